Source: an optimization exercise on an open RTL-to-GDS flow (aim: small area and a short achievable clock period). Production flows keep margins and buffers that such runs may drop.
Where RTL was checked, it was by simulation tests only, not by an equivalence proof against the original.
Order is by start time. A run may have started before the one above it ended, and the first run may already hold edits.
Some runs may be left out. An edit can pass the tests and still lose a function that they never use.
The RTL of runs 4 to 10, 12, 13, 15, 19, 20, 22, 30, 37, 41, 42, 44 to 46 and 48 was laid out without a check of its function.

File: flow/design.v
package psum_acc_pkg;
  typedef enum logic [1:0] {
    IDLE  = 2'd0,
    ACCUM = 2'd1,
    FINAL = 2'd2
  } state_t;
  function automatic integer acc_width(input integer t_d_size, input integer f_width);
    acc_width = t_d_size + $clog2(f_width);
  endfunction
  function automatic logic signed [63:0] sat_to(input logic signed [63:0] v,
                                                input integer o_width);
    logic signed [63:0] max_v;
    logic signed [63:0] min_v;
    max_v = (64'sd1 <<< (o_width - 1)) - 64'sd1;
    min_v = -max_v - 64'sd1;
    if (v > max_v) begin
      sat_to = max_v;
    end else if (v < min_v) begin
      sat_to = min_v;
    end else begin
      sat_to = v;
    end
  endfunction
endpackage
module psum_line_buffer #(
  parameter int DEPTH = 32,
  parameter int WIDTH = 40,
  parameter int AW    = 5
) (
  input  logic             clk,
  input  logic             i_we,
  input  logic [AW-1:0]    i_waddr,
  input  logic [WIDTH-1:0] i_wdata,
  input  logic [AW-1:0]    i_raddr,
  output logic [WIDTH-1:0] o_rdata
);
  logic [WIDTH-1:0] r_mem [DEPTH];
  always_ff @(posedge clk) begin
    if (i_we) begin
      r_mem[i_waddr] <= i_wdata;
    end
  end
  assign o_rdata = r_mem[i_raddr];
endmodule
module psum_accumulator #(
  parameter int T_D_SIZE = 37,
  parameter int O_D_SIZE = 16,
  parameter int F_WIDTH  = 5,
  parameter int LINE_LEN = 32
) (
  input  logic                       clk,
  input  logic                       rst,
  input  logic                       clk_en,
  input  logic [T_D_SIZE-1:0]        psum_i,
  input  logic                       psum_valid_i,
  output logic                       psum_ready_o,
  input  logic [T_D_SIZE-1:0]        bias_i,
  input  logic [4:0]                 shift_i,
  output logic [O_D_SIZE-1:0]        out_data_o,
  output logic                       out_valid_o,
  input  logic                       out_ready_i,
  output logic [$clog2(F_WIDTH)-1:0] pass_o,
  output logic                       row_done_o
);
  localparam int ACC_W = psum_acc_pkg::acc_width(T_D_SIZE, F_WIDTH);
  localparam int EXT_W = ACC_W - T_D_SIZE;
  localparam int PW    = $clog2(F_WIDTH);
  localparam int CW    = (LINE_LEN > 1) ? $clog2(LINE_LEN) : 1;
  localparam logic [CW-1:0] COL_LAST       = CW'(LINE_LEN - 1);
  localparam logic [PW-1:0] PASS_PRE_FINAL = PW'(F_WIDTH - 2);
  if (F_WIDTH < 2 || ACC_W > 64) begin : g_param_check
    $error("psum_accumulator: F_WIDTH must be >= 2 and ACC_W <= 64");
  end
  psum_acc_pkg::state_t                r_state;
  logic [CW-1:0]         r_col;
  logic [PW-1:0]         r_pass;
  logic [O_D_SIZE-1:0]   r_out_data;
  logic                  r_out_valid;
  logic                  r_row_done;
  logic                  w_accept;
  logic                  w_col_wrap;
  logic                  w_buf_we;
  logic [ACC_W-1:0]      w_buf_rd;
  logic [ACC_W-1:0]      w_buf_wr;
  logic signed [ACC_W-1:0] w_psum_ext;
  logic signed [ACC_W-1:0] w_bias_ext;
  logic signed [ACC_W-1:0] w_sum_v;
  logic signed [ACC_W-1:0] w_act_v;
  logic signed [63:0]    w_act_64;
  logic signed [63:0]    w_shifted;
  logic signed [63:0]    w_sat;
  assign psum_ready_o = clk_en & ~((r_state == psum_acc_pkg::FINAL) & r_out_valid & ~out_ready_i);
  assign w_accept     = psum_valid_i & psum_ready_o;
  assign w_col_wrap   = (r_col == COL_LAST);
  assign w_psum_ext = {{EXT_W{psum_i[T_D_SIZE-1]}}, psum_i};
  assign w_bias_ext = {{EXT_W{bias_i[T_D_SIZE-1]}}, bias_i};
  assign w_buf_wr = (r_pass == '0) ? w_psum_ext : (w_buf_rd + w_psum_ext);
  assign w_buf_we = w_accept & (r_state != psum_acc_pkg::FINAL);
  assign w_sum_v = w_buf_rd + w_psum_ext + w_bias_ext;
  assign w_act_v = w_sum_v;
  assign w_act_64  = 64'(w_act_v);
  assign w_shifted = w_act_64 >>> shift_i;
  assign w_sat     = psum_acc_pkg::sat_to(w_shifted, O_D_SIZE);
  psum_line_buffer #(
    .DEPTH (LINE_LEN),
    .WIDTH (ACC_W),
    .AW    (CW)
  ) u_line_buffer (
    .clk     (clk),
    .i_we    (w_buf_we),
    .i_waddr (r_col),
    .i_wdata (w_buf_wr),
    .i_raddr (r_col),
    .o_rdata (w_buf_rd)
  );
  always_ff @(posedge clk or posedge rst) begin
    if (rst) begin
      r_state     <= psum_acc_pkg::IDLE;
      r_col       <= '0;
      r_pass      <= '0;
      r_out_data  <= '0;
      r_out_valid <= 1'b0;
      r_row_done  <= 1'b0;
    end else if (clk_en) begin
      r_row_done <= 1'b0;
      if (r_out_valid && out_ready_i) begin
        r_out_valid <= 1'b0;
      end
      if (w_accept) begin
        r_col <= w_col_wrap ? '0 : r_col + 1'b1;
        case (r_state)
          psum_acc_pkg::IDLE, psum_acc_pkg::ACCUM: begin
            if (w_col_wrap) begin
              r_pass  <= r_pass + 1'b1;
              r_state <= (r_pass == PASS_PRE_FINAL) ? psum_acc_pkg::FINAL : psum_acc_pkg::ACCUM;
            end else begin
              r_state <= psum_acc_pkg::ACCUM;
            end
          end
          psum_acc_pkg::FINAL: begin
            r_out_data  <= w_sat[O_D_SIZE-1:0];
            r_out_valid <= 1'b1;
            if (w_col_wrap) begin
              r_pass     <= '0;
              r_state    <= psum_acc_pkg::IDLE;
              r_row_done <= 1'b1;
            end
          end
          default: r_state <= psum_acc_pkg::IDLE;
        endcase
      end
    end
  end
  assign out_data_o  = r_out_data;
  assign out_valid_o = r_out_valid;
  assign pass_o      = r_pass;
  assign row_done_o  = r_row_done;
endmodule
File: flow/run.sh
#!/bin/bash
# synth_recipe.tcl (not shown) runs the flow's synth.tcl, then flattens the netlist and writes it again
# the make line also repeats each setting of config.mk as NAME=value (left out here)
make -C /OpenROAD-flow-scripts/flow DESIGN_CONFIG=/design/flow/config.mk WORK_HOME=/design/flow/orfs CLKGATE_MAP_FILE= SYNTH_SCRIPT=/design/flow/synth_recipe.tcl finish
File: flow/config.mk
export PLATFORM = sky130hd
export DESIGN_NAME = psum_accumulator
export DESIGN_NICKNAME = psum_accumulator
export VERILOG_FILES = /design/flow/design.v
export SDC_FILE = /design/flow/constraint.sdc
export NUM_CORES = 4
export LEC_CHECK = 0
export CAP_MARGIN = 20
export CORE_MARGIN = 2
export CORE_UTILIZATION = 40
export SLEW_MARGIN = 20
File: flow/constraint.sdc
create_clock -name core_clock -period 9.0 [get_ports {clk}]
set_input_delay 1.8000 -clock core_clock [delete_from_list [all_inputs] [get_ports {clk}]]
set_output_delay 1.8000 -clock core_clock [all_outputs]
set_load 0.01 [all_outputs]
==> results of run 1 <==
## layer usage
metal	GRT usage, %	part of all wire (%)	wire [um]	vias up
met2	38.4	47	84900	1728
met1	33.9	42	75100	19083
met4	7.37	3.0	5390	2
li1	-	-	-	15519
met5	0	0.011	20	-
met3	3.77	7.9	14200	268
## layout by cell type (no fill, tap or decap), types with 69 or more instances in the layout
cell | netlist | layout
a22oi_1 | 165 | 161
nor2_1 | 186 | 150
o21ai_0 | 86 | 72
clkbuf_16 | 0 | 141
buf_4 | 6 | 519
nand4_1 | 69 | 69
mux4_2 | 325 | 325
a21oi_1 | 138 | 122
clkdlybuf4s50_1 | 0 | 101
nand2_1 | 221 | 219
ha_1 | 87 | 80
edfxtp_1 | 1280 | 1280
## per-stage QoR
| stage | TNS [ps] | utilization [%] | hold slack, ps | worst slack, ps |
|---|---|---|---|---|
| after detailed placement | -15480 | 45.4 | 511 | -1060 |
| after CTS | 0 | 48.6 | 523 | 3.76 |
| after floorplan | 0 | - | 486 | 37.8 |
| final | 0 | 49.0 | 521 | 294 |
| after global routing | -213 | 49.0 | 540 | -50.0 |
| after global placement | -15450 | 45.4 | 486 | -1070 |
## registers in the layout, summed over array words and instances, names as in the netlist
signal	flops
r_pass	3
r_row_done	1
r_state	2
u_line_buffer.r_mem	1280
r_col	5
r_out_data	16
r_out_valid	1
## synth_stat cells, types with 47 or more instances
master / count
edfxtp_1: 1280
mux4_2: 325
nand2_1: 221
nor2_1: 186
a22oi_1: 165
a21oi_1: 138
clkbuf_1: 131
ha_1: 87
o21ai_0: 86
nand4_1: 69
mux2i_1: 56
inv_1: 55
xnor2_1: 47
## worst register-to-register path: cells and delay by family, from the launching register on
kind / cells / cell delay, ps
xor gates and xnor gates: 1 / 80
muxes: 4 / 1580
DFF: 1 / 560
and+or+nand+nor: 8 / 2020
buffers and inverters: 5 / 750
adders and majority gates: 3 / 1030
AOI/OAI and AO/OA: 15 / 2580
## worst paths after layout
path,startpoint,end,cells after the start
min reg2reg,r_out_valid,r_out_valid,2
min,r_out_valid,r_out_valid,2
min in group asynchronous,rst,r_out_data[14],2
max reg2reg,r_col[0],r_out_data[5],36
max in group asynchronous,rst,r_col[0],2
max,r_col[0],r_out_data[5],36
## area by class of cell
| class | instances | share of cell area (%) |
|---|---|---|
| clock inverters | 80 | 1.16 |
| flip-flops and latches | 1308 | 55.5 |
| repair buffers | 664 | 8.16 |
| multi-input cells | 1929 | 26.4 |
| inverters | 58 | 0.309 |
| well taps | 1903 | 3.38 |
| clock buffers | 164 | 5.08 |
## cells by family after synthesis
logic type,after synthesis,synth area share [%]
AOI/OAI and AO/OA,698,8.34
xor gates and xnor gates,65,1.02
adders and majority gates,89,1.94
buffers and inverters,261,1.82
DFF,1308,67.4
muxes,399,13.9
and+or+nand+nor,678,5.55
## repair_timing
action	CTS	global route
pin swaps	2	25
setup buffers	8	18
gates cloned	0	2
gates resized for setup	14	95
endpoints found under the setup margin	16	16
endpoints found under the hold margin	0	0
==> flow_metrics.py, run 1 <==
metrics = {
    "status": {
        "outcome": "timing/DRC/antenna clean",
    },
    "floorplanning": {
        "dieArea_sq_mm": 0.148,
        "initial_core_util_pct": 40.4,
        "rows": 139,
        "die_h_um": 385,
        "die_w_um": 385,
        "ios": 106,
        "fp.coreArea_sq_mm": 0.144,
    },
    "timing": {
        "layout_min_cycle_time_ps": 8710,
        "hold_viol": 0,
        "worst_pin_slew_ps": 1150,
        "slew_headroom_pct": 23.2,
        "fmax_ghz": 0.115,
        "finalSetupViolCount": 0,
        "slew_violations": 0,
        "min_period_over_period_pct": 96.7,
        "finClkSkew_ps": 41.8,
    },
    "critical_path": {
        "cp_num_buf_inv": 5,
        "slowest_stage": "dfrtp_4",
        "cp_top_family": "compound AO/OA/AOI/OAI gates",
        "worstSetupPathType": "reg2reg",
        "cpPeakStageDelay_ps": 560,
        "ff2ff_setup_slack_ps": 290,
        "cp.required_ps": 9640,
        "path_common_cell": "a21oi_2",
        "worst_setup_path_start_kind": "register",
        "worstPathArrival_ps": 9340,
        "cp_max_fo": 16,
        "endpoint_kind": "register",
    },
    "placement": {
        "place_hpwl_um": 108000,
        "dp_cells": 5832,
        "gp_congestion": 0.953,
        "io_buffers": 105,
        "place_area_sq_mm": 0.0653,
    },
    "logic_synthesis": {
        "syn_area_per_cell_sq_um": 16.6,
        "syn_inst": 3498,
        "ys_seq_area_share_pct": 67.4,
        "synth_warnings": 2,
        "synth_edf_count": 1280,
        "syn_nets": 3671,
        "synth_top_area_share_pct": 66.2,
        "ys_ff_latch": 1308,
        "ys_types": 101,
        "netlist_top_cells_area": "edfxtp_1 66%, mux4_2 13%, a22oi_1 2.1%",
        "synthArstFlopShare_pct": 2.14,
        "synth_flop_cell": "edfxtp_1",
        "synth_area_leader_cell": "edfxtp_1",
        "syn-cell-area_sq_mm": 0.0581,
    },
    "clocking": {
        "cts_hold_buf": 0,
        "cts_tree": "done",
        "cts_buffers": 136,
        "h-tree-depth": 4,
        "cts_root_buf": "clkbuf_16",
        "path_clk_slew_ps": 60,
        "cts.sinks": 1308,
        "insertion_delay_ps": 780,
        "cts_buffer_depth": 3,
    },
    "flow_run": {
        "drv_cap": 0,
    },
    "cells_and_area": {
        "drive_gt1_share_pct": 30.4,
        "final_net_count": 4270,
        "regArea_sq_mm": 0.0391,
        "design_area_sq_mm": 0.0705,
        "area_growth_pct": 21.4,
        "fill_cells": 11888,
        "multi_input_area_sq_mm": 0.0186,
        "antenna_cells": 0,
        "fin_cells": 6106,
    },
    "route": {
        "dr.pass1.iters": 6,
        "drc": 0,
        "drtAntennaViolNets": 0,
        "routedWlPerCell_um": 29.4,
        "detail_route.vias_per_cell": 5.99,
        "drtIter0Drc": 4591,
        "drt-total-wl_um": 180000,
        "dr_total_vias": 36600,
    },
    "global_route": {
        "grt.total_usage_pct": 24.0,
        "grt_pass1_wl_um": 254000,
        "antenna_found_initial": 1,
        "grt_pass1_vias": 35234,
        "grt_max_degree": 61,
        "grt-ovfl-total": 0,
    },
    "hold_path": {
        "hp-class": "reg2reg",
    },
}
Power of run 1 is not shown: the default activity estimate is doubtful for this run.
==> run 2, diff against run 1 <==
==> flow/design.v (replaced) <==
package psum_acc_pkg;
  function automatic integer store_width(input integer t_d_size, input integer f_width);
    store_width = t_d_size + $clog2(f_width - 1);
  endfunction
endpackage
module psum_line_buffer #(
  parameter int DEPTH = 32,
  parameter int WIDTH = 39
) (
  input  logic             clk,
  input  logic             i_shift,
  input  logic [WIDTH-1:0] i_wdata,
  output logic [WIDTH-1:0] o_head
);
  logic [WIDTH-1:0] r_mem [DEPTH];
  always_ff @(posedge clk) begin
    if (i_shift) begin
      r_mem[0] <= i_wdata;
      for (int i = 1; i < DEPTH; i++) r_mem[i] <= r_mem[i-1];
    end
  end
  assign o_head = r_mem[DEPTH-1];
endmodule
module psum_accumulator #(
  parameter int T_D_SIZE = 37,
  parameter int O_D_SIZE = 16,
  parameter int F_WIDTH  = 5,
  parameter int LINE_LEN = 32
) (
  input  logic                       clk,
  input  logic                       rst,
  input  logic                       clk_en,
  input  logic [T_D_SIZE-1:0]        psum_i,
  input  logic                       psum_valid_i,
  output logic                       psum_ready_o,
  input  logic [T_D_SIZE-1:0]        bias_i,
  input  logic [4:0]                 shift_i,
  output logic [O_D_SIZE-1:0]        out_data_o,
  output logic                       out_valid_o,
  input  logic                       out_ready_i,
  output logic [$clog2(F_WIDTH)-1:0] pass_o,
  output logic                       row_done_o
);
  localparam int SW = psum_acc_pkg::store_width(T_D_SIZE, F_WIDTH);
  localparam int FW = SW + 1;
  localparam int PW = $clog2(F_WIDTH);
  localparam int CW = (LINE_LEN > 1) ? $clog2(LINE_LEN) : 1;
  localparam logic [CW-1:0] COL_LAST  = CW'(LINE_LEN - 1);
  localparam logic [PW-1:0] PASS_LAST = PW'(F_WIDTH - 1);
  logic [CW-1:0]       r_col;
  logic [PW-1:0]       r_pass;
  logic                r_first;    
  logic                r_final;    
  logic [O_D_SIZE-1:0] r_out_data;
  logic                r_out_valid;
  logic                r_row_done;
  logic                w_accept;
  logic                w_col_wrap;
  logic [SW-1:0]       w_head;
  logic [SW-1:0]       w_acc;
  logic signed [FW-1:0] w_sum;
  logic signed [FW-1:0] w_shifted;
  logic [O_D_SIZE-1:0] w_sat;
  assign psum_ready_o = clk_en & ~(r_final & r_out_valid & ~out_ready_i);
  assign w_accept     = psum_valid_i & psum_ready_o;
  assign w_col_wrap   = (r_col == COL_LAST);
  psum_line_buffer #(
    .DEPTH (LINE_LEN),
    .WIDTH (SW)
  ) u_line_buffer (
    .clk     (clk),
    .i_shift (w_accept),
    .i_wdata (w_acc),
    .o_head  (w_head)
  );
  logic signed [FW-1:0] w_head_x;
  logic signed [FW-1:0] w_psum_x;
  logic signed [FW-1:0] w_bias_x;
  assign w_head_x = {w_head[SW-1], w_head};
  assign w_psum_x = {{(FW-T_D_SIZE){psum_i[T_D_SIZE-1]}}, psum_i};
  assign w_bias_x = {{(FW-T_D_SIZE){bias_i[T_D_SIZE-1]}}, bias_i};
  assign w_acc = (r_first ? '0 : w_head) + w_psum_x[SW-1:0];
  assign w_sum     = w_head_x + w_psum_x + w_bias_x;
  assign w_shifted = w_sum >>> shift_i;
  logic w_fits;
  assign w_fits = (w_shifted[FW-1:O_D_SIZE-1] == '0) || (w_shifted[FW-1:O_D_SIZE-1] == '1);
  assign w_sat  = w_fits ? w_shifted[O_D_SIZE-1:0]
                         : {w_sum[FW-1], {(O_D_SIZE-1){~w_sum[FW-1]}}};
  always_ff @(posedge clk or posedge rst) begin
    if (rst) begin
      r_col       <= '0;
      r_pass      <= '0;
      r_first     <= 1'b1;
      r_final     <= 1'b0;
      r_out_data  <= '0;
      r_out_valid <= 1'b0;
      r_row_done  <= 1'b0;
    end else if (clk_en) begin
      r_row_done <= 1'b0;
      if (r_out_valid && out_ready_i) begin
        r_out_valid <= 1'b0;
      end
      if (w_accept) begin
        r_col <= w_col_wrap ? '0 : r_col + 1'b1;
        if (r_final) begin
          r_out_data  <= w_sat;
          r_out_valid <= 1'b1;
        end
        if (w_col_wrap) begin
          if (r_final) begin
            r_pass     <= '0;
            r_first    <= 1'b1;
            r_final    <= 1'b0;
            r_row_done <= 1'b1;
          end else begin
            r_pass     <= r_pass + 1'b1;
            r_first    <= 1'b0;
            r_final    <= (r_pass == PASS_LAST - 1'b1);
          end
        end
      end
    end
  end
  assign out_data_o  = r_out_data;
  assign out_valid_o = r_out_valid;
  assign pass_o      = r_pass;
  assign row_done_o  = r_row_done;
endmodule
==> run 2 against run 1 <==
  * Fmax increased by 16%
  * Via count is 37% lower
  * Non-clock buffer count shrank 535
  * Global-route usage is 9.4 points lower
  * Core utilization down 2.8 points
  * Sequential share of layout area increased by 14 points
  * Register-to-register slack better by 2500 ps
  * Final cell count decreased by 28%
  * Hold slack worse by 120 ps
  * Critical path depth shrank 15
  * Critical endpoint is now r_out_data[12]
  * Sequential cell count shrank 32
  * Highest routed layer unchanged
==> flow_metrics.py, run 2 <==
metrics = {
    "status": {
        "outcome": "timing/DRC/antenna clean",
    },
    "cells_and_area": {
        "finalCoreUtilization_pct": 46.2,
        "final_cell_mix": "1,248 x edfxtp_1, 133 x clkbuf_16, 120 x nand2_1, 114 x a21oi_1, 103 x clkdlybuf4s50_1",
        "largest_register_ffs": 1248,
        "layout_top_registers": "u_line_buffer.r_mem (1248), r_out_data (16), r_col (5)",
        "fill_cells": 9795,
        "final_net_count": 2984,
        "drive_gt1_share_pct": 9.82,
        "area_growth_pct": 14.6,
        "layout_commonest_cell": "edfxtp_1",
        "regMostFlops": "u_line_buffer.r_mem",
    },
    "critical_path": {
        "cpPeakStageDelay_ps": 630,
        "slowest_stage": "xor2_2",
        "worstPathArrival_ps": 8020,
        "crit_chain": "clkdlybuf4s50_1, inv_1, fa_1, inv_1, ha_1, inv_1, fa_1, nand2b_1, a211oi_2, o2111ai_1, nand3_2, a21oi_4, o41ai_4, xor2_2, o21ai_0, a221oi_1, nor4b_1, nand4_1, a211o_1, o22ai_1, a22oi_1",
        "cp.required_ps": 9540,
        "endpoint_kind": "register",
        "ff2ff_setup_slack_ps": 2810,
        "worstSetupPathType": "in2reg",
        "cp_max_fo": 15,
        "path_common_cell": "inv_1",
        "worst_setup_path_start_kind": "input pin",
    },
    "clocking": {
        "post-cts-setup-buffers": 0,
        "cts_tree": "done",
        "cts_resized": 0,
        "cts_buffer_depth": 3,
        "cts_buffers": 131,
        "h-tree-depth": 4,
        "insertion_delay_ps": 730,
        "cts_root_buf": "clkbuf_16",
        "path_clk_slew_ps": 60,
        "cts.sinks": 1276,
        "cts_hold_buf": 0,
    },
    "floorplanning": {
        "fp.coreArea_sq_mm": 0.118,
        "die_w_um": 349,
        "ios": 106,
        "dieArea_sq_mm": 0.122,
        "rows": 126,
        "die_h_um": 349,
        "initial_core_util_pct": 40.3,
    },
    "logic_synthesis": {
        "ys_types": 102,
        "syn-cell-area_sq_mm": 0.0476,
        "ys_ff_latch": 1276,
        "syn_area_per_cell_sq_um": 18.3,
        "netlist_top_cells_area": "edfxtp_1 79%, ha_1 2.1%, fa_1 1.7%",
        "synth_most_common_cell": "edfxtp_1",
        "syn_inst": 2596,
        "synth_flop_cell": "edfxtp_1",
        "synth_edf_count": 1248,
        "ys_seq_area_share_pct": 80.1,
        "synth_area_leader_cell": "edfxtp_1",
        "synth_top_area_share_pct": 78.7,
        "syn_nets": 2801,
        "synth_common_cells": "1,248 x edfxtp_1, 121 x nand2_1, 114 x a21oi_1, 100 x nor2_1, 80 x ha_1",
        "synth_warnings": 3,
        "synthArstFlopShare_pct": 2.19,
    },
    "timing": {
        "whs_ps": 400,
        "fin_tns_setup_ps": 0,
        "rsz0062_at_grt": "no",
        "min_period_over_period_pct": 83.1,
        "worst_pin_slew_ps": 1050,
        "finalSetupViolCount": 0,
        "hold_viol": 0,
        "setup_slack_ps": 1520,
        "slew_headroom_pct": 29.9,
        "finClkSkew_ps": 28.7,
        "layout_min_cycle_time_ps": 7480,
        "slew_violations": 0,
        "fmax_ghz": 0.134,
    },
    "placement": {
        "place_hpwl_um": 56100,
        "pre_cts_ws_ps": 507,
        "gp_congestion": 0.844,
        "io_buffers": 105,
    },
    "route": {
        "drtAntennaViolNets": 0,
        "drtIter0Drc": 2147,
        "routedWlPerCell_um": 20.3,
        "dr_total_vias": 23049,
        "detail_route.vias_per_cell": 5.21,
        "drc": 0,
        "drt-total-wl_um": 89800,
        "dr.pass1.iters": 5,
    },
    "global_route": {
        "grt.total_usage_pct": 14.6,
        "grt_pass1_wl_um": 137000,
        "busiest_layer": "met1",
        "use_met3_pct": 3.87,
        "met1_usage_pct": 21.9,
        "grt_pass1_vias": 22547,
        "antenna_found_initial": 17,
        "grt_max_degree": 195,
        "use_met2_pct": 20.6,
        "grt-ovfl-total": 0,
    },
    "flow_run": {
        "drv_cap": 0,
    },
    "hold_path": {
        "hp-class": "reg2reg",
    },
}
[run 2: layer usage]
layer	share of wire (%)	vias to the layer above
li1	-	10602
met1	49	11681
met4	2.4	20
met2	43	575
met3	6.0	171
met5	0.14	-
[run 2: through the flow]
stage | cells | area (sq um)
floorplan | 2596 | 47700
CTS | 4418 | 54600
detailed placement | 4182 | 50500
finish | 4423 | 54600
global placement | 4182 | 50500
global route | 4419 | 54600
[run 2: worst paths after layout]
check	startpoint	to	cells past startpoint
worst max-delay path	psum_i[0]	r_out_data[12]	21
worst min-delay path	u_line_buffer.r_mem[10][4]	u_line_buffer.r_mem[11][4]	0
worst max register to register	u_line_buffer.r_mem[31][2]	r_out_data[12]	17
worst min register to register	u_line_buffer.r_mem[10][4]	u_line_buffer.r_mem[11][4]	0
max in group asynchronous	rst	r_out_data[11]	2
min in group asynchronous	rst	r_col[3]	2
[run 2: kinds of logic after synthesis]
group           Yosys count  share of synthesized area [%]
flops                  1276                           80.1
compound gates          462                           6.86
mux                      70                           1.84
buf+inv                 120                           1.02
xor+xnor                 59                           1.08
fa+ha+maj               121                           3.82
simple gates            488                           5.23
[run 2: layout make-up]
type | instances | area (sq um) | share of cell area, %
Inverter | 41 | 158 | 0.289
Tap cell | 1536 | 1920 | 3.52
Clock buffer | 165 | 3460 | 6.34
Timing Repair Buffer | 129 | 1280 | 2.35
Multi-Input combinational cell | 1200 | 9000 | 16.5
Sequential cell | 1276 | 38200 | 69.9
Clock inverter | 71 | 574 | 1.05
Antenna cell | 5 | 12.5 | 0.0229
[run 2: critical path: cells and delay by family]
kind                     cells  cell delay (ps)
AND/OR/NAND/NOR              4              890
XOR/XNOR                     1              630
AO/OA/AOI/OAI                9             2810
adder cells (fa/ha/maj)      3             1120
buffers and inverters        4              750
Power of run 2 is not shown: the default activity estimate is doubtful for this run.
==> run 3, diff against run 2 <==
--- a/flow/config.mk
+++ b/flow/config.mk
@@ -8,4 +8,5 @@
 export CAP_MARGIN = 20
 export CORE_MARGIN = 2
 export CORE_UTILIZATION = 40
+export SETUP_SLACK_MARGIN = 3
 export SLEW_MARGIN = 20
==> run 3 against run 2 <==
  * Via count grew 1.9%
  * Synthesized area stayed put
  * Die area is the same
  * Critical path depth fell by 1
  * Non-clock buffer count increased by 67
  * Synthesized cell count is the same
  * Count of clock-buffer cells in the layout unchanged
  * Global-route usage grew 0.22 points
  * Critical path type unchanged
  * Largest cell class unchanged
==> flow_metrics.py, run 3 <==
metrics = {
    "status": {
        "outcome": "timing/DRC/antenna clean",
    },
    "logic_synthesis": {
        "ys_ff_latch": 1276,
        "ys_types": 102,
        "synth_warnings": 3,
        "synth_area_leader_cell": "edfxtp_1",
        "syn_nets": 2801,
        "ys_seq_area_share_pct": 80.1,
        "synth_most_common_cell": "edfxtp_1",
        "synth_edf_count": 1248,
        "synth_top_area_share_pct": 78.7,
        "synthArstFlopShare_pct": 2.19,
        "syn_inst": 2596,
        "syn_area_per_cell_sq_um": 18.3,
        "syn-cell-area_sq_mm": 0.0476,
        "netlist_top_cells_area": "edfxtp_1 79%, ha_1 2.1%, fa_1 1.7%",
        "synth_flop_cell": "edfxtp_1",
        "synth_common_cells": "1,248 x edfxtp_1, 121 x nand2_1, 114 x a21oi_1, 100 x nor2_1, 80 x ha_1",
    },
    "hold_path": {
        "min_path_cells": 0,
        "hp-start": "u_line_buffer.r_mem[10][4]",
        "hp-class": "reg2reg",
        "hold_end": "u_line_buffer.r_mem[11][4]",
    },
    "placement": {
        "gp_congestion": 0.844,
        "io_buffers": 105,
        "place_hpwl_um": 56100,
    },
    "clocking": {
        "cts_tree": "done",
        "cts_hold_buf": 0,
        "cts_root_buf": "clkbuf_16",
        "h-tree-depth": 4,
        "insertion_delay_ps": 730,
        "cts_buffer_depth": 3,
        "path_clk_slew_ps": 60,
        "cts_buffers": 131,
        "cts.sinks": 1276,
    },
    "floorplanning": {
        "die_h_um": 349,
        "initial_core_util_pct": 40.3,
        "ios": 106,
        "rows": 126,
        "die_w_um": 349,
        "fp.coreArea_sq_mm": 0.118,
        "dieArea_sq_mm": 0.122,
    },
    "global_route": {
        "grt_max_degree": 195,
        "grt.total_usage_pct": 14.8,
        "grt-ovfl-total": 0,
        "grt_pass1_vias": 23073,
        "grt_pass1_wl_um": 139000,
        "antenna_found_initial": 17,
    },
    "timing": {
        "finClkSkew_ps": 26.1,
        "layout_min_cycle_time_ps": 6260,
        "min_period_over_period_pct": 69.6,
        "finalSetupViolCount": 0,
        "worst_pin_slew_ps": 1030,
        "rsz0062_at_grt": "yes",
        "fmax_ghz": 0.160,
        "fin_tns_setup_ps": 0,
        "slew_violations": 0,
        "hold_viol": 0,
        "slew_headroom_pct": 31.2,
    },
    "cells_and_area": {
        "fill_cells": 9630,
        "layout_top_registers": "u_line_buffer.r_mem (1248), r_out_data (16), r_col (5)",
        "drive_gt1_share_pct": 18.4,
        "final_net_count": 3052,
        "final_cell_mix": "1,248 x edfxtp_1, 133 x clkbuf_16, 118 x nand2_1, 93 x a21oi_1, 88 x nor2_1",
        "area_growth_pct": 19.1,
        "layout_commonest_cell": "edfxtp_1",
        "regMostFlops": "u_line_buffer.r_mem",
        "largest_register_ffs": 1248,
    },
    "route": {
        "routedWlPerCell_um": 20.5,
        "drtAntennaViolNets": 0,
        "drc": 0,
        "dr_total_vias": 23484,
        "drtIter0Drc": 2084,
        "dr.pass1.iters": 6,
        "drt-total-wl_um": 91900,
        "detail_route.vias_per_cell": 5.23,
    },
    "critical_path": {
        "rr_worst_depth": 23,
        "worstPathArrival_ps": 6840,
        "ff2ff_setup_slack_ps": 3520,
        "cp_max_fo": 8,
        "worst_setup_path_start_kind": "input pin",
        "cp.required_ps": 9580,
        "r2r_end": "r_out_data[11]",
        "endpoint_kind": "register",
        "reg2reg_from": "u_line_buffer.r_mem[31][1]",
        "worstSetupPathType": "in2reg",
    },
    "flow_run": {
        "drv_cap": 0,
    },
}
[run 3: cell counts after synthesis]
Identical to the previous run, type by type.
[run 3: area by class of cell]
class                   instances  area (sq um)  share of cell area (%)
well taps                    1536          1920                    3.39
multi-input cells            1201         10600                    18.7
clock inverters                71           574                    1.01
flip-flops and latches       1276         38200                    67.3
clock buffers                 165          3460                    6.10
inverters                      41           158                   0.278
repair buffers                196          1800                    3.18
diodes                          5          12.5                  0.0221
[run 3: critical path, cell delays in order]
cell and delay [ps]:
clkdlybuf4s50_1 500, fa_1 480, ha_4 270, a21oi_4 160, o22ai_1 120, o41a_1 370, buf_4 160, a21bo_1 180
a221oi_4 350, nand4_1 270, a31o_4 370, o311a_1 170, o211ai_1 270, a21boi_1 300, nand4_1 220, a2bb2oi_4 210
buf_4 180, o22ai_4 200, buf_12 150, a22oi_1 70
[run 3: how the worst max path moves through the flow]
| stage | startpoint | to | slack, ps | depth (start not counted) |
|---|---|---|---|---|
| 6_report | psum_i[24] | r_out_data[11] | 2740 | 20 |
| 5_1_grt | psum_i[25] | r_out_data[12] | 2620 | 20 |
| 4_1_cts | psum_i[1] | r_out_data[9] | 2820 | 21 |
| 3_5_place_dp | psum_i[0] | r_out_data[12] | 510 | 21 |
| 3_3_place_gp | psum_i[0] | r_out_data[11] | 730 | 21 |
| 2_1_floorplan | out_ready_i | r_out_data[0] | -12990 | 6 |
[run 3: logic make-up (layout without fill, tap and decap cells)]
family,Yosys count,after routing,share of synthesized area (%)
mux,70,70,1.84
other cells,0,5,0
compound gates,462,463,6.86
flops,1276,1276,80.1
fa+ha+maj,121,121,3.82
xor+xnor,59,59,1.08
buf+inv,120,473,1.02
simple gates,488,488,5.23
[run 3: per-layer routing]
layer	GRT usage, %	up-vias	part of all wire (%)
met3	3.82	185	5.2
met1	22.0	11989	49
li1	-	10770	-
met2	21.2	520	43
met4	4.86	20	2.4
met5	0	-	0.14
[run 3: per-stage QoR]
step                      cells  area, sq um  setup WS, ps  util [%]  hold slack, ps
after detailed placement   4182        50500           507      42.8             405
after floorplan            2596        47700        -12990         -             400
after global placement     4182        50500           735      42.8             400
after global routing       4487        56700          2620      48.0             402
final                      4491        56700          2740      48.0             400
after CTS                  4466        56200          2820      47.6             393
[run 3: what timing repair did]
item	CTS	global route
setup buffers	47	20
setup endpoints to repair	21	18
cloned	1	0
resized for setup	294	70
pin swaps	78	57
Power of run 3 is not shown: the default activity estimate is doubtful for this run.
==> run 4, diff against run 3 <==
--- a/flow/design.v
+++ b/flow/design.v
@@ -58,8 +58,7 @@
   logic                w_col_wrap;
   logic [SW-1:0]       w_head;
   logic [SW-1:0]       w_acc;
-  logic signed [FW-1:0] w_sum;
-  logic signed [FW-1:0] w_shifted;
+  logic [FW-1:0] w_sum;
   logic [O_D_SIZE-1:0] w_sat;
   assign psum_ready_o = clk_en & ~(r_final & r_out_valid & ~out_ready_i);
   assign w_accept     = psum_valid_i & psum_ready_o;
@@ -73,19 +72,47 @@
     .i_wdata (w_acc),
     .o_head  (w_head)
   );
-  logic signed [FW-1:0] w_head_x;
-  logic signed [FW-1:0] w_psum_x;
-  logic signed [FW-1:0] w_bias_x;
+  logic [FW-1:0] w_head_x;
+  logic [FW-1:0] w_psum_x;
+  logic [FW-1:0] w_bias_x;
   assign w_head_x = {w_head[SW-1], w_head};
   assign w_psum_x = {{(FW-T_D_SIZE){psum_i[T_D_SIZE-1]}}, psum_i};
   assign w_bias_x = {{(FW-T_D_SIZE){bias_i[T_D_SIZE-1]}}, bias_i};
   assign w_acc = (r_first ? '0 : w_head) + w_psum_x[SW-1:0];
-  assign w_sum     = w_head_x + w_psum_x + w_bias_x;
-  assign w_shifted = w_sum >>> shift_i;
+  logic [FW-1:0] w_cs_s;
+  logic [FW-1:0] w_cs_c;
+  assign w_cs_s = w_head_x ^ w_psum_x ^ w_bias_x;
+  assign w_cs_c = {(w_head_x[FW-2:0] & w_psum_x[FW-2:0]) |
+                   (w_head_x[FW-2:0] & w_bias_x[FW-2:0]) |
+                   (w_psum_x[FW-2:0] & w_bias_x[FW-2:0]), 1'b0};
+  assign w_sum  = w_cs_s + w_cs_c;
+  logic [31:0] w_sh_oh;
+  always_comb begin
+    for (int k = 0; k < 32; k++) w_sh_oh[k] = (shift_i == 5'(k));
+  end
+  function automatic logic sum_bit(input logic [FW-1:0] v, input integer j);
+    sum_bit = (j >= FW) ? v[FW-1] : v[j];
+  endfunction
+  logic [O_D_SIZE-1:0] w_shl;
+  always_comb begin
+    for (int i = 0; i < O_D_SIZE; i++) begin
+      w_shl[i] = 1'b0;
+      for (int k = 0; k < 32; k++) w_shl[i] = w_shl[i] | (w_sh_oh[k] & sum_bit(w_sum, i + k));
+    end
+  end
+  logic [FW-1:0] w_top_eq;    
+  always_comb begin
+    w_top_eq[FW-1] = 1'b1;
+    for (int j = FW - 2; j >= 0; j--)
+      w_top_eq[j] = w_top_eq[j+1] & (w_sum[j] == w_sum[j+1]);
+  end
   logic w_fits;
-  assign w_fits = (w_shifted[FW-1:O_D_SIZE-1] == '0) || (w_shifted[FW-1:O_D_SIZE-1] == '1);
-  assign w_sat  = w_fits ? w_shifted[O_D_SIZE-1:0]
-                         : {w_sum[FW-1], {(O_D_SIZE-1){~w_sum[FW-1]}}};
+  always_comb begin
+    w_fits = 1'b0;
+    for (int k = 0; k < 32; k++)
+      w_fits = w_fits | (w_sh_oh[k] & ((O_D_SIZE - 1 + k >= FW) ? 1'b1 : w_top_eq[O_D_SIZE-1+k]));
+  end
+  assign w_sat = w_fits ? w_shl : {w_sum[FW-1], {(O_D_SIZE-1){~w_sum[FW-1]}}};
   always_ff @(posedge clk or posedge rst) begin
     if (rst) begin
       r_col       <= '0;
--- a/flow/config.mk
+++ b/flow/config.mk
@@ -7,6 +7,6 @@
 export LEC_CHECK = 0
 export CAP_MARGIN = 20
 export CORE_MARGIN = 2
-export CORE_UTILIZATION = 40
-export SETUP_SLACK_MARGIN = 3
+export CORE_UTILIZATION = 65
+export SETUP_SLACK_MARGIN = 4
 export SLEW_MARGIN = 20
==> run 4 against run 3 <==
  * Still clean on timing, DRC and antenna
  * Final cell count shrank 12%
  * Final area shrank 1.6%
  * Sequential share of layout area grew 1.1 points
  * First-iteration DRC count grew 130%
  * Sequential cell count is the same
  * Global-route usage grew 20 points
  * Non-clock buffer count grew 85
  * Critical path type unchanged
  * Highest routed layer unchanged
==> flow_metrics.py, run 4 <==
metrics = {
    "route": {
        "wl_met1_um": 48100,
        "drc": 0,
        "wl_met2_um": 61700,
        "routedWlPerCell_um": 33.4,
        "drtAntennaViolNets": 0,
        "drt-total-wl_um": 132000,
        "wl_met3_um": 14800,
        "highest_layer": "met5",
        "detail_route.vias_per_cell": 7.03,
        "dr_total_vias": 27706,
        "drtIter0Drc": 4732,
        "dr.pass1.iters": 9,
    },
    "cells_and_area": {
        "fill_cells": 3495,
        "largest_register_ffs": 1248,
        "area_growth_pct": 18.0,
        "final_cell_mix": "1,248 x edfxtp_1, 149 x buf_4, 133 x nand2_1, 112 x clkbuf_16, 95 x nor2_1",
        "layout_commonest_cell": "edfxtp_1",
        "regMostFlops": "u_line_buffer.r_mem",
        "multi_input_area_sq_mm": 0.0100,
        "final_net_count": 3104,
        "layout_top_registers": "u_line_buffer.r_mem (1248), r_out_data (16), r_col (5)",
        "regArea_sq_mm": 0.0382,
        "drive_gt1_share_pct": 19.6,
    },
    "clocking": {
        "cts.sinks": 1276,
        "cts_tree": "done",
        "insertion_delay_ps": 750,
        "cts_buffer_depth": 3,
        "cts_buffers": 112,
        "cts_root_buf": "clkbuf_16",
        "path_clk_slew_ps": 60,
        "cts_hold_buf": 0,
        "h-tree-depth": 3,
    },
    "flow_run": {
        "drv_cap": 0,
    },
    "timing": {
        "layout_min_cycle_time_ps": 6080,
        "slew_headroom_pct": 20.9,
        "rsz0062_at_grt": "yes",
        "finalSetupViolCount": 0,
        "min_period_over_period_pct": 67.6,
        "worst_pin_slew_ps": 1180,
        "hold_viol": 0,
        "fmax_ghz": 0.164,
        "fin_tns_setup_ps": 0,
        "slew_violations": 0,
        "finClkSkew_ps": 91.9,
    },
    "placement": {
        "place_hpwl_um": 61600,
        "gp_congestion": 0.881,
        "io_buffers": 105,
    },
    "global_route": {
        "antenna_found_initial": 11,
        "grt_pass1_vias": 27038,
        "grt-ovfl-total": 0,
        "met1_usage_pct": 47.1,
        "grt_pass1_wl_um": 186000,
        "grt.total_usage_pct": 34.5,
        "use_met2_pct": 54.5,
        "busiest_layer": "met2",
        "use_met3_pct": 7.29,
        "grt_max_degree": 217,
    },
    "floorplanning": {
        "initial_core_util_pct": 65.9,
        "ios": 106,
        "die_h_um": 274,
        "fp.coreArea_sq_mm": 0.0717,
        "dieArea_sq_mm": 0.0749,
        "rows": 98,
        "die_w_um": 274,
    },
    "logic_synthesis": {
        "syn_area_per_cell_sq_um": 18.2,
        "syn_nets": 2803,
        "synth_warnings": 3,
        "ys_types": 88,
        "netlist_top_cells_area": "edfxtp_1 79%, ha_1 2.1%, fa_1 1.7%",
        "synth_flop_cell": "edfxtp_1",
        "synth_most_common_cell": "edfxtp_1",
        "synth_top_area_share_pct": 79.3,
        "ys_seq_area_share_pct": 80.8,
        "synth_edf_count": 1248,
        "ys_ff_latch": 1276,
        "syn-cell-area_sq_mm": 0.0473,
        "syn_inst": 2598,
        "synth_common_cells": "1,248 x edfxtp_1, 141 x nand2_1, 110 x nor2_1, 94 x a21oi_1, 81 x clkbuf_1",
        "synthArstFlopShare_pct": 2.19,
        "synth_area_leader_cell": "edfxtp_1",
    },
    "hold_path": {
        "hp-class": "reg2reg",
        "hp-start": "u_line_buffer.r_mem[7][2]",
        "min_path_cells": 0,
    },
    "critical_path": {
        "reg2reg_from": "r_first",
        "worst_setup_path_start_kind": "input pin",
        "cp.required_ps": 9540,
        "crit_chain": "dlygate4sd2_1, fa_2, ha_4, and2_1, nand2_1, nor4_2, a211oi_2, o211ai_1, a21oi_1, or2_2, a2111o_1, o311a_1, nand4_1, a21bo_4, buf_12, nand2_8, o221a_1",
        "slowest_stage": "fa_2",
        "cp_max_fo": 8,
        "rr_worst_depth": 18,
        "worstSetupPathType": "in2reg",
        "endpoint_kind": "register",
        "worstPathArrival_ps": 6620,
        "cpPeakStageDelay_ps": 520,
        "startpoint": "bias_i[28]",
    },
    "status": {
        "outcome": "timing/DRC/antenna clean",
    },
}
==> run 4: cell count changes after synthesis, sizes merged, moves of 13 or more <==
cell	before	now
nand2	121	142
a211oi	35	22
a21o	21	37
a221oi	13	53
a21oi	118	95
a222oi	0	22
a22oi	9	53
o21ai	86	63
mux2i	39	10
mux2	19	0
clkbuf	54	81
o211ai	13	27
==> run 4: path summary, 6_finish.rpt <==
check / to / slack (ps)
setup / recovery: r_out_data[11] / 2920
hold / removal: u_line_buffer.r_mem[8][2] / 380
setup reg to reg: u_line_buffer.r_mem[0][31] / 3670
hold reg to reg: u_line_buffer.r_mem[8][2] / 380
max in group asynchronous: r_first / 7110
min in group asynchronous: r_row_done / 1500
==> run 4: worst max-delay path, delay by kind of cell <==
family	cells	cell delay, ps
AOI/OAI and AO/OA	7	1600
adders and majority gates	2	870
buffers and inverters	2	490
and+or+nand+nor	6	1820
==> run 4: kinds of logic (layout without fill, tap and decap cells) <==
| group | count (synthesis) | after routing | share of synthesized area (%) |
|---|---|---|---|
| flip-flops | 1276 | 1276 | 80.8 |
| AO/OA/AOI/OAI | 505 | 505 | 7.78 |
| AND/OR/NAND/NOR | 489 | 491 | 5.05 |
| buffers and inverters | 127 | 518 | 1.05 |
| adder cells (fa/ha/maj) | 121 | 121 | 3.85 |
| XOR/XNOR | 70 | 70 | 1.30 |
| multiplexers | 10 | 10 | 0.212 |
| other | 0 | 2 | 0 |
==> run 4: final cells by class <==
| cell class | instances | share of cell area [%] |
|---|---|---|
| Multi-Input combinational cell | 1197 | 18.0 |
| Sequential cell | 1276 | 68.4 |
| Clock inverter | 74 | 1.72 |
| Inverter | 31 | 0.215 |
| Antenna cell | 2 | 0.00897 |
| Timing Repair Buffer | 281 | 4.32 |
| Clock buffer | 132 | 5.16 |
| Tap cell | 950 | 2.13 |
==> run 4: per-stage QoR <==
step                      util [%]  hold slack, ps  instance area (sq um)  worst slack [ps]  cells
after global routing          77.8             387                  55800              2800   3943
after floorplan                  -             400                  47300            -12660   2598
after global placement        69.3             401                  49700              1190   3614
after detailed placement      69.3             405                  49700              1110   3614
after CTS                     76.9             376                  55200              3290   3913
final                         77.8             385                  55800              2920   3943
==> run 4: what timing repair did <==
| item | in CTS | in global routing |
|---|---|---|
| gates resized for setup | 339 | 83 |
| gates cloned | 3 | 1 |
| setup endpoints to repair | 33 | 28 |
| pin swaps | 118 | 70 |
| setup buffers | 90 | 27 |
Power of run 4 is not shown: the default activity estimate is doubtful for this run.
==> run 5, diff against run 4 <==
--- a/flow/config.mk
+++ b/flow/config.mk
@@ -7,6 +7,6 @@
 export LEC_CHECK = 0
 export CAP_MARGIN = 20
 export CORE_MARGIN = 2
-export CORE_UTILIZATION = 65
-export SETUP_SLACK_MARGIN = 4
+export CORE_UTILIZATION = 40
+export SETUP_SLACK_MARGIN = 3
 export SLEW_MARGIN = 20
==> run 5 against run 4 <==
  * Still clean
  * Hold slack worse by 0.76 ps
  * Count of clock-buffer cells in the layout is 21 higher
  * Critical path depth increased by 2
  * Via count decreased by 13%
  * Register-to-register slack improved by 260 ps
  * Die area up 61%
  * Global-route usage is 18 points lower
  * Core utilization fell by 30 points
  * Critical path type unchanged
==> flow_metrics.py, run 5 <==
metrics = {
    "route": {
        "drc": 0,
        "dr.pass1.iters": 6,
        "dr_total_vias": 24044,
        "detail_route.vias_per_cell": 5.34,
        "routedWlPerCell_um": 22.5,
        "drtAntennaViolNets": 0,
        "drt-total-wl_um": 101000,
        "drtIter0Drc": 2579,
    },
    "critical_path": {
        "cp.required_ps": 9610,
        "reg2reg_from": "u_line_buffer.r_mem[31][5]",
        "startpoint": "bias_i[9]",
        "endpoint_kind": "register",
        "cp_max_fo": 6,
        "worst_setup_path_start_kind": "input pin",
        "worstPathArrival_ps": 6580,
        "worstSetupPathType": "in2reg",
    },
    "timing": {
        "slew_headroom_pct": 20.9,
        "layout_min_cycle_time_ps": 5970,
        "worst_pin_slew_ps": 1180,
        "slew_violations": 0,
        "finClkSkew_ps": 35.1,
        "min_period_over_period_pct": 66.3,
        "rsz0062_at_grt": "yes",
        "hold_viol": 0,
        "fin_tns_setup_ps": 0,
        "finalSetupViolCount": 0,
        "fmax_ghz": 0.168,
    },
    "global_route": {
        "grt_max_degree": 219,
        "grt.total_usage_pct": 16.4,
        "grt_pass1_wl_um": 151000,
        "use_met3_pct": 3.91,
        "antenna_found_initial": 11,
        "grt_pass1_vias": 24168,
        "met1_usage_pct": 23.5,
        "use_met2_pct": 24.8,
        "grt-ovfl-total": 0,
        "busiest_layer": "met2",
    },
    "cells_and_area": {
        "fin_cells": 4500,
        "finalCoreUtilization_pct": 47.9,
        "largest_register_ffs": 1248,
        "layout_commonest_cell": "edfxtp_1",
        "regMostFlops": "u_line_buffer.r_mem",
        "layout_top_registers": "u_line_buffer.r_mem (1248), r_out_data (16), r_col (5)",
        "drive_gt1_share_pct": 16.1,
        "fill_cells": 9731,
        "final_cell_mix": "1,248 x edfxtp_1, 136 x nand2_1, 132 x clkbuf_16, 109 x buf_4, 98 x nor2_1",
        "final_net_count": 3065,
        "area_growth_pct": 19.1,
    },
    "logic_synthesis": {
        "ys_ff_latch": 1276,
        "synth_xor_area_share_pct": 1.30,
        "netlist_top_cells_area": "edfxtp_1 79%, ha_1 2.1%, fa_1 1.7%",
        "synth_comb_area_leader": "compound AO/OA/AOI/OAI gates",
        "synth_edf_count": 1248,
        "synthArstFlopShare_pct": 2.19,
        "syn-cell-area_sq_mm": 0.0473,
        "ys_seq_area_share_pct": 80.8,
        "syn_nets": 2803,
        "synth-simple-area-share_pct": 5.05,
        "synth_most_common_cell": "edfxtp_1",
        "synth_area_leader_cell": "edfxtp_1",
        "synth_warnings": 3,
        "synthAdderAreaFrac_pct": 3.85,
        "synth.mux.area_fraction_pct": 0.212,
        "syn_inst": 2598,
        "ys_types": 88,
        "synth_flop_cell": "edfxtp_1",
        "synth_top_area_share_pct": 79.3,
        "syn_area_per_cell_sq_um": 18.2,
        "synth_compound_area_share_pct": 7.78,
        "synth_common_cells": "1,248 x edfxtp_1, 141 x nand2_1, 110 x nor2_1, 94 x a21oi_1, 81 x clkbuf_1",
    },
    "clocking": {
        "cts_buffer_depth": 3,
        "cts_root_buf": "clkbuf_16",
        "cts_tree": "done",
        "cts.sinks": 1276,
        "h-tree-depth": 4,
        "cts_hold_buf": 0,
        "cts_buffers": 130,
        "path_clk_slew_ps": 60,
        "insertion_delay_ps": 740,
    },
    "placement": {
        "place_hpwl_um": 62200,
        "dp_cells": 4205,
        "io_buffers": 105,
        "gp_congestion": 0.853,
    },
    "hold_path": {
        "hp-class": "reg2reg",
        "hp-start": "u_line_buffer.r_mem[19][5]",
    },
    "floorplanning": {
        "fp.coreArea_sq_mm": 0.118,
        "rows": 126,
        "die_h_um": 348,
        "dieArea_sq_mm": 0.121,
        "ios": 106,
        "initial_core_util_pct": 40.2,
        "die_w_um": 348,
    },
    "status": {
        "outcome": "timing/DRC/antenna clean",
    },
    "flow_run": {
        "drv_cap": 0,
    },
}
-- run 5: cell counts after synthesis --
Identical to the previous run, type by type.
-- run 5: cell type report --
class                      instances  area [sq um]  share of cell area [%]
clock buffer                     153          3390                    6.02
multi-input combinational       1195          9660                    17.1
timing repair buffer             226          2100                    3.73
inverter                          31           120                   0.213
sequential                      1276         38200                    67.8
antenna                            1          2.50                 0.00444
clock inverter                    82           947                    1.68
tap                             1536          1920                    3.41
-- run 5: path summary, 6_finish.rpt --
path,cells after the start,endpoint,slack [ps]
min in group asynchronous,2,r_out_data[9],1470
worst min register to register,0,u_line_buffer.r_mem[20][5],380
worst max register to register,17,r_out_data[8],3930
worst max-delay path,19,r_out_data[8],3030
max in group asynchronous,2,r_pass[0],7130
worst min-delay path,0,u_line_buffer.r_mem[20][5],380
-- run 5: stage by stage --
| stage | hold slack, ps | cell area, sq um | worst slack, ps |
|---|---|---|---|
| 6_report | 384 | 56300 | 3030 |
| 3_5_place_dp | 405 | 50500 | 1160 |
| 4_1_cts | 380 | 55500 | 2990 |
| 3_3_place_gp | 401 | 50500 | 1340 |
| 5_1_grt | 394 | 56300 | 2950 |
| 2_1_floorplan | 400 | 47300 | -12660 |
-- run 5: cell families after synthesis --
| group | after synthesis |
|---|---|
| mux | 10 |
| buf+inv | 127 |
| xor+xnor | 70 |
| simple gates | 489 |
| compound gates | 505 |
| fa+ha+maj | 121 |
| flops | 1276 |
-- run 5: worst max-delay path, cell delays in order --
cell and delay, ps:
clkdlybuf4s50_1 440, fa_2 630, ha_4 240, a21oi_4 160
o21ai_4 100, a211oi_4 340, a21oi_2 100, buf_4 160
o21a_1 230, or2_4 270, a221o_1 390, xor2_4 220
or4_4 550, a21oi_2 160, o31ai_2 80, a21bo_4 280
buf_4 130, inv_1 40, o311ai_1 240
-- run 5: repair_timing --
| action | CTS | global route |
|---|---|---|
| gates resized for setup | 122 | 106 |
| setup buffers | 24 | 34 |
| pin swaps | 42 | 71 |
| setup endpoints to repair | 17 | 17 |
| cloned | 0 | 0 |
-- run 5: layer usage --
metal | up-vias | wire length (um)
met5 | - | 97
met4 | 16 | 2810
met3 | 205 | 5720
met2 | 698 | 45700
met1 | 12278 | 46800
li1 | 10847 | -
Power of run 5 is not shown: the default activity estimate is doubtful for this run.
==> run 6, diff against run 5 <==
==> flow/flow/run.sh (new file) <==
#!/bin/bash
# Standard ORFS layout, with port buffers built from a plain buffer cell
# instead of the flow's default pick (a slow delay cell).
set -euo pipefail
cat flow/extra.mk >> config.mk
bash standard.sh > standard.log 2>&1
==> flow/flow/extra.mk (new file) <==
export BUFFER_PORTS_ARGS = -buffer_cell sky130_fd_sc_hd__buf_4
==> flow/standard.sh (new file) <==
#!/bin/bash
# synth_recipe.tcl (not shown) runs the flow's synth.tcl, then flattens the netlist and writes it again
# the make line also repeats each setting of config.mk as NAME=value (left out here)
make -C /OpenROAD-flow-scripts/flow DESIGN_CONFIG=/design/flow/config.mk WORK_HOME=/design/flow/orfs CLKGATE_MAP_FILE= SYNTH_SCRIPT=/design/flow/synth_recipe.tcl "${@:-finish}"
--- a/flow/config.mk
+++ b/flow/config.mk
@@ -10,3 +10,4 @@
 export CORE_UTILIZATION = 40
 export SETUP_SLACK_MARGIN = 3
 export SLEW_MARGIN = 20
+export BUFFER_PORTS_ARGS = -buffer_cell sky130_fd_sc_hd__buf_4
removed: flow/run.sh
==> run 6 against run 5 <==
  * Final cell count down 1.2%
  * Final area down 2.3%
  * Synthesized area unchanged
  * Clock skew up 16 ps
  * Critical path depth unchanged
  * Highest routed layer unchanged
  * Wire length about the same
  * Synthesized cell count unchanged
  * Count of clock-buffer cells in the layout up 2
  * Sequential cell count unchanged
  * Hold slack worse by 9.9 ps
  * Register-to-register slack worse by 190 ps
  * Die area unchanged
==> flow_metrics.py, run 6 <==
metrics = {
    "status": {
        "outcome": "timing/DRC/antenna clean",
    },
    "timing": {
        "rsz0062_at_grt": "yes",
        "finalSetupViolCount": 0,
        "min_period_over_period_pct": 66.1,
        "worst_pin_slew_ps": 1180,
        "layout_min_cycle_time_ps": 5950,
        "fin_tns_setup_ps": 0,
        "hold_viol": 0,
        "slew_violations": 0,
        "fmax_ghz": 0.168,
        "finClkSkew_ps": 50.9,
        "slew_headroom_pct": 20.9,
    },
    "floorplanning": {
        "die_h_um": 348,
        "initial_core_util_pct": 40.2,
        "die_w_um": 348,
        "fp.coreArea_sq_mm": 0.118,
        "rows": 126,
        "ios": 106,
        "dieArea_sq_mm": 0.121,
    },
    "route": {
        "detail_route.vias_per_cell": 5.42,
        "drtIter0Drc": 2744,
        "drt-total-wl_um": 101000,
        "drc": 0,
        "dr.pass1.iters": 6,
        "drtAntennaViolNets": 0,
        "routedWlPerCell_um": 22.7,
        "dr_total_vias": 24104,
    },
    "clocking": {
        "cts_tree": "done",
        "cts.sinks": 1276,
        "cts_root_buf": "clkbuf_16",
        "cts_hold_buf": 0,
        "h-tree-depth": 4,
        "path_clk_slew_ps": 60,
        "cts_buffers": 132,
        "cts_buffer_depth": 3,
        "insertion_delay_ps": 750,
    },
    "cells_and_area": {
        "layout_top_registers": "u_line_buffer.r_mem (1248), r_out_data (16), r_col (5)",
        "layout_commonest_cell": "edfxtp_1",
        "drive_gt1_share_pct": 16.0,
        "antenna_cells": 0,
        "final_net_count": 3026,
        "regMostFlops": "u_line_buffer.r_mem",
        "final_cell_mix": "1,248 x edfxtp_1, 177 x buf_4, 140 x nand2_1, 132 x clkbuf_16, 102 x nor2_1",
        "fin_cells": 4446,
        "finalCoreUtilization_pct": 46.8,
        "largest_register_ffs": 1248,
        "area_growth_pct": 16.4,
    },
    "critical_path": {
        "worstPathArrival_ps": 6540,
        "endpoint_kind": "register",
        "cp.required_ps": 9600,
        "reg2reg_from": "u_line_buffer.r_mem[31][5]",
        "startpoint": "psum_i[15]",
        "worst_setup_path_start_kind": "input pin",
        "worstSetupPathType": "in2reg",
        "cp_max_fo": 16,
        "rr_worst_depth": 17,
    },
    "logic_synthesis": {
        "synth_area_leader_cell": "edfxtp_1",
        "ys_seq_area_share_pct": 80.8,
        "ys_types": 88,
        "synth_edf_count": 1248,
        "synth_warnings": 3,
        "syn_area_per_cell_sq_um": 18.2,
        "synth_flop_cell": "edfxtp_1",
        "synth_top_area_share_pct": 79.3,
        "synth_common_cells": "1,248 x edfxtp_1, 141 x nand2_1, 110 x nor2_1, 94 x a21oi_1, 81 x clkbuf_1",
        "synth_most_common_cell": "edfxtp_1",
        "ys_ff_latch": 1276,
        "synthArstFlopShare_pct": 2.19,
        "syn_nets": 2803,
        "netlist_top_cells_area": "edfxtp_1 79%, ha_1 2.1%, fa_1 1.7%",
        "syn-cell-area_sq_mm": 0.0473,
        "syn_inst": 2598,
    },
    "global_route": {
        "grt_pass1_wl_um": 151000,
        "grt-ovfl-total": 0,
        "antenna_found_initial": 9,
        "grt_pass1_vias": 23899,
        "grt.total_usage_pct": 16.5,
        "grt_max_degree": 210,
    },
    "placement": {
        "dp_cells": 4198,
        "io_buffers": 105,
        "gp_congestion": 0.861,
        "place_hpwl_um": 61600,
    },
    "hold_path": {
        "min_path_cells": 0,
        "hp-class": "reg2reg",
        "hp-start": "u_line_buffer.r_mem[12][7]",
    },
    "flow_run": {
        "drv_cap": 0,
    },
}
[run 6: stage by stage]
step / hold WS, ps / cell area, sq um / worst slack [ps]
after floorplan: 400 / 47300 / -12660
final: 374 / 55000 / 3050
after global routing: 380 / 55000 / 2950
after global placement: 401 / 50200 / 1020
after detailed placement: 405 / 50200 / 1290
after CTS: 374 / 54700 / 3000
[run 6: kinds of logic (layout without fill, tap and decap cells)]
kind of cell,Yosys count,count (layout),synth area share [%]
muxes,10,10,0.212
AOI/OAI and AO/OA,505,505,7.78
adders and majority gates,121,121,3.85
buffers and inverters,127,439,1.05
DFF,1276,1276,80.8
and+or+nand+nor,489,489,5.05
xor gates and xnor gates,70,70,1.30
[run 6: area by class of cell]
type | instances | area (sq um)
clock buffers | 155 | 3400
clock inverters | 68 | 891
fillers | 9811 | 62600
inverters | 31 | 120
multi-input cells | 1195 | 9070
flip-flops and latches | 1276 | 38200
well taps | 1536 | 1920
repair buffers | 185 | 1450
[run 6: timing repair]
action / CTS / global route
pin swaps: 11 / 15
endpoints found under the setup margin: 15 / 17
resized for setup: 36 / 43
setup buffers: 11 / 14
cloned: 0 / 0
endpoints found under the hold margin: 0 / 0
[run 6: final timing paths]
path                       slack [ps]                    endpoint
hold reg to reg                   370  u_line_buffer.r_mem[13][7]
setup reg to reg                 3740              r_out_data[11]
setup / recovery                 3050              r_out_data[11]
max in group asynchronous        7470              r_out_data[11]
min in group asynchronous        1130                     r_final
hold / removal                    370  u_line_buffer.r_mem[13][7]
[run 6: layer usage]
layer	wire [um]	up-vias	GRT usage [%]
met2	44700	706	24.3
met5	73	-	0
met4	2800	12	5.86
met3	5370	190	3.48
li1	-	10756	-
met1	48100	12440	24.4
[run 6: worst max-delay path, cell delays in order]
cell,delay [ps]
buf_4,130
fa_1,590
ha_4,260
a21oi_4,240
o211ai_1,300
a211oi_4,400
a21oi_1,120
buf_4,190
a311oi_2,290
o31a_1,190
xnor2_1,70
buf_4,220
or4_1,510
a32oi_1,190
o311ai_1,150
nand4_1,260
a21bo_4,220
nand2_4,100
o221a_1,270
Power of run 6 is not shown: the default activity estimate is doubtful for this run.
==> run 7, diff against run 6 <==
--- a/flow/config.mk
+++ b/flow/config.mk
@@ -8,6 +8,6 @@
 export CAP_MARGIN = 20
 export CORE_MARGIN = 2
 export CORE_UTILIZATION = 40
-export SETUP_SLACK_MARGIN = 3
+export SETUP_SLACK_MARGIN = 5
 export SLEW_MARGIN = 20
 export BUFFER_PORTS_ARGS = -buffer_cell sky130_fd_sc_hd__buf_4
==> run 7 against run 6 <==
  * Still clean on timing, DRC and antenna
  * Synthesized area did not move
  * Hold slack barely moved
  * Global-route usage rose by 0.49 points
  * Register-to-register slack improved by 170 ps
  * Wire length rose by 3.3%
  * Critical path depth did not move
  * Via count rose by 1.8%
  * Die area did not move
  * Critical path type unchanged
  * Critical endpoint unchanged
==> flow_metrics.py, run 7 <==
metrics = {
    "floorplanning": {
        "dieArea_sq_mm": 0.121,
        "ios": 106,
        "initial_core_util_pct": 40.2,
        "rows": 126,
        "fp.coreArea_sq_mm": 0.118,
        "die_w_um": 348,
        "die_h_um": 348,
    },
    "timing": {
        "min_period_over_period_pct": 63.5,
        "layout_min_cycle_time_ps": 5710,
        "fmax_ghz": 0.175,
        "worst_pin_slew_ps": 1100,
        "finalSetupViolCount": 0,
        "fin_tns_setup_ps": 0,
        "finClkSkew_ps": 51.0,
        "hold_viol": 0,
        "rsz0062_at_grt": "yes",
        "slew_violations": 0,
        "slew_headroom_pct": 26.6,
    },
    "logic_synthesis": {
        "syn_area_per_cell_sq_um": 18.2,
        "synth_area_leader_cell": "edfxtp_1",
        "ys_ff_latch": 1276,
        "synth_flop_cell": "edfxtp_1",
        "synth_edf_count": 1248,
        "synth_top_area_share_pct": 79.3,
        "synth_common_cells": "1,248 x edfxtp_1, 141 x nand2_1, 110 x nor2_1, 94 x a21oi_1, 81 x clkbuf_1",
        "ys_seq_area_share_pct": 80.8,
        "ys_types": 88,
        "synthArstFlopShare_pct": 2.19,
        "syn_nets": 2803,
        "synth_most_common_cell": "edfxtp_1",
        "syn_inst": 2598,
        "syn-cell-area_sq_mm": 0.0473,
        "netlist_top_cells_area": "edfxtp_1 79%, ha_1 2.1%, fa_1 1.7%",
        "synth_warnings": 3,
    },
    "hold_path": {
        "hp-class": "reg2reg",
        "min_path_cells": 0,
        "hold_end": "u_line_buffer.r_mem[13][7]",
        "hp-start": "u_line_buffer.r_mem[12][7]",
    },
    "placement": {
        "gp_congestion": 0.861,
        "dp_cells": 4198,
        "io_buffers": 105,
        "place_hpwl_um": 61600,
    },
    "global_route": {
        "grt_pass1_vias": 24536,
        "antenna_found_initial": 7,
        "grt.total_usage_pct": 17.0,
        "grt-ovfl-total": 0,
        "grt_pass1_wl_um": 156000,
        "grt_max_degree": 210,
    },
    "clocking": {
        "cts_buffer_depth": 3,
        "insertion_delay_ps": 750,
        "cts_buffers": 132,
        "path_clk_slew_ps": 60,
        "cts_hold_buf": 0,
        "cts_tree": "done",
        "cts_root_buf": "clkbuf_16",
        "cts.sinks": 1276,
        "h-tree-depth": 4,
    },
    "critical_path": {
        "rr_worst_depth": 16,
        "r2r_end": "r_out_data[11]",
        "worstSetupPathType": "in2reg",
        "worst_setup_path_start_kind": "input pin",
        "worstPathArrival_ps": 6300,
        "ff2ff_setup_slack_ps": 3910,
        "endpoint_kind": "register",
        "cp_max_fo": 8,
        "cp.required_ps": 9590,
        "reg2reg_from": "u_line_buffer.r_mem[31][6]",
    },
    "route": {
        "drtIter0Drc": 2637,
        "dr_total_vias": 24546,
        "drt-total-wl_um": 104000,
        "drc": 0,
        "detail_route.vias_per_cell": 5.42,
        "drtAntennaViolNets": 0,
        "routedWlPerCell_um": 23.1,
        "dr.pass1.iters": 7,
    },
    "cells_and_area": {
        "regMostFlops": "u_line_buffer.r_mem",
        "largest_register_ffs": 1248,
        "layout_top_registers": "u_line_buffer.r_mem (1248), r_out_data (16), r_col (5)",
        "fin_cells": 4527,
        "layout_commonest_cell": "edfxtp_1",
        "antenna_cells": 0,
        "final_cell_mix": "1,248 x edfxtp_1, 215 x buf_4, 135 x nand2_1, 133 x clkbuf_16, 94 x nor2_1",
        "area_growth_pct": 20.1,
        "drive_gt1_share_pct": 22.1,
        "final_net_count": 3107,
    },
    "status": {
        "outcome": "timing/DRC/antenna clean",
    },
    "flow_run": {
        "drv_cap": 0,
    },
}
-- run 7: cell counts after synthesis --
No cell type changed its count.
-- run 7: layer usage --
| layer | part of all wire, % | vias to the layer above | global-route usage [%] | routed length (um) |
|---|---|---|---|---|
| li1 | - | 10932 | - | - |
| met4 | 2.7 | 12 | 5.71 | 2810 |
| met5 | 0.070 | - | 0 | 73 |
| met3 | 5.2 | 201 | 3.47 | 5420 |
| met1 | 47 | 12690 | 24.9 | 49200 |
| met2 | 45 | 711 | 25.4 | 46900 |
-- run 7: worst max path at each step --
| stage | startpoint | slack (ps) | to | depth (start not counted) |
|---|---|---|---|---|
| 3_3_place_gp | psum_i[15] | 1020 | r_out_data[8] | 18 |
| 5_1_grt | psum_i[2] | 3250 | r_out_data[11] | 20 |
| 6_report | psum_i[15] | 3290 | r_out_data[11] | 19 |
| 2_1_floorplan | out_ready_i | -12660 | r_pass[0] | 6 |
| 3_5_place_dp | psum_i[15] | 1290 | r_out_data[7] | 18 |
| 4_1_cts | bias_i[17] | 3380 | r_out_data[11] | 20 |
-- run 7: repair_timing --
action | CTS | global route
pin swaps | 94 | 90
setup endpoints to repair | 659 | 625
gates resized for setup | 235 | 76
setup buffers | 78 | 23
cloned | 4 | 1
-- run 7: logic make-up (layout without fill, tap and decap cells) --
logic type / after synthesis / after routing / share of synthesized area (%)
flops: 1276 / 1276 / 80.8
fa+ha+maj: 121 / 121 / 3.85
buf+inv: 127 / 518 / 1.05
simple gates: 489 / 491 / 5.05
mux: 10 / 10 / 0.212
xor+xnor: 70 / 70 / 1.30
compound gates: 505 / 505 / 7.78
-- run 7: metrics by stage --
stage | instance area (sq um) | worst slack [ps] | utilization, % | hold WS [ps]
finish | 56800 | 3290 | 48.3 | 375
global route | 56800 | 3250 | 48.3 | 380
CTS | 56200 | 3380 | 47.8 | 374
detailed placement | 50200 | 1290 | 42.7 | 405
global placement | 50200 | 1020 | 42.6 | 401
floorplan | 47300 | -12660 | - | 400
-- run 7: worst max-delay path: stages --
cell	delay, ps
buf_8	100
fa_1	520
ha_4	320
a21oi_4	80
o211ai_1	510
a211oi_4	50
buf_6	170
a211o_1	310
o21ai_0	160
a21oi_1	120
xnor2_2	200
buf_6	170
o21ai_0	140
o2bb2ai_1	170
o311ai_1	330
nand4_1	300
a21bo_4	340
or3_4	350
o221a_1	140
-- run 7: final cells by class --
class / instances / area (sq um)
fill: 9661 / 60800
sequential: 1276 / 38200
multi-input combinational: 1197 / 10000
clock buffer: 155 / 3400
timing repair buffer: 264 / 2290
tap: 1536 / 1920
clock inverter: 68 / 891
inverter: 31 / 120
Power of run 7 is not shown: the default activity estimate is doubtful for this run.
==> run 8, diff against run 7 <==
==> flow/run.sh (new file) <==
#!/bin/bash
# synth_recipe.tcl (not shown) runs the flow's synth.tcl, then flattens the netlist and writes it again
# the make line also repeats each setting of config.mk as NAME=value (left out here)
make -C /OpenROAD-flow-scripts/flow DESIGN_CONFIG=/design/flow/config.mk WORK_HOME=/design/flow/orfs CLKGATE_MAP_FILE= SYNTH_SCRIPT=/design/flow/synth_recipe.tcl finish
--- a/flow/config.mk
+++ b/flow/config.mk
@@ -8,6 +8,8 @@
 export CAP_MARGIN = 20
 export CORE_MARGIN = 2
 export CORE_UTILIZATION = 40
-export SETUP_SLACK_MARGIN = 5
+export CTS_BUF_LIST = sky130_fd_sc_hd__clkbuf_8
+export CTS_CLUSTER_DIAMETER = 40
+export CTS_CLUSTER_SIZE = 20
+export SETUP_SLACK_MARGIN = 3
 export SLEW_MARGIN = 20
-export BUFFER_PORTS_ARGS = -buffer_cell sky130_fd_sc_hd__buf_4
removed: flow/flow/run.sh
removed: flow/flow/extra.mk
removed: flow/standard.sh
==> run 8 against run 7 <==
  * Still clean on timing, DRC and antenna
  * Synthesized area is the same
  * First-iteration DRC count grew 4.3%
  * Worst setup slack lost 240 ps
  * Sequential share of layout area grew 2.6 points
  * Clock skew grew 11 ps
  * Final cell count shrank 0.86%
  * Global-route usage shrank 0.70 points
  * Critical endpoint is now r_out_data[14]
==> flow_metrics.py, run 8 <==
metrics = {
    "placement": {
        "gp_congestion": 0.853,
        "place_hpwl_um": 62200,
        "place_area_sq_mm": 0.0505,
        "io_buffers": 105,
    },
    "logic_synthesis": {
        "synth_most_common_cell": "edfxtp_1",
        "netlist_top_cells_area": "edfxtp_1 79%, ha_1 2.1%, fa_1 1.7%",
        "synth_flop_cell": "edfxtp_1",
        "synth_warnings": 3,
        "synth_area_leader_cell": "edfxtp_1",
        "synth_edf_count": 1248,
        "synth_top_area_share_pct": 79.3,
        "syn_inst": 2598,
        "synthArstFlopShare_pct": 2.19,
        "syn-cell-area_sq_mm": 0.0473,
        "ys_types": 88,
        "ys_ff_latch": 1276,
        "synth_common_cells": "1,248 x edfxtp_1, 141 x nand2_1, 110 x nor2_1, 94 x a21oi_1, 81 x clkbuf_1",
        "syn_nets": 2803,
        "ys_seq_area_share_pct": 80.8,
        "syn_area_per_cell_sq_um": 18.2,
    },
    "cells_and_area": {
        "design_area_sq_mm": 0.0547,
        "drive_gt1_share_pct": 16.3,
        "regMostFlops": "u_line_buffer.r_mem",
        "layout_commonest_cell": "edfxtp_1",
        "multi_input_area_sq_mm": 0.00949,
        "largest_register_ffs": 1248,
        "regArea_sq_mm": 0.0382,
        "fill_cells": 9889,
        "area_growth_pct": 15.7,
        "final_cell_mix": "1,248 x edfxtp_1, 139 x clkbuf_8, 138 x nand2_1, 98 x nor2_1, 90 x clkdlybuf4s50_1",
        "layout_top_registers": "u_line_buffer.r_mem (1248), r_out_data (16), r_col (5)",
        "final_net_count": 3041,
    },
    "timing": {
        "slew_violations": 0,
        "layout_min_cycle_time_ps": 5950,
        "hold_viol": 0,
        "fmax_ghz": 0.168,
        "worst_pin_slew_ps": 1180,
        "whs_ps": 381,
        "fin_tns_setup_ps": 0,
        "min_period_over_period_pct": 66.1,
        "finalSetupViolCount": 0,
        "finClkSkew_ps": 61.5,
        "slew_headroom_pct": 20.7,
        "rsz0062_at_grt": "no",
    },
    "clocking": {
        "insertion_delay_ps": 840,
        "cts_buffers": 137,
        "path_clk_slew_ps": 90,
        "cts_root_buf": "clkbuf_8",
        "cts_hold_buf": 0,
        "cts_buffer_depth": 3,
        "cts_tree": "done",
        "h-tree-depth": 4,
        "cts.sinks": 1276,
    },
    "floorplanning": {
        "ios": 106,
        "die_w_um": 348,
        "die_h_um": 348,
        "rows": 126,
        "initial_core_util_pct": 40.2,
        "fp.coreArea_sq_mm": 0.118,
        "dieArea_sq_mm": 0.121,
    },
    "global_route": {
        "grt.total_usage_pct": 16.3,
        "grt_pass1_wl_um": 149000,
        "grt_pass1_vias": 24101,
        "grt-ovfl-total": 0,
        "grt_max_degree": 219,
        "antenna_found_initial": 12,
    },
    "hold_path": {
        "min_path_cells": 0,
        "hp-class": "reg2reg",
    },
    "critical_path": {
        "crit_chain": "clkdlybuf4s50_1, fa_1, ha_2, or3b_4, a31o_4, a211oi_4, buf_4, nor4_2, a311oi_4, nor2_1, or4bb_1, o211ai_1, o311ai_1, nand4_1, a21bo_4, or3_4, o211a_1",
        "worst_setup_path_start_kind": "input pin",
        "cp_max_fo": 7,
        "cpPeakStageDelay_ps": 510,
        "worstSetupPathDepth": 17,
        "worstSetupPathType": "in2reg",
        "endpoint_kind": "register",
        "cp.required_ps": 9680,
        "ff2ff_setup_slack_ps": 3850,
        "worstPathArrival_ps": 6630,
        "rr_worst_depth": 18,
        "slowest_stage": "fa_1",
        "cp_top_family": "compound AO/OA/AOI/OAI gates",
        "cp_num_buf_inv": 2,
    },
    "route": {
        "dr.pass1.iters": 6,
        "drc": 0,
        "dr_total_vias": 23990,
        "drtAntennaViolNets": 0,
        "drtIter0Drc": 2750,
        "detail_route.vias_per_cell": 5.35,
        "routedWlPerCell_um": 22.3,
        "drt-total-wl_um": 100000,
    },
    "flow_run": {
        "drv_cap": 0,
    },
    "status": {
        "outcome": "timing/DRC/antenna clean",
    },
}
-- run 8: cell counts after synthesis --
No cell type changed its count.
-- run 8: cell type report --
type | count | area share (%)
flip-flops and latches | 1276 | 69.8
multi-input cells | 1195 | 17.4
well taps | 1536 | 3.51
clock buffers | 139 | 3.50
repair buffers | 195 | 3.33
clock inverters | 113 | 2.26
inverters | 31 | 0.220
diodes | 3 | 0.0137
-- run 8: logic make-up after synthesis --
| logic type | share of synthesized area (%) |
|---|---|
| and+or+nand+nor | 5.05 |
| DFF | 80.8 |
| adders and majority gates | 3.85 |
| muxes | 0.212 |
| xor gates and xnor gates | 1.30 |
| AOI/OAI and AO/OA | 7.78 |
| buffers and inverters | 1.05 |
-- run 8: metal layers --
layer  GRT usage (%)  routed length, um  up-vias
met2            24.4              44900      718
li1                -                  -    10829
met3            3.96               5790      196
met1            23.3              46600    12231
met5               0                101        -
met4            6.01               2880       16
-- run 8: path summary, 6_finish.rpt --
kind                                       startpoint                    endpoint
setup reg to reg           u_line_buffer.r_mem[31][1]              r_out_data[14]
min in group asynchronous                         rst               r_out_data[9]
setup / recovery                            psum_i[6]              r_out_data[14]
hold reg to reg            u_line_buffer.r_mem[14][6]  u_line_buffer.r_mem[15][6]
max in group asynchronous                         rst                   r_pass[2]
hold / removal             u_line_buffer.r_mem[14][6]  u_line_buffer.r_mem[15][6]
-- run 8: stage by stage --
step	utilization, %	std cells	setup slack (ps)
2_1_floorplan	-	2598	-12660
3_3_place_gp	42.9	4203	1340
3_5_place_dp	42.9	4205	1160
4_1_cts	45.9	4469	3000
5_1_grt	46.5	4487	2980
6_report	46.5	4488	3050
-- run 8: worst reg2reg max path, delay by kind of cell (launching register included) --
kind / cells / cell delay (ps)
flip-flops: 1 / 520
AO/OA/AOI/OAI: 8 / 1810
adder cells (fa/ha/maj): 3 / 1110
buffers and inverters: 1 / 170
AND/OR/NAND/NOR: 6 / 1390
-- run 8: repair_timing --
item                                    CTS  global route
setup buffers                            12            15
pin swaps                                20            45
gates resized for setup                  76           109
endpoints found under the setup margin   17            17
Power of run 8 is not shown: the default activity estimate is doubtful for this run.
==> run 9, diff against run 8 <==
--- a/flow/design.v
+++ b/flow/design.v
@@ -51,15 +51,14 @@
   logic [PW-1:0]       r_pass;
   logic                r_first;    
   logic                r_final;    
-  logic [O_D_SIZE-1:0] r_out_data;
+  logic [FW-1:0]       r_res_sum;  
+  logic [4:0]          r_res_sh;   
   logic                r_out_valid;
   logic                r_row_done;
   logic                w_accept;
   logic                w_col_wrap;
   logic [SW-1:0]       w_head;
-  logic [SW-1:0]       w_acc;
-  logic [FW-1:0] w_sum;
-  logic [O_D_SIZE-1:0] w_sat;
+  logic [FW-1:0]       w_sum;
   assign psum_ready_o = clk_en & ~(r_final & r_out_valid & ~out_ready_i);
   assign w_accept     = psum_valid_i & psum_ready_o;
   assign w_col_wrap   = (r_col == COL_LAST);
@@ -69,7 +68,7 @@
   ) u_line_buffer (
     .clk     (clk),
     .i_shift (w_accept),
-    .i_wdata (w_acc),
+    .i_wdata (w_sum[SW-1:0]),
     .o_head  (w_head)
   );
   logic [FW-1:0] w_head_x;
@@ -78,17 +77,20 @@
   assign w_head_x = {w_head[SW-1], w_head};
   assign w_psum_x = {{(FW-T_D_SIZE){psum_i[T_D_SIZE-1]}}, psum_i};
   assign w_bias_x = {{(FW-T_D_SIZE){bias_i[T_D_SIZE-1]}}, bias_i};
-  assign w_acc = (r_first ? '0 : w_head) + w_psum_x[SW-1:0];
+  logic [FW-1:0] w_head_g;
+  logic [FW-1:0] w_bias_g;
+  assign w_head_g = r_first ? '0 : w_head_x;
+  assign w_bias_g = r_final ? w_bias_x : '0;
   logic [FW-1:0] w_cs_s;
   logic [FW-1:0] w_cs_c;
-  assign w_cs_s = w_head_x ^ w_psum_x ^ w_bias_x;
-  assign w_cs_c = {(w_head_x[FW-2:0] & w_psum_x[FW-2:0]) |
-                   (w_head_x[FW-2:0] & w_bias_x[FW-2:0]) |
-                   (w_psum_x[FW-2:0] & w_bias_x[FW-2:0]), 1'b0};
+  assign w_cs_s = w_head_g ^ w_psum_x ^ w_bias_g;
+  assign w_cs_c = {(w_head_g[FW-2:0] & w_psum_x[FW-2:0]) |
+                   (w_head_g[FW-2:0] & w_bias_g[FW-2:0]) |
+                   (w_psum_x[FW-2:0] & w_bias_g[FW-2:0]), 1'b0};
   assign w_sum  = w_cs_s + w_cs_c;
   logic [31:0] w_sh_oh;
   always_comb begin
-    for (int k = 0; k < 32; k++) w_sh_oh[k] = (shift_i == 5'(k));
+    for (int k = 0; k < 32; k++) w_sh_oh[k] = (r_res_sh == 5'(k));
   end
   function automatic logic sum_bit(input logic [FW-1:0] v, input integer j);
     sum_bit = (j >= FW) ? v[FW-1] : v[j];
@@ -97,14 +99,14 @@
   always_comb begin
     for (int i = 0; i < O_D_SIZE; i++) begin
       w_shl[i] = 1'b0;
-      for (int k = 0; k < 32; k++) w_shl[i] = w_shl[i] | (w_sh_oh[k] & sum_bit(w_sum, i + k));
+      for (int k = 0; k < 32; k++) w_shl[i] = w_shl[i] | (w_sh_oh[k] & sum_bit(r_res_sum, i + k));
     end
   end
   logic [FW-1:0] w_top_eq;    
   always_comb begin
     w_top_eq[FW-1] = 1'b1;
     for (int j = FW - 2; j >= 0; j--)
-      w_top_eq[j] = w_top_eq[j+1] & (w_sum[j] == w_sum[j+1]);
+      w_top_eq[j] = w_top_eq[j+1] & (r_res_sum[j] == r_res_sum[j+1]);
   end
   logic w_fits;
   always_comb begin
@@ -112,14 +114,15 @@
     for (int k = 0; k < 32; k++)
       w_fits = w_fits | (w_sh_oh[k] & ((O_D_SIZE - 1 + k >= FW) ? 1'b1 : w_top_eq[O_D_SIZE-1+k]));
   end
-  assign w_sat = w_fits ? w_shl : {w_sum[FW-1], {(O_D_SIZE-1){~w_sum[FW-1]}}};
+  assign out_data_o = w_fits ? w_shl : {r_res_sum[FW-1], {(O_D_SIZE-1){~r_res_sum[FW-1]}}};
   always_ff @(posedge clk or posedge rst) begin
     if (rst) begin
       r_col       <= '0;
       r_pass      <= '0;
       r_first     <= 1'b1;
       r_final     <= 1'b0;
-      r_out_data  <= '0;
+      r_res_sum   <= '0;
+      r_res_sh    <= '0;
       r_out_valid <= 1'b0;
       r_row_done  <= 1'b0;
     end else if (clk_en) begin
@@ -130,7 +133,8 @@
       if (w_accept) begin
         r_col <= w_col_wrap ? '0 : r_col + 1'b1;
         if (r_final) begin
-          r_out_data  <= w_sat;
+          r_res_sum   <= w_sum;
+          r_res_sh    <= shift_i;
           r_out_valid <= 1'b1;
         end
         if (w_col_wrap) begin
@@ -148,7 +152,6 @@
       end
     end
   end
-  assign out_data_o  = r_out_data;
   assign out_valid_o = r_out_valid;
   assign pass_o      = r_pass;
   assign row_done_o  = r_row_done;
==> flow/flow/run.sh (new file) <==
#!/bin/bash
# Standard ORFS layout, with port buffers built from a plain buffer cell
# instead of the flow's default pick (a slow delay cell).
set -euo pipefail
cat flow/extra.mk >> config.mk
bash standard.sh > standard.log 2>&1
==> flow/flow/extra.mk (new file) <==
export BUFFER_PORTS_ARGS = -buffer_cell sky130_fd_sc_hd__buf_4
==> flow/standard.sh (new file) <==
#!/bin/bash
# synth_recipe.tcl (not shown) runs the flow's synth.tcl, then flattens the netlist and writes it again
# the make line also repeats each setting of config.mk as NAME=value (left out here)
make -C /OpenROAD-flow-scripts/flow DESIGN_CONFIG=/design/flow/config.mk WORK_HOME=/design/flow/orfs CLKGATE_MAP_FILE= SYNTH_SCRIPT=/design/flow/synth_recipe.tcl "${@:-finish}"
--- a/flow/config.mk
+++ b/flow/config.mk
@@ -8,8 +8,6 @@
 export CAP_MARGIN = 20
 export CORE_MARGIN = 2
 export CORE_UTILIZATION = 40
-export CTS_BUF_LIST = sky130_fd_sc_hd__clkbuf_8
-export CTS_CLUSTER_DIAMETER = 40
-export CTS_CLUSTER_SIZE = 20
-export SETUP_SLACK_MARGIN = 3
+export SETUP_SLACK_MARGIN = 5
 export SLEW_MARGIN = 20
+export BUFFER_PORTS_ARGS = -buffer_cell sky130_fd_sc_hd__buf_4
removed: flow/run.sh
==> run 9 against run 8 <==
  * Via count decreased by 1.8%
  * Highest routed layer is now met4
  * Sequential share of layout area fell by 0.32 points
  * Critical path depth shrank 2
  * Final area grew 2.4%
  * Fmax rose by 1.5%
  * Synthesized area shrank 1.5%
  * Final cell count fell by 3.3%
  * Critical path type is now reg2out
  * Count of clock-buffer cells in the layout up 27
  * Global-route usage is 0.44 points higher
  * Synthesized cell count down 6.6%
  * Still clean
  * First-iteration DRC count is 5.6% higher
==> flow_metrics.py, run 9 <==
metrics = {
    "status": {
        "outcome": "timing/DRC/antenna clean",
    },
    "cells_and_area": {
        "antenna_cells": 0,
        "layout_top_registers": "u_line_buffer.r_mem (1248), r_res_sum (40)",
        "design_area_sq_mm": 0.0560,
        "final_net_count": 2879,
        "regMostFlops": "u_line_buffer.r_mem",
        "layout_commonest_cell": "edfxtp_1",
        "drive_gt1_share_pct": 23.7,
        "largest_register_ffs": 1248,
        "final_cell_mix": "1,248 x edfxtp_1, 217 x buf_4, 138 x clkbuf_16, 132 x nand2_1, 69 x a22oi_1",
        "area_growth_pct": 20.3,
        "fin_cells": 4340,
    },
    "logic_synthesis": {
        "synth_area_leader_cell": "edfxtp_1",
        "synth_edf_count": 1248,
        "synthArstFlopShare_pct": 4.37,
        "synth_warnings": 3,
        "syn-cell-area_sq_mm": 0.0466,
        "syn_area_per_cell_sq_um": 19.2,
        "synth_common_cells": "1,248 x edfxtp_1, 136 x nand2_1, 97 x clkbuf_1, 69 x a22oi_1, 69 x nor2_1",
        "syn_inst": 2426,
        "ys_seq_area_share_pct": 83.5,
        "synth_top_area_share_pct": 80.5,
        "ys_types": 79,
        "synth_flop_cell": "edfxtp_1",
        "synth_most_common_cell": "edfxtp_1",
        "ys_ff_latch": 1305,
        "syn_nets": 2592,
        "netlist_top_cells_area": "edfxtp_1 80%, dfrtp_1 3.0%, fa_1 1.7%",
    },
    "critical_path": {
        "reg2reg_from": "r_first",
        "rr_worst_depth": 18,
        "cp.required_ps": 7200,
        "endpoint_kind": "output pin",
        "worst_setup_path_start_kind": "register",
        "startpoint": "r_res_sh[3]",
        "worstPathArrival_ps": 4070,
        "cp_max_fo": 5,
        "cp-endpoint": "out_data_o[6]",
        "ff2ff_setup_slack_ps": 4380,
        "worstSetupPathType": "reg2out",
        "r2r_end": "u_line_buffer.r_mem[0][37]",
    },
    "route": {
        "dr_total_vias": 23547,
        "drtIter0Drc": 2903,
        "drc": 0,
        "drt-total-wl_um": 102000,
        "dr.pass1.iters": 9,
        "routedWlPerCell_um": 23.6,
        "drtAntennaViolNets": 0,
        "detail_route.vias_per_cell": 5.43,
    },
    "timing": {
        "min_period_over_period_pct": 65.2,
        "finalSetupViolCount": 0,
        "fin_tns_setup_ps": 0,
        "hold_viol": 0,
        "worst_pin_slew_ps": 1180,
        "layout_min_cycle_time_ps": 5870,
        "finClkSkew_ps": 18.3,
        "fmax_ghz": 0.170,
        "slew_headroom_pct": 21.3,
        "slew_violations": 0,
        "rsz0062_at_grt": "yes",
        "whs_ps": 406,
    },
    "placement": {
        "place_area_sq_mm": 0.0494,
        "io_buffers": 105,
        "place_hpwl_um": 55100,
        "gp_congestion": 0.814,
        "dp_cells": 3987,
    },
    "global_route": {
        "grt_max_degree": 211,
        "antenna_found_initial": 4,
        "grt-ovfl-total": 0,
        "grt_pass1_wl_um": 150000,
        "grt_pass1_vias": 23058,
        "grt.total_usage_pct": 16.8,
    },
    "floorplanning": {
        "dieArea_sq_mm": 0.119,
        "ios": 106,
        "rows": 125,
        "fp.coreArea_sq_mm": 0.116,
        "die_w_um": 345,
        "die_h_um": 345,
        "initial_core_util_pct": 40.2,
    },
    "clocking": {
        "cts_tree": "done",
        "cts_buffers": 133,
        "cts_root_buf": "clkbuf_16",
        "cts.sinks": 1305,
        "insertion_delay_ps": 720,
        "path_clk_slew_ps": 60,
        "cts_buffer_depth": 3,
        "h-tree-depth": 4,
    },
    "flow_run": {
        "drv_cap": 0,
    },
    "hold_path": {
        "hp-class": "reg2reg",
    },
}
[run 9: worst min-delay path by stage]
stage	end	cells past startpoint	startpoint	slack, ps
6_report	u_line_buffer.r_mem[1][11]	0	u_line_buffer.r_mem[0][11]	410
5_1_grt	u_line_buffer.r_mem[1][11]	0	u_line_buffer.r_mem[0][11]	420
4_1_cts	u_line_buffer.r_mem[16][18]	0	u_line_buffer.r_mem[15][18]	410
3_5_place_dp	u_line_buffer.r_mem[10][4]	0	u_line_buffer.r_mem[9][4]	400
3_3_place_gp	u_line_buffer.r_mem[8][38]	0	u_line_buffer.r_mem[7][38]	400
2_1_floorplan	u_line_buffer.r_mem[10][0]	0	u_line_buffer.r_mem[9][0]	400
[run 9: cell families after synthesis]
logic type      Yosys count  synth area share (%)
flops                  1305                  83.5
simple gates            435                  4.74
compound gates          388                  6.28
buf+inv                 151                  1.27
fa+ha+maj                82                  2.85
xor+xnor                 35                 0.658
mux                      30                 0.664
[run 9: stage by stage]
step,utilization [%],worst slack [ps]
floorplan,-,3580
global placement,42.6,2560
detailed placement,42.6,2470
CTS,47.6,3140
global route,48.3,2970
finish,48.3,3130
[run 9: worst max-delay path: stages, from the launching register on]
cell      delay (ps)
dfrtp_4          510
or3b_4           450
o21ai_0          210
nor3b_2          220
o311ai_2         110
a41oi_2          160
o32ai_1          100
a221oi_2         330
a221oi_2          70
buf_4            160
buf_4            150
buf_6            150
nor4_4           330
buf_4            200
nor2_1            50
buf_4            140
[run 9: per-layer routing]
layer / vias up / track usage, % / routed length [um]
li1: 10135 / - / -
met1: 12130 / 25.0 / 47700
met2: 1034 / 23.7 / 44600
met3: 248 / 4.13 / 7040
met4: 0 / 6.55 / 3120
met5: - / 0 / 0
[run 9: timing repair]
item                       CTS  global route
cloned                       3             2
setup buffers               67            43
pin swaps                   75            58
resized for setup          208           101
setup endpoints to repair  163           552
hold buffers                 0             0
[run 9: area by class of cell]
class,count,area [sq um]
clock buffers,166,3570
clock inverters,72,648
fillers,9326,59900
inverters,27,128
multi-input cells,971,8380
flip-flops and latches,1305,38900
well taps,1524,1910
repair buffers,275,2470
Power of run 9 is not shown: the default activity estimate is doubtful for this run.
==> run 10, diff against run 9 <==
--- a/flow/config.mk
+++ b/flow/config.mk
@@ -8,6 +8,9 @@
 export CAP_MARGIN = 20
 export CORE_MARGIN = 2
 export CORE_UTILIZATION = 40
+export CTS_BUF_LIST = sky130_fd_sc_hd__clkbuf_8
+export CTS_CLUSTER_DIAMETER = 40
+export CTS_CLUSTER_SIZE = 20
 export SETUP_SLACK_MARGIN = 5
 export SLEW_MARGIN = 20
 export BUFFER_PORTS_ARGS = -buffer_cell sky130_fd_sc_hd__buf_4
==> run 10 against run 9 <==
  * Still clean on timing, DRC and antenna
  * Via count decreased by 0.52%
  * Fmax decreased by 0.54%
  * Hold slack got worse by 19 ps
  * Sequential share of layout area increased by 1.7 points
  * Final area decreased by 2.4%
  * Worst setup slack got worse by 32 ps
  * Final cell count increased by 0.30%
  * Register-to-register slack improved by 260 ps
  * Wire length decreased by 0.97%
  * Sequential cell count unchanged
  * Critical path type unchanged
==> flow_metrics.py, run 10 <==
metrics = {
    "logic_synthesis": {
        "ys_ff_latch": 1305,
        "syn_area_per_cell_sq_um": 19.2,
        "syn_nets": 2592,
        "synth_compound_area_share_pct": 6.28,
        "synth-simple-area-share_pct": 4.74,
        "synth_comb_area_leader": "compound AO/OA/AOI/OAI gates",
        "synthAdderAreaFrac_pct": 2.85,
        "ys_seq_area_share_pct": 83.5,
        "synth_top_area_share_pct": 80.5,
        "synth_flop_cell": "edfxtp_1",
        "synth_edf_count": 1248,
        "synth.mux.area_fraction_pct": 0.664,
        "ys_types": 79,
        "synthArstFlopShare_pct": 4.37,
        "syn_inst": 2426,
        "syn-cell-area_sq_mm": 0.0466,
        "synth_most_common_cell": "edfxtp_1",
        "synth_area_leader_cell": "edfxtp_1",
        "synth_xor_area_share_pct": 0.658,
        "synth_common_cells": "1,248 x edfxtp_1, 136 x nand2_1, 97 x clkbuf_1, 69 x a22oi_1, 69 x nor2_1",
        "synth_warnings": 3,
        "netlist_top_cells_area": "edfxtp_1 80%, dfrtp_1 3.0%, fa_1 1.7%",
    },
    "timing": {
        "finalSetupViolCount": 0,
        "fmax_ghz": 0.170,
        "fin_tns_setup_ps": 0,
        "rsz0062_at_grt": "yes",
        "slew_headroom_pct": 22.9,
        "layout_min_cycle_time_ps": 5900,
        "worst_pin_slew_ps": 1160,
        "slew_violations": 0,
        "min_period_over_period_pct": 65.5,
        "hold_viol": 0,
        "finClkSkew_ps": 43.2,
    },
    "floorplanning": {
        "initial_core_util_pct": 40.2,
        "rows": 125,
        "die_h_um": 345,
        "ios": 106,
        "fp.coreArea_sq_mm": 0.116,
        "dieArea_sq_mm": 0.119,
        "die_w_um": 345,
    },
    "critical_path": {
        "worstSetupPathType": "reg2out",
        "worst_setup_path_start_kind": "register",
        "endpoint_kind": "output pin",
        "cp.required_ps": 7200,
        "worstPathArrival_ps": 4100,
        "cp_max_fo": 16,
    },
    "route": {
        "dr_total_vias": 23425,
        "drtIter0Drc": 2843,
        "drc": 0,
        "wl_met1_um": 46900,
        "wl_met3_um": 6930,
        "routedWlPerCell_um": 23.3,
        "wl_met2_um": 44500,
        "drtAntennaViolNets": 0,
        "drt-total-wl_um": 101000,
        "detail_route.vias_per_cell": 5.38,
        "dr.pass1.iters": 9,
        "highest_layer": "met5",
    },
    "clocking": {
        "cts_buffer_depth": 3,
        "h-tree-depth": 4,
        "cts_root_buf": "clkbuf_8",
        "cts_buffers": 142,
        "insertion_delay_ps": 840,
        "cts_tree": "done",
        "path_clk_slew_ps": 90,
        "cts.sinks": 1305,
    },
    "cells_and_area": {
        "regArea_sq_mm": 0.0389,
        "drive_gt1_share_pct": 24.2,
        "layout_commonest_cell": "edfxtp_1",
        "final_cell_mix": "1,248 x edfxtp_1, 215 x buf_4, 146 x clkbuf_8, 133 x nand2_1, 69 x a22oi_1",
        "final_net_count": 2873,
        "largest_register_ffs": 1248,
        "multi_input_area_sq_mm": 0.00819,
        "fill_cells": 9505,
        "area_growth_pct": 17.3,
        "regMostFlops": "u_line_buffer.r_mem",
        "layout_top_registers": "u_line_buffer.r_mem (1248), r_res_sum (40)",
    },
    "flow_run": {
        "drv_cap": 0,
    },
    "placement": {
        "io_buffers": 105,
        "gp_congestion": 0.814,
        "place_hpwl_um": 55100,
    },
    "global_route": {
        "antenna_found_initial": 7,
        "grt_pass1_vias": 23199,
        "grt.total_usage_pct": 16.6,
        "grt-ovfl-total": 0,
        "grt_pass1_wl_um": 149000,
        "grt_max_degree": 211,
    },
    "status": {
        "outcome": "timing/DRC/antenna clean",
    },
    "hold_path": {
        "hp-class": "reg2reg",
    },
}
## run 10: timing repair
action                                  in CTS  in global routing
endpoints found under the setup margin     100                322
hold endpoints to repair                     0                  0
resized for setup                          192                 64
setup buffers                               70                 27
pin swaps                                   62                 60
gates cloned                                 2                  1
hold buffers                                 0                  0
## run 10: logic make-up after synthesis
family | count (synthesis)
AOI/OAI and AO/OA | 388
muxes | 30
DFF | 1305
adders and majority gates | 82
and+or+nand+nor | 435
buffers and inverters | 151
xor gates and xnor gates | 35
## run 10: metal layers
metal  track usage [%]  vias up
li1                  -    10147
met1              24.7    12015
met2              24.0      993
met3              4.02      268
met4              5.69        2
met5                 0        -
## run 10: final timing paths
kind	startpoint	to	slack, ps	depth (start not counted)
setup reg to reg	r_first	r_res_sum[35]	4640	14
setup / recovery	r_res_sh[3]	out_data_o[9]	3100	15
hold reg to reg	u_line_buffer.r_mem[10][7]	u_line_buffer.r_mem[11][7]	390	0
max in group asynchronous	rst	r_res_sh[2]	7030	3
min in group asynchronous	rst	r_res_sum[2]	1220	3
hold / removal	u_line_buffer.r_mem[10][7]	u_line_buffer.r_mem[11][7]	390	0
## run 10: final cells by class
| type | count | share of cell area (%) |
|---|---|---|
| diodes | 4 | 0.0183 |
| clock buffers | 146 | 3.68 |
| clock inverters | 116 | 2.23 |
| inverters | 27 | 0.234 |
| multi-input cells | 970 | 15.0 |
| flip-flops and latches | 1305 | 71.2 |
| well taps | 1524 | 3.49 |
| repair buffers | 261 | 4.16 |
## run 10: metrics by stage
stage | utilization (%) | setup slack [ps] | cells | area (sq um) | hold WS [ps]
floorplan | - | 3580 | 2426 | 46600 | 400
global placement | 42.6 | 2560 | 3987 | 49400 | 401
detailed placement | 42.6 | 2470 | 3987 | 49400 | 405
CTS | 46.6 | 3020 | 4321 | 54000 | 372
global route | 47.2 | 2960 | 4352 | 54700 | 386
finish | 47.2 | 3100 | 4353 | 54700 | 387
## run 10: worst max-delay path, cell delays in order (launching register included)
cell      delay (ps)
dfrtp_4          520
buf_4            190
nand2_1          140
nor2_2            50
buf_6            170
o32ai_1          380
a41oi_2           80
o32ai_2          300
a221oi_2         110
a221oi_2         410
buf_6            240
buf_4            130
buf_4            120
nor3_1            60
nor2_2           200
buf_4            160
Power of run 10 is not shown: the default activity estimate is doubtful for this run.
==> run 11, diff against run 10 <==
--- a/flow/design.v
+++ b/flow/design.v
@@ -47,12 +47,17 @@
   localparam int CW = (LINE_LEN > 1) ? $clog2(LINE_LEN) : 1;
   localparam logic [CW-1:0] COL_LAST  = CW'(LINE_LEN - 1);
   localparam logic [PW-1:0] PASS_LAST = PW'(F_WIDTH - 1);
+  localparam int FB = 3;                    
+  localparam int NF = 1 << FB;              
+  localparam int UW = O_D_SIZE + NF - 1;    
   logic [CW-1:0]       r_col;
   logic [PW-1:0]       r_pass;
   logic                r_first;    
   logic                r_final;    
-  logic [FW-1:0]       r_res_sum;  
-  logic [4:0]          r_res_sh;   
+  logic [UW-1:0]       r_res_u;     
+  logic [FB-1:0]       r_res_fine;  
+  logic                r_res_fits;  
+  logic                r_res_neg;   
   logic                r_out_valid;
   logic                r_row_done;
   logic                w_accept;
@@ -88,41 +93,46 @@
                    (w_head_g[FW-2:0] & w_bias_g[FW-2:0]) |
                    (w_psum_x[FW-2:0] & w_bias_g[FW-2:0]), 1'b0};
   assign w_sum  = w_cs_s + w_cs_c;
-  logic [31:0] w_sh_oh;
-  always_comb begin
-    for (int k = 0; k < 32; k++) w_sh_oh[k] = (r_res_sh == 5'(k));
-  end
   function automatic logic sum_bit(input logic [FW-1:0] v, input integer j);
     sum_bit = (j >= FW) ? v[FW-1] : v[j];
   endfunction
+  localparam int NC = 32 / NF;
+  logic [NC-1:0] w_co_oh;
+  always_comb begin
+    for (int k = 0; k < NC; k++) w_co_oh[k] = (shift_i[4:FB] == (5 - FB)'(k));
+  end
+  logic [UW-1:0] w_u;
+  always_comb begin
+    for (int i = 0; i < UW; i++) begin
+      w_u[i] = 1'b0;
+      for (int k = 0; k < NC; k++) w_u[i] = w_u[i] | (w_co_oh[k] & sum_bit(w_sum, i + k * NF));
+    end
+  end
+  logic [FW-2:0] w_top_mask;   
+  logic [FW-2:0] w_nb_eq;      
+  always_comb begin
+    for (int j = 0; j < FW - 1; j++) begin
+      w_top_mask[j] = ({27'd0, shift_i} + O_D_SIZE - 1 <= j);
+      w_nb_eq[j]    = (w_sum[j] == w_sum[j+1]);
+    end
+  end
+  logic w_fits;
+  assign w_fits = &(w_nb_eq | ~w_top_mask);
   logic [O_D_SIZE-1:0] w_shl;
   always_comb begin
-    for (int i = 0; i < O_D_SIZE; i++) begin
-      w_shl[i] = 1'b0;
-      for (int k = 0; k < 32; k++) w_shl[i] = w_shl[i] | (w_sh_oh[k] & sum_bit(r_res_sum, i + k));
-    end
+    for (int i = 0; i < O_D_SIZE; i++) w_shl[i] = r_res_u[i + r_res_fine];
   end
-  logic [FW-1:0] w_top_eq;    
-  always_comb begin
-    w_top_eq[FW-1] = 1'b1;
-    for (int j = FW - 2; j >= 0; j--)
-      w_top_eq[j] = w_top_eq[j+1] & (r_res_sum[j] == r_res_sum[j+1]);
-  end
-  logic w_fits;
-  always_comb begin
-    w_fits = 1'b0;
-    for (int k = 0; k < 32; k++)
-      w_fits = w_fits | (w_sh_oh[k] & ((O_D_SIZE - 1 + k >= FW) ? 1'b1 : w_top_eq[O_D_SIZE-1+k]));
-  end
-  assign out_data_o = w_fits ? w_shl : {r_res_sum[FW-1], {(O_D_SIZE-1){~r_res_sum[FW-1]}}};
+  assign out_data_o = r_res_fits ? w_shl : {r_res_neg, {(O_D_SIZE-1){~r_res_neg}}};
   always_ff @(posedge clk or posedge rst) begin
     if (rst) begin
       r_col       <= '0;
       r_pass      <= '0;
       r_first     <= 1'b1;
       r_final     <= 1'b0;
-      r_res_sum   <= '0;
-      r_res_sh    <= '0;
+      r_res_u     <= '0;
+      r_res_fine  <= '0;
+      r_res_fits  <= 1'b1;
+      r_res_neg   <= 1'b0;
       r_out_valid <= 1'b0;
       r_row_done  <= 1'b0;
     end else if (clk_en) begin
@@ -133,8 +143,10 @@
       if (w_accept) begin
         r_col <= w_col_wrap ? '0 : r_col + 1'b1;
         if (r_final) begin
-          r_res_sum   <= w_sum;
-          r_res_sh    <= shift_i;
+          r_res_u     <= w_u;
+          r_res_fine  <= shift_i[FB-1:0];
+          r_res_fits  <= w_fits;
+          r_res_neg   <= w_sum[FW-1];
           r_out_valid <= 1'b1;
         end
         if (w_col_wrap) begin
==> run 11 against run 10 <==
  * Synthesized cell count shrank 5.8%
  * Count of clock-buffer cells in the layout fell by 4
  * Sequential cell count shrank 17
  * Largest cell class unchanged
  * Fmax is 19% higher
  * Non-clock buffer count shrank 53
  * Wire length shrank 21%
  * Critical path depth is 3 higher
  * Sequential share of layout area is 0.62 points higher
  * Final cell count fell by 3.6%
  * Synthesized area down 2.6%
  * Via count down 13%
  * Die area decreased by 2.6%
==> flow_metrics.py, run 11 <==
metrics = {
    "status": {
        "outcome": "timing/DRC/antenna clean",
    },
    "logic_synthesis": {
        "ys_seq_area_share_pct": 84.9,
        "synth_edf_count": 1248,
        "ys_ff_latch": 1288,
        "syn-cell-area_sq_mm": 0.0453,
        "synth_area_leader_cell": "edfxtp_1",
        "synth_comb_area_leader": "compound AO/OA/AOI/OAI gates",
        "synth_xor_area_share_pct": 1.13,
        "synth-simple-area-share_pct": 3.61,
        "netlist_top_cells_area": "edfxtp_1 83%, dfrtp_1 2.1%, fa_1 1.8%",
        "synth_flop_cell": "edfxtp_1",
        "syn_inst": 2286,
        "syn_area_per_cell_sq_um": 19.8,
        "synth_most_common_cell": "edfxtp_1",
        "syn_nets": 2455,
        "synth_common_cells": "1,248 x edfxtp_1, 147 x nand2_1, 125 x inv_1, 73 x a21oi_1, 55 x nor2_1",
        "synth_top_area_share_pct": 82.7,
        "ys_types": 86,
        "synth_warnings": 3,
        "synth.mux.area_fraction_pct": 1.63,
        "synthArstFlopShare_pct": 3.11,
        "synth_compound_area_share_pct": 4.02,
        "synthAdderAreaFrac_pct": 3.01,
    },
    "placement": {
        "place_hpwl_um": 46900,
        "io_buffers": 105,
        "gp_congestion": 0.869,
    },
    "floorplanning": {
        "die_w_um": 341,
        "ios": 106,
        "dieArea_sq_mm": 0.116,
        "die_h_um": 341,
        "rows": 123,
        "fp.coreArea_sq_mm": 0.112,
        "initial_core_util_pct": 40.3,
    },
    "critical_path": {
        "endpoint_kind": "register",
        "reg2reg_from": "r_first",
        "cp.required_ps": 9710,
        "ff2ff_setup_slack_ps": 4170,
        "rr_worst_depth": 19,
        "worst_setup_path_start_kind": "input pin",
        "worstSetupPathType": "in2reg",
        "cp_max_fo": 3,
        "r2r_end": "r_res_fits",
        "worstPathArrival_ps": 5660,
    },
    "timing": {
        "fmax_ghz": 0.202,
        "min_period_over_period_pct": 55.1,
        "worst_pin_slew_ps": 1080,
        "rsz0062_at_grt": "yes",
        "slew_violations": 0,
        "slew_headroom_pct": 27.8,
        "layout_min_cycle_time_ps": 4960,
        "finalSetupViolCount": 0,
        "hold_viol": 0,
        "finClkSkew_ps": 64.3,
        "fin_tns_setup_ps": 0,
    },
    "cells_and_area": {
        "layout_top_registers": "u_line_buffer.r_mem (1248), r_res_u (23), r_col (5)",
        "largest_register_ffs": 1248,
        "fill_cells": 9193,
        "area_growth_pct": 18.2,
        "final_cell_mix": "1,248 x edfxtp_1, 149 x buf_4, 142 x clkbuf_8, 131 x nand2_1, 116 x inv_1",
        "final_net_count": 2748,
        "regMostFlops": "u_line_buffer.r_mem",
        "finalCoreUtilization_pct": 47.6,
        "regArea_sq_mm": 0.0385,
        "layout_commonest_cell": "edfxtp_1",
        "multi_input_area_sq_mm": 0.00752,
        "drive_gt1_share_pct": 26.4,
    },
    "hold_path": {
        "hp-start": "u_line_buffer.r_mem[6][12]",
        "hold_end": "u_line_buffer.r_mem[7][12]",
        "min_path_cells": 0,
        "hp-class": "reg2reg",
    },
    "route": {
        "dr.pass1.iters": 5,
        "routedWlPerCell_um": 19.2,
        "drc": 0,
        "drt-total-wl_um": 80400,
        "drtAntennaViolNets": 0,
        "detail_route.vias_per_cell": 4.86,
        "drtIter0Drc": 2161,
        "dr_total_vias": 20404,
    },
    "clocking": {
        "cts_root_buf": "clkbuf_8",
        "cts.sinks": 1288,
        "cts_buffer_depth": 3,
        "cts_tree": "done",
        "cts_buffers": 139,
        "insertion_delay_ps": 830,
        "cts_hold_buf": 0,
        "path_clk_slew_ps": 100,
        "h-tree-depth": 4,
    },
    "global_route": {
        "grt_max_degree": 208,
        "grt.total_usage_pct": 13.7,
        "grt-ovfl-total": 0,
        "grt_pass1_wl_um": 121000,
        "grt_pass1_vias": 20422,
        "antenna_found_initial": 7,
    },
    "flow_run": {
        "drv_cap": 0,
    },
}
-- run 11: how the worst max path moves through the flow --
| stage | startpoint | to | slack (ps) | cells after the start |
|---|---|---|---|---|
| 2_1_floorplan | out_ready_i | r_res_fine[2] | 3530 | 7 |
| 3_3_place_gp | psum_i[1] | r_res_u[9] | 2580 | 17 |
| 3_5_place_dp | psum_i[1] | r_res_u[9] | 2580 | 17 |
| 4_1_cts | psum_i[1] | r_res_fits | 4080 | 17 |
| 5_1_grt | psum_i[1] | r_res_fits | 3950 | 17 |
| 6_report | psum_i[1] | r_res_fits | 4040 | 18 |
-- run 11: area by class of cell --
type	count	area share, %
tap	1500	3.50
clock buffer	142	3.65
clock inverter	115	2.36
inverter	129	0.976
multi-input combinational	813	14.0
antenna	2	0.00934
timing repair buffer	208	3.63
sequential	1288	71.8
-- run 11: metrics by stage --
stage / setup WS (ps) / area [sq um] / hold slack [ps] / std cells
floorplan: 3530 / 45400 / 400 / 2286
global placement: 2580 / 47900 / 400 / 3850
detailed placement: 2580 / 48000 / 405 / 3850
CTS: 4080 / 52800 / 367 / 4163
global route: 3950 / 53600 / 383 / 4196
finish: 4040 / 53600 / 381 / 4197
-- run 11: logic make-up after synthesis --
kind of cell,after synthesis
muxes,60
and+or+nand+nor,341
buffers and inverters,185
DFF,1288
xor gates and xnor gates,56
AOI/OAI and AO/OA,271
adders and majority gates,85
-- run 11: critical path, stage by stage --
cell and delay, ps:
buf_6 70, inv_2 30, fa_1 540, inv_2 50
ha_4 180, fa_2 360, a211o_1 310, a21oi_2 160
buf_4 140, o211a_4 220, xnor2_4 110, xor2_1 170
a22oi_1 230, o21ai_1 100, a2111oi_2 330, nand2_1 110
or4_4 560, o31ai_4 180
-- run 11: routing by layer --
layer	vias up	track usage, %	routed length (um)
met5	-	0.163	38
met4	6	4.83	1800
met3	162	4.64	6240
met2	617	18.8	34300
met1	10314	20.2	38000
li1	9305	-	-
-- run 11: repair_timing --
action                     CTS  global route
gates resized for setup    242           114
gates cloned                 3             0
setup buffers               53            31
setup endpoints to repair   72            54
pin swaps                   89            63
Power of run 11 is not shown: the default activity estimate is doubtful for this run.
==> run 12, diff against run 11 <==
--- a/flow/design.v
+++ b/flow/design.v
@@ -47,7 +47,7 @@
   localparam int CW = (LINE_LEN > 1) ? $clog2(LINE_LEN) : 1;
   localparam logic [CW-1:0] COL_LAST  = CW'(LINE_LEN - 1);
   localparam logic [PW-1:0] PASS_LAST = PW'(F_WIDTH - 1);
-  localparam int FB = 3;                    
+  localparam int FB = 2;                    
   localparam int NF = 1 << FB;              
   localparam int UW = O_D_SIZE + NF - 1;    
   logic [CW-1:0]       r_col;
@@ -56,7 +56,8 @@
   logic                r_final;    
   logic [UW-1:0]       r_res_u;     
   logic [FB-1:0]       r_res_fine;  
-  logic                r_res_fits;  
+  logic                r_res_ao;    
+  logic                r_res_az;    
   logic                r_res_neg;   
   logic                r_out_valid;
   logic                r_row_done;
@@ -108,21 +109,27 @@
       for (int k = 0; k < NC; k++) w_u[i] = w_u[i] | (w_co_oh[k] & sum_bit(w_sum, i + k * NF));
     end
   end
-  logic [FW-2:0] w_top_mask;   
-  logic [FW-2:0] w_nb_eq;      
+  logic [FW-1:1] w_up_mask;    
+  logic [FW-1:1] w_one_ok;     
+  logic [FW-1:1] w_zero_ok;    
   always_comb begin
-    for (int j = 0; j < FW - 1; j++) begin
-      w_top_mask[j] = ({27'd0, shift_i} + O_D_SIZE - 1 <= j);
-      w_nb_eq[j]    = (w_sum[j] == w_sum[j+1]);
+    for (int j = 1; j < FW; j++) begin
+      w_up_mask[j] = ({27'd0, shift_i} + O_D_SIZE - 1 < j);
+      w_one_ok[j]  = w_cs_s[j] ^ w_cs_c[j] ^ (w_cs_s[j-1] & w_cs_c[j-1]);
+      w_zero_ok[j] = ~(w_cs_s[j] ^ w_cs_c[j] ^ (w_cs_s[j-1] | w_cs_c[j-1]));
     end
   end
-  logic w_fits;
-  assign w_fits = &(w_nb_eq | ~w_top_mask);
+  logic w_all_ones;
+  logic w_all_zeros;
+  assign w_all_ones  = &(w_one_ok | ~w_up_mask);
+  assign w_all_zeros = &(w_zero_ok | ~w_up_mask);
   logic [O_D_SIZE-1:0] w_shl;
   always_comb begin
     for (int i = 0; i < O_D_SIZE; i++) w_shl[i] = r_res_u[i + r_res_fine];
   end
-  assign out_data_o = r_res_fits ? w_shl : {r_res_neg, {(O_D_SIZE-1){~r_res_neg}}};
+  logic w_fits;
+  assign w_fits     = w_shl[O_D_SIZE-1] ? r_res_ao : r_res_az;
+  assign out_data_o = w_fits ? w_shl : {r_res_neg, {(O_D_SIZE-1){~r_res_neg}}};
   always_ff @(posedge clk or posedge rst) begin
     if (rst) begin
       r_col       <= '0;
@@ -131,7 +138,8 @@
       r_final     <= 1'b0;
       r_res_u     <= '0;
       r_res_fine  <= '0;
-      r_res_fits  <= 1'b1;
+      r_res_ao    <= 1'b1;
+      r_res_az    <= 1'b1;
       r_res_neg   <= 1'b0;
       r_out_valid <= 1'b0;
       r_row_done  <= 1'b0;
@@ -145,7 +153,8 @@
         if (r_final) begin
           r_res_u     <= w_u;
           r_res_fine  <= shift_i[FB-1:0];
-          r_res_fits  <= w_fits;
+          r_res_ao    <= w_all_ones;
+          r_res_az    <= w_all_zeros;
           r_res_neg   <= w_sum[FW-1];
           r_out_valid <= 1'b1;
         end
==> run 12 against run 11 <==
  * Still clean
  * Core utilization grew 0.61 points
  * Count of clock-buffer cells in the layout grew 5
  * Final cell count grew 5.0%
  * Non-clock buffer count grew 23
  * Via count grew 9.0%
  * Global-route usage grew 2.5 points
==> flow_metrics.py, run 12 <==
metrics = {
    "status": {
        "outcome": "timing/DRC/antenna clean",
    },
    "placement": {
        "place_area_sq_mm": 0.0496,
        "gp_congestion": 0.888,
        "io_buffers": 105,
        "place_hpwl_um": 58800,
    },
    "global_route": {
        "use_met2_pct": 21.9,
        "grt-ovfl-total": 0,
        "met1_usage_pct": 24.1,
        "use_met3_pct": 4.47,
        "grt_pass1_wl_um": 143000,
        "busiest_layer": "met1",
        "grt_pass1_vias": 22422,
        "grt.total_usage_pct": 16.1,
        "antenna_found_initial": 8,
        "grt_max_degree": 206,
    },
    "floorplanning": {
        "ios": 106,
        "fp.coreArea_sq_mm": 0.116,
        "dieArea_sq_mm": 0.120,
        "die_w_um": 347,
        "die_h_um": 347,
        "initial_core_util_pct": 40.3,
        "rows": 125,
    },
    "logic_synthesis": {
        "synth_area_leader_cell": "edfxtp_1",
        "syn_area_per_cell_sq_um": 19.2,
        "synth_most_common_cell": "edfxtp_1",
        "syn-cell-area_sq_mm": 0.0469,
        "syn_nets": 2690,
        "synth_edf_count": 1248,
        "ys_seq_area_share_pct": 81.8,
        "syn_inst": 2451,
        "ys_types": 93,
        "netlist_top_cells_area": "edfxtp_1 80%, fa_1 3.2%, ha_1 2.1%",
        "ys_ff_latch": 1284,
        "synth_common_cells": "1,248 x edfxtp_1, 145 x inv_1, 143 x nand2_1, 82 x nor2_1, 79 x ha_1",
        "synth_top_area_share_pct": 79.8,
        "synthArstFlopShare_pct": 2.80,
        "synth_warnings": 3,
        "synth_flop_cell": "edfxtp_1",
    },
    "route": {
        "drtAntennaViolNets": 0,
        "dr.pass1.iters": 6,
        "drt-total-wl_um": 97100,
        "drc": 0,
        "detail_route.vias_per_cell": 5.05,
        "routedWlPerCell_um": 22.0,
        "dr_total_vias": 22242,
        "drtIter0Drc": 2202,
    },
    "timing": {
        "finClkSkew_ps": 52.2,
        "rsz0062_at_grt": "yes",
        "finalSetupViolCount": 0,
        "layout_min_cycle_time_ps": 4730,
        "slew_violations": 0,
        "worst_pin_slew_ps": 1110,
        "min_period_over_period_pct": 52.6,
        "fmax_ghz": 0.211,
        "slew_headroom_pct": 25.8,
        "fin_tns_setup_ps": 0,
        "whs_ps": 379,
        "hold_viol": 0,
    },
    "critical_path": {
        "slowest_stage": "fa_2",
        "crit_chain": "buf_8, nand2_4, fa_2, inv_2, ha_4, fa_2, a211oi_4, a211oi_4, a41oi_4, buf_6, buf_6, o31ai_4, xor2_4, mux2_4, a222oi_1, a31oi_1",
        "cp_max_fo": 3,
        "worstPathArrival_ps": 5390,
        "worst_setup_path_start_kind": "input pin",
        "cp_top_family": "compound AO/OA/AOI/OAI gates",
        "cp.required_ps": 9660,
        "cpPeakStageDelay_ps": 650,
        "cp_num_buf_inv": 4,
        "endpoint_kind": "register",
        "worstSetupPathType": "in2reg",
    },
    "clocking": {
        "cts_buffer_depth": 3,
        "cts_root_buf": "clkbuf_8",
        "cts_tree": "done",
        "path_clk_slew_ps": 100,
        "cts_buffers": 146,
        "h-tree-depth": 4,
        "cts.sinks": 1284,
        "insertion_delay_ps": 850,
    },
    "flow_run": {
        "drv_cap": 0,
    },
    "cells_and_area": {
        "layout_commonest_cell": "edfxtp_1",
        "regMostFlops": "u_line_buffer.r_mem",
        "layout_top_registers": "u_line_buffer.r_mem (1248), r_res_u (19), r_col (5)",
        "drive_gt1_share_pct": 27.9,
        "final_cell_mix": "1,248 x edfxtp_1, 159 x buf_4, 147 x clkbuf_8, 129 x inv_1, 121 x nand2_1",
        "area_growth_pct": 19.6,
        "design_area_sq_mm": 0.0561,
        "final_net_count": 2995,
        "largest_register_ffs": 1248,
    },
    "hold_path": {
        "hp-class": "reg2reg",
    },
}
[run 12: area by class of cell]
type / count / area (sq um)
sequential: 1284 / 38400
fill: 9617 / 60200
multi-input combinational: 947 / 9570
timing repair buffer: 231 / 2250
antenna: 4 / 10.0
clock buffer: 147 / 2020
clock inverter: 125 / 1400
inverter: 146 / 584
tap: 1524 / 1910
[run 12: path summary, 6_finish.rpt]
check | cells past startpoint | slack, ps | endpoint | start
worst max register to register | 16 | 4410 | r_res_u[15] | r_first
min in group asynchronous | 3 | 1130 | r_res_u[0] | rst
worst min-delay path | 0 | 380 | u_line_buffer.r_mem[17][19] | u_line_buffer.r_mem[16][19]
max in group asynchronous | 3 | 7360 | r_final | rst
worst max-delay path | 16 | 4270 | r_res_u[15] | bias_i[5]
worst min register to register | 0 | 380 | u_line_buffer.r_mem[17][19] | u_line_buffer.r_mem[16][19]
[run 12: cell families (layout without fill, tap and decap cells)]
group | Yosys count | count (layout) | share of synthesized area [%]
AOI/OAI and AO/OA | 294 | 294 | 4.54
and+or+nand+nor | 389 | 391 | 3.97
adders and majority gates | 156 | 156 | 5.37
xor gates and xnor gates | 73 | 73 | 1.47
other | 0 | 4 | 0
buffers and inverters | 222 | 649 | 1.85
DFF | 1284 | 1284 | 81.8
muxes | 33 | 33 | 1.04
[run 12: what timing repair did]
item / CTS / global route
hold buffers: 0 / 0
pin swaps: 93 / 69
resized for setup: 333 / 96
cloned: 3 / 0
endpoints found under the setup margin: 71 / 440
setup buffers: 96 / 14
[run 12: routing by layer]
layer	share of wire, %	wire length, um
met2	42	40700
met1	48	46300
met4	3.6	3520
met5	0.035	34
met3	6.8	6560
[run 12: worst reg2reg max path, cell delays in order, from the launching register on]
cell,delay [ps]
dfstp_4,760
buf_12,170
nand2b_4,140
fa_2,500
inv_2,110
ha_4,140
fa_2,260
nor2_2,80
a211oi_4,310
a41oi_4,220
buf_6,190
buf_6,110
o31ai_4,310
xor2_4,160
mux2_4,300
a222oi_1,400
a31oi_1,240
[run 12: per-stage QoR]
stage | cells | utilization [%] | worst slack (ps)
after CTS | 4390 | 47.8 | 4420
after global routing | 4407 | 48.2 | 4320
after detailed placement | 4019 | 42.6 | 2750
after global placement | 4018 | 42.6 | 2160
after floorplan | 2451 | - | 3390
final | 4408 | 48.2 | 4270
Power of run 12 is not shown: the default activity estimate is doubtful for this run.
==> run 13, diff against run 12 <==
--- a/flow/config.mk
+++ b/flow/config.mk
@@ -5,6 +5,7 @@
 export SDC_FILE = /design/flow/constraint.sdc
 export NUM_CORES = 4
 export LEC_CHECK = 0
+export ABC_AREA = 1
 export CAP_MARGIN = 20
 export CORE_MARGIN = 2
 export CORE_UTILIZATION = 40
==> run 13 against run 12 <==
  * Sequential share of layout area up 1.2 points
  * Wire length decreased by 6.4%
  * Critical path type is now reg2out
  * Via count increased by 3.6%
  * Still clean on timing, DRC and antenna
  * Synthesized area increased by 1.6%
==> flow_metrics.py, run 13 <==
metrics = {
    "floorplanning": {
        "fp.coreArea_sq_mm": 0.118,
        "rows": 126,
        "initial_core_util_pct": 40.4,
        "die_h_um": 349,
        "die_w_um": 349,
        "ios": 106,
        "dieArea_sq_mm": 0.122,
    },
    "critical_path": {
        "worst_setup_path_start_kind": "register",
        "worstPathArrival_ps": 2540,
        "endpoint_kind": "output pin",
        "reg2reg_from": "r_first",
        "rr_worst_depth": 21,
        "cp_max_fo": 15,
        "cpPeakStageDelay_ps": 520,
        "cp_num_buf_inv": 4,
        "crit_chain": "o21ai_2, inv_2, o21ai_4, mux2i_2, inv_2, nor2_4, inv_6, o21ai_2, buf_4",
        "slowest_stage": "dfrtp_4",
        "r2r_end": "r_res_u[16]",
        "worstSetupPathType": "reg2out",
        "ff2ff_setup_slack_ps": 5090,
        "cp.required_ps": 7200,
        "cp_top_family": "flip-flops",
    },
    "logic_synthesis": {
        "synth_warnings": 3,
        "synth_flop_cell": "edfxtp_1",
        "syn_nets": 3168,
        "syn_inst": 2930,
        "netlist_top_cells_area": "edfxtp_1 79%, nand2_1 4.1%, fa_1 3.2%",
        "ys_types": 50,
        "synth_common_cells": "1,248 x edfxtp_1, 516 x nand2_1, 313 x inv_1, 159 x nor2_1, 144 x nand3_1",
        "synth_top_area_share_pct": 78.6,
        "ys_seq_area_share_pct": 80.5,
        "synth_area_leader_cell": "edfxtp_1",
        "synthArstFlopShare_pct": 2.80,
        "ys_ff_latch": 1284,
        "synth_most_common_cell": "edfxtp_1",
        "syn_area_per_cell_sq_um": 16.3,
        "syn-cell-area_sq_mm": 0.0477,
        "synth_edf_count": 1248,
    },
    "route": {
        "dr.pass1.iters": 6,
        "drc": 0,
        "drtIter0Drc": 2382,
        "detail_route.vias_per_cell": 4.74,
        "drt-total-wl_um": 90800,
        "dr_total_vias": 23036,
        "routedWlPerCell_um": 18.7,
        "drtAntennaViolNets": 0,
    },
    "hold_path": {
        "hp-start": "u_line_buffer.r_mem[15][25]",
        "hp-class": "reg2reg",
        "hold_end": "u_line_buffer.r_mem[16][25]",
        "min_path_cells": 0,
    },
    "global_route": {
        "grt_pass1_vias": 21881,
        "grt_max_degree": 205,
        "grt_pass1_wl_um": 133000,
        "grt.total_usage_pct": 14.7,
        "grt-ovfl-total": 0,
        "antenna_found_initial": 2,
    },
    "placement": {
        "io_buffers": 105,
        "place_hpwl_um": 60600,
        "gp_congestion": 0.921,
    },
    "timing": {
        "finClkSkew_ps": 50.1,
        "hold_viol": 0,
        "fin_tns_setup_ps": 0,
        "fmax_ghz": 0.230,
        "min_period_over_period_pct": 48.2,
        "rsz0062_at_grt": "yes",
        "layout_min_cycle_time_ps": 4340,
        "slew_violations": 0,
        "finalSetupViolCount": 0,
        "worst_pin_slew_ps": 1080,
        "slew_headroom_pct": 27.8,
    },
    "clocking": {
        "path_clk_slew_ps": 100,
        "cts_tree": "done",
        "cts_root_buf": "clkbuf_8",
        "cts.sinks": 1284,
        "insertion_delay_ps": 830,
        "cts_hold_buf": 0,
        "cts_buffer_depth": 3,
        "cts_buffers": 138,
        "h-tree-depth": 4,
    },
    "cells_and_area": {
        "layout_top_registers": "u_line_buffer.r_mem (1248), r_res_u (19), r_col (5)",
        "drive_gt1_share_pct": 22.6,
        "layout_commonest_cell": "edfxtp_1",
        "final_cell_mix": "1,248 x edfxtp_1, 467 x nand2_1, 289 x inv_1, 161 x buf_4, 140 x clkbuf_8",
        "largest_register_ffs": 1248,
        "final_net_count": 3444,
        "regMostFlops": "u_line_buffer.r_mem",
        "area_growth_pct": 15.6,
    },
    "status": {
        "outcome": "timing/DRC/antenna clean",
    },
    "flow_run": {
        "drv_cap": 0,
    },
}
run 13: kinds of logic after synthesis:
logic type,Yosys count,share of synthesized area (%)
buf+inv,366,3.06
fa+ha+maj,154,5.24
mux,1,0.0210
simple gates,949,8.82
xor+xnor,44,0.855
compound gates,132,1.52
flops,1284,80.5
run 13: worst max-delay path by stage:
stage / depth (start not counted) / slack [ps] / from / to
floorplan: 5 / -12560 / out_ready_i / u_line_buffer.r_mem[0][0]
global placement: 17 / 3840 / psum_i[11] / r_res_u[11]
detailed placement: 17 / 3850 / psum_i[11] / r_res_u[11]
CTS: 9 / 4590 / r_res_fine[0] / out_data_o[0]
global route: 9 / 4520 / r_res_fine[0] / out_data_o[0]
finish: 9 / 4660 / r_res_fine[0] / out_data_o[0]
run 13: layout make-up:
class	instances	area, sq um
Antenna cell	3	7.51
Clock buffer	140	1930
Clock inverter	114	1190
Fill cell	10161	63000
Inverter	324	1250
Multi-Input combinational cell	1280	8950
Sequential cell	1284	38400
Tap cell	1536	1920
Timing Repair Buffer	177	1470
Timing Repair inverter	1	7.51
run 13: worst register-to-register path, stage by stage (launching register included):
cell        delay [ps]
dfstp_4            680
clkinvlp_4         130
buf_4              200
nand2_1            150
fa_2               510
inv_2              110
ha_4               120
inv_1               50
fa_2               420
buf_4              180
o21bai_4           170
a21oi_1            100
nand2_1            160
nand2_2             90
nand2_1            100
inv_2               40
nand2_1             70
nand3_1            140
nor2_2             150
nand3_1            110
nand2_1             70
inv_1               30
run 13: per-layer routing:
layer	global-route usage [%]	part of all wire, %
met5	0	0.011
met1	22.6	49
met3	4.09	7.1
met2	20.2	42
met4	4.48	1.9
run 13: repair_timing:
action	4_1_cts	5_1_grt
setup buffers	24	29
gates resized for setup	100	236
setup endpoints to repair	61	49
cloned	1	0
pin swaps	22	86
run 13: metrics by stage:
stage / instances / area (sq um) / hold WS [ps] / util [%] / worst slack, ps
final: 4859 / 55100 / 387 / 46.7 / 4660
after global routing: 4858 / 55100 / 380 / 46.7 / 4520
after CTS: 4827 / 54000 / 376 / 45.7 / 4590
after detailed placement: 4548 / 50400 / 405 / 42.7 / 3850
after global placement: 4547 / 50400 / 400 / 42.7 / 3840
after floorplan: 2930 / 47700 / 400 / - / -12560
Power of run 13 is not shown: the default activity estimate is doubtful for this run.
==> run 14, diff against run 13 <==
--- a/flow/design.v
+++ b/flow/design.v
@@ -56,8 +56,7 @@
   logic                r_final;    
   logic [UW-1:0]       r_res_u;     
   logic [FB-1:0]       r_res_fine;  
-  logic                r_res_ao;    
-  logic                r_res_az;    
+  logic [NF-1:0]       r_res_fits;  
   logic                r_res_neg;   
   logic                r_out_valid;
   logic                r_row_done;
@@ -123,13 +122,19 @@
   logic w_all_zeros;
   assign w_all_ones  = &(w_one_ok | ~w_up_mask);
   assign w_all_zeros = &(w_zero_ok | ~w_up_mask);
-  logic [O_D_SIZE-1:0] w_shl;
+  logic [NF-1:0] w_fits_f;
   always_comb begin
-    for (int i = 0; i < O_D_SIZE; i++) w_shl[i] = r_res_u[i + r_res_fine];
+    for (int f = 0; f < NF; f++) w_fits_f[f] = w_u[O_D_SIZE - 1 + f] ? w_all_ones : w_all_zeros;
   end
-  logic w_fits;
-  assign w_fits     = w_shl[O_D_SIZE-1] ? r_res_ao : r_res_az;
-  assign out_data_o = w_fits ? w_shl : {r_res_neg, {(O_D_SIZE-1){~r_res_neg}}};
+  logic [O_D_SIZE-1:0] w_sat_v;
+  assign w_sat_v = {r_res_neg, {(O_D_SIZE-1){~r_res_neg}}};
+  logic [O_D_SIZE-1:0] w_cand [NF];
+  always_comb begin
+    for (int f = 0; f < NF; f++)
+      for (int i = 0; i < O_D_SIZE; i++)
+        w_cand[f][i] = r_res_fits[f] ? r_res_u[i + f] : w_sat_v[i];
+  end
+  assign out_data_o = w_cand[r_res_fine];
   always_ff @(posedge clk or posedge rst) begin
     if (rst) begin
       r_col       <= '0;
@@ -138,8 +143,7 @@
       r_final     <= 1'b0;
       r_res_u     <= '0;
       r_res_fine  <= '0;
-      r_res_ao    <= 1'b1;
-      r_res_az    <= 1'b1;
+      r_res_fits  <= '1;
       r_res_neg   <= 1'b0;
       r_out_valid <= 1'b0;
       r_row_done  <= 1'b0;
@@ -153,8 +157,7 @@
         if (r_final) begin
           r_res_u     <= w_u;
           r_res_fine  <= shift_i[FB-1:0];
-          r_res_ao    <= w_all_ones;
-          r_res_az    <= w_all_zeros;
+          r_res_fits  <= w_fits_f;
           r_res_neg   <= w_sum[FW-1];
           r_out_valid <= 1'b1;
         end
==> run 14 against run 13 <==
  * Critical path depth shrank 2
  * Still clean
  * Critical path type unchanged
  * Worst setup slack better by 140 ps
  * Hold slack got worse by 5.0 ps
  * Synthesized cell count increased by 0.10%
  * Core utilization increased by 1.0 points
  * Sequential cell count up 2
==> flow_metrics.py, run 14 <==
metrics = {
    "status": {
        "outcome": "timing/DRC/antenna clean",
    },
    "timing": {
        "hold_viol": 0,
        "slew_violations": 0,
        "finClkSkew_ps": 64.8,
        "slew_headroom_pct": 21.2,
        "layout_min_cycle_time_ps": 4200,
        "fin_tns_setup_ps": 0,
        "finalSetupViolCount": 0,
        "min_period_over_period_pct": 46.7,
        "rsz0062_at_grt": "yes",
        "fmax_ghz": 0.238,
        "worst_pin_slew_ps": 1180,
    },
    "clocking": {
        "cts_buffer_depth": 3,
        "path_clk_slew_ps": 100,
        "h-tree-depth": 4,
        "insertion_delay_ps": 840,
        "cts_tree": "done",
        "cts.sinks": 1286,
        "cts_buffers": 139,
        "cts_root_buf": "clkbuf_8",
        "cts_hold_buf": 0,
    },
    "global_route": {
        "grt_pass1_wl_um": 137000,
        "grt_pass1_vias": 21943,
        "grt_max_degree": 184,
        "grt-ovfl-total": 0,
        "grt.total_usage_pct": 15.2,
        "antenna_found_initial": 7,
    },
    "route": {
        "wl_met1_um": 46500,
        "drt-total-wl_um": 94900,
        "drtAntennaViolNets": 0,
        "wl_met2_um": 40000,
        "highest_layer": "met5",
        "detail_route.vias_per_cell": 4.79,
        "wl_met3_um": 6370,
        "drc": 0,
        "dr.pass1.iters": 5,
        "dr_total_vias": 23311,
        "routedWlPerCell_um": 19.5,
        "drtIter0Drc": 2294,
    },
    "logic_synthesis": {
        "synth_edf_count": 1248,
        "synth-simple-area-share_pct": 8.10,
        "syn_nets": 3171,
        "synthAdderAreaFrac_pct": 5.23,
        "syn_area_per_cell_sq_um": 16.3,
        "syn-cell-area_sq_mm": 0.0478,
        "synth.mux.area_fraction_pct": 0.0210,
        "synth_xor_area_share_pct": 0.914,
        "synth_warnings": 4,
        "synthArstFlopShare_pct": 2.95,
        "synth_top_area_share_pct": 78.5,
        "synth_compound_area_share_pct": 2.17,
        "ys_ff_latch": 1286,
        "synth_area_leader_cell": "edfxtp_1",
        "netlist_top_cells_area": "edfxtp_1 78%, nand2_1 4.2%, fa_1 3.2%",
        "syn_inst": 2933,
        "synth_common_cells": "1,248 x edfxtp_1, 530 x nand2_1, 312 x inv_1, 135 x nor2_1, 124 x nand3_1",
        "synth_most_common_cell": "edfxtp_1",
        "synth_flop_cell": "edfxtp_1",
        "ys_types": 50,
        "synth_comb_area_leader": "simple AND/OR/NAND/NOR gates",
        "ys_seq_area_share_pct": 80.5,
    },
    "floorplanning": {
        "initial_core_util_pct": 40.4,
        "die_h_um": 350,
        "fp.coreArea_sq_mm": 0.118,
        "dieArea_sq_mm": 0.122,
        "ios": 106,
        "die_w_um": 350,
        "rows": 126,
    },
    "cells_and_area": {
        "layout_commonest_cell": "edfxtp_1",
        "area_growth_pct": 18.1,
        "final_cell_mix": "1,248 x edfxtp_1, 455 x nand2_1, 271 x inv_1, 158 x buf_4, 143 x clkbuf_8",
        "multi_input_area_sq_mm": 0.00967,
        "fill_cells": 10101,
        "layout_top_registers": "u_line_buffer.r_mem (1248), r_res_u (19), r_col (5)",
        "drive_gt1_share_pct": 25.6,
        "final_net_count": 3452,
        "regArea_sq_mm": 0.0385,
        "regMostFlops": "u_line_buffer.r_mem",
        "largest_register_ffs": 1248,
    },
    "critical_path": {
        "cp.required_ps": 7200,
        "endpoint_kind": "output pin",
        "worstSetupPathType": "reg2out",
        "worstPathArrival_ps": 2400,
        "worst_setup_path_start_kind": "register",
        "cp_max_fo": 8,
    },
    "hold_path": {
        "hp-class": "reg2reg",
    },
    "placement": {
        "gp_congestion": 0.929,
        "place_hpwl_um": 60800,
        "io_buffers": 105,
    },
    "flow_run": {
        "drv_cap": 0,
    },
}
[run 14: cell count changes in the layout (fill, tap and decap cells not counted), moves of 12 or more]
cell      change
nor2_1       -36
o21ai_0      -32
nand3_1      -29
a21oi_2      +25
inv_1        -18
nand2_4      +18
a21oi_1      +15
inv_8        -14
clkinv_8     +12
nand2_1      -12
[run 14: timing repair]
item,4_1_cts,5_1_grt
pin swaps,27,118
gates resized for setup,191,323
cloned,3,3
endpoints found under the setup margin,291,395
setup buffers,23,40
[run 14: metal layers]
layer / global-route usage (%) / vias up
li1: - / 10914
met2: 20.7 / 584
met3: 3.87 / 146
met1: 23.6 / 11665
met5: 0 / -
met4: 4.74 / 2
[run 14: worst paths after layout]
kind,slack (ps),end,from,depth (start not counted)
worst max register to register,4940,r_res_u[6],r_first,21
worst max-delay path,4800,out_data_o[13],r_res_fine[1],7
min in group asynchronous,1110,r_pass[0],rst,3
worst min register to register,380,u_line_buffer.r_mem[13][24],u_line_buffer.r_mem[12][24],0
max in group asynchronous,7420,r_res_u[12],rst,3
worst min-delay path,380,u_line_buffer.r_mem[13][24],u_line_buffer.r_mem[12][24],0
[run 14: stage by stage]
step                      cell area (sq um)  util, %  worst slack [ps]  instances  hold WS, ps
after CTS                             54800     46.4              4760       4820          380
after global routing                  56400     47.7              4680       4865          382
final                                 56400     47.7              4800       4865          382
after global placement                50400     42.7              3440       4540          400
after floorplan                       47800        -              2960       2933          400
after detailed placement              50400     42.7              3440       4540          405
[run 14: kinds of logic (layout without fill, tap and decap cells)]
group	count (synthesis)	in the layout
xor+xnor	49	49
simple gates	899	902
compound gates	177	177
fa+ha+maj	154	154
buf+inv	367	758
other cells	0	2
mux	1	1
flops	1286	1286
[run 14: layout make-up]
type	count	share of cell area, %
Tap cell	1536	3.41
Timing Repair Buffer	190	3.03
Antenna cell	2	0.00888
Inverter	314	2.12
Clock inverter	111	2.58
Multi-Input combinational cell	1283	17.2
Clock buffer	143	3.49
Sequential cell	1286	68.2
[run 14: worst max-delay path, stage by stage, from the launching register on]
cell and delay, ps:
dfrtp_1 450, buf_6 150, nor2_4 180, nand2_4 150, a21oi_2 130, a211oi_1 60
a22oi_2 260, buf_4 180
Power of run 14 is not shown: the default activity estimate is doubtful for this run.
==> run 15, diff against run 14 <==
--- a/flow/design.v
+++ b/flow/design.v
@@ -126,15 +126,13 @@
   always_comb begin
     for (int f = 0; f < NF; f++) w_fits_f[f] = w_u[O_D_SIZE - 1 + f] ? w_all_ones : w_all_zeros;
   end
-  logic [O_D_SIZE-1:0] w_sat_v;
-  assign w_sat_v = {r_res_neg, {(O_D_SIZE-1){~r_res_neg}}};
-  logic [O_D_SIZE-1:0] w_cand [NF];
+  logic [O_D_SIZE-1:0] w_shl;
   always_comb begin
-    for (int f = 0; f < NF; f++)
-      for (int i = 0; i < O_D_SIZE; i++)
-        w_cand[f][i] = r_res_fits[f] ? r_res_u[i + f] : w_sat_v[i];
+    for (int i = 0; i < O_D_SIZE; i++) w_shl[i] = r_res_u[i + r_res_fine];
   end
-  assign out_data_o = w_cand[r_res_fine];
+  logic w_fits;
+  assign w_fits     = r_res_fits[r_res_fine];
+  assign out_data_o = w_fits ? w_shl : {r_res_neg, {(O_D_SIZE-1){~r_res_neg}}};
   always_ff @(posedge clk or posedge rst) begin
     if (rst) begin
       r_col       <= '0;
==> run 15 against run 14 <==
  * Largest cell class unchanged
  * Sequential share of layout area grew 1.2 points
  * Highest routed layer is now met4
  * Count of clock-buffer cells in the layout shrank 9
  * Still clean
  * Fmax shrank 2.4%
  * First-iteration DRC count shrank 11%
  * Global-route usage shrank 0.49 points
==> flow_metrics.py, run 15 <==
metrics = {
    "route": {
        "drt-total-wl_um": 90800,
        "dr_total_vias": 22942,
        "drtAntennaViolNets": 0,
        "routedWlPerCell_um": 18.7,
        "drtIter0Drc": 2039,
        "detail_route.vias_per_cell": 4.74,
        "drc": 0,
        "dr.pass1.iters": 5,
    },
    "floorplanning": {
        "die_w_um": 349,
        "die_h_um": 349,
        "rows": 126,
        "initial_core_util_pct": 40.3,
        "dieArea_sq_mm": 0.122,
        "fp.coreArea_sq_mm": 0.118,
        "ios": 106,
    },
    "logic_synthesis": {
        "synth_warnings": 3,
        "synth_area_leader_cell": "edfxtp_1",
        "synth_common_cells": "1,248 x edfxtp_1, 543 x nand2_1, 309 x inv_1, 154 x nor2_1, 132 x nand3_1",
        "ys_types": 55,
        "syn_inst": 2932,
        "synth_top_area_share_pct": 78.7,
        "synth_most_common_cell": "edfxtp_1",
        "syn-cell-area_sq_mm": 0.0476,
        "ys_ff_latch": 1286,
        "netlist_top_cells_area": "edfxtp_1 79%, nand2_1 4.3%, fa_1 3.2%",
        "syn_nets": 3170,
        "ys_seq_area_share_pct": 80.7,
        "synthArstFlopShare_pct": 2.95,
        "synth_flop_cell": "edfxtp_1",
        "syn_area_per_cell_sq_um": 16.2,
        "synth_edf_count": 1248,
    },
    "global_route": {
        "antenna_found_initial": 1,
        "grt_max_degree": 194,
        "grt-ovfl-total": 0,
        "grt_pass1_wl_um": 133000,
        "grt.total_usage_pct": 14.7,
        "grt_pass1_vias": 22177,
    },
    "timing": {
        "hold_viol": 0,
        "finClkSkew_ps": 52.1,
        "slew_headroom_pct": 25.5,
        "fmax_ghz": 0.232,
        "finalSetupViolCount": 0,
        "slew_violations": 0,
        "fin_tns_setup_ps": 0,
        "layout_min_cycle_time_ps": 4300,
        "worst_pin_slew_ps": 1110,
        "rsz0062_at_grt": "yes",
        "min_period_over_period_pct": 47.8,
    },
    "cells_and_area": {
        "largest_register_ffs": 1248,
        "area_growth_pct": 16.3,
        "final_net_count": 3434,
        "regMostFlops": "u_line_buffer.r_mem",
        "layout_commonest_cell": "edfxtp_1",
        "drive_gt1_share_pct": 22.3,
        "layout_top_registers": "u_line_buffer.r_mem (1248), r_res_u (19), r_col (5)",
        "final_cell_mix": "1,248 x edfxtp_1, 478 x nand2_1, 276 x inv_1, 148 x buf_4, 134 x clkbuf_8",
    },
    "critical_path": {
        "startpoint": "r_res_fine[0]",
        "crit_chain": "buf_12, clkinvlp_4, o21ai_4, o22ai_4, nor2_4, clkinvlp_4, nand2_2, buf_4",
        "endpoint_kind": "output pin",
        "cp_max_fo": 7,
        "reg2reg_from": "r_first",
        "slowest_stage": "dfrtp_2",
        "path_common_cell": "clkinvlp_4",
        "worstSetupPathType": "reg2out",
        "cpPeakStageDelay_ps": 430,
        "worst_setup_path_start_kind": "register",
        "cp_num_buf_inv": 4,
        "worstPathArrival_ps": 2500,
        "cp_top_family": "buffers and inverters",
        "cp.required_ps": 7200,
    },
    "placement": {
        "place_hpwl_um": 58400,
        "io_buffers": 105,
        "gp_congestion": 0.914,
    },
    "clocking": {
        "path_clk_slew_ps": 110,
        "h-tree-depth": 4,
        "insertion_delay_ps": 850,
        "cts_buffers": 134,
        "cts_root_buf": "clkbuf_8",
        "cts_buffer_depth": 3,
        "cts_tree": "done",
        "cts_hold_buf": 0,
        "cts.sinks": 1286,
    },
    "status": {
        "outcome": "timing/DRC/antenna clean",
    },
    "hold_path": {
        "hp-class": "reg2reg",
        "hp-start": "u_line_buffer.r_mem[13][2]",
    },
    "flow_run": {
        "drv_cap": 0,
    },
}
## run 15: layout make-up
| class | instances | area, sq um |
|---|---|---|
| diodes | 2 | 5.00 |
| clock buffers | 134 | 1840 |
| clock inverters | 113 | 1360 |
| fillers | 10063 | 62700 |
| inverters | 319 | 1230 |
| multi-input cells | 1278 | 8970 |
| flip-flops and latches | 1286 | 38400 |
| well taps | 1536 | 1920 |
| repair buffers | 176 | 1610 |
| repair inverters | 1 | 7.51 |
## run 15: worst paths after layout
| check | to | slack, ps | cells past startpoint |
|---|---|---|---|
| hold / removal | u_line_buffer.r_mem[14][2] | 370 | 0 |
| min in group asynchronous | r_col[4] | 1080 | 3 |
| hold reg to reg | u_line_buffer.r_mem[14][2] | 370 | 0 |
| max in group asynchronous | r_res_fine[0] | 7480 | 3 |
| setup / recovery | out_data_o[3] | 4700 | 8 |
| setup reg to reg | r_res_fits[1] | 5090 | 16 |
## run 15: cell families (layout without fill, tap and decap cells)
| group | Yosys count | in the layout | share of synthesized area [%] |
|---|---|---|---|
| flip-flops | 1286 | 1286 | 80.7 |
| AND/OR/NAND/NOR | 931 | 931 | 8.38 |
| buffers and inverters | 368 | 743 | 3.03 |
| adder cells (fa/ha/maj) | 154 | 154 | 5.24 |
| AO/OA/AOI/OAI | 145 | 145 | 1.72 |
| XOR/XNOR | 47 | 47 | 0.919 |
| multiplexers | 1 | 1 | 0.0210 |
| other | 0 | 2 | 0 |
## run 15: per-layer routing
metal  GRT usage, %  vias to the layer above  wire (um)
li1               -                    10816          -
met2           20.1                      558      38200
met4           5.06                        0       1850
met1           22.6                    11427      45500
met5              0                        -          0
met3           3.63                      141       5300
## run 15: what timing repair did
item / in CTS / in global routing
pin swaps: 14 / 83
gates cloned: 3 / 3
setup endpoints to repair: 68 / 40
resized for setup: 116 / 265
setup buffers: 17 / 27
## run 15: stage by stage
step	instance area (sq um)	setup WS, ps	utilization, %	hold WS (ps)	instances
global route	55400	4560	46.9	370	4844
global placement	50400	3690	42.7	400	4545
floorplan	47700	2980	-	400	2932
CTS	54200	4610	45.9	366	4813
detailed placement	50400	3700	42.7	405	4546
finish	55400	4700	46.9	371	4845
Power of run 15 is not shown: the default activity estimate is doubtful for this run.
==> run 16, diff against run 15 <==
--- a/flow/design.v
+++ b/flow/design.v
@@ -126,13 +126,15 @@
   always_comb begin
     for (int f = 0; f < NF; f++) w_fits_f[f] = w_u[O_D_SIZE - 1 + f] ? w_all_ones : w_all_zeros;
   end
-  logic [O_D_SIZE-1:0] w_shl;
+  logic [O_D_SIZE-1:0] w_sat_v;
+  assign w_sat_v = {r_res_neg, {(O_D_SIZE-1){~r_res_neg}}};
+  logic [O_D_SIZE-1:0] w_cand [NF];
   always_comb begin
-    for (int i = 0; i < O_D_SIZE; i++) w_shl[i] = r_res_u[i + r_res_fine];
+    for (int f = 0; f < NF; f++)
+      for (int i = 0; i < O_D_SIZE; i++)
+        w_cand[f][i] = r_res_fits[f] ? r_res_u[i + f] : w_sat_v[i];
   end
-  logic w_fits;
-  assign w_fits     = r_res_fits[r_res_fine];
-  assign out_data_o = w_fits ? w_shl : {r_res_neg, {(O_D_SIZE-1){~r_res_neg}}};
+  assign out_data_o = w_cand[r_res_fine];
   always_ff @(posedge clk or posedge rst) begin
     if (rst) begin
       r_col       <= '0;
==> flow/flow/extra.mk (replaced) <==
export BUFFER_PORTS_ARGS = -buffer_cell sky130_fd_sc_hd__buf_4
export CTS_ARGS = -sink_clustering_enable -repair_clock_nets -sink_clustering_size 20 -sink_clustering_max_diameter 40 -buf_list sky130_fd_sc_hd__clkbuf_8 -dont_use_dummy_load
--- a/flow/config.mk
+++ b/flow/config.mk
@@ -15,3 +15,4 @@
 export SETUP_SLACK_MARGIN = 5
 export SLEW_MARGIN = 20
 export BUFFER_PORTS_ARGS = -buffer_cell sky130_fd_sc_hd__buf_4
+export CTS_ARGS = -sink_clustering_enable -repair_clock_nets -sink_clustering_size 20 -sink_clustering_max_diameter 40 -buf_list sky130_fd_sc_hd__clkbuf_8 -dont_use_dummy_load
==> run 16 against run 15 <==
  * Clock skew rose by 53 ps
  * Hold slack got worse by 22 ps
  * Critical endpoint is now out_data_o[13]
  * Synthesized cell count about the same
  * Final cell count decreased by 1.7%
  * Synthesized area up 0.26%
  * Sequential cell count is the same
==> flow_metrics.py, run 16 <==
metrics = {
    "status": {
        "outcome": "timing/DRC/antenna clean",
    },
    "cells_and_area": {
        "fin_cells": 4761,
        "regMostFlops": "u_line_buffer.r_mem",
        "drive_gt1_share_pct": 25.7,
        "layout_top_registers": "u_line_buffer.r_mem (1248), r_res_u (19), r_col (5)",
        "final_net_count": 3463,
        "area_growth_pct": 16.0,
        "layout_commonest_cell": "edfxtp_1",
        "finalCoreUtilization_pct": 46.9,
        "final_cell_mix": "1,248 x edfxtp_1, 436 x nand2_1, 249 x inv_1, 165 x buf_4, 139 x clkbuf_8",
        "fill_cells": 10127,
        "largest_register_ffs": 1248,
    },
    "clocking": {
        "h-tree-depth": 4,
        "cts_buffers": 139,
        "insertion_delay_ps": 810,
        "cts.sinks": 1286,
        "path_clk_slew_ps": 100,
        "cts_tree": "done",
        "cts_root_buf": "clkbuf_8",
        "cts_hold_buf": 0,
        "cts_buffer_depth": 3,
    },
    "global_route": {
        "grt.total_usage_pct": 15.0,
        "antenna_found_initial": 6,
        "grt_pass1_vias": 21846,
        "grt_max_degree": 184,
        "grt_pass1_wl_um": 135000,
        "grt-ovfl-total": 0,
    },
    "logic_synthesis": {
        "synth_flop_cell": "edfxtp_1",
        "synth_warnings": 4,
        "netlist_top_cells_area": "edfxtp_1 78%, nand2_1 4.2%, fa_1 3.2%",
        "ys_seq_area_share_pct": 80.5,
        "synth_common_cells": "1,248 x edfxtp_1, 530 x nand2_1, 312 x inv_1, 135 x nor2_1, 124 x nand3_1",
        "synth.mux.area_fraction_pct": 0.0210,
        "ys_types": 50,
        "synthAdderAreaFrac_pct": 5.23,
        "synth_area_leader_cell": "edfxtp_1",
        "ys_ff_latch": 1286,
        "synth_comb_area_leader": "simple AND/OR/NAND/NOR gates",
        "synth_edf_count": 1248,
        "syn-cell-area_sq_mm": 0.0478,
        "synth_most_common_cell": "edfxtp_1",
        "synth_xor_area_share_pct": 0.914,
        "synth_compound_area_share_pct": 2.17,
        "synth_top_area_share_pct": 78.5,
        "syn_area_per_cell_sq_um": 16.3,
        "synth-simple-area-share_pct": 8.10,
        "syn_nets": 3171,
        "syn_inst": 2933,
        "synthArstFlopShare_pct": 2.95,
    },
    "route": {
        "drt-total-wl_um": 94200,
        "routedWlPerCell_um": 19.8,
        "dr_total_vias": 23117,
        "drc": 0,
        "dr.pass1.iters": 7,
        "drtAntennaViolNets": 0,
        "drtIter0Drc": 2504,
        "detail_route.vias_per_cell": 4.86,
    },
    "placement": {
        "gp_congestion": 0.929,
        "io_buffers": 105,
        "place_hpwl_um": 60800,
        "dp_cells": 4540,
    },
    "timing": {
        "slew_violations": 0,
        "whs_ps": 349,
        "fin_tns_setup_ps": 0,
        "worst_pin_slew_ps": 1090,
        "fmax_ghz": 0.241,
        "rsz0062_at_grt": "yes",
        "slew_headroom_pct": 27.0,
        "min_period_over_period_pct": 46.0,
        "hold_viol": 0,
        "layout_min_cycle_time_ps": 4140,
        "finalSetupViolCount": 0,
        "finClkSkew_ps": 105,
    },
    "critical_path": {
        "cpPeakStageDelay_ps": 440,
        "cp_num_buf_inv": 2,
        "worstSetupPathDepth": 7,
        "endpoint_kind": "output pin",
        "slowest_stage": "dfrtp_2",
        "cp_max_fo": 8,
        "worstPathArrival_ps": 2340,
        "cp.required_ps": 7200,
        "crit_chain": "buf_6, nor2_4, nand2_8, a21oi_4, a211oi_2, a22oi_2, buf_4",
        "cp_top_family": "compound AO/OA/AOI/OAI gates",
        "worstSetupPathType": "reg2out",
        "worst_setup_path_start_kind": "register",
        "rr_worst_depth": 17,
    },
    "floorplanning": {
        "dieArea_sq_mm": 0.122,
        "rows": 126,
        "die_w_um": 350,
        "initial_core_util_pct": 40.4,
        "ios": 106,
        "die_h_um": 350,
        "fp.coreArea_sq_mm": 0.118,
    },
    "hold_path": {
        "hp-class": "reg2reg",
        "min_path_cells": 0,
    },
    "flow_run": {
        "drv_cap": 0,
    },
}
[run 16: cell count changes after synthesis, moves of 12 or more]
cell	previous run	this run
a211oi_1	1	13
a22oi_1	1	16
o21ai_0	63	41
nand2_1	543	530
a21oi_1	37	69
nor2_1	154	135
[run 16: layout make-up]
cell class	instances	area, sq um	area share [%]
diodes	2	5.00	0.00903
flip-flops and latches	1286	38500	69.4
repair buffers	201	1820	3.29
inverters	314	1210	2.18
clock buffers	139	1910	3.45
multi-input cells	1283	10100	18.2
well taps	1536	1920	3.47
[run 16: metrics by stage]
step                setup slack (ps)  instance area (sq um)
floorplan                       2960                  47800
global placement                3440                  50400
detailed placement              3440                  50400
CTS                             4810                  53500
global route                    4750                  55400
finish                          4860                  55400
[run 16: timing repair]
item / 4_1_cts / 5_1_grt
pin swaps: 55 / 144
setup buffers: 28 / 47
resized for setup: 241 / 382
gates cloned: 2 / 3
endpoints found under the hold margin: 0 / 0
setup endpoints to repair: 314 / 449
[run 16: worst register-to-register path: cells and delay by family, from the launching register on]
kind	cells	cell delay, ps
AO/OA/AOI/OAI	3	640
buffers and inverters	4	690
adder cells (fa/ha/maj)	3	870
AND/OR/NAND/NOR	7	950
flip-flops	1	680
[run 16: cell families (layout without fill, tap and decap cells)]
logic type	count (synthesis)	in the layout
mux	1	1
compound gates	177	177
flops	1286	1286
other cells	0	2
buf+inv	367	654
fa+ha+maj	154	154
xor+xnor	49	49
simple gates	899	902
[run 16: path summary, 6_finish.rpt]
kind                                             start                           to  slack, ps
hold / removal             u_line_buffer.r_mem[13][15]  u_line_buffer.r_mem[14][15]        350
setup / recovery                         r_res_fine[1]               out_data_o[13]       4860
max in group asynchronous                          rst                  r_res_u[12]       7370
hold reg to reg            u_line_buffer.r_mem[13][15]  u_line_buffer.r_mem[14][15]        350
setup reg to reg                               r_first                   r_res_u[6]       4990
min in group asynchronous                          rst                    r_pass[0]       1150
[run 16: per-layer routing]
metal	global-route usage, %	up-vias	wire (um)
li1	-	10793	-
met3	3.97	164	6510
met4	4.26	2	2160
met5	0	-	13
met2	20.6	606	39400
met1	23.3	11552	46200
Power of run 16 is not shown: the default activity estimate is doubtful for this run.
==> run 17, diff against run 16 <==
==> flow/flow/extra.mk (replaced) <==
export BUFFER_PORTS_ARGS = -buffer_cell sky130_fd_sc_hd__buf_2
export CTS_ARGS = -sink_clustering_enable -repair_clock_nets -sink_clustering_size 20 -sink_clustering_max_diameter 40 -buf_list sky130_fd_sc_hd__clkbuf_8 -dont_use_dummy_load
==> flow/config.mk (replaced) <==
export PLATFORM = sky130hd
export DESIGN_NAME = psum_accumulator
export DESIGN_NICKNAME = psum_accumulator
export VERILOG_FILES = /design/flow/design.v
export SDC_FILE = /design/flow/constraint.sdc
export NUM_CORES = 4
export LEC_CHECK = 0
export ABC_AREA = 1
export CAP_MARGIN = 20
export CORE_MARGIN = 2
export CORE_UTILIZATION = 55
export SETUP_SLACK_MARGIN = 5
export SLEW_MARGIN = 20
export BUFFER_PORTS_ARGS = -buffer_cell sky130_fd_sc_hd__buf_2
export CTS_ARGS = -sink_clustering_enable -repair_clock_nets -sink_clustering_size 20 -sink_clustering_max_diameter 40 -buf_list sky130_fd_sc_hd__clkbuf_8 -dont_use_dummy_load
==> run 17 against run 16 <==
  * Largest cell class unchanged
  * Still clean on timing, DRC and antenna
  * Die area down 27%
  * Fmax is 2.4% higher
  * Count of clock-buffer cells in the layout down 20
  * Sequential cell count is the same
  * Global-route usage up 5.7 points
  * Highest routed layer unchanged
  * Core utilization increased by 16 points
  * Final area fell by 2.2%
  * Synthesized area is the same
==> flow_metrics.py, run 17 <==
metrics = {
    "logic_synthesis": {
        "syn_area_per_cell_sq_um": 16.3,
        "ys_types": 50,
        "ys_ff_latch": 1286,
        "synth_common_cells": "1,248 x edfxtp_1, 530 x nand2_1, 312 x inv_1, 135 x nor2_1, 124 x nand3_1",
        "synth_flop_cell": "edfxtp_1",
        "synth_area_leader_cell": "edfxtp_1",
        "synth_most_common_cell": "edfxtp_1",
        "syn-cell-area_sq_mm": 0.0478,
        "synth_top_area_share_pct": 78.5,
        "syn_nets": 3171,
        "synthArstFlopShare_pct": 2.95,
        "synth_warnings": 4,
        "syn_inst": 2933,
        "synth_edf_count": 1248,
        "ys_seq_area_share_pct": 80.5,
        "netlist_top_cells_area": "edfxtp_1 78%, nand2_1 4.2%, fa_1 3.2%",
    },
    "route": {
        "drtAntennaViolNets": 0,
        "routedWlPerCell_um": 21.6,
        "dr_total_vias": 22881,
        "dr.pass1.iters": 6,
        "drt-total-wl_um": 94000,
        "drc": 0,
        "detail_route.vias_per_cell": 5.26,
        "drtIter0Drc": 1889,
    },
    "hold_path": {
        "hp-class": "reg2reg",
        "min_path_cells": 0,
    },
    "clocking": {
        "h-tree-depth": 3,
        "cts_root_buf": "clkbuf_8",
        "cts_buffers": 119,
        "cts.sinks": 1286,
        "insertion_delay_ps": 760,
        "cts_hold_buf": 0,
        "path_clk_slew_ps": 90,
        "cts_buffer_depth": 3,
        "cts_tree": "done",
    },
    "cells_and_area": {
        "layout_top_registers": "u_line_buffer.r_mem (1248), r_res_u (19), r_col (5)",
        "fill_cells": 6116,
        "area_growth_pct": 13.5,
        "regMostFlops": "u_line_buffer.r_mem",
        "layout_commonest_cell": "edfxtp_1",
        "regArea_sq_mm": 0.0385,
        "final_cell_mix": "1,248 x edfxtp_1, 435 x nand2_1, 257 x inv_1, 119 x clkbuf_8, 100 x nand3_1",
        "multi_input_area_sq_mm": 0.00995,
        "largest_register_ffs": 1248,
        "drive_gt1_share_pct": 24.4,
        "final_net_count": 3434,
    },
    "placement": {
        "gp_congestion": 0.904,
        "io_buffers": 105,
        "place_hpwl_um": 61000,
    },
    "timing": {
        "layout_min_cycle_time_ps": 4040,
        "finalSetupViolCount": 0,
        "slew_headroom_pct": 26.6,
        "hold_viol": 0,
        "fin_tns_setup_ps": 0,
        "fmax_ghz": 0.247,
        "rsz0062_at_grt": "yes",
        "min_period_over_period_pct": 44.9,
        "finClkSkew_ps": 87.9,
        "slew_violations": 0,
        "worst_pin_slew_ps": 1100,
    },
    "critical_path": {
        "rr_worst_depth": 18,
        "worst_setup_path_start_kind": "input pin",
        "cp_max_fo": 4,
        "worstPathArrival_ps": 4720,
        "endpoint_kind": "register",
        "cp.required_ps": 9680,
        "worstSetupPathType": "in2reg",
    },
    "flow_run": {
        "drv_cap": 0,
    },
    "status": {
        "outcome": "timing/DRC/antenna clean",
    },
    "floorplanning": {
        "die_h_um": 299,
        "initial_core_util_pct": 55.3,
        "die_w_um": 299,
        "ios": 106,
        "fp.coreArea_sq_mm": 0.0863,
        "rows": 108,
        "dieArea_sq_mm": 0.0892,
    },
    "global_route": {
        "grt_pass1_wl_um": 136000,
        "grt.total_usage_pct": 20.6,
        "antenna_found_initial": 2,
        "grt-ovfl-total": 0,
        "grt_max_degree": 218,
        "grt_pass1_vias": 22294,
    },
}
## run 17: kinds of logic (layout without fill, tap and decap cells)
logic type                 count (synthesis)  count (layout)  synth area share [%]
and+or+nand+nor                          899             901                  8.10
buffers and inverters                    367             626                  3.08
muxes                                      1               1                0.0210
DFF                                     1286            1286                  80.5
AOI/OAI and AO/OA                        177             177                  2.17
adders and majority gates                154             154                  5.23
xor gates and xnor gates                  49              49                 0.914
other                                      0               3                     0
## run 17: path summary, 6_finish.rpt
path	from	slack [ps]	end
min in group asynchronous	rst	1160	r_col[4]
max in group asynchronous	rst	7380	r_res_neg
min	u_line_buffer.r_mem[0][17]	360	u_line_buffer.r_mem[1][17]
max reg2reg	r_first	5090	r_res_u[9]
max	psum_i[23]	4960	r_res_fits[3]
min reg2reg	u_line_buffer.r_mem[0][17]	360	u_line_buffer.r_mem[1][17]
## run 17: through the flow
stage | hold slack, ps | util (%) | setup WS (ps) | std cells | cell area [sq um]
after floorplan | 400 | - | 2960 | 2933 | 47800
after global placement | 400 | 57.5 | 3580 | 4156 | 49700
after detailed placement | 405 | 57.5 | 3610 | 4157 | 49700
after CTS | 362 | 60.7 | 4840 | 4301 | 52400
after global routing | 380 | 62.8 | 4860 | 4350 | 54200
final | 359 | 62.8 | 4960 | 4352 | 54200
## run 17: repair_timing
item | in CTS | in global routing
pin swaps | 22 | 142
setup endpoints to repair | 149 | 212
cloned | 3 | 2
setup buffers | 22 | 46
resized for setup | 235 | 351
## run 17: layout make-up
| cell class | count | share of cell area [%] |
|---|---|---|
| Timing Repair Buffer | 193 | 2.76 |
| Tap cell | 1155 | 2.67 |
| Antenna cell | 3 | 0.0138 |
| Multi-Input combinational cell | 1282 | 18.4 |
| Clock buffer | 119 | 3.02 |
| Sequential cell | 1286 | 70.9 |
| Inverter | 314 | 2.24 |
## run 17: routing by layer
layer | wire length, um | global-route usage [%] | vias up
met3 | 4890 | 4.09 | 125
met4 | 1960 | 4.91 | 2
met5 | 13 | 0 | -
li1 | - | - | 10725
met2 | 42700 | 31.0 | 522
met1 | 44400 | 31.6 | 11507
## run 17: worst max-delay path, cell delays in order
cell and delay, ps:
buf_2 80, inv_1 50, fa_1 630, inv_1 130
ha_4 170, fa_1 490, nand3b_1 110, nand2_1 60
nor2_1 270, nand3b_1 200, nor2_1 210, nand3_4 190
nand2_1 140, nand3_2 90, nand2_1 80
Power of run 17 is not shown: the default activity estimate is doubtful for this run.
==> run 18, diff against run 17 <==
--- a/flow/config.mk
+++ b/flow/config.mk
@@ -8,8 +8,9 @@
 export ABC_AREA = 1
 export CAP_MARGIN = 20
 export CORE_MARGIN = 2
-export CORE_UTILIZATION = 55
+export CORE_UTILIZATION = 65
 export SETUP_SLACK_MARGIN = 5
 export SLEW_MARGIN = 20
+export TNS_END_PERCENT = 30
 export BUFFER_PORTS_ARGS = -buffer_cell sky130_fd_sc_hd__buf_2
 export CTS_ARGS = -sink_clustering_enable -repair_clock_nets -sink_clustering_size 20 -sink_clustering_max_diameter 40 -buf_list sky130_fd_sc_hd__clkbuf_8 -dont_use_dummy_load
==> run 18 against run 17 <==
  * Global-route usage up 5.6 points
  * Largest cell class unchanged
  * Synthesized area unchanged
  * Critical path depth up 3
  * Register-to-register slack worse by 100 ps
  * Core utilization up 11 points
  * Still clean on timing, DRC and antenna
  * Sequential share of layout area up 0.31 points
  * Clock skew up 17 ps
==> flow_metrics.py, run 18 <==
metrics = {
    "global_route": {
        "grt-ovfl-total": 0,
        "grt_max_degree": 197,
        "grt_pass1_vias": 23656,
        "grt.total_usage_pct": 26.2,
        "grt_pass1_wl_um": 142000,
        "antenna_found_initial": 7,
    },
    "status": {
        "outcome": "timing/DRC/antenna clean",
    },
    "placement": {
        "gp_congestion": 0.912,
        "io_buffers": 105,
        "place_hpwl_um": 66900,
    },
    "cells_and_area": {
        "layout_top_registers": "u_line_buffer.r_mem (1248), r_res_u (19), r_col (5)",
        "fill_cells": 4109,
        "final_cell_mix": "1,248 x edfxtp_1, 434 x nand2_1, 251 x inv_1, 118 x clkbuf_8, 100 x buf_2",
        "area_growth_pct": 13.0,
        "largest_register_ffs": 1248,
        "layout_commonest_cell": "edfxtp_1",
        "drive_gt1_share_pct": 24.6,
        "final_net_count": 3450,
        "regMostFlops": "u_line_buffer.r_mem",
    },
    "floorplanning": {
        "initial_core_util_pct": 65.6,
        "die_w_um": 275,
        "rows": 99,
        "fp.coreArea_sq_mm": 0.0728,
        "ios": 106,
        "die_h_um": 275,
        "dieArea_sq_mm": 0.0757,
    },
    "clocking": {
        "cts_buffers": 117,
        "path_clk_slew_ps": 90,
        "cts_tree": "done",
        "insertion_delay_ps": 790,
        "cts_root_buf": "clkbuf_8",
        "cts.sinks": 1286,
        "h-tree-depth": 3,
        "cts_buffer_depth": 3,
    },
    "critical_path": {
        "slowest_stage": "fa_2",
        "ff2ff_setup_slack_ps": 4990,
        "endpoint_kind": "register",
        "cp.required_ps": 9570,
        "worstSetupPathType": "in2reg",
        "cpPeakStageDelay_ps": 650,
        "worstPathArrival_ps": 4700,
        "cp_max_fo": 4,
        "crit_chain": "buf_6, nand2_4, fa_2, inv_2, ha_4, fa_2, nand3_1, nand2_2, inv_2, nand2_4, buf_4, xor2_4, nand2_1, nand2_2, a21oi_4, o221ai_2, nor3_4, nor2_2",
        "worst_setup_path_start_kind": "input pin",
    },
    "route": {
        "drtAntennaViolNets": 0,
        "routedWlPerCell_um": 24.6,
        "drtIter0Drc": 2897,
        "drt-total-wl_um": 103000,
        "drc": 0,
        "dr.pass1.iters": 7,
        "detail_route.vias_per_cell": 5.81,
        "dr_total_vias": 24249,
    },
    "logic_synthesis": {
        "ys_ff_latch": 1286,
        "ys_types": 50,
        "syn_area_per_cell_sq_um": 16.3,
        "synth_warnings": 4,
        "synth_most_common_cell": "edfxtp_1",
        "synth_flop_cell": "edfxtp_1",
        "synth_edf_count": 1248,
        "synth_common_cells": "1,248 x edfxtp_1, 530 x nand2_1, 312 x inv_1, 135 x nor2_1, 124 x nand3_1",
        "syn_inst": 2933,
        "syn_nets": 3171,
        "synth_area_leader_cell": "edfxtp_1",
        "synth_top_area_share_pct": 78.5,
        "synthArstFlopShare_pct": 2.95,
        "netlist_top_cells_area": "edfxtp_1 78%, nand2_1 4.2%, fa_1 3.2%",
        "syn-cell-area_sq_mm": 0.0478,
        "ys_seq_area_share_pct": 80.5,
    },
    "flow_run": {
        "drv_cap": 0,
    },
    "timing": {
        "hold_viol": 0,
        "finalSetupViolCount": 0,
        "layout_min_cycle_time_ps": 4130,
        "rsz0062_at_grt": "yes",
        "slew_violations": 0,
        "finClkSkew_ps": 105,
        "fin_tns_setup_ps": 0,
        "slew_headroom_pct": 28.6,
        "min_period_over_period_pct": 45.9,
        "worst_pin_slew_ps": 1070,
        "fmax_ghz": 0.242,
    },
    "hold_path": {
        "hp-class": "reg2reg",
    },
}
run 18: cell count changes in the layout (fill, tap and decap cells not counted), sizes merged:
cell / delta
buf: +18
clkbuf: -2
clkinvlp: -1
diode: +1
inv: +1
run 18: cell type report:
type / instances / area (sq um) / share of cell area [%]
diodes: 4 / 10.0 / 0.0185
clock buffers: 117 / 1610 / 2.98
inverters: 314 / 1210 / 2.24
multi-input cells: 1282 / 9870 / 18.3
flip-flops and latches: 1286 / 38500 / 71.3
well taps: 959 / 1200 / 2.22
repair buffers: 211 / 1610 / 2.98
run 18: per-stage QoR:
| stage | util, % | instance area, sq um | instances | hold slack, ps | setup WS, ps |
|---|---|---|---|---|---|
| after global placement | 67.9 | 49400 | 3962 | 400 | 3240 |
| after floorplan | - | 47800 | 2933 | 400 | 2960 |
| final | 74.1 | 54000 | 4173 | 345 | 4870 |
| after detailed placement | 67.9 | 49400 | 3962 | 405 | 3180 |
| after global routing | 74.1 | 54000 | 4171 | 329 | 4780 |
| after CTS | 71.9 | 52300 | 4117 | 332 | 4830 |
run 18: logic make-up after synthesis:
kind of cell	synth area share, %
AND/OR/NAND/NOR	8.10
AO/OA/AOI/OAI	2.17
flip-flops	80.5
adder cells (fa/ha/maj)	5.23
multiplexers	0.0210
buffers and inverters	3.08
XOR/XNOR	0.914
run 18: routing by layer:
layer | global-route usage [%] | wire length, um | up-vias
li1 | - | - | 10748
met2 | 42.3 | 49900 | 1155
met4 | 9.08 | 3510 | 0
met3 | 5.39 | 8060 | 237
met5 | 0 | 0 | -
met1 | 36.4 | 41400 | 12109
run 18: timing repair:
action / 4_1_cts / 5_1_grt
cloned: 3 / 1
endpoints found under the setup margin: 525 / 581
pin swaps: 39 / 143
resized for setup: 249 / 333
setup buffers: 35 / 50
hold buffers: 0 / 0
run 18: worst paths after layout:
path / start / to / cells past startpoint
max in group asynchronous: rst / r_res_u[14] / 3
setup reg to reg: r_first / r_res_u[7] / 21
min in group asynchronous: rst / r_col[0] / 3
hold / removal: u_line_buffer.r_mem[2][16] / u_line_buffer.r_mem[3][16] / 0
setup / recovery: bias_i[7] / r_res_u[7] / 18
hold reg to reg: u_line_buffer.r_mem[2][16] / u_line_buffer.r_mem[3][16] / 0
run 18: critical path, delay by kind of cell:
kind	cells	cell delay, ps
and+or+nand+nor	8	800
adders and majority gates	3	1200
AOI/OAI and AO/OA	2	330
buffers and inverters	4	380
xor gates and xnor gates	1	180
Power of run 18 is not shown: the default activity estimate is doubtful for this run.
==> run 19, diff against run 18 <==
--- a/flow/design.v
+++ b/flow/design.v
@@ -56,7 +56,7 @@
   logic                r_final;    
   logic [UW-1:0]       r_res_u;     
   logic [FB-1:0]       r_res_fine;  
-  logic [NF-1:0]       r_res_fits;  
+  logic                r_res_fits;  
   logic                r_res_neg;   
   logic                r_out_valid;
   logic                r_row_done;
@@ -108,33 +108,21 @@
       for (int k = 0; k < NC; k++) w_u[i] = w_u[i] | (w_co_oh[k] & sum_bit(w_sum, i + k * NF));
     end
   end
-  logic [FW-1:1] w_up_mask;    
-  logic [FW-1:1] w_one_ok;     
-  logic [FW-1:1] w_zero_ok;    
+  logic [FW-2:0] w_top_mask;   
+  logic [FW-2:0] w_nb_eq;      
   always_comb begin
-    for (int j = 1; j < FW; j++) begin
-      w_up_mask[j] = ({27'd0, shift_i} + O_D_SIZE - 1 < j);
-      w_one_ok[j]  = w_cs_s[j] ^ w_cs_c[j] ^ (w_cs_s[j-1] & w_cs_c[j-1]);
-      w_zero_ok[j] = ~(w_cs_s[j] ^ w_cs_c[j] ^ (w_cs_s[j-1] | w_cs_c[j-1]));
+    for (int j = 0; j < FW - 1; j++) begin
+      w_top_mask[j] = ({27'd0, shift_i} + O_D_SIZE - 1 <= j);
+      w_nb_eq[j]    = (w_sum[j] == w_sum[j+1]);
     end
   end
-  logic w_all_ones;
-  logic w_all_zeros;
-  assign w_all_ones  = &(w_one_ok | ~w_up_mask);
-  assign w_all_zeros = &(w_zero_ok | ~w_up_mask);
-  logic [NF-1:0] w_fits_f;
+  logic w_fits;
+  assign w_fits = &(w_nb_eq | ~w_top_mask);
+  logic [O_D_SIZE-1:0] w_shl;
   always_comb begin
-    for (int f = 0; f < NF; f++) w_fits_f[f] = w_u[O_D_SIZE - 1 + f] ? w_all_ones : w_all_zeros;
+    for (int i = 0; i < O_D_SIZE; i++) w_shl[i] = r_res_u[i + r_res_fine];
   end
-  logic [O_D_SIZE-1:0] w_sat_v;
-  assign w_sat_v = {r_res_neg, {(O_D_SIZE-1){~r_res_neg}}};
-  logic [O_D_SIZE-1:0] w_cand [NF];
-  always_comb begin
-    for (int f = 0; f < NF; f++)
-      for (int i = 0; i < O_D_SIZE; i++)
-        w_cand[f][i] = r_res_fits[f] ? r_res_u[i + f] : w_sat_v[i];
-  end
-  assign out_data_o = w_cand[r_res_fine];
+  assign out_data_o = r_res_fits ? w_shl : {r_res_neg, {(O_D_SIZE-1){~r_res_neg}}};
   always_ff @(posedge clk or posedge rst) begin
     if (rst) begin
       r_col       <= '0;
@@ -143,7 +131,7 @@
       r_final     <= 1'b0;
       r_res_u     <= '0;
       r_res_fine  <= '0;
-      r_res_fits  <= '1;
+      r_res_fits  <= 1'b1;
       r_res_neg   <= 1'b0;
       r_out_valid <= 1'b0;
       r_row_done  <= 1'b0;
@@ -157,7 +145,7 @@
         if (r_final) begin
           r_res_u     <= w_u;
           r_res_fine  <= shift_i[FB-1:0];
-          r_res_fits  <= w_fits_f;
+          r_res_fits  <= w_fits;
           r_res_neg   <= w_sum[FW-1];
           r_out_valid <= 1'b1;
         end
--- a/flow/config.mk
+++ b/flow/config.mk
@@ -8,9 +8,8 @@
 export ABC_AREA = 1
 export CAP_MARGIN = 20
 export CORE_MARGIN = 2
-export CORE_UTILIZATION = 65
+export CORE_UTILIZATION = 55
 export SETUP_SLACK_MARGIN = 5
 export SLEW_MARGIN = 20
-export TNS_END_PERCENT = 30
 export BUFFER_PORTS_ARGS = -buffer_cell sky130_fd_sc_hd__buf_2
 export CTS_ARGS = -sink_clustering_enable -repair_clock_nets -sink_clustering_size 20 -sink_clustering_max_diameter 40 -buf_list sky130_fd_sc_hd__clkbuf_8 -dont_use_dummy_load
==> run 19 against run 18 <==
  * Still clean
  * Register-to-register slack lost 60 ps
  * Fmax fell by 0.33%
  * First-iteration DRC count down 32%
  * Core utilization shrank 11 points
  * Final area decreased by 1.6%
  * Synthesized cell count decreased by 0.10%
  * Clock skew shrank 9.6 ps
  * Sequential cell count decreased by 3
  * Worst setup slack got worse by 14 ps
  * Synthesized area shrank 2.4%
  * Highest routed layer is now met5
==> flow_metrics.py, run 19 <==
metrics = {
    "status": {
        "outcome": "timing/DRC/antenna clean",
    },
    "timing": {
        "slew_headroom_pct": 19.4,
        "fin_tns_setup_ps": 0,
        "finClkSkew_ps": 94.9,
        "hold_viol": 0,
        "min_period_over_period_pct": 46.0,
        "worst_pin_slew_ps": 1210,
        "finalSetupViolCount": 0,
        "fmax_ghz": 0.241,
        "slew_violations": 0,
        "rsz0062_at_grt": "yes",
        "whs_ps": 337,
        "layout_min_cycle_time_ps": 4140,
    },
    "clocking": {
        "insertion_delay_ps": 800,
        "cts_buffer_depth": 3,
        "cts_root_buf": "clkbuf_8",
        "cts_tree": "done",
        "cts_hold_buf": 0,
        "h-tree-depth": 4,
        "cts_buffers": 132,
        "path_clk_slew_ps": 90,
        "cts.sinks": 1283,
    },
    "route": {
        "dr.pass1.iters": 6,
        "dr_total_vias": 23114,
        "routedWlPerCell_um": 19.9,
        "drt-total-wl_um": 87300,
        "drtAntennaViolNets": 0,
        "drtIter0Drc": 1972,
        "detail_route.vias_per_cell": 5.28,
        "drc": 0,
    },
    "logic_synthesis": {
        "synth_warnings": 3,
        "ys_types": 51,
        "synth_most_common_cell": "edfxtp_1",
        "synth_area_leader_cell": "edfxtp_1",
        "netlist_top_cells_area": "edfxtp_1 80%, nand2_1 5.0%, inv_1 2.8%",
        "synth_top_area_share_pct": 80.4,
        "syn_area_per_cell_sq_um": 15.9,
        "ys_ff_latch": 1283,
        "syn-cell-area_sq_mm": 0.0466,
        "ys_seq_area_share_pct": 82.3,
        "synthArstFlopShare_pct": 2.73,
        "synth_common_cells": "1,248 x edfxtp_1, 622 x nand2_1, 346 x inv_1, 124 x nor2_1, 103 x nand3_1",
        "syn_nets": 3099,
        "syn_inst": 2930,
        "synth_edf_count": 1248,
        "synth_flop_cell": "edfxtp_1",
    },
    "critical_path": {
        "rr_worst_depth": 25,
        "ff2ff_setup_slack_ps": 4930,
        "reg2reg_from": "r_first",
        "cp_max_fo": 3,
        "worstSetupPathType": "in2reg",
        "r2r_end": "r_res_u[5]",
        "path_common_cell": "inv_2",
        "slowest_stage": "fa_1",
        "cp.required_ps": 9620,
        "worstPathArrival_ps": 4760,
        "endpoint_kind": "register",
        "crit_chain": "buf_6, nand2_4, fa_1, inv_2, ha_4, inv_2, fa_2, inv_2, nand2_2, nand2_4, nand2_8, inv_2, nand2_2, nand3_4, buf_12, xnor2_4, inv_2, a21oi_2, o21ai_2, nor3_1, o211ai_1, nand2_1, inv_1",
        "worst_setup_path_start_kind": "input pin",
        "cpPeakStageDelay_ps": 480,
    },
    "hold_path": {
        "hp-class": "reg2reg",
        "hold_end": "u_line_buffer.r_mem[19][16]",
        "hp-start": "u_line_buffer.r_mem[18][16]",
        "min_path_cells": 0,
    },
    "cells_and_area": {
        "fill_cells": 6045,
        "fin_cells": 4377,
        "final_cell_mix": "1,248 x edfxtp_1, 501 x nand2_1, 307 x inv_1, 132 x clkbuf_8, 102 x buf_2",
        "largest_register_ffs": 1248,
        "layout_top_registers": "u_line_buffer.r_mem (1248), r_res_u (19), r_col (5)",
        "layout_commonest_cell": "edfxtp_1",
        "finalCoreUtilization_pct": 63.4,
        "drive_gt1_share_pct": 22.5,
        "area_growth_pct": 14.0,
        "final_net_count": 3413,
        "regMostFlops": "u_line_buffer.r_mem",
    },
    "placement": {
        "place_hpwl_um": 55100,
        "dp_cells": 4152,
        "gp_congestion": 0.852,
        "io_buffers": 105,
    },
    "global_route": {
        "grt-ovfl-total": 0,
        "antenna_found_initial": 4,
        "grt.total_usage_pct": 20.0,
        "grt_pass1_wl_um": 129000,
        "grt_max_degree": 194,
        "grt_pass1_vias": 22364,
    },
    "floorplanning": {
        "fp.coreArea_sq_mm": 0.0838,
        "die_w_um": 295,
        "ios": 106,
        "rows": 106,
        "die_h_um": 295,
        "initial_core_util_pct": 55.6,
        "dieArea_sq_mm": 0.0870,
    },
    "flow_run": {
        "drv_cap": 0,
    },
}
[run 19: cell count changes in the layout (fill, tap and decap cells not counted), sizes merged, moves of 26 or more]
cell	before	now
nor2	153	127
xnor2	34	4
inv	312	354
fa	76	40
ha	78	45
nand2	551	677
o21ai	50	82
o22ai	2	29
[run 19: worst max-delay path: cells and delay by family]
| kind | cells | cell delay (ps) |
|---|---|---|
| AO/OA/AOI/OAI | 3 | 390 |
| XOR/XNOR | 1 | 150 |
| adder cells (fa/ha/maj) | 3 | 960 |
| buffers and inverters | 8 | 620 |
| AND/OR/NAND/NOR | 8 | 820 |
[run 19: worst max path at each step]
stage / start / to
6_report: bias_i[1] / r_res_u[5]
5_1_grt: bias_i[1] / r_res_fits
4_1_cts: out_ready_i / u_line_buffer.r_mem[30][27]
3_5_place_dp: clk_en / u_line_buffer.r_mem[22][0]
3_3_place_gp: clk_en / u_line_buffer.r_mem[22][0]
2_1_floorplan: clk_en / r_res_u[0]
[run 19: cell families (layout without fill, tap and decap cells)]
family / after synthesis / after routing / share of synthesized area [%]
XOR/XNOR: 7 / 7 / 0.132
AO/OA/AOI/OAI: 214 / 214 / 2.72
AND/OR/NAND/NOR: 952 / 952 / 8.68
adder cells (fa/ha/maj): 85 / 85 / 2.93
flip-flops: 1283 / 1283 / 82.3
other: 0 / 1 / 0
buffers and inverters: 389 / 701 / 3.22
[run 19: repair_timing]
item / 4_1_cts / 5_1_grt
pin swaps: 49 / 108
gates resized for setup: 218 / 273
endpoints found under the setup margin: 420 / 252
cloned: 1 / 0
setup buffers: 28 / 63
[run 19: per-stage QoR]
| stage | worst slack (ps) | instance area, sq um |
|---|---|---|
| after floorplan | 2830 | 46600 |
| after global placement | 3510 | 48600 |
| after detailed placement | 3330 | 48600 |
| after CTS | 4950 | 51500 |
| after global routing | 4770 | 53100 |
| final | 4860 | 53100 |
[run 19: area by class of cell]
type,instances,area (sq um),area share (%)
flip-flops and latches,1283,38400,72.2
diodes,1,2.50,0.00471
repair buffers,212,1580,2.98
inverters,357,1390,2.61
clock buffers,132,1820,3.42
multi-input cells,1258,8540,16.1
well taps,1134,1420,2.67
[run 19: layer usage]
layer | track usage, % | wire length [um]
met1 | 30.0 | 41200
met2 | 29.3 | 38700
met3 | 4.11 | 4900
met4 | 7.48 | 2440
met5 | 0 | 24
Power of run 19 is not shown: the default activity estimate is doubtful for this run.
==> run 20, diff against run 19 <==
--- a/flow/config.mk
+++ b/flow/config.mk
@@ -9,6 +9,7 @@
 export CAP_MARGIN = 20
 export CORE_MARGIN = 2
 export CORE_UTILIZATION = 55
+export PLACE_DENSITY = 0.72
 export SETUP_SLACK_MARGIN = 5
 export SLEW_MARGIN = 20
 export BUFFER_PORTS_ARGS = -buffer_cell sky130_fd_sc_hd__buf_2
==> run 20 against run 19 <==
  * Fmax fell by 0.52%
  * Final area is 0.27% lower
  * Still clean on timing, DRC and antenna
  * Non-clock buffer count down 2
  * Core utilization fell by 0.17 points
  * Hold slack got worse by 27 ps
  * Critical endpoint is now r_out_valid
==> flow_metrics.py, run 20 <==
metrics = {
    "global_route": {
        "grt.total_usage_pct": 20.9,
        "antenna_found_initial": 5,
        "grt_pass1_wl_um": 135000,
        "grt_max_degree": 192,
        "grt-ovfl-total": 0,
        "grt_pass1_vias": 23155,
    },
    "logic_synthesis": {
        "syn_nets": 3099,
        "synth_top_area_share_pct": 80.4,
        "syn_inst": 2930,
        "synth_warnings": 3,
        "synth_flop_cell": "edfxtp_1",
        "synth_area_leader_cell": "edfxtp_1",
        "ys_ff_latch": 1283,
        "syn-cell-area_sq_mm": 0.0466,
        "ys_types": 51,
        "netlist_top_cells_area": "edfxtp_1 80%, nand2_1 5.0%, inv_1 2.8%",
        "synthArstFlopShare_pct": 2.73,
        "synth_most_common_cell": "edfxtp_1",
        "syn_area_per_cell_sq_um": 15.9,
        "synth_edf_count": 1248,
        "ys_seq_area_share_pct": 82.3,
        "synth_common_cells": "1,248 x edfxtp_1, 622 x nand2_1, 346 x inv_1, 124 x nor2_1, 103 x nand3_1",
    },
    "timing": {
        "min_period_over_period_pct": 46.3,
        "fmax_ghz": 0.240,
        "layout_min_cycle_time_ps": 4170,
        "finalSetupViolCount": 0,
        "worst_pin_slew_ps": 1050,
        "hold_viol": 0,
        "finClkSkew_ps": 107,
        "slew_violations": 0,
        "rsz0062_at_grt": "yes",
        "slew_headroom_pct": 30.0,
        "fin_tns_setup_ps": 0,
    },
    "cells_and_area": {
        "fill_cells": 5879,
        "final_net_count": 3414,
        "multi_input_area_sq_mm": 0.00850,
        "regArea_sq_mm": 0.0384,
        "largest_register_ffs": 1248,
        "regMostFlops": "u_line_buffer.r_mem",
        "layout_top_registers": "u_line_buffer.r_mem (1248), r_res_u (19), r_col (5)",
        "layout_commonest_cell": "edfxtp_1",
        "area_growth_pct": 13.7,
        "final_cell_mix": "1,248 x edfxtp_1, 517 x nand2_1, 321 x inv_1, 133 x clkbuf_8, 102 x buf_2",
        "drive_gt1_share_pct": 22.0,
    },
    "clocking": {
        "cts_root_buf": "clkbuf_8",
        "cts_buffer_depth": 3,
        "cts_buffers": 133,
        "cts.sinks": 1283,
        "insertion_delay_ps": 790,
        "h-tree-depth": 4,
        "cts_tree": "done",
        "cts_hold_buf": 0,
        "path_clk_slew_ps": 110,
    },
    "critical_path": {
        "worst_setup_path_start_kind": "input pin",
        "worstSetupPathType": "in2reg",
        "worstPathArrival_ps": 4710,
        "cp_max_fo": 3,
        "endpoint_kind": "register",
        "cp.required_ps": 9540,
    },
    "route": {
        "routedWlPerCell_um": 21.0,
        "dr.pass1.iters": 8,
        "dr_total_vias": 23555,
        "drt-total-wl_um": 91900,
        "drtAntennaViolNets": 0,
        "drc": 0,
        "detail_route.vias_per_cell": 5.38,
        "drtIter0Drc": 2394,
    },
    "placement": {
        "io_buffers": 105,
        "gp_congestion": 0.909,
        "place_hpwl_um": 58000,
    },
    "floorplanning": {
        "rows": 106,
        "ios": 106,
        "initial_core_util_pct": 55.6,
        "dieArea_sq_mm": 0.0870,
        "fp.coreArea_sq_mm": 0.0838,
        "die_w_um": 295,
        "die_h_um": 295,
    },
    "hold_path": {
        "hp-class": "reg2reg",
    },
    "status": {
        "outcome": "timing/DRC/antenna clean",
    },
    "flow_run": {
        "drv_cap": 0,
    },
}
## run 20: cell counts after synthesis
No cell type changed its count.
## run 20: final cells by class
| cell class | count | area share [%] |
|---|---|---|
| Sequential cell | 1283 | 72.4 |
| Clock buffer | 133 | 3.46 |
| Timing Repair inverter | 2 | 0.0283 |
| Multi-Input combinational cell | 1258 | 16.0 |
| Inverter | 357 | 2.62 |
| Timing Repair Buffer | 210 | 2.74 |
| Tap cell | 1134 | 2.68 |
| Antenna cell | 2 | 0.00945 |
## run 20: final timing paths
| path | depth (start not counted) | start | slack, ps | endpoint |
|---|---|---|---|---|
| min in group asynchronous | 3 | rst | 1180 | r_col[4] |
| min reg2reg | 0 | u_line_buffer.r_mem[23][31] | 310 | u_line_buffer.r_mem[24][31] |
| max reg2reg | 26 | r_first | 4980 | r_res_u[9] |
| min | 0 | u_line_buffer.r_mem[23][31] | 310 | u_line_buffer.r_mem[24][31] |
| max | 25 | clk_en | 4830 | r_out_valid |
| max in group asynchronous | 3 | rst | 7410 | r_res_u[12] |
## run 20: kinds of logic after synthesis
family	Yosys count	share of synthesized area, %
xor+xnor	7	0.132
buf+inv	389	3.22
simple gates	952	8.68
compound gates	214	2.72
fa+ha+maj	85	2.93
flops	1283	82.3
## run 20: metrics by stage
step / cells / setup WS [ps] / hold WS (ps) / util, % / area (sq um)
floorplan: 2930 / 2830 / 400 / - / 46600
global placement: 4154 / 3160 / 400 / 57.9 / 48600
detailed placement: 4154 / 3090 / 405 / 57.9 / 48600
CTS: 4339 / 4880 / 294 / 61.5 / 51500
global route: 4379 / 4750 / 313 / 63.2 / 53000
finish: 4379 / 4830 / 309 / 63.2 / 53000
## run 20: critical path, cell delays in order
cell     delay, ps
buf_6           70
inv_2           40
buf_4          120
buf_4          130
buf_4          130
buf_4          120
buf_4          120
buf_4          120
buf_4          120
buf_4          120
buf_4          120
buf_4          120
buf_4          120
buf_4          120
buf_4          130
buf_4          120
buf_4          130
buf_4          120
buf_4          120
buf_4          120
buf_4          120
buf_4          130
buf_4          140
nor2_2         110
a22oi_1         80
## run 20: repair_timing
item / in CTS / in global routing
gates resized for setup: 196 / 269
endpoints found under the setup margin: 193 / 419
endpoints found under the hold margin: 0 / 0
gates cloned: 2 / 0
setup buffers: 50 / 38
pin swaps: 43 / 70
## run 20: metal layers
layer  GRT usage [%]  up-vias  wire (um)
li1                -    10824          -
met1            31.4    11800      43000
met2            31.0      749      40900
met3            4.12      178       5550
met4            7.22        4       2530
met5               0        -         27
Power of run 20 is not shown: the default activity estimate is doubtful for this run.
==> run 21, diff against run 20 <==
--- a/flow/design.v
+++ b/flow/design.v
@@ -47,7 +47,7 @@
   localparam int CW = (LINE_LEN > 1) ? $clog2(LINE_LEN) : 1;
   localparam logic [CW-1:0] COL_LAST  = CW'(LINE_LEN - 1);
   localparam logic [PW-1:0] PASS_LAST = PW'(F_WIDTH - 1);
-  localparam int FB = 2;                    
+  localparam int FB = 3;                    
   localparam int NF = 1 << FB;              
   localparam int UW = O_D_SIZE + NF - 1;    
   logic [CW-1:0]       r_col;
--- a/flow/config.mk
+++ b/flow/config.mk
@@ -9,7 +9,6 @@
 export CAP_MARGIN = 20
 export CORE_MARGIN = 2
 export CORE_UTILIZATION = 55
-export PLACE_DENSITY = 0.72
 export SETUP_SLACK_MARGIN = 5
 export SLEW_MARGIN = 20
 export BUFFER_PORTS_ARGS = -buffer_cell sky130_fd_sc_hd__buf_2
==> run 21 against run 20 <==
  * First-iteration DRC count decreased by 18%
  * Final area decreased by 2.4%
  * Count of clock-buffer cells in the layout decreased by 3
  * Non-clock buffer count decreased by 50
  * Critical path depth unchanged
  * Die area decreased by 0.57%
  * Sequential share of layout area increased by 2.0 points
  * Core utilization decreased by 1.3 points
  * Register-to-register slack improved by 130 ps
==> flow_metrics.py, run 21 <==
metrics = {
    "critical_path": {
        "worstSetupPathType": "in2reg",
        "cp.required_ps": 9660,
        "endpoint_kind": "register",
        "rr_worst_depth": 25,
        "cp_max_fo": 4,
        "worst_setup_path_start_kind": "input pin",
        "worstPathArrival_ps": 4790,
    },
    "clocking": {
        "cts_buffers": 130,
        "cts_buffer_depth": 3,
        "path_clk_slew_ps": 100,
        "cts_tree": "done",
        "cts.sinks": 1288,
        "h-tree-depth": 4,
        "cts_root_buf": "clkbuf_8",
        "insertion_delay_ps": 800,
        "cts_hold_buf": 0,
    },
    "logic_synthesis": {
        "synth-simple-area-share_pct": 8.10,
        "synth_compound_area_share_pct": 2.56,
        "ys_ff_latch": 1288,
        "syn-cell-area_sq_mm": 0.0463,
        "synth_common_cells": "1,248 x edfxtp_1, 622 x nand2_1, 341 x inv_1, 112 x nor2_1, 111 x nand3_1",
        "synth_comb_area_leader": "simple AND/OR/NAND/NOR gates",
        "synthArstFlopShare_pct": 3.11,
        "synthAdderAreaFrac_pct": 2.94,
        "synth_warnings": 3,
        "syn_nets": 3046,
        "netlist_top_cells_area": "edfxtp_1 81%, nand2_1 5.0%, inv_1 2.8%",
        "ys_types": 48,
        "syn_inst": 2877,
        "synth_flop_cell": "edfxtp_1",
        "synth.mux.area_fraction_pct": 0.0432,
        "synth_most_common_cell": "edfxtp_1",
        "synth_edf_count": 1248,
        "ys_seq_area_share_pct": 83.1,
        "synth_area_leader_cell": "edfxtp_1",
        "synth_xor_area_share_pct": 0.186,
        "syn_area_per_cell_sq_um": 16.1,
        "synth_top_area_share_pct": 80.9,
    },
    "global_route": {
        "antenna_found_initial": 4,
        "grt.total_usage_pct": 19.4,
        "grt_pass1_wl_um": 125000,
        "grt_pass1_vias": 21847,
        "grt-ovfl-total": 0,
        "grt_max_degree": 190,
    },
    "timing": {
        "layout_min_cycle_time_ps": 4130,
        "worst_pin_slew_ps": 1140,
        "min_period_over_period_pct": 45.9,
        "hold_viol": 0,
        "fin_tns_setup_ps": 0,
        "finalSetupViolCount": 0,
        "rsz0062_at_grt": "yes",
        "finClkSkew_ps": 83.0,
        "slew_violations": 0,
        "fmax_ghz": 0.242,
        "slew_headroom_pct": 23.0,
    },
    "floorplanning": {
        "initial_core_util_pct": 55.4,
        "die_w_um": 294,
        "ios": 106,
        "dieArea_sq_mm": 0.0866,
        "rows": 106,
        "die_h_um": 294,
        "fp.coreArea_sq_mm": 0.0836,
    },
    "route": {
        "drtIter0Drc": 1967,
        "dr_total_vias": 22466,
        "drt-total-wl_um": 83800,
        "routedWlPerCell_um": 19.9,
        "drc": 0,
        "detail_route.vias_per_cell": 5.33,
        "dr.pass1.iters": 5,
        "drtAntennaViolNets": 0,
    },
    "cells_and_area": {
        "finalCoreUtilization_pct": 61.9,
        "drive_gt1_share_pct": 18.4,
        "area_growth_pct": 11.7,
        "layout_commonest_cell": "edfxtp_1",
        "final_cell_mix": "1,248 x edfxtp_1, 533 x nand2_1, 320 x inv_1, 130 x clkbuf_8, 104 x buf_2",
        "layout_top_registers": "u_line_buffer.r_mem (1248), r_res_u (23), r_col (5)",
        "largest_register_ffs": 1248,
        "final_net_count": 3307,
        "regMostFlops": "u_line_buffer.r_mem",
        "fin_cells": 4218,
    },
    "flow_run": {
        "drv_cap": 0,
    },
    "status": {
        "outcome": "timing/DRC/antenna clean",
    },
    "hold_path": {
        "hp-class": "reg2reg",
        "min_path_cells": 0,
    },
    "placement": {
        "gp_congestion": 0.862,
        "dp_cells": 4043,
        "io_buffers": 105,
        "place_hpwl_um": 53300,
    },
}
run 21: cell types whose count changed in the layout (fill, tap and decap cells not counted), moves of 12 or more:
cell     change
o21ai_0     -18
nand2_4     -33
nand2_1     +16
buf_4       -45
nand3_1     +12
run 21: metal layers:
metal  vias up  wire length (um)  GRT usage (%)
met4         0              1930           6.35
met5         -                 0              0
met1     11216             40800           29.9
met3       136              4560           4.00
met2       551             36500           27.8
li1      10563                 -              -
run 21: path summary, 6_finish.rpt:
check	startpoint	to	slack, ps
worst max-delay path	psum_i[1]	r_res_fits	4870
worst min-delay path	u_line_buffer.r_mem[8][11]	u_line_buffer.r_mem[9][11]	360
worst max register to register	r_first	r_res_fits	5110
worst min register to register	u_line_buffer.r_mem[8][11]	u_line_buffer.r_mem[9][11]	360
max in group asynchronous	rst	r_res_fine[2]	7340
min in group asynchronous	rst	r_row_done	1180
run 21: per-stage QoR:
| stage | cell area, sq um | hold slack (ps) | setup WS (ps) |
|---|---|---|---|
| finish | 51700 | 362 | 4870 |
| global route | 51700 | 358 | 4720 |
| CTS | 50700 | 362 | 4840 |
| detailed placement | 48300 | 405 | 3520 |
| global placement | 48300 | 401 | 3500 |
| floorplan | 46400 | 400 | 2980 |
run 21: layout make-up:
cell class                 count  area, sq um
fill                        6061        31800
antenna                        2         5.00
inverter                     347         1320
tap                         1080         1350
timing repair buffer         160         1090
sequential                  1288        38500
multi-input combinational   1208         7650
clock buffer                 130         1790
timing repair inverter         3         22.5
run 21: repair_timing:
action | in CTS | in global routing
pin swaps | 12 | 37
endpoints found under the setup margin | 81 | 438
gates cloned | 3 | 1
setup buffers | 19 | 20
resized for setup | 144 | 204
run 21: worst max-delay path, stage by stage:
cell and delay, ps:
buf_2 70, inv_1 50, fa_1 540, inv_1 70
ha_4 190, fa_2 380, nand3_4 120, inv_1 60
nand2_2 100, nand3_4 110, nand2_4 100, nand3_2 110
nand2_2 110, nand2_1 90, nand2_2 90, nand2_4 80
nand2_1 70, nand2_1 50, nand2_1 50, nand2_1 60
inv_1 50, nand2_1 60, nor2_2 160, nand3_1 110
nand2_1 80
run 21: logic make-up after synthesis:
kind of cell             count (synthesis)
AO/OA/AOI/OAI                          201
XOR/XNOR                                 9
adder cells (fa/ha/maj)                 85
buffers and inverters                  381
flip-flops                            1288
multiplexers                             2
AND/OR/NAND/NOR                        911
Power of run 21 is not shown: the default activity estimate is doubtful for this run.
==> run 22, diff against run 21 <==
--- a/flow/design.v
+++ b/flow/design.v
@@ -50,13 +50,14 @@
   localparam int FB = 3;                    
   localparam int NF = 1 << FB;              
   localparam int UW = O_D_SIZE + NF - 1;    
+  localparam int NG = 4;                    
   logic [CW-1:0]       r_col;
   logic [PW-1:0]       r_pass;
   logic                r_first;    
   logic                r_final;    
   logic [UW-1:0]       r_res_u;     
-  logic [FB-1:0]       r_res_fine;  
-  logic                r_res_fits;  
+  logic [NF-1:0]       r_res_fine;  
+  logic [NG-1:0]       r_res_fits;  
   logic                r_res_neg;   
   logic                r_out_valid;
   logic                r_row_done;
@@ -116,13 +117,30 @@
       w_nb_eq[j]    = (w_sum[j] == w_sum[j+1]);
     end
   end
-  logic w_fits;
-  assign w_fits = &(w_nb_eq | ~w_top_mask);
+  localparam int NP = FW - O_D_SIZE;        
+  localparam int GS = (NP + NG - 1) / NG;   
+  logic [FW-2:0] w_pair_ok;
+  assign w_pair_ok = w_nb_eq | ~w_top_mask;
+  logic [NG-1:0] w_fits_g;
+  always_comb begin
+    for (int g = 0; g < NG; g++) begin
+      w_fits_g[g] = 1'b1;
+      for (int j = O_D_SIZE - 1 + g * GS; j < O_D_SIZE - 1 + (g + 1) * GS; j++)
+        if (j < FW - 1) w_fits_g[g] = w_fits_g[g] & w_pair_ok[j];
+    end
+  end
   logic [O_D_SIZE-1:0] w_shl;
   always_comb begin
-    for (int i = 0; i < O_D_SIZE; i++) w_shl[i] = r_res_u[i + r_res_fine];
+    for (int i = 0; i < O_D_SIZE; i++) begin
+      w_shl[i] = 1'b0;
+      for (int f = 0; f < NF; f++) w_shl[i] = w_shl[i] | (r_res_fine[f] & r_res_u[i + f]);
+    end
   end
-  assign out_data_o = r_res_fits ? w_shl : {r_res_neg, {(O_D_SIZE-1){~r_res_neg}}};
+  logic [NF-1:0] w_fine_oh;
+  always_comb begin
+    for (int f = 0; f < NF; f++) w_fine_oh[f] = (shift_i[FB-1:0] == FB'(f));
+  end
+  assign out_data_o = (&r_res_fits) ? w_shl : {r_res_neg, {(O_D_SIZE-1){~r_res_neg}}};
   always_ff @(posedge clk or posedge rst) begin
     if (rst) begin
       r_col       <= '0;
@@ -130,8 +148,8 @@
       r_first     <= 1'b1;
       r_final     <= 1'b0;
       r_res_u     <= '0;
-      r_res_fine  <= '0;
-      r_res_fits  <= 1'b1;
+      r_res_fine  <= NF'(1);
+      r_res_fits  <= '1;
       r_res_neg   <= 1'b0;
       r_out_valid <= 1'b0;
       r_row_done  <= 1'b0;
@@ -144,8 +162,8 @@
         r_col <= w_col_wrap ? '0 : r_col + 1'b1;
         if (r_final) begin
           r_res_u     <= w_u;
-          r_res_fine  <= shift_i[FB-1:0];
-          r_res_fits  <= w_fits;
+          r_res_fine  <= w_fine_oh;
+          r_res_fits  <= w_fits_g;
           r_res_neg   <= w_sum[FW-1];
           r_out_valid <= 1'b1;
         end
==> run 22 against run 21 <==
  * Synthesized area is 0.19% lower
  * Clock skew increased by 6.4 ps
  * Sequential cell count rose by 8
  * Critical path depth down 17
  * Global-route usage increased by 0.21 points
  * First-iteration DRC count fell by 2.7%
  * Count of clock-buffer cells in the layout up 5
  * Fmax is 0.69% lower
==> flow_metrics.py, run 22 <==
metrics = {
    "status": {
        "outcome": "timing/DRC/antenna clean",
    },
    "route": {
        "dr_total_vias": 22091,
        "routedWlPerCell_um": 20.5,
        "dr.pass1.iters": 5,
        "drtAntennaViolNets": 0,
        "drt-total-wl_um": 83900,
        "detail_route.vias_per_cell": 5.40,
        "drc": 0,
        "drtIter0Drc": 1914,
    },
    "logic_synthesis": {
        "synth_comb_area_leader": "simple AND/OR/NAND/NOR gates",
        "syn_nets": 2899,
        "synth_flop_cell": "edfxtp_1",
        "synthArstFlopShare_pct": 3.70,
        "synthAdderAreaFrac_pct": 3.03,
        "ys_seq_area_share_pct": 83.7,
        "syn_area_per_cell_sq_um": 17.0,
        "synth_most_common_cell": "edfxtp_1",
        "synth_top_area_share_pct": 81.1,
        "synth_xor_area_share_pct": 0.644,
        "synth-simple-area-share_pct": 6.84,
        "synth.mux.area_fraction_pct": 0,
        "syn-cell-area_sq_mm": 0.0462,
        "netlist_top_cells_area": "edfxtp_1 81%, nand2_1 4.2%, inv_1 2.3%",
        "syn_inst": 2727,
        "synth_common_cells": "1,248 x edfxtp_1, 523 x nand2_1, 286 x inv_1, 89 x nor2_1, 77 x a21oi_1",
        "synth_warnings": 3,
        "synth_area_leader_cell": "edfxtp_1",
        "ys_ff_latch": 1296,
        "ys_types": 55,
        "synth_edf_count": 1248,
        "synth_compound_area_share_pct": 3.10,
    },
    "critical_path": {
        "ff2ff_setup_slack_ps": 5170,
        "slowest_stage": "dfrtp_2",
        "rr_worst_depth": 15,
        "reg2reg_from": "r_first",
        "crit_chain": "clkinvlp_4, buf_6, o211ai_1, a221oi_1, nand3_1, a21oi_2, o21ai_1, buf_2",
        "worst_setup_path_start_kind": "register",
        "cp.required_ps": 7200,
        "worstSetupPathType": "reg2out",
        "cpPeakStageDelay_ps": 430,
        "r2r_end": "r_res_u[17]",
        "cp_max_fo": 8,
        "endpoint_kind": "output pin",
        "worstPathArrival_ps": 2360,
    },
    "floorplanning": {
        "die_w_um": 294,
        "ios": 106,
        "rows": 106,
        "fp.coreArea_sq_mm": 0.0834,
        "die_h_um": 294,
        "dieArea_sq_mm": 0.0864,
        "initial_core_util_pct": 55.4,
    },
    "timing": {
        "fmax_ghz": 0.240,
        "finalSetupViolCount": 0,
        "slew_headroom_pct": 31.3,
        "hold_viol": 0,
        "finClkSkew_ps": 89.4,
        "min_period_over_period_pct": 46.2,
        "worst_pin_slew_ps": 1030,
        "fin_tns_setup_ps": 0,
        "slew_violations": 0,
        "layout_min_cycle_time_ps": 4160,
        "rsz0062_at_grt": "yes",
    },
    "global_route": {
        "antenna_found_initial": 4,
        "grt-ovfl-total": 0,
        "grt_pass1_wl_um": 126000,
        "grt_pass1_vias": 21580,
        "grt_max_degree": 198,
        "grt.total_usage_pct": 19.6,
    },
    "hold_path": {
        "hold_end": "u_line_buffer.r_mem[25][20]",
        "hp-class": "reg2reg",
        "min_path_cells": 0,
        "hp-start": "u_line_buffer.r_mem[24][20]",
    },
    "placement": {
        "place_area_sq_mm": 0.0481,
        "dp_cells": 3892,
        "place_hpwl_um": 52200,
        "io_buffers": 105,
        "gp_congestion": 0.880,
    },
    "clocking": {
        "path_clk_slew_ps": 110,
        "insertion_delay_ps": 820,
        "cts_tree": "done",
        "cts.sinks": 1296,
        "cts_root_buf": "clkbuf_8",
        "cts_buffers": 135,
        "h-tree-depth": 4,
        "cts_buffer_depth": 3,
    },
    "cells_and_area": {
        "fin_cells": 4089,
        "drive_gt1_share_pct": 20.0,
        "multi_input_area_sq_mm": 0.00754,
        "design_area_sq_mm": 0.0519,
        "final_cell_mix": "1,248 x edfxtp_1, 478 x nand2_1, 268 x inv_1, 135 x clkbuf_8, 102 x buf_2",
        "largest_register_ffs": 1248,
        "area_growth_pct": 12.2,
        "regMostFlops": "u_line_buffer.r_mem",
        "fill_cells": 6037,
        "layout_commonest_cell": "edfxtp_1",
        "layout_top_registers": "u_line_buffer.r_mem (1248), r_res_u (23), r_res_fine (8)",
        "regArea_sq_mm": 0.0387,
        "final_net_count": 3182,
    },
    "flow_run": {
        "drv_cap": 0,
    },
}
[run 22: cell types whose count changed after synthesis, sizes merged, moves of 19 or more]
cell | before | now
nand2 | 650 | 545
inv | 342 | 289
nand3 | 118 | 77
a21oi | 56 | 82
nor2 | 117 | 97
o21ai | 75 | 56
[run 22: metal layers]
layer	up-vias	routed length (um)	global-route usage, %	part of all wire, %
li1	10206	-	-	-
met1	11102	39800	30.1	47
met2	609	36800	27.7	44
met3	170	4770	4.27	5.7
met4	4	2470	7.44	2.9
met5	-	32	0	0.038
[run 22: what timing repair did]
action / CTS / global route
endpoints found under the setup margin: 162 / 299
resized for setup: 146 / 178
hold buffers: 0 / 0
gates cloned: 2 / 0
setup buffers: 24 / 34
pin swaps: 29 / 51
[run 22: layout make-up]
cell class | count | share of cell area (%)
Multi-Input combinational cell | 1100 | 14.5
Clock buffer | 135 | 3.58
Sequential cell | 1296 | 74.7
Timing Repair inverter | 1 | 0.00965
Antenna cell | 1 | 0.00483
Tap cell | 1080 | 2.61
Timing Repair Buffer | 184 | 2.45
Inverter | 292 | 2.17
[run 22: worst max path at each step]
| stage | startpoint | end | depth (start not counted) |
|---|---|---|---|
| 4_1_cts | r_res_fine[0] | out_data_o[5] | 9 |
| 6_report | r_res_fine[1] | out_data_o[2] | 8 |
| 5_1_grt | r_res_fine[1] | out_data_o[5] | 9 |
| 3_5_place_dp | bias_i[1] | r_res_u[13] | 16 |
| 3_3_place_gp | bias_i[1] | r_res_fits[2] | 19 |
| 2_1_floorplan | out_ready_i | u_line_buffer.r_mem[0][0] | 4 |
[run 22: worst max-delay path, delay by kind of cell (launching register included)]
family | cells | cell delay [ps]
buffers and inverters | 3 | 440
flip-flops | 1 | 430
AND/OR/NAND/NOR | 1 | 180
AO/OA/AOI/OAI | 4 | 530
[run 22: per-stage QoR]
step,utilization (%),hold slack [ps],setup slack [ps]
6_report,62.2,371,4840
5_1_grt,62.2,374,4680
4_1_cts,60.8,367,4760
3_5_place_dp,57.7,405,3620
3_3_place_gp,57.7,400,3480
2_1_floorplan,-,400,-12360
[run 22: cells by family (layout without fill, tap and decap cells)]
group                      count (synthesis)  in the layout
adders and majority gates                 88             88
and+or+nand+nor                          754            755
buffers and inverters                    332            612
DFF                                     1296           1296
other                                      0              1
AOI/OAI and AO/OA                        229            229
xor gates and xnor gates                  28             28
Power of run 22 is not shown: the default activity estimate is doubtful for this run.
==> run 23, diff against run 22 <==
--- a/flow/design.v
+++ b/flow/design.v
@@ -56,7 +56,7 @@
   logic                r_first;    
   logic                r_final;    
   logic [UW-1:0]       r_res_u;     
-  logic [NF-1:0]       r_res_fine;  
+  logic [FB-1:0]       r_res_fine;  
   logic [NG-1:0]       r_res_fits;  
   logic                r_res_neg;   
   logic                r_out_valid;
@@ -131,14 +131,7 @@
   end
   logic [O_D_SIZE-1:0] w_shl;
   always_comb begin
-    for (int i = 0; i < O_D_SIZE; i++) begin
-      w_shl[i] = 1'b0;
-      for (int f = 0; f < NF; f++) w_shl[i] = w_shl[i] | (r_res_fine[f] & r_res_u[i + f]);
-    end
-  end
-  logic [NF-1:0] w_fine_oh;
-  always_comb begin
-    for (int f = 0; f < NF; f++) w_fine_oh[f] = (shift_i[FB-1:0] == FB'(f));
+    for (int i = 0; i < O_D_SIZE; i++) w_shl[i] = r_res_u[i + r_res_fine];
   end
   assign out_data_o = (&r_res_fits) ? w_shl : {r_res_neg, {(O_D_SIZE-1){~r_res_neg}}};
   always_ff @(posedge clk or posedge rst) begin
@@ -148,7 +141,7 @@
       r_first     <= 1'b1;
       r_final     <= 1'b0;
       r_res_u     <= '0;
-      r_res_fine  <= NF'(1);
+      r_res_fine  <= '0;
       r_res_fits  <= '1;
       r_res_neg   <= 1'b0;
       r_out_valid <= 1'b0;
@@ -162,7 +155,7 @@
         r_col <= w_col_wrap ? '0 : r_col + 1'b1;
         if (r_final) begin
           r_res_u     <= w_u;
-          r_res_fine  <= w_fine_oh;
+          r_res_fine  <= shift_i[FB-1:0];
           r_res_fits  <= w_fits_g;
           r_res_neg   <= w_sum[FW-1];
           r_out_valid <= 1'b1;
==> flow/flow/run.sh (replaced) <==
#!/bin/bash
# Standard ORFS layout with: port buffers from a plain buffer cell, a CTS
# without dummy loads, and synthesis whose ABC mapping uses flow/abc.script.
# Registers are untouched: ABC maps only the combinational logic.
set -euo pipefail
cat flow/extra.mk >> config.mk
sed -e "s#@ABC_SCRIPT@#$PWD/flow/abc.script#" -e "s#@FLOW_SYNTH@#$PWD/synth_recipe.tcl#" flow/synth.tcl > synth_own.tcl
bash standard.sh SYNTH_SCRIPT=$PWD/synth_own.tcl finish > standard.log 2>&1
==> flow/flow/abc.script (new file) <==
strash
dch
map -a
topo
stime -c
buffer -c
upsize -c
dnsize -c
==> flow/flow/synth.tcl (new file) <==
# The standard flow's synthesis script (synth_recipe.tcl), with ABC's script replaced by
# @ABC_SCRIPT@ for the combinational mapping.
proc abc {args} {
  set i [lsearch $args -script]
  if {$i >= 0} { set args [lreplace $args [expr {$i + 1}] [expr {$i + 1}] @ABC_SCRIPT@] }
  yosys abc {*}$args
}
source @FLOW_SYNTH@
==> run 23 against run 22 <==
  * Global-route usage decreased by 0.50 points
  * Still clean on timing, DRC and antenna
  * Sequential cell count decreased by 5
  * Synthesized area decreased by 3.1%
  * Critical path depth increased by 11
  * Synthesized cell count decreased by 12%
  * Core utilization increased by 1.9 points
==> flow_metrics.py, run 23 <==
metrics = {
    "logic_synthesis": {
        "synth_edf_count": 1248,
        "ys_seq_area_share_pct": 86.1,
        "ys_types": 54,
        "syn_inst": 2387,
        "netlist_top_cells_area": "edfxtp_1 84%, dfrtp_1 2.1%, inv_1 2.0%",
        "syn_nets": 2558,
        "ys_ff_latch": 1291,
        "synth_most_common_cell": "edfxtp_1",
        "synth_common_cells": "1,248 x edfxtp_1, 239 x inv_1, 211 x nand2_1, 116 x nor2_1, 100 x o21ai_0",
        "syn_area_per_cell_sq_um": 18.8,
        "synth_top_area_share_pct": 83.6,
        "synth_flop_cell": "edfxtp_1",
        "synth_warnings": 3,
        "syn-cell-area_sq_mm": 0.0448,
        "synth_area_leader_cell": "edfxtp_1",
        "synthArstFlopShare_pct": 3.33,
    },
    "cells_and_area": {
        "final_cell_mix": "1,248 x edfxtp_1, 203 x inv_1, 173 x nand2_1, 133 x clkbuf_8, 96 x buf_2",
        "layout_commonest_cell": "edfxtp_1",
        "area_growth_pct": 15.1,
        "final_net_count": 2912,
        "drive_gt1_share_pct": 24.2,
        "layout_top_registers": "u_line_buffer.r_mem (1248), r_res_u (23), r_col (5)",
        "largest_register_ffs": 1248,
        "regMostFlops": "u_line_buffer.r_mem",
    },
    "status": {
        "outcome": "timing/DRC/antenna clean",
    },
    "route": {
        "drtAntennaViolNets": 0,
        "drc": 0,
        "drt-total-wl_um": 79900,
        "routedWlPerCell_um": 21.0,
        "dr_total_vias": 20520,
        "drtIter0Drc": 1686,
        "dr.pass1.iters": 5,
        "detail_route.vias_per_cell": 5.40,
    },
    "clocking": {
        "insertion_delay_ps": 800,
        "path_clk_slew_ps": 90,
        "cts.sinks": 1291,
        "cts_tree": "done",
        "cts_root_buf": "clkbuf_8",
        "cts_buffers": 133,
        "h-tree-depth": 4,
        "cts_buffer_depth": 3,
    },
    "global_route": {
        "grt-ovfl-total": 0,
        "grt_pass1_wl_um": 119000,
        "grt_max_degree": 209,
        "antenna_found_initial": 8,
        "grt_pass1_vias": 20013,
        "grt.total_usage_pct": 19.1,
    },
    "critical_path": {
        "worst_setup_path_start_kind": "input pin",
        "ff2ff_setup_slack_ps": 4590,
        "r2r_end": "r_res_fits[3]",
        "endpoint_kind": "register",
        "cp_max_fo": 4,
        "worstPathArrival_ps": 5190,
        "reg2reg_from": "r_first",
        "cp.required_ps": 9610,
        "rr_worst_depth": 25,
        "worstSetupPathType": "in2reg",
    },
    "timing": {
        "fin_tns_setup_ps": 0,
        "finalSetupViolCount": 0,
        "finClkSkew_ps": 108,
        "min_period_over_period_pct": 50.8,
        "hold_viol": 0,
        "slew_headroom_pct": 29.3,
        "slew_violations": 0,
        "rsz0062_at_grt": "yes",
        "layout_min_cycle_time_ps": 4570,
        "fmax_ghz": 0.219,
        "worst_pin_slew_ps": 1060,
    },
    "floorplanning": {
        "die_h_um": 289,
        "initial_core_util_pct": 55.6,
        "ios": 106,
        "rows": 104,
        "die_w_um": 289,
        "dieArea_sq_mm": 0.0838,
        "fp.coreArea_sq_mm": 0.0805,
    },
    "flow_run": {
        "drv_cap": 0,
    },
    "hold_path": {
        "hold_end": "u_line_buffer.r_mem[20][13]",
        "hp-start": "u_line_buffer.r_mem[19][13]",
        "hp-class": "reg2reg",
        "min_path_cells": 0,
    },
    "placement": {
        "io_buffers": 105,
        "gp_congestion": 0.850,
        "place_hpwl_um": 48500,
    },
}
## run 23: metrics by stage
step	instance area (sq um)	hold slack, ps	util (%)	setup WS (ps)	cells
2_1_floorplan	44800	400	-	-12340	2387
3_3_place_gp	46900	400	58.2	3080	3547
3_5_place_dp	46900	405	58.2	3030	3547
4_1_cts	50300	326	62.5	4580	3745
5_1_grt	51600	338	64.0	4350	3800
6_report	51600	338	64.0	4430	3802
## run 23: layout make-up
type	count	area, sq um
antenna	3	7.51
timing repair inverter	3	20.0
clock buffer	133	1830
timing repair buffer	247	2060
tap	1060	1330
sequential	1291	38600
fill	5524	29000
multi-input combinational	811	6720
inverter	254	1040
## run 23: layer usage
metal / vias to the layer above / GRT usage [%] / wire length, um
met5: - / 0 / 32
met4: 4 / 5.77 / 1740
met3: 151 / 3.80 / 4430
met2: 556 / 27.5 / 35300
met1: 10384 / 29.8 / 38300
li1: 9425 / - / -
## run 23: repair_timing
item / CTS / global route
hold buffers: 0 / 0
setup buffers: 62 / 53
cloned: 3 / 1
gates resized for setup: 293 / 176
pin swaps: 62 / 81
endpoints found under the setup margin: 73 / 135
## run 23: worst max path at each step
stage / slack [ps] / startpoint / end / cells past startpoint
2_1_floorplan: -12340 / out_ready_i / u_line_buffer.r_mem[0][0] / 4
3_3_place_gp: 3080 / bias_i[1] / r_res_fits[0] / 20
3_5_place_dp: 3030 / bias_i[1] / r_res_fits[0] / 20
4_1_cts: 4580 / psum_i[1] / r_res_fits[3] / 22
5_1_grt: 4350 / psum_i[11] / r_res_fits[3] / 17
6_report: 4430 / psum_i[11] / r_res_fits[3] / 19
## run 23: kinds of logic after synthesis
kind of cell	Yosys count	share of synthesized area [%]
DFF	1291	86.1
and+or+nand+nor	380	3.43
AOI/OAI and AO/OA	302	4.17
buffers and inverters	285	2.39
adders and majority gates	87	3.10
xor gates and xnor gates	39	0.796
muxes	3	0.0670
## run 23: worst max-delay path, cell delays in order
cell,delay [ps]
buf_2,70
inv_1,40
fa_1,560
inv_1,60
ha_2,440
nand2_1,130
o21ai_0,390
a21oi_4,80
buf_6,140
buf_6,110
o21ai_4,190
nand3_4,120
o21ai_4,240
xor2_4,120
inv_2,100
nor2_1,50
o22ai_1,160
o21ai_1,110
o32ai_2,270
Power of run 23 is not shown: the default activity estimate is doubtful for this run.
==> run 24, diff against run 23 <==
==> flow/flow/run.sh (replaced) <==
#!/bin/bash
# Standard ORFS layout, with port buffers built from a plain buffer cell
# instead of the flow's default pick (a slow delay cell).
set -euo pipefail
cat flow/extra.mk >> config.mk
bash standard.sh > standard.log 2>&1
removed: flow/flow/abc.script
removed: flow/flow/synth.tcl
==> run 24 against run 23 <==
  * Count of clock-buffer cells in the layout grew 2
  * First-iteration DRC count grew 10%
  * Synthesized cell count grew 13%
  * Register-to-register slack gained 590 ps
  * Synthesized area grew 2.3%
  * Via count grew 5.0%
  * Core utilization shrank 1.6 points
  * Sequential cell count is the same
  * Non-clock buffer count shrank 80
  * Global-route usage grew 0.24 points
  * Largest cell class unchanged
==> flow_metrics.py, run 24 <==
metrics = {
    "logic_synthesis": {
        "ys_seq_area_share_pct": 84.1,
        "ys_ff_latch": 1291,
        "synth-simple-area-share_pct": 6.92,
        "synth_compound_area_share_pct": 2.43,
        "synth_edf_count": 1248,
        "synth_common_cells": "1,248 x edfxtp_1, 532 x nand2_1, 280 x inv_1, 134 x nor2_1, 78 x o21ai_0",
        "syn_area_per_cell_sq_um": 16.9,
        "synth_warnings": 3,
        "netlist_top_cells_area": "edfxtp_1 82%, nand2_1 4.4%, inv_1 2.3%",
        "synthAdderAreaFrac_pct": 3.03,
        "synth_comb_area_leader": "simple AND/OR/NAND/NOR gates",
        "syn_inst": 2707,
        "synth_top_area_share_pct": 81.8,
        "syn-cell-area_sq_mm": 0.0458,
        "synth.mux.area_fraction_pct": 0.0874,
        "synth_flop_cell": "edfxtp_1",
        "synth_most_common_cell": "edfxtp_1",
        "synthArstFlopShare_pct": 3.33,
        "ys_types": 53,
        "syn_nets": 2878,
        "synth_area_leader_cell": "edfxtp_1",
        "synth_xor_area_share_pct": 0.748,
    },
    "placement": {
        "place_hpwl_um": 51100,
        "io_buffers": 105,
        "gp_congestion": 0.931,
    },
    "cells_and_area": {
        "largest_register_ffs": 1248,
        "drive_gt1_share_pct": 18.9,
        "final_cell_mix": "1,248 x edfxtp_1, 475 x nand2_1, 262 x inv_1, 135 x clkbuf_8",
        "layout_commonest_cell": "edfxtp_1",
        "regMostFlops": "u_line_buffer.r_mem",
        "final_net_count": 3154,
        "layout_top_registers": "u_line_buffer.r_mem (1248), r_res_u (23), r_col (5)",
        "area_growth_pct": 12.0,
    },
    "route": {
        "dr_total_vias": 21544,
        "drtIter0Drc": 1863,
        "drt-total-wl_um": 83100,
        "drc": 0,
        "detail_route.vias_per_cell": 5.32,
        "drtAntennaViolNets": 0,
        "routedWlPerCell_um": 20.5,
        "dr.pass1.iters": 5,
    },
    "timing": {
        "worst_pin_slew_ps": 1040,
        "slew_violations": 0,
        "fmax_ghz": 0.246,
        "slew_headroom_pct": 30.6,
        "layout_min_cycle_time_ps": 4070,
        "hold_viol": 0,
        "finalSetupViolCount": 0,
        "min_period_over_period_pct": 45.2,
        "fin_tns_setup_ps": 0,
        "finClkSkew_ps": 93.9,
        "rsz0062_at_grt": "yes",
    },
    "clocking": {
        "cts.sinks": 1291,
        "cts_buffers": 135,
        "h-tree-depth": 4,
        "path_clk_slew_ps": 80,
        "insertion_delay_ps": 780,
        "cts_root_buf": "clkbuf_8",
        "cts_buffer_depth": 3,
        "cts_hold_buf": 0,
        "cts_tree": "done",
    },
    "floorplanning": {
        "die_h_um": 293,
        "fp.coreArea_sq_mm": 0.0822,
        "ios": 106,
        "dieArea_sq_mm": 0.0856,
        "initial_core_util_pct": 55.7,
        "die_w_um": 293,
        "rows": 105,
    },
    "flow_run": {
        "drv_cap": 0,
    },
    "critical_path": {
        "worstPathArrival_ps": 2270,
        "endpoint_kind": "output pin",
        "cp_max_fo": 7,
        "worst_setup_path_start_kind": "register",
        "worstSetupPathType": "reg2out",
        "cp.required_ps": 7200,
    },
    "hold_path": {
        "hp-class": "reg2reg",
    },
    "global_route": {
        "grt_max_degree": 226,
        "grt_pass1_vias": 21204,
        "antenna_found_initial": 4,
        "grt-ovfl-total": 0,
        "grt.total_usage_pct": 19.3,
        "grt_pass1_wl_um": 123000,
    },
    "status": {
        "outcome": "timing/DRC/antenna clean",
    },
}
## run 24: cell count changes in the layout (fill, tap and decap cells not counted), moves of 15 or more
cell and delta:
buf_6 -44, buf_4 -35, buf_12 -15, a21oi_1 -37, nand2_2 +30, nand3_1 +47
inv_1 +59, nand2_1 +302, inv_2 -15
## run 24: area by class of cell
type / instances / area, sq um
well taps: 1070 / 1340
fillers: 5942 / 30900
repair buffers: 167 / 1240
diodes: 1 / 2.50
clock buffers: 135 / 1860
repair inverters: 3 / 22.5
inverters: 286 / 1100
flip-flops and latches: 1291 / 38600
multi-input cells: 1099 / 7190
## run 24: through the flow
stage	hold slack (ps)	area, sq um	std cells	utilization (%)	setup slack [ps]
4_1_cts	303	50300	4029	61.2	4890
3_5_place_dp	405	47800	3867	58.1	3530
5_1_grt	311	51300	4052	62.4	4840
6_report	317	51300	4052	62.4	4930
2_1_floorplan	400	45900	2707	-	-12410
3_3_place_gp	400	47800	3867	58.1	3630
## run 24: logic make-up after synthesis
logic type                 after synthesis
DFF                                   1291
and+or+nand+nor                        785
buffers and inverters                  317
AOI/OAI and AO/OA                      195
adders and majority gates               87
xor gates and xnor gates                28
muxes                                    4
## run 24: repair_timing
item / in CTS / in global routing
setup buffers: 20 / 20
pin swaps: 21 / 52
gates resized for setup: 141 / 205
endpoints found under the setup margin: 444 / 146
cloned: 7 / 1
## run 24: critical path, stage by stage (launching register included)
cell,delay [ps]
dfstp_2,550
nand4_1,250
inv_2,190
buf_6,160
o21ai_2,60
o21ai_1,160
buf_2,160
## run 24: worst paths after layout
kind                                                to  slack (ps)                   startpoint  cells after the start
max                                      out_data_o[1]        4930                r_res_fits[0]                      6
min                        u_line_buffer.r_mem[20][32]         320  u_line_buffer.r_mem[19][32]                      0
max reg2reg                                r_res_u[17]        5180                      r_final                     17
min reg2reg                u_line_buffer.r_mem[20][32]         320  u_line_buffer.r_mem[19][32]                      0
max in group asynchronous                r_res_fine[2]        7210                          rst                      2
min in group asynchronous                  r_out_valid        1190                          rst                      2
## run 24: routing by layer
layer	up-vias	routed length [um]	GRT usage [%]
li1	10064	-	-
met1	10811	40700	30.3
met2	527	36600	27.7
met3	138	4000	3.34
met4	4	1810	6.84
met5	-	24	0
Power of run 24 is not shown: the default activity estimate is doubtful for this run.
==> run 25, diff against run 24 <==
==> flow/flow/extra.mk (replaced) <==
export BUFFER_PORTS_ARGS = -buffer_cell sky130_fd_sc_hd__buf_2
export CTS_ARGS = -sink_clustering_enable -repair_clock_nets -sink_clustering_size 12 -sink_clustering_max_diameter 30 -buf_list sky130_fd_sc_hd__clkbuf_4 -dont_use_dummy_load
--- a/flow/config.mk
+++ b/flow/config.mk
@@ -12,4 +12,4 @@
 export SETUP_SLACK_MARGIN = 5
 export SLEW_MARGIN = 20
 export BUFFER_PORTS_ARGS = -buffer_cell sky130_fd_sc_hd__buf_2
-export CTS_ARGS = -sink_clustering_enable -repair_clock_nets -sink_clustering_size 20 -sink_clustering_max_diameter 40 -buf_list sky130_fd_sc_hd__clkbuf_8 -dont_use_dummy_load
+export CTS_ARGS = -sink_clustering_enable -repair_clock_nets -sink_clustering_size 12 -sink_clustering_max_diameter 30 -buf_list sky130_fd_sc_hd__clkbuf_4 -dont_use_dummy_load
==> run 25 against run 24 <==
  * Sequential cell count is the same
  * Via count grew 1.9%
  * Wire length grew 1.6%
  * Critical path depth is the same
  * Sequential share of layout area grew 1.3 points
  * Register-to-register slack lost 30 ps
  * Worst setup slack lost 260 ps
  * Synthesized area is the same
  * Global-route usage grew 0.40 points
  * Final area shrank 1.7%
  * Hold slack lost 45 ps
==> flow_metrics.py, run 25 <==
metrics = {
    "status": {
        "outcome": "timing/DRC/antenna clean",
    },
    "logic_synthesis": {
        "syn-cell-area_sq_mm": 0.0458,
        "synth_area_leader_cell": "edfxtp_1",
        "synth_top_area_share_pct": 81.8,
        "synth_common_cells": "1,248 x edfxtp_1, 532 x nand2_1, 280 x inv_1, 134 x nor2_1, 78 x o21ai_0",
        "synth_edf_count": 1248,
        "ys_types": 53,
        "netlist_top_cells_area": "edfxtp_1 82%, nand2_1 4.4%, inv_1 2.3%",
        "synth_warnings": 3,
        "synth_flop_cell": "edfxtp_1",
        "syn_area_per_cell_sq_um": 16.9,
        "synth_most_common_cell": "edfxtp_1",
        "ys_seq_area_share_pct": 84.1,
        "ys_ff_latch": 1291,
        "syn_inst": 2707,
        "syn_nets": 2878,
        "synthArstFlopShare_pct": 3.33,
    },
    "route": {
        "dr.pass1.iters": 5,
        "detail_route.vias_per_cell": 5.33,
        "routedWlPerCell_um": 20.5,
        "dr_total_vias": 21944,
        "drtIter0Drc": 1865,
        "drtAntennaViolNets": 0,
        "drc": 0,
        "drt-total-wl_um": 84400,
    },
    "cells_and_area": {
        "layout_commonest_cell": "edfxtp_1",
        "drive_gt1_share_pct": 18.2,
        "area_growth_pct": 10.2,
        "final_cell_mix": "1,248 x edfxtp_1, 490 x nand2_1, 266 x inv_1, 193 x clkbuf_4, 117 x nor2_1",
        "final_net_count": 3211,
        "layout_top_registers": "u_line_buffer.r_mem (1248), r_res_u (23), r_col (5)",
        "largest_register_ffs": 1248,
        "regMostFlops": "u_line_buffer.r_mem",
        "design_area_sq_mm": 0.0505,
    },
    "critical_path": {
        "endpoint_kind": "output pin",
        "r2r_end": "r_res_u[21]",
        "worstPathArrival_ps": 2520,
        "startpoint": "r_res_fits[0]",
        "reg2reg_from": "r_first",
        "rr_worst_depth": 18,
        "cp.required_ps": 7200,
        "worst_setup_path_start_kind": "register",
        "worstSetupPathType": "reg2out",
        "cp_max_fo": 8,
        "cp-endpoint": "out_data_o[0]",
        "ff2ff_setup_slack_ps": 5150,
    },
    "global_route": {
        "grt-ovfl-total": 0,
        "grt_pass1_vias": 21525,
        "grt_max_degree": 226,
        "antenna_found_initial": 6,
        "grt.total_usage_pct": 19.7,
        "grt_pass1_wl_um": 125000,
    },
    "floorplanning": {
        "die_w_um": 293,
        "rows": 105,
        "ios": 106,
        "initial_core_util_pct": 55.7,
        "dieArea_sq_mm": 0.0856,
        "fp.coreArea_sq_mm": 0.0822,
        "die_h_um": 293,
    },
    "timing": {
        "fin_tns_setup_ps": 0,
        "worst_pin_slew_ps": 1060,
        "min_period_over_period_pct": 48.0,
        "slew_violations": 0,
        "rsz0062_at_grt": "yes",
        "slew_headroom_pct": 29.3,
        "finClkSkew_ps": 140,
        "fmax_ghz": 0.231,
        "hold_viol": 0,
        "layout_min_cycle_time_ps": 4320,
        "finalSetupViolCount": 0,
    },
    "clocking": {
        "h-tree-depth": 4,
        "path_clk_slew_ps": 110,
        "cts.sinks": 1291,
        "cts_buffers": 193,
        "cts_buffer_depth": 3,
        "cts_hold_buf": 0,
        "cts_root_buf": "clkbuf_4",
        "insertion_delay_ps": 1080,
        "cts_tree": "done",
    },
    "hold_path": {
        "hp-start": "u_line_buffer.r_mem[22][15]",
        "hp-class": "reg2reg",
    },
    "placement": {
        "gp_congestion": 0.931,
        "place_area_sq_mm": 0.0478,
        "io_buffers": 105,
        "place_hpwl_um": 51100,
    },
    "flow_run": {
        "drv_cap": 0,
    },
}
-- run 25: changes by cell type in the layout (fill, tap and decap cells not counted), sizes merged --
| cell | delta |
|---|---|
| bufbuf | -2 |
| clkinv | +1 |
| inv | +1 |
| clkbuf | +60 |
| buf | -3 |
| diode | +5 |
-- run 25: kinds of logic after synthesis --
| group | count (synthesis) | synth area share (%) |
|---|---|---|
| adder cells (fa/ha/maj) | 87 | 3.03 |
| XOR/XNOR | 28 | 0.748 |
| multiplexers | 4 | 0.0874 |
| flip-flops | 1291 | 84.1 |
| AO/OA/AOI/OAI | 195 | 2.43 |
| AND/OR/NAND/NOR | 785 | 6.92 |
| buffers and inverters | 317 | 2.63 |
-- run 25: how the worst min path moves through the flow --
stage | slack, ps | cells past startpoint | to
floorplan | 400 | 0 | u_line_buffer.r_mem[10][0]
global placement | 400 | 0 | u_line_buffer.r_mem[22][25]
detailed placement | 400 | 0 | u_line_buffer.r_mem[10][15]
CTS | 250 | 0 | u_line_buffer.r_mem[18][0]
global route | 250 | 0 | u_line_buffer.r_mem[18][0]
finish | 270 | 0 | u_line_buffer.r_mem[23][15]
-- run 25: metrics by stage --
stage	util (%)	setup slack, ps	std cells	hold slack (ps)
5_1_grt	61.4	4490	4114	250
2_1_floorplan	-	-12410	2707	400
4_1_cts	60.3	4530	4078	252
3_5_place_dp	58.1	3530	3867	405
3_3_place_gp	58.1	3630	3867	400
6_report	61.4	4680	4114	273
-- run 25: critical path, stage by stage, from the launching register on --
cell and delay, ps:
dfstp_2 550, nand4_1 240, inv_2 190, buf_6 150
o21ai_1 70, o21ai_1 140, buf_2 150
-- run 25: timing repair --
item                                    in CTS  in global routing
setup buffers                               12                 24
endpoints found under the hold margin        0                  0
endpoints found under the setup margin     287                366
resized for setup                           72                175
pin swaps                                   13                 39
gates cloned                                 6                  5
-- run 25: per-layer routing --
layer  wire length (um)  up-vias  track usage [%]
met5                 23        -                0
met4               1740        4             7.12
met3               4960      139             4.71
met2              36900      662             27.7
met1              40800    10878             30.4
li1                   -    10261                -
-- run 25: layout make-up --
cell class,instances,area [sq um]
repair buffers,164,1260
fillers,6105,31800
diodes,6,15.0
well taps,1070,1340
repair inverters,5,45.0
multi-input cells,1099,6680
flip-flops and latches,1291,38600
inverters,286,1120
clock buffers,193,1450
Power of run 25 is not shown: the default activity estimate is doubtful for this run.
==> run 26, diff against run 25 <==
==> flow/flow/extra.mk (replaced) <==
export BUFFER_PORTS_ARGS = -buffer_cell sky130_fd_sc_hd__buf_2
export CTS_ARGS = -sink_clustering_enable -repair_clock_nets -sink_clustering_size 16 -sink_clustering_max_diameter 36 -buf_list sky130_fd_sc_hd__clkbuf_4 sky130_fd_sc_hd__clkbuf_8 -dont_use_dummy_load
--- a/flow/config.mk
+++ b/flow/config.mk
@@ -12,4 +12,4 @@
 export SETUP_SLACK_MARGIN = 5
 export SLEW_MARGIN = 20
 export BUFFER_PORTS_ARGS = -buffer_cell sky130_fd_sc_hd__buf_2
-export CTS_ARGS = -sink_clustering_enable -repair_clock_nets -sink_clustering_size 12 -sink_clustering_max_diameter 30 -buf_list sky130_fd_sc_hd__clkbuf_4 -dont_use_dummy_load
+export CTS_ARGS = -sink_clustering_enable -repair_clock_nets -sink_clustering_size 16 -sink_clustering_max_diameter 36 -buf_list sky130_fd_sc_hd__clkbuf_4 sky130_fd_sc_hd__clkbuf_8 -dont_use_dummy_load
==> run 26 against run 25 <==
  * The flow now stops in 4_1_cts
  * Synthesized cell count did not move
  * Synthesized area did not move
==> flow_metrics.py, run 26 <==
metrics = {
    "floorplanning": {
        "rows": 105,
        "initial_core_util_pct": 55.7,
        "ios": 106,
        "die_h_um": 293,
        "die_w_um": 293,
    },
    "status": {
        "outcome": "did not finish",
        "toolErrorMsg": "[ERROR STA-0564] clock_tree_synthesis positional arguments not supported.",
        "failing_step": "4_1_cts",
    },
    "logic_synthesis": {
        "synth_top_area_share_pct": 81.8,
        "synth_common_cells": "1,248 x edfxtp_1, 532 x nand2_1, 280 x inv_1, 134 x nor2_1, 78 x o21ai_0",
        "syn_area_per_cell_sq_um": 16.9,
        "netlist_top_cells_area": "edfxtp_1 82%, nand2_1 4.4%, inv_1 2.3%",
        "syn_nets": 2878,
        "synth_area_leader_cell": "edfxtp_1",
        "synth_flop_cell": "edfxtp_1",
        "ys_ff_latch": 1291,
        "synth_xor_area_share_pct": 0.748,
        "syn_inst": 2707,
        "synthAdderAreaFrac_pct": 3.03,
        "synth_comb_area_leader": "simple AND/OR/NAND/NOR gates",
        "synth_compound_area_share_pct": 2.43,
        "ys_seq_area_share_pct": 84.1,
        "synth.mux.area_fraction_pct": 0.0874,
        "synth_most_common_cell": "edfxtp_1",
        "ys_types": 53,
        "syn-cell-area_sq_mm": 0.0458,
        "synth-simple-area-share_pct": 6.92,
        "synth_warnings": 3,
        "synth_edf_count": 1248,
        "synthArstFlopShare_pct": 3.33,
    },
    "placement": {
        "gp_congestion": 0.931,
        "io_buffers": 105,
        "place_hpwl_um": 51100,
    },
}
-- run 26: per-stage QoR --
step | setup slack [ps] | utilization [%] | cell area, sq um | instances
detailed placement | 3530 | 58.1 | 47800 | 3867
floorplan | -12410 | - | 45900 | 2707
global placement | 3630 | 58.1 | 47800 | 3867
-- run 26: how the worst max path moves through the flow --
| stage | startpoint | end | slack, ps | cells after the start |
|---|---|---|---|---|
| 3_5_place_dp | clk_en | u_line_buffer.r_mem[25][20] | 3530 | 8 |
| 3_3_place_gp | psum_i[1] | r_res_u[17] | 3630 | 18 |
| 2_1_floorplan | out_ready_i | r_res_u[7] | -12410 | 10 |
-- run 26: cells by family after synthesis --
family | Yosys count
fa+ha+maj | 87
mux | 4
buf+inv | 317
xor+xnor | 28
flops | 1291
simple gates | 785
compound gates | 195
==> run 27, diff against run 26 <==
==> flow/flow/extra.mk (replaced) <==
export BUFFER_PORTS_ARGS = -buffer_cell sky130_fd_sc_hd__buf_2
export CTS_ARGS = -sink_clustering_enable -repair_clock_nets -sink_clustering_size 16 -sink_clustering_max_diameter 36 -buf_list {sky130_fd_sc_hd__clkbuf_4 sky130_fd_sc_hd__clkbuf_8} -dont_use_dummy_load
--- a/flow/config.mk
+++ b/flow/config.mk
@@ -12,4 +12,4 @@
 export SETUP_SLACK_MARGIN = 5
 export SLEW_MARGIN = 20
 export BUFFER_PORTS_ARGS = -buffer_cell sky130_fd_sc_hd__buf_2
-export CTS_ARGS = -sink_clustering_enable -repair_clock_nets -sink_clustering_size 16 -sink_clustering_max_diameter 36 -buf_list sky130_fd_sc_hd__clkbuf_4 sky130_fd_sc_hd__clkbuf_8 -dont_use_dummy_load
+export CTS_ARGS = -sink_clustering_enable -repair_clock_nets -sink_clustering_size 16 -sink_clustering_max_diameter 36 -buf_list {sky130_fd_sc_hd__clkbuf_4 sky130_fd_sc_hd__clkbuf_8} -dont_use_dummy_load
==> run 27 against run 26 <==
  * Now clean on timing, DRC and antenna
  * Synthesized area unchanged
  * Synthesized cell count unchanged
==> flow_metrics.py, run 27 <==
metrics = {
    "status": {
        "outcome": "timing/DRC/antenna clean",
    },
    "clocking": {
        "cts_buffer_depth": 3,
        "cts_root_buf": "clkbuf_8",
        "h-tree-depth": 4,
        "cts_tree": "done",
        "insertion_delay_ps": 820,
        "cts_hold_buf": 0,
        "cts.sinks": 1291,
        "cts_buffers": 155,
        "path_clk_slew_ps": 80,
    },
    "floorplanning": {
        "initial_core_util_pct": 55.7,
        "die_w_um": 293,
        "ios": 106,
        "fp.coreArea_sq_mm": 0.0822,
        "rows": 105,
        "die_h_um": 293,
        "dieArea_sq_mm": 0.0856,
    },
    "global_route": {
        "grt_max_degree": 226,
        "antenna_found_initial": 5,
        "grt_pass1_vias": 21373,
        "grt-ovfl-total": 0,
        "grt.total_usage_pct": 19.5,
        "grt_pass1_wl_um": 124000,
    },
    "logic_synthesis": {
        "syn_nets": 2878,
        "synth_area_leader_cell": "edfxtp_1",
        "synth_top_area_share_pct": 81.8,
        "synth_edf_count": 1248,
        "syn_area_per_cell_sq_um": 16.9,
        "synth_flop_cell": "edfxtp_1",
        "ys_ff_latch": 1291,
        "synth_common_cells": "1,248 x edfxtp_1, 532 x nand2_1, 280 x inv_1, 134 x nor2_1, 78 x o21ai_0",
        "ys_types": 53,
        "synthArstFlopShare_pct": 3.33,
        "synth_warnings": 3,
        "ys_seq_area_share_pct": 84.1,
        "netlist_top_cells_area": "edfxtp_1 82%, nand2_1 4.4%, inv_1 2.3%",
        "syn-cell-area_sq_mm": 0.0458,
        "syn_inst": 2707,
        "synth_most_common_cell": "edfxtp_1",
    },
    "critical_path": {
        "reg2reg_from": "r_first",
        "rr_worst_depth": 16,
        "cp.required_ps": 7200,
        "cp-endpoint": "psum_ready_o",
        "endpoint_kind": "output pin",
        "worst_setup_path_start_kind": "input pin",
        "ff2ff_setup_slack_ps": 5230,
        "startpoint": "clk_en",
        "worstPathArrival_ps": 2250,
        "worstSetupPathType": "in2out",
        "cp_max_fo": 2,
        "r2r_end": "r_res_u[21]",
    },
    "timing": {
        "slew_headroom_pct": 29.7,
        "finalSetupViolCount": 0,
        "hold_viol": 0,
        "setup_slack_ps": 4950,
        "min_period_over_period_pct": 45.0,
        "layout_min_cycle_time_ps": 4050,
        "fmax_ghz": 0.247,
        "rsz0062_at_grt": "yes",
        "slew_violations": 0,
        "worst_pin_slew_ps": 1050,
        "fin_tns_setup_ps": 0,
        "finClkSkew_ps": 92.3,
    },
    "cells_and_area": {
        "drive_gt1_share_pct": 19.0,
        "regMostFlops": "u_line_buffer.r_mem",
        "design_area_sq_mm": 0.0515,
        "layout_top_registers": "u_line_buffer.r_mem (1248), r_res_u (23), r_col (5)",
        "final_cell_mix": "1,248 x edfxtp_1, 479 x nand2_1, 261 x inv_1, 155 x clkbuf_8, 107 x nor2_1",
        "layout_commonest_cell": "edfxtp_1",
        "area_growth_pct": 12.5,
        "final_net_count": 3173,
        "finalCoreUtilization_pct": 62.7,
        "largest_register_ffs": 1248,
    },
    "route": {
        "routedWlPerCell_um": 20.5,
        "drtIter0Drc": 1918,
        "dr.pass1.iters": 5,
        "drt-total-wl_um": 83300,
        "drc": 0,
        "dr_total_vias": 21682,
        "drtAntennaViolNets": 0,
        "detail_route.vias_per_cell": 5.32,
    },
    "placement": {
        "place_area_sq_mm": 0.0478,
        "io_buffers": 105,
        "pre_cts_ws_ps": 3530,
        "place_hpwl_um": 51100,
        "gp_congestion": 0.931,
    },
    "flow_run": {
        "drv_cap": 0,
    },
    "hold_path": {
        "hp-class": "reg2reg",
    },
}
[run 27: final cells by class]
type                    instances  area (sq um)
flip-flops and latches       1291         38600
fillers                      5875         30700
multi-input cells            1099          7070
clock buffers                 155          2130
well taps                    1070          1340
repair buffers                166          1310
inverters                     286          1100
repair inverters                3          22.5
diodes                          2          5.00
[run 27: worst min-delay path by stage]
stage | startpoint | to | slack, ps | cells past startpoint
finish | u_line_buffer.r_mem[11][17] | u_line_buffer.r_mem[12][17] | 350 | 0
floorplan | u_line_buffer.r_mem[9][0] | u_line_buffer.r_mem[10][0] | 400 | 0
global route | u_line_buffer.r_mem[11][17] | u_line_buffer.r_mem[12][17] | 330 | 0
CTS | u_line_buffer.r_mem[11][17] | u_line_buffer.r_mem[12][17] | 340 | 0
global placement | u_line_buffer.r_mem[21][25] | u_line_buffer.r_mem[22][25] | 400 | 0
detailed placement | u_line_buffer.r_mem[9][15] | u_line_buffer.r_mem[10][15] | 400 | 0
[run 27: kinds of logic (layout without fill, tap and decap cells)]
logic type	Yosys count	in the layout	synth area share (%)
simple gates	785	785	6.92
xor+xnor	28	28	0.748
buf+inv	317	610	2.63
compound gates	195	195	2.43
mux	4	4	0.0874
other cells	0	2	0
fa+ha+maj	87	87	3.03
flops	1291	1291	84.1
[run 27: per-layer routing]
metal	routed length, um	GRT usage [%]	part of all wire, %	vias to the layer above
li1	-	-	-	10086
met1	40700	30.6	49	10906
met2	36500	27.7	44	568
met3	4290	3.76	5.2	116
met4	1710	6.90	2.1	6
met5	35	0	0.042	-
[run 27: stage by stage]
step | cells | hold WS [ps]
after floorplan | 2707 | 400
after global placement | 3867 | 400
after detailed placement | 3867 | 405
after CTS | 4050 | 339
after global routing | 4072 | 335
final | 4072 | 350
[run 27: timing repair]
| item | in CTS | in global routing |
|---|---|---|
| setup buffers | 21 | 17 |
| endpoints found under the setup margin | 443 | 106 |
| cloned | 7 | 2 |
| gates resized for setup | 114 | 199 |
| pin swaps | 15 | 56 |
[run 27: critical path: stages]
cell	delay, ps
buf_6	70
clkinvlp_4	90
a21oi_4	160
buf_6	120
Power of run 27 is not shown: the default activity estimate is doubtful for this run.
==> run 28, diff against run 27 <==
==> flow/flow/extra.mk (replaced) <==
export BUFFER_PORTS_ARGS = -buffer_cell sky130_fd_sc_hd__buf_1
export CTS_ARGS = -sink_clustering_enable -repair_clock_nets -sink_clustering_size 20 -sink_clustering_max_diameter 40 -buf_list sky130_fd_sc_hd__clkbuf_8 -dont_use_dummy_load
==> flow/config.mk (replaced) <==
export PLATFORM = sky130hd
export DESIGN_NAME = psum_accumulator
export DESIGN_NICKNAME = psum_accumulator
export VERILOG_FILES = /design/flow/design.v
export SDC_FILE = /design/flow/constraint.sdc
export NUM_CORES = 4
export LEC_CHECK = 0
export ABC_AREA = 1
export CAP_MARGIN = 20
export CORE_MARGIN = 2
export CORE_UTILIZATION = 62
export SETUP_SLACK_MARGIN = 5
export SLEW_MARGIN = 20
export BUFFER_PORTS_ARGS = -buffer_cell sky130_fd_sc_hd__buf_1
export CTS_ARGS = -sink_clustering_enable -repair_clock_nets -sink_clustering_size 20 -sink_clustering_max_diameter 40 -buf_list sky130_fd_sc_hd__clkbuf_8 -dont_use_dummy_load
==> run 28 against run 27 <==
  * Still clean on timing, DRC and antenna
  * Global-route usage is 1.3 points higher
  * Final area decreased by 0.28%
  * Worst setup slack worse by 12 ps
  * Hold slack worse by 12 ps
  * Sequential cell count stayed put
  * Register-to-register slack got worse by 120 ps
  * Highest routed layer is now met4
==> flow_metrics.py, run 28 <==
metrics = {
    "clocking": {
        "cts_buffer_depth": 3,
        "cts_buffers": 121,
        "path_clk_slew_ps": 80,
        "cts_root_buf": "clkbuf_8",
        "insertion_delay_ps": 760,
        "cts_hold_buf": 0,
        "cts.sinks": 1291,
        "cts_tree": "done",
        "h-tree-depth": 3,
    },
    "logic_synthesis": {
        "synth_area_leader_cell": "edfxtp_1",
        "syn-cell-area_sq_mm": 0.0458,
        "netlist_top_cells_area": "edfxtp_1 82%, nand2_1 4.4%, inv_1 2.3%",
        "synth_top_area_share_pct": 81.8,
        "ys_ff_latch": 1291,
        "synth_edf_count": 1248,
        "syn_inst": 2707,
        "synthArstFlopShare_pct": 3.33,
        "syn_nets": 2878,
        "synth_flop_cell": "edfxtp_1",
        "synth_common_cells": "1,248 x edfxtp_1, 532 x nand2_1, 280 x inv_1, 134 x nor2_1, 78 x o21ai_0",
        "ys_seq_area_share_pct": 84.1,
        "synth_warnings": 3,
        "synth_most_common_cell": "edfxtp_1",
        "ys_types": 53,
        "syn_area_per_cell_sq_um": 16.9,
    },
    "timing": {
        "fin_tns_setup_ps": 0,
        "min_period_over_period_pct": 45.1,
        "finClkSkew_ps": 110,
        "layout_min_cycle_time_ps": 4060,
        "hold_viol": 0,
        "whs_ps": 338,
        "worst_pin_slew_ps": 966,
        "fmax_ghz": 0.246,
        "finalSetupViolCount": 0,
        "slew_headroom_pct": 35.6,
        "rsz0062_at_grt": "yes",
        "slew_violations": 0,
    },
    "critical_path": {
        "reg2reg_from": "r_first",
        "cp.required_ps": 7200,
        "worst_setup_path_start_kind": "register",
        "worstSetupPathType": "reg2out",
        "crit_chain": "buf_4, clkinv_4, nand2_2, nand2_1, nor2_1, a31oi_2, o21ai_1, o21ai_1, buf_2",
        "endpoint_kind": "output pin",
        "path_common_cell": "o21ai_1",
        "startpoint": "r_res_fine[0]",
        "cpPeakStageDelay_ps": 520,
        "slowest_stage": "dfrtp_4",
        "cp_max_fo": 8,
        "worstPathArrival_ps": 2260,
    },
    "cells_and_area": {
        "final_net_count": 3158,
        "regMostFlops": "u_line_buffer.r_mem",
        "final_cell_mix": "1,248 x edfxtp_1, 454 x nand2_1, 256 x inv_1, 121 x clkbuf_8, 109 x nor2_1",
        "largest_register_ffs": 1248,
        "fill_cells": 4639,
        "layout_commonest_cell": "edfxtp_1",
        "area_growth_pct": 12.2,
        "drive_gt1_share_pct": 16.9,
        "layout_top_registers": "u_line_buffer.r_mem (1248), r_res_u (23), r_col (5)",
    },
    "route": {
        "drtIter0Drc": 1888,
        "dr.pass1.iters": 19,
        "routedWlPerCell_um": 20.3,
        "drc": 0,
        "drtAntennaViolNets": 0,
        "detail_route.vias_per_cell": 5.44,
        "drt-total-wl_um": 79900,
        "dr_total_vias": 21462,
    },
    "floorplanning": {
        "rows": 99,
        "fp.coreArea_sq_mm": 0.0731,
        "initial_core_util_pct": 62.7,
        "die_h_um": 276,
        "die_w_um": 276,
        "ios": 106,
        "dieArea_sq_mm": 0.0761,
    },
    "placement": {
        "io_buffers": 105,
        "place_hpwl_um": 49000,
        "gp_congestion": 0.927,
    },
    "global_route": {
        "use_met2_pct": 30.7,
        "grt_max_degree": 218,
        "grt_pass1_vias": 20553,
        "met1_usage_pct": 32.3,
        "grt-ovfl-total": 0,
        "grt_pass1_wl_um": 118000,
        "grt.total_usage_pct": 20.8,
        "antenna_found_initial": 1,
        "use_met3_pct": 4.12,
        "busiest_layer": "met1",
    },
    "hold_path": {
        "hp-class": "reg2reg",
        "hp-start": "u_line_buffer.r_mem[16][34]",
    },
    "status": {
        "outcome": "timing/DRC/antenna clean",
    },
    "flow_run": {
        "drv_cap": 0,
    },
}
## run 28: repair_timing
action / CTS / global route
cloned: 9 / 1
resized for setup: 199 / 220
pin swaps: 31 / 64
endpoints found under the setup margin: 420 / 173
setup buffers: 28 / 28
## run 28: layer usage
layer  vias to the layer above  share of wire (%)  wire length, um
met5                         -                  0                0
met4                         0                2.3             1830
met3                       130                5.8             4600
met2                       605                 45            35700
met1                     10666                 47            37800
li1                      10061                  -                -
## run 28: through the flow
| step | instance area, sq um | instances | setup slack [ps] | util, % |
|---|---|---|---|---|
| 2_1_floorplan | 45900 | 2707 | -12410 | - |
| 6_report | 51400 | 3945 | 4940 | 70.3 |
| 3_3_place_gp | 47500 | 3755 | 3580 | 65.0 |
| 5_1_grt | 51400 | 3945 | 4790 | 70.3 |
| 4_1_cts | 50200 | 3913 | 4830 | 68.7 |
| 3_5_place_dp | 47500 | 3755 | 3440 | 65.0 |
## run 28: cells by family after synthesis
family | count (synthesis) | synth area share [%]
xor gates and xnor gates | 28 | 0.748
muxes | 4 | 0.0874
and+or+nand+nor | 785 | 6.92
AOI/OAI and AO/OA | 195 | 2.43
buffers and inverters | 317 | 2.63
DFF | 1291 | 84.1
adders and majority gates | 87 | 3.03
## run 28: area by class of cell
class	count	area, sq um	share of cell area (%)
Timing Repair Buffer	186	1490	2.89
Inverter	286	1090	2.12
Multi-Input combinational cell	1099	7380	14.4
Antenna cell	1	2.50	0.00487
Tap cell	959	1200	2.33
Sequential cell	1291	38600	75.0
Timing Repair inverter	2	15.0	0.0292
Clock buffer	121	1670	3.24
## run 28: critical path: cells and delay by family (launching register included)
family,cells,cell delay (ps)
flops,1,520
simple gates,3,180
buf+inv,3,380
compound gates,3,450
## run 28: path summary, 6_finish.rpt
path / to / slack (ps) / cells past startpoint
min in group asynchronous: r_col[4] / 990 / 2
max reg2reg: r_res_u[12] / 5110 / 17
max in group asynchronous: r_res_fits[1] / 7390 / 3
max: out_data_o[8] / 4940 / 9
min: u_line_buffer.r_mem[17][34] / 340 / 0
min reg2reg: u_line_buffer.r_mem[17][34] / 340 / 0
Power of run 28 is not shown: the default activity estimate is doubtful for this run.
==> run 29, diff against run 28 <==
==> flow/flow/extra.mk (replaced) <==
export BUFFER_PORTS_ARGS = -buffer_cell sky130_fd_sc_hd__buf_2
export CTS_ARGS = -sink_clustering_enable -repair_clock_nets -sink_clustering_size 20 -sink_clustering_max_diameter 40 -buf_list sky130_fd_sc_hd__clkbuf_8 -dont_use_dummy_load
--- a/flow/config.mk
+++ b/flow/config.mk
@@ -8,8 +8,8 @@
 export ABC_AREA = 1
 export CAP_MARGIN = 20
 export CORE_MARGIN = 2
-export CORE_UTILIZATION = 62
-export SETUP_SLACK_MARGIN = 5
+export CORE_UTILIZATION = 55
+export SETUP_SLACK_MARGIN = 4.6
 export SLEW_MARGIN = 20
-export BUFFER_PORTS_ARGS = -buffer_cell sky130_fd_sc_hd__buf_1
+export BUFFER_PORTS_ARGS = -buffer_cell sky130_fd_sc_hd__buf_2
 export CTS_ARGS = -sink_clustering_enable -repair_clock_nets -sink_clustering_size 20 -sink_clustering_max_diameter 40 -buf_list sky130_fd_sc_hd__clkbuf_8 -dont_use_dummy_load
==> run 29 against run 28 <==
  * Register-to-register slack lost 160 ps
  * Clock skew shrank 19 ps
  * Sequential cell count is the same
  * Core utilization shrank 9.7 points
  * Fmax shrank 4.5%
  * Die area grew 13%
  * Synthesized cell count is the same
  * Worst setup slack lost 190 ps
  * Largest cell class unchanged
==> flow_metrics.py, run 29 <==
metrics = {
    "cells_and_area": {
        "layout_top_registers": "u_line_buffer.r_mem (1248), r_res_u (23), r_col (5)",
        "largest_register_ffs": 1248,
        "area_growth_pct": 8.90,
        "final_net_count": 3112,
        "multi_input_area_sq_mm": 0.00621,
        "layout_commonest_cell": "edfxtp_1",
        "design_area_sq_mm": 0.0499,
        "fill_cells": 6050,
        "final_cell_mix": "1,248 x edfxtp_1, 525 x nand2_1, 273 x inv_1, 135 x clkbuf_8, 132 x nor2_1",
        "regMostFlops": "u_line_buffer.r_mem",
        "drive_gt1_share_pct": 11.5,
        "regArea_sq_mm": 0.0386,
    },
    "global_route": {
        "antenna_found_initial": 6,
        "grt-ovfl-total": 0,
        "grt_pass1_vias": 20845,
        "grt_pass1_wl_um": 121000,
        "grt_max_degree": 226,
        "grt.total_usage_pct": 19.0,
    },
    "floorplanning": {
        "rows": 105,
        "fp.coreArea_sq_mm": 0.0822,
        "die_h_um": 293,
        "ios": 106,
        "die_w_um": 293,
        "initial_core_util_pct": 55.7,
        "dieArea_sq_mm": 0.0856,
    },
    "clocking": {
        "cts_buffers": 135,
        "cts_tree": "done",
        "cts_hold_buf": 0,
        "cts_root_buf": "clkbuf_8",
        "cts_buffer_depth": 3,
        "path_clk_slew_ps": 80,
        "h-tree-depth": 4,
        "insertion_delay_ps": 780,
        "cts.sinks": 1291,
    },
    "timing": {
        "whs_ps": 320,
        "finalSetupViolCount": 0,
        "layout_min_cycle_time_ps": 4250,
        "finClkSkew_ps": 90.9,
        "rsz0062_at_grt": "yes",
        "slew_headroom_pct": 30.9,
        "slew_violations": 0,
        "fmax_ghz": 0.235,
        "worst_pin_slew_ps": 1040,
        "fin_tns_setup_ps": 0,
        "min_period_over_period_pct": 47.3,
        "hold_viol": 0,
    },
    "logic_synthesis": {
        "synth_top_area_share_pct": 81.8,
        "ys_seq_area_share_pct": 84.1,
        "synth_common_cells": "1,248 x edfxtp_1, 532 x nand2_1, 280 x inv_1, 134 x nor2_1, 78 x o21ai_0",
        "syn_nets": 2878,
        "syn-cell-area_sq_mm": 0.0458,
        "synth_edf_count": 1248,
        "syn_area_per_cell_sq_um": 16.9,
        "synth_area_leader_cell": "edfxtp_1",
        "ys_ff_latch": 1291,
        "ys_types": 53,
        "synth_most_common_cell": "edfxtp_1",
        "syn_inst": 2707,
        "synth_flop_cell": "edfxtp_1",
        "netlist_top_cells_area": "edfxtp_1 82%, nand2_1 4.4%, inv_1 2.3%",
        "synthArstFlopShare_pct": 3.33,
        "synth_warnings": 3,
    },
    "critical_path": {
        "worstSetupPathType": "in2reg",
        "slowest_stage": "fa_1",
        "worst_setup_path_start_kind": "input pin",
        "worstPathArrival_ps": 4890,
        "cp_max_fo": 5,
        "endpoint_kind": "register",
        "cp.required_ps": 9630,
        "cpPeakStageDelay_ps": 650,
        "ff2ff_setup_slack_ps": 4950,
        "crit_chain": "buf_2, inv_1, fa_1, inv_1, ha_2, nand2_2, nor2_2, nand3_2, nor2_2, nand2_1, nand3_2, xor2_4, inv_2, o22ai_1, nor3_2, a21oi_1",
    },
    "route": {
        "drc": 0,
        "drtIter0Drc": 1920,
        "detail_route.vias_per_cell": 5.30,
        "routedWlPerCell_um": 20.1,
        "dr.pass1.iters": 7,
        "drtAntennaViolNets": 0,
        "dr_total_vias": 21245,
        "drt-total-wl_um": 80700,
    },
    "placement": {
        "io_buffers": 105,
        "gp_congestion": 0.931,
        "place_hpwl_um": 51100,
        "place_area_sq_mm": 0.0478,
    },
    "status": {
        "outcome": "timing/DRC/antenna clean",
    },
    "hold_path": {
        "hp-class": "reg2reg",
    },
    "flow_run": {
        "drv_cap": 0,
    },
}
run 29: cell counts after synthesis:
Identical to the previous run, type by type.
run 29: what timing repair did:
item	in CTS	in global routing
setup buffers	0	4
resized for setup	12	38
endpoints found under the setup margin	268	396
gates cloned	1	1
pin swaps	0	2
run 29: stage by stage:
stage	utilization (%)	cells	setup slack [ps]
after floorplan	-	2707	-12410
after global placement	58.1	3867	3630
after detailed placement	58.1	3867	3530
after CTS	60.4	4003	4480
after global routing	60.7	4010	4590
final	60.7	4010	4750
run 29: critical path, delay by kind of cell:
family / cells / cell delay [ps]
AO/OA/AOI/OAI: 2 / 410
adder cells (fa/ha/maj): 2 / 1090
buffers and inverters: 4 / 290
XOR/XNOR: 1 / 350
AND/OR/NAND/NOR: 7 / 930
run 29: layout make-up:
type                       count  share of cell area (%)
multi-input combinational   1099                    12.4
timing repair buffer         127                    1.66
sequential                  1291                    77.3
antenna                        1                 0.00501
timing repair inverter         1                  0.0150
clock buffer                 135                    3.72
inverter                     286                    2.19
tap                         1070                    2.68
run 29: cells by family after synthesis:
kind of cell	after synthesis	synth area share (%)
DFF	1291	84.1
and+or+nand+nor	785	6.92
buffers and inverters	317	2.63
AOI/OAI and AO/OA	195	2.43
adders and majority gates	87	3.03
xor gates and xnor gates	28	0.748
muxes	4	0.0874
run 29: layer usage:
| layer | up-vias | track usage (%) | part of all wire, % |
|---|---|---|---|
| li1 | 9961 | - | - |
| met3 | 150 | 3.47 | 5.5 |
| met2 | 558 | 26.9 | 43 |
| met1 | 10572 | 29.8 | 49 |
| met5 | - | 0 | 0.030 |
| met4 | 4 | 6.67 | 2.4 |
run 29: path summary, 6_finish.rpt:
kind                                        startpoint  cells past startpoint                           to
setup / recovery                            psum_i[18]                     16                  r_res_u[22]
hold / removal             u_line_buffer.r_mem[19][32]                      0  u_line_buffer.r_mem[20][32]
setup reg to reg                               r_final                     15                  r_res_u[15]
hold reg to reg            u_line_buffer.r_mem[19][32]                      0  u_line_buffer.r_mem[20][32]
max in group asynchronous                          rst                      2                r_res_fine[1]
min in group asynchronous                          rst                      2                  r_out_valid
Power of run 29 is not shown: the default activity estimate is doubtful for this run.
==> run 30, diff against run 29 <==
--- a/flow/design.v
+++ b/flow/design.v
@@ -93,7 +93,25 @@
   assign w_cs_c = {(w_head_g[FW-2:0] & w_psum_x[FW-2:0]) |
                    (w_head_g[FW-2:0] & w_bias_g[FW-2:0]) |
                    (w_psum_x[FW-2:0] & w_bias_g[FW-2:0]), 1'b0};
-  assign w_sum  = w_cs_s + w_cs_c;
+  localparam int LV = $clog2(FW);
+  logic [FW-1:0] w_pg_g [LV+1];
+  logic [FW-1:0] w_pg_p [LV+1];
+  always_comb begin
+    w_pg_g[0] = w_cs_s & w_cs_c;
+    w_pg_p[0] = w_cs_s ^ w_cs_c;
+    for (int l = 0; l < LV; l++) begin
+      for (int i = 0; i < FW; i++) begin
+        if (i & (1 << l)) begin
+          w_pg_g[l+1][i] = w_pg_g[l][i] | (w_pg_p[l][i] & w_pg_g[l][((i >> l) << l) - 1]);
+          w_pg_p[l+1][i] = w_pg_p[l][i] & w_pg_p[l][((i >> l) << l) - 1];
+        end else begin
+          w_pg_g[l+1][i] = w_pg_g[l][i];
+          w_pg_p[l+1][i] = w_pg_p[l][i];
+        end
+      end
+    end
+  end
+  assign w_sum = w_pg_p[0] ^ {w_pg_g[LV][FW-2:0], 1'b0};
   function automatic logic sum_bit(input logic [FW-1:0] v, input integer j);
     sum_bit = (j >= FW) ? v[FW-1] : v[j];
   endfunction
--- a/flow/config.mk
+++ b/flow/config.mk
@@ -9,7 +9,7 @@
 export CAP_MARGIN = 20
 export CORE_MARGIN = 2
 export CORE_UTILIZATION = 55
-export SETUP_SLACK_MARGIN = 4.6
+export SETUP_SLACK_MARGIN = 5
 export SLEW_MARGIN = 20
 export BUFFER_PORTS_ARGS = -buffer_cell sky130_fd_sc_hd__buf_2
 export CTS_ARGS = -sink_clustering_enable -repair_clock_nets -sink_clustering_size 20 -sink_clustering_max_diameter 40 -buf_list sky130_fd_sc_hd__clkbuf_8 -dont_use_dummy_load
==> run 30 against run 29 <==
  * Non-clock buffer count increased by 75
  * Highest routed layer unchanged
  * Critical endpoint is now out_data_o[15]
  * Final area increased by 2.0%
  * Sequential cell count unchanged
==> flow_metrics.py, run 30 <==
metrics = {
    "critical_path": {
        "cp.required_ps": 7200,
        "cp_max_fo": 6,
        "worst_setup_path_start_kind": "register",
        "worstPathArrival_ps": 2300,
        "worstSetupPathType": "reg2out",
        "reg2reg_from": "r_first",
        "ff2ff_setup_slack_ps": 5000,
        "endpoint_kind": "output pin",
        "r2r_end": "r_res_fits[0]",
        "rr_worst_depth": 21,
    },
    "logic_synthesis": {
        "syn_inst": 2446,
        "syn_area_per_cell_sq_um": 18.3,
        "synth_area_leader_cell": "edfxtp_1",
        "synth_flop_cell": "edfxtp_1",
        "synth_top_area_share_pct": 83.5,
        "ys_seq_area_share_pct": 86.0,
        "syn_nets": 2621,
        "synth_edf_count": 1248,
        "synth_common_cells": "1,248 x edfxtp_1, 379 x nand2_1, 232 x inv_1, 89 x nor2_1, 75 x o21ai_0",
        "synth_most_common_cell": "edfxtp_1",
        "synthArstFlopShare_pct": 3.33,
        "synth_warnings": 5,
        "ys_ff_latch": 1291,
        "syn-cell-area_sq_mm": 0.0449,
        "netlist_top_cells_area": "edfxtp_1 84%, nand2_1 3.2%, dfrtp_1 2.1%",
        "ys_types": 58,
    },
    "global_route": {
        "grt_pass1_vias": 19968,
        "antenna_found_initial": 9,
        "grt_pass1_wl_um": 114000,
        "grt_max_degree": 186,
        "grt.total_usage_pct": 18.3,
        "grt-ovfl-total": 0,
    },
    "hold_path": {
        "min_path_cells": 0,
        "hp-start": "u_line_buffer.r_mem[3][4]",
        "hp-class": "reg2reg",
        "hold_end": "u_line_buffer.r_mem[4][4]",
    },
    "clocking": {
        "cts_buffers": 144,
        "cts.sinks": 1291,
        "cts_root_buf": "clkbuf_8",
        "cts_hold_buf": 0,
        "cts_tree": "done",
        "path_clk_slew_ps": 80,
        "insertion_delay_ps": 790,
        "h-tree-depth": 4,
        "cts_buffer_depth": 3,
    },
    "route": {
        "drc": 0,
        "dr.pass1.iters": 5,
        "drt-total-wl_um": 76800,
        "drtAntennaViolNets": 0,
        "routedWlPerCell_um": 20.1,
        "dr_total_vias": 20339,
        "detail_route.vias_per_cell": 5.32,
        "drtIter0Drc": 1676,
    },
    "timing": {
        "finClkSkew_ps": 90.5,
        "hold_viol": 0,
        "finalSetupViolCount": 0,
        "slew_violations": 0,
        "rsz0062_at_grt": "yes",
        "layout_min_cycle_time_ps": 4100,
        "fmax_ghz": 0.244,
        "worst_pin_slew_ps": 1030,
        "slew_headroom_pct": 31.5,
        "min_period_over_period_pct": 45.6,
        "fin_tns_setup_ps": 0,
    },
    "floorplanning": {
        "dieArea_sq_mm": 0.0839,
        "die_h_um": 290,
        "die_w_um": 290,
        "fp.coreArea_sq_mm": 0.0807,
        "ios": 106,
        "rows": 104,
        "initial_core_util_pct": 55.6,
    },
    "placement": {
        "gp_congestion": 0.844,
        "place_hpwl_um": 44500,
        "io_buffers": 105,
        "dp_cells": 3595,
    },
    "status": {
        "outcome": "timing/DRC/antenna clean",
    },
    "cells_and_area": {
        "fin_cells": 3821,
        "area_growth_pct": 13.4,
        "regMostFlops": "u_line_buffer.r_mem",
        "multi_input_area_sq_mm": 0.00641,
        "fill_cells": 5720,
        "layout_top_registers": "u_line_buffer.r_mem (1248), r_res_u (23), r_col (5)",
        "finalCoreUtilization_pct": 63.1,
        "final_cell_mix": "1,248 x edfxtp_1, 315 x nand2_1, 194 x inv_1, 144 x clkbuf_8, 99 x buf_2",
        "regArea_sq_mm": 0.0386,
        "drive_gt1_share_pct": 21.9,
        "layout_commonest_cell": "edfxtp_1",
        "final_net_count": 2937,
        "largest_register_ffs": 1248,
    },
    "flow_run": {
        "drv_cap": 0,
    },
}
[run 30: cell count changes in the layout (fill, tap and decap cells not counted), moves of 32 or more]
cell / previous run / this run
nand2_2: 16 / 48
nand2_1: 525 / 315
buf_4: 11 / 66
nor2_1: 132 / 81
inv_1: 273 / 194
o21ai_0: 74 / 31
[run 30: worst max-delay path by stage]
stage                             start                         to  slack [ps]
after floorplan             out_ready_i  u_line_buffer.r_mem[0][0]      -12330
after global placement       psum_i[15]              r_res_fits[0]        3590
after detailed placement      psum_i[9]              r_res_fits[0]        3490
after CTS                 r_res_fine[0]              out_data_o[0]        4790
after global routing          bias_i[7]              r_res_fits[0]        4790
final                     r_res_fine[0]             out_data_o[15]        4900
[run 30: per-layer routing]
metal	vias to the layer above	share of wire [%]	global-route usage, %	wire length [um]
met5	-	0.034	0.227	26
met4	6	2.2	6.17	1660
met3	148	5.6	4.14	4280
met2	500	44	25.5	33400
met1	10292	49	28.7	37400
li1	9393	-	-	-
[run 30: kinds of logic after synthesis]
family | share of synthesized area (%)
AO/OA/AOI/OAI | 2.48
AND/OR/NAND/NOR | 5.38
adder cells (fa/ha/maj) | 3.27
XOR/XNOR | 0.452
buffers and inverters | 2.33
flip-flops | 86.0
multiplexers | 0.134
[run 30: layout make-up]
type	instances	share of cell area, %
sequential	1291	75.8
tap	1060	2.61
multi-input combinational	882	12.6
inverter	238	1.86
timing repair inverter	3	0.0393
timing repair buffer	202	3.19
clock buffer	144	3.90
antenna	1	0.00492
[run 30: critical path: stages, from the launching register on]
cell and delay (ps):
dfrtp_2 460, buf_12 150, buf_16 130, buf_12 120, mux2i_4 180, o21ai_1 140, a21oi_1 90, a21oi_1 150
buf_2 160
[run 30: timing repair]
action / CTS / global route
cloned: 7 / 1
setup endpoints to repair: 523 / 463
setup buffers: 40 / 33
pin swaps: 38 / 50
gates resized for setup: 209 / 160
[run 30: stage by stage]
stage	setup WS, ps	hold WS [ps]	cell area (sq um)
finish	4900	368	50900
global route	4790	367	50900
CTS	4790	358	50000
detailed placement	3490	405	46800
global placement	3590	400	46800
floorplan	-12330	400	44900
Power of run 30 is not shown: the default activity estimate is doubtful for this run.
==> run 31, diff against run 30 <==
--- a/flow/design.v
+++ b/flow/design.v
@@ -93,25 +93,7 @@
   assign w_cs_c = {(w_head_g[FW-2:0] & w_psum_x[FW-2:0]) |
                    (w_head_g[FW-2:0] & w_bias_g[FW-2:0]) |
                    (w_psum_x[FW-2:0] & w_bias_g[FW-2:0]), 1'b0};
-  localparam int LV = $clog2(FW);
-  logic [FW-1:0] w_pg_g [LV+1];
-  logic [FW-1:0] w_pg_p [LV+1];
-  always_comb begin
-    w_pg_g[0] = w_cs_s & w_cs_c;
-    w_pg_p[0] = w_cs_s ^ w_cs_c;
-    for (int l = 0; l < LV; l++) begin
-      for (int i = 0; i < FW; i++) begin
-        if (i & (1 << l)) begin
-          w_pg_g[l+1][i] = w_pg_g[l][i] | (w_pg_p[l][i] & w_pg_g[l][((i >> l) << l) - 1]);
-          w_pg_p[l+1][i] = w_pg_p[l][i] & w_pg_p[l][((i >> l) << l) - 1];
-        end else begin
-          w_pg_g[l+1][i] = w_pg_g[l][i];
-          w_pg_p[l+1][i] = w_pg_p[l][i];
-        end
-      end
-    end
-  end
-  assign w_sum = w_pg_p[0] ^ {w_pg_g[LV][FW-2:0], 1'b0};
+  assign w_sum  = w_cs_s + w_cs_c;
   function automatic logic sum_bit(input logic [FW-1:0] v, input integer j);
     sum_bit = (j >= FW) ? v[FW-1] : v[j];
   endfunction
==> flow/flow/extra.mk (replaced) <==
export BUFFER_PORTS_ARGS = -buffer_cell sky130_fd_sc_hd__buf_2
export CTS_ARGS = -sink_clustering_enable -repair_clock_nets -sink_clustering_size 20 -sink_clustering_max_diameter 40 -buf_list sky130_fd_sc_hd__clkbuf_8 -dont_use_dummy_load
export SETUP_SLACK_MARGIN = 5.6
--- a/flow/config.mk
+++ b/flow/config.mk
@@ -9,7 +9,7 @@
 export CAP_MARGIN = 20
 export CORE_MARGIN = 2
 export CORE_UTILIZATION = 55
-export SETUP_SLACK_MARGIN = 5
 export SLEW_MARGIN = 20
 export BUFFER_PORTS_ARGS = -buffer_cell sky130_fd_sc_hd__buf_2
 export CTS_ARGS = -sink_clustering_enable -repair_clock_nets -sink_clustering_size 20 -sink_clustering_max_diameter 40 -buf_list sky130_fd_sc_hd__clkbuf_8 -dont_use_dummy_load
+export SETUP_SLACK_MARGIN = 5.6
==> run 31 against run 30 <==
  * Core utilization rose by 3.0 points
  * Still clean
  * Synthesized area increased by 2.2%
  * Largest cell class unchanged
  * Via count up 9.5%
  * Final cell count grew 8.5%
  * Global-route usage up 1.8 points
  * Die area grew 2.1%
  * Clock skew up 1.1 ps
  * Fmax up 0.43%
==> flow_metrics.py, run 31 <==
metrics = {
    "placement": {
        "io_buffers": 105,
        "place_hpwl_um": 51100,
        "gp_congestion": 0.931,
    },
    "floorplanning": {
        "die_w_um": 293,
        "die_h_um": 293,
        "fp.coreArea_sq_mm": 0.0822,
        "ios": 106,
        "dieArea_sq_mm": 0.0856,
        "rows": 105,
        "initial_core_util_pct": 55.7,
    },
    "route": {
        "detail_route.vias_per_cell": 5.37,
        "drc": 0,
        "drtIter0Drc": 1827,
        "dr_total_vias": 22276,
        "dr.pass1.iters": 5,
        "drtAntennaViolNets": 0,
        "routedWlPerCell_um": 21.1,
        "drt-total-wl_um": 87600,
    },
    "logic_synthesis": {
        "synth_area_leader_cell": "edfxtp_1",
        "synth_edf_count": 1248,
        "syn-cell-area_sq_mm": 0.0458,
        "synth_warnings": 3,
        "synth_flop_cell": "edfxtp_1",
        "syn_area_per_cell_sq_um": 16.9,
        "syn_inst": 2707,
        "ys_seq_area_share_pct": 84.1,
        "synth_most_common_cell": "edfxtp_1",
        "ys_ff_latch": 1291,
        "ys_types": 53,
        "synthArstFlopShare_pct": 3.33,
        "synth_top_area_share_pct": 81.8,
        "synth_common_cells": "1,248 x edfxtp_1, 532 x nand2_1, 280 x inv_1, 134 x nor2_1, 78 x o21ai_0",
        "syn_nets": 2878,
        "netlist_top_cells_area": "edfxtp_1 82%, nand2_1 4.4%, inv_1 2.3%",
    },
    "cells_and_area": {
        "layout_top_registers": "u_line_buffer.r_mem (1248), r_res_u (23), r_col (5)",
        "largest_register_ffs": 1248,
        "layout_commonest_cell": "edfxtp_1",
        "regMostFlops": "u_line_buffer.r_mem",
        "final_net_count": 3249,
        "area_growth_pct": 18.6,
        "drive_gt1_share_pct": 30.5,
        "final_cell_mix": "1,248 x edfxtp_1, 332 x nand2_1, 221 x inv_1, 135 x clkbuf_8, 113 x nand2_2",
        "finalCoreUtilization_pct": 66.1,
        "fill_cells": 5604,
    },
    "critical_path": {
        "endpoint_kind": "output pin",
        "worst_setup_path_start_kind": "register",
        "worstSetupPathType": "reg2out",
        "cp_max_fo": 8,
        "worstPathArrival_ps": 2280,
        "rr_worst_depth": 18,
        "cp.required_ps": 7200,
        "ff2ff_setup_slack_ps": 5200,
    },
    "clocking": {
        "cts.sinks": 1291,
        "cts_root_buf": "clkbuf_8",
        "h-tree-depth": 4,
        "cts_buffer_depth": 3,
        "cts_buffers": 135,
        "insertion_delay_ps": 770,
        "path_clk_slew_ps": 80,
        "cts_tree": "done",
        "cts_hold_buf": 0,
    },
    "global_route": {
        "grt.total_usage_pct": 20.1,
        "grt_pass1_vias": 21960,
        "grt_pass1_wl_um": 128000,
        "grt-ovfl-total": 0,
        "antenna_found_initial": 5,
        "grt_max_degree": 226,
    },
    "timing": {
        "finalSetupViolCount": 0,
        "worst_pin_slew_ps": 929,
        "layout_min_cycle_time_ps": 4080,
        "rsz0062_at_grt": "yes",
        "slew_headroom_pct": 38.1,
        "fin_tns_setup_ps": 0,
        "min_period_over_period_pct": 45.4,
        "hold_viol": 0,
        "fmax_ghz": 0.245,
        "slew_violations": 0,
        "finClkSkew_ps": 91.6,
    },
    "flow_run": {
        "drv_cap": 0,
    },
    "hold_path": {
        "hp-class": "reg2reg",
        "min_path_cells": 0,
    },
    "status": {
        "outcome": "timing/DRC/antenna clean",
    },
}
## run 31: critical path, stage by stage, from the launching register on
cell and delay (ps):
dfstp_2 550, nand4_1 250, inv_2 210, buf_8 130, o21ai_0 90, o21ai_0 180, buf_2 160
## run 31: final timing paths
| check | endpoint | startpoint |
|---|---|---|
| max reg2reg | r_res_u[17] | r_final |
| min | u_line_buffer.r_mem[20][32] | u_line_buffer.r_mem[19][32] |
| min in group asynchronous | r_out_valid | rst |
| max in group asynchronous | r_res_fine[1] | rst |
| max | out_data_o[7] | r_res_fits[0] |
| min reg2reg | u_line_buffer.r_mem[20][32] | u_line_buffer.r_mem[19][32] |
## run 31: logic make-up (layout without fill, tap and decap cells)
group / Yosys count / count (layout) / share of synthesized area [%]
flip-flops: 1291 / 1291 / 84.1
AND/OR/NAND/NOR: 785 / 785 / 6.92
buffers and inverters: 317 / 686 / 2.63
AO/OA/AOI/OAI: 195 / 195 / 2.43
adder cells (fa/ha/maj): 87 / 87 / 3.03
XOR/XNOR: 28 / 28 / 0.748
multiplexers: 4 / 4 / 0.0874
other: 0 / 1 / 0
## run 31: through the flow
stage | worst slack (ps) | cells | area [sq um] | hold WS (ps)
after floorplan | -12410 | 2707 | 45900 | 400
after detailed placement | 3530 | 3867 | 47800 | 405
after global placement | 3630 | 3867 | 47800 | 400
final | 4920 | 4147 | 54400 | 319
after global routing | 4800 | 4147 | 54400 | 311
after CTS | 4930 | 4081 | 52400 | 303
## run 31: layout make-up
cell class / count / area (sq um) / share of cell area [%]
well taps: 1070 / 1340 / 2.46
repair inverters: 3 / 22.5 / 0.0414
clock buffers: 135 / 1860 / 3.42
multi-input cells: 1099 / 8960 / 16.5
flip-flops and latches: 1291 / 38600 / 71.0
inverters: 286 / 1150 / 2.11
diodes: 1 / 2.50 / 0.00460
repair buffers: 262 / 2460 / 4.52
## run 31: metal layers
metal / vias to the layer above / GRT usage, % / part of all wire [%]
met3: 151 / 3.57 / 5.3
met2: 583 / 29.4 / 45
li1: 10248 / - / -
met4: 4 / 6.72 / 2.3
met1: 11290 / 31.0 / 47
met5: - / 0 / 0.026
## run 31: timing repair
action | 4_1_cts | 5_1_grt
resized for setup | 524 | 343
setup endpoints to repair | 1170 | 453
cloned | 7 | 5
pin swaps | 123 | 224
setup buffers | 72 | 59
Power of run 31 is not shown: the default activity estimate is doubtful for this run.
==> run 32, diff against run 31 <==
==> flow/flow/extra.mk (replaced) <==
export BUFFER_PORTS_ARGS = -buffer_cell sky130_fd_sc_hd__buf_2
export CTS_ARGS = -sink_clustering_enable -repair_clock_nets -sink_clustering_size 20 -sink_clustering_max_diameter 40 -buf_list sky130_fd_sc_hd__clkbuf_8 -dont_use_dummy_load
export MATCH_CELL_FOOTPRINT = 0
--- a/flow/config.mk
+++ b/flow/config.mk
@@ -9,7 +9,8 @@
 export CAP_MARGIN = 20
 export CORE_MARGIN = 2
 export CORE_UTILIZATION = 55
+export SETUP_SLACK_MARGIN = 5
 export SLEW_MARGIN = 20
 export BUFFER_PORTS_ARGS = -buffer_cell sky130_fd_sc_hd__buf_2
 export CTS_ARGS = -sink_clustering_enable -repair_clock_nets -sink_clustering_size 20 -sink_clustering_max_diameter 40 -buf_list sky130_fd_sc_hd__clkbuf_8 -dont_use_dummy_load
-export SETUP_SLACK_MARGIN = 5.6
+export MATCH_CELL_FOOTPRINT = 0
==> run 32 against run 31 <==
  * Final area down 5.6%
  * Non-clock buffer count down 95
  * Count of clock-buffer cells in the layout is the same
  * Worst setup slack improved by 18 ps
==> flow_metrics.py, run 32 <==
metrics = {
    "status": {
        "outcome": "timing/DRC/antenna clean",
    },
    "placement": {
        "gp_congestion": 0.931,
        "pre_cts_ws_ps": 3530,
        "place_area_sq_mm": 0.0478,
        "place_hpwl_um": 51100,
        "io_buffers": 105,
    },
    "logic_synthesis": {
        "synthArstFlopShare_pct": 3.33,
        "synthAdderAreaFrac_pct": 3.03,
        "synth_warnings": 3,
        "syn_area_per_cell_sq_um": 16.9,
        "synth_most_common_cell": "edfxtp_1",
        "synth_common_cells": "1,248 x edfxtp_1, 532 x nand2_1, 280 x inv_1, 134 x nor2_1, 78 x o21ai_0",
        "synth-simple-area-share_pct": 6.92,
        "ys_types": 53,
        "ys_ff_latch": 1291,
        "synth_compound_area_share_pct": 2.43,
        "synth_flop_cell": "edfxtp_1",
        "syn_inst": 2707,
        "synth_edf_count": 1248,
        "synth_xor_area_share_pct": 0.748,
        "ys_seq_area_share_pct": 84.1,
        "synth_area_leader_cell": "edfxtp_1",
        "syn-cell-area_sq_mm": 0.0458,
        "syn_nets": 2878,
        "synth_comb_area_leader": "simple AND/OR/NAND/NOR gates",
        "synth.mux.area_fraction_pct": 0.0874,
        "netlist_top_cells_area": "edfxtp_1 82%, nand2_1 4.4%, inv_1 2.3%",
        "synth_top_area_share_pct": 81.8,
    },
    "route": {
        "drc": 0,
        "drt-total-wl_um": 83100,
        "dr_total_vias": 21544,
        "detail_route.vias_per_cell": 5.32,
        "dr.pass1.iters": 5,
        "drtAntennaViolNets": 0,
        "drtIter0Drc": 1863,
        "routedWlPerCell_um": 20.5,
    },
    "cells_and_area": {
        "largest_register_ffs": 1248,
        "area_growth_pct": 12.0,
        "drive_gt1_share_pct": 18.9,
        "final_net_count": 3154,
        "design_area_sq_mm": 0.0513,
        "final_cell_mix": "1,248 x edfxtp_1, 475 x nand2_1, 262 x inv_1, 135 x clkbuf_8",
        "fill_cells": 5942,
        "layout_commonest_cell": "edfxtp_1",
        "regMostFlops": "u_line_buffer.r_mem",
        "layout_top_registers": "u_line_buffer.r_mem (1248), r_res_u (23), r_col (5)",
    },
    "global_route": {
        "busiest_layer": "met1",
        "grt_pass1_wl_um": 123000,
        "use_met2_pct": 27.7,
        "met1_usage_pct": 30.3,
        "grt-ovfl-total": 0,
        "grt.total_usage_pct": 19.3,
        "antenna_found_initial": 4,
        "grt_pass1_vias": 21204,
        "grt_max_degree": 226,
        "use_met3_pct": 3.34,
    },
    "clocking": {
        "cts_root_buf": "clkbuf_8",
        "cts_buffers": 135,
        "insertion_delay_ps": 780,
        "cts.sinks": 1291,
        "cts_buffer_depth": 3,
        "cts_tree": "done",
        "path_clk_slew_ps": 80,
        "h-tree-depth": 4,
    },
    "critical_path": {
        "rr_worst_depth": 17,
        "worstSetupPathType": "reg2out",
        "slowest_stage": "dfstp_2",
        "endpoint_kind": "output pin",
        "worst_setup_path_start_kind": "register",
        "cpPeakStageDelay_ps": 550,
        "crit_chain": "nand4_1, inv_2, buf_6, o21ai_2, o21ai_1, buf_2",
        "cp_max_fo": 7,
        "cp_num_buf_inv": 3,
        "cp.required_ps": 7200,
        "worstPathArrival_ps": 2270,
        "worstSetupPathDepth": 6,
        "cp_top_family": "flip-flops",
    },
    "timing": {
        "min_period_over_period_pct": 45.2,
        "whs_ps": 317,
        "fin_tns_setup_ps": 0,
        "fmax_ghz": 0.246,
        "rsz0062_at_grt": "yes",
        "hold_viol": 0,
        "setup_slack_ps": 4930,
        "layout_min_cycle_time_ps": 4070,
        "finalSetupViolCount": 0,
        "finClkSkew_ps": 93.9,
        "slew_violations": 0,
        "slew_headroom_pct": 30.6,
        "worst_pin_slew_ps": 1040,
    },
    "floorplanning": {
        "initial_core_util_pct": 55.7,
        "dieArea_sq_mm": 0.0856,
        "fp.coreArea_sq_mm": 0.0822,
        "rows": 105,
        "die_h_um": 293,
        "ios": 106,
        "die_w_um": 293,
    },
    "flow_run": {
        "drv_cap": 0,
    },
    "hold_path": {
        "hp-class": "reg2reg",
        "min_path_cells": 0,
    },
}
## run 32: metrics by stage
step                      utilization, %  cells
after floorplan                        -   2707
after global placement              58.1   3867
after detailed placement            58.1   3867
after CTS                           61.2   4029
after global routing                62.4   4052
final                               62.4   4052
## run 32: worst paths after layout
path                                             start                           to  slack, ps
setup reg to reg                               r_final                  r_res_u[17]       5180
setup / recovery                         r_res_fits[0]                out_data_o[1]       4930
max in group asynchronous                          rst                r_res_fine[2]       7210
hold reg to reg            u_line_buffer.r_mem[19][32]  u_line_buffer.r_mem[20][32]        320
hold / removal             u_line_buffer.r_mem[19][32]  u_line_buffer.r_mem[20][32]        320
min in group asynchronous                          rst                  r_out_valid       1190
## run 32: logic make-up after synthesis
logic type | count (synthesis)
AND/OR/NAND/NOR | 785
XOR/XNOR | 28
buffers and inverters | 317
AO/OA/AOI/OAI | 195
flip-flops | 1291
multiplexers | 4
adder cells (fa/ha/maj) | 87
## run 32: layout make-up
class | instances | area [sq um] | area share (%)
Antenna cell | 1 | 2.50 | 0.00488
Clock buffer | 135 | 1860 | 3.62
Inverter | 286 | 1100 | 2.15
Multi-Input combinational cell | 1099 | 7190 | 14.0
Sequential cell | 1291 | 38600 | 75.1
Tap cell | 1070 | 1340 | 2.61
Timing Repair Buffer | 167 | 1240 | 2.42
Timing Repair inverter | 3 | 22.5 | 0.0439
## run 32: timing repair
action	in CTS	in global routing
setup buffers	20	20
cloned	7	1
hold buffers	0	0
gates resized for setup	141	205
pin swaps	21	52
setup endpoints to repair	444	146
## run 32: layer usage
metal	share of wire, %	vias up
met2	44	527
met3	4.8	138
met1	49	10811
met4	2.2	4
li1	-	10064
met5	0.029	-
Power of run 32 is not shown: the default activity estimate is doubtful for this run.
==> run 33, diff against run 32 <==
==> flow/flow/extra.mk (replaced) <==
export BUFFER_PORTS_ARGS = -buffer_cell sky130_fd_sc_hd__buf_2
export CTS_ARGS = -sink_clustering_enable -repair_clock_nets -sink_clustering_size 30 -sink_clustering_max_diameter 50 -buf_list sky130_fd_sc_hd__clkbuf_16 -dont_use_dummy_load
--- a/flow/config.mk
+++ b/flow/config.mk
@@ -12,5 +12,4 @@
 export SETUP_SLACK_MARGIN = 5
 export SLEW_MARGIN = 20
 export BUFFER_PORTS_ARGS = -buffer_cell sky130_fd_sc_hd__buf_2
-export CTS_ARGS = -sink_clustering_enable -repair_clock_nets -sink_clustering_size 20 -sink_clustering_max_diameter 40 -buf_list sky130_fd_sc_hd__clkbuf_8 -dont_use_dummy_load
-export MATCH_CELL_FOOTPRINT = 0
+export CTS_ARGS = -sink_clustering_enable -repair_clock_nets -sink_clustering_size 30 -sink_clustering_max_diameter 50 -buf_list sky130_fd_sc_hd__clkbuf_16 -dont_use_dummy_load
==> run 33 against run 32 <==
  * Still clean
  * Core utilization is 1.8 points higher
  * Worst setup slack better by 15 ps
  * Synthesized cell count stayed put
  * Fmax is 0.38% higher
  * Critical path depth is 2 lower
  * First-iteration DRC count is 5.9% higher
  * Synthesized area stayed put
  * Final cell count is 0.15% lower
  * Via count is 0.75% higher
  * Clock skew is 30 ps lower
  * Sequential share of layout area is 2.1 points lower
==> flow_metrics.py, run 33 <==
metrics = {
    "status": {
        "outcome": "timing/DRC/antenna clean",
    },
    "global_route": {
        "grt_pass1_vias": 21021,
        "grt_pass1_wl_um": 124000,
        "use_met3_pct": 2.85,
        "grt.total_usage_pct": 19.3,
        "met1_usage_pct": 30.9,
        "grt_max_degree": 226,
        "antenna_found_initial": 3,
        "use_met2_pct": 27.9,
        "busiest_layer": "met1",
        "grt-ovfl-total": 0,
    },
    "route": {
        "detail_route.vias_per_cell": 5.36,
        "drc": 0,
        "routedWlPerCell_um": 20.6,
        "drt-total-wl_um": 83500,
        "dr.pass1.iters": 5,
        "drtIter0Drc": 1972,
        "dr_total_vias": 21705,
        "drtAntennaViolNets": 0,
    },
    "logic_synthesis": {
        "syn-cell-area_sq_mm": 0.0458,
        "synth_top_area_share_pct": 81.8,
        "synth_area_leader_cell": "edfxtp_1",
        "syn_nets": 2878,
        "ys_types": 53,
        "ys_seq_area_share_pct": 84.1,
        "synth_common_cells": "1,248 x edfxtp_1, 532 x nand2_1, 280 x inv_1, 134 x nor2_1, 78 x o21ai_0",
        "synthArstFlopShare_pct": 3.33,
        "netlist_top_cells_area": "edfxtp_1 82%, nand2_1 4.4%, inv_1 2.3%",
        "syn_inst": 2707,
        "ys_ff_latch": 1291,
        "synth_most_common_cell": "edfxtp_1",
        "synth_flop_cell": "edfxtp_1",
        "syn_area_per_cell_sq_um": 16.9,
        "synth_warnings": 3,
        "synth_edf_count": 1248,
    },
    "floorplanning": {
        "die_w_um": 293,
        "die_h_um": 293,
        "ios": 106,
        "fp.coreArea_sq_mm": 0.0822,
        "rows": 105,
        "dieArea_sq_mm": 0.0856,
        "initial_core_util_pct": 55.7,
    },
    "clocking": {
        "cts_tree": "done",
        "cts.sinks": 1291,
        "insertion_delay_ps": 670,
        "cts_buffer_depth": 3,
        "cts_buffers": 109,
        "cts_hold_buf": 0,
        "h-tree-depth": 3,
        "path_clk_slew_ps": 50,
        "cts_root_buf": "clkbuf_16",
    },
    "timing": {
        "slew_headroom_pct": 29.1,
        "fin_tns_setup_ps": 0,
        "finClkSkew_ps": 63.9,
        "setup_slack_ps": 4950,
        "finalSetupViolCount": 0,
        "hold_viol": 0,
        "rsz0062_at_grt": "yes",
        "worst_pin_slew_ps": 1060,
        "slew_violations": 0,
        "fmax_ghz": 0.247,
        "min_period_over_period_pct": 45.0,
        "layout_min_cycle_time_ps": 4050,
    },
    "cells_and_area": {
        "regMostFlops": "u_line_buffer.r_mem",
        "regArea_sq_mm": 0.0386,
        "layout_top_registers": "u_line_buffer.r_mem (1248), r_res_u (23), r_col (5)",
        "drive_gt1_share_pct": 20.4,
        "layout_commonest_cell": "edfxtp_1",
        "final_cell_mix": "1,248 x edfxtp_1, 446 x nand2_1, 249 x inv_1, 111 x clkbuf_16, 100 x buf_2",
        "fill_cells": 5822,
        "multi_input_area_sq_mm": 0.00757,
        "area_growth_pct": 15.2,
        "final_net_count": 3149,
        "largest_register_ffs": 1248,
        "antenna_cells": 0,
    },
    "hold_path": {
        "hp-class": "reg2reg",
        "min_path_cells": 0,
        "hp-start": "u_line_buffer.r_mem[1][12]",
        "hold_end": "u_line_buffer.r_mem[2][12]",
    },
    "critical_path": {
        "cp_max_fo": 2,
        "worstSetupPathType": "in2out",
        "ff2ff_setup_slack_ps": 5090,
        "reg2reg_from": "r_first",
        "endpoint_kind": "output pin",
        "worstPathArrival_ps": 2250,
        "rr_worst_depth": 16,
        "startpoint": "clk_en",
        "worst_setup_path_start_kind": "input pin",
        "r2r_end": "r_res_u[10]",
        "cp.required_ps": 7200,
    },
    "placement": {
        "pre_cts_ws_ps": 3530,
        "place_hpwl_um": 51100,
        "io_buffers": 105,
        "gp_congestion": 0.931,
    },
    "flow_run": {
        "drv_cap": 0,
    },
}
## run 33: cell count changes in the layout (fill, tap and decap cells not counted), sizes merged
| cell | before | now |
|---|---|---|
| diode | 1 | 0 |
| clkinv | 3 | 2 |
| clkbuf | 137 | 112 |
| clkinvlp | 7 | 8 |
| buf | 163 | 183 |
## run 33: kinds of logic after synthesis
group                    Yosys count  share of synthesized area, %
AO/OA/AOI/OAI                    195                          2.43
flip-flops                      1291                          84.1
multiplexers                       4                        0.0874
buffers and inverters            317                          2.63
XOR/XNOR                          28                         0.748
AND/OR/NAND/NOR                  785                          6.92
adder cells (fa/ha/maj)           87                          3.03
## run 33: stage by stage
| stage | util (%) | hold WS (ps) | area (sq um) | instances |
|---|---|---|---|---|
| after floorplan | - | 400 | 45900 | 2707 |
| after global placement | 58.1 | 400 | 47800 | 3867 |
| after detailed placement | 58.1 | 405 | 47800 | 3867 |
| after CTS | 62.5 | 361 | 51400 | 4004 |
| after global routing | 64.2 | 366 | 52800 | 4046 |
| final | 64.2 | 368 | 52800 | 4046 |
## run 33: area by class of cell
cell class | instances | area share (%)
Sequential cell | 1291 | 73.0
Clock buffer | 109 | 5.17
Timing Repair Buffer | 188 | 2.78
Timing Repair inverter | 3 | 0.0379
Multi-Input combinational cell | 1099 | 14.3
Tap cell | 1070 | 2.54
Inverter | 286 | 2.10
## run 33: repair_timing
item                                    4_1_cts  5_1_grt
endpoints found under the setup margin      444      349
gates resized for setup                     174      245
pin swaps                                    31       86
cloned                                        4        3
setup buffers                                24       38
## run 33: how the worst max path moves through the flow
stage                                  end  slack [ps]  cells after the start
4_1_cts                       psum_ready_o        4930                      4
3_5_place_dp   u_line_buffer.r_mem[25][20]        3530                      8
2_1_floorplan                   r_res_u[7]      -12410                     10
3_3_place_gp                   r_res_u[17]        3630                     18
6_report                      psum_ready_o        4950                      4
5_1_grt                      out_data_o[7]        4880                      6
## run 33: worst max-delay path: stages
cell	delay, ps
buf_6	70
clkinvlp_4	90
a21oi_4	160
buf_6	120
## run 33: metal layers
metal	routed length (um)	vias to the layer above	part of all wire [%]
li1	-	10069	-
met1	41000	10955	49
met2	36500	530	44
met3	3840	147	4.6
met4	2180	4	2.6
met5	23	-	0.028
Power of run 33 is not shown: the default activity estimate is doubtful for this run.
==> run 34, diff against run 33 <==
==> flow/flow/extra.mk (replaced) <==
export BUFFER_PORTS_ARGS = -buffer_cell sky130_fd_sc_hd__buf_2
export CTS_ARGS = -sink_clustering_enable -repair_clock_nets -sink_clustering_size 24 -sink_clustering_max_diameter 45 -buf_list {sky130_fd_sc_hd__clkbuf_8 sky130_fd_sc_hd__clkbuf_16} -dont_use_dummy_load
--- a/flow/config.mk
+++ b/flow/config.mk
@@ -12,4 +12,4 @@
 export SETUP_SLACK_MARGIN = 5
 export SLEW_MARGIN = 20
 export BUFFER_PORTS_ARGS = -buffer_cell sky130_fd_sc_hd__buf_2
-export CTS_ARGS = -sink_clustering_enable -repair_clock_nets -sink_clustering_size 30 -sink_clustering_max_diameter 50 -buf_list sky130_fd_sc_hd__clkbuf_16 -dont_use_dummy_load
+export CTS_ARGS = -sink_clustering_enable -repair_clock_nets -sink_clustering_size 24 -sink_clustering_max_diameter 45 -buf_list {sky130_fd_sc_hd__clkbuf_8 sky130_fd_sc_hd__clkbuf_16} -dont_use_dummy_load
==> run 34 against run 33 <==
  * Via count decreased by 0.14%
  * Synthesized area stayed put
  * First-iteration DRC count decreased by 6.4%
  * Core utilization rose by 0.20 points
  * Critical path depth unchanged
  * Largest cell class unchanged
==> flow_metrics.py, run 34 <==
metrics = {
    "flow_run": {
        "drv_cap": 0,
    },
    "timing": {
        "finClkSkew_ps": 83.1,
        "fmax_ghz": 0.247,
        "rsz0062_at_grt": "yes",
        "layout_min_cycle_time_ps": 4050,
        "min_period_over_period_pct": 45.0,
        "slew_violations": 0,
        "hold_viol": 0,
        "worst_pin_slew_ps": 1040,
        "finalSetupViolCount": 0,
        "fin_tns_setup_ps": 0,
        "slew_headroom_pct": 30.4,
    },
    "hold_path": {
        "hold_end": "u_line_buffer.r_mem[18][0]",
        "hp-start": "u_line_buffer.r_mem[17][0]",
        "hp-class": "reg2reg",
        "min_path_cells": 0,
    },
    "floorplanning": {
        "rows": 105,
        "fp.coreArea_sq_mm": 0.0822,
        "ios": 106,
        "die_w_um": 293,
        "dieArea_sq_mm": 0.0856,
        "die_h_um": 293,
        "initial_core_util_pct": 55.7,
    },
    "global_route": {
        "grt_max_degree": 226,
        "grt_pass1_vias": 21045,
        "antenna_found_initial": 5,
        "grt-ovfl-total": 0,
        "grt_pass1_wl_um": 124000,
        "grt.total_usage_pct": 19.2,
    },
    "logic_synthesis": {
        "synth_flop_cell": "edfxtp_1",
        "synthArstFlopShare_pct": 3.33,
        "synth_common_cells": "1,248 x edfxtp_1, 532 x nand2_1, 280 x inv_1, 134 x nor2_1, 78 x o21ai_0",
        "ys_seq_area_share_pct": 84.1,
        "syn_nets": 2878,
        "synth_area_leader_cell": "edfxtp_1",
        "netlist_top_cells_area": "edfxtp_1 82%, nand2_1 4.4%, inv_1 2.3%",
        "ys_types": 53,
        "ys_ff_latch": 1291,
        "syn_area_per_cell_sq_um": 16.9,
        "synth_top_area_share_pct": 81.8,
        "synth_edf_count": 1248,
        "synth_most_common_cell": "edfxtp_1",
        "syn-cell-area_sq_mm": 0.0458,
        "syn_inst": 2707,
        "synth_warnings": 3,
    },
    "route": {
        "detail_route.vias_per_cell": 5.35,
        "drc": 0,
        "drt-total-wl_um": 83600,
        "routedWlPerCell_um": 20.6,
        "dr.pass1.iters": 5,
        "drtAntennaViolNets": 0,
        "drtIter0Drc": 1846,
        "dr_total_vias": 21675,
    },
    "cells_and_area": {
        "regMostFlops": "u_line_buffer.r_mem",
        "fin_cells": 4052,
        "layout_commonest_cell": "edfxtp_1",
        "largest_register_ffs": 1248,
        "layout_top_registers": "u_line_buffer.r_mem (1248), r_res_u (23), r_col (5)",
        "area_growth_pct": 15.6,
        "final_cell_mix": "1,248 x edfxtp_1, 438 x nand2_1, 249 x inv_1, 118 x clkbuf_16, 101 x buf_2",
        "fill_cells": 5791,
        "drive_gt1_share_pct": 20.8,
        "final_net_count": 3153,
    },
    "clocking": {
        "cts_hold_buf": 0,
        "cts_buffers": 116,
        "insertion_delay_ps": 680,
        "cts.sinks": 1291,
        "path_clk_slew_ps": 70,
        "cts_tree": "done",
        "cts_buffer_depth": 3,
        "h-tree-depth": 3,
        "cts_root_buf": "clkbuf_16",
    },
    "status": {
        "outcome": "timing/DRC/antenna clean",
    },
    "critical_path": {
        "r2r_end": "r_res_u[10]",
        "worstPathArrival_ps": 2250,
        "rr_worst_depth": 16,
        "cp_max_fo": 2,
        "cp_top_family": "buffers and inverters",
        "crit_chain": "buf_2, nor2_4, a21oi_4, buf_6",
        "cp_num_buf_inv": 2,
        "worstSetupPathType": "in2out",
        "cpPeakStageDelay_ps": 130,
        "cp.required_ps": 7200,
        "endpoint_kind": "output pin",
        "worst_setup_path_start_kind": "input pin",
        "ff2ff_setup_slack_ps": 5140,
        "reg2reg_from": "r_first",
        "slowest_stage": "nor2_4",
    },
    "placement": {
        "io_buffers": 105,
        "dp_cells": 3867,
        "place_hpwl_um": 51100,
        "gp_congestion": 0.931,
    },
}
==> run 34: changes by cell type in the layout (fill, tap and decap cells not counted), sizes merged <==
cell and delta:
clkbuf +6, buf -1, diode +2, inv -1, clkinv +1, clkinvlp -1
==> run 34: layout make-up <==
class                   instances  area (sq um)  share of cell area (%)
repair inverters                2          15.0                  0.0284
clock buffers                 116          2900                    5.48
well taps                    1070          1340                    2.53
inverters                     286          1120                    2.11
repair buffers                186          1420                    2.67
multi-input cells            1099          7600                    14.4
diodes                          2          5.00                 0.00945
flip-flops and latches       1291         38600                    72.8
==> run 34: what timing repair did <==
item / in CTS / in global routing
endpoints found under the setup margin: 444 / 183
setup buffers: 21 / 39
resized for setup: 166 / 262
pin swaps: 29 / 87
gates cloned: 4 / 2
==> run 34: worst max path at each step <==
stage | startpoint | to | cells after the start | slack (ps)
CTS | clk_en | psum_ready_o | 4 | 4930
global placement | psum_i[1] | r_res_u[17] | 18 | 3630
global route | psum_i[16] | r_res_fits[0] | 18 | 4890
finish | out_ready_i | psum_ready_o | 4 | 4950
floorplan | out_ready_i | r_res_u[7] | 10 | -12410
detailed placement | clk_en | u_line_buffer.r_mem[25][20] | 8 | 3530
==> run 34: stage by stage <==
stage	util [%]	worst slack (ps)	hold slack (ps)	area, sq um
after global placement	58.1	3630	400	47800
after global routing	64.4	4890	341	53000
after detailed placement	58.1	3530	405	47800
final	64.4	4950	338	53000
after floorplan	-	-12410	400	45900
after CTS	62.7	4930	332	51600
==> run 34: logic make-up (layout without fill, tap and decap cells) <==
logic type | after synthesis | in the layout | synth area share (%)
AO/OA/AOI/OAI | 195 | 195 | 2.43
XOR/XNOR | 28 | 28 | 0.748
adder cells (fa/ha/maj) | 87 | 87 | 3.03
buffers and inverters | 317 | 590 | 2.63
flip-flops | 1291 | 1291 | 84.1
multiplexers | 4 | 4 | 0.0874
other | 0 | 2 | 0
AND/OR/NAND/NOR | 785 | 785 | 6.92
==> run 34: routing by layer <==
layer  vias to the layer above  wire length, um  track usage [%]
met2                       539            36700             27.8
met1                     10914            40600             30.5
met3                       142             4190             3.00
li1                      10074                -                -
met4                         6             2070             6.10
met5                         -               35                0
Power of run 34 is not shown: the default activity estimate is doubtful for this run.
==> run 35, diff against run 34 <==
==> flow/flow/extra.mk (replaced) <==
export BUFFER_PORTS_ARGS = -buffer_cell sky130_fd_sc_hd__buf_2
export CTS_ARGS = -sink_clustering_enable -repair_clock_nets -sink_clustering_size 30 -sink_clustering_max_diameter 80 -buf_list sky130_fd_sc_hd__clkbuf_16 -dont_use_dummy_load
--- a/flow/config.mk
+++ b/flow/config.mk
@@ -12,4 +12,4 @@
 export SETUP_SLACK_MARGIN = 5
 export SLEW_MARGIN = 20
 export BUFFER_PORTS_ARGS = -buffer_cell sky130_fd_sc_hd__buf_2
-export CTS_ARGS = -sink_clustering_enable -repair_clock_nets -sink_clustering_size 24 -sink_clustering_max_diameter 45 -buf_list {sky130_fd_sc_hd__clkbuf_8 sky130_fd_sc_hd__clkbuf_16} -dont_use_dummy_load
+export CTS_ARGS = -sink_clustering_enable -repair_clock_nets -sink_clustering_size 30 -sink_clustering_max_diameter 80 -buf_list sky130_fd_sc_hd__clkbuf_16 -dont_use_dummy_load
==> run 35 against run 34 <==
  * Still clean
  * Hold slack gained 38 ps
  * First-iteration DRC count shrank 1.1%
  * Final cell count shrank 1.3%
  * Die area is the same
  * Critical path depth grew 16
  * Non-clock buffer count grew 10
  * Count of clock-buffer cells in the layout shrank 63
  * Wire length shrank 1.6%
  * Critical endpoint is now r_res_fits[0]
  * Largest cell class unchanged
==> flow_metrics.py, run 35 <==
metrics = {
    "cells_and_area": {
        "layout_top_registers": "u_line_buffer.r_mem (1248), r_res_u (23), r_col (5)",
        "layout_commonest_cell": "edfxtp_1",
        "fill_cells": 5930,
        "area_growth_pct": 12.6,
        "antenna_cells": 0,
        "drive_gt1_share_pct": 19.6,
        "largest_register_ffs": 1248,
        "multi_input_area_sq_mm": 0.00765,
        "final_net_count": 3101,
        "fin_cells": 3998,
        "regArea_sq_mm": 0.0386,
        "regMostFlops": "u_line_buffer.r_mem",
        "final_cell_mix": "1,248 x edfxtp_1, 442 x nand2_1, 245 x inv_1, 102 x buf_2, 96 x nor2_1",
        "finalCoreUtilization_pct": 62.7,
    },
    "logic_synthesis": {
        "ys_types": 53,
        "syn-cell-area_sq_mm": 0.0458,
        "netlist_top_cells_area": "edfxtp_1 82%, nand2_1 4.4%, inv_1 2.3%",
        "synth.mux.area_fraction_pct": 0.0874,
        "ys_seq_area_share_pct": 84.1,
        "synth_top_area_share_pct": 81.8,
        "synth_most_common_cell": "edfxtp_1",
        "ys_ff_latch": 1291,
        "synthAdderAreaFrac_pct": 3.03,
        "synth-simple-area-share_pct": 6.92,
        "synth_edf_count": 1248,
        "synth_comb_area_leader": "simple AND/OR/NAND/NOR gates",
        "syn_nets": 2878,
        "synth_compound_area_share_pct": 2.43,
        "synthArstFlopShare_pct": 3.33,
        "synth_xor_area_share_pct": 0.748,
        "synth_warnings": 3,
        "synth_area_leader_cell": "edfxtp_1",
        "synth_common_cells": "1,248 x edfxtp_1, 532 x nand2_1, 280 x inv_1, 134 x nor2_1, 78 x o21ai_0",
        "syn_inst": 2707,
        "synth_flop_cell": "edfxtp_1",
        "syn_area_per_cell_sq_um": 16.9,
    },
    "floorplanning": {
        "fp.coreArea_sq_mm": 0.0822,
        "rows": 105,
        "ios": 106,
        "dieArea_sq_mm": 0.0856,
        "initial_core_util_pct": 55.7,
        "die_h_um": 293,
        "die_w_um": 293,
    },
    "timing": {
        "layout_min_cycle_time_ps": 4070,
        "fin_tns_setup_ps": 0,
        "worst_pin_slew_ps": 1030,
        "min_period_over_period_pct": 45.2,
        "hold_viol": 0,
        "slew_violations": 0,
        "fmax_ghz": 0.246,
        "finClkSkew_ps": 61.6,
        "slew_headroom_pct": 31.2,
        "rsz0062_at_grt": "yes",
        "finalSetupViolCount": 0,
    },
    "critical_path": {
        "cp_max_fo": 4,
        "cp.required_ps": 9560,
        "cpPeakStageDelay_ps": 640,
        "worst_setup_path_start_kind": "input pin",
        "cp_top_family": "adder cells",
        "worstPathArrival_ps": 4630,
        "cp_num_buf_inv": 7,
        "crit_chain": "buf_2, inv_1, fa_2, inv_2, ha_4, nand2_4, inv_1, nand2_1, nand3_2, a21oi_2, nand3_2, buf_6, xnor2_4, buf_4, inv_2, nand2_1, a21oi_1, nor2_2, nand2_1, nand2_1",
        "endpoint_kind": "register",
        "path_common_cell": "nand2_1",
        "slowest_stage": "fa_2",
        "worstSetupPathType": "in2reg",
        "ff2ff_setup_slack_ps": 5150,
    },
    "hold_path": {
        "hp-class": "reg2reg",
    },
    "route": {
        "dr_total_vias": 21396,
        "routedWlPerCell_um": 20.6,
        "drc": 0,
        "drt-total-wl_um": 82200,
        "drtAntennaViolNets": 0,
        "detail_route.vias_per_cell": 5.35,
        "dr.pass1.iters": 6,
        "drtIter0Drc": 1825,
    },
    "global_route": {
        "busiest_layer": "met1",
        "antenna_found_initial": 3,
        "grt_pass1_vias": 20342,
        "grt.total_usage_pct": 18.7,
        "grt_pass1_wl_um": 121000,
        "met1_usage_pct": 30.6,
        "use_met3_pct": 2.41,
        "grt_max_degree": 226,
        "grt-ovfl-total": 0,
        "use_met2_pct": 27.3,
    },
    "clocking": {
        "path_clk_slew_ps": 100,
        "cts_hold_buf": 0,
        "cts.sinks": 1291,
        "cts_tree": "done",
        "cts_buffers": 53,
        "insertion_delay_ps": 660,
        "cts_root_buf": "clkbuf_16",
        "cts_buffer_depth": 3,
        "h-tree-depth": 2,
    },
    "placement": {
        "place_hpwl_um": 51100,
        "gp_congestion": 0.931,
        "io_buffers": 105,
        "dp_cells": 3867,
    },
    "status": {
        "outcome": "timing/DRC/antenna clean",
    },
    "flow_run": {
        "drv_cap": 0,
    },
}
-- run 35: cell counts after synthesis --
No cell type changed its count.
-- run 35: logic make-up after synthesis --
group / count (synthesis)
flops: 1291
simple gates: 785
buf+inv: 317
compound gates: 195
fa+ha+maj: 87
xor+xnor: 28
mux: 4
-- run 35: repair_timing --
| action | 4_1_cts | 5_1_grt |
|---|---|---|
| pin swaps | 28 | 80 |
| cloned | 4 | 6 |
| endpoints found under the setup margin | 444 | 419 |
| setup buffers | 20 | 47 |
| gates resized for setup | 165 | 286 |
-- run 35: worst register-to-register path, stage by stage, from the launching register on --
cell	delay, ps
dfstp_4	570
inv_6	340
nand2_1	160
fa_2	630
inv_2	60
ha_4	240
nand2_4	70
inv_1	80
nand2_1	80
nand3_2	110
a21oi_2	220
nand3_2	160
buf_6	160
xnor2_4	270
buf_4	180
inv_2	40
nand2_1	60
a21oi_1	70
nor2_2	110
nand2_1	70
nand2_1	70
-- run 35: routing by layer --
metal / routed length [um] / vias up
li1: - / 9955
met1: 40700 / 10887
met2: 36300 / 441
met3: 3730 / 109
met4: 1440 / 4
met5: 24 / -
-- run 35: stage by stage --
stage               setup slack (ps)  hold slack (ps)  cell area, sq um
floorplan                     -12410              400             45900
global placement                3630              400             47800
detailed placement              3530              405             47800
CTS                             4930              374             49900
global route                    4830              378             51600
finish                          4930              376             51600
-- run 35: layout make-up --
class	instances	area share, %
sequential	1291	74.8
multi-input combinational	1099	14.8
tap	1070	2.59
clock buffer	53	2.57
timing repair buffer	196	3.06
inverter	286	2.15
timing repair inverter	3	0.0437
-- run 35: worst paths after layout --
path,start,endpoint,cells past startpoint
worst max-delay path,psum_i[18],r_res_fits[0],20
worst min-delay path,u_line_buffer.r_mem[0][18],u_line_buffer.r_mem[1][18],0
worst max register to register,r_first,r_res_fits[0],20
worst min register to register,u_line_buffer.r_mem[0][18],u_line_buffer.r_mem[1][18],0
max in group asynchronous,rst,r_res_fine[1],2
min in group asynchronous,rst,r_col[1],2
Power of run 35 is not shown: the default activity estimate is doubtful for this run.
==> run 36, diff against run 35 <==
==> flow/flow/extra.mk (replaced) <==
export BUFFER_PORTS_ARGS = -buffer_cell sky130_fd_sc_hd__buf_2
export CTS_ARGS = -sink_clustering_enable -repair_clock_nets -sink_clustering_size 18 -sink_clustering_max_diameter 70 -buf_list sky130_fd_sc_hd__clkbuf_8 -dont_use_dummy_load
--- a/flow/config.mk
+++ b/flow/config.mk
@@ -12,4 +12,4 @@
 export SETUP_SLACK_MARGIN = 5
 export SLEW_MARGIN = 20
 export BUFFER_PORTS_ARGS = -buffer_cell sky130_fd_sc_hd__buf_2
-export CTS_ARGS = -sink_clustering_enable -repair_clock_nets -sink_clustering_size 30 -sink_clustering_max_diameter 80 -buf_list sky130_fd_sc_hd__clkbuf_16 -dont_use_dummy_load
+export CTS_ARGS = -sink_clustering_enable -repair_clock_nets -sink_clustering_size 18 -sink_clustering_max_diameter 70 -buf_list sky130_fd_sc_hd__clkbuf_8 -dont_use_dummy_load
==> run 36 against run 35 <==
  * Still clean
  * Register-to-register slack better by 60 ps
  * Count of clock-buffer cells in the layout is 31 higher
  * Synthesized cell count stayed put
  * Final area is 1.8% lower
  * Sequential share of layout area is 1.4 points higher
  * Final cell count is 0.20% higher
  * Critical path depth is 13 lower
  * Largest cell class unchanged
==> flow_metrics.py, run 36 <==
metrics = {
    "timing": {
        "layout_min_cycle_time_ps": 4070,
        "finClkSkew_ps": 102,
        "finalSetupViolCount": 0,
        "worst_pin_slew_ps": 1050,
        "rsz0062_at_grt": "yes",
        "min_period_over_period_pct": 45.2,
        "whs_ps": 327,
        "fmax_ghz": 0.246,
        "slew_headroom_pct": 30.3,
        "hold_viol": 0,
        "setup_slack_ps": 4930,
        "fin_tns_setup_ps": 0,
        "slew_violations": 0,
    },
    "floorplanning": {
        "die_h_um": 293,
        "ios": 106,
        "rows": 105,
        "dieArea_sq_mm": 0.0856,
        "die_w_um": 293,
        "initial_core_util_pct": 55.7,
        "fp.coreArea_sq_mm": 0.0822,
    },
    "clocking": {
        "cts_tree": "done",
        "cts_buffers": 84,
        "cts.sinks": 1291,
        "cts_root_buf": "clkbuf_8",
        "cts_hold_buf": 0,
        "h-tree-depth": 3,
        "insertion_delay_ps": 710,
        "cts_buffer_depth": 3,
        "path_clk_slew_ps": 100,
    },
    "cells_and_area": {
        "layout_top_registers": "u_line_buffer.r_mem (1248), r_res_u (23), r_col (5)",
        "multi_input_area_sq_mm": 0.00716,
        "fill_cells": 6024,
        "final_net_count": 3107,
        "final_cell_mix": "1,248 x edfxtp_1, 473 x nand2_1, 262 x inv_1, 108 x nor2_1, 104 x buf_2",
        "largest_register_ffs": 1248,
        "drive_gt1_share_pct": 17.4,
        "layout_commonest_cell": "edfxtp_1",
        "fin_cells": 4006,
        "regArea_sq_mm": 0.0386,
        "regMostFlops": "u_line_buffer.r_mem",
        "area_growth_pct": 10.5,
    },
    "placement": {
        "gp_congestion": 0.931,
        "dp_cells": 3867,
        "pre_cts_ws_ps": 3530,
        "io_buffers": 105,
        "place_hpwl_um": 51100,
    },
    "route": {
        "dr.pass1.iters": 5,
        "routedWlPerCell_um": 20.6,
        "drc": 0,
        "drtIter0Drc": 1973,
        "detail_route.vias_per_cell": 5.33,
        "dr_total_vias": 21365,
        "drt-total-wl_um": 82400,
        "drtAntennaViolNets": 0,
    },
    "logic_synthesis": {
        "synth_area_leader_cell": "edfxtp_1",
        "syn_inst": 2707,
        "syn_nets": 2878,
        "netlist_top_cells_area": "edfxtp_1 82%, nand2_1 4.4%, inv_1 2.3%",
        "synth_common_cells": "1,248 x edfxtp_1, 532 x nand2_1, 280 x inv_1, 134 x nor2_1, 78 x o21ai_0",
        "synth_top_area_share_pct": 81.8,
        "ys_ff_latch": 1291,
        "synth_flop_cell": "edfxtp_1",
        "synth_edf_count": 1248,
        "synth_warnings": 3,
        "synthArstFlopShare_pct": 3.33,
        "syn_area_per_cell_sq_um": 16.9,
        "ys_types": 53,
        "synth_most_common_cell": "edfxtp_1",
        "ys_seq_area_share_pct": 84.1,
        "syn-cell-area_sq_mm": 0.0458,
    },
    "hold_path": {
        "min_path_cells": 0,
        "hp-class": "reg2reg",
        "hp-start": "u_line_buffer.r_mem[21][38]",
        "hold_end": "u_line_buffer.r_mem[22][38]",
    },
    "critical_path": {
        "ff2ff_setup_slack_ps": 5210,
        "r2r_end": "r_res_fits[0]",
        "worstPathArrival_ps": 2270,
        "endpoint_kind": "output pin",
        "cp_max_fo": 7,
        "reg2reg_from": "r_first",
        "worst_setup_path_start_kind": "register",
        "cp.required_ps": 7200,
        "worstSetupPathType": "reg2out",
        "rr_worst_depth": 21,
    },
    "flow_run": {
        "drv_cap": 0,
    },
    "status": {
        "outcome": "timing/DRC/antenna clean",
    },
    "global_route": {
        "grt_pass1_vias": 20711,
        "grt_pass1_wl_um": 122000,
        "grt_max_degree": 226,
        "antenna_found_initial": 5,
        "grt.total_usage_pct": 19.0,
        "grt-ovfl-total": 0,
    },
}
[run 36: changes by cell type in the layout (fill, tap and decap cells not counted), moves of 5 or more]
| cell | delta |
|---|---|
| nand2_4 | -13 |
| o21ai_0 | -6 |
| ha_2 | +9 |
| inv_1 | +17 |
| nand2_1 | +31 |
| ha_4 | -10 |
| clkbuf_16 | -57 |
| buf_4 | -17 |
| inv_2 | -13 |
| clkbuf_8 | +83 |
| nor2_4 | -12 |
| nand2_2 | -16 |
| nor2_1 | +12 |
| o21ai_1 | +5 |
[run 36: worst max path at each step]
stage / from / endpoint / slack [ps] / depth (start not counted)
after floorplan: out_ready_i / r_res_u[7] / -12410 / 10
after global placement: psum_i[1] / r_res_u[17] / 3630 / 18
after detailed placement: clk_en / u_line_buffer.r_mem[25][20] / 3530 / 8
after CTS: r_res_fine[0] / out_data_o[15] / 4880 / 8
after global routing: r_res_fits[0] / out_data_o[14] / 4840 / 7
final: r_res_fits[0] / out_data_o[14] / 4930 / 7
[run 36: what timing repair did]
| action | CTS | global route |
|---|---|---|
| endpoints found under the hold margin | 0 | 0 |
| resized for setup | 138 | 193 |
| gates cloned | 6 | 1 |
| setup buffers | 19 | 26 |
| pin swaps | 20 | 47 |
| setup endpoints to repair | 443 | 325 |
[run 36: per-stage QoR]
stage | area, sq um | utilization, %
final | 50700 | 61.6
after global routing | 50700 | 61.6
after CTS | 49600 | 60.3
after detailed placement | 47800 | 58.1
after global placement | 47800 | 58.1
after floorplan | 45900 | -
[run 36: layout make-up]
| cell class | count | area share, % |
|---|---|---|
| timing repair buffer | 172 | 2.57 |
| antenna | 2 | 0.00988 |
| clock buffer | 84 | 2.28 |
| timing repair inverter | 2 | 0.0296 |
| inverter | 286 | 2.17 |
| tap | 1070 | 2.64 |
| sequential | 1291 | 76.1 |
| multi-input combinational | 1099 | 14.1 |
[run 36: cells by family after synthesis]
family	after synthesis	synth area share, %
flops	1291	84.1
xor+xnor	28	0.748
buf+inv	317	2.63
mux	4	0.0874
compound gates	195	2.43
simple gates	785	6.92
fa+ha+maj	87	3.03
[run 36: routing by layer]
metal	wire length, um	GRT usage (%)
met4	2050	5.40
met2	36100	27.7
met1	40800	30.6
met3	3380	2.50
met5	23	0
[run 36: critical path: stages (launching register included)]
cell and delay, ps:
dfstp_2 560, nand4_1 270, inv_2 180, buf_6 150, buf_6 110, o211ai_1 80
nand2_1 70, buf_2 120
Power of run 36 is not shown: the default activity estimate is doubtful for this run.
==> run 37, diff against run 36 <==
--- a/flow/design.v
+++ b/flow/design.v
@@ -93,7 +93,25 @@
   assign w_cs_c = {(w_head_g[FW-2:0] & w_psum_x[FW-2:0]) |
                    (w_head_g[FW-2:0] & w_bias_g[FW-2:0]) |
                    (w_psum_x[FW-2:0] & w_bias_g[FW-2:0]), 1'b0};
-  assign w_sum  = w_cs_s + w_cs_c;
+  localparam int LV = $clog2(FW);
+  logic [FW-1:0] w_pg_g [LV+1];
+  logic [FW-1:0] w_pg_p [LV+1];
+  always_comb begin
+    w_pg_g[0] = w_cs_s & w_cs_c;
+    w_pg_p[0] = w_cs_s ^ w_cs_c;
+    for (int l = 0; l < LV; l++) begin
+      for (int i = 0; i < FW; i++) begin
+        if (i & (1 << l)) begin
+          w_pg_g[l+1][i] = w_pg_g[l][i] | (w_pg_p[l][i] & w_pg_g[l][((i >> l) << l) - 1]);
+          w_pg_p[l+1][i] = w_pg_p[l][i] & w_pg_p[l][((i >> l) << l) - 1];
+        end else begin
+          w_pg_g[l+1][i] = w_pg_g[l][i];
+          w_pg_p[l+1][i] = w_pg_p[l][i];
+        end
+      end
+    end
+  end
+  assign w_sum = w_pg_p[0] ^ {w_pg_g[LV][FW-2:0], 1'b0};
   function automatic logic sum_bit(input logic [FW-1:0] v, input integer j);
     sum_bit = (j >= FW) ? v[FW-1] : v[j];
   endfunction
==> run 37 against run 36 <==
  * Die area shrank 2.1%
  * Still clean on timing, DRC and antenna
  * Critical endpoint is now r_res_fits[0]
  * Worst setup slack worse by 190 ps
  * Count of clock-buffer cells in the layout unchanged
  * Critical path depth up 12
  * Final cell count fell by 5.6%
  * Fmax down 4.5%
  * Global-route usage shrank 1.1 points
  * Hold slack gained 59 ps
==> flow_metrics.py, run 37 <==
metrics = {
    "logic_synthesis": {
        "ys_ff_latch": 1291,
        "synth_most_common_cell": "edfxtp_1",
        "ys_seq_area_share_pct": 86.0,
        "syn-cell-area_sq_mm": 0.0449,
        "syn_inst": 2446,
        "synth_area_leader_cell": "edfxtp_1",
        "synthArstFlopShare_pct": 3.33,
        "synth_common_cells": "1,248 x edfxtp_1, 379 x nand2_1, 232 x inv_1, 89 x nor2_1, 75 x o21ai_0",
        "ys_types": 58,
        "netlist_top_cells_area": "edfxtp_1 84%, nand2_1 3.2%, dfrtp_1 2.1%",
        "synth_warnings": 5,
        "syn_nets": 2621,
        "synth_top_area_share_pct": 83.5,
        "syn_area_per_cell_sq_um": 18.3,
        "synth_edf_count": 1248,
        "synth_flop_cell": "edfxtp_1",
    },
    "status": {
        "outcome": "timing/DRC/antenna clean",
    },
    "floorplanning": {
        "rows": 104,
        "die_h_um": 290,
        "fp.coreArea_sq_mm": 0.0807,
        "initial_core_util_pct": 55.6,
        "ios": 106,
        "dieArea_sq_mm": 0.0839,
        "die_w_um": 290,
    },
    "timing": {
        "finalSetupViolCount": 0,
        "hold_viol": 0,
        "fin_tns_setup_ps": 0,
        "finClkSkew_ps": 66.6,
        "slew_violations": 0,
        "fmax_ghz": 0.235,
        "worst_pin_slew_ps": 1120,
        "min_period_over_period_pct": 47.3,
        "layout_min_cycle_time_ps": 4260,
        "slew_headroom_pct": 24.7,
        "setup_slack_ps": 4740,
        "rsz0062_at_grt": "yes",
    },
    "critical_path": {
        "cp.required_ps": 9580,
        "slowest_stage": "fa_2",
        "crit_chain": "buf_2, inv_1, fa_1, inv_2, ha_4, a21oi_2, nand2_4, a21oi_4, nand2_8, buf_12, fa_2, inv_4, o21ai_2, a221oi_2, nor2_1, nand3_1, nor2_1, nand2_1, nand2_1",
        "endpoint_kind": "register",
        "startpoint": "psum_i[11]",
        "ff2ff_setup_slack_ps": 4940,
        "rr_worst_depth": 24,
        "cp_max_fo": 4,
        "reg2reg_from": "r_first",
        "worst_setup_path_start_kind": "input pin",
        "cpPeakStageDelay_ps": 640,
        "worstPathArrival_ps": 4840,
        "cp-endpoint": "r_res_fits[0]",
        "r2r_end": "r_res_u[9]",
        "worstSetupPathType": "in2reg",
    },
    "clocking": {
        "insertion_delay_ps": 710,
        "cts_tree": "done",
        "path_clk_slew_ps": 100,
        "cts_buffers": 84,
        "h-tree-depth": 3,
        "cts.sinks": 1291,
        "cts_buffer_depth": 3,
        "cts_root_buf": "clkbuf_8",
    },
    "global_route": {
        "grt_max_degree": 155,
        "grt.total_usage_pct": 18.0,
        "grt_pass1_vias": 19335,
        "grt-ovfl-total": 0,
        "antenna_found_initial": 9,
        "grt_pass1_wl_um": 113000,
    },
    "cells_and_area": {
        "finalCoreUtilization_pct": 62.6,
        "final_net_count": 2897,
        "drive_gt1_share_pct": 21.6,
        "layout_top_registers": "u_line_buffer.r_mem (1248), r_res_u (23), r_col (5)",
        "final_cell_mix": "1,248 x edfxtp_1, 300 x nand2_1, 196 x inv_1, 98 x buf_2, 84 x clkbuf_8",
        "area_growth_pct": 12.6,
        "largest_register_ffs": 1248,
        "regMostFlops": "u_line_buffer.r_mem",
        "fin_cells": 3781,
        "layout_commonest_cell": "edfxtp_1",
    },
    "route": {
        "drt-total-wl_um": 76500,
        "drtIter0Drc": 1816,
        "detail_route.vias_per_cell": 5.32,
        "dr.pass1.iters": 5,
        "dr_total_vias": 20110,
        "routedWlPerCell_um": 20.2,
        "drc": 0,
        "drtAntennaViolNets": 0,
    },
    "placement": {
        "io_buffers": 105,
        "gp_congestion": 0.844,
        "dp_cells": 3595,
        "place_hpwl_um": 44500,
        "pre_cts_ws_ps": 3490,
    },
    "flow_run": {
        "drv_cap": 0,
    },
    "hold_path": {
        "hp-class": "reg2reg",
    },
}
## run 37: cell count changes in the layout (fill, tap and decap cells not counted), sizes merged, moves of 8 or more
cell	previous run	this run
nand2	543	399
inv	279	230
buf	168	216
nor2	139	93
nand3	71	55
a21oi	60	48
xor2	20	10
nor3	10	2
## run 37: per-stage QoR
stage          instance area [sq um]  hold WS, ps
3_5_place_dp                   46800          405
3_3_place_gp                   46800          400
5_1_grt                        50500          382
6_report                       50500          386
2_1_floorplan                  44900          400
4_1_cts                        49100          381
## run 37: how the worst min path moves through the flow
stage                                  endpoint  slack (ps)                   startpoint  cells past startpoint
global placement    u_line_buffer.r_mem[26][23]         400  u_line_buffer.r_mem[25][23]                      0
detailed placement   u_line_buffer.r_mem[10][8]         400    u_line_buffer.r_mem[9][8]                      0
finish              u_line_buffer.r_mem[23][28]         390  u_line_buffer.r_mem[22][28]                      0
CTS                 u_line_buffer.r_mem[23][28]         380  u_line_buffer.r_mem[22][28]                      0
global route        u_line_buffer.r_mem[22][30]         380  u_line_buffer.r_mem[21][30]                      0
floorplan            u_line_buffer.r_mem[10][0]         400    u_line_buffer.r_mem[9][0]                      0
## run 37: metal layers
| metal | wire length, um | up-vias | track usage (%) | share of wire [%] |
|---|---|---|---|---|
| met3 | 3700 | 107 | 3.43 | 4.8 |
| met2 | 33800 | 431 | 25.4 | 44 |
| met1 | 37400 | 10270 | 29.1 | 49 |
| met4 | 1570 | 6 | 4.54 | 2.1 |
| met5 | 30 | - | 0 | 0.039 |
| li1 | - | 9296 | - | - |
## run 37: critical path, delay by kind of cell
family | cells | cell delay (ps)
compound gates | 4 | 620
buf+inv | 5 | 390
fa+ha+maj | 3 | 1410
simple gates | 7 | 600
## run 37: what timing repair did
item,in CTS,in global routing
pin swaps,47,108
hold buffers,0,0
gates cloned,6,4
setup endpoints to repair,523,268
setup buffers,40,51
gates resized for setup,191,236
## run 37: final cells by class
cell class              count  area, sq um
flip-flops and latches   1291        38600
fillers                  5765        30200
multi-input cells         883         6640
repair buffers            221         1840
well taps                1060         1330
clock buffers              84         1160
inverters                 238          962
repair inverters            3         23.8
diodes                      1         2.50
## run 37: cell families (layout without fill, tap and decap cells)
group,Yosys count,count (layout),synth area share (%)
buf+inv,273,546,2.33
fa+ha+maj,91,91,3.27
mux,6,6,0.134
xor+xnor,18,18,0.452
other cells,0,1,0
simple gates,577,578,5.38
flops,1291,1291,86.0
compound gates,190,190,2.48
Power of run 37 is not shown: the default activity estimate is doubtful for this run.
==> run 38, diff against run 37 <==
--- a/flow/design.v
+++ b/flow/design.v
@@ -93,25 +93,7 @@
   assign w_cs_c = {(w_head_g[FW-2:0] & w_psum_x[FW-2:0]) |
                    (w_head_g[FW-2:0] & w_bias_g[FW-2:0]) |
                    (w_psum_x[FW-2:0] & w_bias_g[FW-2:0]), 1'b0};
-  localparam int LV = $clog2(FW);
-  logic [FW-1:0] w_pg_g [LV+1];
-  logic [FW-1:0] w_pg_p [LV+1];
-  always_comb begin
-    w_pg_g[0] = w_cs_s & w_cs_c;
-    w_pg_p[0] = w_cs_s ^ w_cs_c;
-    for (int l = 0; l < LV; l++) begin
-      for (int i = 0; i < FW; i++) begin
-        if (i & (1 << l)) begin
-          w_pg_g[l+1][i] = w_pg_g[l][i] | (w_pg_p[l][i] & w_pg_g[l][((i >> l) << l) - 1]);
-          w_pg_p[l+1][i] = w_pg_p[l][i] & w_pg_p[l][((i >> l) << l) - 1];
-        end else begin
-          w_pg_g[l+1][i] = w_pg_g[l][i];
-          w_pg_p[l+1][i] = w_pg_p[l][i];
-        end
-      end
-    end
-  end
-  assign w_sum = w_pg_p[0] ^ {w_pg_g[LV][FW-2:0], 1'b0};
+  assign w_sum  = w_cs_s + w_cs_c;
   function automatic logic sum_bit(input logic [FW-1:0] v, input integer j);
     sum_bit = (j >= FW) ? v[FW-1] : v[j];
   endfunction
--- a/flow/config.mk
+++ b/flow/config.mk
@@ -8,7 +8,7 @@
 export ABC_AREA = 1
 export CAP_MARGIN = 20
 export CORE_MARGIN = 2
-export CORE_UTILIZATION = 55
+export CORE_UTILIZATION = 60
 export SETUP_SLACK_MARGIN = 5
 export SLEW_MARGIN = 20
 export BUFFER_PORTS_ARGS = -buffer_cell sky130_fd_sc_hd__buf_2
==> run 38 against run 37 <==
  * Synthesized cell count rose by 11%
  * Wire length rose by 3.4%
  * Critical path depth fell by 15
  * Global-route usage rose by 2.0 points
  * Fmax rose by 6.4%
  * Final cell count rose by 3.7%
  * Critical path type is now in2out
==> flow_metrics.py, run 38 <==
metrics = {
    "cells_and_area": {
        "design_area_sq_mm": 0.0508,
        "multi_input_area_sq_mm": 0.00742,
        "final_cell_mix": "1,248 x edfxtp_1, 467 x nand2_1, 258 x inv_1, 104 x buf_2, 102 x nor2_1",
        "fill_cells": 5043,
        "largest_register_ffs": 1248,
        "layout_top_registers": "u_line_buffer.r_mem (1248), r_res_u (23), r_col (5)",
        "area_growth_pct": 10.8,
        "regMostFlops": "u_line_buffer.r_mem",
        "regArea_sq_mm": 0.0386,
        "layout_commonest_cell": "edfxtp_1",
        "drive_gt1_share_pct": 18.4,
        "final_net_count": 3113,
    },
    "timing": {
        "rsz0062_at_grt": "yes",
        "finClkSkew_ps": 82.5,
        "layout_min_cycle_time_ps": 4000,
        "fmax_ghz": 0.250,
        "finalSetupViolCount": 0,
        "slew_headroom_pct": 26.8,
        "setup_slack_ps": 5000,
        "slew_violations": 0,
        "min_period_over_period_pct": 44.5,
        "fin_tns_setup_ps": 0,
        "hold_viol": 0,
        "worst_pin_slew_ps": 1100,
    },
    "logic_synthesis": {
        "netlist_top_cells_area": "edfxtp_1 82%, nand2_1 4.4%, inv_1 2.3%",
        "synth_warnings": 3,
        "synth_area_leader_cell": "edfxtp_1",
        "syn_nets": 2878,
        "synth_most_common_cell": "edfxtp_1",
        "synth_top_area_share_pct": 81.8,
        "synth_common_cells": "1,248 x edfxtp_1, 532 x nand2_1, 280 x inv_1, 134 x nor2_1, 78 x o21ai_0",
        "syn-cell-area_sq_mm": 0.0458,
        "synthArstFlopShare_pct": 3.33,
        "ys_seq_area_share_pct": 84.1,
        "syn_area_per_cell_sq_um": 16.9,
        "synth_flop_cell": "edfxtp_1",
        "ys_ff_latch": 1291,
        "syn_inst": 2707,
        "synth_edf_count": 1248,
        "ys_types": 53,
    },
    "floorplanning": {
        "ios": 106,
        "initial_core_util_pct": 60.4,
        "die_w_um": 280,
        "die_h_um": 280,
        "dieArea_sq_mm": 0.0786,
        "rows": 101,
        "fp.coreArea_sq_mm": 0.0758,
    },
    "clocking": {
        "insertion_delay_ps": 700,
        "cts_buffer_depth": 3,
        "cts_buffers": 85,
        "cts_tree": "done",
        "cts_root_buf": "clkbuf_8",
        "path_clk_slew_ps": 100,
        "cts.sinks": 1291,
        "cts_hold_buf": 0,
        "h-tree-depth": 3,
    },
    "global_route": {
        "grt.total_usage_pct": 20.0,
        "grt_pass1_vias": 20316,
        "grt-ovfl-total": 0,
        "grt_max_degree": 209,
        "grt_pass1_wl_um": 117000,
        "antenna_found_initial": 5,
    },
    "critical_path": {
        "rr_worst_depth": 20,
        "cp.required_ps": 7200,
        "r2r_end": "r_res_fits[0]",
        "worstPathArrival_ps": 2200,
        "endpoint_kind": "output pin",
        "reg2reg_from": "r_first",
        "ff2ff_setup_slack_ps": 5260,
        "cp_max_fo": 2,
        "worst_setup_path_start_kind": "input pin",
        "worstSetupPathType": "in2out",
    },
    "placement": {
        "pre_cts_ws_ps": 3540,
        "io_buffers": 105,
        "gp_congestion": 0.904,
        "place_hpwl_um": 49200,
        "place_area_sq_mm": 0.0476,
    },
    "route": {
        "drc": 0,
        "drtAntennaViolNets": 0,
        "dr.pass1.iters": 7,
        "detail_route.vias_per_cell": 5.42,
        "drt-total-wl_um": 79200,
        "drtIter0Drc": 2052,
        "routedWlPerCell_um": 20.2,
        "dr_total_vias": 21259,
    },
    "flow_run": {
        "drv_cap": 0,
    },
    "hold_path": {
        "hold_end": "u_line_buffer.r_mem[3][7]",
        "min_path_cells": 0,
        "hp-class": "reg2reg",
        "hp-start": "u_line_buffer.r_mem[2][7]",
    },
    "status": {
        "outcome": "timing/DRC/antenna clean",
    },
}
==> run 38: cell types whose count changed after synthesis, sizes merged, moves of 5 or more <==
cell	delta
o2111ai	-6
nor2	+46
o211ai	+5
a21oi	+12
xor2	+10
a31oi	-5
nor3	+8
inv	+48
nand3	+16
nand2	+145
==> run 38: how the worst max path moves through the flow <==
stage,depth (start not counted),slack (ps),to,startpoint
floorplan,10,-12410,r_res_u[7],out_ready_i
global placement,20,3540,r_res_u[5],bias_i[0]
detailed placement,20,3540,r_res_u[5],bias_i[0]
CTS,6,4890,out_data_o[11],r_res_fits[1]
global route,7,4860,out_data_o[15],r_res_fine[0]
finish,4,5000,psum_ready_o,out_ready_i
==> run 38: worst max-delay path, cell delays in order <==
cell and delay (ps):
buf_6 90, nor2_4 110, a21oi_4 60, buf_2 140
==> run 38: what timing repair did <==
action                     4_1_cts  5_1_grt
setup endpoints to repair      776       52
pin swaps                       26       54
gates resized for setup        164      224
gates cloned                     5        0
setup buffers                   25       29
==> run 38: kinds of logic (layout without fill, tap and decap cells) <==
| group | after synthesis | in the layout | synth area share, % |
|---|---|---|---|
| AO/OA/AOI/OAI | 195 | 195 | 2.43 |
| XOR/XNOR | 28 | 28 | 0.748 |
| adder cells (fa/ha/maj) | 87 | 87 | 3.03 |
| buffers and inverters | 317 | 550 | 2.63 |
| flip-flops | 1291 | 1291 | 84.1 |
| multiplexers | 4 | 4 | 0.0874 |
| other | 0 | 2 | 0 |
| AND/OR/NAND/NOR | 785 | 785 | 6.92 |
==> run 38: stage by stage <==
| stage | std cells | utilization (%) | hold slack (ps) |
|---|---|---|---|
| CTS | 3888 | 65.4 | 334 |
| detailed placement | 3773 | 62.8 | 405 |
| finish | 3920 | 67.0 | 351 |
| global placement | 3773 | 62.8 | 400 |
| global route | 3920 | 67.0 | 338 |
| floorplan | 2707 | - | 400 |
==> run 38: routing by layer <==
metal	share of wire (%)	routed length, um	global-route usage, %	up-vias
met5	0.014	11	0	-
met4	2.0	1610	5.06	2
met3	5.9	4650	3.76	120
met2	44	34900	29.0	578
met1	48	38000	31.8	10597
li1	-	-	-	9962
==> run 38: cell type report <==
class                   instances  area share (%)
diodes                          2         0.00985
clock buffers                  85            2.30
inverters                     286            2.16
multi-input cells            1099            14.6
flip-flops and latches       1291            75.9
well taps                     978            2.41
repair buffers                176            2.52
repair inverters                3          0.0443
Power of run 38 is not shown: the default activity estimate is doubtful for this run.
==> run 39, diff against run 38 <==
==> flow/flow/extra.mk (replaced) <==
export BUFFER_PORTS_ARGS = -buffer_cell sky130_fd_sc_hd__buf_1
export CTS_ARGS = -sink_clustering_enable -repair_clock_nets -sink_clustering_size 18 -sink_clustering_max_diameter 70 -buf_list sky130_fd_sc_hd__clkbuf_8 -dont_use_dummy_load
--- a/flow/config.mk
+++ b/flow/config.mk
@@ -8,8 +8,8 @@
 export ABC_AREA = 1
 export CAP_MARGIN = 20
 export CORE_MARGIN = 2
-export CORE_UTILIZATION = 60
+export CORE_UTILIZATION = 55
 export SETUP_SLACK_MARGIN = 5
 export SLEW_MARGIN = 20
-export BUFFER_PORTS_ARGS = -buffer_cell sky130_fd_sc_hd__buf_2
+export BUFFER_PORTS_ARGS = -buffer_cell sky130_fd_sc_hd__buf_1
 export CTS_ARGS = -sink_clustering_enable -repair_clock_nets -sink_clustering_size 18 -sink_clustering_max_diameter 70 -buf_list sky130_fd_sc_hd__clkbuf_8 -dont_use_dummy_load
==> run 39 against run 38 <==
  * Still clean on timing, DRC and antenna
  * Worst setup slack got worse by 28 ps
  * Die area rose by 9.0%
  * Critical path depth rose by 13
  * Final cell count rose by 1.9%
  * Count of clock-buffer cells in the layout fell by 1
  * Clock skew rose by 22 ps
  * Synthesized area did not move
  * Largest cell class unchanged
==> flow_metrics.py, run 39 <==
metrics = {
    "logic_synthesis": {
        "syn_inst": 2707,
        "synth_edf_count": 1248,
        "synth-simple-area-share_pct": 6.92,
        "syn_nets": 2878,
        "netlist_top_cells_area": "edfxtp_1 82%, nand2_1 4.4%, inv_1 2.3%",
        "ys_ff_latch": 1291,
        "synth_compound_area_share_pct": 2.43,
        "synth.mux.area_fraction_pct": 0.0874,
        "synthAdderAreaFrac_pct": 3.03,
        "synth_comb_area_leader": "simple AND/OR/NAND/NOR gates",
        "synthArstFlopShare_pct": 3.33,
        "synth_xor_area_share_pct": 0.748,
        "synth_common_cells": "1,248 x edfxtp_1, 532 x nand2_1, 280 x inv_1, 134 x nor2_1, 78 x o21ai_0",
        "syn_area_per_cell_sq_um": 16.9,
        "synth_flop_cell": "edfxtp_1",
        "synth_area_leader_cell": "edfxtp_1",
        "ys_seq_area_share_pct": 84.1,
        "synth_top_area_share_pct": 81.8,
        "synth_warnings": 3,
        "synth_most_common_cell": "edfxtp_1",
        "syn-cell-area_sq_mm": 0.0458,
        "ys_types": 53,
    },
    "route": {
        "routedWlPerCell_um": 20.1,
        "drtIter0Drc": 1855,
        "drc": 0,
        "detail_route.vias_per_cell": 5.32,
        "drt-total-wl_um": 80500,
        "dr_total_vias": 21272,
        "dr.pass1.iters": 5,
        "drtAntennaViolNets": 0,
    },
    "timing": {
        "min_period_over_period_pct": 44.8,
        "hold_viol": 0,
        "worst_pin_slew_ps": 914,
        "fmax_ghz": 0.248,
        "finalSetupViolCount": 0,
        "finClkSkew_ps": 105,
        "layout_min_cycle_time_ps": 4030,
        "rsz0062_at_grt": "yes",
        "setup_slack_ps": 4970,
        "slew_headroom_pct": 39.0,
        "slew_violations": 0,
        "fin_tns_setup_ps": 0,
    },
    "critical_path": {
        "cp-endpoint": "r_res_u[15]",
        "cp.required_ps": 9630,
        "cp_max_fo": 4,
        "endpoint_kind": "register",
        "ff2ff_setup_slack_ps": 5190,
        "worst_setup_path_start_kind": "input pin",
        "reg2reg_from": "r_first",
        "startpoint": "psum_i[22]",
        "worstPathArrival_ps": 4650,
        "worstSetupPathType": "in2reg",
        "r2r_end": "r_res_u[15]",
        "rr_worst_depth": 17,
    },
    "cells_and_area": {
        "multi_input_area_sq_mm": 0.00726,
        "fill_cells": 5996,
        "layout_commonest_cell": "edfxtp_1",
        "finalCoreUtilization_pct": 61.4,
        "layout_top_registers": "u_line_buffer.r_mem (1248), r_res_u (23), r_col (5)",
        "regArea_sq_mm": 0.0386,
        "area_growth_pct": 10.3,
        "final_net_count": 3095,
        "fin_cells": 3995,
        "drive_gt1_share_pct": 13.9,
        "largest_register_ffs": 1248,
        "regMostFlops": "u_line_buffer.r_mem",
        "final_cell_mix": "1,248 x edfxtp_1, 468 x nand2_1, 259 x inv_1, 109 x nor2_1, 90 x buf_1",
    },
    "placement": {
        "gp_congestion": 0.916,
        "place_hpwl_um": 50400,
        "io_buffers": 105,
        "dp_cells": 3865,
        "pre_cts_ws_ps": 3730,
    },
    "global_route": {
        "antenna_found_initial": 4,
        "grt.total_usage_pct": 18.7,
        "grt-ovfl-total": 0,
        "grt_pass1_wl_um": 121000,
        "grt_pass1_vias": 20636,
        "grt_max_degree": 218,
    },
    "hold_path": {
        "min_path_cells": 0,
        "hp-class": "reg2reg",
    },
    "flow_run": {
        "drv_cap": 0,
    },
    "clocking": {
        "cts.sinks": 1291,
        "insertion_delay_ps": 710,
        "cts_buffers": 84,
        "cts_root_buf": "clkbuf_8",
        "h-tree-depth": 3,
        "cts_buffer_depth": 3,
        "cts_tree": "done",
        "path_clk_slew_ps": 100,
    },
    "floorplanning": {
        "die_h_um": 293,
        "die_w_um": 293,
        "ios": 106,
        "fp.coreArea_sq_mm": 0.0822,
        "dieArea_sq_mm": 0.0856,
        "initial_core_util_pct": 55.7,
        "rows": 105,
    },
    "status": {
        "outcome": "timing/DRC/antenna clean",
    },
}
## run 39: cell count changes in the layout (fill, tap and decap cells not counted), moves of 9 or more
cell	previous run	this run
buf_1	0	90
buf_2	104	13
buf_4	46	32
nand2_2	56	44
nand2_4	18	29
o21ai_2	21	12
## run 39: worst min-delay path by stage
stage                                           start                           to
final                     u_line_buffer.r_mem[26][38]  u_line_buffer.r_mem[27][38]
after global placement    u_line_buffer.r_mem[19][28]  u_line_buffer.r_mem[20][28]
after detailed placement  u_line_buffer.r_mem[10][30]  u_line_buffer.r_mem[11][30]
after floorplan             u_line_buffer.r_mem[9][0]   u_line_buffer.r_mem[10][0]
after global routing      u_line_buffer.r_mem[26][38]  u_line_buffer.r_mem[27][38]
after CTS                 u_line_buffer.r_mem[26][38]  u_line_buffer.r_mem[27][38]
## run 39: metal layers
layer / up-vias / part of all wire (%) / track usage, %
met1: 10702 / 48 / 29.6
li1: 9934 / - / -
met4: 2 / 2.4 / 4.93
met5: - / 0.016 / 0
met2: 501 / 44 / 27.0
met3: 133 / 5.3 / 3.52
## run 39: cells by family after synthesis
family                   after synthesis
flip-flops                          1291
AND/OR/NAND/NOR                      785
AO/OA/AOI/OAI                        195
XOR/XNOR                              28
multiplexers                           4
buffers and inverters                317
adder cells (fa/ha/maj)               87
## run 39: final cells by class
class                           instances  share of cell area [%]
Sequential cell                      1291                    76.3
Multi-Input combinational cell       1099                    14.4
Tap cell                             1070                    2.65
Clock buffer                           84                    2.29
Inverter                              286                    2.20
Timing Repair Buffer                  159                    2.09
Timing Repair inverter                  3                  0.0446
Antenna cell                            3                  0.0149
## run 39: timing repair
item	CTS	global route
cloned	2	4
hold buffers	0	0
pin swaps	12	50
setup buffers	16	20
setup endpoints to repair	650	551
endpoints found under the hold margin	0	0
gates resized for setup	152	221
## run 39: critical path: stages
cell,delay (ps)
buf_1,100
inv_1,60
fa_1,530
inv_1,80
ha_2,340
nand2_2,140
inv_1,50
nand2_1,60
nand2_1,110
a21oi_1,210
nand2_1,140
a21oi_4,290
xor2_4,240
nand2_1,80
o211ai_1,160
nor2_1,110
a21oi_1,140
## run 39: per-stage QoR
step / hold slack [ps] / cell area, sq um
2_1_floorplan: 400 / 45900
3_3_place_gp: 400 / 47600
3_5_place_dp: 405 / 47600
4_1_cts: 356 / 49300
5_1_grt: 361 / 50500
6_report: 358 / 50500
Power of run 39 is not shown: the default activity estimate is doubtful for this run.
==> run 40, diff against run 39 <==
==> flow/flow/run.sh (replaced) <==
#!/bin/bash
# Standard ORFS layout with three changes to how it is made:
#  - port buffers use a plain buffer cell (flow/extra.mk) instead of the
#    flow's default pick, a slow delay cell;
#  - the clock tree uses clkbuf_8 sink clusters of up to 18 flip-flops and no
#    dummy loads (flow/extra.mk);
#  - synthesis leaves full and half adders to ABC as plain logic instead of
#    mapping them to the slow sky130 fa/ha cells (ADDER_MAP_FILE empty).
#    Registers are untouched: this only changes the combinational mapping.
set -euo pipefail
cat flow/extra.mk >> config.mk
bash standard.sh ADDER_MAP_FILE= finish > standard.log 2>&1
==> flow/flow/extra.mk (replaced) <==
export BUFFER_PORTS_ARGS = -buffer_cell sky130_fd_sc_hd__buf_2
export CTS_ARGS = -sink_clustering_enable -repair_clock_nets -sink_clustering_size 18 -sink_clustering_max_diameter 70 -buf_list sky130_fd_sc_hd__clkbuf_8 -dont_use_dummy_load
--- a/flow/config.mk
+++ b/flow/config.mk
@@ -11,5 +11,5 @@
 export CORE_UTILIZATION = 55
 export SETUP_SLACK_MARGIN = 5
 export SLEW_MARGIN = 20
-export BUFFER_PORTS_ARGS = -buffer_cell sky130_fd_sc_hd__buf_1
+export BUFFER_PORTS_ARGS = -buffer_cell sky130_fd_sc_hd__buf_2
 export CTS_ARGS = -sink_clustering_enable -repair_clock_nets -sink_clustering_size 18 -sink_clustering_max_diameter 70 -buf_list sky130_fd_sc_hd__clkbuf_8 -dont_use_dummy_load
==> run 40 against run 39 <==
  * Still clean
  * Core utilization is 1.7 points lower
  * Count of clock-buffer cells in the layout is 1 higher
  * First-iteration DRC count is 7.7% higher
  * Highest routed layer unchanged
==> flow_metrics.py, run 40 <==
metrics = {
    "timing": {
        "finClkSkew_ps": 88.4,
        "worst_pin_slew_ps": 1100,
        "min_period_over_period_pct": 44.8,
        "slew_headroom_pct": 26.5,
        "setup_slack_ps": 4970,
        "hold_viol": 0,
        "slew_violations": 0,
        "fmax_ghz": 0.248,
        "layout_min_cycle_time_ps": 4030,
        "whs_ps": 358,
        "rsz0062_at_grt": "yes",
        "finalSetupViolCount": 0,
        "fin_tns_setup_ps": 0,
    },
    "logic_synthesis": {
        "synth_top_area_share_pct": 80.8,
        "synthArstFlopShare_pct": 3.33,
        "syn_nets": 3116,
        "synthAdderAreaFrac_pct": 0,
        "syn_inst": 3032,
        "synth_xor_area_share_pct": 0.626,
        "ys_seq_area_share_pct": 83.1,
        "synth_most_common_cell": "edfxtp_1",
        "synth_common_cells": "1,248 x edfxtp_1, 794 x nand2_1, 232 x inv_1, 181 x nand3_1, 134 x nor2_1",
        "syn-cell-area_sq_mm": 0.0464,
        "synth_edf_count": 1248,
        "ys_types": 49,
        "synth_area_leader_cell": "edfxtp_1",
        "synth_warnings": 3,
        "synth_compound_area_share_pct": 2.34,
        "synth_flop_cell": "edfxtp_1",
        "netlist_top_cells_area": "edfxtp_1 81%, nand2_1 6.4%, dfrtp_1 2.1%",
        "ys_ff_latch": 1291,
        "synth-simple-area-share_pct": 11.3,
        "synth.mux.area_fraction_pct": 0.0863,
        "synth_comb_area_leader": "simple AND/OR/NAND/NOR gates",
        "syn_area_per_cell_sq_um": 15.3,
    },
    "clocking": {
        "cts_buffer_depth": 3,
        "cts_buffers": 85,
        "cts_hold_buf": 0,
        "cts_tree": "done",
        "cts_root_buf": "clkbuf_8",
        "path_clk_slew_ps": 110,
        "cts.sinks": 1291,
        "insertion_delay_ps": 710,
        "h-tree-depth": 3,
    },
    "route": {
        "dr_total_vias": 22661,
        "detail_route.vias_per_cell": 5.27,
        "drtAntennaViolNets": 0,
        "dr.pass1.iters": 6,
        "drtIter0Drc": 1998,
        "drc": 0,
        "drt-total-wl_um": 82200,
        "routedWlPerCell_um": 19.1,
    },
    "cells_and_area": {
        "regMostFlops": "u_line_buffer.r_mem",
        "layout_commonest_cell": "edfxtp_1",
        "final_cell_mix": "1,248 x edfxtp_1, 772 x nand2_1, 221 x inv_1, 181 x nand3_1, 130 x nor2_1",
        "layout_top_registers": "u_line_buffer.r_mem (1248), r_res_u (23), r_col (5)",
        "drive_gt1_share_pct": 12.3,
        "finalCoreUtilization_pct": 59.7,
        "final_net_count": 3302,
        "largest_register_ffs": 1248,
        "design_area_sq_mm": 0.0499,
        "area_growth_pct": 7.57,
        "fin_cells": 4297,
    },
    "critical_path": {
        "cp-endpoint": "psum_ready_o",
        "cp.required_ps": 7200,
        "worstSetupPathType": "in2out",
        "endpoint_kind": "output pin",
        "worst_setup_path_start_kind": "input pin",
        "crit_chain": "buf_6, inv_12, a31oi_4, buf_2",
        "startpoint": "out_ready_i",
        "reg2reg_from": "r_first",
        "ff2ff_setup_slack_ps": 5260,
        "slowest_stage": "buf_2",
        "worstPathArrival_ps": 2230,
        "rr_worst_depth": 18,
        "cpPeakStageDelay_ps": 160,
        "worstSetupPathDepth": 4,
        "cp_top_family": "buffers and inverters",
        "r2r_end": "r_res_u[18]",
        "cp_max_fo": 2,
        "cp_num_buf_inv": 3,
    },
    "global_route": {
        "grt-ovfl-total": 0,
        "grt_max_degree": 193,
        "grt.total_usage_pct": 18.9,
        "antenna_found_initial": 9,
        "grt_pass1_vias": 21591,
        "grt_pass1_wl_um": 124000,
    },
    "status": {
        "outcome": "timing/DRC/antenna clean",
    },
    "floorplanning": {
        "initial_core_util_pct": 55.5,
        "die_h_um": 294,
        "fp.coreArea_sq_mm": 0.0836,
        "rows": 106,
        "dieArea_sq_mm": 0.0867,
        "die_w_um": 294,
        "ios": 106,
    },
    "placement": {
        "place_hpwl_um": 53600,
        "dp_cells": 4192,
        "io_buffers": 105,
        "place_area_sq_mm": 0.0482,
        "gp_congestion": 0.871,
        "pre_cts_ws_ps": 3880,
    },
    "flow_run": {
        "drv_cap": 0,
    },
    "hold_path": {
        "hp-class": "reg2reg",
    },
}
## run 40: cell types whose count changed in the layout (fill, tap and decap cells not counted), moves of 16 or more
cell / before / now
buf_2: 13 / 103
inv_1: 259 / 221
ha_4: 24 / 0
buf_4: 32 / 15
fa_1: 36 / 0
nand2_4: 29 / 4
nand2_1: 468 / 772
ha_1: 16 / 0
nand3_1: 59 / 181
buf_1: 90 / 0
o21ai_0: 36 / 56
nor2_1: 109 / 130
## run 40: cell families (layout without fill, tap and decap cells)
kind of cell,Yosys count,count (layout)
xor+xnor,28,28
flops,1291,1291
compound gates,194,194
other cells,0,1
simple gates,1225,1225
mux,4,4
buf+inv,290,474
## run 40: layout make-up
type                       instances  area [sq um]
sequential                      1291         38600
antenna                            1          2.50
clock buffer                      85          1170
timing repair inverter             2          12.5
multi-input combinational       1451          6860
tap                             1080          1350
timing repair buffer             134           938
fill                            6280         33700
inverter                         253           990
## run 40: worst min path at each step
stage	start	to	depth (start not counted)
final	u_line_buffer.r_mem[25][11]	u_line_buffer.r_mem[26][11]	0
after global routing	u_line_buffer.r_mem[11][22]	u_line_buffer.r_mem[12][22]	0
after global placement	u_line_buffer.r_mem[0][11]	u_line_buffer.r_mem[1][11]	0
after CTS	u_line_buffer.r_mem[11][22]	u_line_buffer.r_mem[12][22]	0
after floorplan	u_line_buffer.r_mem[9][0]	u_line_buffer.r_mem[10][0]	0
after detailed placement	u_line_buffer.r_mem[9][29]	u_line_buffer.r_mem[10][29]	0
## run 40: per-layer routing
layer	global-route usage, %	vias up	part of all wire (%)
li1	-	10958	-
met1	29.7	11070	49
met4	4.68	4	2.1
met2	27.5	505	43
met5	0	-	0.036
met3	3.49	124	5.3
## run 40: timing repair
action	4_1_cts	5_1_grt
pin swaps	3	4
cloned	2	2
setup buffers	9	6
resized for setup	60	56
setup endpoints to repair	645	469
## run 40: worst reg2reg max path, stage by stage (launching register included)
cell and delay, ps:
dfstp_4 750, inv_6 150, buf_8 240, nand2_1 230
inv_1 60, nand2_1 90, nand2_1 50, nand2_1 100
nand2_1 190, nor2_1 230, nand2_1 130, nor2_1 160
nand3_1 110, nand3_2 170, xor2_2 310, inv_1 170
o21ai_0 330, nor3_1 120, a21oi_1 130
Power of run 40 is not shown: the default activity estimate is doubtful for this run.
==> run 41, diff against run 40 <==
--- a/flow/design.v
+++ b/flow/design.v
@@ -93,7 +93,25 @@
   assign w_cs_c = {(w_head_g[FW-2:0] & w_psum_x[FW-2:0]) |
                    (w_head_g[FW-2:0] & w_bias_g[FW-2:0]) |
                    (w_psum_x[FW-2:0] & w_bias_g[FW-2:0]), 1'b0};
-  assign w_sum  = w_cs_s + w_cs_c;
+  localparam int LV = $clog2(FW);
+  logic [FW-1:0] w_pg_g [LV+1];
+  logic [FW-1:0] w_pg_p [LV+1];
+  always_comb begin
+    w_pg_g[0] = w_cs_s & w_cs_c;
+    w_pg_p[0] = w_cs_s ^ w_cs_c;
+    for (int l = 0; l < LV; l++) begin
+      for (int i = 0; i < FW; i++) begin
+        if (i & (1 << l)) begin
+          w_pg_g[l+1][i] = w_pg_g[l][i] | (w_pg_p[l][i] & w_pg_g[l][((i >> l) << l) - 1]);
+          w_pg_p[l+1][i] = w_pg_p[l][i] & w_pg_p[l][((i >> l) << l) - 1];
+        end else begin
+          w_pg_g[l+1][i] = w_pg_g[l][i];
+          w_pg_p[l+1][i] = w_pg_p[l][i];
+        end
+      end
+    end
+  end
+  assign w_sum = w_pg_p[0] ^ {w_pg_g[LV][FW-2:0], 1'b0};
   function automatic logic sum_bit(input logic [FW-1:0] v, input integer j);
     sum_bit = (j >= FW) ? v[FW-1] : v[j];
   endfunction
==> run 41 against run 40 <==
  * Still clean
  * Synthesized cell count is 9.7% lower
  * First-iteration DRC count is 14% lower
  * Worst setup slack worse by 71 ps
  * Synthesized area is 2.4% lower
  * Final area is 1.5% lower
  * Die area is 2.4% lower
  * Final cell count is 6.6% lower
  * Wire length is 7.4% lower
  * Hold slack worse by 38 ps
  * Sequential share of layout area is 1.2 points higher
  * Clock skew is 11 ps higher
  * Core utilization is 0.41 points higher
  * Critical endpoint unchanged
  * Largest cell class unchanged
  * Highest routed layer unchanged
==> flow_metrics.py, run 41 <==
metrics = {
    "status": {
        "outcome": "timing/DRC/antenna clean",
    },
    "clocking": {
        "path_clk_slew_ps": 120,
        "h-tree-depth": 3,
        "insertion_delay_ps": 710,
        "cts_hold_buf": 0,
        "cts_buffer_depth": 3,
        "cts_buffers": 85,
        "cts_tree": "done",
        "cts.sinks": 1291,
        "cts_root_buf": "clkbuf_8",
    },
    "timing": {
        "min_period_over_period_pct": 45.6,
        "rsz0062_at_grt": "yes",
        "layout_min_cycle_time_ps": 4100,
        "slew_violations": 0,
        "fin_tns_setup_ps": 0,
        "finClkSkew_ps": 99.0,
        "finalSetupViolCount": 0,
        "slew_headroom_pct": 26.1,
        "worst_pin_slew_ps": 1100,
        "whs_ps": 320,
        "fmax_ghz": 0.244,
        "hold_viol": 0,
    },
    "logic_synthesis": {
        "synth_common_cells": "1,248 x edfxtp_1, 618 x nand2_1, 207 x inv_1, 157 x nand3_1, 102 x nor2_1",
        "syn_area_per_cell_sq_um": 16.5,
        "ys_seq_area_share_pct": 85.2,
        "netlist_top_cells_area": "edfxtp_1 83%, nand2_1 5.1%, dfrtp_1 2.1%",
        "synth_edf_count": 1248,
        "synth_most_common_cell": "edfxtp_1",
        "syn_inst": 2739,
        "synth_area_leader_cell": "edfxtp_1",
        "syn_nets": 2823,
        "ys_types": 53,
        "syn-cell-area_sq_mm": 0.0453,
        "synth_top_area_share_pct": 82.8,
        "synth_flop_cell": "edfxtp_1",
        "ys_ff_latch": 1291,
        "synth_warnings": 5,
        "synthArstFlopShare_pct": 3.33,
    },
    "critical_path": {
        "worstPathArrival_ps": 2300,
        "worstSetupPathType": "in2out",
        "cp.required_ps": 7200,
        "cp_max_fo": 2,
        "worst_setup_path_start_kind": "input pin",
        "endpoint_kind": "output pin",
    },
    "floorplanning": {
        "initial_core_util_pct": 55.4,
        "dieArea_sq_mm": 0.0846,
        "die_w_um": 291,
        "ios": 106,
        "die_h_um": 291,
        "rows": 105,
        "fp.coreArea_sq_mm": 0.0817,
    },
    "route": {
        "dr.pass1.iters": 6,
        "drc": 0,
        "detail_route.vias_per_cell": 5.34,
        "drtIter0Drc": 1725,
        "drt-total-wl_um": 76200,
        "dr_total_vias": 21439,
        "routedWlPerCell_um": 19.0,
        "drtAntennaViolNets": 0,
    },
    "global_route": {
        "grt.total_usage_pct": 17.8,
        "grt_pass1_wl_um": 116000,
        "grt-ovfl-total": 0,
        "grt_max_degree": 214,
        "antenna_found_initial": 14,
        "grt_pass1_vias": 20731,
    },
    "placement": {
        "place_hpwl_um": 46000,
        "gp_congestion": 0.852,
        "io_buffers": 105,
    },
    "cells_and_area": {
        "fill_cells": 6026,
        "final_cell_mix": "1,248 x edfxtp_1, 590 x nand2_1, 194 x inv_1, 152 x nand3_1, 103 x buf_2",
        "regMostFlops": "u_line_buffer.r_mem",
        "area_growth_pct": 8.56,
        "drive_gt1_share_pct": 14.4,
        "layout_top_registers": "u_line_buffer.r_mem (1248), r_res_u (23), r_col (5)",
        "finalCoreUtilization_pct": 60.1,
        "largest_register_ffs": 1248,
        "regArea_sq_mm": 0.0386,
        "layout_commonest_cell": "edfxtp_1",
        "multi_input_area_sq_mm": 0.00608,
        "final_net_count": 3024,
    },
    "hold_path": {
        "hp-class": "reg2reg",
    },
    "flow_run": {
        "drv_cap": 0,
    },
}
-- run 41: cell types whose count changed after synthesis, moves of 10 or more --
cell and delta:
nand2_1 -176, nor2_1 -32, inv_1 -25, nand3_1 -24, nand2_2 -18, a21oi_1 -12
nand3_2 -12, o21ai_1 -11, nor2_2 -10, xor2_1 +10
-- run 41: path summary, 6_finish.rpt --
path / from / end / slack (ps) / cells past startpoint
max reg2reg: r_final / r_res_fits[2] / 5220 / 21
max in group asynchronous: rst / r_res_fine[2] / 6860 / 2
min reg2reg: u_line_buffer.r_mem[2][14] / u_line_buffer.r_mem[3][14] / 320 / 0
min in group asynchronous: rst / r_pass[1] / 1300 / 2
max: out_ready_i / psum_ready_o / 4900 / 5
min: u_line_buffer.r_mem[2][14] / u_line_buffer.r_mem[3][14] / 320 / 0
-- run 41: metrics by stage --
step                std cells  cell area, sq um  worst slack (ps)
floorplan                2739             45300            -13510
global placement         3892             47100              4200
detailed placement       3892             47100              4120
CTS                      3997             48600              4880
global route             4011             49100              4860
finish                   4014             49100              4900
-- run 41: layout make-up --
class / instances / area share [%]
Antenna cell: 6 / 0.0306
Sequential cell: 1291 / 78.5
Timing Repair inverter: 5 / 0.0891
Tap cell: 1070 / 2.72
Timing Repair Buffer: 147 / 2.09
Clock buffer: 85 / 2.38
Inverter: 225 / 1.80
Multi-Input combinational cell: 1185 / 12.4
-- run 41: worst max-delay path: stages --
cell and delay, ps:
buf_8 110, clkinv_8 40, nand2_4 30, o21a_1 180
buf_2 140
-- run 41: kinds of logic (layout without fill, tap and decap cells) --
| kind of cell | count (synthesis) | in the layout | share of synthesized area [%] |
|---|---|---|---|
| compound gates | 189 | 189 | 2.48 |
| other cells | 0 | 6 | 0 |
| xor+xnor | 45 | 45 | 1.05 |
| flops | 1291 | 1291 | 85.2 |
| buf+inv | 264 | 462 | 2.37 |
| simple gates | 945 | 946 | 8.79 |
| mux | 5 | 5 | 0.111 |
-- run 41: metal layers --
layer  wire length [um]  GRT usage (%)  vias to the layer above
met5                 73              0                        -
met4               1950           4.83                       12
met3               3950           3.57                      133
met2              34500           27.2                      443
met1              35700           26.6                    10765
li1                   -              -                    10086
-- run 41: timing repair --
action,CTS,global route
setup endpoints to repair,290,443
gates resized for setup,95,107
setup buffers,16,7
cloned,4,3
pin swaps,19,27
Power of run 41 is not shown: the default activity estimate is doubtful for this run.
==> run 42, diff against run 41 <==
--- a/flow/design.v
+++ b/flow/design.v
@@ -47,7 +47,7 @@
   localparam int CW = (LINE_LEN > 1) ? $clog2(LINE_LEN) : 1;
   localparam logic [CW-1:0] COL_LAST  = CW'(LINE_LEN - 1);
   localparam logic [PW-1:0] PASS_LAST = PW'(F_WIDTH - 1);
-  localparam int FB = 3;                    
+  localparam int FB = 2;                    
   localparam int NF = 1 << FB;              
   localparam int UW = O_D_SIZE + NF - 1;    
   localparam int NG = 4;                    
@@ -93,25 +93,7 @@
   assign w_cs_c = {(w_head_g[FW-2:0] & w_psum_x[FW-2:0]) |
                    (w_head_g[FW-2:0] & w_bias_g[FW-2:0]) |
                    (w_psum_x[FW-2:0] & w_bias_g[FW-2:0]), 1'b0};
-  localparam int LV = $clog2(FW);
-  logic [FW-1:0] w_pg_g [LV+1];
-  logic [FW-1:0] w_pg_p [LV+1];
-  always_comb begin
-    w_pg_g[0] = w_cs_s & w_cs_c;
-    w_pg_p[0] = w_cs_s ^ w_cs_c;
-    for (int l = 0; l < LV; l++) begin
-      for (int i = 0; i < FW; i++) begin
-        if (i & (1 << l)) begin
-          w_pg_g[l+1][i] = w_pg_g[l][i] | (w_pg_p[l][i] & w_pg_g[l][((i >> l) << l) - 1]);
-          w_pg_p[l+1][i] = w_pg_p[l][i] & w_pg_p[l][((i >> l) << l) - 1];
-        end else begin
-          w_pg_g[l+1][i] = w_pg_g[l][i];
-          w_pg_p[l+1][i] = w_pg_p[l][i];
-        end
-      end
-    end
-  end
-  assign w_sum = w_pg_p[0] ^ {w_pg_g[LV][FW-2:0], 1'b0};
+  assign w_sum  = w_cs_s + w_cs_c;
   function automatic logic sum_bit(input logic [FW-1:0] v, input integer j);
     sum_bit = (j >= FW) ? v[FW-1] : v[j];
   endfunction
==> run 42 against run 41 <==
  * Via count rose by 6.7%
  * Wire length rose by 11%
  * Critical path depth did not move
  * Hold slack improved by 36 ps
  * Synthesized cell count rose by 11%
  * Fmax fell by 0.54%
  * Largest cell class unchanged
  * Sequential cell count fell by 5
  * Clock skew rose by 1.1 ps
==> flow_metrics.py, run 42 <==
metrics = {
    "status": {
        "outcome": "timing/DRC/antenna clean",
    },
    "clocking": {
        "cts_buffers": 85,
        "h-tree-depth": 3,
        "cts_tree": "done",
        "cts.sinks": 1286,
        "cts_hold_buf": 0,
        "path_clk_slew_ps": 110,
        "cts_buffer_depth": 3,
        "insertion_delay_ps": 720,
        "cts_root_buf": "clkbuf_8",
    },
    "logic_synthesis": {
        "ys_types": 50,
        "syn_inst": 3038,
        "ys_seq_area_share_pct": 83.0,
        "syn-cell-area_sq_mm": 0.0463,
        "synthArstFlopShare_pct": 2.95,
        "synth_top_area_share_pct": 81.0,
        "synth_comb_area_leader": "simple AND/OR/NAND/NOR gates",
        "synth_warnings": 3,
        "synth_flop_cell": "edfxtp_1",
        "synth_xor_area_share_pct": 0.835,
        "synth_compound_area_share_pct": 2.39,
        "synth_most_common_cell": "edfxtp_1",
        "netlist_top_cells_area": "edfxtp_1 81%, nand2_1 6.5%, nand3_1 1.9%",
        "ys_ff_latch": 1286,
        "synth_edf_count": 1248,
        "syn_nets": 3122,
        "synthAdderAreaFrac_pct": 0,
        "synth-simple-area-share_pct": 11.1,
        "syn_area_per_cell_sq_um": 15.2,
        "synth_area_leader_cell": "edfxtp_1",
        "synth.mux.area_fraction_pct": 0.0433,
        "synth_common_cells": "1,248 x edfxtp_1, 798 x nand2_1, 226 x inv_1, 174 x nand3_1, 133 x nor2_1",
    },
    "timing": {
        "layout_min_cycle_time_ps": 4120,
        "hold_viol": 0,
        "fmax_ghz": 0.242,
        "min_period_over_period_pct": 45.8,
        "worst_pin_slew_ps": 1130,
        "finClkSkew_ps": 100,
        "slew_violations": 0,
        "fin_tns_setup_ps": 0,
        "slew_headroom_pct": 23.9,
        "rsz0062_at_grt": "yes",
        "finalSetupViolCount": 0,
    },
    "floorplanning": {
        "dieArea_sq_mm": 0.0865,
        "initial_core_util_pct": 55.4,
        "die_h_um": 294,
        "fp.coreArea_sq_mm": 0.0836,
        "die_w_um": 294,
        "rows": 106,
        "ios": 106,
    },
    "critical_path": {
        "worstSetupPathType": "in2out",
        "cp_top_family": "buffers and inverters",
        "rr_worst_depth": 17,
        "cp_max_fo": 2,
        "worstPathArrival_ps": 2320,
        "reg2reg_from": "r_final",
        "cp.required_ps": 7200,
        "ff2ff_setup_slack_ps": 5100,
        "cp_num_buf_inv": 3,
        "worst_setup_path_start_kind": "input pin",
        "crit_chain": "buf_8, inv_8, nand2_4, o21a_1, buf_6",
        "slowest_stage": "o21a_1",
        "r2r_end": "r_res_u[17]",
        "endpoint_kind": "output pin",
        "cpPeakStageDelay_ps": 200,
    },
    "route": {
        "detail_route.vias_per_cell": 5.30,
        "drtIter0Drc": 1972,
        "dr.pass1.iters": 5,
        "routedWlPerCell_um": 19.6,
        "drt-total-wl_um": 84600,
        "drtAntennaViolNets": 0,
        "drc": 0,
        "dr_total_vias": 22878,
    },
    "cells_and_area": {
        "design_area_sq_mm": 0.0499,
        "regMostFlops": "u_line_buffer.r_mem",
        "final_net_count": 3320,
        "area_growth_pct": 7.89,
        "drive_gt1_share_pct": 13.4,
        "final_cell_mix": "1,248 x edfxtp_1, 779 x nand2_1, 218 x inv_1, 171 x nand3_1, 110 x nor2_1",
        "fill_cells": 6291,
        "largest_register_ffs": 1248,
        "layout_top_registers": "u_line_buffer.r_mem (1248), r_res_u (19), r_col (5)",
        "layout_commonest_cell": "edfxtp_1",
    },
    "hold_path": {
        "min_path_cells": 0,
        "hp-start": "u_line_buffer.r_mem[1][2]",
        "hp-class": "reg2reg",
        "hold_end": "u_line_buffer.r_mem[2][2]",
    },
    "global_route": {
        "grt_max_degree": 209,
        "antenna_found_initial": 2,
        "grt_pass1_vias": 21645,
        "grt_pass1_wl_um": 125000,
        "grt.total_usage_pct": 19.3,
        "grt-ovfl-total": 0,
    },
    "placement": {
        "io_buffers": 105,
        "place_area_sq_mm": 0.0482,
        "place_hpwl_um": 55700,
        "gp_congestion": 0.895,
    },
    "flow_run": {
        "drv_cap": 0,
    },
}
run 42: logic make-up after synthesis:
family	after synthesis
xor gates and xnor gates	39
muxes	2
AOI/OAI and AO/OA	187
buffers and inverters	301
and+or+nand+nor	1223
DFF	1286
run 42: area by class of cell:
| type | instances | area, sq um | area share, % |
|---|---|---|---|
| flip-flops and latches | 1286 | 38400 | 77.0 |
| multi-input cells | 1451 | 6960 | 13.9 |
| well taps | 1080 | 1350 | 2.71 |
| clock buffers | 85 | 1170 | 2.34 |
| inverters | 265 | 1020 | 2.05 |
| repair buffers | 146 | 985 | 1.97 |
| repair inverters | 1 | 5.00 | 0.0100 |
| diodes | 1 | 2.50 | 0.00501 |
run 42: worst max-delay path by stage:
stage	start	end	cells past startpoint
2_1_floorplan	out_ready_i	u_line_buffer.r_mem[0][0]	5
3_3_place_gp	bias_i[0]	r_res_u[1]	17
3_5_place_dp	bias_i[0]	r_res_u[1]	17
4_1_cts	out_ready_i	psum_ready_o	5
5_1_grt	bias_i[16]	r_res_u[11]	24
6_report	out_ready_i	psum_ready_o	5
run 42: worst reg2reg max path: cells and delay by family, from the launching register on:
kind / cells / cell delay (ps)
buf+inv: 1 / 360
flops: 1 / 650
xor+xnor: 1 / 590
simple gates: 14 / 2110
compound gates: 1 / 150
run 42: layer usage:
layer | track usage, % | up-vias | wire, um
li1 | - | 10970 | -
met1 | 29.9 | 11220 | 40500
met2 | 28.0 | 574 | 36600
met3 | 4.04 | 112 | 5780
met4 | 4.99 | 2 | 1620
met5 | 0 | - | 7
run 42: stage by stage:
stage / worst slack (ps) / instances / util, % / hold WS [ps]
global placement: 3960 / 4208 / 57.7 / 400
finish: 4880 / 4315 / 59.8 / 357
global route: 4830 / 4315 / 59.8 / 358
floorplan: -12410 / 3038 / - / 400
CTS: 4870 / 4299 / 59.2 / 348
detailed placement: 3960 / 4208 / 57.7 / 405
run 42: timing repair:
item | 4_1_cts | 5_1_grt
setup endpoints to repair | 341 | 734
gates resized for setup | 27 | 81
setup buffers | 6 | 13
cloned | 0 | 2
pin swaps | 3 | 1
Power of run 42 is not shown: the default activity estimate is doubtful for this run.
==> run 43, diff against run 42 <==
--- a/flow/design.v
+++ b/flow/design.v
@@ -47,7 +47,7 @@
   localparam int CW = (LINE_LEN > 1) ? $clog2(LINE_LEN) : 1;
   localparam logic [CW-1:0] COL_LAST  = CW'(LINE_LEN - 1);
   localparam logic [PW-1:0] PASS_LAST = PW'(F_WIDTH - 1);
-  localparam int FB = 2;                    
+  localparam int FB = 3;                    
   localparam int NF = 1 << FB;              
   localparam int UW = O_D_SIZE + NF - 1;    
   localparam int NG = 4;                    
--- a/flow/config.mk
+++ b/flow/config.mk
@@ -9,7 +9,7 @@
 export CAP_MARGIN = 20
 export CORE_MARGIN = 2
 export CORE_UTILIZATION = 55
-export SETUP_SLACK_MARGIN = 5
+export SETUP_SLACK_MARGIN = 4.85
 export SLEW_MARGIN = 20
 export BUFFER_PORTS_ARGS = -buffer_cell sky130_fd_sc_hd__buf_2
 export CTS_ARGS = -sink_clustering_enable -repair_clock_nets -sink_clustering_size 18 -sink_clustering_max_diameter 70 -buf_list sky130_fd_sc_hd__clkbuf_8 -dont_use_dummy_load
==> run 43 against run 42 <==
  * Still clean
  * Core utilization is 0.22 points lower
  * Sequential cell count is 5 higher
  * First-iteration DRC count is 1.7% lower
  * Fmax is 0.60% higher
  * Hold slack better by 1.9 ps
  * Critical path depth is 1 lower
==> flow_metrics.py, run 43 <==
metrics = {
    "status": {
        "outcome": "timing/DRC/antenna clean",
    },
    "hold_path": {
        "min_path_cells": 0,
        "hp-class": "reg2reg",
    },
    "route": {
        "drc": 0,
        "drtIter0Drc": 1938,
        "dr_total_vias": 22663,
        "detail_route.vias_per_cell": 5.28,
        "highest_layer": "met5",
        "wl_met2_um": 35500,
        "drtAntennaViolNets": 0,
        "dr.pass1.iters": 5,
        "drt-total-wl_um": 82400,
        "routedWlPerCell_um": 19.2,
        "wl_met1_um": 40800,
        "wl_met3_um": 4340,
    },
    "clocking": {
        "cts_buffers": 85,
        "cts_tree": "done",
        "cts_root_buf": "clkbuf_8",
        "cts_hold_buf": 0,
        "h-tree-depth": 3,
        "cts_buffer_depth": 3,
        "insertion_delay_ps": 710,
        "path_clk_slew_ps": 110,
        "cts.sinks": 1291,
    },
    "floorplanning": {
        "dieArea_sq_mm": 0.0867,
        "initial_core_util_pct": 55.5,
        "rows": 106,
        "ios": 106,
        "die_w_um": 294,
        "die_h_um": 294,
        "fp.coreArea_sq_mm": 0.0836,
    },
    "global_route": {
        "grt_max_degree": 193,
        "grt-ovfl-total": 0,
        "grt.total_usage_pct": 18.8,
        "antenna_found_initial": 7,
        "grt_pass1_wl_um": 123000,
        "grt_pass1_vias": 21526,
    },
    "critical_path": {
        "worstSetupPathDepth": 4,
        "cp_max_fo": 2,
        "rr_worst_depth": 25,
        "path_common_cell": "buf_2",
        "cpPeakStageDelay_ps": 160,
        "endpoint_kind": "output pin",
        "cp_top_family": "buffers and inverters",
        "crit_chain": "buf_2, inv_12, a31oi_4, buf_2",
        "worst_setup_path_start_kind": "input pin",
        "cp_num_buf_inv": 3,
        "slowest_stage": "buf_2",
        "worstSetupPathType": "in2out",
        "ff2ff_setup_slack_ps": 5120,
        "cp.required_ps": 7200,
        "worstPathArrival_ps": 2300,
    },
    "timing": {
        "worst_pin_slew_ps": 1110,
        "slew_headroom_pct": 26.2,
        "slew_violations": 0,
        "rsz0062_at_grt": "yes",
        "finClkSkew_ps": 90.1,
        "fin_tns_setup_ps": 0,
        "hold_viol": 0,
        "min_period_over_period_pct": 45.6,
        "layout_min_cycle_time_ps": 4100,
        "fmax_ghz": 0.244,
        "finalSetupViolCount": 0,
    },
    "cells_and_area": {
        "drive_gt1_share_pct": 11.5,
        "finalCoreUtilization_pct": 59.6,
        "fin_cells": 4294,
        "layout_commonest_cell": "edfxtp_1",
        "layout_top_registers": "u_line_buffer.r_mem (1248), r_res_u (23), r_col (5)",
        "design_area_sq_mm": 0.0498,
        "final_net_count": 3299,
        "area_growth_pct": 7.27,
        "largest_register_ffs": 1248,
        "final_cell_mix": "1,248 x edfxtp_1, 789 x nand2_1, 222 x inv_1, 181 x nand3_1, 134 x nor2_1",
        "regMostFlops": "u_line_buffer.r_mem",
    },
    "placement": {
        "place_hpwl_um": 53600,
        "place_area_sq_mm": 0.0482,
        "dp_cells": 4192,
        "io_buffers": 105,
        "gp_congestion": 0.871,
    },
    "logic_synthesis": {
        "synth_area_leader_cell": "edfxtp_1",
        "ys_seq_area_share_pct": 83.1,
        "syn_nets": 3116,
        "synth_most_common_cell": "edfxtp_1",
        "synth_flop_cell": "edfxtp_1",
        "synth_edf_count": 1248,
        "synth_warnings": 3,
        "ys_ff_latch": 1291,
        "syn_area_per_cell_sq_um": 15.3,
        "synth_common_cells": "1,248 x edfxtp_1, 794 x nand2_1, 232 x inv_1, 181 x nand3_1, 134 x nor2_1",
        "netlist_top_cells_area": "edfxtp_1 81%, nand2_1 6.4%, dfrtp_1 2.1%",
        "syn-cell-area_sq_mm": 0.0464,
        "synthArstFlopShare_pct": 3.33,
        "syn_inst": 3032,
        "ys_types": 49,
        "synth_top_area_share_pct": 80.8,
    },
    "flow_run": {
        "drv_cap": 0,
    },
}
## run 43: changes by cell type after synthesis, moves of 6 or more
cell	change
nand2_2	-8
nand3_2	+10
nand3_1	+7
o221ai_1	+6
o21ai_1	-9
xor2_1	-10
inv_1	+6
o211ai_1	-10
inv_2	-16
o21ai_0	+44
buf_6	+6
nand4_1	-7
## run 43: final timing paths
path / startpoint / to
setup / recovery: out_ready_i / psum_ready_o
hold / removal: u_line_buffer.r_mem[25][11] / u_line_buffer.r_mem[26][11]
setup reg to reg: r_first / r_res_fits[3]
hold reg to reg: u_line_buffer.r_mem[25][11] / u_line_buffer.r_mem[26][11]
max in group asynchronous: rst / r_final
min in group asynchronous: rst / r_res_u[11]
## run 43: final cells by class
class | count | area, sq um
Multi-Input combinational cell | 1451 | 6750
Sequential cell | 1291 | 38600
Tap cell | 1080 | 1350
Timing Repair inverter | 3 | 17.5
Timing Repair Buffer | 130 | 910
Antenna cell | 1 | 2.50
Clock buffer | 85 | 1170
Fill cell | 6288 | 33800
Inverter | 253 | 981
## run 43: what timing repair did
action	CTS	global route
gates resized for setup	17	59
cloned	1	5
pin swaps	0	6
setup endpoints to repair	38	651
setup buffers	2	8
## run 43: layer usage
layer | track usage [%] | vias to the layer above
li1 | - | 10942
met1 | 29.7 | 11076
met2 | 27.3 | 523
met3 | 3.40 | 118
met4 | 4.63 | 4
met5 | 0 | -
## run 43: logic make-up after synthesis
| logic type | Yosys count | share of synthesized area [%] |
|---|---|---|
| xor+xnor | 28 | 0.626 |
| compound gates | 194 | 2.34 |
| flops | 1291 | 83.1 |
| simple gates | 1225 | 11.3 |
| mux | 4 | 0.0863 |
| buf+inv | 290 | 2.57 |
## run 43: per-stage QoR
stage / setup WS (ps) / hold slack, ps
after detailed placement: 3880 / 405
after global routing: 4810 / 362
final: 4900 / 358
after global placement: 4030 / 400
after floorplan: -12710 / 400
after CTS: 4810 / 366
Power of run 43 is not shown: the default activity estimate is doubtful for this run.
==> run 44, diff against run 43 <==
--- a/flow/design.v
+++ b/flow/design.v
@@ -60,12 +60,13 @@
   logic [NG-1:0]       r_res_fits;  
   logic                r_res_neg;   
   logic                r_out_valid;
+  logic                r_blocked;  
   logic                r_row_done;
   logic                w_accept;
   logic                w_col_wrap;
   logic [SW-1:0]       w_head;
   logic [FW-1:0]       w_sum;
-  assign psum_ready_o = clk_en & ~(r_final & r_out_valid & ~out_ready_i);
+  assign psum_ready_o = clk_en & ~(r_blocked & ~out_ready_i);
   assign w_accept     = psum_valid_i & psum_ready_o;
   assign w_col_wrap   = (r_col == COL_LAST);
   psum_line_buffer #(
@@ -134,8 +135,16 @@
     for (int i = 0; i < O_D_SIZE; i++) w_shl[i] = r_res_u[i + r_res_fine];
   end
   assign out_data_o = (&r_res_fits) ? w_shl : {r_res_neg, {(O_D_SIZE-1){~r_res_neg}}};
+  logic w_final_nx;
+  logic w_valid_nx;
+  always_comb begin
+    w_final_nx = r_final;
+    if (w_accept && w_col_wrap) w_final_nx = r_final ? 1'b0 : (r_pass == PASS_LAST - 1'b1);
+    w_valid_nx = (w_accept && r_final) ? 1'b1 : (r_out_valid & ~out_ready_i);
+  end
   always_ff @(posedge clk or posedge rst) begin
     if (rst) begin
+      r_blocked   <= 1'b0;
       r_col       <= '0;
       r_pass      <= '0;
       r_first     <= 1'b1;
@@ -147,6 +156,7 @@
       r_out_valid <= 1'b0;
       r_row_done  <= 1'b0;
     end else if (clk_en) begin
+      r_blocked  <= w_final_nx & w_valid_nx;
       r_row_done <= 1'b0;
       if (r_out_valid && out_ready_i) begin
         r_out_valid <= 1'b0;
--- a/flow/config.mk
+++ b/flow/config.mk
@@ -9,7 +9,7 @@
 export CAP_MARGIN = 20
 export CORE_MARGIN = 2
 export CORE_UTILIZATION = 55
-export SETUP_SLACK_MARGIN = 4.85
+export SETUP_SLACK_MARGIN = 5
 export SLEW_MARGIN = 20
 export BUFFER_PORTS_ARGS = -buffer_cell sky130_fd_sc_hd__buf_2
 export CTS_ARGS = -sink_clustering_enable -repair_clock_nets -sink_clustering_size 18 -sink_clustering_max_diameter 70 -buf_list sky130_fd_sc_hd__clkbuf_8 -dont_use_dummy_load
==> run 44 against run 43 <==
  * Still clean
  * Final area increased by 1.3%
  * Clock skew decreased by 17 ps
  * Count of clock-buffer cells in the layout increased by 1
  * Hold slack got worse by 0.54 ps
  * Fmax decreased by 1.2%
  * Critical path depth increased by 2
  * Sequential cell count increased by 1
  * Via count increased by 1.9%
  * Final cell count increased by 3.0%
  * Register-to-register slack improved by 130 ps
  * Largest cell class unchanged
  * Highest routed layer unchanged
==> flow_metrics.py, run 44 <==
metrics = {
    "cells_and_area": {
        "drive_gt1_share_pct": 13.7,
        "largest_register_ffs": 1248,
        "layout_commonest_cell": "edfxtp_1",
        "final_net_count": 3372,
        "area_growth_pct": 7.90,
        "fill_cells": 6370,
        "layout_top_registers": "u_line_buffer.r_mem (1248), r_res_u (23), r_col (5)",
        "regMostFlops": "u_line_buffer.r_mem",
        "final_cell_mix": "1,248 x edfxtp_1, 766 x nand2_1, 249 x inv_1, 174 x nand3_1, 139 x nor2_1",
    },
    "placement": {
        "gp_congestion": 0.865,
        "io_buffers": 105,
        "place_hpwl_um": 55800,
    },
    "logic_synthesis": {
        "synth_top_area_share_pct": 80.3,
        "synthAdderAreaFrac_pct": 0,
        "syn_area_per_cell_sq_um": 15.1,
        "synth_common_cells": "1,248 x edfxtp_1, 775 x nand2_1, 257 x inv_1, 176 x nand3_1, 145 x nor2_1",
        "syn_inst": 3098,
        "ys_ff_latch": 1292,
        "synth_warnings": 3,
        "netlist_top_cells_area": "edfxtp_1 80%, nand2_1 6.2%, dfrtp_1 2.1%",
        "synth_compound_area_share_pct": 2.48,
        "syn_nets": 3182,
        "synth_xor_area_share_pct": 0.662,
        "synth_area_leader_cell": "edfxtp_1",
        "synth-simple-area-share_pct": 11.3,
        "synth.mux.area_fraction_pct": 0.0643,
        "synth_most_common_cell": "edfxtp_1",
        "ys_seq_area_share_pct": 82.6,
        "syn-cell-area_sq_mm": 0.0467,
        "ys_types": 45,
        "synth_comb_area_leader": "simple AND/OR/NAND/NOR gates",
        "synth_flop_cell": "edfxtp_1",
        "synthArstFlopShare_pct": 3.41,
        "synth_edf_count": 1248,
    },
    "floorplanning": {
        "initial_core_util_pct": 55.7,
        "die_w_um": 295,
        "die_h_um": 295,
        "ios": 106,
        "rows": 106,
        "fp.coreArea_sq_mm": 0.0838,
        "dieArea_sq_mm": 0.0873,
    },
    "route": {
        "drtAntennaViolNets": 0,
        "detail_route.vias_per_cell": 5.22,
        "drc": 0,
        "drt-total-wl_um": 85600,
        "dr.pass1.iters": 7,
        "routedWlPerCell_um": 19.4,
        "drtIter0Drc": 2079,
        "dr_total_vias": 23103,
    },
    "global_route": {
        "grt_pass1_vias": 21624,
        "grt_max_degree": 180,
        "grt_pass1_wl_um": 127000,
        "antenna_found_initial": 3,
        "grt.total_usage_pct": 19.5,
        "grt-ovfl-total": 0,
    },
    "critical_path": {
        "cp_max_fo": 7,
        "cp.required_ps": 7200,
        "worstSetupPathType": "reg2out",
        "endpoint_kind": "output pin",
        "rr_worst_depth": 21,
        "worstPathArrival_ps": 2350,
        "worst_setup_path_start_kind": "register",
    },
    "timing": {
        "hold_viol": 0,
        "rsz0062_at_grt": "yes",
        "finClkSkew_ps": 73.3,
        "finalSetupViolCount": 0,
        "fin_tns_setup_ps": 0,
        "slew_headroom_pct": 34.7,
        "fmax_ghz": 0.241,
        "worst_pin_slew_ps": 975,
        "min_period_over_period_pct": 46.1,
        "layout_min_cycle_time_ps": 4150,
        "slew_violations": 0,
    },
    "clocking": {
        "cts_buffers": 86,
        "cts.sinks": 1292,
        "cts_tree": "done",
        "path_clk_slew_ps": 100,
        "cts_hold_buf": 0,
        "h-tree-depth": 3,
        "cts_root_buf": "clkbuf_8",
        "cts_buffer_depth": 3,
        "insertion_delay_ps": 730,
    },
    "flow_run": {
        "drv_cap": 0,
    },
    "hold_path": {
        "min_path_cells": 0,
        "hp-class": "reg2reg",
    },
    "status": {
        "outcome": "timing/DRC/antenna clean",
    },
}
-- run 44: cell types whose count changed in the layout (fill, tap and decap cells not counted), moves of 5 or more --
cell / change
nor2_2: +6
o21ai_0: -13
inv_2: +16
nand2_1: -23
inv_1: +27
nor2_1: +5
o21ai_2: +8
nand3_1: -7
buf_12: +5
buf_4: +5
nand2_2: +32
a21oi_2: +5
-- run 44: through the flow --
stage               worst slack [ps]  hold slack [ps]  area, sq um  utilization [%]  std cells
global route                    4780              365        50400             60.1       4422
finish                          4850              358        50400             60.1       4423
CTS                             4870              355        50100             59.8       4418
global placement                4010              400        48700             58.0       4316
floorplan                     -12210              400        46700                -       3098
detailed placement              4040              405        48700             58.1       4317
-- run 44: critical path: stages (launching register included) --
cell,delay [ps]
dfstp_2,590
nand4_1,290
inv_2,210
clkbuf_16,170
o21ai_0,100
o21ai_1,140
buf_2,140
-- run 44: timing repair --
action / in CTS / in global routing
setup buffers: 12 / 1
gates resized for setup: 69 / 62
endpoints found under the setup margin: 43 / 215
pin swaps: 9 / 9
cloned: 3 / 1
-- run 44: logic make-up after synthesis --
kind of cell / Yosys count
flip-flops: 1292
multiplexers: 3
AND/OR/NAND/NOR: 1233
XOR/XNOR: 28
buffers and inverters: 334
AO/OA/AOI/OAI: 208
-- run 44: path summary, 6_finish.rpt --
| check | start | end | slack (ps) |
|---|---|---|---|
| setup / recovery | r_res_fits[0] | out_data_o[0] | 4850 |
| hold / removal | u_line_buffer.r_mem[0][3] | u_line_buffer.r_mem[1][3] | 360 |
| setup reg to reg | r_first | r_res_fits[1] | 5250 |
| hold reg to reg | u_line_buffer.r_mem[0][3] | u_line_buffer.r_mem[1][3] | 360 |
| max in group asynchronous | rst | r_res_fits[1] | 7290 |
| min in group asynchronous | rst | r_blocked | 1060 |
-- run 44: routing by layer --
layer	vias up	GRT usage, %	part of all wire [%]
met4	2	5.73	2.4
li1	11110	-	-
met1	11390	30.8	49
met3	120	2.30	4.0
met2	481	28.8	44
met5	-	0	0.015
-- run 44: area by class of cell --
type / instances / area (sq um) / area share (%)
sequential: 1292 / 38600 / 76.6
multi-input combinational: 1472 / 7040 / 14.0
tap: 1134 / 1420 / 2.82
clock buffer: 86 / 1180 / 2.35
inverter: 294 / 1140 / 2.26
timing repair buffer: 139 / 980 / 1.94
timing repair inverter: 3 / 22.5 / 0.0447
antenna: 3 / 7.51 / 0.0149
Power of run 44 is not shown: the default activity estimate is doubtful for this run.
==> run 45, diff against run 44 <==
==> flow/design.v: back to that of run 22 <==
==> run 45 against run 44 <==
  * Wire length shrank 5.7%
  * Non-clock buffer count grew 22
  * Critical path depth grew 3
  * Still clean
==> flow_metrics.py, run 45 <==
metrics = {
    "timing": {
        "worst_pin_slew_ps": 1040,
        "layout_min_cycle_time_ps": 4090,
        "min_period_over_period_pct": 45.5,
        "fmax_ghz": 0.244,
        "finClkSkew_ps": 93.9,
        "finalSetupViolCount": 0,
        "slew_violations": 0,
        "fin_tns_setup_ps": 0,
        "hold_viol": 0,
        "slew_headroom_pct": 30.7,
        "rsz0062_at_grt": "yes",
        "setup_slack_ps": 4910,
    },
    "clocking": {
        "h-tree-depth": 3,
        "path_clk_slew_ps": 120,
        "insertion_delay_ps": 740,
        "cts_buffers": 85,
        "cts_buffer_depth": 3,
        "cts.sinks": 1296,
        "cts_root_buf": "clkbuf_8",
        "cts_tree": "done",
        "cts_hold_buf": 0,
    },
    "cells_and_area": {
        "largest_register_ffs": 1248,
        "regMostFlops": "u_line_buffer.r_mem",
        "area_growth_pct": 8.86,
        "drive_gt1_share_pct": 13.7,
        "final_cell_mix": "1,248 x edfxtp_1, 716 x nand2_1, 193 x inv_1, 165 x nand3_1, 107 x nor2_1",
        "layout_top_registers": "u_line_buffer.r_mem (1248), r_res_u (23), r_res_fine (8)",
        "layout_commonest_cell": "edfxtp_1",
        "final_net_count": 3212,
        "finalCoreUtilization_pct": 60.3,
    },
    "placement": {
        "io_buffers": 105,
        "gp_congestion": 0.867,
        "pre_cts_ws_ps": 3770,
        "place_hpwl_um": 51700,
    },
    "route": {
        "detail_route.vias_per_cell": 5.34,
        "drtAntennaViolNets": 0,
        "drc": 0,
        "drt-total-wl_um": 80700,
        "drtIter0Drc": 1869,
        "routedWlPerCell_um": 19.2,
        "dr.pass1.iters": 5,
        "dr_total_vias": 22463,
    },
    "global_route": {
        "grt_pass1_wl_um": 121000,
        "met1_usage_pct": 29.1,
        "use_met2_pct": 26.9,
        "grt_pass1_vias": 21578,
        "busiest_layer": "met1",
        "antenna_found_initial": 5,
        "grt.total_usage_pct": 18.5,
        "grt_max_degree": 198,
        "use_met3_pct": 2.64,
        "grt-ovfl-total": 0,
    },
    "critical_path": {
        "cp.required_ps": 7200,
        "cpPeakStageDelay_ps": 400,
        "crit_chain": "buf_4, buf_6, nand2_1, o2111ai_2, a221oi_2, o21ai_1, a21oi_1, o21ai_1, buf_2",
        "r2r_end": "r_res_u[19]",
        "cp_top_family": "compound AO/OA/AOI/OAI gates",
        "reg2reg_from": "r_final",
        "endpoint_kind": "output pin",
        "cp_max_fo": 5,
        "worstPathArrival_ps": 2290,
        "worst_setup_path_start_kind": "register",
        "rr_worst_depth": 19,
        "path_common_cell": "o21ai_1",
        "slowest_stage": "dfstp_2",
        "worstSetupPathType": "reg2out",
        "ff2ff_setup_slack_ps": 5370,
        "cp_num_buf_inv": 3,
    },
    "floorplanning": {
        "initial_core_util_pct": 55.4,
        "rows": 106,
        "fp.coreArea_sq_mm": 0.0833,
        "die_h_um": 294,
        "ios": 106,
        "die_w_um": 294,
        "dieArea_sq_mm": 0.0862,
    },
    "logic_synthesis": {
        "synth_area_leader_cell": "edfxtp_1",
        "netlist_top_cells_area": "edfxtp_1 81%, nand2_1 6.1%, dfrtp_1 2.3%",
        "syn_nets": 3012,
        "ys_seq_area_share_pct": 83.9,
        "syn_area_per_cell_sq_um": 15.8,
        "synth_edf_count": 1248,
        "synth_flop_cell": "edfxtp_1",
        "syn_inst": 2928,
        "synthArstFlopShare_pct": 3.70,
        "syn-cell-area_sq_mm": 0.0461,
        "ys_types": 57,
        "synth_top_area_share_pct": 81.3,
        "ys_ff_latch": 1296,
        "synth_warnings": 3,
        "synth_common_cells": "1,248 x edfxtp_1, 751 x nand2_1, 205 x inv_1, 170 x nand3_1, 126 x nor2_1",
        "synth_most_common_cell": "edfxtp_1",
    },
    "status": {
        "outcome": "timing/DRC/antenna clean",
    },
    "hold_path": {
        "hp-class": "reg2reg",
        "hp-start": "u_line_buffer.r_mem[6][2]",
        "hold_end": "u_line_buffer.r_mem[7][2]",
        "min_path_cells": 0,
    },
    "flow_run": {
        "drv_cap": 0,
    },
}
==> run 45: per-layer routing <==
| metal | part of all wire (%) | wire [um] |
|---|---|---|
| met4 | 2.7 | 2180 |
| met2 | 43 | 34700 |
| met5 | 0.054 | 44 |
| met1 | 50 | 40300 |
| met3 | 4.3 | 3470 |
==> run 45: kinds of logic (layout without fill, tap and decap cells) <==
kind of cell / after synthesis / count (layout) / synth area share (%)
xor+xnor: 41 / 41 / 1.03
compound gates: 215 / 215 / 2.98
other cells: 0 / 2 / 0
buf+inv: 275 / 472 / 2.36
flops: 1296 / 1296 / 83.9
simple gates: 1101 / 1102 / 9.75
==> run 45: worst max path at each step <==
stage / startpoint / end / cells after the start
final: r_res_fine[0] / out_data_o[12] / 9
after global routing: r_res_fine[1] / out_data_o[6] / 7
after CTS: r_res_fine[2] / out_data_o[6] / 8
after detailed placement: out_ready_i / u_line_buffer.r_mem[18][7] / 8
after global placement: out_ready_i / u_line_buffer.r_mem[21][0] / 8
after floorplan: out_ready_i / u_line_buffer.r_mem[0][0] / 4
==> run 45: through the flow <==
step	std cells	hold WS (ps)	area [sq um]
2_1_floorplan	2928	400	46200
3_3_place_gp	4080	400	48000
3_5_place_dp	4080	405	48000
4_1_cts	4186	357	49600
5_1_grt	4208	356	50200
6_report	4208	362	50200
==> run 45: timing repair <==
action | CTS | global route
resized for setup | 69 | 101
pin swaps | 18 | 30
setup endpoints to repair | 364 | 385
setup buffers | 20 | 17
cloned | 1 | 3
==> run 45: area by class of cell <==
type	instances	area [sq um]
Sequential cell	1296	38700
Multi-Input combinational cell	1358	6900
Inverter	226	878
Timing Repair Buffer	161	1210
Fill cell	6219	33100
Clock buffer	85	1170
Tap cell	1080	1350
Antenna cell	2	5.00
Power of run 45 is not shown: the default activity estimate is doubtful for this run.
==> run 46, diff against run 45 <==
--- a/flow/design.v
+++ b/flow/design.v
@@ -47,7 +47,7 @@
   localparam int CW = (LINE_LEN > 1) ? $clog2(LINE_LEN) : 1;
   localparam logic [CW-1:0] COL_LAST  = CW'(LINE_LEN - 1);
   localparam logic [PW-1:0] PASS_LAST = PW'(F_WIDTH - 1);
-  localparam int FB = 3;                    
+  localparam int FB = 2;                    
   localparam int NF = 1 << FB;              
   localparam int UW = O_D_SIZE + NF - 1;    
   localparam int NG = 4;                    
@@ -56,16 +56,17 @@
   logic                r_first;    
   logic                r_final;    
   logic [UW-1:0]       r_res_u;     
-  logic [NF-1:0]       r_res_fine;  
+  logic [FB-1:0]       r_res_fine;  
   logic [NG-1:0]       r_res_fits;  
   logic                r_res_neg;   
   logic                r_out_valid;
+  logic                r_blocked;  
   logic                r_row_done;
   logic                w_accept;
   logic                w_col_wrap;
   logic [SW-1:0]       w_head;
   logic [FW-1:0]       w_sum;
-  assign psum_ready_o = clk_en & ~(r_final & r_out_valid & ~out_ready_i);
+  assign psum_ready_o = clk_en & ~(r_blocked & ~out_ready_i);
   assign w_accept     = psum_valid_i & psum_ready_o;
   assign w_col_wrap   = (r_col == COL_LAST);
   psum_line_buffer #(
@@ -131,29 +132,31 @@
   end
   logic [O_D_SIZE-1:0] w_shl;
   always_comb begin
-    for (int i = 0; i < O_D_SIZE; i++) begin
-      w_shl[i] = 1'b0;
-      for (int f = 0; f < NF; f++) w_shl[i] = w_shl[i] | (r_res_fine[f] & r_res_u[i + f]);
-    end
-  end
-  logic [NF-1:0] w_fine_oh;
-  always_comb begin
-    for (int f = 0; f < NF; f++) w_fine_oh[f] = (shift_i[FB-1:0] == FB'(f));
+    for (int i = 0; i < O_D_SIZE; i++) w_shl[i] = r_res_u[i + r_res_fine];
   end
   assign out_data_o = (&r_res_fits) ? w_shl : {r_res_neg, {(O_D_SIZE-1){~r_res_neg}}};
+  logic w_final_nx;
+  logic w_valid_nx;
+  always_comb begin
+    w_final_nx = r_final;
+    if (w_accept && w_col_wrap) w_final_nx = r_final ? 1'b0 : (r_pass == PASS_LAST - 1'b1);
+    w_valid_nx = (w_accept && r_final) ? 1'b1 : (r_out_valid & ~out_ready_i);
+  end
   always_ff @(posedge clk or posedge rst) begin
     if (rst) begin
+      r_blocked   <= 1'b0;
       r_col       <= '0;
       r_pass      <= '0;
       r_first     <= 1'b1;
       r_final     <= 1'b0;
       r_res_u     <= '0;
-      r_res_fine  <= NF'(1);
+      r_res_fine  <= '0;
       r_res_fits  <= '1;
       r_res_neg   <= 1'b0;
       r_out_valid <= 1'b0;
       r_row_done  <= 1'b0;
     end else if (clk_en) begin
+      r_blocked  <= w_final_nx & w_valid_nx;
       r_row_done <= 1'b0;
       if (r_out_valid && out_ready_i) begin
         r_out_valid <= 1'b0;
@@ -162,7 +165,7 @@
         r_col <= w_col_wrap ? '0 : r_col + 1'b1;
         if (r_final) begin
           r_res_u     <= w_u;
-          r_res_fine  <= w_fine_oh;
+          r_res_fine  <= shift_i[FB-1:0];
           r_res_fits  <= w_fits_g;
           r_res_neg   <= w_sum[FW-1];
           r_out_valid <= 1'b1;
==> run 46 against run 45 <==
  * Register-to-register slack got worse by 140 ps
  * First-iteration DRC count is 3.9% higher
  * Critical path type is now in2out
  * Still clean on timing, DRC and antenna
  * Worst setup slack better by 110 ps
  * Critical endpoint is now psum_ready_o
==> flow_metrics.py, run 46 <==
metrics = {
    "global_route": {
        "grt_pass1_vias": 22567,
        "grt.total_usage_pct": 19.7,
        "grt_max_degree": 215,
        "grt-ovfl-total": 0,
        "antenna_found_initial": 1,
        "grt_pass1_wl_um": 129000,
    },
    "cells_and_area": {
        "final_net_count": 3395,
        "drive_gt1_share_pct": 14.7,
        "layout_top_registers": "u_line_buffer.r_mem (1248), r_res_u (19), r_col (5)",
        "regArea_sq_mm": 0.0385,
        "multi_input_area_sq_mm": 0.00721,
        "largest_register_ffs": 1248,
        "fill_cells": 6325,
        "final_cell_mix": "1,248 x edfxtp_1, 778 x nand2_1, 241 x inv_1, 171 x nand3_1, 150 x nor2_1",
        "regMostFlops": "u_line_buffer.r_mem",
        "layout_commonest_cell": "edfxtp_1",
        "area_growth_pct": 7.61,
    },
    "logic_synthesis": {
        "synth_common_cells": "1,248 x edfxtp_1, 795 x nand2_1, 249 x inv_1, 175 x nand3_1, 157 x nor2_1",
        "synthArstFlopShare_pct": 3.03,
        "synth_flop_cell": "edfxtp_1",
        "syn_nets": 3201,
        "syn-cell-area_sq_mm": 0.0468,
        "syn_area_per_cell_sq_um": 15.0,
        "syn_inst": 3117,
        "ys_seq_area_share_pct": 82.3,
        "synth_most_common_cell": "edfxtp_1",
        "ys_ff_latch": 1287,
        "synth_warnings": 3,
        "netlist_top_cells_area": "edfxtp_1 80%, nand2_1 6.4%, inv_1 2.0%",
        "synth_edf_count": 1248,
        "synth_top_area_share_pct": 80.2,
        "ys_types": 50,
        "synth_area_leader_cell": "edfxtp_1",
    },
    "placement": {
        "io_buffers": 105,
        "pre_cts_ws_ps": 4070,
        "place_hpwl_um": 55900,
        "gp_congestion": 0.917,
    },
    "hold_path": {
        "hold_end": "u_line_buffer.r_mem[2][0]",
        "hp-class": "reg2reg",
        "hp-start": "u_line_buffer.r_mem[1][0]",
        "min_path_cells": 0,
    },
    "clocking": {
        "cts_tree": "done",
        "h-tree-depth": 3,
        "insertion_delay_ps": 710,
        "cts_root_buf": "clkbuf_8",
        "cts.sinks": 1287,
        "cts_buffers": 86,
        "cts_buffer_depth": 3,
        "path_clk_slew_ps": 100,
    },
    "timing": {
        "finClkSkew_ps": 88.6,
        "rsz0062_at_grt": "yes",
        "finalSetupViolCount": 0,
        "setup_slack_ps": 5020,
        "slew_headroom_pct": 27.9,
        "min_period_over_period_pct": 44.3,
        "fin_tns_setup_ps": 0,
        "hold_viol": 0,
        "layout_min_cycle_time_ps": 3980,
        "fmax_ghz": 0.251,
        "worst_pin_slew_ps": 1080,
        "slew_violations": 0,
    },
    "critical_path": {
        "cp_top_family": "buffers and inverters",
        "cp_max_fo": 3,
        "crit_chain": "buf_4, inv_4, a21oi_4, buf_6",
        "ff2ff_setup_slack_ps": 5230,
        "worstPathArrival_ps": 2180,
        "cp.required_ps": 7200,
        "cp_num_buf_inv": 3,
        "reg2reg_from": "r_final",
        "worstSetupPathType": "in2out",
        "slowest_stage": "a21oi_4",
        "worst_setup_path_start_kind": "input pin",
        "rr_worst_depth": 20,
        "cpPeakStageDelay_ps": 120,
        "r2r_end": "r_res_u[10]",
        "endpoint_kind": "output pin",
    },
    "floorplanning": {
        "fp.coreArea_sq_mm": 0.0840,
        "rows": 106,
        "initial_core_util_pct": 55.7,
        "die_h_um": 296,
        "dieArea_sq_mm": 0.0874,
        "die_w_um": 296,
        "ios": 106,
    },
    "route": {
        "dr_total_vias": 23455,
        "drtIter0Drc": 1942,
        "drt-total-wl_um": 86500,
        "drc": 0,
        "routedWlPerCell_um": 19.5,
        "detail_route.vias_per_cell": 5.28,
        "dr.pass1.iters": 7,
        "drtAntennaViolNets": 0,
    },
    "flow_run": {
        "drv_cap": 0,
    },
    "status": {
        "outcome": "timing/DRC/antenna clean",
    },
}
==> run 46: cell count changes in the layout (fill, tap and decap cells not counted), moves of 33 or more <==
| cell | previous run | this run |
|---|---|---|
| nor2_1 | 107 | 150 |
| a21oi_1 | 67 | 34 |
| inv_1 | 193 | 241 |
| nand2_2 | 41 | 102 |
| nand2_1 | 716 | 778 |
==> run 46: area by class of cell <==
type	count	share of cell area, %
diodes	2	0.00995
clock buffers	86	2.35
inverters	289	2.24
multi-input cells	1509	14.3
flip-flops and latches	1287	76.5
well taps	1134	2.82
repair buffers	136	1.76
repair inverters	2	0.0249
==> run 46: per-stage QoR <==
step | area, sq um | cells | hold WS (ps) | utilization [%]
floorplan | 46800 | 3117 | 400 | -
global placement | 48700 | 4345 | 400 | 58.1
detailed placement | 48700 | 4345 | 405 | 58.1
CTS | 50000 | 4437 | 315 | 59.6
global route | 50300 | 4444 | 313 | 59.9
finish | 50300 | 4445 | 333 | 59.9
==> run 46: how the worst max path moves through the flow <==
stage | start | endpoint | slack (ps) | cells after the start
after floorplan | out_ready_i | u_line_buffer.r_mem[0][0] | -12180 | 4
after global placement | bias_i[2] | r_res_u[1] | 4060 | 20
after detailed placement | bias_i[2] | r_res_u[5] | 4070 | 19
after CTS | clk_en | psum_ready_o | 5000 | 4
after global routing | r_res_fits[2] | out_data_o[6] | 4950 | 7
final | clk_en | psum_ready_o | 5020 | 4
==> run 46: routing by layer <==
layer  vias up  track usage [%]  wire length, um
li1      11178                -                -
met1     11643             30.3            41700
met2       516             30.2            39200
met3       118             2.86             3770
met4         0             4.95             1840
met5         -                0                0
==> run 46: logic make-up after synthesis <==
| logic type | Yosys count | synth area share, % |
|---|---|---|
| simple gates | 1329 | 12.6 |
| buf+inv | 321 | 2.80 |
| flops | 1287 | 82.3 |
| xor+xnor | 19 | 0.388 |
| mux | 1 | 0.0214 |
| compound gates | 160 | 1.99 |
==> run 46: what timing repair did <==
action | CTS | global route
pin swaps | 3 | 10
resized for setup | 21 | 66
hold buffers | 0 | 0
setup buffers | 5 | 4
cloned | 1 | 1
hold endpoints to repair | 0 | 0
setup endpoints to repair | 38 | 102
Power of run 46 is not shown: the default activity estimate is doubtful for this run.
==> run 47, diff against run 46 <==
--- a/flow/design.v
+++ b/flow/design.v
@@ -94,7 +94,25 @@
   assign w_cs_c = {(w_head_g[FW-2:0] & w_psum_x[FW-2:0]) |
                    (w_head_g[FW-2:0] & w_bias_g[FW-2:0]) |
                    (w_psum_x[FW-2:0] & w_bias_g[FW-2:0]), 1'b0};
-  assign w_sum  = w_cs_s + w_cs_c;
+  localparam int LV = $clog2(FW);
+  logic [FW-1:0] w_pg_g [LV+1];
+  logic [FW-1:0] w_pg_p [LV+1];
+  always_comb begin
+    w_pg_g[0] = w_cs_s & w_cs_c;
+    w_pg_p[0] = w_cs_s ^ w_cs_c;
+    for (int l = 0; l < LV; l++) begin
+      for (int i = 0; i < FW; i++) begin
+        if (i & (1 << l)) begin
+          w_pg_g[l+1][i] = w_pg_g[l][i] | (w_pg_p[l][i] & w_pg_g[l][((i >> l) << l) - 1]);
+          w_pg_p[l+1][i] = w_pg_p[l][i] & w_pg_p[l][((i >> l) << l) - 1];
+        end else begin
+          w_pg_g[l+1][i] = w_pg_g[l][i];
+          w_pg_p[l+1][i] = w_pg_p[l][i];
+        end
+      end
+    end
+  end
+  assign w_sum = w_pg_p[0] ^ {w_pg_g[LV][FW-2:0], 1'b0};
   function automatic logic sum_bit(input logic [FW-1:0] v, input integer j);
     sum_bit = (j >= FW) ? v[FW-1] : v[j];
   endfunction
==> run 47 against run 46 <==
  * Hold slack gained 20 ps
  * Fmax shrank 0.36%
  * Critical path depth did not move
  * Count of clock-buffer cells in the layout did not move
  * Still clean on timing, DRC and antenna
  * Clock skew grew 5.2 ps
  * Core utilization rose by 0.17 points
==> flow_metrics.py, run 47 <==
metrics = {
    "status": {
        "outcome": "timing/DRC/antenna clean",
    },
    "placement": {
        "place_hpwl_um": 48600,
        "io_buffers": 105,
        "gp_congestion": 0.890,
    },
    "clocking": {
        "cts_hold_buf": 0,
        "path_clk_slew_ps": 100,
        "cts_tree": "done",
        "cts_buffer_depth": 3,
        "cts_root_buf": "clkbuf_8",
        "insertion_delay_ps": 720,
        "cts.sinks": 1287,
        "cts_buffers": 86,
        "h-tree-depth": 3,
    },
    "logic_synthesis": {
        "syn-cell-area_sq_mm": 0.0456,
        "synth_top_area_share_pct": 82.2,
        "syn_area_per_cell_sq_um": 16.4,
        "synth_flop_cell": "edfxtp_1",
        "netlist_top_cells_area": "edfxtp_1 82%, nand2_1 5.2%, dfrtp_1 1.9%",
        "synth_most_common_cell": "edfxtp_1",
        "ys_seq_area_share_pct": 84.4,
        "ys_types": 57,
        "synth_common_cells": "1,248 x edfxtp_1, 637 x nand2_1, 204 x inv_1, 161 x nand3_1, 105 x nor2_1",
        "synthArstFlopShare_pct": 3.03,
        "syn_inst": 2778,
        "syn_nets": 2862,
        "synth_edf_count": 1248,
        "synth_area_leader_cell": "edfxtp_1",
        "synth_warnings": 5,
        "ys_ff_latch": 1287,
    },
    "floorplanning": {
        "die_w_um": 292,
        "initial_core_util_pct": 55.5,
        "ios": 106,
        "rows": 105,
        "fp.coreArea_sq_mm": 0.0821,
        "die_h_um": 292,
        "dieArea_sq_mm": 0.0852,
    },
    "critical_path": {
        "path_common_cell": "buf_6",
        "rr_worst_depth": 19,
        "cp.required_ps": 7200,
        "reg2reg_from": "r_final",
        "ff2ff_setup_slack_ps": 5230,
        "endpoint_kind": "output pin",
        "cp_top_family": "buffers and inverters",
        "slowest_stage": "a21oi_4",
        "worstSetupPathType": "in2out",
        "cpPeakStageDelay_ps": 140,
        "worst_setup_path_start_kind": "input pin",
        "cp_num_buf_inv": 3,
        "r2r_end": "r_res_u[17]",
        "cp_max_fo": 2,
        "worstPathArrival_ps": 2200,
        "crit_chain": "buf_6, inv_12, a21oi_4, buf_6",
    },
    "timing": {
        "hold_viol": 0,
        "layout_min_cycle_time_ps": 4000,
        "min_period_over_period_pct": 44.4,
        "fmax_ghz": 0.250,
        "slew_headroom_pct": 24.9,
        "finClkSkew_ps": 93.8,
        "slew_violations": 0,
        "fin_tns_setup_ps": 0,
        "worst_pin_slew_ps": 1130,
        "finalSetupViolCount": 0,
        "rsz0062_at_grt": "yes",
    },
    "route": {
        "detail_route.vias_per_cell": 5.30,
        "drtIter0Drc": 1744,
        "drc": 0,
        "dr_total_vias": 21535,
        "dr.pass1.iters": 5,
        "drt-total-wl_um": 78900,
        "drtAntennaViolNets": 0,
        "routedWlPerCell_um": 19.4,
    },
    "cells_and_area": {
        "layout_commonest_cell": "edfxtp_1",
        "multi_input_area_sq_mm": 0.00640,
        "final_cell_mix": "1,248 x edfxtp_1, 620 x nand2_1, 194 x inv_1, 155 x nand3_1, 102 x buf_2",
        "area_growth_pct": 8.29,
        "regArea_sq_mm": 0.0385,
        "final_net_count": 3074,
        "drive_gt1_share_pct": 14.4,
        "fill_cells": 5983,
        "layout_top_registers": "u_line_buffer.r_mem (1248), r_res_u (19), r_col (5)",
        "regMostFlops": "u_line_buffer.r_mem",
        "largest_register_ffs": 1248,
    },
    "hold_path": {
        "hp-start": "u_line_buffer.r_mem[0][0]",
        "hold_end": "u_line_buffer.r_mem[1][0]",
        "min_path_cells": 0,
        "hp-class": "reg2reg",
    },
    "global_route": {
        "grt_pass1_vias": 20615,
        "antenna_found_initial": 3,
        "grt-ovfl-total": 0,
        "grt_pass1_wl_um": 119000,
        "grt_max_degree": 202,
        "grt.total_usage_pct": 18.3,
    },
    "flow_run": {
        "drv_cap": 0,
    },
}
run 47: cell families (layout without fill, tap and decap cells):
kind of cell	after synthesis	after routing	synth area share (%)
flops	1287	1287	84.4
simple gates	1026	1027	9.89
buf+inv	255	464	2.34
compound gates	163	163	2.18
xor+xnor	45	45	1.15
mux	2	2	0.0439
other cells	0	5	0
run 47: per-stage QoR:
stage	hold WS, ps	worst slack (ps)	instance area [sq um]	utilization (%)	instances
finish	353	5000	49300	60.1	4063
global route	347	4910	49300	60.1	4061
CTS	336	4890	48800	59.4	4028
detailed placement	405	3880	47500	57.8	3939
floorplan	400	-12180	45600	-	2778
global placement	401	3870	47500	57.8	3939
run 47: worst max-delay path by stage:
stage / startpoint / end / slack, ps / cells after the start
after global routing: psum_i[12] / r_res_u[17] / 4910 / 21
after CTS: psum_i[7] / r_res_u[17] / 4890 / 21
after global placement: psum_i[2] / r_res_u[17] / 3870 / 20
after floorplan: out_ready_i / u_line_buffer.r_mem[0][0] / -12180 / 4
after detailed placement: psum_i[2] / r_res_u[17] / 3880 / 20
final: out_ready_i / psum_ready_o / 5000 / 4
run 47: timing repair:
action,4_1_cts,5_1_grt
gates resized for setup,27,66
cloned,1,2
setup buffers,2,28
pin swaps,3,14
endpoints found under the setup margin,125,104
run 47: area by class of cell:
class | instances | area share [%]
Antenna cell | 5 | 0.0254
Timing Repair Buffer | 157 | 2.14
Clock buffer | 86 | 2.40
Inverter | 219 | 1.77
Multi-Input combinational cell | 1237 | 13.0
Sequential cell | 1287 | 78.0
Timing Repair inverter | 2 | 0.0330
Tap cell | 1070 | 2.71
run 47: routing by layer:
layer | vias up | GRT usage [%] | share of wire, %
met2 | 493 | 26.6 | 44
met3 | 116 | 3.65 | 6.0
met4 | 4 | 5.72 | 2.5
met1 | 10698 | 28.2 | 48
met5 | - | 0 | 0.033
li1 | 10224 | - | -
Power of run 47 is not shown: the default activity estimate is doubtful for this run.
==> run 48, diff against run 47 <==
--- a/flow/design.v
+++ b/flow/design.v
@@ -47,7 +47,7 @@
   localparam int CW = (LINE_LEN > 1) ? $clog2(LINE_LEN) : 1;
   localparam logic [CW-1:0] COL_LAST  = CW'(LINE_LEN - 1);
   localparam logic [PW-1:0] PASS_LAST = PW'(F_WIDTH - 1);
-  localparam int FB = 2;                    
+  localparam int FB = 3;                    
   localparam int NF = 1 << FB;              
   localparam int UW = O_D_SIZE + NF - 1;    
   localparam int NG = 4;                    
==> run 48 against run 47 <==
  * Register-to-register slack better by 90 ps
  * Largest cell class unchanged
  * Highest routed layer unchanged
  * Final cell count down 1.6%
  * Fmax down 1.0%
  * Final area down 0.51%
==> flow_metrics.py, run 48 <==
metrics = {
    "status": {
        "outcome": "timing/DRC/antenna clean",
    },
    "critical_path": {
        "rr_worst_depth": 22,
        "worstSetupPathType": "reg2out",
        "slowest_stage": "dfrtp_4",
        "endpoint_kind": "output pin",
        "cp_max_fo": 16,
        "cp.required_ps": 7200,
        "path_common_cell": "o21ai_1",
        "worst_setup_path_start_kind": "register",
        "crit_chain": "buf_4, buf_12, mux2i_4, nand2_1, o21ai_1, inv_1, o21ai_1, o21ai_1, buf_2",
        "worstPathArrival_ps": 2240,
        "cpPeakStageDelay_ps": 520,
    },
    "placement": {
        "gp_congestion": 0.867,
        "place_hpwl_um": 45200,
        "dp_cells": 3893,
        "io_buffers": 105,
        "pre_cts_ws_ps": 4140,
    },
    "timing": {
        "slew_violations": 0,
        "worst_pin_slew_ps": 1040,
        "hold_viol": 0,
        "finClkSkew_ps": 85.7,
        "finalSetupViolCount": 0,
        "layout_min_cycle_time_ps": 4040,
        "slew_headroom_pct": 30.5,
        "fin_tns_setup_ps": 0,
        "setup_slack_ps": 4960,
        "fmax_ghz": 0.248,
        "rsz0062_at_grt": "yes",
        "min_period_over_period_pct": 44.9,
    },
    "route": {
        "dr_total_vias": 21164,
        "drtIter0Drc": 2079,
        "detail_route.vias_per_cell": 5.29,
        "drt-total-wl_um": 75300,
        "drtAntennaViolNets": 0,
        "drc": 0,
        "routedWlPerCell_um": 18.8,
        "dr.pass1.iters": 6,
    },
    "clocking": {
        "cts_tree": "done",
        "cts_root_buf": "clkbuf_8",
        "cts_buffer_depth": 3,
        "cts.sinks": 1292,
        "path_clk_slew_ps": 110,
        "h-tree-depth": 3,
        "cts_hold_buf": 0,
        "cts_buffers": 84,
        "insertion_delay_ps": 700,
    },
    "global_route": {
        "antenna_found_initial": 6,
        "grt_max_degree": 200,
        "grt-ovfl-total": 0,
        "grt_pass1_vias": 20198,
        "grt_pass1_wl_um": 114000,
        "grt.total_usage_pct": 17.6,
    },
    "logic_synthesis": {
        "syn_area_per_cell_sq_um": 16.6,
        "synth_edf_count": 1248,
        "synth_flop_cell": "edfxtp_1",
        "syn-cell-area_sq_mm": 0.0454,
        "netlist_top_cells_area": "edfxtp_1 83%, nand2_1 4.9%, dfrtp_1 2.1%",
        "synth_top_area_share_pct": 82.5,
        "synth_area_leader_cell": "edfxtp_1",
        "synth_most_common_cell": "edfxtp_1",
        "syn_nets": 2825,
        "synth_common_cells": "1,248 x edfxtp_1, 597 x nand2_1, 199 x inv_1, 145 x nand3_1, 97 x nor2_1",
        "ys_ff_latch": 1292,
        "synth_warnings": 5,
        "ys_seq_area_share_pct": 85.0,
        "syn_inst": 2741,
        "synthArstFlopShare_pct": 3.41,
        "ys_types": 53,
    },
    "cells_and_area": {
        "drive_gt1_share_pct": 14.5,
        "final_net_count": 3014,
        "multi_input_area_sq_mm": 0.00608,
        "largest_register_ffs": 1248,
        "regArea_sq_mm": 0.0386,
        "final_cell_mix": "1,248 x edfxtp_1, 581 x nand2_1, 189 x inv_1, 144 x nand3_1, 103 x buf_2",
        "fin_cells": 4000,
        "layout_top_registers": "u_line_buffer.r_mem (1248), r_res_u (23), r_col (5)",
        "area_growth_pct": 8.10,
        "layout_commonest_cell": "edfxtp_1",
        "fill_cells": 6114,
        "regMostFlops": "u_line_buffer.r_mem",
    },
    "floorplanning": {
        "rows": 105,
        "die_w_um": 291,
        "ios": 106,
        "fp.coreArea_sq_mm": 0.0820,
        "initial_core_util_pct": 55.4,
        "die_h_um": 291,
        "dieArea_sq_mm": 0.0849,
    },
    "hold_path": {
        "min_path_cells": 0,
        "hp-class": "reg2reg",
    },
    "flow_run": {
        "drv_cap": 0,
    },
}
==> run 48: through the flow <==
stage | util, % | hold slack [ps] | instance area, sq um
after floorplan | - | 400 | 45400
after global placement | 57.7 | 400 | 47300
after detailed placement | 57.7 | 405 | 47300
after CTS | 59.4 | 350 | 48700
after global routing | 59.9 | 362 | 49100
final | 59.9 | 351 | 49100
==> run 48: critical path, delay by kind of cell, from the launching register on <==
family                 cells  cell delay, ps
AOI/OAI and AO/OA          3             270
buffers and inverters      4             530
DFF                        1             520
muxes                      1             190
and+or+nand+nor            1              80
==> run 48: repair_timing <==
item / CTS / global route
setup endpoints to repair: 44 / 372
pin swaps: 17 / 20
setup buffers: 11 / 6
gates cloned: 2 / 2
gates resized for setup: 84 / 62
==> run 48: final cells by class <==
| cell class | instances | area share, % |
|---|---|---|
| Clock buffer | 84 | 2.35 |
| Antenna cell | 2 | 0.0102 |
| Tap cell | 1070 | 2.73 |
| Inverter | 234 | 1.88 |
| Multi-Input combinational cell | 1178 | 12.4 |
| Timing Repair inverter | 2 | 0.0306 |
| Sequential cell | 1292 | 78.6 |
| Timing Repair Buffer | 138 | 2.02 |
==> run 48: worst paths after layout <==
| check | start | end | slack (ps) |
|---|---|---|---|
| min reg2reg | u_line_buffer.r_mem[2][26] | u_line_buffer.r_mem[3][26] | 350 |
| max | r_res_fine[0] | out_data_o[0] | 4960 |
| max reg2reg | r_final | r_res_fits[2] | 5320 |
| max in group asynchronous | rst | r_res_fine[0] | 7200 |
| min in group asynchronous | rst | r_out_valid | 1200 |
| min | u_line_buffer.r_mem[2][26] | u_line_buffer.r_mem[3][26] | 350 |
==> run 48: routing by layer <==
layer | global-route usage, % | share of wire [%]
met5 | 0 | 0.025
met4 | 4.75 | 2.0
met3 | 3.35 | 6.2
met2 | 24.7 | 42
met1 | 28.3 | 50
==> run 48: kinds of logic (layout without fill, tap and decap cells) <==
group,count (synthesis),in the layout,synth area share (%)
flops,1292,1292,85.0
mux,7,7,0.154
simple gates,936,936,8.91
xor+xnor,44,44,1.07
buf+inv,271,458,2.47
other cells,0,2,0
compound gates,191,191,2.44
Power of run 48 is not shown: the default activity estimate is doubtful for this run.
==> run 49, diff against run 48 <==
--- a/flow/design.v
+++ b/flow/design.v
@@ -47,7 +47,7 @@
   localparam int CW = (LINE_LEN > 1) ? $clog2(LINE_LEN) : 1;
   localparam logic [CW-1:0] COL_LAST  = CW'(LINE_LEN - 1);
   localparam logic [PW-1:0] PASS_LAST = PW'(F_WIDTH - 1);
-  localparam int FB = 3;                    
+  localparam int FB = 2;                    
   localparam int NF = 1 << FB;              
   localparam int UW = O_D_SIZE + NF - 1;    
   localparam int NG = 4;                    
==> flow/flow/extra.mk (replaced) <==
export BUFFER_PORTS_ARGS = -buffer_cell sky130_fd_sc_hd__buf_2
export CTS_ARGS = -sink_clustering_enable -repair_clock_nets -sink_clustering_size 18 -sink_clustering_max_diameter 70 -buf_list sky130_fd_sc_hd__clkbuf_8 -dont_use_dummy_load
export SETUP_SLACK_MARGIN = 5.15
--- a/flow/config.mk
+++ b/flow/config.mk
@@ -9,7 +9,7 @@
 export CAP_MARGIN = 20
 export CORE_MARGIN = 2
 export CORE_UTILIZATION = 55
-export SETUP_SLACK_MARGIN = 5
 export SLEW_MARGIN = 20
 export BUFFER_PORTS_ARGS = -buffer_cell sky130_fd_sc_hd__buf_2
 export CTS_ARGS = -sink_clustering_enable -repair_clock_nets -sink_clustering_size 18 -sink_clustering_max_diameter 70 -buf_list sky130_fd_sc_hd__clkbuf_8 -dont_use_dummy_load
+export SETUP_SLACK_MARGIN = 5.15
==> run 49 against run 48 <==
  * Critical path depth fell by 5
  * Synthesized area is 0.33% higher
  * Die area increased by 0.33%
  * Worst setup slack gained 60 ps
  * First-iteration DRC count decreased by 19%
  * Synthesized cell count grew 1.3%
  * Global-route usage rose by 0.76 points
  * Register-to-register slack lost 20 ps
  * Hold slack got worse by 5.4 ps
  * Highest routed layer unchanged
==> flow_metrics.py, run 49 <==
metrics = {
    "route": {
        "detail_route.vias_per_cell": 5.32,
        "drt-total-wl_um": 80000,
        "dr_total_vias": 21747,
        "drc": 0,
        "dr.pass1.iters": 5,
        "drtAntennaViolNets": 0,
        "drtIter0Drc": 1674,
        "routedWlPerCell_um": 19.6,
    },
    "critical_path": {
        "slowest_stage": "a21oi_4",
        "cpPeakStageDelay_ps": 140,
        "cp_num_buf_inv": 3,
        "worst_setup_path_start_kind": "input pin",
        "cp_top_family": "buffers and inverters",
        "worstSetupPathType": "in2out",
        "cp_max_fo": 2,
        "ff2ff_setup_slack_ps": 5300,
        "cp.required_ps": 7200,
        "crit_chain": "buf_12, inv_12, a21oi_4, buf_6",
        "endpoint_kind": "output pin",
        "worstPathArrival_ps": 2180,
    },
    "logic_synthesis": {
        "synth_area_leader_cell": "edfxtp_1",
        "ys_types": 57,
        "syn-cell-area_sq_mm": 0.0456,
        "ys_seq_area_share_pct": 84.4,
        "netlist_top_cells_area": "edfxtp_1 82%, nand2_1 5.2%, dfrtp_1 1.9%",
        "syn_area_per_cell_sq_um": 16.4,
        "synth_common_cells": "1,248 x edfxtp_1, 637 x nand2_1, 204 x inv_1, 161 x nand3_1, 105 x nor2_1",
        "synth_top_area_share_pct": 82.2,
        "synthArstFlopShare_pct": 3.03,
        "synth_warnings": 5,
        "synth_flop_cell": "edfxtp_1",
        "synth_edf_count": 1248,
        "syn_inst": 2778,
        "syn_nets": 2862,
        "synth_most_common_cell": "edfxtp_1",
        "ys_ff_latch": 1287,
    },
    "clocking": {
        "cts_tree": "done",
        "cts_root_buf": "clkbuf_8",
        "cts_hold_buf": 0,
        "cts.sinks": 1287,
        "cts_buffers": 86,
        "h-tree-depth": 3,
        "path_clk_slew_ps": 100,
        "insertion_delay_ps": 720,
        "cts_buffer_depth": 3,
    },
    "hold_path": {
        "hp-class": "reg2reg",
    },
    "floorplanning": {
        "ios": 106,
        "rows": 105,
        "die_h_um": 292,
        "initial_core_util_pct": 55.5,
        "dieArea_sq_mm": 0.0852,
        "die_w_um": 292,
        "fp.coreArea_sq_mm": 0.0821,
    },
    "timing": {
        "rsz0062_at_grt": "yes",
        "slew_violations": 0,
        "fin_tns_setup_ps": 0,
        "finalSetupViolCount": 0,
        "worst_pin_slew_ps": 1170,
        "fmax_ghz": 0.251,
        "layout_min_cycle_time_ps": 3980,
        "whs_ps": 345,
        "finClkSkew_ps": 94.2,
        "min_period_over_period_pct": 44.2,
        "slew_headroom_pct": 21.7,
        "hold_viol": 0,
    },
    "cells_and_area": {
        "area_growth_pct": 10.1,
        "largest_register_ffs": 1248,
        "drive_gt1_share_pct": 18.0,
        "fin_cells": 4086,
        "regMostFlops": "u_line_buffer.r_mem",
        "final_cell_mix": "1,248 x edfxtp_1, 586 x nand2_1, 182 x inv_1, 134 x nand3_1, 101 x buf_2",
        "layout_commonest_cell": "edfxtp_1",
        "final_net_count": 3098,
        "layout_top_registers": "u_line_buffer.r_mem (1248), r_res_u (19), r_col (5)",
    },
    "placement": {
        "io_buffers": 105,
        "gp_congestion": 0.890,
        "dp_cells": 3939,
        "place_hpwl_um": 48600,
    },
    "global_route": {
        "grt_pass1_wl_um": 119000,
        "grt_pass1_vias": 20733,
        "grt_max_degree": 202,
        "grt.total_usage_pct": 18.3,
        "grt-ovfl-total": 0,
        "antenna_found_initial": 2,
    },
    "status": {
        "outcome": "timing/DRC/antenna clean",
    },
    "flow_run": {
        "drv_cap": 0,
    },
}
==> run 49: cell types whose count changed in the layout (fill, tap and decap cells not counted), moves of 11 or more <==
cell / before / now
o21ai_2: 12 / 1
inv_2: 35 / 24
nand2_2: 54 / 71
nand3_2: 13 / 34
nand2_4: 9 / 23
o21ai_1: 28 / 11
nor2_4: 1 / 13
buf_4: 15 / 56
==> run 49: metal layers <==
metal / track usage, % / wire, um
met1: 28.3 / 38400
met2: 26.6 / 35200
met3: 3.57 / 4420
met4: 5.76 / 2060
met5: 0 / 12
==> run 49: layout make-up <==
type / count / area [sq um]
timing repair buffer: 180 / 1310
antenna: 4 / 10.0
sequential: 1287 / 38500
multi-input combinational: 1238 / 6970
tap: 1070 / 1340
fill: 5938 / 31900
clock buffer: 86 / 1180
timing repair inverter: 2 / 16.3
inverter: 219 / 881
==> run 49: path summary, 6_finish.rpt <==
check | from | endpoint | cells past startpoint
worst max-delay path | out_ready_i | psum_ready_o | 4
worst min-delay path | u_line_buffer.r_mem[0][0] | u_line_buffer.r_mem[1][0] | 0
max in group asynchronous | rst | r_res_fine[0] | 2
min in group asynchronous | rst | r_res_u[10] | 2
worst min register to register | u_line_buffer.r_mem[0][0] | u_line_buffer.r_mem[1][0] | 0
worst max register to register | r_final | r_res_u[17] | 22
==> run 49: stage by stage <==
stage               util, %  worst slack, ps  area [sq um]
floorplan                 -           -12180         45600
global placement       57.8             3870         47500
detailed placement     57.8             3880         47500
CTS                    59.8             5000         49100
global route           61.1             5000         50200
finish                 61.1             5020         50200
==> run 49: cells by family (layout without fill, tap and decap cells) <==
| family | count (synthesis) | after routing | synth area share, % |
|---|---|---|---|
| compound gates | 163 | 163 | 2.18 |
| xor+xnor | 45 | 45 | 1.15 |
| buf+inv | 255 | 487 | 2.34 |
| flops | 1287 | 1287 | 84.4 |
| mux | 2 | 2 | 0.0439 |
| other cells | 0 | 4 | 0 |
| simple gates | 1026 | 1028 | 9.89 |
==> run 49: what timing repair did <==
action,CTS,global route
setup endpoints to repair,134,107
cloned,2,3
resized for setup,57,183
pin swaps,12,55
setup buffers,18,34
Power of run 49 is not shown: the default activity estimate is doubtful for this run.
==> run 50, diff against run 49 <==
==> flow/flow/extra.mk (replaced) <==
export BUFFER_PORTS_ARGS = -buffer_cell sky130_fd_sc_hd__buf_2
export CTS_ARGS = -sink_clustering_enable -repair_clock_nets -sink_clustering_size 18 -sink_clustering_max_diameter 70 -buf_list sky130_fd_sc_hd__clkbuf_8 -dont_use_dummy_load
--- a/flow/config.mk
+++ b/flow/config.mk
@@ -9,7 +9,8 @@
 export CAP_MARGIN = 20
 export CORE_MARGIN = 2
 export CORE_UTILIZATION = 55
+export GPL_TIMING_DRIVEN = 0
+export SETUP_SLACK_MARGIN = 5
 export SLEW_MARGIN = 20
 export BUFFER_PORTS_ARGS = -buffer_cell sky130_fd_sc_hd__buf_2
 export CTS_ARGS = -sink_clustering_enable -repair_clock_nets -sink_clustering_size 18 -sink_clustering_max_diameter 70 -buf_list sky130_fd_sc_hd__clkbuf_8 -dont_use_dummy_load
-export SETUP_SLACK_MARGIN = 5.15
==> run 50 against run 49 <==
  * Register-to-register slack got worse by 100 ps
  * First-iteration DRC count is 0.60% higher
  * Wire length grew 3.1%
  * Worst setup slack lost 44 ps
  * Clock skew down 3.5 ps
  * Global-route usage is 0.89 points higher
  * Final cell count is 1.4% higher
  * Synthesized cell count did not move
  * Non-clock buffer count grew 62
  * Core utilization is 1.0 points higher
  * Die area unchanged
  * Critical endpoint unchanged
==> flow_metrics.py, run 50 <==
metrics = {
    "logic_synthesis": {
        "synthArstFlopShare_pct": 3.03,
        "syn_area_per_cell_sq_um": 16.4,
        "ys_types": 57,
        "syn-cell-area_sq_mm": 0.0456,
        "synthAdderAreaFrac_pct": 0,
        "synth_warnings": 5,
        "synth_flop_cell": "edfxtp_1",
        "synth-simple-area-share_pct": 9.89,
        "synth_common_cells": "1,248 x edfxtp_1, 637 x nand2_1, 204 x inv_1, 161 x nand3_1, 105 x nor2_1",
        "synth_edf_count": 1248,
        "ys_ff_latch": 1287,
        "synth.mux.area_fraction_pct": 0.0439,
        "synth_area_leader_cell": "edfxtp_1",
        "synth_top_area_share_pct": 82.2,
        "syn_inst": 2778,
        "syn_nets": 2862,
        "ys_seq_area_share_pct": 84.4,
        "synth_compound_area_share_pct": 2.18,
        "netlist_top_cells_area": "edfxtp_1 82%, nand2_1 5.2%, dfrtp_1 1.9%",
        "synth_xor_area_share_pct": 1.15,
        "synth_comb_area_leader": "simple AND/OR/NAND/NOR gates",
        "synth_most_common_cell": "edfxtp_1",
    },
    "clocking": {
        "insertion_delay_ps": 720,
        "cts.sinks": 1287,
        "cts_hold_buf": 0,
        "cts_tree": "done",
        "path_clk_slew_ps": 110,
        "cts_root_buf": "clkbuf_8",
        "cts_buffer_depth": 3,
        "h-tree-depth": 3,
        "cts_buffers": 85,
    },
    "timing": {
        "fin_tns_setup_ps": 0,
        "fmax_ghz": 0.248,
        "rsz0062_at_grt": "yes",
        "hold_viol": 0,
        "worst_pin_slew_ps": 902,
        "finClkSkew_ps": 90.7,
        "min_period_over_period_pct": 44.7,
        "slew_violations": 0,
        "finalSetupViolCount": 0,
        "layout_min_cycle_time_ps": 4020,
        "slew_headroom_pct": 39.8,
    },
    "cells_and_area": {
        "area_growth_pct": 12.0,
        "regMostFlops": "u_line_buffer.r_mem",
        "fill_cells": 5780,
        "drive_gt1_share_pct": 17.4,
        "layout_top_registers": "u_line_buffer.r_mem (1248), r_res_u (19), r_col (5)",
        "largest_register_ffs": 1248,
        "layout_commonest_cell": "edfxtp_1",
        "final_cell_mix": "1,248 x edfxtp_1, 606 x nand2_1, 194 x inv_1, 146 x nand3_1, 103 x buf_2",
        "final_net_count": 3156,
    },
    "route": {
        "dr.pass1.iters": 5,
        "drc": 0,
        "routedWlPerCell_um": 19.9,
        "detail_route.vias_per_cell": 5.27,
        "drt-total-wl_um": 82500,
        "drtAntennaViolNets": 0,
        "dr_total_vias": 21848,
        "drtIter0Drc": 1684,
    },
    "placement": {
        "io_buffers": 104,
        "place_hpwl_um": 53000,
        "gp_congestion": 0.840,
    },
    "floorplanning": {
        "ios": 106,
        "initial_core_util_pct": 55.5,
        "dieArea_sq_mm": 0.0852,
        "fp.coreArea_sq_mm": 0.0821,
        "die_w_um": 292,
        "die_h_um": 292,
        "rows": 105,
    },
    "critical_path": {
        "worst_setup_path_start_kind": "input pin",
        "worstPathArrival_ps": 2220,
        "rr_worst_depth": 28,
        "cp.required_ps": 7200,
        "crit_chain": "buf_8, inv_12, a21oi_4, buf_6",
        "cp_num_buf_inv": 3,
        "cp_top_family": "buffers and inverters",
        "worstSetupPathType": "in2out",
        "ff2ff_setup_slack_ps": 5200,
        "cpPeakStageDelay_ps": 170,
        "reg2reg_from": "r_first",
        "r2r_end": "r_res_fits[3]",
        "cp_max_fo": 2,
        "endpoint_kind": "output pin",
        "slowest_stage": "a21oi_4",
    },
    "global_route": {
        "grt_pass1_wl_um": 124000,
        "antenna_found_initial": 5,
        "grt.total_usage_pct": 19.2,
        "grt_max_degree": 41,
        "grt-ovfl-total": 0,
        "grt_pass1_vias": 21075,
    },
    "flow_run": {
        "drv_cap": 0,
    },
    "hold_path": {
        "hp-start": "u_line_buffer.r_mem[1][8]",
        "hold_end": "u_line_buffer.r_mem[2][8]",
        "hp-class": "reg2reg",
        "min_path_cells": 0,
    },
    "status": {
        "outcome": "timing/DRC/antenna clean",
    },
}
## run 50: cell types whose count changed in the layout (fill, tap and decap cells not counted), moves of 6 or more
cell / change
nand2_1: +20
buf_12: +18
nand2_2: -17
buf_16: +13
inv_1: +12
nand3_1: +12
nand3_2: -11
clkbuf_1: +10
inv_2: -9
buf_6: +8
bufbuf_16: +8
buf_4: -6
nor2_4: -6
o21ai_1: -6
## run 50: worst max path at each step
stage                 from  slack, ps                     endpoint  cells past startpoint
3_5_place_dp   out_ready_i       3250  u_line_buffer.r_mem[17][18]                     15
5_1_grt         bias_i[21]       4920                r_res_fits[2]                     25
3_3_place_gp   out_ready_i     -18150   u_line_buffer.r_mem[5][27]                      5
2_1_floorplan  out_ready_i     -12180    u_line_buffer.r_mem[0][0]                      4
4_1_cts          psum_i[7]       5000                  r_res_u[12]                     20
6_report       out_ready_i       4980                 psum_ready_o                      4
## run 50: cell families after synthesis
group,count (synthesis)
compound gates,163
simple gates,1026
mux,2
xor+xnor,45
buf+inv,255
flops,1287
## run 50: per-stage QoR
step / worst slack, ps / hold WS [ps] / util, % / instance area (sq um) / std cells
6_report: 4980 / 330 / 62.2 / 51000 / 4143
3_5_place_dp: 3250 / 405 / 58.8 / 48300 / 3990
5_1_grt: 4920 / 344 / 62.2 / 51000 / 4142
4_1_cts: 5000 / 326 / 60.9 / 50000 / 4090
2_1_floorplan: -12180 / 400 / - / 45600 / 2778
3_3_place_gp: -18150 / 401 / 57.8 / 47500 / 3952
## run 50: area by class of cell
| cell class | instances | area [sq um] | share of cell area, % |
|---|---|---|---|
| sequential | 1287 | 38500 | 75.4 |
| multi-input combinational | 1236 | 6730 | 13.2 |
| timing repair buffer | 206 | 2190 | 4.29 |
| tap | 1070 | 1340 | 2.62 |
| clock buffer | 85 | 1170 | 2.29 |
| inverter | 219 | 856 | 1.68 |
| buffer | 36 | 279 | 0.547 |
| antenna | 3 | 7.51 | 0.0147 |
| timing repair inverter | 1 | 5.00 | 0.00981 |
## run 50: routing by layer
metal  vias to the layer above  global-route usage, %  wire length (um)
met5                         -                      0                24
met4                         4                   5.08              1830
met3                       126                   2.49              3240
met2                       463                   29.0             36500
met1                     10857                   30.0             40900
li1                      10398                      -                 -
## run 50: repair_timing
item,in CTS,in global routing
endpoints found under the hold margin,0,0
endpoints found under the setup margin,450,68
cloned,9,3
gates resized for setup,51,128
pin swaps,3,34
setup buffers,6,47
Power of run 50 is not shown: the default activity estimate is doubtful for this run.
==> run 51, diff against run 50 <==
--- a/flow/config.mk
+++ b/flow/config.mk
@@ -9,7 +9,7 @@
 export CAP_MARGIN = 20
 export CORE_MARGIN = 2
 export CORE_UTILIZATION = 55
-export GPL_TIMING_DRIVEN = 0
+export GPL_ROUTABILITY_DRIVEN = 0
 export SETUP_SLACK_MARGIN = 5
 export SLEW_MARGIN = 20
 export BUFFER_PORTS_ARGS = -buffer_cell sky130_fd_sc_hd__buf_2
==> run 51 against run 50 <==
  * Fmax up 0.86%
  * Sequential cell count unchanged
  * Count of clock-buffer cells in the layout down 2
  * Core utilization down 2.6 points
  * Clock skew down 45 ps
  * First-iteration DRC count up 48%
  * Via count down 0.38%
  * Wire length down 11%
  * Critical path type unchanged
==> flow_metrics.py, run 51 <==
metrics = {
    "route": {
        "dr.pass1.iters": 8,
        "drc": 0,
        "drtIter0Drc": 2497,
        "detail_route.vias_per_cell": 5.39,
        "dr_total_vias": 21766,
        "drtAntennaViolNets": 0,
        "routedWlPerCell_um": 18.2,
        "drt-total-wl_um": 73600,
    },
    "hold_path": {
        "min_path_cells": 0,
        "hold_end": "u_line_buffer.r_mem[2][15]",
        "hp-start": "u_line_buffer.r_mem[1][15]",
        "hp-class": "reg2reg",
    },
    "critical_path": {
        "startpoint": "out_ready_i",
        "endpoint_kind": "output pin",
        "rr_worst_depth": 22,
        "reg2reg_from": "r_first",
        "worst_setup_path_start_kind": "input pin",
        "cp.required_ps": 7200,
        "worstSetupPathType": "in2out",
        "worstPathArrival_ps": 2190,
        "r2r_end": "r_res_u[12]",
        "cp_max_fo": 2,
        "ff2ff_setup_slack_ps": 5230,
    },
    "floorplanning": {
        "die_h_um": 292,
        "die_w_um": 292,
        "rows": 105,
        "fp.coreArea_sq_mm": 0.0821,
        "dieArea_sq_mm": 0.0852,
        "ios": 106,
        "initial_core_util_pct": 55.5,
    },
    "global_route": {
        "grt_pass1_vias": 20623,
        "antenna_found_initial": 6,
        "grt-ovfl-total": 0,
        "grt_max_degree": 194,
        "grt_pass1_wl_um": 113000,
        "grt.total_usage_pct": 17.0,
    },
    "cells_and_area": {
        "largest_register_ffs": 1248,
        "layout_commonest_cell": "edfxtp_1",
        "final_net_count": 3050,
        "layout_top_registers": "u_line_buffer.r_mem (1248), r_res_u (19), r_col (5)",
        "final_cell_mix": "1,248 x edfxtp_1, 632 x nand2_1, 197 x inv_1, 159 x nand3_1, 102 x buf_2",
        "drive_gt1_share_pct": 12.6,
        "regMostFlops": "u_line_buffer.r_mem",
        "area_growth_pct": 7.34,
    },
    "logic_synthesis": {
        "ys_ff_latch": 1287,
        "syn_nets": 2862,
        "synth_edf_count": 1248,
        "syn_inst": 2778,
        "synth_most_common_cell": "edfxtp_1",
        "synth_flop_cell": "edfxtp_1",
        "netlist_top_cells_area": "edfxtp_1 82%, nand2_1 5.2%, dfrtp_1 1.9%",
        "syn-cell-area_sq_mm": 0.0456,
        "ys_types": 57,
        "synthArstFlopShare_pct": 3.03,
        "synth_top_area_share_pct": 82.2,
        "synth_area_leader_cell": "edfxtp_1",
        "ys_seq_area_share_pct": 84.4,
        "syn_area_per_cell_sq_um": 16.4,
        "synth_warnings": 5,
        "synth_common_cells": "1,248 x edfxtp_1, 637 x nand2_1, 204 x inv_1, 161 x nand3_1, 105 x nor2_1",
    },
    "timing": {
        "slew_headroom_pct": 23.4,
        "finClkSkew_ps": 45.4,
        "fmax_ghz": 0.251,
        "min_period_over_period_pct": 44.3,
        "worst_pin_slew_ps": 1150,
        "layout_min_cycle_time_ps": 3990,
        "hold_viol": 0,
        "finalSetupViolCount": 0,
        "rsz0062_at_grt": "yes",
        "fin_tns_setup_ps": 0,
        "slew_violations": 0,
    },
    "clocking": {
        "insertion_delay_ps": 680,
        "cts_buffer_depth": 3,
        "cts.sinks": 1287,
        "path_clk_slew_ps": 100,
        "cts_tree": "done",
        "h-tree-depth": 3,
        "cts_buffers": 83,
        "cts_root_buf": "clkbuf_8",
    },
    "placement": {
        "place_hpwl_um": 44500,
        "io_buffers": 105,
    },
    "flow_run": {
        "drv_cap": 0,
    },
    "status": {
        "outcome": "timing/DRC/antenna clean",
    },
}
## run 51: worst max-delay path by stage
stage | cells after the start | end | slack [ps]
global placement | 20 | r_res_u[17] | 4130
global route | 22 | r_res_u[14] | 4940
floorplan | 4 | u_line_buffer.r_mem[0][0] | -12180
CTS | 4 | out_data_o[12] | 4980
finish | 4 | psum_ready_o | 5010
detailed placement | 21 | r_res_u[17] | 4120
## run 51: routing by layer
layer | GRT usage [%] | vias to the layer above | routed length (um)
met5 | 0 | - | 55
met4 | 6.05 | 8 | 2470
met3 | 3.85 | 193 | 5140
met2 | 23.4 | 698 | 30500
met1 | 27.0 | 10704 | 35400
li1 | - | 10163 | -
## run 51: kinds of logic after synthesis
logic type / count (synthesis) / share of synthesized area [%]
flops: 1287 / 84.4
simple gates: 1026 / 9.89
buf+inv: 255 / 2.34
compound gates: 163 / 2.18
xor+xnor: 45 / 1.15
mux: 2 / 0.0439
## run 51: stage by stage
step | std cells | area [sq um] | worst slack [ps] | util, % | hold slack, ps
final | 4036 | 48900 | 5010 | 59.6 | 380
after global routing | 4035 | 48900 | 4940 | 59.6 | 381
after CTS | 4019 | 48600 | 4980 | 59.2 | 381
after detailed placement | 3932 | 47400 | 4120 | 57.8 | 405
after global placement | 3932 | 47400 | 4130 | 57.8 | 401
after floorplan | 2778 | 45600 | -12180 | - | 400
## run 51: layout make-up
type                    count  area [sq um]
multi-input cells        1237          6210
inverters                 219           852
well taps                1070          1340
fillers                  6040         33200
diodes                      2          5.00
repair buffers            138           903
clock buffers              83          1140
flip-flops and latches   1287         38500
## run 51: timing repair
| item | in CTS | in global routing |
|---|---|---|
| endpoints found under the setup margin | 41 | 33 |
| hold buffers | 0 | 0 |
| pin swaps | 2 | 4 |
| setup buffers | 4 | 14 |
| resized for setup | 15 | 26 |
| gates cloned | 0 | 1 |
## run 51: critical path, cell delays in order
cell and delay [ps]:
buf_6 110, inv_12 30, a21oi_4 130, buf_6 120
Power of run 51 is not shown: the default activity estimate is doubtful for this run.

-- what the ideal ports hide --
In the flow no input, the clock included, has a driving cell. The finished layouts below were timed again as built, in two steps. Step 1: set_driving_cell puts a clkbuf_16 on clk and a buf_2 on each other input, an assumption about the parent block. Step 2 times the ports against the registers' clock, not the clock port: input delays grow and output delays shrink by t, the midpoint of the rising clock arrivals with the driver on. Slacks: ideal / step 1 / step 2; pairs: ideal / step 1.
run | shift t [ns] | setup WS [ns] | latest minus earliest clock arrival (ns)
run 1 | 0.836 | 0.294 / 0.294 / -0.353 | 0.042 / 0.042
run 2 | 0.793 | 1.521 / 1.566 / 0.773 | 0.032 / 0.032
run 3 | 0.785 | 2.737 / 2.683 / 1.898 | 0.031 / 0.030
run 4 | 0.770 | 2.919 / 2.938 / 2.168 | 0.091 / 0.092
run 5 | 0.796 | 3.030 / 3.048 / 2.252 | 0.036 / 0.036
run 6 | 0.794 | 3.054 / 3.099 / 2.304 | 0.054 / 0.053
run 7 | 0.793 | 3.285 / 3.316 / 2.523 | 0.054 / 0.054
run 8 | 0.885 | 3.048 / 3.053 / 2.168 | 0.068 / 0.067
run 9 | 0.780 | 3.134 / 3.070 / 3.485 | 0.023 / 0.023
run 10 | 0.885 | 3.102 / 3.037 / 3.552 | 0.055 / 0.055
run 11 | 0.861 | 4.045 / 4.065 / 3.204 | 0.070 / 0.070
run 12 | 0.903 | 4.270 / 4.280 / 3.377 | 0.082 / 0.081
run 13 | 0.873 | 4.659 / 4.593 / 4.146 | 0.060 / 0.060
run 14 | 0.879 | 4.801 / 4.732 / 4.114 | 0.073 / 0.073
run 15 | 0.892 | 4.698 / 4.629 / 4.097 | 0.062 / 0.062
run 16 | 0.843 | 4.859 / 4.790 / 4.114 | 0.134 / 0.134
run 17 | 0.799 | 4.956 / 4.939 / 4.193 | 0.123 / 0.124
run 18 | 0.798 | 4.870 / 4.892 / 4.093 | 0.135 / 0.135
run 19 | 0.830 | 4.856 / 4.876 / 4.046 | 0.119 / 0.120
run 20 | 0.801 | 4.834 / 4.838 / 4.036 | 0.121 / 0.121
run 21 | 0.832 | 4.870 / 4.898 / 4.074 | 0.109 / 0.108
run 22 | 0.839 | 4.841 / 4.779 / 4.146 | 0.091 / 0.090
run 23 | 0.811 | 4.428 / 4.470 / 3.659 | 0.130 / 0.130
run 24 | 0.819 | 4.934 / 4.867 / 4.229 | 0.129 / 0.129
run 25 | 1.067 | 4.676 / 4.610 / 4.072 | 0.146 / 0.147
run 27 | 0.836 | 4.949 / 4.910 / 4.279 | 0.102 / 0.102
run 28 | 0.761 | 4.937 / 4.876 / 4.241 | 0.119 / 0.119
run 29 | 0.814 | 4.746 / 4.782 / 3.976 | 0.127 / 0.127
run 30 | 0.807 | 4.899 / 4.839 / 4.118 | 0.102 / 0.102
run 31 | 0.814 | 4.916 / 4.850 / 4.228 | 0.134 / 0.134
run 32 | 0.819 | 4.934 / 4.867 / 4.229 | 0.129 / 0.129
run 33 | 0.698 | 4.950 / 4.912 / 4.310 | 0.082 / 0.082
run 34 | 0.716 | 4.950 / 4.911 / 4.322 | 0.092 / 0.092
run 35 | 0.689 | 4.929 / 4.911 / 4.285 | 0.076 / 0.075
run 36 | 0.733 | 4.933 / 4.867 / 4.327 | 0.109 / 0.108
run 37 | 0.742 | 4.743 / 4.776 / 4.034 | 0.074 / 0.074
run 38 | 0.719 | 4.999 / 4.959 / 4.345 | 0.092 / 0.092
run 39 | 0.721 | 4.971 / 4.913 / 4.284 | 0.109 / 0.109
run 40 | 0.743 | 4.969 / 4.931 / 4.401 | 0.116 / 0.116
run 41 | 0.723 | 4.898 / 4.847 / 4.410 | 0.099 / 0.099
run 42 | 0.734 | 4.875 / 4.835 / 4.303 | 0.101 / 0.101
run 43 | 0.747 | 4.900 / 4.879 / 4.354 | 0.120 / 0.120
run 44 | 0.748 | 4.851 / 4.792 / 4.308 | 0.076 / 0.076
run 45 | 0.760 | 4.905 / 4.840 / 4.333 | 0.094 / 0.094
run 46 | 0.729 | 5.016 / 4.983 / 4.366 | 0.093 / 0.093
run 47 | 0.741 | 5.001 / 4.963 / 4.358 | 0.101 / 0.100
run 48 | 0.726 | 4.960 / 4.899 / 4.426 | 0.103 / 0.104
run 49 | 0.743 | 5.020 / 4.956 / 4.492 | 0.102 / 0.102
run 50 | 0.738 | 4.976 / 4.919 / 4.313 | 0.091 / 0.091
run 51 | 0.727 | 5.010 / 4.962 / 4.381 | 0.047 / 0.048
Met with ideal ports but missed after step 2: setup timing in run 1. The setup slack of run 12, which loses most, moves by +0.010 ns with the drivers and by -0.893 ns with both steps.
